This design comes from an exercise in tuning for a short achievable clock period and few clock cycles on the open sky130 flow, not from production work.
RTL that was checked went through simulation tests only; none was proved equivalent to the original.
Order is by start time. A run may have started before the one above it ended, and the first run may already hold edits.
Not every run is shown, and edits may drop behaviour that the tests do not exercise.
Only the layout flow was run in runs 2 to 7, 12 to 14, 16 to 19, 21, 23, 24 and 26 to 28; the RTL was not checked for function there.
The clock cells of runs 6, 7 and 9 to 38 come from the design's own scripts or RTL, not from TritonCTS.
No driver is modelled on the clock port, so clock power and skew are understated where the tree is cut down; a real chip needs a root buffer or a tree.

$ cat design/flow/design.v
`default_nettype none
package axi_mem_pkg;
  localparam int AXI_ADDR_W = 32;
  localparam int AXI_DATA_W = 32;
  localparam int AXI_ID_W   = 4;
  localparam int AXI_STRB_W = AXI_DATA_W / 8;
  typedef enum logic [2:0] {
    size_1b = 3'd0,
    size_2b = 3'd1,
    size_4b = 3'd2
  } axi_size_e;
  typedef enum logic [1:0] {
    resp_okay   = 2'b00,
    resp_slverr = 2'b10
  } axi_resp_e;
  typedef struct packed {
    logic [AXI_ID_W-1:0]   id;
    logic [AXI_ADDR_W-1:0] addr;
    logic [3:0]            len;   
    axi_size_e             size;
  } axi_ax_t;
  typedef struct packed {
    logic [AXI_DATA_W-1:0] data;
    logic [AXI_STRB_W-1:0] strb;
    logic                  last;
  } axi_w_t;
  typedef struct packed {
    logic [AXI_ID_W-1:0]   id;
    logic [AXI_DATA_W-1:0] data;
    axi_resp_e             resp;
    logic                  last;
  } axi_r_t;
  typedef struct packed {
    logic [AXI_ID_W-1:0] id;
    axi_resp_e           resp;
  } axi_b_t;
  typedef enum logic {rd_idle, rd_beat} rd_state_e;
  typedef enum logic [1:0] {wr_idle, wr_beat, wr_resp} wr_state_e;
endpackage
`default_nettype wire
`timescale 1ns/10ps
`default_nettype none
module axi_burst_addr
#(
  parameter int MEM_BYTES = 128
) (
  input  wire                   aclk,
  input  wire                   arstn,
  input  wire                   load,      
  input  wire axi_mem_pkg::axi_ax_t          req,
  input  wire                   advance,   
  output logic [axi_mem_pkg::AXI_ADDR_W-1:0] beat_addr,
  output logic [axi_mem_pkg::AXI_STRB_W-1:0] lane_mask,
  output logic                  beat_last,
  output logic                  beat_err,
  output logic [axi_mem_pkg::AXI_ID_W-1:0]   id
);
  localparam logic [axi_mem_pkg::AXI_ADDR_W:0] MEM_LIMIT = MEM_BYTES;
  axi_mem_pkg::axi_ax_t               req_q;
  logic [axi_mem_pkg::AXI_ADDR_W-1:0] addr_q;
  logic [3:0]            beat_cnt;
  logic [axi_mem_pkg::AXI_ADDR_W-1:0] step;        
  logic [axi_mem_pkg::AXI_STRB_W-1:0] size_mask;
  logic [axi_mem_pkg::AXI_ADDR_W:0]   beat_end;    
  logic                  size_err;
  always_ff @(posedge aclk or negedge arstn) begin
    if (!arstn) begin
      beat_cnt <= '0;
    end else if (load) begin
      beat_cnt <= '0;
    end else if (advance) begin
      beat_cnt <= beat_cnt + 1'b1;
    end
  end
  always_ff @(posedge aclk) begin
    if (load) begin
      req_q  <= req;
      addr_q <= req.addr;
    end else if (advance) begin
      addr_q <= addr_q + step;   
    end
  end
  assign step = axi_mem_pkg::AXI_ADDR_W'(1) << req_q.size;
  always_comb begin
    case (req_q.size)
      axi_mem_pkg::size_1b: size_mask = 4'b0001;
      axi_mem_pkg::size_2b: size_mask = 4'b0011;
      default: size_mask = 4'b1111;
    endcase
  end
  assign lane_mask = size_mask << addr_q[1:0];
  assign beat_end  = {1'b0, addr_q} + {1'b0, step};
  assign size_err  = req_q.size > axi_mem_pkg::size_4b;
  assign beat_err  = size_err || (beat_end > MEM_LIMIT);
  assign beat_last = beat_cnt == req_q.len;
  assign beat_addr = addr_q;
  assign id        = req_q.id;
endmodule
`default_nettype wire
`timescale 1ns/10ps
`default_nettype none
module axi_byte_ram
#(
  parameter int MEM_BYTES = 128
) (
  input  wire                   aclk,
  input  wire                   we,
  input  wire [axi_mem_pkg::AXI_ADDR_W-1:0]  wr_addr,
  input  wire [axi_mem_pkg::AXI_STRB_W-1:0]  wr_lanes,   
  input  wire axi_mem_pkg::axi_w_t           wdata,
  input  wire [axi_mem_pkg::AXI_ADDR_W-1:0]  rd_addr,
  output logic [axi_mem_pkg::AXI_DATA_W-1:0] rd_word
);
  localparam int WORDS = MEM_BYTES / 4;
  localparam int IDX_W = (WORDS > 1) ? $clog2(WORDS) : 1;
  logic [axi_mem_pkg::AXI_DATA_W-1:0] mem [WORDS];
  logic [axi_mem_pkg::AXI_STRB_W-1:0] byte_en;
  logic [IDX_W-1:0]      wr_idx;
  logic [IDX_W-1:0]      rd_idx;
  assign wr_idx = wr_addr[IDX_W+1:2];
  assign rd_idx = rd_addr[IDX_W+1:2];
  assign byte_en = wr_lanes & wdata.strb;
  always_ff @(posedge aclk) begin
    if (we) begin
      for (int i = 0; i < axi_mem_pkg::AXI_STRB_W; i++) begin
        if (byte_en[i]) begin
          mem[wr_idx][8*i +: 8] <= wdata.data[8*i +: 8];
        end
      end
    end
  end
  assign rd_word = mem[rd_idx];
endmodule
`default_nettype wire
`timescale 1ns/10ps
`default_nettype none
module axi_mem_ctrl
(
  input  wire                  aclk,
  input  wire                  arstn,
  input  wire                  arvalid,
  output logic                 arready,
  input  wire                  awvalid,
  output logic                 awready,
  input  wire axi_mem_pkg::axi_w_t          w,
  input  wire                  wvalid,
  output logic                 wready,
  output axi_mem_pkg::axi_r_t               r,
  output logic                 rvalid,
  input  wire                  rready,
  output axi_mem_pkg::axi_b_t               b,
  output logic                 bvalid,
  input  wire                  bready,
  output logic                 rd_load,
  output logic                 rd_advance,
  input  wire                  rd_last,
  input  wire                  rd_err,
  input  wire [axi_mem_pkg::AXI_ID_W-1:0]   rd_id,
  input  wire [axi_mem_pkg::AXI_DATA_W-1:0] rd_word,
  output logic                 wr_load,
  output logic                 wr_advance,
  output logic                 ram_we,
  input  wire                  wr_last,
  input  wire                  wr_err,
  input  wire [axi_mem_pkg::AXI_ID_W-1:0]   wr_id
);
  axi_mem_pkg::rd_state_e rd_state;
  axi_mem_pkg::wr_state_e wr_state;
  logic   ar_hs, r_hs, aw_hs, w_hs, b_hs;
  axi_mem_pkg::axi_r_t r_beat;     
  axi_mem_pkg::axi_r_t r_hold;     
  logic   rd_hold;
  logic   wr_err_q;   
  logic   beat_bad;
  assign ar_hs = arvalid && arready;
  assign r_hs  = rvalid && rready;
  assign aw_hs = awvalid && awready;
  assign w_hs  = wvalid && wready;
  assign b_hs  = bvalid && bready;
  assign arready = rd_state == axi_mem_pkg::rd_idle;
  assign rvalid  = rd_state == axi_mem_pkg::rd_beat;
  assign awready = wr_state == axi_mem_pkg::wr_idle;
  assign wready  = wr_state == axi_mem_pkg::wr_beat;
  assign bvalid  = wr_state == axi_mem_pkg::wr_resp;
  assign rd_load    = ar_hs;
  assign rd_advance = r_hs && !rd_last;
  assign wr_load    = aw_hs;
  assign wr_advance = w_hs && !wr_last;
  assign ram_we     = w_hs && !wr_err;
  always_ff @(posedge aclk or negedge arstn) begin
    if (!arstn) begin
      rd_state <= axi_mem_pkg::rd_idle;
    end else begin
      case (rd_state)
        axi_mem_pkg::rd_idle: if (ar_hs) rd_state <= axi_mem_pkg::rd_beat;
        axi_mem_pkg::rd_beat: if (r_hs && rd_last) rd_state <= axi_mem_pkg::rd_idle;
      endcase
    end
  end
  always_comb begin
    r_beat.id   = rd_id;
    r_beat.data = rd_err ? '0 : rd_word;
    r_beat.resp = rd_err ? axi_mem_pkg::resp_slverr : axi_mem_pkg::resp_okay;
    r_beat.last = rd_last;
  end
  always_ff @(posedge aclk or negedge arstn) begin
    if (!arstn) rd_hold <= 1'b0;
    else        rd_hold <= rvalid && !rready;
  end
  always_ff @(posedge aclk) begin
    if (rvalid && !rready) r_hold <= r;
  end
  assign r = rd_hold ? r_hold : r_beat;
  assign beat_bad = wr_err || (w.last != wr_last);
  always_ff @(posedge aclk or negedge arstn) begin
    if (!arstn) begin
      wr_state <= axi_mem_pkg::wr_idle;
      wr_err_q <= 1'b0;
    end else begin
      case (wr_state)
        axi_mem_pkg::wr_idle: begin
          if (aw_hs) begin
            wr_state <= axi_mem_pkg::wr_beat;
            wr_err_q <= 1'b0;
          end
        end
        axi_mem_pkg::wr_beat: begin
          if (w_hs) begin
            wr_err_q <= wr_err_q || beat_bad;
            if (wr_last) wr_state <= axi_mem_pkg::wr_resp;
          end
        end
        axi_mem_pkg::wr_resp: if (b_hs) wr_state <= axi_mem_pkg::wr_idle;
        default: wr_state <= axi_mem_pkg::wr_idle;
      endcase
    end
  end
  always_ff @(posedge aclk) begin
    if (w_hs && wr_last) begin
      b.id   <= wr_id;
      b.resp <= (wr_err_q || beat_bad) ? axi_mem_pkg::resp_slverr : axi_mem_pkg::resp_okay;
    end
  end
endmodule
`default_nettype wire
`timescale 1ns/10ps
`default_nettype none
module axi_mem_top
#(
  parameter int MEM_BYTES = 128
) (
  input  wire          aclk,
  input  wire          arstn,
  input  wire axi_mem_pkg::axi_ax_t ar,
  input  wire          arvalid,
  output logic         arready,
  input  wire axi_mem_pkg::axi_ax_t aw,
  input  wire          awvalid,
  output logic         awready,
  input  wire axi_mem_pkg::axi_w_t  w,
  input  wire          wvalid,
  output logic         wready,
  output axi_mem_pkg::axi_r_t       r,
  output logic         rvalid,
  input  wire          rready,
  output axi_mem_pkg::axi_b_t       b,
  output logic         bvalid,
  input  wire          bready
);
  logic                  rd_load, rd_advance, rd_last, rd_err;
  logic [axi_mem_pkg::AXI_ID_W-1:0]   rd_id;
  logic [axi_mem_pkg::AXI_ADDR_W-1:0] rd_addr;
  logic [axi_mem_pkg::AXI_DATA_W-1:0] rd_word;
  logic                  wr_load, wr_advance, wr_last, wr_err, ram_we;
  logic [axi_mem_pkg::AXI_ID_W-1:0]   wr_id;
  logic [axi_mem_pkg::AXI_ADDR_W-1:0] wr_addr;
  logic [axi_mem_pkg::AXI_STRB_W-1:0] wr_lanes;
  axi_mem_ctrl u_ctrl (
    .aclk       (aclk),
    .arstn      (arstn),
    .arvalid    (arvalid),
    .arready    (arready),
    .awvalid    (awvalid),
    .awready    (awready),
    .w          (w),
    .wvalid     (wvalid),
    .wready     (wready),
    .r          (r),
    .rvalid     (rvalid),
    .rready     (rready),
    .b          (b),
    .bvalid     (bvalid),
    .bready     (bready),
    .rd_load    (rd_load),
    .rd_advance (rd_advance),
    .rd_last    (rd_last),
    .rd_err     (rd_err),
    .rd_id      (rd_id),
    .rd_word    (rd_word),
    .wr_load    (wr_load),
    .wr_advance (wr_advance),
    .ram_we     (ram_we),
    .wr_last    (wr_last),
    .wr_err     (wr_err),
    .wr_id      (wr_id)
  );
  axi_burst_addr #(.MEM_BYTES(MEM_BYTES)) u_rd_addr (
    .aclk      (aclk),
    .arstn     (arstn),
    .load      (rd_load),
    .req       (ar),
    .advance   (rd_advance),
    .beat_addr (rd_addr),
    .lane_mask (),
    .beat_last (rd_last),
    .beat_err  (rd_err),
    .id        (rd_id)
  );
  axi_burst_addr #(.MEM_BYTES(MEM_BYTES)) u_wr_addr (
    .aclk      (aclk),
    .arstn     (arstn),
    .load      (wr_load),
    .req       (aw),
    .advance   (wr_advance),
    .beat_addr (wr_addr),
    .lane_mask (wr_lanes),
    .beat_last (wr_last),
    .beat_err  (wr_err),
    .id        (wr_id)
  );
  axi_byte_ram #(.MEM_BYTES(MEM_BYTES)) u_ram (
    .aclk     (aclk),
    .we       (ram_we),
    .wr_addr  (wr_addr),
    .wr_lanes (wr_lanes),
    .wdata    (w),
    .rd_addr  (rd_addr),
    .rd_word  (rd_word)
  );
endmodule
`default_nettype wire
`timescale 1ns/10ps
`default_nettype none
module axi_mem (
  input  wire        aclk,
  input  wire        arstn,
  input  wire [3:0]  arid,
  input  wire [31:0] araddr,
  input  wire [3:0]  arlen,
  input  wire [2:0]  arsize,
  input  wire        arvalid,
  output wire        arready,
  input  wire [3:0]  awid,
  input  wire [31:0] awaddr,
  input  wire [3:0]  awlen,
  input  wire [2:0]  awsize,
  input  wire        awvalid,
  output wire        awready,
  input  wire [31:0] wdata,
  input  wire [3:0]  wstrb,
  input  wire        wlast,
  input  wire        wvalid,
  output wire        wready,
  output wire [3:0]  rid,
  output wire [31:0] rdata,
  output wire [1:0]  rresp,
  output wire        rlast,
  output wire        rvalid,
  input  wire        rready,
  output wire [3:0]  bid,
  output wire [1:0]  bresp,
  output wire        bvalid,
  input  wire        bready
);
  axi_mem_pkg::axi_ax_t ar_s, aw_s;
  axi_mem_pkg::axi_w_t  w_s;
  axi_mem_pkg::axi_r_t  r_s;
  axi_mem_pkg::axi_b_t  b_s;
  assign ar_s = {arid, araddr, arlen, arsize};
  assign aw_s = {awid, awaddr, awlen, awsize};
  assign w_s  = {wdata, wstrb, wlast};
  assign {rid, rdata, rresp, rlast} = r_s;
  assign {bid, bresp} = b_s;
  axi_mem_top #(.MEM_BYTES(128)) u_top (
    .aclk    (aclk),
    .arstn   (arstn),
    .ar      (ar_s),
    .arvalid (arvalid),
    .arready (arready),
    .aw      (aw_s),
    .awvalid (awvalid),
    .awready (awready),
    .w       (w_s),
    .wvalid  (wvalid),
    .wready  (wready),
    .r       (r_s),
    .rvalid  (rvalid),
    .rready  (rready),
    .b       (b_s),
    .bvalid  (bvalid),
    .bready  (bready)
  );
endmodule
`default_nettype wire
$ cat design/flow/run.sh
#!/bin/bash
# synth_recipe.tcl (not shown) runs the flow's synth.tcl, then flattens the netlist and writes it again
# the make line also repeats each setting of config.mk as NAME=value (left out here)
make -C /OpenROAD-flow-scripts/flow DESIGN_CONFIG=/design/flow/config.mk WORK_HOME=/design/flow/orfs CLKGATE_MAP_FILE= SYNTH_SCRIPT=/design/flow/synth_recipe.tcl finish
$ cat design/flow/config.mk
export PLATFORM = sky130hd
export DESIGN_NAME = axi_mem
export DESIGN_NICKNAME = axi_mem
export VERILOG_FILES = /design/flow/design.v
export SDC_FILE = /design/flow/constraint.sdc
export NUM_CORES = 4
export LEC_CHECK = 0
export CAP_MARGIN = 20
export CORE_MARGIN = 2
export CORE_UTILIZATION = 40
export SLEW_MARGIN = 20
$ cat design/flow/constraint.sdc
create_clock -name core_clock -period 6.0 [get_ports {aclk}]
set_input_delay 1.2000 -clock core_clock [delete_from_list [all_inputs] [get_ports {aclk}]]
set_output_delay 1.2000 -clock core_clock [all_outputs]
set_load 0.01 [all_outputs]
==> results of run 1 <==
==> cells in the mapped netlist (all sizes together) (18+ instances only) <==
| cell type | number |
|---|---|
| clkbuf | 126 |
| buf | 44 |
| mux2i | 39 |
| nor4 | 71 |
| xnor2 | 43 |
| ha | 18 |
| nand3 | 93 |
| o21ai | 88 |
| edfxtp | 1154 |
| nor2 | 170 |
| nand2 | 186 |
| and3 | 22 |
| mux4 | 320 |
| nand4 | 20 |
| xor2 | 30 |
| a21oi | 25 |
==> worst min-delay path by stage <==
stage,from,end,slack [ns],cells past startpoint
finish,u_top.u_wr_addr.req_q[39],u_top.u_ctrl.b[2],0.45,0
floorplan,u_top.u_wr_addr.req_q[39],u_top.u_ctrl.b[2],0.40,0
global route,u_top.u_wr_addr.req_q[39],u_top.u_ctrl.b[2],0.46,0
CTS,u_top.u_wr_addr.req_q[39],u_top.u_ctrl.b[2],0.45,0
global placement,u_top.u_wr_addr.req_q[40],u_top.u_ctrl.b[3],0.44,0
detailed placement,u_top.u_wr_addr.req_q[42],u_top.u_ctrl.b[5],0.43,0
==> logic make-up (layout without fill, tap and decap cells) <==
logic type,Yosys count,after routing,share of synthesized area
simple gates,641,641,0.0633
other cells,1,2,0.0000771
flops,1172,1172,0.721
xor+xnor,73,73,0.0131
compound gates,171,171,0.0219
buf+inv,185,585,0.0157
fa+ha+maj,20,20,0.00545
mux,372,372,0.159
==> area by class of cell <==
type	instances	area, µm²	area share
antenna	1	2.50	0.0000432
clock buffer	152	3400	0.0586
clock inverter	82	907	0.0157
inverter	15	56.3	0.000972
multi-input combinational	1278	13400	0.231
sequential	1172	35100	0.606
tap	1612	2020	0.0348
timing repair buffer	336	3060	0.0529
==> registers in the layout, indices dropped and copies added (netlist names), named ones only <==
name	count
u_top.u_ctrl.rd_hold	1
u_top.u_ram.mem	1024
u_top.u_ctrl.rd_state	1
u_top.u_ctrl.b	5
u_top.u_rd_addr.beat_cnt	4
u_top.u_wr_addr.req_q	11
u_top.u_ctrl.r_hold	39
u_top.u_wr_addr.addr_q	32
u_top.u_ctrl.wr_err_q	1
u_top.u_rd_addr.req_q	11
u_top.u_ctrl.wr_state	2
u_top.u_rd_addr.addr_q	32
u_top.u_wr_addr.beat_cnt	4
==> per-stage QoR <==
stage | cell area, µm² | hold slack, ns
after detailed placement | 53300 | 0.433
after global placement | 53200 | 0.439
after CTS | 57700 | 0.450
after floorplan | 48600 | 0.400
final | 58000 | 0.451
after global routing | 58000 | 0.463
==> repair_timing <==
action | CTS | global route
setup buffers | 11 | 6
hold buffers | 0 | 0
endpoints found under the setup margin | 33 | 32
pin swaps | 1 | 7
gates resized for setup | 55 | 64
==> routing by layer <==
layer | wire (µm) | share of wire
met1 | 51300 | 0.42
met3 | 6820 | 0.056
met4 | 2300 | 0.019
met2 | 60500 | 0.50
met5 | 13 | 0.00011
==> out/summary.txt, run 1 <==
Netlist Area Pre-Place = 48600 µm²
flop-to-flop setup slack = 0.55 ns
Die Span Y = 353 µm
RR Startpoint = u_top.u_wr_addr.req_q[1]
HPWL Detailed = 77.8 mm
Port Buffers = 178
Layout fillers = 9902
CTS Sinks = 1172
post-route minimum period = 5.80 ns
crit-path max FO = 11
Critical path buffers and inverters = 5
DP Worst Slack = 0.0926 ns
H-tree depth = 4
CTS Buf Count = 130
most frequent cells in the layout = edfxtp_1, mux4_2, nand2_1, nor2_1, buf_4
Syn-to-layout area delta = 19.1%
most common cell after layout, fill and taps aside = edfxtp_1
DRT iter0 DRCs = 2842
final clock skew = 0.0317 ns
TNS Setup = 0 ns
fin crit share = 0.967
row count = 127
Slew headroom = 0.285
Clock Latency Late Sink = 0.76 ns
Ys Warns = 3
Max Cap Viol = 0
Non-Filler Instances = 4648
crit-path cells = buf_4 -> nor3b_4 -> ha_1 -> a21o_1 -> nand4_1 -> buf_4 -> and3_4 -> or3_1 -> nand4_1 -> a2111oi_2 -> and4_1 -> nand4_1 -> buf_4 -> buf_6 -> o21ai_2 -> clkdlybuf4s50_1
final hold vios = 0
DR pass1 iterations = 7
antenna violations before repair = 4
critical path endpoint category = output port
flop and latch count out of synthesis = 1172
final setup margin = 0.199 ns
Area contributors post-synth = edfxtp_1, mux4_2, nand2_1
fraction of final layout cells sized beyond drive strength 1 = 0.274
CTS tree = done
Clk Tree Root Cell = clkbuf_16
die span in x = 353 µm
GR peak layer = met2
vias in the first global route = 27000
critical path's slowest cell = clkdlybuf4s50_1
CP arrival = 4.60 ns
reg2reg end = u_top.u_ram.mem[30][5]
RSZ-0062 raised after global routing = false
largest area contributor in the netlist = edfxtp_1
vias per inst = 5.60
Critical path destination = rdata[31]
met3 usage = 0.0349
Total Wirelength = 121 mm
FFs w/ async S/R, synth = 0.0111
first-pass GRT wire length = 180 mm
Slew @ Worst Pin = 1.07 ns
CP max stage delay = 0.55 ns
via count = 26000
Mean Syn Cell Area = 18.5 µm²
post-synth top area share = 0.712
CP required = 4.80 ns
# setup viols final = 0
Hold Crit Class = reg -> reg
Netlist cell types = 76
GRT Util Overall = 0.195
total grt overflow = 0
Crit Path Category = reg -> out
residual DRC count = 0
Total Die Area = 124000 µm²
Core Util, Final = 0.482
cells after synthesis = 2635
met1 Use GR = 0.264
wire length per cell = 26.0 µm
Clock Path Buffers = 3
met2 Use GR = 0.324
Seq/Total Area, Yosys = 0.721
Final Slew Violations = 0
Setup crit start kind = flop
FMAX = 0.172 GHz
Worst-path clk slew = 0.06 ns
initial core utilization = 0.404
Core Area = 120000 µm²
R2R depth = 12
predominant post-synthesis flop cell = edfxtp_1
Post-synth EDFFs = 1154
Final nets = 3083
Post-Place Cells = 4395
CP Depth = 16
Antenna Nets Post-Route = 0
largest net degree at the start of global routing = 75
status = timing/DRC/antenna clean
GP Congestion = 0.870
Ports = 180
Top delay family on crit path = buffers and inverters
CP startpoint = u_top.u_rd_addr.req_q[1]
Testbench counts, summed over its fixed seeds: cycles 84,334.
Power of run 1 is not shown: the default activity estimate is doubtful for this run.
==> run 2, diff against run 1 <==
==> design/flow/design.v (replaced) <==
`timescale 1ns/10ps
`default_nettype none
module axi_mem (
  input  wire        aclk,
  input  wire        arstn,
  input  wire [3:0]  arid,
  input  wire [31:0] araddr,
  input  wire [3:0]  arlen,
  input  wire [2:0]  arsize,
  input  wire        arvalid,
  output wire        arready,
  input  wire [3:0]  awid,
  input  wire [31:0] awaddr,
  input  wire [3:0]  awlen,
  input  wire [2:0]  awsize,
  input  wire        awvalid,
  output wire        awready,
  input  wire [31:0] wdata,
  input  wire [3:0]  wstrb,
  input  wire        wlast,
  input  wire        wvalid,
  output wire        wready,
  output wire [3:0]  rid,
  output wire [31:0] rdata,
  output wire [1:0]  rresp,
  output wire        rlast,
  output wire        rvalid,
  input  wire        rready,
  output wire [3:0]  bid,
  output wire [1:0]  bresp,
  output wire        bvalid,
  input  wire        bready
);
  reg [1023:0] mem;
  reg [127:0]  s2_we;     
  reg [31:0]   s2_data;
  integer      i;
  always @(posedge aclk) begin
    for (i = 0; i < 128; i = i + 1)
      if (s2_we[i]) mem[8*i +: 8] <= s2_data[8*(i%4) +: 8];
  end
  reg        r_idle;      
  reg        r_start;     
  reg        rvalid_q;
  reg [6:0]  ra;          
  reg [24:0] rhi;         
  reg        rhz, rho;    
  reg [2:0]  rsz;
  reg [3:0]  rcnt;        
  reg [3:0]  rid_q;
  reg [31:0] rdata_q;
  reg        rerr_q, rlast_q;
  wire       r_end  = rvalid_q & rready & rlast_q;
  wire       r_ld   = r_start | (rvalid_q & rready & ~rlast_q);
  wire       r_hz   = r_start ? ~|rhi : rhz;
  wire       r_ho   = r_start ?  &rhi : rho;
  wire [7:0] r_step = (rsz == 3'd0) ? 8'd1 : (rsz == 3'd1) ? 8'd2 : 8'd4;
  wire [7:0] r_nxt  = {1'b0, ra} + r_step;
  wire       r_low  = (rsz == 3'd1) ? (ra == 7'd127) :
                      (rsz == 3'd2) ? ((ra[6:2] == 5'd31) && (ra[1:0] != 2'd0)) : 1'b0;
  wire       r_err  = (rsz > 3'd2) | ~r_hz | r_low;
  wire [31:0] r_word = mem[{ra[6:2], 5'd0} +: 32];
  always @(posedge aclk or negedge arstn) begin
    if (!arstn) begin
      r_idle   <= 1'b1;
      r_start  <= 1'b0;
      rvalid_q <= 1'b0;
    end else begin
      r_start  <= r_idle & arvalid;
      r_idle   <= r_idle ? ~arvalid : r_end;
      rvalid_q <= r_start | (rvalid_q & ~r_end);
    end
  end
  always @(posedge aclk) begin
    if (r_idle) begin
      ra   <= araddr[6:0];
      rhi  <= araddr[31:7];
      rsz  <= arsize;
      rcnt <= arlen;
    end else if (r_ld) begin
      ra   <= r_nxt[6:0];
      rhz  <= r_nxt[7] ? r_ho : r_hz;
      rho  <= r_nxt[7] ? 1'b0 : r_ho;
      rcnt <= rcnt - 4'd1;
    end
  end
  always @(posedge aclk) begin
    if (r_idle) rid_q <= arid;
  end
  always @(posedge aclk) begin
    if (r_ld) begin
      rdata_q <= r_err ? 32'd0 : r_word;
      rerr_q  <= r_err;
      rlast_q <= (rcnt == 4'd0);
    end
  end
  assign arready = r_idle;
  assign rvalid  = rvalid_q;
  assign rid     = rid_q;
  assign rdata   = rdata_q;
  assign rresp   = {rerr_q, 1'b0};
  assign rlast   = rlast_q;
  reg        w_idle;      
  reg        w_first;     
  reg        w0_acc;      
  reg        wready_q;
  reg        bvalid_q;
  reg        bresp_q;
  reg [3:0]  bid_q;
  reg        s1_v;        
  reg [31:0] s1_data;
  reg [3:0]  s1_strb;
  reg        s1_last;
  reg [6:0]  pa;          
  reg [24:0] whi;
  reg        whz, who;
  reg [2:0]  wsz;
  reg [3:0]  wrem;        
  reg        sticky;      
  wire       w_hs   = wvalid & wready_q;
  wire       b_end  = bvalid_q & bready;
  wire       w_hz   = w_first ? ~|whi : whz;
  wire       w_ho   = w_first ?  &whi : who;
  wire [7:0] w_step = (wsz == 3'd0) ? 8'd1 : (wsz == 3'd1) ? 8'd2 : 8'd4;
  wire [7:0] p1     = {1'b0, pa} + w_step;
  wire       w_hz1  = p1[7] ? w_ho : w_hz;
  wire       w_szb  = wsz > 3'd2;
  wire       low0   = (wsz == 3'd1) ? (pa == 7'd127) :
                      (wsz == 3'd2) ? ((pa[6:2] == 5'd31) && (pa[1:0] != 2'd0)) : 1'b0;
  wire       low1   = (wsz == 3'd1) ? (p1[6:0] == 7'd127) :
                      (wsz == 3'd2) ? ((p1[6:2] == 5'd31) && (p1[1:0] != 2'd0)) : 1'b0;
  wire       err0   = w_szb | ~w_hz  | low0;    
  wire       err1   = w_szb | ~w_hz1 | low1;    
  wire       s1_bad = err0 | (s1_last != (wrem == 4'd0));
  wire       acc_last = s1_v ? (wrem == 4'd1) : (wrem == 4'd0);
  wire       acc_bad  = (s1_v ? err1 : err0) | (wlast != acc_last);
  wire       sticky_now = (~w_first & sticky) | (s1_v & s1_bad);
  wire       b_set_acc  = w_hs & ~w_idle & acc_last;
  wire       b_set_0    = w0_acc & (wrem == 4'd0);
  wire       b_next     = b_set_acc | b_set_0 | (bvalid_q & ~bready);
  always @(posedge aclk or negedge arstn) begin
    if (!arstn) begin
      w_idle   <= 1'b1;
      w_first  <= 1'b0;
      w0_acc   <= 1'b0;
      s1_v     <= 1'b0;
      bvalid_q <= 1'b0;
      wready_q <= 1'b1;
    end else begin
      w_idle   <= w_idle ? ~awvalid : b_end;
      w_first  <= w_idle & awvalid;
      w0_acc   <= w_idle & awvalid & w_hs;
      s1_v     <= w_hs;
      bvalid_q <= b_next;
      wready_q <= ~b_next;
    end
  end
  always @(posedge aclk) begin
    s1_data <= wdata;
    s1_strb <= wstrb;
    s1_last <= wlast;
  end
  always @(posedge aclk) begin
    if (w_idle) begin
      pa   <= awaddr[6:0];
      whi  <= awaddr[31:7];
      wsz  <= awsize;
      wrem <= awlen;
    end else begin
      if (s1_v) begin
        pa   <= p1[6:0];
        wrem <= wrem - 4'd1;
      end
      whz    <= s1_v ? w_hz1 : w_hz;
      who    <= s1_v ? (~p1[7] & w_ho) : w_ho;
      sticky <= sticky_now;
      if (b_set_acc)    bresp_q <= sticky_now | acc_bad;
      else if (b_set_0) bresp_q <= s1_bad;
    end
  end
  always @(posedge aclk) begin
    if (w_idle) bid_q <= awid;
  end
  wire [3:0] w_szm  = (wsz == 3'd0) ? 4'b0001 : (wsz == 3'd1) ? 4'b0011 : 4'b1111;
  wire [3:0] w_lane = w_szm << pa[1:0];
  wire [3:0] w_en   = w_lane & s1_strb & {4{s1_v & ~err0}};
  integer    w, b;
  always @(posedge aclk) begin
    s2_data <= s1_data;
    for (w = 0; w < 32; w = w + 1)
      for (b = 0; b < 4; b = b + 1)
        s2_we[4*w+b] <= w_en[b] & (pa[6:2] == w);
  end
  assign awready = w_idle;
  assign wready  = wready_q;
  assign bvalid  = bvalid_q;
  assign bid     = bid_q;
  assign bresp   = {bresp_q, 1'b0};
endmodule
`default_nettype wire
==> run 2 against run 1 <==
Critical path depth decreased by 15. Worst hold slack worse by 0.13 ns. Largest cell class unchanged. First-iteration DRC count down 12%. Fmax grew 51%. Area after synthesis is 1.3% higher. Final cell count down 4.5%. Highest routed layer unchanged. Via count shrank 7.8%. Clock-buffer cell count up 43. Sequential cell count up 184. Setup slack gained 2.0 ns. Global-route usage decreased by 1.5 points. Clock skew down 0.0034 ns.
==> out/summary.txt, run 2 <==
status = timing/DRC/antenna clean
Mean Syn Cell Area = 19.9 µm²
# setup viols final = 0
CTS Sinks = 1356
Clk Tree Root Cell = clkbuf_16
crit-path max FO = 53
fin crit share = 0.640
Core Area = 122000 µm²
most common cell after layout, fill and taps aside = edfxtp_1
Total Die Area = 126000 µm²
post-synth top area share = 0.701
final clock skew = 0.0282 ns
most frequent cell after synthesis = edfxtp_1
crit-path cells = clkdlybuf4s50_1
CTS resizes = 0
CP arrival = 2.64 ns
GRT Util Overall = 0.180
predominant post-synthesis flop cell = edfxtp_1
max reg flops = 1024
critical path's slowest cell = dfstp_2
Post-synth EDFFs = 1150
Largest Register = mem
Top delay family on crit path = flip-flops
Final Slew Violations = 0
Slew @ Worst Pin = 1.01 ns
first-pass GRT wire length = 167 mm
Final nets = 2832
HPWL Detailed = 67.5 mm
largest net degree at the start of global routing = 104
Ys Warns = 1
Hold Crit Class = reg -> reg
FMAX = 0.260 GHz
Netlist cell types = 52
Slew headroom = 0.328
CP required = 4.80 ns
Clock Latency Late Sink = 0.74 ns
Clock Path Buffers = 3
Total Wirelength = 113 mm
largest area contributor in the netlist = edfxtp_1
initial core utilization = 0.404
FFs w/ async S/R, synth = 0.00664
Ports = 180
die span in x = 355 µm
final hold vios = 0
wire length per cell = 25.4 µm
Die Span Y = 355 µm
Seq/Total Area, Yosys = 0.786
Area contributors post-synth = edfxtp_1, mux4_2, dfxtp_1
GP Congestion = 0.784
row count = 128
vias per inst = 5.41
Max Cap Viol = 0
Layout fillers = 10100
DRT iter0 DRCs = 2490
Setup crit start kind = flop
CTS tree = done
most frequent cells in the layout = edfxtp_1, mux4_2, clkdlybuf4s50_1, mux2i_1, dfxtp_1
fraction of final layout cells sized beyond drive strength 1 = 0.170
via count = 24000
Worst-path clk slew = 0.06 ns
cts hold-fix bufs = 0
Critical path buffers and inverters = 1
total grt overflow = 0
CTS Buf Count = 138
cells after synthesis = 2481
flop and latch count out of synthesis = 1356
residual DRC count = 0
TNS Setup = 0 ns
DR pass1 iterations = 5
Antenna Nets Post-Route = 0
RSZ-0062 raised after global routing = false
Largest regs = mem: 1024 flops, s2_we: 128 flops
Synth top cells by count = edfxtp_1, mux4_2, dfxtp_1, mux2i_1, nor2_1
CP max stage delay = 1.20 ns
H-tree depth = 4
post-route minimum period = 3.84 ns
vias in the first global route = 24900
Netlist Area Pre-Place = 49300 µm²
Port Buffers = 177
critical path endpoint category = output port
Syn-to-layout area delta = 16.4%
postcts setup bufs = 0
antenna violations before repair = 3
Crit Path Category = reg -> out
run 2: through the flow:
| step | cells | hold slack (ns) | area (µm²) | utilization | setup slack, ns |
|---|---|---|---|---|---|
| floorplan | 2482 | 0.310 | 49300 | - | 3.45 |
| global placement | 4175 | 0.314 | 52700 | 0.432 | 2.81 |
| detailed placement | 4175 | 0.312 | 52700 | 0.432 | 2.75 |
| CTS | 4432 | 0.326 | 57300 | 0.469 | 2.09 |
| global route | 4433 | 0.332 | 57300 | 0.470 | 2.01 |
| finish | 4437 | 0.325 | 57300 | 0.470 | 2.16 |
run 2: cell families (layout without fill, tap and decap cells):
logic type | after synthesis | in the layout | synth area share
AND/OR/NAND/NOR | 328 | 328 | 0.0327
XOR/XNOR | 15 | 15 | 0.00267
buffers and inverters | 156 | 481 | 0.0155
adder cells (fa/ha/maj) | 12 | 12 | 0.00335
flip-flops | 1356 | 1356 | 0.786
multiplexers | 387 | 387 | 0.131
other | 1 | 7 | 0.0000761
AO/OA/AOI/OAI | 226 | 226 | 0.0288
run 2: cell type report:
cell class	count	area (µm²)	share of cell area
flip-flops and latches	1356	38700	0.676
multi-input cells	970	9810	0.171
clock buffers	195	3980	0.0694
repair buffers	204	2040	0.0355
well taps	1625	2030	0.0355
clock inverters	62	638	0.0111
inverters	20	75.1	0.00131
diodes	5	12.5	0.000218
run 2: final timing paths:
kind | startpoint | end | slack, ns | depth (start not counted)
setup / recovery | w_idle | awready | 2.16 | 1
hold / removal | s1_data[9] | s2_data[9] | 0.33 | 0
setup reg to reg | ra[3] | rdata_q[17] | 2.76 | 7
hold reg to reg | s1_data[9] | s2_data[9] | 0.33 | 0
max in group asynchronous | arstn | w0_acc | 4.59 | 1
min in group asynchronous | arstn | rvalid_q | 0.92 | 1
run 2: metal layers:
layer / wire (µm) / GRT usage
met3: 7580 / 0.0389
met2: 54400 / 0.288
met1: 48200 / 0.247
met5: 33 / 0
met4: 2590 / 0.0550
Power of run 2 is not shown: the default activity estimate is doubtful for this run.
==> run 3, diff against run 2 <==
--- a/design/flow/config.mk
+++ b/design/flow/config.mk
@@ -5,7 +5,10 @@
 export SDC_FILE = /design/flow/constraint.sdc
 export NUM_CORES = 4
 export LEC_CHECK = 0
+export ABC_CLOCK_PERIOD_IN_PS = 2000
 export CAP_MARGIN = 20
 export CORE_MARGIN = 2
-export CORE_UTILIZATION = 40
+export CORE_UTILIZATION = 60
+export SETUP_SLACK_MARGIN = 4.0
 export SLEW_MARGIN = 20
+export TNS_END_PERCENT = 100
==> run 3 against run 2 <==
Sequential share of layout area decreased by 4.7 points. Critical path type unchanged. Clock skew is 0.0031 ns lower. Wire length is 17% higher. Die area shrank 33%. Critical path depth is the same. Global-route usage grew 13 points. Non-clock buffer count up 200. Still clean. Cell area increased by 7.6%. Utilization increased by 28 points. Fmax is 43% higher. Setup slack better by 1.2 ns. Via count grew 9.7%.
==> out/summary.txt, run 3 <==
Final Cell Area = 61700 µm²
Slew @ Worst Pin = 1.02 ns
critical path's slowest cell = dfstp_4
wire length per cell = 32.4 µm
RR Startpoint = ra[2]
hold path startpoint = s1_data[25]
main combinational cell family by area after synthesis = multiplexers
Top delay family on crit path = flip-flops
via count = 26300
Final Slew Violations = 0
total grt overflow = 0
final hold vios = 0
adder-cell share of the synthesized area = 0.00335
Post-DP Area = 52000 µm²
GRT Util Overall = 0.308
CTS Sinks = 1356
antenna violations before repair = 2
cts hold-fix bufs = 0
Synth top cells by count = edfxtp_1, mux4_2, dfxtp_1, mux2i_1, nor2_1
Hold Crit Class = reg -> reg
HPWL Detailed = 64.6 mm
Antenna Nets Post-Route = 0
final clock skew = 0.0252 ns
Ports = 180
complex-gate fraction of the synthesized area = 0.0288
FMAX = 0.372 GHz
flop and latch count out of synthesis = 1356
DRT iter0 DRCs = 3381
Post-Place Cells = 3620
DR pass1 iterations = 5
WHS = 0.323 ns
XOR/XNOR Fraction of Synth Area = 0.00267
Area contributors post-synth = edfxtp_1, mux4_2, dfxtp_1
Layout fillers = 4502
post-route minimum period = 2.69 ns
TNS Setup = 0 ns
Largest Register = mem
crit-path max FO = 2
CP arrival = 1.49 ns
cells after synthesis = 2481
most frequent cells in the layout = edfxtp_1, mux4_2, dfxtp_1, clkbuf_16, mux2i_1
Largest regs = mem: 1024 flops, s2_we: 128 flops
# setup viols final = 0
Netlist cell types = 52
vias per inst = 6.46
vias in the first global route = 26200
status = timing/DRC/antenna clean
fin crit share = 0.448
Clk Tree Root Cell = clkbuf_16
crit-path cells = buf_6
Non-Filler Instances = 4074
Setup crit start kind = flop
Syn-to-layout area delta = 25.2%
Ys Warns = 1
Core Area = 81700 µm²
Slew headroom = 0.321
initial core utilization = 0.603
CP required = 4.80 ns
critical path endpoint category = output port
Crit Path Category = reg -> out
Total Wirelength = 132 mm
Clock Path Buffers = 3
FFs w/ async S/R, synth = 0.00664
Netlist Area Pre-Place = 49300 µm²
Worst-path clk slew = 0.06 ns
Port Buffers = 177
CP startpoint = w_idle
Clock Latency Late Sink = 0.74 ns
Max Cap Viol = 0
largest net degree at the start of global routing = 58
post-synthesis mux area share = 0.131
Mean Syn Cell Area = 19.9 µm²
Die Span Y = 291 µm
Final nets = 3034
residual DRC count = 0
largest area contributor in the netlist = edfxtp_1
post-synth top area share = 0.701
CP max stage delay = 0.66 ns
row count = 105
RSZ-0062 raised after global routing = true
Seq/Total Area, Yosys = 0.786
die span in x = 291 µm
first-pass GRT wire length = 184 mm
Critical path buffers and inverters = 1
CTS Buf Count = 135
H-tree depth = 4
simple-gate portion of the synthesized area = 0.0327
most common cell after layout, fill and taps aside = edfxtp_1
GP Congestion = 0.818
predominant post-synthesis flop cell = edfxtp_1
fraction of final layout cells sized beyond drive strength 1 = 0.340
most frequent cell after synthesis = edfxtp_1
Post-synth EDFFs = 1150
max reg flops = 1024
Total Die Area = 84400 µm²
CTS tree = done
-- run 3: cell counts after synthesis --
Identical to the previous run, type by type.
-- run 3: final cells by class --
type                    instances  area, µm²  area share
inverters                      20       80.1     0.00130
repair inverters                1       7.51    0.000122
flip-flops and latches       1356      38800       0.628
clock buffers                 190       3810      0.0618
repair buffers                404       5280      0.0856
well taps                    1070       1340      0.0217
multi-input cells             974      11900       0.193
clock inverters                58        507     0.00822
diodes                          1       2.50   0.0000406
-- run 3: worst paths after layout --
check                           slack, ns  depth (start not counted)          end
worst max-delay path                 3.31                          1      awready
worst max register to register       3.44                          8  rdata_q[12]
worst min-delay path                 0.32                          0  s2_data[25]
max in group asynchronous            4.69                          1     rvalid_q
min in group asynchronous            0.86                          1       w0_acc
worst min register to register       0.32                          0  s2_data[25]
-- run 3: kinds of logic after synthesis --
group,after synthesis
other,1
AO/OA/AOI/OAI,226
AND/OR/NAND/NOR,328
multiplexers,387
buffers and inverters,156
flip-flops,1356
adder cells (fa/ha/maj),12
XOR/XNOR,15
-- run 3: worst register-to-register path, stage by stage, from the launching register on --
cell and delay (ns):
edfxtp_1 0.37, buf_4 0.13, buf_6 0.11, buf_12 0.17
buf_12 0.19, buf_16 0.16, mux4_2 0.51, mux4_2 0.46
o211a_1 0.23
-- run 3: through the flow --
| stage | setup slack, ns | util |
|---|---|---|
| floorplan | 3.63 | - |
| global placement | 2.44 | 0.637 |
| detailed placement | 2.43 | 0.637 |
| CTS | 3.27 | 0.730 |
| global route | 3.27 | 0.755 |
| finish | 3.31 | 0.755 |
-- run 3: metal layers --
| metal | part of all wire | track usage |
|---|---|---|
| met5 | 0 | 0 |
| met2 | 0.48 | 0.492 |
| met4 | 0.031 | 0.0907 |
| met1 | 0.38 | 0.440 |
| met3 | 0.10 | 0.0587 |
-- run 3: timing repair --
| action | in CTS | in global routing |
|---|---|---|
| resized for setup | 495 | 318 |
| endpoints found under the setup margin | 269 | 255 |
| setup buffers | 106 | 38 |
| gates cloned | 49 | 12 |
| pin swaps | 57 | 162 |
Power of run 3 is not shown: the default activity estimate is doubtful for this run.
==> run 4, diff against run 3 <==
==> design/flow/config.mk (replaced) <==
export PLATFORM = sky130hd
export DESIGN_NAME = axi_mem
export DESIGN_NICKNAME = axi_mem
export VERILOG_FILES = /design/flow/design.v
export SDC_FILE = /design/flow/constraint.sdc
export NUM_CORES = 4
export LEC_CHECK = 0
export CAP_MARGIN = 20
export CORE_MARGIN = 2
export CORE_UTILIZATION = 40
export SETUP_SLACK_MARGIN = 4.0
export SLEW_MARGIN = 20
export TNS_END_PERCENT = 100
==> run 4 against run 3 <==
Final cell count is 13% higher. Setup slack better by 0.011 ns. Wire length fell by 0.24%. Clock-buffer cell count up 1. Register-to-register slack better by 0.02 ns. Clock skew rose by 0.0027 ns. Worst hold slack lost 0.0020 ns. Cell area increased by 0.96%. Critical path depth unchanged. Synthesized cell count unchanged. Fmax up 0.41%. Utilization decreased by 24 points.
==> out/summary.txt, run 4 <==
most frequent cell after synthesis = edfxtp_1
post-route minimum period = 2.68 ns
WHS = 0.321 ns
critical path endpoint category = output port
GP Congestion = 0.808
vias in the first global route = 26400
most common cell after layout, fill and taps aside = edfxtp_1
most frequent cells in the layout = edfxtp_1, mux4_2, dfxtp_1, mux2i_1, clkbuf_16
Layout fillers = 9585
CP max stage delay = 0.53 ns
flop-to-flop setup slack = 3.46 ns
crit-path cells = buf_6
crit-path max FO = 1
CTS Sinks = 1356
Synth top cells by count = edfxtp_1, mux4_2, dfxtp_1, mux2i_1, nor2_1
Slew headroom = 0.312
residual DRC count = 0
fraction of final layout cells sized beyond drive strength 1 = 0.331
Syn-to-layout area delta = 26.4%
Largest Register = mem
largest area contributor in the netlist = edfxtp_1
first-pass GRT wire length = 185 mm
DRT iter0 DRCs = 3074
CP arrival = 1.48 ns
FF+latch area = 38700 µm²
Die Span Y = 355 µm
Clk Tree Root Cell = clkbuf_16
# setup viols final = 0
final clock skew = 0.0279 ns
Worst-path clk slew = 0.06 ns
CP required = 4.80 ns
hold endpoint = s2_data[31]
Total Wirelength = 132 mm
Core Area = 122000 µm²
fin crit share = 0.447
RR Startpoint = ra[2]
Port Buffers = 177
HPWL Detailed = 67.6 mm
Crit Path Category = reg -> out
row count = 128
wire length per cell = 28.5 µm
Netlist Area Pre-Place = 49300 µm²
post-synth top area share = 0.701
TNS Setup = 0 ns
predominant post-synthesis flop cell = edfxtp_1
Area contributors post-synth = edfxtp_1, mux4_2, dfxtp_1
R2R depth = 8
H-tree depth = 4
initial core utilization = 0.404
GRT Util Overall = 0.204
max reg flops = 1024
vias per inst = 5.60
FMAX = 0.373 GHz
CTS tree = done
# diodes = 0
FFs w/ async S/R, synth = 0.00664
cts hold-fix bufs = 0
Antenna Nets Post-Route = 0
CTS Buf Count = 142
Clock Latency Late Sink = 0.76 ns
status = timing/DRC/antenna clean
Post-synth EDFFs = 1150
Slew @ Worst Pin = 1.03 ns
antenna violations before repair = 1
Seq/Total Area, Yosys = 0.786
Mean Syn Cell Area = 19.9 µm²
reg2reg end = rdata_q[16]
Critical path buffers and inverters = 1
Netlist cell types = 52
via count = 25900
Top delay family on crit path = flip-flops
Ports = 180
total grt overflow = 0
Final nets = 3016
Largest regs = mem: 1024 flops, s2_we: 128 flops
Setup crit start kind = flop
Max Cap Viol = 0
Total Die Area = 126000 µm²
Final Slew Violations = 0
flop and latch count out of synthesis = 1356
hold path startpoint = s1_data[31]
Multi-input gate area = 11800 µm²
critical path's slowest cell = edfxtp_1
hold path cells = 0
RSZ-0062 raised after global routing = true
die span in x = 355 µm
largest net degree at the start of global routing = 68
DR pass1 iterations = 6
Ys Warns = 1
Clock Path Buffers = 3
final hold vios = 0
cells after synthesis = 2481
Hold Crit Class = reg -> reg
[run 4: cell types whose count changed in the layout (fill, tap and decap cells not counted), sizes merged, moves of 2 or more]
cell      change
buf          -22
clkbuf        -2
bufinv        +2
clkinvlp      +3
clkinv       +12
[run 4: worst max-delay path by stage]
stage	from	end	cells after the start
final	rdata_q[12]	rdata[12]	1
after global routing	rdata_q[15]	rdata[15]	1
after CTS	rdata_q[15]	rdata[15]	1
after detailed placement	ra[3]	rdata_q[19]	6
after global placement	ra[3]	rdata_q[19]	6
after floorplan	wsz[1]	bresp_q	9
[run 4: layer usage]
layer / part of all wire / global-route usage / wire length [µm] / vias to the layer above
li1: - / - / - / 10900
met1: 0.40 / 0.279 / 53100 / 13600
met2: 0.49 / 0.333 / 64400 / 1154
met3: 0.079 / 0.0396 / 10400 / 203
met4: 0.028 / 0.0582 / 3660 / 0
met5: 0 / 0 / 0 / -
[run 4: metrics by stage]
step | cells | cell area [µm²] | worst slack (ns) | util
5_1_grt | 4621 | 62300 | 3.28 | 0.510
3_5_place_dp | 4172 | 52700 | 2.38 | 0.432
2_1_floorplan | 2482 | 49700 | 3.63 | -
4_1_cts | 4587 | 60900 | 3.26 | 0.499
3_3_place_gp | 4172 | 52700 | 2.41 | 0.432
6_report | 4621 | 62300 | 3.32 | 0.510
[run 4: layout make-up]
| cell class | count | area share |
|---|---|---|
| inverter | 20 | 0.00131 |
| clock inverter | 75 | 0.0101 |
| sequential | 1356 | 0.622 |
| tap | 1625 | 0.0327 |
| multi-input combinational | 973 | 0.190 |
| timing repair buffer | 380 | 0.0800 |
| timing repair inverter | 1 | 0.000121 |
| clock buffer | 191 | 0.0631 |
[run 4: kinds of logic after synthesis]
family / after synthesis / share of synthesized area
adders and majority gates: 12 / 0.00335
buffers and inverters: 156 / 0.0155
xor gates and xnor gates: 15 / 0.00267
muxes: 387 / 0.131
and+or+nand+nor: 328 / 0.0327
AOI/OAI and AO/OA: 226 / 0.0288
other: 1 / 0.0000761
DFF: 1356 / 0.786
[run 4: repair_timing]
action | CTS | global route
pin swaps | 107 | 114
resized for setup | 576 | 218
setup buffers | 104 | 26
endpoints found under the setup margin | 270 | 217
gates cloned | 45 | 8
Power of run 4 is not shown: the default activity estimate is doubtful for this run.
==> run 5, diff against run 4 <==
==> design/flow/design.v (replaced) <==
`timescale 1ns/10ps
`default_nettype none
module axi_mem (
  input  wire        aclk,
  input  wire        arstn,
  input  wire [3:0]  arid,
  input  wire [31:0] araddr,
  input  wire [3:0]  arlen,
  input  wire [2:0]  arsize,
  input  wire        arvalid,
  output wire        arready,
  input  wire [3:0]  awid,
  input  wire [31:0] awaddr,
  input  wire [3:0]  awlen,
  input  wire [2:0]  awsize,
  input  wire        awvalid,
  output wire        awready,
  input  wire [31:0] wdata,
  input  wire [3:0]  wstrb,
  input  wire        wlast,
  input  wire        wvalid,
  output wire        wready,
  output wire [3:0]  rid,
  output wire [31:0] rdata,
  output wire [1:0]  rresp,
  output wire        rlast,
  output wire        rvalid,
  input  wire        rready,
  output wire [3:0]  bid,
  output wire [1:0]  bresp,
  output wire        bvalid,
  input  wire        bready
);
  reg [1023:0] mem;
  reg [31:0]   wsel;      
  reg [3:0]    s1_ben;    
  reg [31:0]   s1_data;
  integer      i;
  always @(posedge aclk) begin
    for (i = 0; i < 128; i = i + 1)
      if (s1_ben[i%4] && wsel[i/4]) mem[8*i +: 8] <= s1_data[8*(i%4) +: 8];
  end
  reg        r_busy;      
  wire       r_idle = ~r_busy;    
  reg        rvalid_q;
  reg [1:0]  ra;          
  reg [31:0] rsel;        
  reg        rw31;        
  reg        rhz, rho;    
  reg [2:0]  rsz;
  reg [3:0]  rrem;        
  reg [3:0]  rid_q;
  reg [31:0] rdata_q;
  reg        rerr_q, rlast_q;
  wire       r_end  = rvalid_q & rready & rlast_q;
  wire       r_adv  = rvalid_q & rready & ~rlast_q;
  wire [24:0] a_hi  = araddr[31:7];
  wire       a_hz   = a_hi == 25'd0;
  wire       a_ho   = &a_hi;
  wire [4:0] a_w    = araddr[6:2];
  wire [1:0] a_o    = araddr[1:0];
  wire       a_w31  = a_w == 5'd31;
  wire       a_err  = (arsize > 3'd2) | ~a_hz |
                      (a_w31 & (((arsize == 3'd1) & (a_o == 2'd3)) |
                                ((arsize == 3'd2) & (a_o != 2'd0))));
  wire [31:0] a_sel = 32'd1 << a_w;
  wire [2:0] a_off  = (arsize == 3'd0) ? {1'b0, a_o} + 3'd1 :
                      (arsize == 3'd1) ? {1'b0, a_o} + 3'd2 : {1'b1, a_o};
  wire       a_wc   = a_off[2];
  wire       a_hc   = a_wc & a_w31;
  wire [2:0] r_off  = (rsz == 3'd0) ? {1'b0, ra} + 3'd1 :
                      (rsz == 3'd1) ? {1'b0, ra} + 3'd2 : {1'b1, ra};
  wire       r_wc   = r_off[2];
  wire       r_hc   = r_wc & rw31;
  wire       r_err  = (rsz > 3'd2) | ~rhz |
                      (rw31 & (((rsz == 3'd1) & (ra == 2'd3)) | ((rsz == 3'd2) & (ra != 2'd0))));
  wire [31:0] m_sel = r_idle ? a_sel : rsel;
  wire        m_err = r_idle ? a_err : r_err;
  reg  [31:0] m_word;
  integer     k;
  always @* begin
    m_word = 32'd0;
    for (k = 0; k < 32; k = k + 1)
      m_word = m_word | (mem[32*k +: 32] & {32{m_sel[k]}});
  end
  always @(posedge aclk or negedge arstn) begin
    if (!arstn) begin
      r_busy   <= 1'b0;
      rvalid_q <= 1'b0;
    end else begin
      r_busy   <= r_idle ? arvalid : ~r_end;
      rvalid_q <= (r_idle & arvalid) | (rvalid_q & ~r_end);
    end
  end
  always @(posedge aclk) begin
    if (r_idle) begin
      ra   <= a_off[1:0];
      rsel <= a_wc ? {a_sel[30:0], a_sel[31]} : a_sel;
      rw31 <= a_wc ? (a_w == 5'd30) : a_w31;
      rhz  <= a_hc ? a_ho : a_hz;
      rho  <= a_ho & ~a_hc;
      rsz  <= arsize;
      rrem <= arlen;
    end else if (r_adv) begin
      ra   <= r_off[1:0];
      rsel <= r_wc ? {rsel[30:0], rsel[31]} : rsel;
      rw31 <= r_wc ? rsel[30] : rw31;
      rhz  <= r_hc ? rho : rhz;
      rho  <= rho & ~r_hc;
      rrem <= rrem - 4'd1;
    end
  end
  always @(posedge aclk or negedge arstn) begin
    if (!arstn) begin
      rid_q   <= 4'd0;
      rdata_q <= 32'd0;
      rerr_q  <= 1'b0;
      rlast_q <= 1'b0;
    end else begin
      if (r_idle) rid_q <= arid;
      if (r_idle | r_adv) begin
        rdata_q <= m_err ? 32'd0 : m_word;
        rerr_q  <= m_err;
        rlast_q <= r_idle ? (arlen == 4'd0) : (rrem == 4'd1);
      end
    end
  end
  assign arready = r_idle;
  assign rvalid  = rvalid_q;
  assign rid     = rid_q;
  assign rdata   = rdata_q;
  assign rresp   = {rerr_q, 1'b0};
  assign rlast   = rlast_q;
  reg        w_busy;      
  wire       w_idle = ~w_busy;    
  reg        wstop_q;     
  wire       wready_q = ~wstop_q;
  reg        bvalid_q;
  reg        bresp_q;
  reg [3:0]  bid_q;
  reg        sticky;      
  reg [1:0]  na;          
  reg [31:0] nsel;        
  reg        nw31;        
  reg        nhz, nho;    
  reg [2:0]  wsz;
  reg [3:0]  wrem;        
  wire       w_hs   = wvalid & wready_q;
  wire       b_end  = bvalid_q & bready;
  wire [4:0] b_w    = awaddr[6:2];
  wire [1:0] b_o    = awaddr[1:0];
  wire       b_hz   = awaddr[31:7] == 25'd0;
  wire       b_ho   = &awaddr[31:7];
  wire       b_w31  = b_w == 5'd31;
  wire       b_err  = (awsize > 3'd2) | ~b_hz |
                      (b_w31 & (((awsize == 3'd1) & (b_o == 2'd3)) |
                                ((awsize == 3'd2) & (b_o != 2'd0))));
  wire [3:0] b_szm  = (awsize == 3'd0) ? 4'b0001 : (awsize == 3'd1) ? 4'b0011 : 4'b1111;
  wire [3:0] b_lane = b_szm << b_o;
  wire [31:0] b_sel = 32'd1 << b_w;
  wire [2:0] b_off  = (awsize == 3'd0) ? {1'b0, b_o} + 3'd1 :
                      (awsize == 3'd1) ? {1'b0, b_o} + 3'd2 : {1'b1, b_o};
  wire       b_wc   = b_off[2];
  wire       b_hc   = b_wc & b_w31;
  wire       b_last = awlen == 4'd0;
  wire       n_err  = (wsz > 3'd2) | ~nhz |
                      (nw31 & (((wsz == 3'd1) & (na == 2'd3)) | ((wsz == 3'd2) & (na != 2'd0))));
  wire [3:0] n_szm  = (wsz == 3'd0) ? 4'b0001 : (wsz == 3'd1) ? 4'b0011 : 4'b1111;
  wire [3:0] n_lane = n_szm << na;
  wire [2:0] n_off  = (wsz == 3'd0) ? {1'b0, na} + 3'd1 :
                      (wsz == 3'd1) ? {1'b0, na} + 3'd2 : {1'b1, na};
  wire       n_wc   = n_off[2];
  wire       n_hc   = n_wc & nw31;
  wire       n_last = wrem == 4'd0;
  wire       t_err  = w_idle ? b_err  : n_err;
  wire       t_last = w_idle ? b_last : n_last;
  wire [3:0] t_lane = w_idle ? b_lane : n_lane;
  wire       t_bad  = t_err | (wlast != t_last);
  wire       bad_so_far = (w_busy & sticky) | t_bad;
  wire       b_set  = w_hs & t_last;
  wire       b_next = b_set | (bvalid_q & ~bready);
  always @(posedge aclk or negedge arstn) begin
    if (!arstn) begin
      w_busy   <= 1'b0;
      bvalid_q <= 1'b0;
      wstop_q  <= 1'b0;
      bid_q    <= 4'd0;
      bresp_q  <= 1'b0;
    end else begin
      w_busy   <= w_idle ? awvalid : ~b_end;
      bvalid_q <= b_next;
      wstop_q  <= b_next;
      if (w_idle) bid_q <= awid;
      if (b_set) bresp_q <= bad_so_far;
    end
  end
  always @(posedge aclk) begin
    if (w_idle) begin
      na   <= w_hs ? b_off[1:0] : b_o;
      nsel <= (w_hs & b_wc) ? {b_sel[30:0], b_sel[31]} : b_sel;
      nw31 <= (w_hs & b_wc) ? (b_w == 5'd30) : b_w31;
      nhz  <= (w_hs & b_hc) ? b_ho : b_hz;
      nho  <= b_ho & ~(w_hs & b_hc);
      wsz  <= awsize;
      wrem <= w_hs ? awlen - 4'd1 : awlen;
    end else if (w_hs) begin
      na   <= n_off[1:0];
      nsel <= n_wc ? {nsel[30:0], nsel[31]} : nsel;
      nw31 <= n_wc ? nsel[30] : nw31;
      nhz  <= n_hc ? nho : nhz;
      nho  <= nho & ~n_hc;
      wrem <= wrem - 4'd1;
    end
    if (w_idle | w_hs) sticky <= w_hs & bad_so_far;
  end
  always @(posedge aclk) begin
    s1_data <= wdata;
    s1_ben  <= t_lane & wstrb & {4{w_hs & ~t_err}};
    wsel    <= w_idle ? b_sel : nsel;
  end
  assign awready = w_idle;
  assign wready  = wready_q;
  assign bvalid  = bvalid_q;
  assign bid     = bid_q;
  assign bresp   = {bresp_q, 1'b0};
endmodule
`default_nettype wire
==> run 5 against run 4 <==
Final cell count up 32%. Critical endpoint is now rdata_q[30]. Cell area up 7.5%. Fmax down 6.6%. Synthesized cell count up 49%. Highest routed layer is now met5.
==> out/summary.txt, run 5 <==
HPWL Detailed = 153 mm
crit-path max FO = 14
Crit Path Category = reg -> reg
RSZ-0062 raised after global routing = true
via count = 46200
post-route minimum period = 2.87 ns
wire length per cell = 45.2 µm
Final Slew Violations = 0
initial core utilization = 0.401
fin crit share = 0.478
CTS tree = done
FFs w/ async S/R, synth = 0.0383
GRT Util Overall = 0.402
DRT iter0 DRCs = 10700
cells after synthesis = 3695
most frequent cell after synthesis = edfxtp_1
critical path endpoint category = flop
vias per inst = 7.59
Largest Register = mem
Worst-path clk slew = 0.06 ns
final hold vios = 0
Ys Warns = 1
# setup viols final = 0
vias in the first global route = 41800
Final nets = 4345
final clock skew = 0.0353 ns
residual DRC count = 0
Total Wirelength = 275 mm
TNS Setup = 0 ns
first-pass GRT wire length = 358 mm
antenna violations before repair = 22
CTS Sinks = 1228
Ports = 180
R2R depth = 7
Netlist cell types = 82
Clock Latency Late Sink = 0.80 ns
Die Span Y = 364 µm
most frequent cells in the layout = edfxtp_1, a22oi_1, buf_4, nand2_1, clkbuf_16
max reg flops = 1024
DR pass1 iterations = 15
status = timing/DRC/antenna clean
Core Area = 129000 µm²
flop and latch count out of synthesis = 1228
post-synth top area share = 0.645
Slew @ Worst Pin = 1.19 ns
H-tree depth = 4
Synth top cells by count = edfxtp_1, a22oi_1, nand2_1, clkbuf_1, and2_1
FMAX = 0.348 GHz
Hold Crit Class = in -> async
fraction of final layout cells sized beyond drive strength 1 = 0.280
CTS Buf Count = 134
total grt overflow = 0
CP required = 6.67 ns
Port Buffers = 177
die span in x = 364 µm
largest net degree at the start of global routing = 78
Clk Tree Root Cell = clkbuf_16
row count = 132
Slew headroom = 0.204
WHS = 0.460 ns
Area contributors post-synth = edfxtp_1, a22oi_1, dfxtp_1
Total Die Area = 133000 µm²
largest area contributor in the netlist = edfxtp_1
Syn-to-layout area delta = 29.0%
Post-synth EDFFs = 1113
Clock Path Buffers = 3
GP Congestion = 1.01
CP arrival = 3.54 ns
Antenna Nets Post-Route = 0
predominant post-synthesis flop cell = edfxtp_1
Mean Syn Cell Area = 14.0 µm²
Max Cap Viol = 0
Seq/Total Area, Yosys = 0.694
most common cell after layout, fill and taps aside = edfxtp_1
Setup crit start kind = flop
Netlist Area Pre-Place = 51800 µm²
cts hold-fix bufs = 0
-- run 5: layer usage --
| layer | up-vias | routed length [µm] | part of all wire | global-route usage |
|---|---|---|---|---|
| li1 | 16400 | - | - | - |
| met1 | 22100 | 88100 | 0.32 | 0.475 |
| met2 | 5828 | 105000 | 0.38 | 0.532 |
| met3 | 1820 | 54900 | 0.20 | 0.249 |
| met4 | 28 | 26500 | 0.096 | 0.273 |
| met5 | - | 611 | 0.0022 | 0.0385 |
-- run 5: stage by stage --
stage / instance area [µm²] / instances / util / setup WS, ns
2_1_floorplan: 52700 / 3696 / - / 3.01
3_3_place_gp: 56400 / 5476 / 0.437 / 1.19
3_5_place_dp: 56400 / 5477 / 0.437 / 1.12
4_1_cts: 65200 / 5991 / 0.505 / 3.21
5_1_grt: 66800 / 6054 / 0.517 / 3.18
6_report: 66900 / 6084 / 0.518 / 3.13
-- run 5: final timing paths --
| path | from | endpoint | slack [ns] |
|---|---|---|---|
| max | rsel[31] | rdata_q[30] | 3.13 |
| min | arstn | rdata_q[1] | 0.46 |
| max reg2reg | rsel[31] | rdata_q[30] | 3.13 |
| min reg2reg | nsel[1] | wsel[1] | 0.47 |
| max in group asynchronous | arstn | bvalid_q | 4.33 |
| min in group core_clock | nsel[1] | wsel[1] | 0.47 |
-- run 5: logic make-up (layout without fill, tap and decap cells) --
logic type,count (synthesis),count (layout),synth area share
XOR/XNOR,11,11,0.00186
adder cells (fa/ha/maj),17,17,0.00410
buffers and inverters,312,912,0.0255
multiplexers,18,18,0.00376
AO/OA/AOI/OAI,1247,1248,0.180
flip-flops,1228,1228,0.694
AND/OR/NAND/NOR,861,872,0.0908
other,1,36,0.0000723
-- run 5: layout make-up --
cell class | instances | area, µm²
timing repair buffer | 632 | 6980
clock buffer | 172 | 3670
clock inverter | 74 | 772
antenna | 34 | 85.1
sequential | 1228 | 36000
fill | 10700 | 62300
tap | 1742 | 2180
multi-input combinational | 2168 | 17000
timing repair inverter | 2 | 17.5
inverter | 32 | 156
-- run 5: critical path: stages, from the launching register on --
cell	delay, ns
edfxtp_1	0.72
buf_4	0.41
a22oi_1	0.21
a41oi_1	0.23
a21oi_1	0.18
nand2_1	0.11
or4_1	0.54
a221o_1	0.30
-- run 5: repair_timing --
action,CTS,global route
gates cloned,22,4
endpoints found under the setup margin,796,546
pin swaps,152,136
setup buffers,246,55
gates resized for setup,773,256
Power of run 5 is not shown: the default activity estimate is doubtful for this run.
==> run 6, diff against run 5 <==
==> design/flow/flow/run.sh (new file) <==
#!/bin/bash
# Standard ORFS flow, except that the clock tree is built by flow/cts_hook.tcl
# (sourced before CTS; it replaces clock_tree_synthesis). Each run's full
# output goes to its own log file here.
set -euo pipefail
export FLOW_CTS_LEAVES=${FLOW_CTS_LEAVES:-64}
export FLOW_CTS_LEAF_CELL=${FLOW_CTS_LEAF_CELL:-sky130_fd_sc_hd__clkbuf_16}
export FLOW_CTS_ROOT_CELL=${FLOW_CTS_ROOT_CELL:-sky130_fd_sc_hd__clkbuf_16}
bash standard.sh finish PRE_CTS_TCL=$PWD/flow/cts_hook.tcl > standard_flow.log 2>&1
==> design/flow/flow/cts_hook.tcl (new file) <==
# Clock tree built by hand: the clock port drives 4 root buffers (one per
# quadrant of the sinks), each root drives the leaf buffers of its quadrant,
# and each leaf drives a compact, equal-sized group of flip-flop clock pins.
# Every sink sits behind exactly two buffers of the same type, so the tree is
# balanced; it replaces TritonCTS, which adds a third level.
proc my_bisect {pts nleaf} {
  # pts: list of {x y iterm}; split along the longer side at the median
  if {$nleaf <= 1} { return [list $pts] }
  set xs [lmap p $pts {lindex $p 0}]
  set ys [lmap p $pts {lindex $p 1}]
  set w [expr {[tcl::mathfunc::max {*}$xs] - [tcl::mathfunc::min {*}$xs]}]
  set h [expr {[tcl::mathfunc::max {*}$ys] - [tcl::mathfunc::min {*}$ys]}]
  set k [expr {$w >= $h ? 0 : 1}]
  set s [lsort -integer -index $k $pts]
  set n [llength $s]
  set m [expr {$n / 2}]
  set half [expr {$nleaf / 2}]
  return [concat [my_bisect [lrange $s 0 [expr {$m - 1}]] $half] \
                 [my_bisect [lrange $s $m end] $half]]
}

proc my_centroid {pts} {
  set sx 0; set sy 0
  foreach p $pts { set sx [expr {$sx + [lindex $p 0]}]; set sy [expr {$sy + [lindex $p 1]}] }
  set n [llength $pts]
  return [list [expr {$sx / $n}] [expr {$sy / $n}]]
}

proc clock_tree_synthesis {args} {
  set nroot 4
  set nleaf $::env(FLOW_CTS_LEAVES)
  set leafcell $::env(FLOW_CTS_LEAF_CELL)
  set rootcell $::env(FLOW_CTS_ROOT_CELL)
  set db [ord::get_db]
  set block [ord::get_db_block]
  set clk [$block findNet aclk]
  set lm [$db findMaster $leafcell]
  set rm [$db findMaster $rootcell]
  set pts {}
  foreach it [$clk getITerms] {
    set bb [[$it getInst] getBBox]
    lappend pts [list [expr {([$bb xMin] + [$bb xMax]) / 2}] [expr {([$bb yMin] + [$bb yMax]) / 2}] $it]
  }
  puts "my_cts: [llength $pts] sinks, $nroot roots, $nleaf leaves"
  set per_root [expr {$nleaf / $nroot}]
  set quads [my_bisect $pts $nroot]
  set li 0
  set ri 0
  foreach q $quads {
    set rnet [odb::dbNet_create $block "clknet_root_$ri"]
    $rnet setSigType CLOCK
    set leaves [my_bisect $q $per_root]
    set lpts {}
    foreach g $leaves {
      set c [my_centroid $g]
      set inst [odb::dbInst_create $block $lm "clkbuf_leaf_$li"]
      $inst setLocation [lindex $c 0] [lindex $c 1]
      $inst setPlacementStatus PLACED
      set lnet [odb::dbNet_create $block "clknet_leaf_$li"]
      $lnet setSigType CLOCK
      foreach p $g {
        set it [lindex $p 2]
        $it disconnect
        $it connect $lnet
      }
      [$inst findITerm X] connect $lnet
      [$inst findITerm A] connect $rnet
      lappend lpts [list [lindex $c 0] [lindex $c 1]]
      puts "my_cts: leaf $li root $ri sinks [llength $g] at $c"
      incr li
    }
    set c [my_centroid $lpts]
    set rinst [odb::dbInst_create $block $rm "clkbuf_root_$ri"]
    $rinst setLocation [lindex $c 0] [lindex $c 1]
    $rinst setPlacementStatus PLACED
    [$rinst findITerm X] connect $rnet
    [$rinst findITerm A] connect $clk
    puts "my_cts: root $ri at $c"
    incr ri
  }
  global_connect
  set_propagated_clock [all_clocks]
}
==> design/flow/standard.sh (new file) <==
#!/bin/bash
# synth_recipe.tcl (not shown) runs the flow's synth.tcl, then flattens the netlist and writes it again
# the make line also repeats each setting of config.mk as NAME=value (left out here)
make -C /OpenROAD-flow-scripts/flow DESIGN_CONFIG=/design/flow/config.mk WORK_HOME=/design/flow/orfs CLKGATE_MAP_FILE= SYNTH_SCRIPT=/design/flow/synth_recipe.tcl "${@:-finish}"
removed: design/flow/run.sh
==> run 6 against run 5 <==
Still clean on timing, DRC and antenna. Clock skew is 0.0056 ns higher. Die area stayed put. Area after synthesis stayed put. Sequential cell count stayed put. Synthesized cell count stayed put. First-iteration DRC count is 3.1% higher. Sequential share of layout area is 1.8 points higher. Via count is 1.1% lower. Register-to-register slack worse by 0.08 ns. Setup slack worse by 0.081 ns. Fmax is 2.7% lower. Worst hold slack better by 0.019 ns. Critical path type unchanged. Critical endpoint is now rdata_q[7]. Largest cell class unchanged.
==> out/summary.txt, run 6 <==
status = timing/DRC/antenna clean
initial core utilization = 0.401
largest area contributor in the netlist = edfxtp_1
FFs w/ async S/R, synth = 0.0383
most common cell after layout, fill and taps aside = edfxtp_1
critical path's slowest cell = edfxtp_1
GP Congestion = 1.01
Highest Signal Layer = met5
Critical path buffers and inverters = 1
Final Slew Violations = 0
wire length per cell = 46.0 µm
max reg flops = 1024
CP required = 6.41 ns
row count = 132
most frequent cell after synthesis = edfxtp_1
fraction of final layout cells sized beyond drive strength 1 = 0.272
cells after synthesis = 3695
Slew @ Worst Pin = 1.18 ns
vias in the first global route = 41100
first-pass GRT wire length = 354 mm
total grt overflow = 0
Worst-path clk slew = 0.09 ns
final hold vios = 0
Ports = 180
crit-path max FO = 15
metal2 WL = 104 mm
post-route minimum period = 2.95 ns
final setup margin = 3.05 ns
Slew headroom = 0.212
flop and latch count out of synthesis = 1228
GRT Util Overall = 0.394
Non-Filler Instances = 5948
Synth top cells by count = edfxtp_1, a22oi_1, nand2_1, clkbuf_1, and2_1
Total Wirelength = 273 mm
post-synth top area share = 0.645
Die Span Y = 364 µm
residual DRC count = 0
die span in x = 364 µm
HPWL Detailed = 153 mm
antenna violations before repair = 25
fin crit share = 0.492
final clock skew = 0.0409 ns
met1 wire length = 87.4 mm
Setup crit start kind = flop
Clock Latency Late Sink = 0.54 ns
DR pass1 iterations = 13
Total Die Area = 133000 µm²
Netlist Area Pre-Place = 51800 µm²
most frequent cells in the layout = edfxtp_1, a22oi_1, buf_4, nand2_1, nand4_1
Mean Syn Cell Area = 14.0 µm²
Top delay family on crit path = compound AO/OA/AOI/OAI gates
critical path endpoint category = flop
Netlist cell types = 82
Area contributors post-synth = edfxtp_1, a22oi_1, dfxtp_1
CP max stage delay = 0.80 ns
via count = 45700
largest net degree at the start of global routing = 78
cts hold-fix bufs = 0
FMAX = 0.339 GHz
Post-synth EDFFs = 1113
DP Worst Slack = 1.12 ns
Seq/Total Area, Yosys = 0.694
TNS Setup = 0 ns
DR WL met3 = 54.6 mm
# setup viols final = 0
Syn-to-layout area delta = 24.8%
Ys Warns = 1
DRT iter0 DRCs = 11000
Post-Place Cells = 5477
RSZ-0062 raised after global routing = true
Final nets = 4323
Hold Crit Class = reg -> reg
CP arrival = 3.36 ns
predominant post-synthesis flop cell = edfxtp_1
crit-path cells = buf_4 -> a221oi_1 -> o211a_1 -> nand3_1 -> or4_4 -> a221o_1
Max Cap Viol = 0
Port Buffers = 177
Crit Path Category = reg -> reg
Core Area = 129000 µm²
Antenna Nets Post-Route = 0
vias per inst = 7.68
Largest Register = mem
==> run 6: cell counts after synthesis <==
No cell type changed its count.
==> run 6: worst reg2reg max path, cell delays in order (launching register included) <==
cell      delay [ns]
edfxtp_1        0.80
buf_4           0.47
a221oi_1        0.42
o211a_1         0.18
nand3_1         0.11
or4_4           0.55
a221o_1         0.32
==> run 6: cell families after synthesis <==
logic type	after synthesis	synth area share
AO/OA/AOI/OAI	1247	0.180
flip-flops	1228	0.694
AND/OR/NAND/NOR	861	0.0908
buffers and inverters	312	0.0255
multiplexers	18	0.00376
adder cells (fa/ha/maj)	17	0.00410
XOR/XNOR	11	0.00186
other	1	0.0000723
==> run 6: worst paths after layout <==
kind                               to     start  slack [ns]  depth (start not counted)
setup / recovery           rdata_q[7]  rsel[10]        3.05                          6
hold / removal                wsel[1]   nsel[1]        0.48                          2
setup reg to reg           rdata_q[7]  rsel[10]        3.05                          6
hold reg to reg               wsel[1]   nsel[1]        0.48                          2
max in group asynchronous      w_busy     arstn        4.08                          2
min in group asynchronous  rdata_q[1]     arstn        0.68                          1
==> run 6: timing repair <==
item | in CTS | in global routing
pin swaps | 144 | 166
gates resized for setup | 876 | 277
endpoints found under the setup margin | 819 | 520
setup buffers | 248 | 94
endpoints found under the hold margin | 0 | 0
gates cloned | 24 | 5
==> run 6: final cells by class <==
cell class	count	area, µm²
Antenna cell	32	80.1
Fill cell	10800	64400
Inverter	32	159
Timing Repair inverter	2	17.5
Tap cell	1742	2180
Multi-Input combinational cell	2169	17100
Sequential cell	1228	36000
Timing Repair Buffer	675	7460
Buffer	68	1700
==> run 6: metal layers <==
metal / GRT usage / vias up
met1: 0.477 / 21900
met2: 0.526 / 5707
li1: - / 16200
met3: 0.231 / 1772
met5: 0.0149 / -
met4: 0.252 / 37
==> run 6: through the flow <==
| stage | utilization | hold slack (ns) | instance area [µm²] |
|---|---|---|---|
| 2_1_floorplan | - | 0.434 | 52700 |
| 3_3_place_gp | 0.437 | 0.459 | 56400 |
| 3_5_place_dp | 0.437 | 0.457 | 56400 |
| 4_1_cts | 0.484 | 0.477 | 62500 |
| 5_1_grt | 0.501 | 0.516 | 64700 |
| 6_report | 0.501 | 0.479 | 64700 |
Power of run 6 is not shown: the default activity estimate is doubtful for this run.
==> run 7, diff against run 6 <==
--- a/design/flow/design.v
+++ b/design/flow/design.v
@@ -42,72 +42,60 @@
   end
   reg        r_busy;      
   wire       r_idle = ~r_busy;    
+  reg        r_start;     
   reg        rvalid_q;
   reg [1:0]  ra;          
+  reg [4:0]  rw;          
   reg [31:0] rsel;        
-  reg        rw31;        
   reg        rhz, rho;    
   reg [2:0]  rsz;
-  reg [3:0]  rrem;        
+  reg [3:0]  rcnt;        
   reg [3:0]  rid_q;
   reg [31:0] rdata_q;
   reg        rerr_q, rlast_q;
   wire       r_end  = rvalid_q & rready & rlast_q;
-  wire       r_adv  = rvalid_q & rready & ~rlast_q;
-  wire [24:0] a_hi  = araddr[31:7];
-  wire       a_hz   = a_hi == 25'd0;
-  wire       a_ho   = &a_hi;
-  wire [4:0] a_w    = araddr[6:2];
-  wire [1:0] a_o    = araddr[1:0];
-  wire       a_w31  = a_w == 5'd31;
-  wire       a_err  = (arsize > 3'd2) | ~a_hz |
-                      (a_w31 & (((arsize == 3'd1) & (a_o == 2'd3)) |
-                                ((arsize == 3'd2) & (a_o != 2'd0))));
-  wire [31:0] a_sel = 32'd1 << a_w;
-  wire [2:0] a_off  = (arsize == 3'd0) ? {1'b0, a_o} + 3'd1 :
-                      (arsize == 3'd1) ? {1'b0, a_o} + 3'd2 : {1'b1, a_o};
-  wire       a_wc   = a_off[2];
-  wire       a_hc   = a_wc & a_w31;
+  wire       r_ld   = r_start | (rvalid_q & rready & ~rlast_q);
   wire [2:0] r_off  = (rsz == 3'd0) ? {1'b0, ra} + 3'd1 :
                       (rsz == 3'd1) ? {1'b0, ra} + 3'd2 : {1'b1, ra};
-  wire       r_wc   = r_off[2];
-  wire       r_hc   = r_wc & rw31;
-  wire       r_err  = (rsz > 3'd2) | ~rhz |
-                      (rw31 & (((rsz == 3'd1) & (ra == 2'd3)) | ((rsz == 3'd2) & (ra != 2'd0))));
-  wire [31:0] m_sel = r_idle ? a_sel : rsel;
-  wire        m_err = r_idle ? a_err : r_err;
-  reg  [31:0] m_word;
-  integer     k;
+  wire       r_wc   = r_off[2];                   
+  wire       r_hc   = r_wc & (rw == 5'd31);       
+  wire       r_low  = (rw == 5'd31) &
+                      (((rsz == 3'd1) & (ra == 2'd3)) | ((rsz == 3'd2) & (ra != 2'd0)));
+  wire       r_err  = (rsz > 3'd2) | ~rhz | r_low;
+  reg [31:0] r_word;
+  integer    k;
   always @* begin
-    m_word = 32'd0;
+    r_word = 32'd0;
     for (k = 0; k < 32; k = k + 1)
-      m_word = m_word | (mem[32*k +: 32] & {32{m_sel[k]}});
+      r_word = r_word | (mem[32*k +: 32] & {32{rsel[k]}});
   end
   always @(posedge aclk or negedge arstn) begin
     if (!arstn) begin
       r_busy   <= 1'b0;
+      r_start  <= 1'b0;
       rvalid_q <= 1'b0;
     end else begin
+      r_start  <= r_idle & arvalid;
       r_busy   <= r_idle ? arvalid : ~r_end;
-      rvalid_q <= (r_idle & arvalid) | (rvalid_q & ~r_end);
+      rvalid_q <= r_start | (rvalid_q & ~r_end);
     end
   end
   always @(posedge aclk) begin
     if (r_idle) begin
-      ra   <= a_off[1:0];
-      rsel <= a_wc ? {a_sel[30:0], a_sel[31]} : a_sel;
-      rw31 <= a_wc ? (a_w == 5'd30) : a_w31;
-      rhz  <= a_hc ? a_ho : a_hz;
-      rho  <= a_ho & ~a_hc;
+      ra   <= araddr[1:0];
+      rw   <= araddr[6:2];
+      rsel <= 32'd1 << araddr[6:2];
+      rhz  <= araddr[31:7] == 25'd0;
+      rho  <= &araddr[31:7];
       rsz  <= arsize;
-      rrem <= arlen;
-    end else if (r_adv) begin
+      rcnt <= arlen;
+    end else if (r_ld) begin
       ra   <= r_off[1:0];
+      rw   <= rw + {4'd0, r_wc};
       rsel <= r_wc ? {rsel[30:0], rsel[31]} : rsel;
-      rw31 <= r_wc ? rsel[30] : rw31;
       rhz  <= r_hc ? rho : rhz;
       rho  <= rho & ~r_hc;
-      rrem <= rrem - 4'd1;
+      rcnt <= rcnt - 4'd1;
     end
   end
   always @(posedge aclk or negedge arstn) begin
@@ -118,10 +106,10 @@
       rlast_q <= 1'b0;
     end else begin
       if (r_idle) rid_q <= arid;
-      if (r_idle | r_adv) begin
-        rdata_q <= m_err ? 32'd0 : m_word;
-        rerr_q  <= m_err;
-        rlast_q <= r_idle ? (arlen == 4'd0) : (rrem == 4'd1);
+      if (r_ld) begin
+        rdata_q <= r_err ? 32'd0 : r_word;
+        rerr_q  <= r_err;
+        rlast_q <= (rcnt == 4'd0);
       end
     end
   end
==> run 7 against run 6 <==
Still clean on timing, DRC and antenna. Clock skew down 0.023 ns. Area after synthesis decreased by 12%. Register-to-register slack better by 0.92 ns. Sequential share of layout area is 13 points higher. Sequential cell count rose by 5. Worst hold slack better by 0.023 ns. Wire length shrank 46%. Utilization fell by 3.6 points. Synthesized cell count fell by 26%. Cell area down 19%. Critical path type is now in -> reg. Largest cell class unchanged.
==> out/summary.txt, run 7 <==
Largest Register = mem
Seq/Total Area, Yosys = 0.793
Total Wirelength = 147 mm
Final Slew Violations = 0
vias per inst = 6.30
flop and latch count out of synthesis = 1233
Final nets = 3073
Crit Path Category = in -> reg
initial core utilization = 0.404
flop-to-flop setup slack = 3.97 ns
FFs w/ async S/R, synth = 0.0389
most frequent cells in the layout = edfxtp_1, a22oi_1, nand4_1, nand2_1, and2_1
Netlist Area Pre-Place = 45500 µm²
FMAX = 0.413 GHz
row count = 123
first-pass GRT wire length = 202 mm
GP Congestion = 0.849
DR WL met3 = 17.7 mm
Non-Filler Instances = 4428
Area contributors post-synth = edfxtp_1, a22oi_1, dfxtp_1
Ys Warns = 1
Hold Crit Class = reg -> reg
Total Die Area = 117000 µm²
Port Buffers = 177
CP required = 6.23 ns
via count = 27900
most frequent cell after synthesis = edfxtp_1
crit-path max FO = 6
Ports = 180
R2R depth = 8
Post-synth EDFFs = 1117
Slew headroom = 0.236
fin crit share = 0.404
Layout fillers = 9607
CP arrival = 2.65 ns
largest area contributor in the netlist = edfxtp_1
Synth top cells by count = edfxtp_1, a22oi_1, clkbuf_1, nand4_1, and2_1
Setup crit start kind = primary input
final hold vios = 0
Final Cell Area = 52400 µm²
largest net degree at the start of global routing = 64
met1 wire length = 54.4 mm
vias in the first global route = 27000
fraction of final layout cells sized beyond drive strength 1 = 0.157
post-route minimum period = 2.42 ns
wire length per cell = 33.1 µm
Max Cap Viol = 0
cells after synthesis = 2726
RSZ-0062 raised after global routing = true
hold endpoint = rdata_q[0]
metal2 WL = 69.7 mm
final clock skew = 0.0177 ns
reg2reg end = nsel[30]
most common cell after layout, fill and taps aside = edfxtp_1
GRT Util Overall = 0.243
antenna violations before repair = 5
Antenna Nets Post-Route = 0
status = timing/DRC/antenna clean
Mean Syn Cell Area = 16.7 µm²
HPWL Detailed = 83.1 mm
residual DRC count = 0
Core Area = 113000 µm²
total grt overflow = 0
DRT iter0 DRCs = 4396
die span in x = 341 µm
DR pass1 iterations = 5
hold path startpoint = rdata_q[0]
cts hold-fix bufs = 0
Clock Latency Late Sink = 0.49 ns
hold path cells = 2
critical path endpoint category = flop
Post-Place Cells = 4267
max reg flops = 1024
Highest Signal Layer = met5
Syn-to-layout area delta = 15.1%
TNS Setup = 0 ns
Die Span Y = 341 µm
RR Startpoint = bvalid_q
Slew @ Worst Pin = 1.14 ns
# setup viols final = 0
post-synth top area share = 0.737
Post-DP Area = 49100 µm²
Worst-path clk slew = 0.08 ns
predominant post-synthesis flop cell = edfxtp_1
Netlist cell types = 66
[run 7: changes by cell type in the layout (fill, tap and decap cells not counted), moves of 49 or more]
cell and change:
nand3_1 -75, a221oi_1 -76, and2_1 +57, buf_12 -90
a21oi_1 -59, a22o_1 -76, a22oi_1 -66, and3_1 -70
buf_4 -197, and2_2 -60, nand2_1 -78, a22oi_2 -49
[run 7: cells by family after synthesis]
group / count (synthesis) / share of synthesized area
xor gates and xnor gates: 12 / 0.00247
and+or+nand+nor: 537 / 0.0662
adders and majority gates: 15 / 0.00412
muxes: 25 / 0.00621
buffers and inverters: 202 / 0.0172
DFF: 1233 / 0.793
other: 1 / 0.0000824
AOI/OAI and AO/OA: 701 / 0.111
[run 7: routing by layer]
layer,vias up,track usage
li1,11400,-
met1,14300,0.328
met2,1932,0.403
met3,289,0.0468
met4,2,0.0645
met5,-,0
[run 7: area by class of cell]
| type | count | area [µm²] | area share |
|---|---|---|---|
| sequential | 1233 | 36100 | 0.689 |
| multi-input combinational | 1294 | 9620 | 0.184 |
| inverter | 21 | 140 | 0.00267 |
| antenna | 2 | 5.00 | 0.0000955 |
| timing repair inverter | 1 | 8.76 | 0.000167 |
| tap | 1500 | 1880 | 0.0358 |
| buffer | 68 | 1700 | 0.0325 |
| timing repair buffer | 309 | 2930 | 0.0559 |
[run 7: per-stage QoR]
stage	utilization	hold WS [ns]	setup WS (ns)
3_5_place_dp	0.436	0.473	2.49
3_3_place_gp	0.436	0.477	2.45
5_1_grt	0.465	0.529	3.54
6_report	0.465	0.502	3.58
4_1_cts	0.460	0.492	3.61
2_1_floorplan	-	0.438	3.44
[run 7: worst max-delay path by stage]
stage / slack, ns / depth (start not counted) / endpoint / start
floorplan: 3.44 / 6 / nsel[24] / awsize[0]
global placement: 2.45 / 8 / nsel[24] / awsize[1]
detailed placement: 2.49 / 7 / nsel[24] / awaddr[1]
CTS: 3.61 / 8 / nsel[24] / awsize[0]
global route: 3.54 / 9 / nsel[30] / awsize[0]
finish: 3.58 / 9 / nsel[2] / awsize[2]
[run 7: worst max-delay path, stage by stage]
cell and delay (ns):
buf_6 0.11, nor3b_4 0.21, ha_2 0.22, nor3b_4 0.05, mux2i_4 0.17, buf_6 0.15
buf_4 0.12, mux2i_4 0.30, o31ai_1 0.09
[run 7: timing repair]
item                       CTS  global route
pin swaps                   43            27
setup endpoints to repair  525           476
cloned                       9             0
setup buffers               50            31
resized for setup          489            73
Power of run 7 is not shown: the default activity estimate is doubtful for this run.
==> run 8, diff against run 7 <==
==> design/flow/design.v (replaced) <==
`timescale 1ns/10ps
`default_nettype none
module axi_mem (
  input  wire        aclk,
  input  wire        arstn,
  input  wire [3:0]  arid,
  input  wire [31:0] araddr,
  input  wire [3:0]  arlen,
  input  wire [2:0]  arsize,
  input  wire        arvalid,
  output wire        arready,
  input  wire [3:0]  awid,
  input  wire [31:0] awaddr,
  input  wire [3:0]  awlen,
  input  wire [2:0]  awsize,
  input  wire        awvalid,
  output wire        awready,
  input  wire [31:0] wdata,
  input  wire [3:0]  wstrb,
  input  wire        wlast,
  input  wire        wvalid,
  output wire        wready,
  output wire [3:0]  rid,
  output wire [31:0] rdata,
  output wire [1:0]  rresp,
  output wire        rlast,
  output wire        rvalid,
  input  wire        rready,
  output wire [3:0]  bid,
  output wire [1:0]  bresp,
  output wire        bvalid,
  input  wire        bready
);
  reg [1023:0] mem;
  reg [4:0]    s2_word;   
  reg [3:0]    s2_en;     
  reg [31:0]   s2_data;
  integer      i;
  always @(posedge aclk) begin
    for (i = 0; i < 128; i = i + 1)
      if (s2_en[i%4] && s2_word == i/4) mem[8*i +: 8] <= s2_data[8*(i%4) +: 8];
  end
  reg        r_idle;      
  reg        r_start;     
  reg        rvalid_q;
  reg [1:0]  ra;          
  reg [4:0]  rw;          
  reg [31:0] rsel;        
  reg        rhz, rho;    
  reg [2:0]  rsz;
  reg [3:0]  rcnt;        
  reg [3:0]  rid_q;
  reg [31:0] rdata_q;
  reg        rerr_q, rlast_q;
  wire       r_end  = rvalid_q & rready & rlast_q;
  wire       r_ld   = r_start | (rvalid_q & rready & ~rlast_q);
  wire [2:0] r_off  = (rsz == 3'd0) ? {1'b0, ra} + 3'd1 :
                      (rsz == 3'd1) ? {1'b0, ra} + 3'd2 : {1'b1, ra};
  wire       r_wc   = r_off[2];                   
  wire       r_hc   = r_wc & (rw == 5'd31);       
  wire       r_low  = (rw == 5'd31) &
                      (((rsz == 3'd1) & (ra == 2'd3)) | ((rsz == 3'd2) & (ra != 2'd0)));
  wire       r_err  = (rsz > 3'd2) | ~rhz | r_low;
  reg [31:0] r_word;
  integer    k;
  always @* begin
    r_word = 32'd0;
    for (k = 0; k < 32; k = k + 1)
      r_word = r_word | (mem[32*k +: 32] & {32{rsel[k]}});
  end
  always @(posedge aclk or negedge arstn) begin
    if (!arstn) begin
      r_idle   <= 1'b1;
      r_start  <= 1'b0;
      rvalid_q <= 1'b0;
    end else begin
      r_start  <= r_idle & arvalid;
      r_idle   <= r_idle ? ~arvalid : r_end;
      rvalid_q <= r_start | (rvalid_q & ~r_end);
    end
  end
  always @(posedge aclk) begin
    if (r_idle) begin
      ra   <= araddr[1:0];
      rw   <= araddr[6:2];
      rsel <= 32'd1 << araddr[6:2];
      rhz  <= araddr[31:7] == 25'd0;
      rho  <= &araddr[31:7];
      rsz  <= arsize;
      rcnt <= arlen;
    end else if (r_ld) begin
      ra   <= r_off[1:0];
      rw   <= rw + {4'd0, r_wc};
      rsel <= r_wc ? {rsel[30:0], rsel[31]} : rsel;
      rhz  <= r_hc ? rho : rhz;
      rho  <= rho & ~r_hc;
      rcnt <= rcnt - 4'd1;
    end
  end
  always @(posedge aclk or negedge arstn) begin
    if (!arstn) begin
      rid_q   <= 4'd0;
      rdata_q <= 32'd0;
      rerr_q  <= 1'b0;
      rlast_q <= 1'b0;
    end else begin
      if (r_idle) rid_q <= arid;
      if (r_ld) begin
        rdata_q <= r_err ? 32'd0 : r_word;
        rerr_q  <= r_err;
        rlast_q <= (rcnt == 4'd0);
      end
    end
  end
  assign arready = r_idle;
  assign rvalid  = rvalid_q;
  assign rid     = rid_q;
  assign rdata   = rdata_q;
  assign rresp   = {rerr_q, 1'b0};
  assign rlast   = rlast_q;
  reg        w_idle;      
  reg        w_first;     
  reg        w0_acc;      
  reg        wready_q;
  reg        bvalid_q;
  reg        bresp_q;
  reg [3:0]  bid_q;
  reg        s1_v;        
  reg [31:0] s1_data;
  reg [3:0]  s1_strb;
  reg        s1_last;
  reg [6:0]  pa;          
  reg        whz, who;    
  reg [2:0]  wsz;
  reg [3:0]  wrem;        
  reg        sticky;      
  wire       w_hs   = wvalid & wready_q;
  wire       b_end  = bvalid_q & bready;
  wire [7:0] w_step = (wsz == 3'd0) ? 8'd1 : (wsz == 3'd1) ? 8'd2 : 8'd4;
  wire [7:0] p1     = {1'b0, pa} + w_step;
  wire       w_hz1  = p1[7] ? who : whz;
  wire       w_szb  = wsz > 3'd2;
  wire       low0   = (wsz == 3'd1) ? (pa == 7'd127) :
                      (wsz == 3'd2) ? ((pa[6:2] == 5'd31) && (pa[1:0] != 2'd0)) : 1'b0;
  wire       low1   = (wsz == 3'd1) ? (p1[6:0] == 7'd127) :
                      (wsz == 3'd2) ? ((p1[6:2] == 5'd31) && (p1[1:0] != 2'd0)) : 1'b0;
  wire       err0   = w_szb | ~whz   | low0;    
  wire       err1   = w_szb | ~w_hz1 | low1;    
  wire       s1_bad = err0 | (s1_last != (wrem == 4'd0));
  wire       acc_last = s1_v ? (wrem == 4'd1) : (wrem == 4'd0);
  wire       acc_bad  = (s1_v ? err1 : err0) | (wlast != acc_last);
  wire       sticky_now = (~w_first & sticky) | (s1_v & s1_bad);
  wire       b_set_acc  = w_hs & ~w_idle & acc_last;
  wire       b_set_0    = w0_acc & (wrem == 4'd0);
  wire       b_next     = b_set_acc | b_set_0 | (bvalid_q & ~bready);
  always @(posedge aclk or negedge arstn) begin
    if (!arstn) begin
      w_idle   <= 1'b1;
      w_first  <= 1'b0;
      w0_acc   <= 1'b0;
      s1_v     <= 1'b0;
      bvalid_q <= 1'b0;
      wready_q <= 1'b1;
      bid_q    <= 4'd0;
      bresp_q  <= 1'b0;
    end else begin
      w_idle   <= w_idle ? ~awvalid : b_end;
      w_first  <= w_idle & awvalid;
      w0_acc   <= w_idle & awvalid & w_hs;
      s1_v     <= w_hs;
      bvalid_q <= b_next;
      wready_q <= ~b_next;
      if (w_idle) bid_q <= awid;
      if (!w_idle) begin
        if (b_set_acc)    bresp_q <= sticky_now | acc_bad;
        else if (b_set_0) bresp_q <= s1_bad;
      end
    end
  end
  always @(posedge aclk) begin
    s1_data <= wdata;
    s1_strb <= wstrb;
    s1_last <= wlast;
  end
  always @(posedge aclk) begin
    if (w_idle) begin
      pa   <= awaddr[6:0];
      whz  <= awaddr[31:7] == 25'd0;
      who  <= &awaddr[31:7];
      wsz  <= awsize;
      wrem <= awlen;
    end else begin
      if (s1_v) begin
        pa   <= p1[6:0];
        wrem <= wrem - 4'd1;
        whz  <= w_hz1;
        who  <= who & ~p1[7];
      end
      sticky <= sticky_now;
    end
  end
  wire [3:0] w_szm  = (wsz == 3'd0) ? 4'b0001 : (wsz == 3'd1) ? 4'b0011 : 4'b1111;
  wire [3:0] w_lane = w_szm << pa[1:0];
  always @(posedge aclk) begin
    s2_data <= s1_data;
    s2_word <= pa[6:2];
    s2_en   <= w_lane & s1_strb & {4{s1_v & ~err0}};
  end
  assign awready = w_idle;
  assign wready  = wready_q;
  assign bvalid  = bvalid_q;
  assign bid     = bid_q;
  assign bresp   = {bresp_q, 1'b0};
endmodule
`default_nettype wire
==> design/flow/run.sh (new file) <==
#!/bin/bash
# synth_recipe.tcl (not shown) runs the flow's synth.tcl, then flattens the netlist and writes it again
# the make line also repeats each setting of config.mk as NAME=value (left out here)
make -C /OpenROAD-flow-scripts/flow DESIGN_CONFIG=/design/flow/config.mk WORK_HOME=/design/flow/orfs CLKGATE_MAP_FILE= SYNTH_SCRIPT=/design/flow/synth_recipe.tcl finish
--- a/design/flow/config.mk
+++ b/design/flow/config.mk
@@ -7,7 +7,7 @@
 export LEC_CHECK = 0
 export CAP_MARGIN = 20
 export CORE_MARGIN = 2
-export CORE_UTILIZATION = 40
+export CORE_UTILIZATION = 60
 export SETUP_SLACK_MARGIN = 4.0
 export SLEW_MARGIN = 20
 export TNS_END_PERCENT = 100
removed: design/flow/flow/run.sh
removed: design/flow/flow/cts_hook.tcl
removed: design/flow/standard.sh
==> run 8 against run 7 <==
Still clean. Worst hold slack worse by 0.18 ns. Utilization is 26 points higher. Area after synthesis is 2.6% lower. Fmax is 7.3% lower. Final cell count is 12% lower. Clock skew is 0.020 ns higher. Critical endpoint is now awready.
==> out/summary.txt, run 8 <==
final clock skew = 0.0373 ns
Seq/Total Area, Yosys = 0.802
cells after synthesis = 2577
Final nets = 2969
vias per inst = 6.97
CP max stage delay = 0.62 ns
Worst-path clk slew = 0.06 ns
post-synth top area share = 0.738
reg2reg end = bresp_q
Ports = 180
Total Wirelength = 140 mm
FMAX = 0.383 GHz
flop and latch count out of synthesis = 1219
Area contributors post-synth = edfxtp_1, a22oi_1, dfxtp_1
RSZ-0062 raised after global routing = true
hold path startpoint = s1_data[9]
status = timing/DRC/antenna clean
largest area contributor in the netlist = edfxtp_1
H-tree depth = 3
CTS Sinks = 1219
Ys Warns = 1
RR Startpoint = wsz[2]
# setup viols final = 0
Slew headroom = 0.236
Netlist Area Pre-Place = 44300 µm²
via count = 27100
GP Congestion = 0.867
post-route minimum period = 2.61 ns
crit-path max FO = 2
Clk Tree Root Cell = clkbuf_16
total grt overflow = 0
cts hold-fix bufs = 0
Post-synth EDFFs = 1089
Final Slew Violations = 0
CP required = 4.80 ns
Netlist cell types = 61
CTS tree = done
FF+latch area = 35600 µm²
predominant post-synthesis flop cell = edfxtp_1
fraction of final layout cells sized beyond drive strength 1 = 0.211
Port Buffers = 177
FFs w/ async S/R, synth = 0.0427
final hold vios = 0
DRT iter0 DRCs = 4121
Largest Register = mem
most common cell after layout, fill and taps aside = edfxtp_1
Multi-input gate area = 8960 µm²
flop-to-flop setup slack = 3.74 ns
Mean Syn Cell Area = 17.2 µm²
Core Util, Final = 0.722
Crit Path Category = reg -> out
largest net degree at the start of global routing = 53
antenna violations before repair = 1
fin crit share = 0.435
critical path endpoint category = output port
Slew @ Worst Pin = 1.14 ns
initial core utilization = 0.607
TNS Setup = 0 ns
HPWL Detailed = 75.5 mm
Die Span Y = 276 µm
Clock Path Buffers = 3
R2R depth = 9
row count = 99
Hold Crit Class = reg -> reg
CTS Buf Count = 118
Total Die Area = 76100 µm²
Syn-to-layout area delta = 19.0%
GRT Util Overall = 0.363
hold endpoint = s2_data[9]
hold path cells = 0
wire length per cell = 35.9 µm
CP arrival = 1.41 ns
# diodes = 0
Clock Latency Late Sink = 0.71 ns
max reg flops = 1024
first-pass GRT wire length = 190 mm
die span in x = 276 µm
most frequent cells in the layout = edfxtp_1, a22oi_1, clkdlybuf4s50_1, clkbuf_16, nand4_1
Setup crit start kind = flop
Max Cap Viol = 0
residual DRC count = 0
Layout fillers = 4570
vias in the first global route = 25800
Critical path buffers and inverters = 1
Antenna Nets Post-Route = 0
crit-path cells = buf_6
DR pass1 iterations = 18
Synth top cells by count = edfxtp_1, a22oi_1, clkbuf_1, and2_1, nand4_1
most frequent cell after synthesis = edfxtp_1
critical path's slowest cell = dfstp_4
Top delay family on crit path = flip-flops
Core Area = 73100 µm²
run 8: timing repair:
item                                     CTS  global route
cloned                                     2             5
resized for setup                        432           155
pin swaps                                 25            32
setup buffers                             36            24
endpoints found under the setup margin  1020           647
run 8: cells by family (layout without fill, tap and decap cells):
group                    after synthesis  count (layout)  share of synthesized area
AND/OR/NAND/NOR                      502             503                     0.0637
multiplexers                          17              17                    0.00429
adder cells (fa/ha/maj)               12              12                    0.00356
XOR/XNOR                              14              14                    0.00277
other                                  1               2                  0.0000846
AO/OA/AOI/OAI                        628             628                      0.107
buffers and inverters                184             537                     0.0165
flip-flops                          1219            1219                      0.802
run 8: stage by stage:
stage / setup slack (ns) / hold WS, ns / cells / instance area [µm²]
after floorplan: 3.80 / 0.310 / 2578 / 44500
after global placement: 2.44 / 0.310 / 3598 / 47100
after detailed placement: 2.43 / 0.312 / 3598 / 47100
after CTS: 3.35 / 0.326 / 3861 / 51900
after global routing: 3.36 / 0.327 / 3891 / 52700
final: 3.39 / 0.323 / 3891 / 52700
run 8: worst max path at each step:
stage          startpoint          end  slack [ns]  depth (start not counted)
2_1_floorplan      wsz[1]      bresp_q        3.80                         10
3_3_place_gp       rready   rdata_q[1]        2.44                          7
3_5_place_dp       rready  rdata_q[31]        2.43                          7
4_1_cts            r_idle      arready        3.35                          1
5_1_grt            r_idle      arready        3.36                          1
6_report           w_idle      awready        3.39                          1
run 8: routing by layer:
metal	part of all wire	wire, µm	track usage
met5	0	0	0
met4	0.045	6240	0.138
met2	0.47	65300	0.572
met1	0.36	50700	0.509
met3	0.12	17400	0.0719
run 8: final cells by class:
class	count	share of cell area
multi-input combinational	1176	0.170
inverter	22	0.00171
sequential	1219	0.675
tap	959	0.0228
clock buffer	152	0.0607
timing repair buffer	290	0.0550
clock inverter	73	0.0151
Testbench counts for the RTL of run 8, summed over its fixed seeds: cycles 85,021.
Power of run 8 is not shown: the default activity estimate is doubtful for this run.
==> run 9, diff against run 8 <==
==> design/flow/design.v (replaced) <==
`timescale 1ns/10ps
`default_nettype none
module axi_mem (
  input  wire        aclk,
  input  wire        arstn,
  input  wire [3:0]  arid,
  input  wire [31:0] araddr,
  input  wire [3:0]  arlen,
  input  wire [2:0]  arsize,
  input  wire        arvalid,
  output wire        arready,
  input  wire [3:0]  awid,
  input  wire [31:0] awaddr,
  input  wire [3:0]  awlen,
  input  wire [2:0]  awsize,
  input  wire        awvalid,
  output wire        awready,
  input  wire [31:0] wdata,
  input  wire [3:0]  wstrb,
  input  wire        wlast,
  input  wire        wvalid,
  output wire        wready,
  output wire [3:0]  rid,
  output wire [31:0] rdata,
  output wire [1:0]  rresp,
  output wire        rlast,
  output wire        rvalid,
  input  wire        rready,
  output wire [3:0]  bid,
  output wire [1:0]  bresp,
  output wire        bvalid,
  input  wire        bready
);
  reg [1023:0] mem;
  reg [31:0]   wsel;      
  reg [3:0]    s1_ben;    
  reg [31:0]   s1_data;
  integer      i;
  always @(posedge aclk) begin
    for (i = 0; i < 128; i = i + 1)
      if (s1_ben[i%4] && wsel[i/4]) mem[8*i +: 8] <= s1_data[8*(i%4) +: 8];
  end
  reg        r_busy;      
  wire       r_idle = ~r_busy;    
  reg        arready_q;   
  reg        r_start;     
  reg        rvalid_q;
  reg [1:0]  ra;          
  reg [4:0]  rw;          
  reg [31:0] rsel;        
  reg        rhz, rho;    
  reg [2:0]  rsz;
  reg [3:0]  rcnt;        
  reg [3:0]  rid_q;
  reg [31:0] rdata_q;
  reg        rerr_q, rlast_q;
  wire       r_end  = rvalid_q & rready & rlast_q;
  wire       r_ld   = r_start | (rvalid_q & rready & ~rlast_q);
  wire [2:0] r_off  = (rsz == 3'd0) ? {1'b0, ra} + 3'd1 :
                      (rsz == 3'd1) ? {1'b0, ra} + 3'd2 : {1'b1, ra};
  wire       r_wc   = r_off[2];                   
  wire       r_hc   = r_wc & (rw == 5'd31);       
  wire       r_low  = (rw == 5'd31) &
                      (((rsz == 3'd1) & (ra == 2'd3)) | ((rsz == 3'd2) & (ra != 2'd0)));
  wire       r_err  = (rsz > 3'd2) | ~rhz | r_low;
  reg [31:0] r_word;
  integer    k;
  always @* begin
    r_word = 32'd0;
    for (k = 0; k < 32; k = k + 1)
      r_word = r_word | (mem[32*k +: 32] & {32{rsel[k]}});
  end
  always @(posedge aclk or negedge arstn) begin
    if (!arstn) begin
      r_busy   <= 1'b0;
      arready_q <= 1'b0;
      r_start  <= 1'b0;
      rvalid_q <= 1'b0;
    end else begin
      r_start  <= r_idle & arvalid;
      r_busy   <= r_idle ? arvalid : ~r_end;
      arready_q <= r_idle ? ~arvalid : r_end;
      rvalid_q <= r_start | (rvalid_q & ~r_end);
    end
  end
  always @(posedge aclk) begin
    if (r_idle) begin
      ra   <= araddr[1:0];
      rw   <= araddr[6:2];
      rsel <= 32'd1 << araddr[6:2];
      rhz  <= araddr[31:7] == 25'd0;
      rho  <= &araddr[31:7];
      rsz  <= arsize;
      rcnt <= arlen;
    end else if (r_ld) begin
      ra   <= r_off[1:0];
      rw   <= rw + {4'd0, r_wc};
      rsel <= r_wc ? {rsel[30:0], rsel[31]} : rsel;
      rhz  <= r_hc ? rho : rhz;
      rho  <= rho & ~r_hc;
      rcnt <= rcnt - 4'd1;
    end
  end
  always @(posedge aclk or negedge arstn) begin
    if (!arstn) begin
      rid_q   <= 4'd0;
      rdata_q <= 32'd0;
      rerr_q  <= 1'b0;
      rlast_q <= 1'b0;
    end else begin
      if (r_idle) rid_q <= arid;
      if (r_ld) begin
        rdata_q <= r_err ? 32'd0 : r_word;
        rerr_q  <= r_err;
        rlast_q <= (rcnt == 4'd0);
      end
    end
  end
  assign arready = arready_q;
  assign rvalid  = rvalid_q;
  assign rid     = rid_q;
  assign rdata   = rdata_q;
  assign rresp   = {rerr_q, 1'b0};
  assign rlast   = rlast_q;
  reg        w_busy;      
  wire       w_idle = ~w_busy;    
  reg        awready_q;   
  reg        wstop_q;     
  wire       w_open  = ~wstop_q;
  reg        wready_q;    
  reg        bvalid_q;
  reg        bresp_q;
  reg [3:0]  bid_q;
  reg        sticky;      
  reg [1:0]  na,   pa;    
  reg [31:0] nsel, psel;  
  reg        nw31, pw31;  
  reg        nhz,  phz;   
  reg        nho,  pho;   
  reg [3:0]  wrem, prem;  
  reg [2:0]  wsz;
  reg        a0;
  wire       w_hs   = wvalid & w_open;
  wire       b_end  = bvalid_q & bready;
  wire [4:0] b_w    = awaddr[6:2];
  wire [1:0] b_o    = awaddr[1:0];
  wire       b_hz   = awaddr[31:7] == 25'd0;
  wire       b_ho   = &awaddr[31:7];
  wire       b_w31  = b_w == 5'd31;
  wire       b_err  = (awsize > 3'd2) | ~b_hz |
                      (b_w31 & (((awsize == 3'd1) & (b_o == 2'd3)) |
                                ((awsize == 3'd2) & (b_o != 2'd0))));
  wire [3:0] b_szm  = (awsize == 3'd0) ? 4'b0001 : (awsize == 3'd1) ? 4'b0011 : 4'b1111;
  wire [3:0] b_lane = b_szm << b_o;
  wire [31:0] b_sel = 32'd1 << b_w;
  wire [2:0] b_off  = (awsize == 3'd0) ? {1'b0, b_o} + 3'd1 :
                      (awsize == 3'd1) ? {1'b0, b_o} + 3'd2 : {1'b1, b_o};
  wire       b_wc   = b_off[2];
  wire       b_hc   = b_wc & b_w31;
  wire       b_last = awlen == 4'd0;
  wire [1:0] e_a    = a0 ? pa   : na;
  wire [31:0] e_sel = a0 ? psel : nsel;
  wire       e_w31  = a0 ? pw31 : nw31;
  wire       e_hz   = a0 ? phz  : nhz;
  wire       e_ho   = a0 ? pho  : nho;
  wire [3:0] e_rem  = a0 ? prem : wrem;
  wire       n_err  = (wsz > 3'd2) | ~e_hz |
                      (e_w31 & (((wsz == 3'd1) & (e_a == 2'd3)) | ((wsz == 3'd2) & (e_a != 2'd0))));
  wire [3:0] n_szm  = (wsz == 3'd0) ? 4'b0001 : (wsz == 3'd1) ? 4'b0011 : 4'b1111;
  wire [3:0] n_lane = n_szm << e_a;
  wire [2:0] n_off  = (wsz == 3'd0) ? {1'b0, e_a} + 3'd1 :
                      (wsz == 3'd1) ? {1'b0, e_a} + 3'd2 : {1'b1, e_a};
  wire       n_wc   = n_off[2];
  wire       n_hc   = n_wc & e_w31;
  wire       n_last = e_rem == 4'd0;
  wire       t_err  = w_idle ? b_err  : n_err;
  wire       t_last = w_idle ? b_last : n_last;
  wire [3:0] t_lane = w_idle ? b_lane : n_lane;
  wire       t_bad  = t_err | (wlast != t_last);
  wire       bad_so_far = (w_busy & sticky) | t_bad;
  wire       b_set  = w_hs & t_last;
  wire       b_next = b_set | (bvalid_q & ~bready);
  always @(posedge aclk or negedge arstn) begin
    if (!arstn) begin
      w_busy   <= 1'b0;
      awready_q <= 1'b0;
      bvalid_q <= 1'b0;
      wstop_q  <= 1'b0;
      wready_q <= 1'b0;
      bid_q    <= 4'd0;
      bresp_q  <= 1'b0;
    end else begin
      w_busy   <= w_idle ? awvalid : ~b_end;
      awready_q <= w_idle ? ~awvalid : b_end;
      bvalid_q <= b_next;
      wstop_q  <= b_next;
      wready_q <= ~b_next;
      if (w_idle) bid_q <= awid;
      if (b_set) bresp_q <= bad_so_far;
    end
  end
  always @(posedge aclk) begin
    a0 <= w_idle & w_hs;
    if (w_idle) begin
      na   <= b_o;
      nsel <= b_sel;
      nw31 <= b_w31;
      nhz  <= b_hz;
      nho  <= b_ho;
      wrem <= awlen;
      pa   <= b_off[1:0];
      psel <= b_wc ? {b_sel[30:0], b_sel[31]} : b_sel;
      pw31 <= b_wc ? (b_w == 5'd30) : b_w31;
      phz  <= b_hc ? b_ho : b_hz;
      pho  <= b_ho & ~b_hc;
      prem <= awlen - 4'd1;
      wsz  <= awsize;
    end else begin
      na   <= w_hs ? n_off[1:0] : e_a;
      nsel <= (w_hs & n_wc) ? {e_sel[30:0], e_sel[31]} : e_sel;
      nw31 <= (w_hs & n_wc) ? e_sel[30] : e_w31;
      nhz  <= (w_hs & n_hc) ? e_ho : e_hz;
      nho  <= e_ho & ~(w_hs & n_hc);
      wrem <= w_hs ? e_rem - 4'd1 : e_rem;
    end
    if (w_idle | w_hs) sticky <= w_hs & bad_so_far;
  end
  always @(posedge aclk) begin
    s1_data <= wdata;
    s1_ben  <= t_lane & wstrb & {4{w_hs & ~t_err}};
    wsel    <= w_idle ? b_sel : e_sel;
  end
  assign awready = awready_q;
  assign wready  = wready_q;
  assign bvalid  = bvalid_q;
  assign bid     = bid_q;
  assign bresp   = {bresp_q, 1'b0};
endmodule
`default_nettype wire
==> design/flow/flow/run.sh (new file) <==
#!/bin/bash
# Standard ORFS flow, except that the clock tree is built by flow/cts_hook.tcl
# (sourced before CTS; it replaces clock_tree_synthesis). Each run's full
# output goes to its own log file here.
set -euo pipefail
export FLOW_CTS_LEAVES=${FLOW_CTS_LEAVES:-64}
export FLOW_CTS_LEAF_CELL=${FLOW_CTS_LEAF_CELL:-sky130_fd_sc_hd__clkbuf_16}
export FLOW_CTS_ROOT_CELL=${FLOW_CTS_ROOT_CELL:-sky130_fd_sc_hd__clkbuf_16}
bash standard.sh finish PRE_CTS_TCL=$PWD/flow/cts_hook.tcl > standard_flow.log 2>&1
==> design/flow/flow/cts_hook.tcl: back to that of run 6 <==
==> design/flow/standard.sh (new file) <==
#!/bin/bash
# synth_recipe.tcl (not shown) runs the flow's synth.tcl, then flattens the netlist and writes it again
# the make line also repeats each setting of config.mk as NAME=value (left out here)
make -C /OpenROAD-flow-scripts/flow DESIGN_CONFIG=/design/flow/config.mk WORK_HOME=/design/flow/orfs CLKGATE_MAP_FILE= SYNTH_SCRIPT=/design/flow/synth_recipe.tcl "${@:-finish}"
--- a/design/flow/config.mk
+++ b/design/flow/config.mk
@@ -7,7 +7,7 @@
 export LEC_CHECK = 0
 export CAP_MARGIN = 20
 export CORE_MARGIN = 2
-export CORE_UTILIZATION = 60
+export CORE_UTILIZATION = 40
 export SETUP_SLACK_MARGIN = 4.0
 export SLEW_MARGIN = 20
 export TNS_END_PERCENT = 100
removed: design/flow/run.sh
==> run 9 against run 8 <==
Critical path depth is the same. Area after synthesis is 6.8% higher. First-iteration DRC count rose by 3.8%. Synthesized cell count rose by 14%. Wire length is 9.5% higher. Register-to-register slack worse by 0.09 ns. Die area increased by 59%. Final cell count is 21% higher. Highest routed layer is now met5. Still clean on timing, DRC and antenna. Largest cell class unchanged. Cell area rose by 4.4%. Clock skew decreased by 0.021 ns. Critical path type unchanged.
==> out/summary.txt, run 9 <==
total grt overflow = 0
crit-path cells = buf_6
Total Die Area = 121000 µm²
cells after synthesis = 2933
Total Wirelength = 153 mm
Setup crit start kind = flop
Slew headroom = 0.246
Syn-to-layout area delta = 16.3%
RSZ-0062 raised after global routing = true
Antenna Nets Post-Route = 0
die span in x = 348 µm
Post-synth EDFFs = 1117
Top delay family on crit path = flip-flops
vias per inst = 6.19
FMAX = 0.425 GHz
first-pass GRT wire length = 211 mm
cts hold-fix bufs = 0
wire length per cell = 32.5 µm
TNS Setup = 0 ns
Die Span Y = 348 µm
Final Slew Violations = 0
CP arrival = 1.15 ns
# diodes = 0
GRT Util Overall = 0.243
most common cell after layout, fill and taps aside = edfxtp_1
DRT iter0 DRCs = 4279
critical path's slowest cell = dfrtp_2
Hold Crit Class = reg -> reg
vias in the first global route = 27600
DR pass1 iterations = 5
Largest Register = mem
row count = 126
Netlist cell types = 63
post-synth top area share = 0.708
max reg flops = 1024
Ys Warns = 1
initial core utilization = 0.402
Slew @ Worst Pin = 1.13 ns
Worst-path clk slew = 0.10 ns
post-route minimum period = 2.35 ns
Area contributors post-synth = edfxtp_1, a22oi_1, dfxtp_1
fraction of final layout cells sized beyond drive strength 1 = 0.188
crit-path max FO = 2
residual DRC count = 0
Port Buffers = 177
Netlist Area Pre-Place = 47300 µm²
final clock skew = 0.0167 ns
most frequent cells in the layout = edfxtp_1, a22oi_1, nand2_1, nand4_1, buf_4
via count = 29100
final hold vios = 0
# setup viols final = 0
Synth top cells by count = edfxtp_1, a22oi_1, nand2_1, clkbuf_1, nand4_1
HPWL Detailed = 88.4 mm
Critical path buffers and inverters = 1
critical path endpoint category = output port
Crit Path Category = reg -> out
Clock Latency Late Sink = 0.50 ns
Mean Syn Cell Area = 16.1 µm²
GP Congestion = 0.822
CP max stage delay = 0.50 ns
antenna violations before repair = 6
largest area contributor in the netlist = edfxtp_1
Ports = 180
Max Cap Viol = 0
Final nets = 3313
fin crit share = 0.392
flop and latch count out of synthesis = 1278
Core Area = 118000 µm²
status = timing/DRC/antenna clean
most frequent cell after synthesis = edfxtp_1
FFs w/ async S/R, synth = 0.0399
Seq/Total Area, Yosys = 0.782
CP required = 4.80 ns
largest net degree at the start of global routing = 83
predominant post-synthesis flop cell = edfxtp_1
-- run 9: cell types whose count changed in the layout (fill, tap and decap cells not counted), moves of 41 or more --
| cell | delta |
|---|---|
| and2_1 | +104 |
| nand2_1 | +118 |
| clkdlybuf4s50_1 | -41 |
| a22oi_1 | +64 |
| clkbuf_16 | -52 |
| and2_4 | -45 |
| buf_4 | +45 |
| and2_2 | -59 |
-- run 9: path summary, 6_finish.rpt --
kind / startpoint / endpoint / slack (ns) / cells past startpoint
setup / recovery: rdata_q[22] / rdata[22] / 3.65 / 1
max in group asynchronous: arstn / w_busy / 4.48 / 1
hold / removal: rid_q[3] / rid_q[3] / 0.51 / 1
setup reg to reg: a0 / sticky / 3.65 / 10
hold reg to reg: rid_q[3] / rid_q[3] / 0.51 / 1
min in group asynchronous: arstn / rdata_q[10] / 0.81 / 1
-- run 9: layer usage --
metal | GRT usage | vias to the layer above | share of wire
met1 | 0.346 | 15000 | 0.39
met5 | 0 | - | 0.00016
li1 | - | 12100 | -
met3 | 0.0404 | 216 | 0.11
met2 | 0.395 | 1752 | 0.47
met4 | 0.0536 | 4 | 0.027
-- run 9: final cells by class --
type | count | area, µm²
inverters | 26 | 124
fillers | 9941 | 62700
plain buffers | 68 | 1700
multi-input cells | 1439 | 10700
repair buffers | 353 | 3600
flip-flops and latches | 1278 | 37100
well taps | 1536 | 1920
-- run 9: per-stage QoR --
step	setup WS (ns)	instance area [µm²]	hold slack (ns)	utilization	std cells
floorplan	3.44	47700	0.465	-	2934
global placement	2.50	51100	0.469	0.433	4511
detailed placement	2.40	51100	0.475	0.433	4511
CTS	3.65	54200	0.499	0.460	4667
global route	3.58	55100	0.520	0.468	4700
finish	3.65	55100	0.506	0.468	4700
-- run 9: cells by family after synthesis --
kind of cell	share of synthesized area
compound gates	0.106
xor+xnor	0.00222
buf+inv	0.0181
other cells	0.0000792
mux	0.0130
fa+ha+maj	0.00449
flops	0.782
simple gates	0.0744
-- run 9: what timing repair did --
| item | in CTS | in global routing |
|---|---|---|
| endpoints found under the setup margin | 760 | 377 |
| gates resized for setup | 560 | 133 |
| gates cloned | 13 | 2 |
| pin swaps | 65 | 54 |
| setup buffers | 75 | 30 |
Testbench counts for the RTL of run 9, summed over its fixed seeds: cycles 84,364.
Power of run 9 is not shown: the default activity estimate is doubtful for this run.
==> run 10, diff against run 9 <==
--- a/design/flow/config.mk
+++ b/design/flow/config.mk
@@ -7,7 +7,7 @@
 export LEC_CHECK = 0
 export CAP_MARGIN = 20
 export CORE_MARGIN = 2
-export CORE_UTILIZATION = 40
+export CORE_UTILIZATION = 55
 export SETUP_SLACK_MARGIN = 4.0
 export SLEW_MARGIN = 20
 export TNS_END_PERCENT = 100
==> run 10 against run 9 <==
Via count grew 2.2%. Sequential share of layout area rose by 0.29 points. Critical endpoint is now rdata[23]. Global-route usage up 9.4 points. Wire length up 0.36%. Sequential cell count did not move. First-iteration DRC count up 2.7%. Final cell count shrank 8.1%. Still clean on timing, DRC and antenna. Worst hold slack got worse by 0.026 ns. Utilization increased by 18 points.
==> out/summary.txt, run 10 <==
Total Wirelength = 153 mm
Mean Syn Cell Area = 16.1 µm²
vias in the first global route = 28300
most frequent cell after synthesis = edfxtp_1
final clock skew = 0.0271 ns
largest net degree at the start of global routing = 87
max reg flops = 1024
Ports = 180
most frequent cells in the layout = edfxtp_1, a22oi_1, nand2_1, nand4_1, buf_4
met2 Use GR = 0.548
CP arrival = 1.14 ns
Netlist cell types = 63
Layout fillers = 6066
FFs w/ async S/R, synth = 0.0399
predominant post-synthesis flop cell = edfxtp_1
RSZ-0062 raised after global routing = true
DRT iter0 DRCs = 4393
hold path cells = 2
main combinational cell family by area after synthesis = compound AO/OA/AOI/OAI gates
Final Slew Violations = 0
fraction of final layout cells sized beyond drive strength 1 = 0.196
Worst-path clk slew = 0.08 ns
CP required = 4.80 ns
met3 usage = 0.0617
antenna violations before repair = 7
most common cell after layout, fill and taps aside = edfxtp_1
wire length per cell = 35.5 µm
Clock Latency Late Sink = 0.50 ns
cts hold-fix bufs = 0
adder-cell share of the synthesized area = 0.00449
crit-path cells = buf_6
largest area contributor in the netlist = edfxtp_1
Total Die Area = 88400 µm²
post-route minimum period = 2.34 ns
FMAX = 0.427 GHz
die span in x = 297 µm
Port Buffers = 177
hold path startpoint = rdata_q[15]
simple-gate portion of the synthesized area = 0.0744
Netlist Area Pre-Place = 47300 µm²
critical path's slowest cell = dfrtp_2
Largest Register = mem
R2R depth = 9
initial core utilization = 0.555
CP max stage delay = 0.49 ns
reg2reg end = sticky
Hold Crit Class = reg -> reg
Syn-to-layout area delta = 15.8%
RR Startpoint = a0
HPWL Detailed = 88.3 mm
TNS Setup = 0 ns
vias per inst = 6.88
flop and latch count out of synthesis = 1278
Top delay family on crit path = flip-flops
critical path endpoint category = output port
Setup crit start kind = flop
Area contributors post-synth = edfxtp_1, a22oi_1, dfxtp_1
met1 Use GR = 0.476
GRT Util Overall = 0.337
GP Congestion = 0.894
GR peak layer = met2
fin crit share = 0.390
cells after synthesis = 2933
Slew @ Worst Pin = 1.15 ns
post-synthesis mux area share = 0.0130
post-synth top area share = 0.708
flop-to-flop setup slack = 3.70 ns
residual DRC count = 0
Ys Warns = 1
Crit Path Category = reg -> out
Max Cap Viol = 0
crit-path max FO = 2
Critical path buffers and inverters = 1
via count = 29700
Post-synth EDFFs = 1117
Seq/Total Area, Yosys = 0.782
Die Span Y = 297 µm
XOR/XNOR Fraction of Synth Area = 0.00222
Slew headroom = 0.235
row count = 107
Final nets = 3320
total grt overflow = 0
final hold vios = 0
status = timing/DRC/antenna clean
DR pass1 iterations = 5
Synth top cells by count = edfxtp_1, a22oi_1, nand2_1, clkbuf_1, nand4_1
# setup viols final = 0
Core Area = 85300 µm²
complex-gate fraction of the synthesized area = 0.106
first-pass GRT wire length = 211 mm
Antenna Nets Post-Route = 0
hold endpoint = rdata_q[15]
-- run 10: cell counts after synthesis --
No cell type changed its count.
-- run 10: logic make-up after synthesis --
family / count (synthesis)
flip-flops: 1278
buffers and inverters: 219
adder cells (fa/ha/maj): 17
XOR/XNOR: 12
multiplexers: 54
other: 1
AND/OR/NAND/NOR: 668
AO/OA/AOI/OAI: 684
-- run 10: final cells by class --
class,count,area (µm²),share of cell area
antenna,5,12.5,0.000228
inverter,26,124,0.00226
timing repair buffer,359,3640,0.0664
buffer,68,1700,0.0310
tap,1144,1430,0.0261
sequential,1278,37100,0.676
multi-input combinational,1440,10800,0.198
-- run 10: worst max-delay path by stage --
stage / startpoint / to / slack (ns) / depth (start not counted)
6_report: rdata_q[23] / rdata[23] / 3.66 / 1
5_1_grt: a0 / sticky / 3.62 / 9
4_1_cts: rdata_q[22] / rdata[22] / 3.67 / 1
3_5_place_dp: rready / rsel[9] / 2.37 / 6
3_3_place_gp: rready / rsel[27] / 2.44 / 6
2_1_floorplan: awaddr[8] / sticky / 3.44 / 5
-- run 10: routing by layer --
| layer | share of wire | vias to the layer above |
|---|---|---|
| met4 | 0.031 | 2 |
| met5 | 0.00070 | - |
| met3 | 0.11 | 278 |
| met1 | 0.38 | 15400 |
| li1 | - | 12100 |
| met2 | 0.48 | 1972 |
-- run 10: worst register-to-register path: stages (launching register included) --
cell and delay, ns:
dfxtp_4 0.36, buf_12 0.13, mux2_4 0.34, inv_4 0.08, ha_4 0.13, or3b_4 0.12
a21oi_2 0.06, a2111oi_4 0.40, nand2b_2 0.11, a311o_1 0.35
-- run 10: stage by stage --
step / instance area, µm² / instances / util / worst slack (ns) / hold WS [ns]
6_report: 54800 / 4320 / 0.643 / 3.66 / 0.479
5_1_grt: 54800 / 4315 / 0.643 / 3.62 / 0.518
4_1_cts: 53800 / 4295 / 0.631 / 3.67 / 0.494
3_5_place_dp: 50500 / 4116 / 0.593 / 2.37 / 0.479
3_3_place_gp: 50500 / 4115 / 0.592 / 2.44 / 0.468
2_1_floorplan: 47700 / 2934 / - / 3.44 / 0.465
-- run 10: what timing repair did --
item,CTS,global route
cloned,16,2
endpoints found under the setup margin,580,588
gates resized for setup,540,165
pin swaps,58,60
setup buffers,95,18
Power of run 10 is not shown: the default activity estimate is doubtful for this run.
==> run 11, diff against run 10 <==
--- a/design/flow/flow/run.sh
+++ b/design/flow/flow/run.sh
@@ -6,4 +6,4 @@
 export FLOW_CTS_LEAVES=${FLOW_CTS_LEAVES:-64}
 export FLOW_CTS_LEAF_CELL=${FLOW_CTS_LEAF_CELL:-sky130_fd_sc_hd__clkbuf_16}
 export FLOW_CTS_ROOT_CELL=${FLOW_CTS_ROOT_CELL:-sky130_fd_sc_hd__clkbuf_16}
-bash standard.sh finish PRE_CTS_TCL=$PWD/flow/cts_hook.tcl > standard_flow.log 2>&1
+bash standard.sh finish PRE_CTS_TCL=$PWD/flow/cts_hook.tcl BUFFER_PORTS_ARGS="-buffer_cell sky130_fd_sc_hd__buf_8" > standard_flow.log 2>&1
==> run 11 against run 10 <==
Global-route usage shrank 0.25 points. Worst hold slack improved by 0.065 ns. Via count fell by 1.9%. Final cell count is 0.51% lower. Critical path type is now in -> reg.
==> out/summary.txt, run 11 <==
Total Die Area = 88400 µm²
post-route minimum period = 2.34 ns
wire length per cell = 35.2 µm
post-synth top area share = 0.708
GP Congestion = 0.888
FFs w/ async S/R, synth = 0.0399
Area contributors post-synth = edfxtp_1, a22oi_1, dfxtp_1
flop and latch count out of synthesis = 1278
FF+latch area = 37100 µm²
Largest Register = mem
Critical path buffers and inverters = 1
largest area contributor in the netlist = edfxtp_1
vias in the first global route = 28200
predominant post-synthesis flop cell = edfxtp_1
Slew @ Worst Pin = 1.14 ns
Seq/Total Area, Yosys = 0.782
CP max stage delay = 0.57 ns
antenna violations before repair = 3
HPWL Detailed = 89.0 mm
Netlist Area Pre-Place = 47300 µm²
cts hold-fix bufs = 0
Layout fillers = 6048
Slew headroom = 0.239
Worst-path clk slew = 0.08 ns
Clock Latency Late Sink = 0.49 ns
RSZ-0062 raised after global routing = true
Synth top cells by count = edfxtp_1, a22oi_1, nand2_1, clkbuf_1, nand4_1
Ys Warns = 1
most common cell after layout, fill and taps aside = edfxtp_1
# setup viols final = 0
vias per inst = 6.78
via count = 29100
Setup crit start kind = primary input
Antenna Nets Post-Route = 0
most frequent cell after synthesis = edfxtp_1
most frequent cells in the layout = edfxtp_1, a22oi_1, nand2_1, buf_8, nand4_1
Final Slew Violations = 0
cells after synthesis = 2933
Top delay family on crit path = simple AND/OR/NAND/NOR gates
DRT iter0 DRCs = 4042
critical path's slowest cell = or4b_4
initial core utilization = 0.555
CP arrival = 2.76 ns
Post-synth EDFFs = 1117
Post-Place Cells = 4112
critical path endpoint category = flop
TNS Setup = 0 ns
Non-Filler Instances = 4298
max reg flops = 1024
Total Wirelength = 151 mm
die span in x = 297 µm
final hold vios = 0
fraction of final layout cells sized beyond drive strength 1 = 0.211
fin crit share = 0.390
first-pass GRT wire length = 211 mm
residual DRC count = 0
GRT Util Overall = 0.335
Port Buffers = 177
Ports = 180
Multi-input gate area = 10500 µm²
Max Cap Viol = 0
Hold Crit Class = reg -> reg
largest net degree at the start of global routing = 85
Final nets = 3293
row count = 107
Netlist cell types = 63
Die Span Y = 297 µm
CP required = 6.42 ns
FMAX = 0.427 GHz
Mean Syn Cell Area = 16.1 µm²
crit-path cells = buf_8 -> nor4_4 -> nand4_1 -> or4b_4 -> nor2b_4 -> o2111a_1
final clock skew = 0.0226 ns
WHS = 0.545 ns
Core Area = 85300 µm²
Crit Path Category = in -> reg
DR pass1 iterations = 6
Syn-to-layout area delta = 16.5%
crit-path max FO = 4
status = timing/DRC/antenna clean
total grt overflow = 0
[run 11: cell counts after synthesis]
No cell type changed its count.
[run 11: layout make-up]
type,instances,area share
well taps,1144,0.0259
diodes,10,0.000454
repair buffers,333,0.0780
multi-input cells,1439,0.191
flip-flops and latches,1278,0.672
inverters,26,0.00225
plain buffers,68,0.0308
[run 11: path summary, 6_finish.rpt]
kind,to,slack [ns],startpoint,cells past startpoint
max in group asynchronous,w_busy,4.88,arstn,1
worst max-delay path,s1_ben[2],3.66,awaddr[10],6
worst min-delay path,rdata_q[15],0.54,rdata_q[15],2
worst max register to register,sticky,3.68,a0,9
worst min register to register,rdata_q[15],0.54,rdata_q[15],2
min in group asynchronous,rdata_q[8],0.64,arstn,1
[run 11: metal layers]
| layer | vias to the layer above | global-route usage | wire (µm) |
|---|---|---|---|
| li1 | 12100 | - | - |
| met1 | 15000 | 0.480 | 59000 |
| met2 | 1812 | 0.537 | 70800 |
| met3 | 279 | 0.0603 | 16500 |
| met4 | 0 | 0.0836 | 4750 |
| met5 | - | 0 | 0 |
[run 11: logic make-up after synthesis]
| group | Yosys count | share of synthesized area |
|---|---|---|
| mux | 54 | 0.0130 |
| xor+xnor | 12 | 0.00222 |
| other cells | 1 | 0.0000792 |
| simple gates | 668 | 0.0744 |
| flops | 1278 | 0.782 |
| buf+inv | 219 | 0.0181 |
| compound gates | 684 | 0.106 |
| fa+ha+maj | 17 | 0.00449 |
[run 11: worst min-delay path: stages, from the launching register on]
cell	delay, ns
dfrtp_1	0.38
nand2_1	0.06
o21ai_1	0.06
[run 11: through the flow]
step / utilization / worst slack [ns] / area [µm²]
2_1_floorplan: - / 3.44 / 47700
3_3_place_gp: 0.603 / 2.75 / 51400
3_5_place_dp: 0.603 / 2.66 / 51400
4_1_cts: 0.640 / 3.66 / 54600
5_1_grt: 0.647 / 3.58 / 55100
6_report: 0.647 / 3.66 / 55200
[run 11: what timing repair did]
| action | in CTS | in global routing |
|---|---|---|
| pin swaps | 48 | 54 |
| endpoints found under the setup margin | 491 | 512 |
| setup buffers | 67 | 29 |
| gates cloned | 12 | 0 |
| resized for setup | 158 | 89 |
Power of run 11 is not shown: the default activity estimate is doubtful for this run.
==> run 12, diff against run 11 <==
--- a/design/flow/design.v
+++ b/design/flow/design.v
@@ -32,13 +32,13 @@
   input  wire        bready
 );
   reg [1023:0] mem;
-  reg [31:0]   wsel;      
-  reg [3:0]    s1_ben;    
-  reg [31:0]   s1_data;
+  reg [31:0]   sb_sel;    
+  reg [3:0]    sb_ben;    
+  reg [31:0]   sb_data;
   integer      i;
   always @(posedge aclk) begin
     for (i = 0; i < 128; i = i + 1)
-      if (s1_ben[i%4] && wsel[i/4]) mem[8*i +: 8] <= s1_data[8*(i%4) +: 8];
+      if (sb_ben[i%4] && sb_sel[i/4]) mem[8*i +: 8] <= sb_data[8*(i%4) +: 8];
   end
   reg        r_busy;      
   wire       r_idle = ~r_busy;    
@@ -132,103 +132,177 @@
   reg        bresp_q;
   reg [3:0]  bid_q;
   reg        sticky;      
-  reg [1:0]  na,   pa;    
-  reg [31:0] nsel, psel;  
-  reg        nw31, pw31;  
-  reg        nhz,  phz;   
-  reg        nho,  pho;   
-  reg [3:0]  wrem, prem;  
+  reg        a0;          
   reg [2:0]  wsz;
-  reg        a0;
+  reg [1:0]  n_off,  p_off;
+  reg [31:0] n_sel,  p_sel;
+  reg        n_w31,  p_w31;
+  reg        n_hz,   p_hz;
+  reg        n_ho,   p_ho;
+  reg [3:0]  n_rem,  p_rem;
+  reg        n_err,  p_err;
+  reg [3:0]  n_lane, p_lane;
+  reg        n_last, p_last;
+  reg        n_wc,   p_wc;
+  reg        sa_v;
+  reg [31:0] sa_data;
+  reg [3:0]  sa_strb;
+  reg        sa_last;     
+  reg [3:0]  sa_ben;      
+  reg [31:0] sa_sel;
   wire       w_hs   = wvalid & w_open;
   wire       b_end  = bvalid_q & bready;
+  function automatic [3:0] f_mask(input [2:0] sz);
+    f_mask = (sz == 3'd0) ? 4'b0001 : (sz == 3'd1) ? 4'b0011 : 4'b1111;
+  endfunction
+  function automatic [2:0] f_off(input [2:0] sz, input [1:0] off);
+    f_off = (sz == 3'd0) ? {1'b0, off} + 3'd1 :
+            (sz == 3'd1) ? {1'b0, off} + 3'd2 : {1'b1, off};
+  endfunction
+  function automatic f_err(input [2:0] sz, input hz, input w31, input [1:0] off);
+    f_err = (sz > 3'd2) | ~hz |
+            (w31 & (((sz == 3'd1) & (off == 2'd3)) | ((sz == 3'd2) & (off != 2'd0))));
+  endfunction
   wire [4:0] b_w    = awaddr[6:2];
   wire [1:0] b_o    = awaddr[1:0];
   wire       b_hz   = awaddr[31:7] == 25'd0;
   wire       b_ho   = &awaddr[31:7];
   wire       b_w31  = b_w == 5'd31;
-  wire       b_err  = (awsize > 3'd2) | ~b_hz |
-                      (b_w31 & (((awsize == 3'd1) & (b_o == 2'd3)) |
-                                ((awsize == 3'd2) & (b_o != 2'd0))));
-  wire [3:0] b_szm  = (awsize == 3'd0) ? 4'b0001 : (awsize == 3'd1) ? 4'b0011 : 4'b1111;
-  wire [3:0] b_lane = b_szm << b_o;
   wire [31:0] b_sel = 32'd1 << b_w;
-  wire [2:0] b_off  = (awsize == 3'd0) ? {1'b0, b_o} + 3'd1 :
-                      (awsize == 3'd1) ? {1'b0, b_o} + 3'd2 : {1'b1, b_o};
+  wire       b_err  = f_err(awsize, b_hz, b_w31, b_o);
+  wire [2:0] b_off  = f_off(awsize, b_o);
   wire       b_wc   = b_off[2];
   wire       b_hc   = b_wc & b_w31;
-  wire       b_last = awlen == 4'd0;
-  wire [1:0] e_a    = a0 ? pa   : na;
-  wire [31:0] e_sel = a0 ? psel : nsel;
-  wire       e_w31  = a0 ? pw31 : nw31;
-  wire       e_hz   = a0 ? phz  : nhz;
-  wire       e_ho   = a0 ? pho  : nho;
-  wire [3:0] e_rem  = a0 ? prem : wrem;
-  wire       n_err  = (wsz > 3'd2) | ~e_hz |
-                      (e_w31 & (((wsz == 3'd1) & (e_a == 2'd3)) | ((wsz == 3'd2) & (e_a != 2'd0))));
-  wire [3:0] n_szm  = (wsz == 3'd0) ? 4'b0001 : (wsz == 3'd1) ? 4'b0011 : 4'b1111;
-  wire [3:0] n_lane = n_szm << e_a;
-  wire [2:0] n_off  = (wsz == 3'd0) ? {1'b0, e_a} + 3'd1 :
-                      (wsz == 3'd1) ? {1'b0, e_a} + 3'd2 : {1'b1, e_a};
-  wire       n_wc   = n_off[2];
-  wire       n_hc   = n_wc & e_w31;
-  wire       n_last = e_rem == 4'd0;
-  wire       t_err  = w_idle ? b_err  : n_err;
-  wire       t_last = w_idle ? b_last : n_last;
-  wire [3:0] t_lane = w_idle ? b_lane : n_lane;
-  wire       t_bad  = t_err | (wlast != t_last);
-  wire       bad_so_far = (w_busy & sticky) | t_bad;
-  wire       b_set  = w_hs & t_last;
-  wire       b_next = b_set | (bvalid_q & ~bready);
+  wire [1:0] b1_o   = b_off[1:0];
+  wire [31:0] b1_sel = b_wc ? {b_sel[30:0], b_sel[31]} : b_sel;
+  wire       b1_w31 = b_wc ? (b_w == 5'd30) : b_w31;
+  wire       b1_hz  = b_hc ? b_ho : b_hz;
+  wire       b1_ho  = b_ho & ~b_hc;
+  wire [2:0] b1_off = f_off(awsize, b1_o);
+  wire [2:0] nx_o3  = f_off(wsz, n_off);
+  wire [1:0] nx_off = nx_o3[1:0];
+  wire [31:0] nx_sel = n_wc ? {n_sel[30:0], n_sel[31]} : n_sel;
+  wire       nx_w31 = n_wc ? n_sel[30] : n_w31;
+  wire       nx_hz  = (n_wc & n_w31) ? n_ho : n_hz;
+  wire       nx_ho  = n_ho & ~(n_wc & n_w31);
+  wire [3:0] nx_rem = n_rem - 4'd1;
+  wire [2:0] nx_o4  = f_off(wsz, nx_off);
+  wire [2:0] px_o3  = f_off(wsz, p_off);
+  wire [1:0] px_off = px_o3[1:0];
+  wire [31:0] px_sel = p_wc ? {p_sel[30:0], p_sel[31]} : p_sel;
+  wire       px_w31 = p_wc ? p_sel[30] : p_w31;
+  wire       px_hz  = (p_wc & p_w31) ? p_ho : p_hz;
+  wire       px_ho  = p_ho & ~(p_wc & p_w31);
+  wire [3:0] px_rem = p_rem - 4'd1;
+  wire [2:0] px_o4  = f_off(wsz, px_off);
+  wire       e_err  = a0 ? p_err  : n_err;
+  wire [3:0] e_lane = a0 ? p_lane : n_lane;
+  wire       e_last = a0 ? p_last : n_last;
+  wire [31:0] e_sel = a0 ? p_sel  : n_sel;
+  wire       e_bad  = e_err | (wlast != e_last);
+  wire       bad0   = a0 & (n_err | (sa_last != n_last));
+  wire       sticky_now = sticky | bad0;
+  wire       b_set0 = w_idle & awvalid & w_hs & (awlen == 4'd0);
+  wire       b_set1 = w_busy & w_hs & e_last;
+  wire       b_next = b_set0 | b_set1 | (bvalid_q & ~bready);
   always @(posedge aclk or negedge arstn) begin
     if (!arstn) begin
-      w_busy   <= 1'b0;
+      w_busy    <= 1'b0;
       awready_q <= 1'b0;
-      bvalid_q <= 1'b0;
-      wstop_q  <= 1'b0;
-      wready_q <= 1'b0;
-      bid_q    <= 4'd0;
-      bresp_q  <= 1'b0;
+      bvalid_q  <= 1'b0;
+      wstop_q   <= 1'b0;
+      wready_q  <= 1'b0;
+      bid_q     <= 4'd0;
+      bresp_q   <= 1'b0;
+      sa_v      <= 1'b0;
     end else begin
-      w_busy   <= w_idle ? awvalid : ~b_end;
+      w_busy    <= w_idle ? awvalid : ~b_end;
       awready_q <= w_idle ? ~awvalid : b_end;
-      bvalid_q <= b_next;
-      wstop_q  <= b_next;
-      wready_q <= ~b_next;
+      bvalid_q  <= b_next;
+      wstop_q   <= b_next;
+      wready_q  <= ~b_next;
+      sa_v      <= w_hs;
       if (w_idle) bid_q <= awid;
-      if (b_set) bresp_q <= bad_so_far;
+      if (b_set0)      bresp_q <= b_err | ~wlast;
+      else if (b_set1) bresp_q <= sticky_now | e_bad;
     end
   end
   always @(posedge aclk) begin
     a0 <= w_idle & w_hs;
+    sticky <= w_idle ? 1'b0 : (sticky_now | (w_hs & e_bad));
     if (w_idle) begin
-      na   <= b_o;
-      nsel <= b_sel;
-      nw31 <= b_w31;
-      nhz  <= b_hz;
-      nho  <= b_ho;
-      wrem <= awlen;
-      pa   <= b_off[1:0];
-      psel <= b_wc ? {b_sel[30:0], b_sel[31]} : b_sel;
-      pw31 <= b_wc ? (b_w == 5'd30) : b_w31;
-      phz  <= b_hc ? b_ho : b_hz;
-      pho  <= b_ho & ~b_hc;
-      prem <= awlen - 4'd1;
-      wsz  <= awsize;
+      wsz    <= awsize;
+      n_off  <= b_o;
+      n_sel  <= b_sel;
+      n_w31  <= b_w31;
+      n_hz   <= b_hz;
+      n_ho   <= b_ho;
+      n_rem  <= awlen;
+      n_err  <= b_err;
+      n_lane <= f_mask(awsize) << b_o;
+      n_last <= awlen == 4'd0;
+      n_wc   <= b_wc;
+      p_off  <= b1_o;
+      p_sel  <= b1_sel;
+      p_w31  <= b1_w31;
+      p_hz   <= b1_hz;
+      p_ho   <= b1_ho;
+      p_rem  <= awlen - 4'd1;
+      p_err  <= f_err(awsize, b1_hz, b1_w31, b1_o);
+      p_lane <= f_mask(awsize) << b1_o;
+      p_last <= awlen == 4'd1;
+      p_wc   <= b1_off[2];
     end else begin
-      na   <= w_hs ? n_off[1:0] : e_a;
-      nsel <= (w_hs & n_wc) ? {e_sel[30:0], e_sel[31]} : e_sel;
-      nw31 <= (w_hs & n_wc) ? e_sel[30] : e_w31;
-      nhz  <= (w_hs & n_hc) ? e_ho : e_hz;
-      nho  <= e_ho & ~(w_hs & n_hc);
-      wrem <= w_hs ? e_rem - 4'd1 : e_rem;
-    end
-    if (w_idle | w_hs) sticky <= w_hs & bad_so_far;
+      case ({a0, w_hs})
+        2'b00: ;                         
+        2'b01: begin                     
+          n_off  <= nx_off;
+          n_sel  <= nx_sel;
+          n_w31  <= nx_w31;
+          n_hz   <= nx_hz;
+          n_ho   <= nx_ho;
+          n_rem  <= nx_rem;
+          n_err  <= f_err(wsz, nx_hz, nx_w31, nx_off);
+          n_lane <= f_mask(wsz) << nx_off;
+          n_last <= n_rem == 4'd1;
+          n_wc   <= nx_o4[2];
+        end
+        2'b10: begin                     
+          n_off  <= p_off;
+          n_sel  <= p_sel;
+          n_w31  <= p_w31;
+          n_hz   <= p_hz;
+          n_ho   <= p_ho;
+          n_rem  <= p_rem;
+          n_err  <= p_err;
+          n_lane <= p_lane;
+          n_last <= p_last;
+          n_wc   <= p_wc;
+        end
+        default: begin                   
+          n_off  <= px_off;
+          n_sel  <= px_sel;
+          n_w31  <= px_w31;
+          n_hz   <= px_hz;
+          n_ho   <= px_ho;
+          n_rem  <= px_rem;
+          n_err  <= f_err(wsz, px_hz, px_w31, px_off);
+          n_lane <= f_mask(wsz) << px_off;
+          n_last <= p_rem == 4'd1;
+          n_wc   <= px_o4[2];
+        end
+      endcase
+    end
   end
   always @(posedge aclk) begin
-    s1_data <= wdata;
-    s1_ben  <= t_lane & wstrb & {4{w_hs & ~t_err}};
-    wsel    <= w_idle ? b_sel : e_sel;
+    sa_data <= wdata;
+    sa_strb <= wstrb;
+    sa_last <= wlast;
+    sa_ben  <= e_lane & wstrb & {4{~e_err}};
+    sa_sel  <= e_sel;
+    sb_data <= sa_data;
+    sb_ben  <= (a0 ? (n_lane & sa_strb & {4{~n_err}}) : sa_ben) & {4{sa_v}};
+    sb_sel  <= a0 ? n_sel : sa_sel;
   end
   assign awready = awready_q;
   assign wready  = wready_q;
==> design/flow/flow/run.sh (replaced) <==
#!/bin/bash
# Standard ORFS flow (standard.sh) with three changes:
# - the ports get sky130_fd_sc_hd__buf_8 buffers (sized later as usual)
#   instead of the delay cells buffer_ports picks by default;
# - before CTS, flow/move_hook.tcl moves each output's flip-flop next to the
#   port's output buffer;
# - the clock tree is built by flow/cts_hook.tcl (sourced before CTS; it
#   replaces clock_tree_synthesis): 4 root buffers on the clock port, each
#   driving the leaf buffers of one quadrant.
# The make output goes to standard_flow.log; each tool's own logs stay under
# orfs/logs.
set -euo pipefail
export FLOW_CTS_LEAVES=64
export FLOW_CTS_LEAF_CELL=sky130_fd_sc_hd__clkbuf_16
export FLOW_CTS_ROOT_CELL=sky130_fd_sc_hd__clkbuf_16
export FLOW_MOVE_OUTPUTS=1
cat flow/move_hook.tcl flow/cts_hook.tcl > pre_cts.tcl
bash standard.sh finish PRE_CTS_TCL=$PWD/pre_cts.tcl \
  BUFFER_PORTS_ARGS="-buffer_cell sky130_fd_sc_hd__buf_8" > standard_flow.log 2>&1
--- a/design/flow/flow/cts_hook.tcl
+++ b/design/flow/flow/cts_hook.tcl
@@ -27,6 +27,9 @@
 }
 
 proc clock_tree_synthesis {args} {
+  if {[info exists ::env(FLOW_MOVE_OUTPUTS)] && $::env(FLOW_MOVE_OUTPUTS)} {
+    my_move_output_flops
+  }
   set nroot 4
   set nleaf $::env(FLOW_CTS_LEAVES)
   set leafcell $::env(FLOW_CTS_LEAF_CELL)
==> design/flow/flow/move_hook.tcl (new file) <==
# Move each output's flip-flop (and the gate that feeds its D pin from its
# own Q, if any) next to the port's output buffer, so that the flip-flop
# drives a short wire. Flip-flops whose Q feeds more logic stay.
proc my_move_output_flops {} {
  set block [ord::get_db_block]
  set moved 0
  foreach bt [$block getBTerms] {
    if {[$bt getIoType] ne "OUTPUT"} { continue }
    set pnet [$bt getNet]
    if {$pnet eq "NULL"} { continue }
    set ob ""
    foreach it [$pnet getITerms] { if {[$it isOutputSignal]} { set ob [$it getInst] } }
    if {$ob eq ""} { continue }
    set a [$ob findITerm A]
    if {$a eq "NULL"} { continue }
    set qnet [$a getNet]
    if {$qnet eq "NULL"} { continue }
    set ff ""
    foreach it [$qnet getITerms] { if {[$it isOutputSignal]} { set ff [$it getInst] } }
    if {$ff eq ""} { continue }
    set mname [[$ff getMaster] getName]
    if {![string match "*__df*" $mname] && ![string match "*__edf*" $mname]} { continue }
    set loads {}
    foreach it [$qnet getITerms] { if {![$it isOutputSignal]} { lappend loads [$it getInst] } }
    set d [$ff findITerm D]
    set g ""
    if {$d ne "NULL" && [$d getNet] ne "NULL"} {
      foreach it [[$d getNet] getITerms] { if {[$it isOutputSignal]} { set g [$it getInst] } }
    }
    set others {}
    foreach l $loads { if {$l ne $ob} { lappend others $l } }
    if {[llength $others] > 1} { puts "my_move: keep [$ff getName] ([llength $loads] loads)"; continue }
    set loc [$ob getLocation]
    $ff setLocation [lindex $loc 0] [lindex $loc 1]
    foreach o $others { $o setLocation [lindex $loc 0] [lindex $loc 1] }
    if {$g ne "" && [llength $others] == 1} { $g setLocation [lindex $loc 0] [lindex $loc 1] }
    incr moved
  }
  puts "my_move: moved $moved output flip-flops"
}
==> run 12 against run 11 <==
Still clean on timing, DRC and antenna. Global-route usage is 1.7 points higher. Synthesized cell count is 8.4% higher. Clock skew is 0.0083 ns higher. Sequential cell count is 88 higher. Die area is 7.9% higher.
==> out/summary.txt, run 12 <==
status = timing/DRC/antenna clean
CP arrival = 2.64 ns
critical path's slowest cell = mux2i_4
Largest Register = mem
RSZ-0062 raised after global routing = true
Netlist Area Pre-Place = 51100 µm²
DR pass1 iterations = 5
row count = 111
largest area contributor in the netlist = edfxtp_1
Top delay family on crit path = multiplexers
FMAX = 0.418 GHz
cts hold-fix bufs = 0
Final Slew Violations = 0
Clock Latency Late Sink = 0.51 ns
Layout fillers = 6266
residual DRC count = 0
Ports = 180
reg2reg end = n_sel[22]
cells after synthesis = 3179
fraction of final layout cells sized beyond drive strength 1 = 0.241
predominant post-synthesis flop cell = edfxtp_1
initial core utilization = 0.556
Area contributors post-synth = edfxtp_1, a22oi_1, dfxtp_1
max reg flops = 1024
post-synth top area share = 0.687
Port Buffers = 177
vias in the first global route = 31100
final clock skew = 0.0309 ns
Total Die Area = 95500 µm²
GP Congestion = 0.869
Post-synth EDFFs = 1171
CP required = 6.25 ns
via count = 32400
fin crit share = 0.399
CP max stage delay = 0.30 ns
FFs w/ async S/R, synth = 0.0381
R2R depth = 9
Syn-to-layout area delta = 18.7%
post-route minimum period = 2.40 ns
CP Depth = 7
Crit Path Category = in -> reg
most common cell after layout, fill and taps aside = edfxtp_1
Critical path destination = p_err
critical path endpoint category = flop
wire length per cell = 36.8 µm
crit-path cells = buf_12 -> nor3_4 -> mux2i_4 -> buf_12 -> nor3b_4 -> mux2i_1 -> o311ai_1
Hold Crit Class = reg -> reg
Worst-path clk slew = 0.10 ns
Slew @ Worst Pin = 1.14 ns
die span in x = 309 µm
CP startpoint = awsize[0]
Setup crit start kind = primary input
Critical path buffers and inverters = 2
final hold vios = 0
largest net degree at the start of global routing = 66
antenna violations before repair = 16
GRT Util Overall = 0.351
# setup viols final = 0
Seq/Total Area, Yosys = 0.769
Crit path top cell by count = buf_12
DRT iter0 DRCs = 4826
first-pass GRT wire length = 235 mm
crit-path max FO = 6
total grt overflow = 0
HPWL Detailed = 94.8 mm
Ys Warns = 1
flop-to-flop setup slack = 3.80 ns
Die Span Y = 309 µm
Max Cap Viol = 0
Final nets = 3561
Antenna Nets Post-Route = 0
TNS Setup = 0 ns
Netlist cell types = 70
Synth top cells by count = edfxtp_1, a22oi_1, clkbuf_1, dfxtp_1, nand4_1
vias per inst = 6.95
Total Wirelength = 172 mm
most frequent cell after synthesis = edfxtp_1
flop and latch count out of synthesis = 1366
Slew headroom = 0.242
Mean Syn Cell Area = 16.1 µm²
Core Area = 91900 µm²
most frequent cells in the layout = edfxtp_1, a22oi_1, buf_8, nand4_1, dfxtp_1
RR Startpoint = wstop_q
run 12: cell types whose count changed in the layout (fill, tap and decap cells not counted), sizes merged, moves of 9 or more:
cell / change
a22o: +16
dfxtp: +33
a211oi: +26
o21ai: +9
nor3: +15
inv: +14
mux2: +41
a31oi: -25
nand2: -99
nor2b: +27
a21oi: +30
a22oi: +33
buf: +45
edfxtp: +54
run 12: worst reg2reg max path, cell delays in order (launching register included):
cell and delay (ns):
dfrtp_1 0.41, buf_4 0.15, nand2b_4 0.16, buf_12 0.13, ha_4 0.29, buf_8 0.17
buf_16 0.15, a211oi_4 0.20, a21oi_1 0.10, a22o_1 0.20
run 12: worst min-delay path by stage:
stage             endpoint         from  slack (ns)  cells after the start
2_1_floorplan   sb_data[0]   sa_data[0]        0.31                      0
6_report       sb_data[29]  sa_data[29]        0.33                      0
4_1_cts         sb_data[2]   sa_data[2]        0.33                      0
3_5_place_dp    sb_data[4]   sa_data[4]        0.31                      0
5_1_grt        sb_data[17]  sa_data[17]        0.34                      0
3_3_place_gp   sb_data[16]  sa_data[16]        0.31                      0
run 12: stage by stage:
stage          setup slack [ns]  hold slack, ns   util  instance area [µm²]  cells
2_1_floorplan              3.13           0.310      -                52100   3180
3_3_place_gp               2.60           0.310  0.603                55400   4422
3_5_place_dp               2.53           0.312  0.603                55400   4422
4_1_cts                    3.63           0.329  0.647                59500   4604
5_1_grt                    3.55           0.339  0.660                60700   4654
6_report                   3.60           0.329  0.660                60700   4659
run 12: routing by layer:
metal  track usage  up-vias  part of all wire
li1              -    13100                 -
met1         0.487    16600              0.37
met2         0.562     2238              0.47
met3        0.0600      422              0.11
met4         0.134       12             0.049
met5             0        -           0.00048
run 12: cell families after synthesis:
family	count (synthesis)	synth area share
flops	1366	0.769
fa+ha+maj	19	0.00465
xor+xnor	16	0.00289
buf+inv	261	0.0198
mux	97	0.0214
compound gates	804	0.115
other cells	1	0.0000733
simple gates	615	0.0674
run 12: timing repair:
item                                    4_1_cts  5_1_grt
setup buffers                                94       44
resized for setup                           194      170
pin swaps                                    59       75
cloned                                       20        5
endpoints found under the setup margin      342      543
run 12: final cells by class:
class	instances	area [µm²]	share of cell area
tap	1243	1560	0.0256
buffer	68	1700	0.0280
antenna	6	15.0	0.000247
inverter	41	173	0.00285
sequential	1366	39400	0.648
multi-input combinational	1554	12400	0.205
timing repair buffer	381	5470	0.0902
Power of run 12 is not shown: the default activity estimate is doubtful for this run.
==> run 13, diff against run 12 <==
--- a/design/flow/design.v
+++ b/design/flow/design.v
@@ -52,8 +52,9 @@
   reg [2:0]  rsz;
   reg [3:0]  rcnt;        
   reg [3:0]  rid_q;
-  reg [31:0] rdata_q;
-  reg        rerr_q, rlast_q;
+  reg [31:0] rdata_q, rdata_h;    
+  reg        rerr_q, rerr_h, rlast_q;
+  reg [3:0]  rid_h;
   wire       r_end  = rvalid_q & rready & rlast_q;
   wire       r_ld   = r_start | (rvalid_q & rready & ~rlast_q);
   wire [2:0] r_off  = (rsz == 3'd0) ? {1'b0, ra} + 3'd1 :
@@ -102,19 +103,16 @@
     end
   end
   always @(posedge aclk or negedge arstn) begin
-    if (!arstn) begin
-      rid_q   <= 4'd0;
-      rdata_q <= 32'd0;
-      rerr_q  <= 1'b0;
-      rlast_q <= 1'b0;
-    end else begin
-      if (r_idle) rid_q <= arid;
-      if (r_ld) begin
-        rdata_q <= r_err ? 32'd0 : r_word;
-        rerr_q  <= r_err;
-        rlast_q <= (rcnt == 4'd0);
-      end
-    end
+    if (!arstn) rlast_q <= 1'b0;
+    else if (r_ld) rlast_q <= (rcnt == 4'd0);
+  end
+  always @(posedge aclk) begin
+    rid_q   <= r_idle ? arid : rid_h;
+    rid_h   <= r_idle ? arid : rid_q;
+    rdata_q <= r_ld ? (r_err ? 32'd0 : r_word) : rdata_h;
+    rdata_h <= r_ld ? (r_err ? 32'd0 : r_word) : rdata_q;
+    rerr_q  <= r_ld ? r_err : rerr_h;
+    rerr_h  <= r_ld ? r_err : rerr_q;
   end
   assign arready = arready_q;
   assign rvalid  = rvalid_q;
==> run 13 against run 12 <==
Final cell count up 0.82%. Area after synthesis up 1.3%. Sequential share of layout area down 0.62 points. Worst hold slack worse by 0.0031 ns. Register-to-register slack worse by 0.08 ns. Utilization up 0.63 points. Global-route usage down 1.1 points. Via count up 0.75%. Wire length up 1.7%. Synthesized cell count up 1.4%. Cell area up 2.5%. Critical path type unchanged.
==> out/summary.txt, run 13 <==
Ports = 180
metal2 WL = 82.2 mm
# setup viols final = 0
Final nets = 3586
cells after synthesis = 3223
RR Startpoint = wsz[2]
final clock skew = 0.0191 ns
Critical path buffers and inverters = 2
first-pass GRT wire length = 234 mm
met1 wire length = 64.5 mm
largest net degree at the start of global routing = 85
Slew headroom = 0.216
Netlist cell types = 71
RSZ-0062 raised after global routing = true
Total Die Area = 96700 µm²
most common cell after layout, fill and taps aside = edfxtp_1
critical path's slowest cell = nor3_1
Seq/Total Area, Yosys = 0.770
Hold Crit Class = reg -> reg
largest area contributor in the netlist = edfxtp_1
vias in the first global route = 31000
flop-to-flop setup slack = 3.72 ns
post-route minimum period = 2.33 ns
Worst-path clk slew = 0.09 ns
Die Span Y = 311 µm
DRT iter0 DRCs = 5701
fin crit share = 0.388
Antenna Nets Post-Route = 0
Clock Latency Late Sink = 0.50 ns
Post-synth EDFFs = 1171
Setup crit start kind = primary input
CP required = 6.27 ns
crit-path cells = buf_8 -> nand2b_4 -> ha_4 -> buf_4 -> nor3_1 -> o221ai_1 -> and3_1
GP Congestion = 0.835
R2R depth = 5
fraction of final layout cells sized beyond drive strength 1 = 0.260
CP Depth = 7
row count = 112
Netlist Area Pre-Place = 51800 µm²
Highest Signal Layer = met4
status = timing/DRC/antenna clean
Largest Register = mem
Top delay family on crit path = simple AND/OR/NAND/NOR gates
TNS Setup = 0 ns
most frequent cell after synthesis = edfxtp_1
Mean Syn Cell Area = 16.1 µm²
critical path endpoint category = flop
flop and latch count out of synthesis = 1403
Slew @ Worst Pin = 1.17 ns
FFs w/ async S/R, synth = 0.0107
DR WL met3 = 20.6 mm
CP startpoint = wvalid
max reg flops = 1024
via count = 32600
most frequent cells in the layout = edfxtp_1, a22oi_1, buf_8, dfxtp_1, nand4_1
Synth top cells by count = edfxtp_1, a22oi_1, dfxtp_1, clkbuf_1, nand4_1
Max Cap Viol = 0
CP arrival = 2.60 ns
total grt overflow = 0
Crit Path Category = in -> reg
vias per inst = 6.95
Core Util, Final = 0.666
Port Buffers = 177
crit-path max FO = 8
Area contributors post-synth = edfxtp_1, dfxtp_1, a22oi_1
final hold vios = 0
Layout fillers = 6375
HPWL Detailed = 90.6 mm
FMAX = 0.429 GHz
reg2reg end = n_lane[2]
Syn-to-layout area delta = 20.0%
GRT Util Overall = 0.341
initial core utilization = 0.555
Critical path destination = n_lane[2]
post-synth top area share = 0.679
Total Wirelength = 175 mm
Core Area = 93300 µm²
predominant post-synthesis flop cell = edfxtp_1
Ys Warns = 1
CP max stage delay = 0.42 ns
antenna violations before repair = 7
Final Slew Violations = 0
residual DRC count = 0
wire length per cell = 37.2 µm
die span in x = 311 µm
DR pass1 iterations = 5
## run 13: metrics by stage
stage | std cells | hold WS (ns) | setup slack (ns) | area (µm²)
floorplan | 3224 | 0.310 | 3.24 | 52500
global placement | 4469 | 0.310 | 2.22 | 55900
detailed placement | 4469 | 0.312 | 2.16 | 55900
CTS | 4636 | 0.328 | 3.72 | 60500
global route | 4691 | 0.330 | 3.62 | 62200
finish | 4697 | 0.326 | 3.67 | 62200
## run 13: cell type report
| class | count | area, µm² | area share |
|---|---|---|---|
| tap | 1254 | 1570 | 0.0252 |
| buffer | 68 | 1700 | 0.0274 |
| inverter | 41 | 195 | 0.00314 |
| timing repair buffer | 363 | 5500 | 0.0885 |
| sequential | 1403 | 39900 | 0.642 |
| multi-input combinational | 1553 | 13100 | 0.211 |
| antenna | 8 | 20.0 | 0.000322 |
| timing repair inverter | 7 | 134 | 0.00215 |
## run 13: cell families after synthesis
kind of cell / count (synthesis) / share of synthesized area
flip-flops: 1403 / 0.770
AND/OR/NAND/NOR: 608 / 0.0652
other: 1 / 0.0000724
XOR/XNOR: 17 / 0.00287
adder cells (fa/ha/maj): 19 / 0.00459
AO/OA/AOI/OAI: 824 / 0.120
multiplexers: 81 / 0.0175
buffers and inverters: 270 / 0.0204
## run 13: worst min-delay path by stage
stage                 from     endpoint  slack (ns)  depth (start not counted)
2_1_floorplan   sa_data[0]   sb_data[0]        0.31                          0
5_1_grt        sa_data[18]  sb_data[18]        0.33                          0
4_1_cts        sa_data[18]  sb_data[18]        0.33                          0
3_3_place_gp   sa_data[14]  sb_data[14]        0.31                          0
3_5_place_dp    sa_data[4]   sb_data[4]        0.31                          0
6_report       sa_data[18]  sb_data[18]        0.33                          0
## run 13: repair_timing
action | 4_1_cts | 5_1_grt
gates cloned | 26 | 13
resized for setup | 356 | 201
pin swaps | 95 | 115
setup buffers | 73 | 39
setup endpoints to repair | 334 | 438
hold buffers | 0 | 0
## run 13: metal layers
metal / global-route usage / vias to the layer above
li1: - / 13300
met1: 0.484 / 16700
met2: 0.550 / 2290
met3: 0.0511 / 374
met4: 0.105 / 0
met5: 0 / -
Power of run 13 is not shown: the default activity estimate is doubtful for this run.
==> run 14, diff against run 13 <==
==> design/flow/design.v (replaced) <==
`timescale 1ns/10ps
`default_nettype none
module axi_mem (
  input  wire        aclk,
  input  wire        arstn,
  input  wire [3:0]  arid,
  input  wire [31:0] araddr,
  input  wire [3:0]  arlen,
  input  wire [2:0]  arsize,
  input  wire        arvalid,
  output wire        arready,
  input  wire [3:0]  awid,
  input  wire [31:0] awaddr,
  input  wire [3:0]  awlen,
  input  wire [2:0]  awsize,
  input  wire        awvalid,
  output wire        awready,
  input  wire [31:0] wdata,
  input  wire [3:0]  wstrb,
  input  wire        wlast,
  input  wire        wvalid,
  output wire        wready,
  output wire [3:0]  rid,
  output wire [31:0] rdata,
  output wire [1:0]  rresp,
  output wire        rlast,
  output wire        rvalid,
  input  wire        rready,
  output wire [3:0]  bid,
  output wire [1:0]  bresp,
  output wire        bvalid,
  input  wire        bready
);
  reg [1023:0] mem;
  reg [31:0]   wsel;      
  reg [3:0]    s1_ben;    
  reg [31:0]   s1_data;
  integer      i;
  always @(posedge aclk) begin
    for (i = 0; i < 128; i = i + 1)
      if (s1_ben[i%4] && wsel[i/4]) mem[8*i +: 8] <= s1_data[8*(i%4) +: 8];
  end
  reg        r_busy;      
  wire       r_idle = ~r_busy;    
  reg        arready_q;   
  reg        rvalid_q;
  reg [1:0]  ra;          
  reg [31:0] rsel;        
  reg        rw31;        
  reg        rhz, rho;    
  reg [2:0]  rsz;
  reg [3:0]  rrem;        
  reg [3:0]  rid_q;
  reg [31:0] rdata_lo, rdata_hi;   
  reg        rerr_q, rlast_q;
  wire       r_end  = rvalid_q & rready & rlast_q;
  wire       r_adv  = rvalid_q & rready & ~rlast_q;
  wire [24:0] a_hi  = araddr[31:7];
  wire       a_hz   = a_hi == 25'd0;
  wire       a_ho   = &a_hi;
  wire [4:0] a_w    = araddr[6:2];
  wire [1:0] a_o    = araddr[1:0];
  wire       a_w31  = a_w == 5'd31;
  wire       a_err  = (arsize > 3'd2) | ~a_hz |
                      (a_w31 & (((arsize == 3'd1) & (a_o == 2'd3)) |
                                ((arsize == 3'd2) & (a_o != 2'd0))));
  wire [31:0] a_sel = 32'd1 << a_w;
  wire [2:0] a_off  = (arsize == 3'd0) ? {1'b0, a_o} + 3'd1 :
                      (arsize == 3'd1) ? {1'b0, a_o} + 3'd2 : {1'b1, a_o};
  wire       a_wc   = a_off[2];
  wire       a_hc   = a_wc & a_w31;
  wire [2:0] r_off  = (rsz == 3'd0) ? {1'b0, ra} + 3'd1 :
                      (rsz == 3'd1) ? {1'b0, ra} + 3'd2 : {1'b1, ra};
  wire       r_wc   = r_off[2];
  wire       r_hc   = r_wc & rw31;
  wire       r_err  = (rsz > 3'd2) | ~rhz |
                      (rw31 & (((rsz == 3'd1) & (ra == 2'd3)) | ((rsz == 3'd2) & (ra != 2'd0))));
  wire [31:0] m_sel = r_idle ? a_sel : rsel;
  wire        m_err = r_idle ? a_err : r_err;
  reg  [31:0] m_lo, m_hi;
  integer     k;
  always @* begin
    m_lo = 32'd0;
    m_hi = 32'd0;
    for (k = 0; k < 16; k = k + 1) begin
      m_lo = m_lo | (mem[32*k +: 32] & {32{m_sel[k]}});
      m_hi = m_hi | (mem[32*(k+16) +: 32] & {32{m_sel[k+16]}});
    end
  end
  always @(posedge aclk or negedge arstn) begin
    if (!arstn) begin
      r_busy   <= 1'b0;
      arready_q <= 1'b0;
      rvalid_q <= 1'b0;
    end else begin
      r_busy   <= r_idle ? arvalid : ~r_end;
      arready_q <= r_idle ? ~arvalid : r_end;
      rvalid_q <= (r_idle & arvalid) | (rvalid_q & ~r_end);
    end
  end
  always @(posedge aclk) begin
    if (r_idle) begin
      ra   <= a_off[1:0];
      rsel <= a_wc ? {a_sel[30:0], a_sel[31]} : a_sel;
      rw31 <= a_wc ? (a_w == 5'd30) : a_w31;
      rhz  <= a_hc ? a_ho : a_hz;
      rho  <= a_ho & ~a_hc;
      rsz  <= arsize;
      rrem <= arlen;
    end else if (r_adv) begin
      ra   <= r_off[1:0];
      rsel <= r_wc ? {rsel[30:0], rsel[31]} : rsel;
      rw31 <= r_wc ? rsel[30] : rw31;
      rhz  <= r_hc ? rho : rhz;
      rho  <= rho & ~r_hc;
      rrem <= rrem - 4'd1;
    end
  end
  always @(posedge aclk or negedge arstn) begin
    if (!arstn) begin
      rid_q   <= 4'd0;
      rdata_lo <= 32'd0;
      rdata_hi <= 32'd0;
      rerr_q  <= 1'b0;
      rlast_q <= 1'b0;
    end else begin
      if (r_idle) rid_q <= arid;
      if (r_idle | r_adv) begin
        rdata_lo <= m_err ? 32'd0 : m_lo;
        rdata_hi <= m_err ? 32'd0 : m_hi;
        rerr_q  <= m_err;
        rlast_q <= r_idle ? (arlen == 4'd0) : (rrem == 4'd1);
      end
    end
  end
  assign arready = arready_q;
  assign rvalid  = rvalid_q;
  assign rid     = rid_q;
  assign rdata   = rdata_lo | rdata_hi;
  assign rresp   = {rerr_q, 1'b0};
  assign rlast   = rlast_q;
  reg        w_busy;      
  wire       w_idle = ~w_busy;    
  reg        awready_q;   
  reg        wstop_q;     
  wire       w_open  = ~wstop_q;
  reg        wready_q;    
  reg        bvalid_q;
  reg        bresp_q;
  reg [3:0]  bid_q;
  reg        sticky;      
  reg [1:0]  na,   pa;    
  reg [31:0] nsel, psel;  
  reg        nw31, pw31;  
  reg        nhz,  phz;   
  reg        nho,  pho;   
  reg [3:0]  wrem, prem;  
  reg [2:0]  wsz;
  reg        a0;
  wire       w_hs   = wvalid & w_open;
  wire       b_end  = bvalid_q & bready;
  wire [4:0] b_w    = awaddr[6:2];
  wire [1:0] b_o    = awaddr[1:0];
  wire       b_hz   = awaddr[31:7] == 25'd0;
  wire       b_ho   = &awaddr[31:7];
  wire       b_w31  = b_w == 5'd31;
  wire       b_err  = (awsize > 3'd2) | ~b_hz |
                      (b_w31 & (((awsize == 3'd1) & (b_o == 2'd3)) |
                                ((awsize == 3'd2) & (b_o != 2'd0))));
  wire [3:0] b_szm  = (awsize == 3'd0) ? 4'b0001 : (awsize == 3'd1) ? 4'b0011 : 4'b1111;
  wire [3:0] b_lane = b_szm << b_o;
  wire [31:0] b_sel = 32'd1 << b_w;
  wire [2:0] b_off  = (awsize == 3'd0) ? {1'b0, b_o} + 3'd1 :
                      (awsize == 3'd1) ? {1'b0, b_o} + 3'd2 : {1'b1, b_o};
  wire       b_wc   = b_off[2];
  wire       b_hc   = b_wc & b_w31;
  wire       b_last = awlen == 4'd0;
  wire [1:0] e_a    = a0 ? pa   : na;
  wire [31:0] e_sel = a0 ? psel : nsel;
  wire       e_w31  = a0 ? pw31 : nw31;
  wire       e_hz   = a0 ? phz  : nhz;
  wire       e_ho   = a0 ? pho  : nho;
  wire [3:0] e_rem  = a0 ? prem : wrem;
  wire       n_err  = (wsz > 3'd2) | ~e_hz |
                      (e_w31 & (((wsz == 3'd1) & (e_a == 2'd3)) | ((wsz == 3'd2) & (e_a != 2'd0))));
  wire [3:0] n_szm  = (wsz == 3'd0) ? 4'b0001 : (wsz == 3'd1) ? 4'b0011 : 4'b1111;
  wire [3:0] n_lane = n_szm << e_a;
  wire [2:0] n_off  = (wsz == 3'd0) ? {1'b0, e_a} + 3'd1 :
                      (wsz == 3'd1) ? {1'b0, e_a} + 3'd2 : {1'b1, e_a};
  wire       n_wc   = n_off[2];
  wire       n_hc   = n_wc & e_w31;
  wire       n_last = e_rem == 4'd0;
  wire       t_err  = w_idle ? b_err  : n_err;
  wire       t_last = w_idle ? b_last : n_last;
  wire [3:0] t_lane = w_idle ? b_lane : n_lane;
  wire       t_bad  = t_err | (wlast != t_last);
  wire       bad_so_far = (w_busy & sticky) | t_bad;
  wire       b_set  = w_hs & t_last;
  wire       b_next = b_set | (bvalid_q & ~bready);
  always @(posedge aclk or negedge arstn) begin
    if (!arstn) begin
      w_busy   <= 1'b0;
      awready_q <= 1'b0;
      bvalid_q <= 1'b0;
      wstop_q  <= 1'b0;
      wready_q <= 1'b0;
      bid_q    <= 4'd0;
      bresp_q  <= 1'b0;
    end else begin
      w_busy   <= w_idle ? awvalid : ~b_end;
      awready_q <= w_idle ? ~awvalid : b_end;
      bvalid_q <= b_next;
      wstop_q  <= b_next;
      wready_q <= ~b_next;
      if (w_idle) bid_q <= awid;
      if (b_set) bresp_q <= bad_so_far;
    end
  end
  always @(posedge aclk) begin
    a0 <= w_idle & w_hs;
    if (w_idle) begin
      na   <= b_o;
      nsel <= b_sel;
      nw31 <= b_w31;
      nhz  <= b_hz;
      nho  <= b_ho;
      wrem <= awlen;
      pa   <= b_off[1:0];
      psel <= b_wc ? {b_sel[30:0], b_sel[31]} : b_sel;
      pw31 <= b_wc ? (b_w == 5'd30) : b_w31;
      phz  <= b_hc ? b_ho : b_hz;
      pho  <= b_ho & ~b_hc;
      prem <= awlen - 4'd1;
      wsz  <= awsize;
    end else begin
      na   <= w_hs ? n_off[1:0] : e_a;
      nsel <= (w_hs & n_wc) ? {e_sel[30:0], e_sel[31]} : e_sel;
      nw31 <= (w_hs & n_wc) ? e_sel[30] : e_w31;
      nhz  <= (w_hs & n_hc) ? e_ho : e_hz;
      nho  <= e_ho & ~(w_hs & n_hc);
      wrem <= w_hs ? e_rem - 4'd1 : e_rem;
    end
    if (w_idle | w_hs) sticky <= w_hs & bad_so_far;
  end
  always @(posedge aclk) begin
    s1_data <= wdata;
    s1_ben  <= t_lane & wstrb & {4{w_hs & ~t_err}};
    wsel    <= w_idle ? b_sel : e_sel;
  end
  assign awready = awready_q;
  assign wready  = wready_q;
  assign bvalid  = bvalid_q;
  assign bid     = bid_q;
  assign bresp   = {bresp_q, 1'b0};
endmodule
`default_nettype wire
==> run 14 against run 13 <==
Critical endpoint is now rdata_hi[8]. Fmax is 15% lower. Highest routed layer is now met5. Via count rose by 37%. Sequential cell count fell by 98. Critical path depth up 3. Setup slack worse by 0.40 ns. Sequential share of layout area fell by 8.6 points. Still clean on timing, DRC and antenna. Synthesized cell count is 21% higher. Utilization rose by 1.5 points. Die area grew 6.2%.
==> out/summary.txt, run 14 <==
status = timing/DRC/antenna clean
FF+latch area = 37800 µm²
Netlist cell types = 73
Clock Latency Late Sink = 0.54 ns
GRT Util Overall = 0.450
cts hold-fix bufs = 0
GP Congestion = 0.976
Post-Place Cells = 5156
Crit path top cell by count = buf_16
WHS = 0.515 ns
wire length per cell = 43.3 µm
final hold vios = 0
GR peak layer = met2
predominant post-synthesis flop cell = edfxtp_1
Antenna Nets Post-Route = 0
Post-synth EDFFs = 1113
Worst-path clk slew = 0.09 ns
total grt overflow = 0
DP Worst Slack = 1.51 ns
Total Wirelength = 243 mm
flop and latch count out of synthesis = 1305
crit-path cells = buf_16 -> or4b_4 -> buf_6 -> nor2_4 -> buf_12 -> buf_16 -> a22oi_1 -> nand3_1 -> a2111o_1 -> a22o_1
Hold Crit Class = reg -> reg
Non-Filler Instances = 5600
FFs w/ async S/R, synth = 0.0628
row count = 116
cells after synthesis = 3895
FMAX = 0.366 GHz
post-route minimum period = 2.73 ns
DR pass1 iterations = 10
via count = 44800
critical path's slowest cell = or4b_4
fraction of final layout cells sized beyond drive strength 1 = 0.281
die span in x = 320 µm
Ys Warns = 1
met3 usage = 0.190
Layout fillers = 6686
DRT iter0 DRCs = 9394
Critical path buffers and inverters = 4
largest net degree at the start of global routing = 69
Total Die Area = 103000 µm²
met1 Use GR = 0.582
Max Cap Viol = 0
Mean Syn Cell Area = 14.1 µm²
Multi-input gate area = 18600 µm²
CP arrival = 3.20 ns
Syn-to-layout area delta = 23.4%
Synth top cells by count = edfxtp_1, a22oi_1, a22o_1, clkbuf_1, a221oi_1
Port Buffers = 177
CP max stage delay = 0.58 ns
critical path endpoint category = flop
Slew headroom = 0.184
# setup viols final = 0
final setup margin = 3.27 ns
max reg flops = 1024
Core Area = 99700 µm²
vias in the first global route = 42200
final clock skew = 0.0369 ns
initial core utilization = 0.552
Seq/Total Area, Yosys = 0.684
Setup crit start kind = primary input
first-pass GRT wire length = 325 mm
Top delay family on crit path = simple AND/OR/NAND/NOR gates
Final Slew Violations = 0
crit-path max FO = 9
HPWL Detailed = 125 mm
most frequent cell after synthesis = edfxtp_1
Largest Register = mem
met2 Use GR = 0.638
post-synth top area share = 0.607
TNS Setup = 0 ns
residual DRC count = 0
vias per inst = 8.00
Crit Path Category = in -> reg
Ports = 180
Area contributors post-synth = edfxtp_1, a22oi_1, a22o_1
CP required = 6.47 ns
fin crit share = 0.455
most common cell after layout, fill and taps aside = edfxtp_1
most frequent cells in the layout = edfxtp_1, a22oi_1, a22o_1, buf_4, buf_8
Final nets = 4430
Netlist Area Pre-Place = 55100 µm²
RSZ-0062 raised after global routing = true
Die Span Y = 320 µm
largest area contributor in the netlist = edfxtp_1
Slew @ Worst Pin = 1.22 ns
antenna violations before repair = 30
## run 14: cell types whose count changed after synthesis, sizes merged, moves of 40 or more
cell	before	now
buf	25	109
a22o	16	272
dfxtp	217	110
a221oi	35	179
nand2	69	113
a22oi	515	588
a21o	72	3
dfrtp	15	82
and3	6	74
o21ai	30	102
nand4	144	104
nand3	12	124
edfxtp	1171	1113
## run 14: final timing paths
check	depth (start not counted)	end	start	slack, ns
max reg2reg	10	rdata_hi[8]	r_busy	3.28
max	10	rdata_hi[8]	araddr[4]	3.27
min reg2reg	1	rdata_hi[24]	rdata_hi[24]	0.51
max in group asynchronous	2	rdata_hi[23]	arstn	4.18
min	1	rdata_hi[24]	rdata_hi[24]	0.51
min in group asynchronous	1	rdata_hi[7]	arstn	0.57
## run 14: routing by layer
layer	up-vias	part of all wire
li1	16800	-
met1	21800	0.33
met2	4899	0.41
met3	1278	0.18
met4	32	0.077
met5	-	0.0013
## run 14: timing repair
item | CTS | global route
setup buffers | 225 | 66
setup endpoints to repair | 955 | 258
cloned | 45 | 17
pin swaps | 116 | 186
resized for setup | 381 | 238
## run 14: logic make-up after synthesis
logic type	after synthesis	synth area share
adder cells (fa/ha/maj)	19	0.00432
flip-flops	1305	0.684
other	1	0.0000681
XOR/XNOR	11	0.00175
AND/OR/NAND/NOR	855	0.0877
buffers and inverters	340	0.0258
multiplexers	58	0.0116
AO/OA/AOI/OAI	1306	0.185
## run 14: through the flow
step	util	area, µm²
finish	0.681	67900
global route	0.681	67900
CTS	0.659	65800
detailed placement	0.597	59600
global placement	0.597	59500
floorplan	-	56300
## run 14: cell type report
type                       count  area share
buffer                        68      0.0250
timing repair buffer         601       0.118
antenna                       23    0.000847
sequential                  1305       0.556
tap                         1298      0.0239
multi-input combinational   2269       0.274
inverter                      36     0.00221
Power of run 14 is not shown: the default activity estimate is doubtful for this run.
==> run 15, diff against run 14 <==
==> design/flow/design.v: back to that of run 9 <==
==> run 15 against run 14 <==
Still clean on timing, DRC and antenna. Fmax grew 17%. Register-to-register slack gained 0.39 ns. Clock skew shrank 0.011 ns. Critical path depth shrank 4. Critical path type unchanged. Highest routed layer unchanged.
==> out/summary.txt, run 15 <==
Slew @ Worst Pin = 1.13 ns
GP Congestion = 0.888
largest area contributor in the netlist = edfxtp_1
CP max stage delay = 0.57 ns
FMAX = 0.429 GHz
Setup crit start kind = primary input
Total Wirelength = 156 mm
Worst-path clk slew = 0.09 ns
Crit Path Category = in -> reg
most common cell after layout, fill and taps aside = edfxtp_1
fraction of final layout cells sized beyond drive strength 1 = 0.219
crit-path cells = buf_8 -> nor4_4 -> nand4_1 -> or4b_4 -> nor2b_4 -> o2111a_1
residual DRC count = 0
Die Span Y = 297 µm
critical path endpoint category = flop
Largest Register = mem
die span in x = 297 µm
Max Cap Viol = 0
post-synth top area share = 0.708
status = timing/DRC/antenna clean
Final Cell Area = 55700 µm²
crit-path max FO = 4
total grt overflow = 0
critical path's slowest cell = or4b_4
predominant post-synthesis flop cell = edfxtp_1
Post-DP Area = 51400 µm²
DR pass1 iterations = 6
TNS Setup = 0 ns
cells after synthesis = 2933
flop and latch count out of synthesis = 1278
vias per inst = 6.85
Area contributors post-synth = edfxtp_1, a22oi_1, dfxtp_1
post-route minimum period = 2.33 ns
fin crit share = 0.388
Total Die Area = 88400 µm²
row count = 107
FFs w/ async S/R, synth = 0.0399
Port Buffers = 177
Ys Warns = 1
# setup viols final = 0
Core Area = 85300 µm²
antenna violations before repair = 6
final setup margin = 3.67 ns
most frequent cell after synthesis = edfxtp_1
CP required = 6.43 ns
wire length per cell = 36.3 µm
Mean Syn Cell Area = 16.1 µm²
RSZ-0062 raised after global routing = true
final clock skew = 0.0256 ns
Netlist Area Pre-Place = 47300 µm²
Antenna Nets Post-Route = 0
GRT Util Overall = 0.339
largest net degree at the start of global routing = 85
Ports = 180
most frequent cells in the layout = edfxtp_1, a22oi_1, nand2_1, buf_8, nand4_1
Syn-to-layout area delta = 17.6%
DP Worst Slack = 2.66 ns
Seq/Total Area, Yosys = 0.782
initial core utilization = 0.555
Hold Crit Class = reg -> reg
HPWL Detailed = 89.0 mm
CP arrival = 2.76 ns
WHS = 0.542 ns
first-pass GRT wire length = 213 mm
cts hold-fix bufs = 0
Slew headroom = 0.248
vias in the first global route = 28200
max reg flops = 1024
DRT iter0 DRCs = 4586
Netlist cell types = 63
final hold vios = 0
Final Slew Violations = 0
Synth top cells by count = edfxtp_1, a22oi_1, nand2_1, clkbuf_1, nand4_1
flop-to-flop setup slack = 3.67 ns
Final nets = 3303
Clock Latency Late Sink = 0.50 ns
Layout fillers = 5919
Post-synth EDFFs = 1117
via count = 29500
[run 15: cell count changes after synthesis, moves of 46 or more]
| cell | change |
|---|---|
| buf_2 | -53 |
| nand3_1 | -108 |
| o21ai_0 | -46 |
| and3_1 | -71 |
| a22o_1 | -250 |
| nand2_1 | +78 |
| a221oi_1 | -179 |
| a22oi_1 | -75 |
[run 15: cell type report]
cell class / instances / area (µm²) / area share
antenna: 5 / 12.5 / 0.000225
timing repair buffer: 343 / 4620 / 0.0830
multi-input combinational: 1439 / 10700 / 0.193
tap: 1144 / 1430 / 0.0257
buffer: 68 / 1700 / 0.0306
inverter: 26 / 126 / 0.00227
sequential: 1278 / 37100 / 0.665
[run 15: cells by family (layout without fill, tap and decap cells)]
logic type	after synthesis	after routing	synth area share
flip-flops	1278	1278	0.782
AO/OA/AOI/OAI	684	684	0.106
AND/OR/NAND/NOR	668	670	0.0744
buffers and inverters	219	437	0.0181
multiplexers	54	54	0.0130
adder cells (fa/ha/maj)	17	17	0.00449
XOR/XNOR	12	12	0.00222
other	1	7	0.0000792
[run 15: worst max-delay path: cells and delay by family]
kind | cells | cell delay, ns
simple gates | 4 | 1.24
buf+inv | 1 | 0.10
compound gates | 1 | 0.22
[run 15: metal layers]
metal | GRT usage | up-vias | wire length [µm]
li1 | - | 12100 | -
met1 | 0.489 | 15200 | 60200
met4 | 0.0818 | 2 | 4860
met3 | 0.0616 | 284 | 18100
met5 | 0 | - | 13
met2 | 0.543 | 1916 | 73200
[run 15: per-stage QoR]
| stage | util | cells |
|---|---|---|
| after global routing | 0.653 | 4299 |
| after global placement | 0.603 | 4112 |
| final | 0.653 | 4303 |
| after floorplan | - | 2934 |
| after detailed placement | 0.603 | 4112 |
| after CTS | 0.642 | 4255 |
[run 15: repair_timing]
| item | CTS | global route |
|---|---|---|
| gates cloned | 13 | 7 |
| setup buffers | 62 | 36 |
| setup endpoints to repair | 524 | 504 |
| resized for setup | 178 | 121 |
| pin swaps | 49 | 58 |
[run 15: worst paths after layout]
check | endpoint | startpoint | depth (start not counted)
worst max-delay path | s1_ben[2] | awaddr[10] | 6
worst min-delay path | rdata_q[18] | rdata_q[18] | 2
worst max register to register | sticky | a0 | 9
worst min register to register | rdata_q[18] | rdata_q[18] | 2
max in group asynchronous | w_busy | arstn | 1
min in group asynchronous | rdata_q[8] | arstn | 1
Testbench counts for the RTL of run 15, summed over its fixed seeds: cycles 84,364.
Power of run 15 is not shown: the default activity estimate is doubtful for this run.
==> run 16, diff against run 15 <==
==> design/flow/design.v (replaced) <==
`timescale 1ns/10ps
`default_nettype none
module axi_mem (
  input  wire        aclk,
  input  wire        arstn,
  input  wire [3:0]  arid,
  input  wire [31:0] araddr,
  input  wire [3:0]  arlen,
  input  wire [2:0]  arsize,
  input  wire        arvalid,
  output wire        arready,
  input  wire [3:0]  awid,
  input  wire [31:0] awaddr,
  input  wire [3:0]  awlen,
  input  wire [2:0]  awsize,
  input  wire        awvalid,
  output wire        awready,
  input  wire [31:0] wdata,
  input  wire [3:0]  wstrb,
  input  wire        wlast,
  input  wire        wvalid,
  output wire        wready,
  output wire [3:0]  rid,
  output wire [31:0] rdata,
  output wire [1:0]  rresp,
  output wire        rlast,
  output wire        rvalid,
  input  wire        rready,
  output wire [3:0]  bid,
  output wire [1:0]  bresp,
  output wire        bvalid,
  input  wire        bready
);
  reg [1023:0] mem;
  reg [31:0]   sb_sel;    
  reg [3:0]    sb_ben;    
  reg [31:0]   sb_data;
  integer      i;
  always @(posedge aclk) begin
    for (i = 0; i < 128; i = i + 1)
      if (sb_ben[i%4] && sb_sel[i/4]) mem[8*i +: 8] <= sb_data[8*(i%4) +: 8];
  end
  reg        r_busy;      
  wire       r_idle = ~r_busy;    
  reg        arready_q;   
  reg        r_start;     
  reg        rvalid_q;
  reg [1:0]  ra;          
  reg [4:0]  rw;          
  reg [31:0] rsel;        
  reg        rhz, rho;    
  reg [2:0]  rsz;
  reg [3:0]  rcnt;        
  reg [3:0]  rid_q;
  reg [31:0] rdata_q, rdata_h;    
  reg        rerr_q, rerr_h, rlast_q;
  reg [3:0]  rid_h;
  wire       r_end  = rvalid_q & rready & rlast_q;
  wire       r_ld   = r_start | (rvalid_q & rready & ~rlast_q);
  wire [2:0] r_off  = (rsz == 3'd0) ? {1'b0, ra} + 3'd1 :
                      (rsz == 3'd1) ? {1'b0, ra} + 3'd2 : {1'b1, ra};
  wire       r_wc   = r_off[2];                   
  wire       r_hc   = r_wc & (rw == 5'd31);       
  wire       r_low  = (rw == 5'd31) &
                      (((rsz == 3'd1) & (ra == 2'd3)) | ((rsz == 3'd2) & (ra != 2'd0)));
  wire       r_err  = (rsz > 3'd2) | ~rhz | r_low;
  reg [31:0] r_word;
  integer    k;
  always @* begin
    r_word = 32'd0;
    for (k = 0; k < 32; k = k + 1)
      r_word = r_word | (mem[32*k +: 32] & {32{rsel[k]}});
  end
  always @(posedge aclk or negedge arstn) begin
    if (!arstn) begin
      r_busy   <= 1'b0;
      arready_q <= 1'b0;
      r_start  <= 1'b0;
      rvalid_q <= 1'b0;
    end else begin
      r_start  <= r_idle & arvalid;
      r_busy   <= r_idle ? arvalid : ~r_end;
      arready_q <= r_idle ? ~arvalid : r_end;
      rvalid_q <= r_start | (rvalid_q & ~r_end);
    end
  end
  always @(posedge aclk) begin
    if (r_idle) begin
      ra   <= araddr[1:0];
      rw   <= araddr[6:2];
      rsel <= 32'd1 << araddr[6:2];
      rhz  <= araddr[31:7] == 25'd0;
      rho  <= &araddr[31:7];
      rsz  <= arsize;
      rcnt <= arlen;
    end else if (r_ld) begin
      ra   <= r_off[1:0];
      rw   <= rw + {4'd0, r_wc};
      rsel <= r_wc ? {rsel[30:0], rsel[31]} : rsel;
      rhz  <= r_hc ? rho : rhz;
      rho  <= rho & ~r_hc;
      rcnt <= rcnt - 4'd1;
    end
  end
  always @(posedge aclk or negedge arstn) begin
    if (!arstn) rlast_q <= 1'b0;
    else if (r_ld) rlast_q <= (rcnt == 4'd0);
  end
  always @(posedge aclk) begin
    rid_q   <= r_idle ? arid : rid_h;
    rid_h   <= r_idle ? arid : rid_q;
    rdata_q <= r_ld ? (r_err ? 32'd0 : r_word) : rdata_h;
    rdata_h <= r_ld ? (r_err ? 32'd0 : r_word) : rdata_q;
    rerr_q  <= r_ld ? r_err : rerr_h;
    rerr_h  <= r_ld ? r_err : rerr_q;
  end
  assign arready = arready_q;
  assign rvalid  = rvalid_q;
  assign rid     = rid_q;
  assign rdata   = rdata_q;
  assign rresp   = {rerr_q, 1'b0};
  assign rlast   = rlast_q;
  reg        w_busy;      
  wire       w_idle = ~w_busy;    
  reg        awready_q;   
  reg        wstop_q;     
  wire       w_open  = ~wstop_q;
  reg        wready_q;    
  reg        bvalid_q;
  reg        bresp_q;
  reg [3:0]  bid_q;
  reg        sticky;      
  reg        a0;          
  reg        ws0, ws1, ws2, wsb;    
  reg [1:0]  n_off,  p_off;
  reg [31:0] n_sel,  p_sel;
  reg        n_w31,  p_w31;
  reg        n_hz,   p_hz;
  reg        n_ho,   p_ho;
  reg [3:0]  n_rem,  p_rem;
  reg        n_err,  p_err;
  reg [3:0]  n_lane, p_lane;
  reg        n_last, p_last;
  reg        n_wc,   p_wc;
  reg        sa_v;
  reg [31:0] sa_data;
  reg [3:0]  sa_strb;
  reg        sa_last;     
  reg [3:0]  sa_ben;      
  reg [31:0] sa_sel;
  wire       w_hs   = wvalid & w_open;
  wire       b_end  = bvalid_q & bready;
  function automatic [3:0] f_mask(input [2:0] sz);
    f_mask = (sz == 3'd0) ? 4'b0001 : (sz == 3'd1) ? 4'b0011 : 4'b1111;
  endfunction
  function automatic [2:0] f_off(input [2:0] sz, input [1:0] off);
    f_off = (sz == 3'd0) ? {1'b0, off} + 3'd1 :
            (sz == 3'd1) ? {1'b0, off} + 3'd2 : {1'b1, off};
  endfunction
  function automatic f_err(input [2:0] sz, input hz, input w31, input [1:0] off);
    f_err = (sz > 3'd2) | ~hz |
            (w31 & (((sz == 3'd1) & (off == 2'd3)) | ((sz == 3'd2) & (off != 2'd0))));
  endfunction
  function automatic [3:0] g_lane(input [1:0] off);
    g_lane = ws0 ? (4'b0001 << off) : ws1 ? (4'b0011 << off) : (4'b1111 << off);
  endfunction
  function automatic [2:0] g_off(input [1:0] off);
    g_off = ws0 ? {1'b0, off} + 3'd1 : ws1 ? {1'b0, off} + 3'd2 : {1'b1, off};
  endfunction
  function automatic g_err(input hz, input w31, input [1:0] off);
    g_err = wsb | ~hz | (w31 & ((ws1 & (off == 2'd3)) | (ws2 & (off != 2'd0))));
  endfunction
  wire [4:0] b_w    = awaddr[6:2];
  wire [1:0] b_o    = awaddr[1:0];
  wire       b_hz   = awaddr[31:7] == 25'd0;
  wire       b_ho   = &awaddr[31:7];
  wire       b_w31  = b_w == 5'd31;
  wire [31:0] b_sel = 32'd1 << b_w;
  wire       b_err  = f_err(awsize, b_hz, b_w31, b_o);
  wire [2:0] b_off  = f_off(awsize, b_o);
  wire       b_wc   = b_off[2];
  wire       b_hc   = b_wc & b_w31;
  wire [1:0] b1_o   = b_off[1:0];
  wire [31:0] b1_sel = b_wc ? {b_sel[30:0], b_sel[31]} : b_sel;
  wire       b1_w31 = b_wc ? (b_w == 5'd30) : b_w31;
  wire       b1_hz  = b_hc ? b_ho : b_hz;
  wire       b1_ho  = b_ho & ~b_hc;
  wire [2:0] b1_off = f_off(awsize, b1_o);
  wire [2:0] nx_o3  = g_off(n_off);
  wire [1:0] nx_off = nx_o3[1:0];
  wire [31:0] nx_sel = n_wc ? {n_sel[30:0], n_sel[31]} : n_sel;
  wire       nx_w31 = n_wc ? n_sel[30] : n_w31;
  wire       nx_hz  = (n_wc & n_w31) ? n_ho : n_hz;
  wire       nx_ho  = n_ho & ~(n_wc & n_w31);
  wire [3:0] nx_rem = n_rem - 4'd1;
  wire [2:0] nx_o4  = g_off(nx_off);
  wire [2:0] px_o3  = g_off(p_off);
  wire [1:0] px_off = px_o3[1:0];
  wire [31:0] px_sel = p_wc ? {p_sel[30:0], p_sel[31]} : p_sel;
  wire       px_w31 = p_wc ? p_sel[30] : p_w31;
  wire       px_hz  = (p_wc & p_w31) ? p_ho : p_hz;
  wire       px_ho  = p_ho & ~(p_wc & p_w31);
  wire [3:0] px_rem = p_rem - 4'd1;
  wire [2:0] px_o4  = g_off(px_off);
  wire       e_err  = a0 ? p_err  : n_err;
  wire [3:0] e_lane = a0 ? p_lane : n_lane;
  wire       e_last = a0 ? p_last : n_last;
  wire [31:0] e_sel = a0 ? p_sel  : n_sel;
  wire       e_bad  = e_err | (wlast != e_last);
  wire       bad0   = a0 & (n_err | (sa_last != n_last));
  wire       sticky_now = sticky | bad0;
  wire       b_set0 = w_idle & awvalid & w_hs & (awlen == 4'd0);
  wire       b_set1 = w_busy & w_hs & e_last;
  wire       b_next = b_set0 | b_set1 | (bvalid_q & ~bready);
  always @(posedge aclk or negedge arstn) begin
    if (!arstn) begin
      w_busy    <= 1'b0;
      awready_q <= 1'b0;
      bvalid_q  <= 1'b0;
      wstop_q   <= 1'b0;
      wready_q  <= 1'b0;
      bid_q     <= 4'd0;
      bresp_q   <= 1'b0;
      sa_v      <= 1'b0;
    end else begin
      w_busy    <= w_idle ? awvalid : ~b_end;
      awready_q <= w_idle ? ~awvalid : b_end;
      bvalid_q  <= b_next;
      wstop_q   <= b_next;
      wready_q  <= ~b_next;
      sa_v      <= w_hs;
      if (w_idle) bid_q <= awid;
      if (b_set0)      bresp_q <= b_err | ~wlast;
      else if (b_set1) bresp_q <= sticky_now | e_bad;
    end
  end
  always @(posedge aclk) begin
    a0 <= w_idle & w_hs;
    sticky <= w_idle ? 1'b0 : (sticky_now | (w_hs & e_bad));
    if (w_idle) begin
      ws0    <= awsize == 3'd0;
      ws1    <= awsize == 3'd1;
      ws2    <= awsize == 3'd2;
      wsb    <= awsize > 3'd2;
      n_off  <= b_o;
      n_sel  <= b_sel;
      n_w31  <= b_w31;
      n_hz   <= b_hz;
      n_ho   <= b_ho;
      n_rem  <= awlen;
      n_err  <= b_err;
      n_lane <= f_mask(awsize) << b_o;
      n_last <= awlen == 4'd0;
      n_wc   <= b_wc;
      p_off  <= b1_o;
      p_sel  <= b1_sel;
      p_w31  <= b1_w31;
      p_hz   <= b1_hz;
      p_ho   <= b1_ho;
      p_rem  <= awlen - 4'd1;
      p_err  <= f_err(awsize, b1_hz, b1_w31, b1_o);
      p_lane <= f_mask(awsize) << b1_o;
      p_last <= awlen == 4'd1;
      p_wc   <= b1_off[2];
    end else begin
      case ({a0, w_hs})
        2'b00: ;                         
        2'b01: begin                     
          n_off  <= nx_off;
          n_sel  <= nx_sel;
          n_w31  <= nx_w31;
          n_hz   <= nx_hz;
          n_ho   <= nx_ho;
          n_rem  <= nx_rem;
          n_err  <= g_err(nx_hz, nx_w31, nx_off);
          n_lane <= g_lane(nx_off);
          n_last <= n_rem == 4'd1;
          n_wc   <= nx_o4[2];
        end
        2'b10: begin                     
          n_off  <= p_off;
          n_sel  <= p_sel;
          n_w31  <= p_w31;
          n_hz   <= p_hz;
          n_ho   <= p_ho;
          n_rem  <= p_rem;
          n_err  <= p_err;
          n_lane <= p_lane;
          n_last <= p_last;
          n_wc   <= p_wc;
        end
        default: begin                   
          n_off  <= px_off;
          n_sel  <= px_sel;
          n_w31  <= px_w31;
          n_hz   <= px_hz;
          n_ho   <= px_ho;
          n_rem  <= px_rem;
          n_err  <= g_err(px_hz, px_w31, px_off);
          n_lane <= g_lane(px_off);
          n_last <= p_rem == 4'd1;
          n_wc   <= px_o4[2];
        end
      endcase
    end
  end
  always @(posedge aclk) begin
    sa_data <= wdata;
    sa_strb <= wstrb;
    sa_last <= wlast;
    sa_ben  <= e_lane & wstrb & {4{~e_err}};
    sa_sel  <= e_sel;
    sb_data <= sa_data;
    sb_ben  <= (a0 ? (n_lane & sa_strb & {4{~n_err}}) : sa_ben) & {4{sa_v}};
    sb_sel  <= a0 ? n_sel : sa_sel;
  end
  assign awready = awready_q;
  assign wready  = wready_q;
  assign bvalid  = bvalid_q;
  assign bid     = bid_q;
  assign bresp   = {bresp_q, 1'b0};
endmodule
`default_nettype wire
--- a/design/flow/flow/run.sh
+++ b/design/flow/flow/run.sh
@@ -10,7 +10,7 @@
 # The make output goes to standard_flow.log; each tool's own logs stay under
 # orfs/logs.
 set -euo pipefail
-export FLOW_CTS_LEAVES=64
+export FLOW_CTS_LEAVES=48
 export FLOW_CTS_LEAF_CELL=sky130_fd_sc_hd__clkbuf_16
 export FLOW_CTS_ROOT_CELL=sky130_fd_sc_hd__clkbuf_16
 export FLOW_MOVE_OUTPUTS=1
--- a/design/flow/flow/cts_hook.tcl
+++ b/design/flow/flow/cts_hook.tcl
@@ -4,7 +4,8 @@
 # Every sink sits behind exactly two buffers of the same type, so the tree is
 # balanced; it replaces TritonCTS, which adds a third level.
 proc my_bisect {pts nleaf} {
-  # pts: list of {x y iterm}; split along the longer side at the median
+  # pts: list of {x y iterm}; split along the longer side into groups whose
+  # sizes follow the number of leaves on each side
   if {$nleaf <= 1} { return [list $pts] }
   set xs [lmap p $pts {lindex $p 0}]
   set ys [lmap p $pts {lindex $p 1}]
@@ -13,10 +14,11 @@
   set k [expr {$w >= $h ? 0 : 1}]
   set s [lsort -integer -index $k $pts]
   set n [llength $s]
-  set m [expr {$n / 2}]
-  set half [expr {$nleaf / 2}]
-  return [concat [my_bisect [lrange $s 0 [expr {$m - 1}]] $half] \
-                 [my_bisect [lrange $s $m end] $half]]
+  set n1 [expr {$nleaf / 2}]
+  set n2 [expr {$nleaf - $n1}]
+  set m [expr {($n * $n1) / $nleaf}]
+  return [concat [my_bisect [lrange $s 0 [expr {$m - 1}]] $n1] \
+                 [my_bisect [lrange $s $m end] $n2]]
 }
 
 proc my_centroid {pts} {
==> run 16 against run 15 <==
Worst hold slack worse by 0.21 ns. Sequential cell count up 126. Global-route usage up 1.3 points. Via count up 14%. Register-to-register slack better by 0.09 ns. Critical path type unchanged. Critical path depth unchanged. Final cell count up 11%. Fmax down 2.1%. Setup slack worse by 0.051 ns.
==> out/summary.txt, run 16 <==
status = timing/DRC/antenna clean
post-route minimum period = 2.38 ns
DR pass1 iterations = 5
# setup viols final = 0
via count = 33500
Final nets = 3678
met3 usage = 0.0630
Largest Register = mem
Ports = 180
GR peak layer = met2
Crit Path Category = in -> reg
flop and latch count out of synthesis = 1404
RSZ-0062 raised after global routing = true
Ys Warns = 1
Netlist Area Pre-Place = 52000 µm²
hold path startpoint = sa_data[16]
first-pass GRT wire length = 242 mm
fraction of final layout cells sized beyond drive strength 1 = 0.295
final setup margin = 3.62 ns
Clock Latency Late Sink = 0.48 ns
critical path endpoint category = flop
Worst-path clk slew = 0.11 ns
hold path cells = 0
TNS Setup = 0 ns
wire length per cell = 38.0 µm
Post-synth EDFFs = 1172
Slew @ Worst Pin = 1.16 ns
Max Cap Viol = 0
final hold vios = 0
critical path's slowest cell = nor4b_1
Seq/Total Area, Yosys = 0.768
Final Cell Area = 63600 µm²
Slew headroom = 0.226
Netlist cell types = 70
Top delay family on crit path = simple AND/OR/NAND/NOR gates
Setup crit start kind = primary input
cts hold-fix bufs = 0
DRT iter0 DRCs = 5767
cells after synthesis = 3235
DP Worst Slack = 2.28 ns
final clock skew = 0.0346 ns
Core Area = 93500 µm²
most common cell after layout, fill and taps aside = edfxtp_1
CP required = 6.32 ns
Final Slew Violations = 0
max reg flops = 1024
Post-DP Area = 56000 µm²
flop-to-flop setup slack = 3.76 ns
Die Span Y = 311 µm
Mean Syn Cell Area = 16.1 µm²
antenna violations before repair = 9
crit-path cells = buf_12 -> nor3_4 -> ha_1 -> nor4b_1 -> o21ai_0 -> o211ai_2
HPWL Detailed = 93.4 mm
row count = 112
Syn-to-layout area delta = 22.3%
most frequent cell after synthesis = edfxtp_1
vias per inst = 7.01
RR Startpoint = wstop_q
met1 Use GR = 0.479
predominant post-synthesis flop cell = edfxtp_1
GRT Util Overall = 0.352
Hold Crit Class = reg -> reg
largest net degree at the start of global routing = 81
Antenna Nets Post-Route = 0
Total Wirelength = 182 mm
reg2reg end = n_lane[2]
hold endpoint = sb_data[16]
fin crit share = 0.397
Area contributors post-synth = edfxtp_1, dfxtp_1, a22oi_1
total grt overflow = 0
GP Congestion = 0.851
R2R depth = 10
residual DRC count = 0
crit-path max FO = 6
CP arrival = 2.70 ns
die span in x = 311 µm
most frequent cells in the layout = edfxtp_1, a22oi_1, buf_8, dfxtp_1, a22oi_2
met2 Use GR = 0.567
CP max stage delay = 0.42 ns
initial core utilization = 0.556
largest area contributor in the netlist = edfxtp_1
Synth top cells by count = edfxtp_1, a22oi_1, dfxtp_1, clkbuf_1, nand4_1
FMAX = 0.420 GHz
vias in the first global route = 31400
post-synth top area share = 0.677
FFs w/ async S/R, synth = 0.0107
Critical path buffers and inverters = 1
Total Die Area = 97000 µm²
Port Buffers = 177
run 16: worst reg2reg max path, delay by kind of cell, from the launching register on:
| kind | cells | cell delay (ns) |
|---|---|---|
| compound gates | 1 | 0.09 |
| mux | 1 | 0.21 |
| simple gates | 4 | 0.76 |
| buf+inv | 3 | 0.39 |
| flops | 1 | 0.43 |
| fa+ha+maj | 1 | 0.23 |
run 16: area by class of cell:
class / count / area [µm²]
multi-input combinational: 1561 / 13500
timing repair inverter: 6 / 110
tap: 1254 / 1570
buffer: 52 / 1300
timing repair buffer: 462 / 6920
antenna: 4 / 10.0
inverter: 42 / 205
fill: 6232 / 29900
sequential: 1404 / 40000
run 16: logic make-up (layout without fill, tap and decap cells):
kind of cell               Yosys count  count (layout)  synth area share
AOI/OAI and AO/OA                  824             825             0.119
xor gates and xnor gates            19              19           0.00320
adders and majority gates           19              19           0.00457
buffers and inverters              273             562            0.0208
DFF                               1404            1404             0.768
muxes                               87              87            0.0188
other                                1               6         0.0000721
and+or+nand+nor                    608             609            0.0655
run 16: layer usage:
metal | routed length (µm) | vias up
li1 | - | 13400
met4 | 10700 | 2
met5 | 11 | -
met2 | 83800 | 2435
met1 | 65000 | 17200
met3 | 22300 | 471
run 16: how the worst max path moves through the flow:
stage | endpoint | start | cells after the start | slack, ns
after CTS | p_sel[18] | awsize[0] | 7 | 3.72
after floorplan | n_sel[0] | wvalid | 7 | 3.30
after global routing | p_err | awsize[1] | 6 | 3.59
after detailed placement | n_rem[0] | wvalid | 9 | 2.28
after global placement | n_rem[1] | wvalid | 9 | 2.30
final | p_err | awsize[1] | 6 | 3.62
run 16: through the flow:
step	utilization	std cells	hold WS [ns]
after global placement	0.599	4482	0.309
after global routing	0.680	4781	0.336
after floorplan	-	3236	0.310
after CTS	0.656	4699	0.336
final	0.680	4785	0.332
after detailed placement	0.599	4483	0.312
run 16: timing repair:
| item | CTS | global route |
|---|---|---|
| gates cloned | 36 | 14 |
| pin swaps | 167 | 167 |
| setup endpoints to repair | 494 | 363 |
| gates resized for setup | 415 | 266 |
| setup buffers | 128 | 66 |
| hold endpoints to repair | 0 | 0 |
Power of run 16 is not shown: the default activity estimate is doubtful for this run.
==> run 17, diff against run 16 <==
--- a/design/flow/config.mk
+++ b/design/flow/config.mk
@@ -7,7 +7,7 @@
 export LEC_CHECK = 0
 export CAP_MARGIN = 20
 export CORE_MARGIN = 2
-export CORE_UTILIZATION = 55
+export CORE_UTILIZATION = 65
 export SETUP_SLACK_MARGIN = 4.0
 export SLEW_MARGIN = 20
 export TNS_END_PERCENT = 100
==> run 17 against run 16 <==
Utilization rose by 10 points. Wire length decreased by 7.7%. Final cell count shrank 5.8%. Sequential share of layout area is 1.6 points higher. First-iteration DRC count shrank 2.9%. Register-to-register slack worse by 0.04 ns. Critical path depth up 2. Clock skew shrank 0.017 ns.
==> out/summary.txt, run 17 <==
status = timing/DRC/antenna clean
# setup viols final = 0
Top delay family on crit path = simple AND/OR/NAND/NOR gates
Antenna Nets Post-Route = 0
Die Span Y = 287 µm
Slew headroom = 0.222
vias per inst = 7.40
Area contributors post-synth = edfxtp_1, dfxtp_1, a22oi_1
HPWL Detailed = 87.2 mm
residual DRC count = 0
Final nets = 3599
flop and latch count out of synthesis = 1404
FFs w/ async S/R, synth = 0.0107
CP required = 6.33 ns
Port Buffers = 177
Largest Register = mem
TNS Setup = 0 ns
final clock skew = 0.0177 ns
CP max stage delay = 0.42 ns
post-route minimum period = 2.39 ns
via count = 33400
critical path endpoint category = flop
Mean Syn Cell Area = 16.1 µm²
critical path's slowest cell = a211oi_1
Clock Latency Late Sink = 0.47 ns
most common cell after layout, fill and taps aside = edfxtp_1
Synth top cells by count = edfxtp_1, a22oi_1, dfxtp_1, clkbuf_1, nand4_1
Slew @ Worst Pin = 1.17 ns
Worst-path clk slew = 0.11 ns
final setup margin = 3.61 ns
antenna violations before repair = 6
cells after synthesis = 3235
Ports = 180
first-pass GRT wire length = 228 mm
Total Die Area = 82200 µm²
Critical path buffers and inverters = 2
GRT Util Overall = 0.392
largest area contributor in the netlist = edfxtp_1
GP Congestion = 0.871
DP Worst Slack = 2.23 ns
DR pass1 iterations = 8
initial core utilization = 0.657
Netlist cell types = 70
post-synth top area share = 0.677
Core Area = 79100 µm²
cts hold-fix bufs = 0
Syn-to-layout area delta = 19.3%
RSZ-0062 raised after global routing = true
wire length per cell = 37.2 µm
die span in x = 287 µm
Netlist Area Pre-Place = 52000 µm²
fin crit share = 0.398
FMAX = 0.419 GHz
CP arrival = 2.72 ns
Final Slew Violations = 0
crit-path max FO = 26
flop-to-flop setup slack = 3.72 ns
predominant post-synthesis flop cell = edfxtp_1
final hold vios = 0
fraction of final layout cells sized beyond drive strength 1 = 0.263
most frequent cells in the layout = edfxtp_1, a22oi_1, buf_8, dfxtp_1, nand4_1
Hold Crit Class = reg -> reg
most frequent cell after synthesis = edfxtp_1
max reg flops = 1024
Ys Warns = 1
vias in the first global route = 31600
Setup crit start kind = primary input
Post-synth EDFFs = 1172
total grt overflow = 0
largest net degree at the start of global routing = 82
Crit Path Category = in -> reg
crit-path cells = buf_8 -> nand2b_4 -> ha_4 -> buf_12 -> nand2b_1 -> a211oi_1 -> mux2i_1 -> nand3_1
Seq/Total Area, Yosys = 0.768
row count = 103
Total Wirelength = 168 mm
Max Cap Viol = 0
DRT iter0 DRCs = 5600
Core Util, Final = 0.783
## run 17: cell counts after synthesis
Identical to the previous run, type by type.
## run 17: final timing paths
check                             from  depth (start not counted)           to
max in group asynchronous        arstn                          1     rvalid_q
min in group asynchronous        arstn                          1     wready_q
hold / removal             sa_data[19]                          0  sb_data[19]
setup reg to reg               rsel[8]                          8  rdata_q[23]
setup / recovery                wvalid                          8    n_lane[2]
hold reg to reg            sa_data[19]                          0  sb_data[19]
## run 17: per-stage QoR
stage	area [µm²]	hold WS, ns	instances
floorplan	52500	0.310	3236
global placement	55700	0.311	4273
detailed placement	55700	0.312	4273
CTS	60500	0.336	4446
global route	62000	0.335	4499
finish	62000	0.331	4508
## run 17: cells by family (layout without fill, tap and decap cells)
group / Yosys count / count (layout) / share of synthesized area
buf+inv: 273 / 483 / 0.0208
fa+ha+maj: 19 / 19 / 0.00457
xor+xnor: 19 / 19 / 0.00320
other cells: 1 / 12 / 0.0000721
mux: 87 / 87 / 0.0188
simple gates: 608 / 609 / 0.0655
flops: 1404 / 1404 / 0.768
compound gates: 824 / 825 / 0.119
## run 17: what timing repair did
item,CTS,global route
endpoints found under the setup margin,481,385
gates cloned,33,8
pin swaps,135,152
setup buffers,88,44
endpoints found under the hold margin,0,0
gates resized for setup,392,198
## run 17: layer usage
| layer | GRT usage | wire length [µm] | vias to the layer above |
|---|---|---|---|
| met5 | 0 | 0 | - |
| met4 | 0.179 | 10500 | 0 |
| met3 | 0.0975 | 24100 | 601 |
| met2 | 0.617 | 77200 | 2899 |
| met1 | 0.524 | 56100 | 16600 |
| li1 | - | - | 13300 |
## run 17: layout make-up
cell class | instances | area (µm²)
Antenna cell | 10 | 25.0
Timing Repair inverter | 4 | 78.8
Inverter | 42 | 205
Timing Repair Buffer | 385 | 5790
Sequential cell | 1404 | 40000
Tap cell | 1050 | 1310
Fill cell | 4237 | 17100
Buffer | 52 | 1300
Multi-Input combinational cell | 1561 | 13300
Power of run 17 is not shown: the default activity estimate is doubtful for this run.
==> run 18, diff against run 17 <==
--- a/design/flow/design.v
+++ b/design/flow/design.v
@@ -45,6 +45,8 @@
   reg        arready_q;   
   reg        r_start;     
   reg        rvalid_q;
+  reg        rvalid_o;    
+  reg        rlast_o;     
   reg [1:0]  ra;          
   reg [4:0]  rw;          
   reg [31:0] rsel;        
@@ -77,11 +79,13 @@
       arready_q <= 1'b0;
       r_start  <= 1'b0;
       rvalid_q <= 1'b0;
+      rvalid_o <= 1'b0;
     end else begin
       r_start  <= r_idle & arvalid;
       r_busy   <= r_idle ? arvalid : ~r_end;
       arready_q <= r_idle ? ~arvalid : r_end;
-      rvalid_q <= r_start | (rvalid_q & ~r_end);
+      rvalid_q <= r_start | (rvalid_o & ~r_end);
+      rvalid_o <= r_start | (rvalid_q & ~r_end);
     end
   end
   always @(posedge aclk) begin
@@ -103,8 +107,13 @@
     end
   end
   always @(posedge aclk or negedge arstn) begin
-    if (!arstn) rlast_q <= 1'b0;
-    else if (r_ld) rlast_q <= (rcnt == 4'd0);
+    if (!arstn) begin
+      rlast_q <= 1'b0;
+      rlast_o <= 1'b0;
+    end else begin
+      rlast_q <= r_ld ? (rcnt == 4'd0) : rlast_o;
+      rlast_o <= r_ld ? (rcnt == 4'd0) : rlast_q;
+    end
   end
   always @(posedge aclk) begin
     rid_q   <= r_idle ? arid : rid_h;
@@ -115,18 +124,18 @@
     rerr_h  <= r_ld ? r_err : rerr_q;
   end
   assign arready = arready_q;
-  assign rvalid  = rvalid_q;
+  assign rvalid  = rvalid_o;
   assign rid     = rid_q;
   assign rdata   = rdata_q;
   assign rresp   = {rerr_q, 1'b0};
-  assign rlast   = rlast_q;
+  assign rlast   = rlast_o;
   reg        w_busy;      
   wire       w_idle = ~w_busy;    
   reg        awready_q;   
-  reg        wstop_q;     
-  wire       w_open  = ~wstop_q;
+  wire       w_open  = ~bvalid_q;   
   reg        wready_q;    
   reg        bvalid_q;
+  reg        bvalid_o;    
   reg        bresp_q;
   reg [3:0]  bid_q;
   reg        sticky;      
@@ -217,7 +226,7 @@
       w_busy    <= 1'b0;
       awready_q <= 1'b0;
       bvalid_q  <= 1'b0;
-      wstop_q   <= 1'b0;
+      bvalid_o  <= 1'b0;
       wready_q  <= 1'b0;
       bid_q     <= 4'd0;
       bresp_q   <= 1'b0;
@@ -225,8 +234,8 @@
     end else begin
       w_busy    <= w_idle ? awvalid : ~b_end;
       awready_q <= w_idle ? ~awvalid : b_end;
-      bvalid_q  <= b_next;
-      wstop_q   <= b_next;
+      bvalid_q  <= b_set0 | b_set1 | (bvalid_o & ~bready);
+      bvalid_o  <= b_next;
       wready_q  <= ~b_next;
       sa_v      <= w_hs;
       if (w_idle) bid_q <= awid;
@@ -316,7 +325,7 @@
   end
   assign awready = awready_q;
   assign wready  = wready_q;
-  assign bvalid  = bvalid_q;
+  assign bvalid  = bvalid_o;
   assign bid     = bid_q;
   assign bresp   = {bresp_q, 1'b0};
 endmodule
--- a/design/flow/flow/run.sh
+++ b/design/flow/flow/run.sh
@@ -10,7 +10,7 @@
 # The make output goes to standard_flow.log; each tool's own logs stay under
 # orfs/logs.
 set -euo pipefail
-export FLOW_CTS_LEAVES=48
+export FLOW_CTS_LEAVES=64
 export FLOW_CTS_LEAF_CELL=sky130_fd_sc_hd__clkbuf_16
 export FLOW_CTS_ROOT_CELL=sky130_fd_sc_hd__clkbuf_16
 export FLOW_MOVE_OUTPUTS=1
--- a/design/flow/config.mk
+++ b/design/flow/config.mk
@@ -7,7 +7,7 @@
 export LEC_CHECK = 0
 export CAP_MARGIN = 20
 export CORE_MARGIN = 2
-export CORE_UTILIZATION = 65
+export CORE_UTILIZATION = 55
 export SETUP_SLACK_MARGIN = 4.0
 export SLEW_MARGIN = 20
 export TNS_END_PERCENT = 100
==> run 18 against run 17 <==
Global-route usage is 2.9 points lower. Area after synthesis up 0.50%. Die area grew 18%. First-iteration DRC count hardly changed. Utilization fell by 12 points. Clock skew up 0.019 ns. Register-to-register slack improved by 0.11 ns.
==> out/summary.txt, run 18 <==
FFs w/ async S/R, synth = 0.0128
Multi-input gate area = 13000 µm²
Total Wirelength = 182 mm
total grt overflow = 0
Hold Crit Class = reg -> reg
# setup viols final = 0
Antenna Nets Post-Route = 0
Top delay family on crit path = simple AND/OR/NAND/NOR gates
Seq/Total Area, Yosys = 0.766
max reg flops = 1024
flop and latch count out of synthesis = 1407
Mean Syn Cell Area = 16.0 µm²
Largest Register = mem
GP Congestion = 0.857
TNS Setup = 0 ns
first-pass GRT wire length = 250 mm
initial core utilization = 0.552
HPWL Detailed = 93.7 mm
WHS = 0.324 ns
via count = 33500
largest net degree at the start of global routing = 75
Port Buffers = 177
critical path endpoint category = flop
status = timing/DRC/antenna clean
crit-path max FO = 6
residual DRC count = 0
wire length per cell = 37.8 µm
Final Slew Violations = 0
Die Span Y = 312 µm
Final nets = 3691
post-synth top area share = 0.674
vias per inst = 6.97
Synth top cells by count = edfxtp_1, a22oi_1, dfxtp_1, clkbuf_1, nand4_1
CP max stage delay = 0.34 ns
Clock Latency Late Sink = 0.51 ns
post-route minimum period = 2.34 ns
Slew headroom = 0.247
Core Util, Final = 0.668
Area contributors post-synth = edfxtp_1, dfxtp_1, a22oi_1
FMAX = 0.427 GHz
GRT Util Overall = 0.363
Core Area = 94600 µm²
DRT iter0 DRCs = 5598
fin crit share = 0.390
Crit Path Category = in -> reg
CP arrival = 2.65 ns
vias in the first global route = 32000
CP required = 6.31 ns
RSZ-0062 raised after global routing = true
die span in x = 312 µm
Ports = 180
Max Cap Viol = 0
crit-path cells = buf_12 -> nor2_4 -> and2_4 -> ha_4 -> inv_2 -> mux2_4 -> xnor2_4 -> buf_4 -> nor3_1
row count = 113
Slew @ Worst Pin = 1.13 ns
Netlist Area Pre-Place = 52200 µm²
Layout fillers = 6374
Critical path buffers and inverters = 3
FF+latch area = 40100 µm²
cells after synthesis = 3257
fraction of final layout cells sized beyond drive strength 1 = 0.260
most frequent cells in the layout = edfxtp_1, a22oi_1, buf_8, dfxtp_1, nand4_1
DR pass1 iterations = 5
Worst-path clk slew = 0.09 ns
Syn-to-layout area delta = 21.0%
cts hold-fix bufs = 0
final clock skew = 0.0365 ns
most common cell after layout, fill and taps aside = edfxtp_1
Ys Warns = 1
Netlist cell types = 72
Total Die Area = 97500 µm²
largest area contributor in the netlist = edfxtp_1
most frequent cell after synthesis = edfxtp_1
critical path's slowest cell = mux2_4
Setup crit start kind = primary input
Post-synth EDFFs = 1172
predominant post-synthesis flop cell = edfxtp_1
final hold vios = 0
antenna violations before repair = 14
-- run 18: cell count changes in the layout (fill, tap and decap cells not counted), sizes merged, moves of 18 or more --
cell / before / now
a211oi: 38 / 18
buf: 375 / 431
mux2i: 14 / 32
nand2: 70 / 91
o32ai: 34 / 9
-- run 18: kinds of logic after synthesis --
logic type                 after synthesis  share of synthesized area
xor gates and xnor gates                20                    0.00371
adders and majority gates               19                    0.00455
and+or+nand+nor                        624                     0.0663
DFF                                   1407                      0.766
AOI/OAI and AO/OA                      807                      0.116
other                                    1                  0.0000718
muxes                                  111                     0.0232
buffers and inverters                  268                     0.0203
-- run 18: layout make-up --
cell class,count,area share
diodes,4,0.000158
plain buffers,68,0.0269
inverters,41,0.00299
multi-input cells,1586,0.206
flip-flops and latches,1407,0.634
well taps,1265,0.0250
repair buffers,437,0.104
repair inverters,1,0.000178
-- run 18: timing repair --
action,in CTS,in global routing
cloned,39,5
pin swaps,114,104
setup endpoints to repair,518,543
setup buffers,134,39
gates resized for setup,368,151
-- run 18: routing by layer --
metal / GRT usage / wire length [µm]
met5: 0 / 77
met2: 0.575 / 83800
met3: 0.0816 / 22700
met1: 0.499 / 66700
met4: 0.131 / 8680
-- run 18: worst paths after layout --
path                                  start          end  slack [ns]  cells after the start
min in group asynchronous             arstn     rvalid_q        0.50                      1
max in group asynchronous             arstn       w_busy        5.32                      1
worst max register to register      rsel[0]  rdata_q[15]        3.83                      9
worst min register to register  sa_data[20]  sb_data[20]        0.32                      0
worst min-delay path            sa_data[20]  sb_data[20]        0.32                      0
worst max-delay path              awsize[1]     p_sel[5]        3.66                      9
-- run 18: worst reg2reg max path: stages (launching register included) --
cell      delay [ns]
edfxtp_1        0.41
buf_8           0.18
buf_16          0.17
buf_16          0.18
a22oi_2         0.18
nand4_1         0.22
nor4_4          0.33
buf_4           0.21
nor2_4          0.05
a21o_1          0.15
-- run 18: through the flow --
stage | setup slack [ns] | instances | cell area, µm²
after floorplan | 3.11 | 3258 | 53100
after global placement | 2.64 | 4520 | 56500
after detailed placement | 2.57 | 4520 | 56500
after CTS | 3.71 | 4761 | 62000
after global routing | 3.63 | 4805 | 63200
final | 3.66 | 4809 | 63200
Power of run 18 is not shown: the default activity estimate is doubtful for this run.
==> run 19, diff against run 18 <==
--- a/design/flow/design.v
+++ b/design/flow/design.v
@@ -140,6 +140,7 @@
   reg [3:0]  bid_q;
   reg        sticky;      
   reg        a0;          
+  reg        a0s;         
   reg        ws0, ws1, ws2, wsb;    
   reg [1:0]  n_off,  p_off;
   reg [31:0] n_sel,  p_sel;
@@ -211,10 +212,10 @@
   wire       px_ho  = p_ho & ~(p_wc & p_w31);
   wire [3:0] px_rem = p_rem - 4'd1;
   wire [2:0] px_o4  = g_off(px_off);
-  wire       e_err  = a0 ? p_err  : n_err;
-  wire [3:0] e_lane = a0 ? p_lane : n_lane;
-  wire       e_last = a0 ? p_last : n_last;
-  wire [31:0] e_sel = a0 ? p_sel  : n_sel;
+  wire       e_err  = a0s ? p_err  : n_err;
+  wire [3:0] e_lane = a0s ? p_lane : n_lane;
+  wire       e_last = a0s ? p_last : n_last;
+  wire [31:0] e_sel = a0s ? p_sel  : n_sel;
   wire       e_bad  = e_err | (wlast != e_last);
   wire       bad0   = a0 & (n_err | (sa_last != n_last));
   wire       sticky_now = sticky | bad0;
@@ -245,6 +246,7 @@
   end
   always @(posedge aclk) begin
     a0 <= w_idle & w_hs;
+    if (w_idle | w_hs) a0s <= w_idle & w_hs;
     sticky <= w_idle ? 1'b0 : (sticky_now | (w_hs & e_bad));
     if (w_idle) begin
       ws0    <= awsize == 3'd0;
@@ -272,45 +274,18 @@
       p_last <= awlen == 4'd1;
       p_wc   <= b1_off[2];
     end else begin
-      case ({a0, w_hs})
-        2'b00: ;                         
-        2'b01: begin                     
-          n_off  <= nx_off;
-          n_sel  <= nx_sel;
-          n_w31  <= nx_w31;
-          n_hz   <= nx_hz;
-          n_ho   <= nx_ho;
-          n_rem  <= nx_rem;
-          n_err  <= g_err(nx_hz, nx_w31, nx_off);
-          n_lane <= g_lane(nx_off);
-          n_last <= n_rem == 4'd1;
-          n_wc   <= nx_o4[2];
-        end
-        2'b10: begin                     
-          n_off  <= p_off;
-          n_sel  <= p_sel;
-          n_w31  <= p_w31;
-          n_hz   <= p_hz;
-          n_ho   <= p_ho;
-          n_rem  <= p_rem;
-          n_err  <= p_err;
-          n_lane <= p_lane;
-          n_last <= p_last;
-          n_wc   <= p_wc;
-        end
-        default: begin                   
-          n_off  <= px_off;
-          n_sel  <= px_sel;
-          n_w31  <= px_w31;
-          n_hz   <= px_hz;
-          n_ho   <= px_ho;
-          n_rem  <= px_rem;
-          n_err  <= g_err(px_hz, px_w31, px_off);
-          n_lane <= g_lane(px_off);
-          n_last <= p_rem == 4'd1;
-          n_wc   <= px_o4[2];
-        end
-      endcase
+      if (w_hs) begin                    
+        n_off  <= a0s ? px_off : nx_off;
+        n_sel  <= a0s ? px_sel : nx_sel;
+        n_w31  <= a0s ? px_w31 : nx_w31;
+        n_hz   <= a0s ? px_hz  : nx_hz;
+        n_ho   <= a0s ? px_ho  : nx_ho;
+        n_rem  <= a0s ? px_rem : nx_rem;
+        n_err  <= a0s ? g_err(px_hz, px_w31, px_off) : g_err(nx_hz, nx_w31, nx_off);
+        n_lane <= a0s ? g_lane(px_off) : g_lane(nx_off);
+        n_last <= a0s ? (p_rem == 4'd1) : (n_rem == 4'd1);
+        n_wc   <= a0s ? px_o4[2] : nx_o4[2];
+      end
     end
   end
   always @(posedge aclk) begin
==> run 19 against run 18 <==
First-iteration DRC count down 11%. Still clean. Fmax shrank 2.1%. Register-to-register slack worse by 0.06 ns. Highest routed layer unchanged. Cell area down 2.5%. Die area is 1.2% lower. Sequential cell count up 1. Global-route usage is 1.9 points lower.
==> out/summary.txt, run 19 <==
vias in the first global route = 30500
Post-Place Cells = 4448
via count = 32200
Post-synth EDFFs = 1173
Crit Path Category = in -> reg
status = timing/DRC/antenna clean
most common cell after layout, fill and taps aside = edfxtp_1
most frequent cell after synthesis = edfxtp_1
Clock Latency Late Sink = 0.51 ns
Total Wirelength = 175 mm
CP arrival = 2.63 ns
flop and latch count out of synthesis = 1408
initial core utilization = 0.553
row count = 112
predominant post-synthesis flop cell = edfxtp_1
first-pass GRT wire length = 232 mm
HPWL Detailed = 91.6 mm
Core Area = 93200 µm²
Final Slew Violations = 0
Slew @ Worst Pin = 1.13 ns
Syn-to-layout area delta = 19.4%
Antenna Nets Post-Route = 0
post-synth top area share = 0.683
Non-Filler Instances = 4704
most frequent cells in the layout = edfxtp_1, a22oi_1, buf_8, dfxtp_1, nand4_1
antenna violations before repair = 10
DRT iter0 DRCs = 4969
Layout fillers = 6455
Synth top cells by count = edfxtp_1, a22oi_1, dfxtp_1, clkbuf_1, nand4_1
FFs w/ async S/R, synth = 0.0128
CP required = 6.24 ns
wire length per cell = 37.2 µm
Hold Crit Class = reg -> reg
Seq/Total Area, Yosys = 0.776
GP Congestion = 0.849
Port Buffers = 177
largest area contributor in the netlist = edfxtp_1
Critical path buffers and inverters = 2
Max Cap Viol = 0
Ports = 180
crit-path cells = buf_12 -> nor3b_4 -> ha_4 -> o31a_1 -> buf_6 -> or2_4 -> nor3b_4 -> a21oi_4 -> nor2_1
Total Die Area = 96200 µm²
Top delay family on crit path = simple AND/OR/NAND/NOR gates
critical path's slowest cell = or2_4
total grt overflow = 0
residual DRC count = 0
Crit path top cell by count = nor3b_4
crit-path max FO = 8
fraction of final layout cells sized beyond drive strength 1 = 0.257
Netlist Area Pre-Place = 51600 µm²
final clock skew = 0.0278 ns
critical path endpoint category = flop
Largest Register = mem
max reg flops = 1024
Slew headroom = 0.243
GRT Util Overall = 0.345
FMAX = 0.418 GHz
vias per inst = 6.84
DR pass1 iterations = 6
die span in x = 310 µm
Setup crit start kind = primary input
Area contributors post-synth = edfxtp_1, dfxtp_1, a22oi_1
cells after synthesis = 3183
TNS Setup = 0 ns
final hold vios = 0
largest net degree at the start of global routing = 53
fin crit share = 0.398
CP max stage delay = 0.28 ns
Ys Warns = 1
# setup viols final = 0
WHS = 0.329 ns
Worst-path clk slew = 0.08 ns
Final nets = 3593
RSZ-0062 raised after global routing = true
post-route minimum period = 2.39 ns
Mean Syn Cell Area = 16.2 µm²
Die Span Y = 310 µm
Netlist cell types = 66
[run 19: cell count changes after synthesis, sizes merged, moves of 9 or more]
cell	delta
a211oi	-16
a221o	-19
a221oi	-18
a32o	-13
and2	-9
buf	+9
clkbuf	-20
mux2i	+10
nor2b	-9
nor3	-11
o21ai	+34
o22ai	+36
[run 19: layer usage]
layer | share of wire | track usage
met3 | 0.12 | 0.0544
met5 | 0.00033 | 0
met2 | 0.47 | 0.561
met4 | 0.049 | 0.125
met1 | 0.37 | 0.475
[run 19: worst paths after layout]
| path | cells after the start | slack, ns | from | to |
|---|---|---|---|---|
| min reg2reg | 0 | 0.33 | sa_data[20] | sb_data[20] |
| min in group asynchronous | 1 | 0.50 | arstn | bvalid_o |
| max | 9 | 3.61 | awsize[0] | p_sel[14] |
| max in group asynchronous | 1 | 5.32 | arstn | r_busy |
| max reg2reg | 8 | 3.77 | rsel[15] | rdata_q[13] |
| min | 0 | 0.33 | sa_data[20] | sb_data[20] |
[run 19: cells by family (layout without fill, tap and decap cells)]
logic type | Yosys count | after routing | share of synthesized area
flops | 1408 | 1408 | 0.776
simple gates | 593 | 593 | 0.0638
compound gates | 778 | 779 | 0.109
other cells | 1 | 7 | 0.0000727
fa+ha+maj | 16 | 16 | 0.00388
mux | 117 | 117 | 0.0245
buf+inv | 250 | 510 | 0.0190
xor+xnor | 20 | 20 | 0.00340
[run 19: per-stage QoR]
step	util	setup slack [ns]	cell area [µm²]
floorplan	-	3.19	52200
global placement	0.598	2.39	55700
detailed placement	0.598	2.32	55800
CTS	0.642	3.65	59800
global route	0.661	3.55	61600
finish	0.661	3.61	61600
[run 19: timing repair]
item                                    CTS  global route
cloned                                   15            14
pin swaps                                82           123
setup buffers                            91            63
gates resized for setup                 251           211
hold buffers                              0             0
endpoints found under the setup margin  377           403
[run 19: area by class of cell]
cell class | count | area [µm²] | share of cell area
buffer | 68 | 1700 | 0.0276
multi-input combinational | 1527 | 12300 | 0.199
timing repair buffer | 408 | 5820 | 0.0945
inverter | 34 | 130 | 0.00211
sequential | 1408 | 40100 | 0.651
antenna | 5 | 12.5 | 0.000203
tap | 1254 | 1570 | 0.0255
Power of run 19 is not shown: the default activity estimate is doubtful for this run.
==> run 20, diff against run 19 <==
==> design/flow/design.v: back to that of run 9 <==
--- a/design/flow/flow/cts_hook.tcl
+++ b/design/flow/flow/cts_hook.tcl
@@ -4,8 +4,7 @@
 # Every sink sits behind exactly two buffers of the same type, so the tree is
 # balanced; it replaces TritonCTS, which adds a third level.
 proc my_bisect {pts nleaf} {
-  # pts: list of {x y iterm}; split along the longer side into groups whose
-  # sizes follow the number of leaves on each side
+  # pts: list of {x y iterm}; split along the longer side at the median
   if {$nleaf <= 1} { return [list $pts] }
   set xs [lmap p $pts {lindex $p 0}]
   set ys [lmap p $pts {lindex $p 1}]
@@ -14,11 +13,10 @@
   set k [expr {$w >= $h ? 0 : 1}]
   set s [lsort -integer -index $k $pts]
   set n [llength $s]
-  set n1 [expr {$nleaf / 2}]
-  set n2 [expr {$nleaf - $n1}]
-  set m [expr {($n * $n1) / $nleaf}]
-  return [concat [my_bisect [lrange $s 0 [expr {$m - 1}]] $n1] \
-                 [my_bisect [lrange $s $m end] $n2]]
+  set m [expr {$n / 2}]
+  set half [expr {$nleaf / 2}]
+  return [concat [my_bisect [lrange $s 0 [expr {$m - 1}]] $half] \
+                 [my_bisect [lrange $s $m end] $half]]
 }
 
 proc my_centroid {pts} {
--- a/design/flow/config.mk
+++ b/design/flow/config.mk
@@ -8,6 +8,7 @@
 export CAP_MARGIN = 20
 export CORE_MARGIN = 2
 export CORE_UTILIZATION = 55
+export PLACE_DENSITY = 0.75
 export SETUP_SLACK_MARGIN = 4.0
 export SLEW_MARGIN = 20
 export TNS_END_PERCENT = 100
==> run 20 against run 19 <==
Still clean on timing, DRC and antenna. Setup slack better by 0.037 ns. Worst hold slack better by 0.21 ns. Via count down 4.6%. Final cell count down 8.0%. Critical path depth down 3. Global-route usage down 1.7 points. Sequential cell count down 130. Die area down 8.1%. Clock skew down 0.0096 ns. Synthesized cell count down 7.9%. Cell area down 8.6%. First-iteration DRC count up 12%. Critical endpoint is now sticky.
==> out/summary.txt, run 20 <==
most common cell after layout, fill and taps aside = edfxtp_1
cells after synthesis = 2933
GRT Util Overall = 0.328
Syn-to-layout area delta = 18.9%
adder-cell share of the synthesized area = 0.00449
post-synth top area share = 0.708
Total Die Area = 88400 µm²
Antenna Nets Post-Route = 0
Clock Latency Late Sink = 0.50 ns
DP Worst Slack = 2.77 ns
initial core utilization = 0.555
Setup crit start kind = primary input
Die Span Y = 297 µm
CP required = 6.24 ns
antenna violations before repair = 12
crit-path max FO = 3
predominant post-synthesis flop cell = edfxtp_1
fin crit share = 0.392
main combinational cell family by area after synthesis = compound AO/OA/AOI/OAI gates
CP arrival = 2.59 ns
most frequent cell after synthesis = edfxtp_1
vias in the first global route = 29400
post-synthesis mux area share = 0.0130
reg2reg end = sticky
Critical path destination = sticky
row count = 107
TNS Setup = 0 ns
RR Startpoint = pa[1]
XOR/XNOR Fraction of Synth Area = 0.00222
Mean Syn Cell Area = 16.1 µm²
first-pass GRT wire length = 209 mm
R2R depth = 9
Seq/Total Area, Yosys = 0.782
vias per inst = 7.09
largest net degree at the start of global routing = 87
Netlist cell types = 63
GP Congestion = 0.904
Post-synth EDFFs = 1117
Crit path top cell by count = nor4_4
final hold vios = 0
final setup margin = 3.65 ns
FMAX = 0.425 GHz
wire length per cell = 35.7 µm
Core Area = 85300 µm²
Layout fillers = 5487
Crit Path Category = in -> reg
FF+latch area = 37000 µm²
RSZ-0062 raised after global routing = true
Max Cap Viol = 0
Ports = 180
final clock skew = 0.0182 ns
Final nets = 3322
CP startpoint = awaddr[10]
Netlist Area Pre-Place = 47300 µm²
Slew headroom = 0.240
Post-Place Cells = 4112
most frequent cells in the layout = edfxtp_1, a22oi_1, nand2_1, buf_8, nand4_1
Non-Filler Instances = 4326
DR pass1 iterations = 7
critical path endpoint category = flop
crit-path cells = buf_8 -> nor4_4 -> nand4_1 -> nor4_4 -> a211oi_2 -> a311o_1
Port Buffers = 177
Largest Register = mem
flop-to-flop setup slack = 3.71 ns
flop and latch count out of synthesis = 1278
HPWL Detailed = 84.2 mm
simple-gate portion of the synthesized area = 0.0744
Multi-input gate area = 10900 µm²
Final Slew Violations = 0
Ys Warns = 1
die span in x = 297 µm
FFs w/ async S/R, synth = 0.0399
Worst-path clk slew = 0.08 ns
Synth top cells by count = edfxtp_1, a22oi_1, nand2_1, clkbuf_1, nand4_1
largest area contributor in the netlist = edfxtp_1
residual DRC count = 0
post-route minimum period = 2.35 ns
Slew @ Worst Pin = 1.14 ns
Hold Crit Class = reg -> reg
Total Wirelength = 154 mm
total grt overflow = 0
fraction of final layout cells sized beyond drive strength 1 = 0.225
max reg flops = 1024
critical path's slowest cell = nor4_4
complex-gate fraction of the synthesized area = 0.106
Area contributors post-synth = edfxtp_1, a22oi_1, dfxtp_1
status = timing/DRC/antenna clean
via count = 30700
cts hold-fix bufs = 0
Core Util, Final = 0.660
DRT iter0 DRCs = 5560
CP max stage delay = 0.42 ns
# setup viols final = 0
run 20: cell count changes in the layout (fill, tap and decap cells not counted), sizes merged, moves of 10 or more:
| cell | before | now |
|---|---|---|
| dfxtp | 217 | 110 |
| buf | 392 | 347 |
| o22ai | 41 | 9 |
| mux2i | 42 | 5 |
| mux2 | 75 | 49 |
| dfrtp | 18 | 51 |
| a31oi | 4 | 33 |
| a21o | 69 | 2 |
| edfxtp | 1173 | 1117 |
| o21ai | 65 | 55 |
| nand2 | 94 | 192 |
run 20: worst min-delay path by stage:
| stage | start | to | cells after the start |
|---|---|---|---|
| CTS | rdata_q[0] | rdata_q[0] | 2 |
| global route | rdata_q[15] | rdata_q[15] | 2 |
| detailed placement | rdata_q[12] | rdata_q[12] | 2 |
| global placement | rdata_q[12] | rdata_q[12] | 2 |
| finish | rdata_q[15] | rdata_q[15] | 2 |
| floorplan | rerr_q | rerr_q | 1 |
run 20: cells by family (layout without fill, tap and decap cells):
family,count (synthesis),after routing
AOI/OAI and AO/OA,684,684
xor gates and xnor gates,12,12
adders and majority gates,17,17
buffers and inverters,219,457
DFF,1278,1278
muxes,54,54
other,1,11
and+or+nand+nor,668,669
run 20: final cells by class:
| class | count | area share |
|---|---|---|
| sequential | 1278 | 0.658 |
| multi-input combinational | 1438 | 0.194 |
| timing repair buffer | 363 | 0.0895 |
| buffer | 68 | 0.0302 |
| tap | 1144 | 0.0254 |
| inverter | 26 | 0.00220 |
| antenna | 9 | 0.000400 |
run 20: metrics by stage:
step | area (µm²) | hold WS, ns
after global placement | 51400 | 0.514
final | 56300 | 0.538
after floorplan | 47700 | 0.465
after CTS | 54800 | 0.542
after global routing | 56300 | 0.553
after detailed placement | 51400 | 0.522
run 20: worst max-delay path: cells and delay by family:
kind | cells | cell delay [ns]
and+or+nand+nor | 3 | 0.90
AOI/OAI and AO/OA | 2 | 0.39
buffers and inverters | 1 | 0.10
run 20: per-layer routing:
metal  vias to the layer above  wire length, µm  track usage
li1                      12100                -            -
met2                      2864            70000        0.519
met1                     15100            50400        0.428
met5                         -               63            0
met4                        10            10100        0.142
met3                       574            24000       0.0901
run 20: repair_timing:
| item | in CTS | in global routing |
|---|---|---|
| endpoints found under the setup margin | 292 | 498 |
| pin swaps | 38 | 84 |
| gates cloned | 13 | 13 |
| setup buffers | 59 | 52 |
| gates resized for setup | 158 | 195 |
Testbench counts for the RTL of run 20, summed over its fixed seeds: cycles 84,364.
Power of run 20 is not shown: the default activity estimate is doubtful for this run.
==> run 21, diff against run 20 <==
==> design/flow/design.v: back to that of run 18 <==
--- a/design/flow/flow/cts_hook.tcl
+++ b/design/flow/flow/cts_hook.tcl
@@ -4,7 +4,8 @@
 # Every sink sits behind exactly two buffers of the same type, so the tree is
 # balanced; it replaces TritonCTS, which adds a third level.
 proc my_bisect {pts nleaf} {
-  # pts: list of {x y iterm}; split along the longer side at the median
+  # pts: list of {x y iterm}; split along the longer side into groups whose
+  # sizes follow the number of leaves on each side
   if {$nleaf <= 1} { return [list $pts] }
   set xs [lmap p $pts {lindex $p 0}]
   set ys [lmap p $pts {lindex $p 1}]
@@ -13,10 +14,11 @@
   set k [expr {$w >= $h ? 0 : 1}]
   set s [lsort -integer -index $k $pts]
   set n [llength $s]
-  set m [expr {$n / 2}]
-  set half [expr {$nleaf / 2}]
-  return [concat [my_bisect [lrange $s 0 [expr {$m - 1}]] $half] \
-                 [my_bisect [lrange $s $m end] $half]]
+  set n1 [expr {$nleaf / 2}]
+  set n2 [expr {$nleaf - $n1}]
+  set m [expr {($n * $n1) / $nleaf}]
+  return [concat [my_bisect [lrange $s 0 [expr {$m - 1}]] $n1] \
+                 [my_bisect [lrange $s $m end] $n2]]
 }
 
 proc my_centroid {pts} {
==> run 21 against run 20 <==
Final cell count increased by 11%. Global-route usage up 1.5 points. Synthesized cell count rose by 11%. Wire length rose by 14%. Critical path type is now reg -> reg. Setup slack better by 0.049 ns. Fmax rose by 2.1%. Cell area grew 13%. Utilization rose by 1.1 points. Via count up 12%. Die area increased by 10%. Still clean.
==> out/summary.txt, run 21 <==
residual DRC count = 0
FMAX = 0.434 GHz
most frequent cell after synthesis = edfxtp_1
post-route minimum period = 2.30 ns
crit-path max FO = 8
DR pass1 iterations = 6
Total Wirelength = 177 mm
R2R depth = 7
RR Startpoint = rsel[28]
flop-to-flop setup slack = 3.70 ns
Slew @ Worst Pin = 1.28 ns
Port Buffers = 177
CP arrival = 2.71 ns
Area contributors post-synth = edfxtp_1, dfxtp_1, a22oi_1
hold path startpoint = sa_data[30]
critical path's slowest cell = nor4_4
Highest Signal Layer = met5
CP max stage delay = 0.78 ns
Mean Syn Cell Area = 16.0 µm²
hold endpoint = sb_data[30]
RSZ-0062 raised after global routing = true
Final nets = 3698
metal2 WL = 79.7 mm
Crit Path Category = reg -> reg
status = timing/DRC/antenna clean
fraction of final layout cells sized beyond drive strength 1 = 0.274
Ports = 180
Syn-to-layout area delta = 21.5%
row count = 113
GRT Util Overall = 0.343
die span in x = 312 µm
Netlist Area Pre-Place = 52200 µm²
Worst-path clk slew = 0.10 ns
predominant post-synthesis flop cell = edfxtp_1
Hold Crit Class = reg -> reg
first-pass GRT wire length = 241 mm
FFs w/ async S/R, synth = 0.0128
hold path cells = 0
GP Congestion = 0.888
Setup crit start kind = flop
Synth top cells by count = edfxtp_1, a22oi_1, dfxtp_1, clkbuf_1, nand4_1
# setup viols final = 0
most frequent cells in the layout = edfxtp_1, a22oi_1, buf_8, dfxtp_1, nand4_1
Slew headroom = 0.144
max reg flops = 1024
HPWL Detailed = 90.0 mm
critical path endpoint category = flop
largest net degree at the start of global routing = 81
reg2reg end = rdata_q[27]
Seq/Total Area, Yosys = 0.766
vias per inst = 7.16
via count = 34500
TNS Setup = 0 ns
initial core utilization = 0.552
largest area contributor in the netlist = edfxtp_1
Core Area = 94600 µm²
fin crit share = 0.384
wire length per cell = 36.6 µm
flop and latch count out of synthesis = 1407
Antenna Nets Post-Route = 0
Total Die Area = 97500 µm²
cts hold-fix bufs = 0
DRT iter0 DRCs = 6271
Post-synth EDFFs = 1172
final clock skew = 0.0242 ns
cells after synthesis = 3257
final hold vios = 0
Max Cap Viol = 0
crit-path cells = buf_6 -> buf_12 -> a22oi_2 -> nand4_1 -> nor4_4 -> nor2_4 -> a21o_1
CP required = 6.40 ns
met1 wire length = 55.3 mm
Ys Warns = 1
DR WL met3 = 26.9 mm
Largest Register = mem
vias in the first global route = 33200
Final Slew Violations = 0
most common cell after layout, fill and taps aside = edfxtp_1
Clock Latency Late Sink = 0.52 ns
total grt overflow = 0
Netlist cell types = 72
post-synth top area share = 0.674
antenna violations before repair = 7
Die Span Y = 312 µm
run 21: critical path, delay by kind of cell (launching register included):
family	cells	cell delay, ns
buffers and inverters	2	0.35
and+or+nand+nor	3	1.08
DFF	1	0.41
AOI/OAI and AO/OA	2	0.33
run 21: what timing repair did:
action                                 CTS  global route
setup buffers                          133            44
gates cloned                            42             5
endpoints found under the hold margin    0             0
setup endpoints to repair              297           448
pin swaps                              132           139
resized for setup                      381           163
run 21: cell families (layout without fill, tap and decap cells):
kind of cell | Yosys count | in the layout | share of synthesized area
DFF | 1407 | 1407 | 0.766
AOI/OAI and AO/OA | 807 | 809 | 0.116
and+or+nand+nor | 624 | 625 | 0.0663
buffers and inverters | 268 | 554 | 0.0203
muxes | 111 | 111 | 0.0232
xor gates and xnor gates | 20 | 20 | 0.00371
adders and majority gates | 19 | 19 | 0.00455
other | 1 | 9 | 0.0000718
run 21: per-layer routing:
layer  vias to the layer above  GRT usage
li1                      13500          -
met1                     17000      0.424
met2                      3222      0.534
met3                       789      0.101
met4                         6      0.211
met5                         -          0
run 21: cell type report:
class | count | area [µm²]
Fill cell | 5832 | 31100
Timing Repair Buffer | 442 | 6560
Tap cell | 1265 | 1580
Buffer | 68 | 1700
Multi-Input combinational cell | 1586 | 13300
Timing Repair inverter | 3 | 56.3
Inverter | 41 | 188
Sequential cell | 1407 | 40100
Antenna cell | 7 | 17.5
run 21: worst max-delay path by stage:
stage | startpoint | end
finish | rsel[28] | rdata_q[27]
CTS | awsize[2] | p_err
floorplan | awsize[1] | p_err
detailed placement | wvalid | n_sel[23]
global placement | wvalid | n_sel[24]
global route | awsize[1] | n_lane[2]
run 21: stage by stage:
step           cell area [µm²]  utilization  cells  worst slack [ns]  hold slack [ns]
3_3_place_gp             56500        0.598   4519              2.70            0.315
3_5_place_dp             56500        0.598   4519              2.68            0.312
6_report                 63500        0.671   4819              3.70            0.329
4_1_cts                  62100        0.657   4762              3.71            0.333
5_1_grt                  63500        0.671   4812              3.67            0.334
2_1_floorplan            53100            -   3258              3.11            0.310
Power of run 21 is not shown: the default activity estimate is doubtful for this run.
==> run 22, diff against run 21 <==
--- a/design/flow/design.v
+++ b/design/flow/design.v
@@ -140,17 +140,26 @@
   reg [3:0]  bid_q;
   reg        sticky;      
   reg        a0;          
+  reg        a0s;         
   reg        ws0, ws1, ws2, wsb;    
   reg [1:0]  n_off,  p_off;
-  reg [31:0] n_sel,  p_sel;
-  reg        n_w31,  p_w31;
-  reg        n_hz,   p_hz;
-  reg        n_ho,   p_ho;
-  reg [3:0]  n_rem,  p_rem;
-  reg        n_err,  p_err;
+  reg [31:0] n_sel;
+  reg        n_w31;
+  reg        n_hz;
+  reg        n_ho;
+  reg [3:0]  n_rem;
+  reg        n_err;
   reg [3:0]  n_lane, p_lane;
   reg        n_last, p_last;
   reg        n_wc,   p_wc;
+  reg        n_hc;            
+  reg        p_low;           
+  wire [31:0] p_sel = n_wc ? {n_sel[30:0], n_sel[31]} : n_sel;
+  wire       p_w31  = n_wc ? n_sel[30] : n_w31;
+  wire       p_hz   = n_hc ? n_ho : n_hz;
+  wire       p_ho   = n_ho & ~n_hc;
+  wire [3:0] p_rem  = n_rem - 4'd1;
+  wire       p_err  = wsb | ~p_hz | (p_w31 & p_low);
   reg        sa_v;
   reg [31:0] sa_data;
   reg [3:0]  sa_strb;
@@ -190,10 +199,6 @@
   wire       b_wc   = b_off[2];
   wire       b_hc   = b_wc & b_w31;
   wire [1:0] b1_o   = b_off[1:0];
-  wire [31:0] b1_sel = b_wc ? {b_sel[30:0], b_sel[31]} : b_sel;
-  wire       b1_w31 = b_wc ? (b_w == 5'd30) : b_w31;
-  wire       b1_hz  = b_hc ? b_ho : b_hz;
-  wire       b1_ho  = b_ho & ~b_hc;
   wire [2:0] b1_off = f_off(awsize, b1_o);
   wire [2:0] nx_o3  = g_off(n_off);
   wire [1:0] nx_off = nx_o3[1:0];
@@ -211,10 +216,10 @@
   wire       px_ho  = p_ho & ~(p_wc & p_w31);
   wire [3:0] px_rem = p_rem - 4'd1;
   wire [2:0] px_o4  = g_off(px_off);
-  wire       e_err  = a0 ? p_err  : n_err;
-  wire [3:0] e_lane = a0 ? p_lane : n_lane;
-  wire       e_last = a0 ? p_last : n_last;
-  wire [31:0] e_sel = a0 ? p_sel  : n_sel;
+  wire       e_err  = a0s ? p_err  : n_err;
+  wire [3:0] e_lane = a0s ? p_lane : n_lane;
+  wire       e_last = a0s ? p_last : n_last;
+  wire [31:0] e_sel = a0s ? p_sel  : n_sel;
   wire       e_bad  = e_err | (wlast != e_last);
   wire       bad0   = a0 & (n_err | (sa_last != n_last));
   wire       sticky_now = sticky | bad0;
@@ -245,6 +250,7 @@
   end
   always @(posedge aclk) begin
     a0 <= w_idle & w_hs;
+    if (w_idle | w_hs) a0s <= w_idle & w_hs;
     sticky <= w_idle ? 1'b0 : (sticky_now | (w_hs & e_bad));
     if (w_idle) begin
       ws0    <= awsize == 3'd0;
@@ -261,56 +267,26 @@
       n_lane <= f_mask(awsize) << b_o;
       n_last <= awlen == 4'd0;
       n_wc   <= b_wc;
+      n_hc   <= b_hc;
       p_off  <= b1_o;
-      p_sel  <= b1_sel;
-      p_w31  <= b1_w31;
-      p_hz   <= b1_hz;
-      p_ho   <= b1_ho;
-      p_rem  <= awlen - 4'd1;
-      p_err  <= f_err(awsize, b1_hz, b1_w31, b1_o);
+      p_low  <= ((awsize == 3'd1) & (b1_o == 2'd3)) | ((awsize == 3'd2) & (b1_o != 2'd0));
       p_lane <= f_mask(awsize) << b1_o;
       p_last <= awlen == 4'd1;
       p_wc   <= b1_off[2];
     end else begin
-      case ({a0, w_hs})
-        2'b00: ;                         
-        2'b01: begin                     
-          n_off  <= nx_off;
-          n_sel  <= nx_sel;
-          n_w31  <= nx_w31;
-          n_hz   <= nx_hz;
-          n_ho   <= nx_ho;
-          n_rem  <= nx_rem;
-          n_err  <= g_err(nx_hz, nx_w31, nx_off);
-          n_lane <= g_lane(nx_off);
-          n_last <= n_rem == 4'd1;
-          n_wc   <= nx_o4[2];
-        end
-        2'b10: begin                     
-          n_off  <= p_off;
-          n_sel  <= p_sel;
-          n_w31  <= p_w31;
-          n_hz   <= p_hz;
-          n_ho   <= p_ho;
-          n_rem  <= p_rem;
-          n_err  <= p_err;
-          n_lane <= p_lane;
-          n_last <= p_last;
-          n_wc   <= p_wc;
-        end
-        default: begin                   
-          n_off  <= px_off;
-          n_sel  <= px_sel;
-          n_w31  <= px_w31;
-          n_hz   <= px_hz;
-          n_ho   <= px_ho;
-          n_rem  <= px_rem;
-          n_err  <= g_err(px_hz, px_w31, px_off);
-          n_lane <= g_lane(px_off);
-          n_last <= p_rem == 4'd1;
-          n_wc   <= px_o4[2];
-        end
-      endcase
+      if (w_hs) begin                    
+        n_off  <= a0s ? px_off : nx_off;
+        n_sel  <= a0s ? px_sel : nx_sel;
+        n_w31  <= a0s ? px_w31 : nx_w31;
+        n_hz   <= a0s ? px_hz  : nx_hz;
+        n_ho   <= a0s ? px_ho  : nx_ho;
+        n_rem  <= a0s ? px_rem : nx_rem;
+        n_err  <= a0s ? g_err(px_hz, px_w31, px_off) : g_err(nx_hz, nx_w31, nx_off);
+        n_lane <= a0s ? g_lane(px_off) : g_lane(nx_off);
+        n_last <= a0s ? (p_rem == 4'd1) : (n_rem == 4'd1);
+        n_wc   <= a0s ? px_o4[2] : nx_o4[2];
+        n_hc   <= a0s ? (px_o4[2] & px_w31) : (nx_o4[2] & nx_w31);
+      end
     end
   end
   always @(posedge aclk) begin
--- a/design/flow/config.mk
+++ b/design/flow/config.mk
@@ -8,7 +8,6 @@
 export CAP_MARGIN = 20
 export CORE_MARGIN = 2
 export CORE_UTILIZATION = 55
-export PLACE_DENSITY = 0.75
 export SETUP_SLACK_MARGIN = 4.0
 export SLEW_MARGIN = 20
 export TNS_END_PERCENT = 100
==> run 22 against run 21 <==
Area after synthesis down 3.8%. Critical path depth decreased by 6. Wire length increased by 0.72%.
==> out/summary.txt, run 22 <==
status = timing/DRC/antenna clean
first-pass GRT wire length = 241 mm
row count = 110
crit-path max FO = 2
critical path's slowest cell = dfrtp_1
Netlist Area Pre-Place = 50200 µm²
cells after synthesis = 3088
RR Startpoint = rsel[3]
Slew headroom = 0.221
CP startpoint = rvalid_o
post-synth top area share = 0.678
Total Wirelength = 178 mm
Hold Crit Class = reg -> reg
CP max stage delay = 0.42 ns
met1 Use GR = 0.496
Syn-to-layout area delta = 22.2%
flop-to-flop setup slack = 3.81 ns
CP required = 4.80 ns
Ys Warns = 1
met2 Use GR = 0.579
most frequent cells in the layout = edfxtp_1, a22oi_1, buf_8, dfxtp_1, a22oi_2
hold path cells = 0
via count = 32300
flop and latch count out of synthesis = 1370
Final nets = 3560
vias per inst = 7.02
final clock skew = 0.0206 ns
Largest Register = mem
residual DRC count = 0
DR pass1 iterations = 5
antenna violations before repair = 10
Final Slew Violations = 0
Mean Syn Cell Area = 16.3 µm²
Synth top cells by count = edfxtp_1, a22oi_1, dfxtp_1, clkbuf_1, nand4_1
FFs w/ async S/R, synth = 0.0131
GR peak layer = met2
GP Congestion = 0.840
Area contributors post-synth = edfxtp_1, dfxtp_1, a22oi_1
Crit Path Category = reg -> out
predominant post-synthesis flop cell = edfxtp_1
critical path endpoint category = output port
max reg flops = 1024
wire length per cell = 38.7 µm
Antenna Nets Post-Route = 0
Post-synth EDFFs = 1135
Port Buffers = 177
CP arrival = 1.06 ns
Worst-path clk slew = 0.08 ns
TNS Setup = 0 ns
DRT iter0 DRCs = 5748
met3 usage = 0.0802
Clock Latency Late Sink = 0.51 ns
die span in x = 306 µm
Ports = 180
GRT Util Overall = 0.368
hold endpoint = sb_data[25]
Layout fillers = 5967
Core Area = 90300 µm²
largest net degree at the start of global routing = 70
Top delay family on crit path = flip-flops
Critical path buffers and inverters = 1
RSZ-0062 raised after global routing = true
FMAX = 0.442 GHz
final hold vios = 0
# setup viols final = 0
R2R depth = 8
WHS = 0.330 ns
Total Die Area = 93800 µm²
hold path startpoint = sa_data[25]
fin crit share = 0.377
most frequent cell after synthesis = edfxtp_1
crit-path cells = buf_8
Slew @ Worst Pin = 1.17 ns
Max Cap Viol = 0
largest area contributor in the netlist = edfxtp_1
initial core utilization = 0.556
reg2reg end = rdata_h[22]
Die Span Y = 306 µm
most common cell after layout, fill and taps aside = edfxtp_1
Setup crit start kind = flop
fraction of final layout cells sized beyond drive strength 1 = 0.283
Netlist cell types = 62
Seq/Total Area, Yosys = 0.774
total grt overflow = 0
cts hold-fix bufs = 0
vias in the first global route = 30900
post-route minimum period = 2.26 ns
HPWL Detailed = 89.5 mm
## run 22: changes by cell type after synthesis, sizes merged, moves of 12 or more
cell | before | now
nor2 | 91 | 70
a32o | 20 | 36
nor2b | 22 | 8
nand2 | 91 | 115
buf | 31 | 17
nand3 | 23 | 11
edfxtp | 1172 | 1135
a221oi | 18 | 0
a221o | 19 | 0
## run 22: cell families after synthesis
logic type,Yosys count,share of synthesized area
compound gates,746,0.112
xor+xnor,17,0.00296
fa+ha+maj,15,0.00369
buf+inv,236,0.0182
flops,1370,0.774
mux,120,0.0260
other cells,1,0.0000747
simple gates,583,0.0632
## run 22: timing repair
| item | in CTS | in global routing |
|---|---|---|
| pin swaps | 114 | 139 |
| endpoints found under the setup margin | 227 | 505 |
| resized for setup | 349 | 177 |
| hold endpoints to repair | 0 | 0 |
| gates cloned | 35 | 6 |
| setup buffers | 131 | 68 |
## run 22: layout make-up
type,instances,area [µm²],area share
Timing Repair Buffer,462,6740,0.110
Sequential cell,1370,38900,0.635
Multi-Input combinational cell,1484,12400,0.202
Buffer,68,1700,0.0277
Inverter,30,124,0.00202
Antenna cell,6,15.0,0.000245
Tap cell,1176,1470,0.0240
## run 22: layer usage
layer | share of wire | routed length [µm] | vias up
li1 | - | - | 12900
met1 | 0.35 | 62800 | 16400
met2 | 0.46 | 81300 | 2400
met3 | 0.13 | 23100 | 490
met4 | 0.060 | 10700 | 4
met5 | 0.00015 | 26 | -
## run 22: worst max-delay path by stage
| stage | end | slack (ns) | cells after the start |
|---|---|---|---|
| global placement | rdata_q[16] | 2.77 | 7 |
| CTS | rvalid | 3.73 | 1 |
| finish | rvalid | 3.74 | 1 |
| floorplan | bresp_q | 3.63 | 5 |
| detailed placement | rdata_q[17] | 2.70 | 7 |
| global route | bresp[1] | 3.72 | 1 |
## run 22: through the flow
stage / cell area [µm²] / instances / setup WS [ns] / utilization
after global routing: 61400 / 4590 / 3.72 / 0.680
after global placement: 54400 / 4281 / 2.77 / 0.602
final: 61400 / 4596 / 3.74 / 0.680
after floorplan: 50800 / 3089 / 3.63 / -
after detailed placement: 54400 / 4281 / 2.70 / 0.602
after CTS: 59700 / 4515 / 3.73 / 0.662
Testbench counts for the RTL of run 22, summed over its fixed seeds: cycles 84,364.
Power of run 22 is not shown: the default activity estimate is doubtful for this run.
==> run 23, diff against run 22 <==
--- a/design/flow/design.v
+++ b/design/flow/design.v
@@ -76,14 +76,12 @@
   always @(posedge aclk or negedge arstn) begin
     if (!arstn) begin
       r_busy   <= 1'b0;
-      arready_q <= 1'b0;
       r_start  <= 1'b0;
       rvalid_q <= 1'b0;
       rvalid_o <= 1'b0;
     end else begin
       r_start  <= r_idle & arvalid;
       r_busy   <= r_idle ? arvalid : ~r_end;
-      arready_q <= r_idle ? ~arvalid : r_end;
       rvalid_q <= r_start | (rvalid_o & ~r_end);
       rvalid_o <= r_start | (rvalid_q & ~r_end);
     end
@@ -106,16 +104,10 @@
       rcnt <= rcnt - 4'd1;
     end
   end
-  always @(posedge aclk or negedge arstn) begin
-    if (!arstn) begin
-      rlast_q <= 1'b0;
-      rlast_o <= 1'b0;
-    end else begin
-      rlast_q <= r_ld ? (rcnt == 4'd0) : rlast_o;
-      rlast_o <= r_ld ? (rcnt == 4'd0) : rlast_q;
-    end
-  end
   always @(posedge aclk) begin
+    arready_q <= r_idle ? ~arvalid : r_end;
+    rlast_q <= r_ld ? (rcnt == 4'd0) : rlast_o;
+    rlast_o <= r_ld ? (rcnt == 4'd0) : rlast_q;
     rid_q   <= r_idle ? arid : rid_h;
     rid_h   <= r_idle ? arid : rid_q;
     rdata_q <= r_ld ? (r_err ? 32'd0 : r_word) : rdata_h;
@@ -136,8 +128,8 @@
   reg        wready_q;    
   reg        bvalid_q;
   reg        bvalid_o;    
-  reg        bresp_q;
-  reg [3:0]  bid_q;
+  reg        bresp_q, bresp_h;   
+  reg [3:0]  bid_q, bid_h;
   reg        sticky;      
   reg        a0;          
   reg        a0s;         
@@ -229,25 +221,25 @@
   always @(posedge aclk or negedge arstn) begin
     if (!arstn) begin
       w_busy    <= 1'b0;
-      awready_q <= 1'b0;
       bvalid_q  <= 1'b0;
       bvalid_o  <= 1'b0;
-      wready_q  <= 1'b0;
-      bid_q     <= 4'd0;
-      bresp_q   <= 1'b0;
       sa_v      <= 1'b0;
     end else begin
       w_busy    <= w_idle ? awvalid : ~b_end;
-      awready_q <= w_idle ? ~awvalid : b_end;
       bvalid_q  <= b_set0 | b_set1 | (bvalid_o & ~bready);
       bvalid_o  <= b_next;
-      wready_q  <= ~b_next;
       sa_v      <= w_hs;
-      if (w_idle) bid_q <= awid;
-      if (b_set0)      bresp_q <= b_err | ~wlast;
-      else if (b_set1) bresp_q <= sticky_now | e_bad;
     end
   end
+  wire       bresp_nx = b_set0 ? (b_err | ~wlast) : (sticky_now | e_bad);
+  always @(posedge aclk) begin
+    awready_q <= w_idle ? ~awvalid : b_end;
+    wready_q  <= ~b_next;
+    bid_q     <= w_idle ? awid : bid_h;
+    bid_h     <= w_idle ? awid : bid_q;
+    bresp_q   <= (b_set0 | b_set1) ? bresp_nx : bresp_h;
+    bresp_h   <= (b_set0 | b_set1) ? bresp_nx : bresp_q;
+  end
   always @(posedge aclk) begin
     a0 <= w_idle & w_hs;
     if (w_idle | w_hs) a0s <= w_idle & w_hs;
--- a/design/flow/flow/run.sh
+++ b/design/flow/flow/run.sh
@@ -10,7 +10,7 @@
 # The make output goes to standard_flow.log; each tool's own logs stay under
 # orfs/logs.
 set -euo pipefail
-export FLOW_CTS_LEAVES=64
+export FLOW_CTS_LEAVES=56
 export FLOW_CTS_LEAF_CELL=sky130_fd_sc_hd__clkbuf_16
 export FLOW_CTS_ROOT_CELL=sky130_fd_sc_hd__clkbuf_16
 export FLOW_MOVE_OUTPUTS=1
==> run 23 against run 22 <==
Largest cell class unchanged. Sequential cell count is 5 higher. Critical endpoint is now rdata_q[11]. Wire length is 1.8% higher. Utilization is 1.1 points lower. Setup slack worse by 0.029 ns. Highest routed layer unchanged. Clock skew is 0.0045 ns higher. Cell area is 0.57% lower. Critical path depth is 6 higher.
==> out/summary.txt, run 23 <==
status = timing/DRC/antenna clean
GRT Util Overall = 0.374
Layout fillers = 6129
Ports = 180
CP max stage delay = 0.48 ns
reg2reg end = rdata_q[11]
Post-synth EDFFs = 1135
most frequent cells in the layout = edfxtp_1, a22oi_1, buf_8, dfxtp_1, nand4_1
crit-path max FO = 33
antenna violations before repair = 16
R2R depth = 7
vias in the first global route = 30800
predominant post-synthesis flop cell = edfxtp_1
Antenna Nets Post-Route = 0
final hold vios = 0
Core Area = 91200 µm²
# setup viols final = 0
hold path startpoint = sa_data[27]
FMAX = 0.436 GHz
flop-to-flop setup slack = 3.71 ns
RR Startpoint = rsel[26]
vias per inst = 7.00
Max Cap Viol = 0
row count = 111
FFs w/ async S/R, synth = 0.00582
Worst-path clk slew = 0.10 ns
DR WL met3 = 22.9 mm
Slew headroom = 0.228
wire length per cell = 39.2 µm
met1 wire length = 65.6 mm
CP startpoint = rsel[26]
Netlist Area Pre-Place = 50400 µm²
DRT iter0 DRCs = 5672
metal2 WL = 82.1 mm
fin crit share = 0.382
Slew @ Worst Pin = 1.16 ns
Clock Latency Late Sink = 0.49 ns
Largest Register = mem
critical path's slowest cell = nor4_4
DR pass1 iterations = 8
Final nets = 3573
largest net degree at the start of global routing = 76
largest area contributor in the netlist = edfxtp_1
critical path endpoint category = flop
Setup crit start kind = flop
initial core utilization = 0.552
most common cell after layout, fill and taps aside = edfxtp_1
HPWL Detailed = 90.9 mm
Area contributors post-synth = edfxtp_1, dfxtp_1, a22oi_1
total grt overflow = 0
GP Congestion = 0.847
Syn-to-layout area delta = 21.0%
Total Wirelength = 181 mm
Seq/Total Area, Yosys = 0.772
Die Span Y = 307 µm
cts hold-fix bufs = 0
final setup margin = 3.71 ns
max reg flops = 1024
Multi-input gate area = 12400 µm²
Port Buffers = 177
Mean Syn Cell Area = 16.1 µm²
first-pass GRT wire length = 244 mm
Highest Signal Layer = met5
Netlist cell types = 58
CP required = 6.38 ns
fraction of final layout cells sized beyond drive strength 1 = 0.270
Ys Warns = 1
die span in x = 307 µm
Critical path buffers and inverters = 2
post-synth top area share = 0.676
Final Slew Violations = 0
RSZ-0062 raised after global routing = true
FF+latch area = 39000 µm²
DP Worst Slack = 2.83 ns
post-route minimum period = 2.29 ns
Total Die Area = 94100 µm²
most frequent cell after synthesis = edfxtp_1
hold path cells = 0
cells after synthesis = 3128
Crit Path Category = reg -> reg
hold endpoint = sb_data[27]
flop and latch count out of synthesis = 1375
CP arrival = 2.68 ns
Synth top cells by count = edfxtp_1, a22oi_1, dfxtp_1, clkbuf_1, nand2_1
Top delay family on crit path = simple AND/OR/NAND/NOR gates
via count = 32300
Hold Crit Class = reg -> reg
final clock skew = 0.0251 ns
crit-path cells = buf_12 -> a22oi_2 -> nand4_1 -> nor4_4 -> buf_4 -> nor2_4 -> a21o_1
residual DRC count = 0
TNS Setup = 0 ns
## run 23: layer usage
| metal | GRT usage | vias to the layer above |
|---|---|---|
| met5 | 0 | - |
| met4 | 0.161 | 8 |
| met3 | 0.0842 | 484 |
| met2 | 0.583 | 2357 |
| met1 | 0.510 | 16500 |
| li1 | - | 13000 |
## run 23: worst max path at each step
stage | depth (start not counted) | to
floorplan | 5 | n_err
global placement | 6 | rdata_q[2]
detailed placement | 6 | rdata_h[31]
CTS | 1 | rvalid
global route | 8 | rdata_h[13]
finish | 7 | rdata_q[11]
## run 23: logic make-up after synthesis
group	share of synthesized area
AO/OA/AOI/OAI	0.112
XOR/XNOR	0.00295
adder cells (fa/ha/maj)	0.00367
buffers and inverters	0.0182
flip-flops	0.772
multiplexers	0.0245
other	0.0000744
AND/OR/NAND/NOR	0.0664
## run 23: repair_timing
item / CTS / global route
gates resized for setup: 366 / 132
setup buffers: 105 / 64
pin swaps: 117 / 117
gates cloned: 40 / 6
endpoints found under the setup margin: 223 / 456
## run 23: layout make-up
| type | instances | share of cell area |
|---|---|---|
| sequential | 1375 | 0.639 |
| buffer | 60 | 0.0246 |
| antenna | 6 | 0.000246 |
| timing repair inverter | 1 | 0.000123 |
| timing repair buffer | 443 | 0.106 |
| multi-input combinational | 1518 | 0.203 |
| tap | 1186 | 0.0243 |
| inverter | 30 | 0.00211 |
## run 23: stage by stage
step	hold slack [ns]	utilization	area [µm²]	std cells
after floorplan	0.310	-	51000	3129
after global placement	0.310	0.599	54700	4337
after detailed placement	0.313	0.599	54700	4337
after CTS	0.333	0.654	59700	4542
after global routing	0.334	0.669	61000	4613
final	0.330	0.669	61000	4619
Power of run 23 is not shown: the default activity estimate is doubtful for this run.
==> run 24, diff against run 23 <==
--- a/design/flow/config.mk
+++ b/design/flow/config.mk
@@ -8,6 +8,7 @@
 export CAP_MARGIN = 20
 export CORE_MARGIN = 2
 export CORE_UTILIZATION = 55
+export PLACE_DENSITY = 0.75
 export SETUP_SLACK_MARGIN = 4.0
 export SLEW_MARGIN = 20
 export TNS_END_PERCENT = 100
==> run 24 against run 23 <==
Final cell count decreased by 1.2%. Cell area decreased by 2.5%. Wire length decreased by 8.4%. Largest cell class unchanged. Highest routed layer unchanged.
==> out/summary.txt, run 24 <==
Largest Register = mem
post-route minimum period = 2.33 ns
WHS = 0.331 ns
die span in x = 307 µm
most common cell after layout, fill and taps aside = edfxtp_1
antenna violations before repair = 16
Core Util, Final = 0.652
fin crit share = 0.389
crit-path max FO = 9
DRT iter0 DRCs = 5821
met1 Use GR = 0.411
largest net degree at the start of global routing = 75
most frequent cells in the layout = edfxtp_1, a22oi_1, buf_8, dfxtp_1, nand4_1
Post-synth EDFFs = 1135
max reg flops = 1024
TNS Setup = 0 ns
adder-cell share of the synthesized area = 0.00367
total grt overflow = 0
CP max stage delay = 0.49 ns
CP arrival = 2.71 ns
Crit path top cell by count = buf_4
Core Area = 91200 µm²
GR peak layer = met2
Worst-path clk slew = 0.10 ns
wire length per cell = 36.3 µm
row count = 111
Synth top cells by count = edfxtp_1, a22oi_1, dfxtp_1, clkbuf_1, nand2_1
first-pass GRT wire length = 214 mm
Ports = 180
status = timing/DRC/antenna clean
vias per inst = 7.13
HPWL Detailed = 86.4 mm
Slew headroom = 0.206
largest area contributor in the netlist = edfxtp_1
Clock Latency Late Sink = 0.50 ns
most frequent cell after synthesis = edfxtp_1
initial core utilization = 0.552
Final Slew Violations = 0
residual DRC count = 0
Final nets = 3510
Total Wirelength = 166 mm
Netlist cell types = 58
final hold vios = 0
post-synth top area share = 0.676
cells after synthesis = 3128
fraction of final layout cells sized beyond drive strength 1 = 0.236
Seq/Total Area, Yosys = 0.772
FFs w/ async S/R, synth = 0.00582
complex-gate fraction of the synthesized area = 0.112
met2 Use GR = 0.513
RSZ-0062 raised after global routing = true
final clock skew = 0.0347 ns
GP Congestion = 0.904
Area contributors post-synth = edfxtp_1, dfxtp_1, a22oi_1
DR pass1 iterations = 8
critical path endpoint category = flop
Max Cap Viol = 0
CP required = 6.38 ns
cts hold-fix bufs = 0
critical path's slowest cell = edfxtp_1
crit-path cells = buf_12 -> buf_4 -> a22oi_1 -> nand4_1 -> nor4_2 -> buf_4 -> nor2_4 -> a21o_1
XOR/XNOR Fraction of Synth Area = 0.00295
Mean Syn Cell Area = 16.1 µm²
vias in the first global route = 30100
Antenna Nets Post-Route = 0
Setup crit start kind = flop
via count = 32500
Post-DP Area = 54700 µm²
post-synthesis mux area share = 0.0245
Syn-to-layout area delta = 18.0%
Netlist Area Pre-Place = 50400 µm²
# setup viols final = 0
Hold Crit Class = reg -> reg
met3 usage = 0.0826
simple-gate portion of the synthesized area = 0.0664
Die Span Y = 307 µm
Final Cell Area = 59500 µm²
flop and latch count out of synthesis = 1375
main combinational cell family by area after synthesis = compound AO/OA/AOI/OAI gates
predominant post-synthesis flop cell = edfxtp_1
Slew @ Worst Pin = 1.19 ns
GRT Util Overall = 0.316
Ys Warns = 1
Port Buffers = 177
Total Die Area = 94100 µm²
FMAX = 0.428 GHz
Crit Path Category = reg -> reg
run 24: final timing paths:
check,from,to,slack (ns),cells after the start
worst max register to register,rsel[19],rdata_h[6],3.67,8
worst min-delay path,sa_data[2],sb_data[2],0.33,0
max in group asynchronous,arstn,w_busy,5.31,1
worst max-delay path,rsel[19],rdata_h[6],3.67,8
min in group asynchronous,arstn,rvalid_o,0.51,1
worst min register to register,sa_data[2],sb_data[2],0.33,0
run 24: kinds of logic (layout without fill, tap and decap cells):
logic type	Yosys count	after routing
AO/OA/AOI/OAI	747	748
other	1	15
XOR/XNOR	17	17
buffers and inverters	236	470
adder cells (fa/ha/maj)	15	15
flip-flops	1375	1375
AND/OR/NAND/NOR	623	623
multiplexers	114	114
run 24: layout make-up:
class                      count  area [µm²]
sequential                  1375       39000
fill                        5894       31800
multi-input combinational   1519       12100
timing repair buffer         379        5200
buffer                        60        1500
tap                         1186        1480
inverter                      30         123
antenna                       13        32.5
timing repair inverter         1        7.51
run 24: what timing repair did:
item / 4_1_cts / 5_1_grt
gates cloned: 6 / 30
setup endpoints to repair: 218 / 242
pin swaps: 46 / 112
endpoints found under the hold margin: 0 / 0
gates resized for setup: 189 / 204
setup buffers: 50 / 62
run 24: metal layers:
metal / wire length (µm) / up-vias
met5: 83 / -
met4: 10900 / 14
met3: 26600 / 642
met2: 74800 / 3161
met1: 53400 / 15800
li1: - / 12900
run 24: metrics by stage:
stage | instances | worst slack (ns)
floorplan | 3129 | 3.64
global placement | 4340 | 2.91
detailed placement | 4341 | 2.90
CTS | 4457 | 3.76
global route | 4554 | 3.72
finish | 4563 | 3.67
run 24: critical path: cells and delay by family, from the launching register on:
kind	cells	cell delay [ns]
flops	1	0.49
simple gates	3	0.72
compound gates	2	0.37
buf+inv	3	0.64
Power of run 24 is not shown: the default activity estimate is doubtful for this run.
==> run 25, diff against run 24 <==
==> design/flow/design.v: back to that of run 22 <==
--- a/design/flow/flow/run.sh
+++ b/design/flow/flow/run.sh
@@ -10,7 +10,7 @@
 # The make output goes to standard_flow.log; each tool's own logs stay under
 # orfs/logs.
 set -euo pipefail
-export FLOW_CTS_LEAVES=56
+export FLOW_CTS_LEAVES=64
 export FLOW_CTS_LEAF_CELL=sky130_fd_sc_hd__clkbuf_16
 export FLOW_CTS_ROOT_CELL=sky130_fd_sc_hd__clkbuf_16
 export FLOW_MOVE_OUTPUTS=1
==> run 25 against run 24 <==
Still clean. Clock skew down 0.011 ns. Synthesized cell count fell by 1.3%. Setup slack better by 0.095 ns. Final cell count decreased by 1.4%. Worst hold slack lost 0.0022 ns. Global-route usage is 0.31 points lower. Sequential cell count shrank 5. Sequential share of layout area is 0.13 points higher. Via count decreased by 2.1%. Utilization increased by 0.47 points. Critical path type is now reg -> out.
==> out/summary.txt, run 25 <==
largest net degree at the start of global routing = 73
CP required = 4.80 ns
Final Cell Area = 59300 µm²
main combinational cell family by area after synthesis = compound AO/OA/AOI/OAI gates
Post-synth EDFFs = 1135
GRT Util Overall = 0.313
complex-gate fraction of the synthesized area = 0.112
Syn-to-layout area delta = 18.0%
post-synth top area share = 0.678
Synth top cells by count = edfxtp_1, a22oi_1, dfxtp_1, clkbuf_1, nand4_1
initial core utilization = 0.556
max reg flops = 1024
Final Slew Violations = 0
residual DRC count = 0
most frequent cell after synthesis = edfxtp_1
FMAX = 0.447 GHz
Largest Register = mem
fraction of final layout cells sized beyond drive strength 1 = 0.234
vias per inst = 7.08
Mean Syn Cell Area = 16.3 µm²
Top delay family on crit path = flip-flops
post-synthesis mux area share = 0.0260
via count = 31800
Post-DP Area = 54400 µm²
Crit Path Category = reg -> out
Slew @ Worst Pin = 1.19 ns
Hold Crit Class = reg -> reg
wire length per cell = 35.6 µm
Netlist cell types = 62
crit-path max FO = 2
cells after synthesis = 3088
XOR/XNOR Fraction of Synth Area = 0.00296
CP arrival = 1.04 ns
total grt overflow = 0
crit-path cells = buf_8
Ports = 180
simple-gate portion of the synthesized area = 0.0632
Core Util, Final = 0.657
Die Span Y = 306 µm
predominant post-synthesis flop cell = edfxtp_1
DP Worst Slack = 2.84 ns
# setup viols final = 0
post-route minimum period = 2.24 ns
flop and latch count out of synthesis = 1370
Port Buffers = 177
FFs w/ async S/R, synth = 0.0131
HPWL Detailed = 84.7 mm
critical path endpoint category = output port
Total Wirelength = 160 mm
Total Die Area = 93800 µm²
Netlist Area Pre-Place = 50200 µm²
vias in the first global route = 30500
Seq/Total Area, Yosys = 0.774
DR pass1 iterations = 6
first-pass GRT wire length = 212 mm
final hold vios = 0
most frequent cells in the layout = edfxtp_1, a22oi_1, buf_8, dfxtp_1, nand4_1
CP max stage delay = 0.42 ns
Critical path buffers and inverters = 1
final clock skew = 0.0236 ns
DRT iter0 DRCs = 5826
Slew headroom = 0.206
Core Area = 90300 µm²
die span in x = 306 µm
row count = 110
antenna violations before repair = 5
Clock Latency Late Sink = 0.50 ns
critical path's slowest cell = dfrtp_1
most common cell after layout, fill and taps aside = edfxtp_1
Area contributors post-synth = edfxtp_1, dfxtp_1, a22oi_1
Antenna Nets Post-Route = 0
GP Congestion = 0.878
Max Cap Viol = 0
final setup margin = 3.76 ns
TNS Setup = 0 ns
cts hold-fix bufs = 0
adder-cell share of the synthesized area = 0.00369
largest area contributor in the netlist = edfxtp_1
RSZ-0062 raised after global routing = true
Ys Warns = 1
status = timing/DRC/antenna clean
fin crit share = 0.373
Final nets = 3458
Setup crit start kind = flop
Worst-path clk slew = 0.09 ns
## run 25: changes by cell type in the layout (fill, tap and decap cells not counted), sizes merged, moves of 4 or more
cell | before | now
and3 | 11 | 17
mux2 | 74 | 81
dfrtp | 8 | 18
diode | 13 | 9
a22o | 29 | 24
nand2 | 149 | 115
clkbuf | 79 | 84
buf | 359 | 342
nand2b | 10 | 5
nor3b | 12 | 6
a32o | 29 | 36
dfxtp | 232 | 217
## run 25: cell families (layout without fill, tap and decap cells)
kind of cell	after synthesis	count (layout)
flops	1370	1370
buf+inv	236	458
simple gates	583	583
compound gates	746	747
fa+ha+maj	15	15
other cells	1	11
xor+xnor	17	17
mux	120	120
## run 25: final timing paths
path | startpoint | endpoint | slack, ns | depth (start not counted)
worst max-delay path | bid_q[3] | bid[3] | 3.76 | 1
worst min-delay path | sa_data[17] | sb_data[17] | 0.33 | 0
worst max register to register | rsel[30] | rdata_h[18] | 3.84 | 9
worst min register to register | sa_data[17] | sb_data[17] | 0.33 | 0
max in group asynchronous | arstn | r_busy | 5.29 | 1
min in group asynchronous | arstn | bid_q[3] | 0.52 | 1
## run 25: through the flow
stage	hold slack, ns	std cells
floorplan	0.310	3089
global placement	0.317	4281
detailed placement	0.312	4282
CTS	0.332	4422
global route	0.334	4488
finish	0.329	4497
## run 25: what timing repair did
action                     CTS  global route
resized for setup          189           176
setup buffers               63            45
pin swaps                   38           106
setup endpoints to repair  208           307
gates cloned                 9            20
## run 25: area by class of cell
cell class              instances  area (µm²)
diodes                          9        22.5
plain buffers                  68        1700
fillers                      5796       31000
inverters                      30         125
multi-input cells            1484       11900
flip-flops and latches       1370       38900
well taps                    1176        1470
repair buffers                360        5110
## run 25: routing by layer
metal  GRT usage  vias up  part of all wire
met5           0        -                 0
met3      0.0716      610              0.15
met2       0.502     2986              0.45
met1       0.408    15500              0.32
li1            -    12700                 -
met4       0.149        0             0.073
Testbench counts for the RTL of run 25, summed over its fixed seeds: cycles 84,364.
Power of run 25 is not shown: the default activity estimate is doubtful for this run.
==> run 26, diff against run 25 <==
--- a/design/flow/design.v
+++ b/design/flow/design.v
@@ -49,7 +49,7 @@
   reg        rlast_o;     
   reg [1:0]  ra;          
   reg [4:0]  rw;          
-  reg [31:0] rsel;        
+  reg [31:0] rsel_a, rsel_b;   
   reg        rhz, rho;    
   reg [2:0]  rsz;
   reg [3:0]  rcnt;        
@@ -71,28 +71,31 @@
   always @* begin
     r_word = 32'd0;
     for (k = 0; k < 32; k = k + 1)
-      r_word = r_word | (mem[32*k +: 32] & {32{rsel[k]}});
+      r_word = r_word | (mem[32*k +: 32] & {{16{rsel_b[k]}}, {16{rsel_a[k]}}});
   end
   always @(posedge aclk or negedge arstn) begin
     if (!arstn) begin
       r_busy   <= 1'b0;
-      arready_q <= 1'b0;
       r_start  <= 1'b0;
       rvalid_q <= 1'b0;
       rvalid_o <= 1'b0;
     end else begin
       r_start  <= r_idle & arvalid;
       r_busy   <= r_idle ? arvalid : ~r_end;
-      arready_q <= r_idle ? ~arvalid : r_end;
       rvalid_q <= r_start | (rvalid_o & ~r_end);
       rvalid_o <= r_start | (rvalid_q & ~r_end);
     end
   end
+  wire [31:0] a_dec = 32'd1 << araddr[6:2];
+  wire        r_rot = r_ld & r_wc;
+  always @(posedge aclk) begin
+    rsel_a <= r_idle ? a_dec : r_rot ? {rsel_b[30:0], rsel_b[31]} : rsel_b;
+    rsel_b <= r_idle ? a_dec : r_rot ? {rsel_a[30:0], rsel_a[31]} : rsel_a;
+  end
   always @(posedge aclk) begin
     if (r_idle) begin
       ra   <= araddr[1:0];
       rw   <= araddr[6:2];
-      rsel <= 32'd1 << araddr[6:2];
       rhz  <= araddr[31:7] == 25'd0;
       rho  <= &araddr[31:7];
       rsz  <= arsize;
@@ -100,22 +103,15 @@
     end else if (r_ld) begin
       ra   <= r_off[1:0];
       rw   <= rw + {4'd0, r_wc};
-      rsel <= r_wc ? {rsel[30:0], rsel[31]} : rsel;
       rhz  <= r_hc ? rho : rhz;
       rho  <= rho & ~r_hc;
       rcnt <= rcnt - 4'd1;
     end
   end
-  always @(posedge aclk or negedge arstn) begin
-    if (!arstn) begin
-      rlast_q <= 1'b0;
-      rlast_o <= 1'b0;
-    end else begin
-      rlast_q <= r_ld ? (rcnt == 4'd0) : rlast_o;
-      rlast_o <= r_ld ? (rcnt == 4'd0) : rlast_q;
-    end
-  end
   always @(posedge aclk) begin
+    arready_q <= r_idle ? ~arvalid : r_end;
+    rlast_q <= r_ld ? (rcnt == 4'd0) : rlast_o;
+    rlast_o <= r_ld ? (rcnt == 4'd0) : rlast_q;
     rid_q   <= r_idle ? arid : rid_h;
     rid_h   <= r_idle ? arid : rid_q;
     rdata_q <= r_ld ? (r_err ? 32'd0 : r_word) : rdata_h;
@@ -136,8 +132,8 @@
   reg        wready_q;    
   reg        bvalid_q;
   reg        bvalid_o;    
-  reg        bresp_q;
-  reg [3:0]  bid_q;
+  reg        bresp_q, bresp_h;   
+  reg [3:0]  bid_q, bid_h;
   reg        sticky;      
   reg        a0;          
   reg        a0s;         
@@ -229,25 +225,25 @@
   always @(posedge aclk or negedge arstn) begin
     if (!arstn) begin
       w_busy    <= 1'b0;
-      awready_q <= 1'b0;
       bvalid_q  <= 1'b0;
       bvalid_o  <= 1'b0;
-      wready_q  <= 1'b0;
-      bid_q     <= 4'd0;
-      bresp_q   <= 1'b0;
       sa_v      <= 1'b0;
     end else begin
       w_busy    <= w_idle ? awvalid : ~b_end;
-      awready_q <= w_idle ? ~awvalid : b_end;
       bvalid_q  <= b_set0 | b_set1 | (bvalid_o & ~bready);
       bvalid_o  <= b_next;
-      wready_q  <= ~b_next;
       sa_v      <= w_hs;
-      if (w_idle) bid_q <= awid;
-      if (b_set0)      bresp_q <= b_err | ~wlast;
-      else if (b_set1) bresp_q <= sticky_now | e_bad;
     end
   end
+  wire       bresp_nx = b_set0 ? (b_err | ~wlast) : (sticky_now | e_bad);
+  always @(posedge aclk) begin
+    awready_q <= w_idle ? ~awvalid : b_end;
+    wready_q  <= ~b_next;
+    bid_q     <= w_idle ? awid : bid_h;
+    bid_h     <= w_idle ? awid : bid_q;
+    bresp_q   <= (b_set0 | b_set1) ? bresp_nx : bresp_h;
+    bresp_h   <= (b_set0 | b_set1) ? bresp_nx : bresp_q;
+  end
   always @(posedge aclk) begin
     a0 <= w_idle & w_hs;
     if (w_idle | w_hs) a0s <= w_idle & w_hs;
--- a/design/flow/flow/run.sh
+++ b/design/flow/flow/run.sh
@@ -10,7 +10,7 @@
 # The make output goes to standard_flow.log; each tool's own logs stay under
 # orfs/logs.
 set -euo pipefail
-export FLOW_CTS_LEAVES=64
+export FLOW_CTS_LEAVES=56
 export FLOW_CTS_LEAF_CELL=sky130_fd_sc_hd__clkbuf_16
 export FLOW_CTS_ROOT_CELL=sky130_fd_sc_hd__clkbuf_16
 export FLOW_MOVE_OUTPUTS=1
--- a/design/flow/config.mk
+++ b/design/flow/config.mk
@@ -8,7 +8,6 @@
 export CAP_MARGIN = 20
 export CORE_MARGIN = 2
 export CORE_UTILIZATION = 55
-export PLACE_DENSITY = 0.75
 export SETUP_SLACK_MARGIN = 4.0
 export SLEW_MARGIN = 20
 export TNS_END_PERCENT = 100
==> run 26 against run 25 <==
First-iteration DRC count is 20% lower. Die area is 2.4% higher. Register-to-register slack better by 0.11 ns. Critical endpoint is now rvalid. Utilization is 1.8 points lower. Final cell count is 4.6% higher. Fmax is 0.31% lower. Critical path depth stayed put. Worst hold slack worse by 0.00070 ns. Area after synthesis is 2.5% higher. Sequential share of layout area is 0.55 points higher. Sequential cell count is 37 higher.
==> out/summary.txt, run 26 <==
status = timing/DRC/antenna clean
DR pass1 iterations = 10
Layout fillers = 6713
GP Congestion = 0.878
residual DRC count = 0
row count = 112
Ys Warns = 1
Ports = 180
fin crit share = 0.374
most common cell after layout, fill and taps aside = edfxtp_1
flop and latch count out of synthesis = 1407
Core Area = 93000 µm²
Netlist cell types = 68
Worst-path clk slew = 0.11 ns
Mean Syn Cell Area = 15.8 µm²
FFs w/ async S/R, synth = 0.00569
GRT Util Overall = 0.325
Critical path buffers and inverters = 1
Seq/Total Area, Yosys = 0.763
total grt overflow = 0
Final nets = 3594
largest net degree at the start of global routing = 78
WHS = 0.328 ns
Hold Crit Class = reg -> reg
Port Buffers = 177
FMAX = 0.445 GHz
CP required = 4.80 ns
critical path endpoint category = output port
Slew @ Worst Pin = 1.15 ns
vias in the first global route = 30200
crit-path max FO = 2
Clock Latency Late Sink = 0.50 ns
Setup crit start kind = flop
Syn-to-layout area delta = 15.5%
wire length per cell = 34.1 µm
post-route minimum period = 2.25 ns
antenna violations before repair = 11
die span in x = 310 µm
Slew headroom = 0.230
Post-synth EDFFs = 1103
initial core utilization = 0.553
final hold vios = 0
cells after synthesis = 3264
via count = 31700
Antenna Nets Post-Route = 0
post-synth top area share = 0.644
vias per inst = 6.73
Total Wirelength = 161 mm
CP max stage delay = 0.42 ns
Area contributors post-synth = edfxtp_1, dfxtp_1, a22oi_1
final clock skew = 0.0244 ns
crit-path cells = buf_8
HPWL Detailed = 94.3 mm
max reg flops = 1024
Total Die Area = 96000 µm²
Max Cap Viol = 0
fraction of final layout cells sized beyond drive strength 1 = 0.205
RSZ-0062 raised after global routing = true
Die Span Y = 310 µm
critical path's slowest cell = dfrtp_1
Top delay family on crit path = flip-flops
most frequent cell after synthesis = edfxtp_1
most frequent cells in the layout = edfxtp_1, a22oi_1, dfxtp_1, buf_8, nand2_1
Final Slew Violations = 0
# setup viols final = 0
TNS Setup = 0 ns
Largest Register = mem
first-pass GRT wire length = 222 mm
predominant post-synthesis flop cell = edfxtp_1
Netlist Area Pre-Place = 51500 µm²
DRT iter0 DRCs = 4674
largest area contributor in the netlist = edfxtp_1
Synth top cells by count = edfxtp_1, a22oi_1, dfxtp_1, nand2_1
Crit Path Category = reg -> out
CP arrival = 1.05 ns
-- run 26: cell type report --
cell class / instances / area (µm²) / share of cell area
Multi-Input combinational cell: 1619 / 12400 / 0.209
Timing Repair Buffer: 334 / 4440 / 0.0747
Inverter: 28 / 113 / 0.00189
Sequential cell: 1407 / 39400 / 0.662
Tap cell: 1254 / 1570 / 0.0264
Buffer: 60 / 1500 / 0.0253
Antenna cell: 4 / 10.0 / 0.000168
-- run 26: through the flow --
| stage | setup slack [ns] | std cells | cell area [µm²] | util |
|---|---|---|---|---|
| 2_1_floorplan | 3.66 | 3265 | 52100 | - |
| 3_3_place_gp | 2.89 | 4556 | 55900 | 0.600 |
| 3_5_place_dp | 2.85 | 4556 | 55900 | 0.600 |
| 4_1_cts | 3.74 | 4657 | 58500 | 0.629 |
| 5_1_grt | 3.71 | 4702 | 59400 | 0.639 |
| 6_report | 3.75 | 4706 | 59400 | 0.639 |
-- run 26: worst paths after layout --
check,from,end,slack (ns),depth (start not counted)
min reg2reg,sa_data[26],sb_data[26],0.33,0
min,sa_data[26],sb_data[26],0.33,0
max in group asynchronous,arstn,r_busy,5.31,1
min in group asynchronous,arstn,w_busy,0.51,1
max reg2reg,rsel_b[25],rdata_q[23],3.95,6
max,rvalid_o,rvalid,3.75,1
-- run 26: routing by layer --
metal,up-vias,wire length (µm),track usage
met3,229,18300,0.0573
met5,-,9,0
li1,13100,-,-
met4,2,4080,0.0698
met2,1966,75300,0.523
met1,16300,62800,0.467
-- run 26: logic make-up after synthesis --
group	after synthesis	synth area share
buffers and inverters	243	0.0190
AND/OR/NAND/NOR	634	0.0655
flip-flops	1407	0.763
AO/OA/AOI/OAI	764	0.109
other	1	0.0000729
adder cells (fa/ha/maj)	15	0.00360
XOR/XNOR	18	0.00306
multiplexers	182	0.0373
-- run 26: timing repair --
| action | in CTS | in global routing |
|---|---|---|
| resized for setup | 165 | 114 |
| endpoints found under the setup margin | 329 | 253 |
| pin swaps | 25 | 45 |
| setup buffers | 31 | 42 |
| hold buffers | 0 | 0 |
| cloned | 10 | 3 |
Power of run 26 is not shown: the default activity estimate is doubtful for this run.
==> run 27, diff against run 26 <==
--- a/design/flow/config.mk
+++ b/design/flow/config.mk
@@ -8,6 +8,7 @@
 export CAP_MARGIN = 20
 export CORE_MARGIN = 2
 export CORE_UTILIZATION = 55
+export PLACE_DENSITY = 0.75
 export SETUP_SLACK_MARGIN = 4.0
 export SLEW_MARGIN = 20
 export TNS_END_PERCENT = 100
==> run 27 against run 26 <==
Global-route usage is 1.5 points lower. Wire length is 4.9% lower. Register-to-register slack worse by 0.06 ns. Cell area is 0.93% lower. Sequential cell count stayed put. Sequential share of layout area is 0.62 points higher. Still clean. Highest routed layer unchanged. Critical endpoint unchanged. Setup slack worse by 0.0020 ns. Critical path type unchanged. Fmax hardly changed.
==> out/summary.txt, run 27 <==
CP arrival = 1.05 ns
Core Area = 93000 µm²
Non-Filler Instances = 4701
Post-DP Area = 55800 µm²
vias in the first global route = 29900
Multi-input gate area = 12200 µm²
DRT iter0 DRCs = 5224
CP max stage delay = 0.42 ns
final hold vios = 0
Post-Place Cells = 4552
cts hold-fix bufs = 0
crit-path max FO = 2
Layout fillers = 6497
hold endpoint = sb_data[26]
die span in x = 310 µm
Crit Path Category = reg -> out
RSZ-0062 raised after global routing = true
Largest Register = mem
most frequent cell after synthesis = edfxtp_1
GRT Util Overall = 0.309
Area contributors post-synth = edfxtp_1, dfxtp_1, a22oi_1
fraction of final layout cells sized beyond drive strength 1 = 0.194
HPWL Detailed = 89.0 mm
critical path endpoint category = output port
Final Slew Violations = 0
vias per inst = 6.75
Syn-to-layout area delta = 14.4%
RR Startpoint = n_sel[30]
antenna violations before repair = 8
TNS Setup = 0 ns
hold path cells = 0
reg2reg end = n_err
total grt overflow = 0
Total Wirelength = 153 mm
most frequent cells in the layout = edfxtp_1, a22oi_1, dfxtp_1, buf_8, nand2_1
Seq/Total Area, Yosys = 0.763
DR pass1 iterations = 8
Post-synth EDFFs = 1103
via count = 31700
Clock Latency Late Sink = 0.49 ns
Worst-path clk slew = 0.10 ns
Total Die Area = 96000 µm²
Setup crit start kind = flop
Critical path buffers and inverters = 1
hold path startpoint = sa_data[26]
post-route minimum period = 2.25 ns
fin crit share = 0.375
CP required = 4.80 ns
Slew @ Worst Pin = 1.14 ns
FFs w/ async S/R, synth = 0.00569
Synth top cells by count = edfxtp_1, a22oi_1, dfxtp_1, nand2_1
# setup viols final = 0
final clock skew = 0.0259 ns
largest net degree at the start of global routing = 78
flop-to-flop setup slack = 3.89 ns
Ys Warns = 1
Max Cap Viol = 0
predominant post-synthesis flop cell = edfxtp_1
most common cell after layout, fill and taps aside = edfxtp_1
FMAX = 0.445 GHz
Port Buffers = 177
Top delay family on crit path = flip-flops
row count = 112
max reg flops = 1024
post-synth top area share = 0.644
GP Congestion = 0.879
Final nets = 3572
Slew headroom = 0.236
crit-path cells = buf_8
status = timing/DRC/antenna clean
cells after synthesis = 3264
Hold Crit Class = reg -> reg
first-pass GRT wire length = 213 mm
R2R depth = 5
residual DRC count = 0
FF+latch area = 39400 µm²
Die Span Y = 310 µm
flop and latch count out of synthesis = 1407
Netlist Area Pre-Place = 51500 µm²
largest area contributor in the netlist = edfxtp_1
critical path's slowest cell = dfrtp_1
Netlist cell types = 68
Mean Syn Cell Area = 15.8 µm²
wire length per cell = 32.5 µm
Final Cell Area = 58900 µm²
Ports = 180
Antenna Nets Post-Route = 0
initial core utilization = 0.553
run 27: cell counts after synthesis:
Identical to the previous run, type by type.
run 27: how the worst max path moves through the flow:
stage / from / end / slack (ns) / cells past startpoint
2_1_floorplan: awsize[2] / p_low / 3.66 / 8
3_3_place_gp: rready / rlast_o / 2.93 / 5
3_5_place_dp: rready / rlast_o / 2.87 / 5
4_1_cts: bvalid_o / bvalid / 3.75 / 1
5_1_grt: rvalid_o / rvalid / 3.73 / 1
6_report: rvalid_o / rvalid / 3.75 / 1
run 27: logic make-up after synthesis:
group / share of synthesized area
AO/OA/AOI/OAI: 0.109
XOR/XNOR: 0.00306
buffers and inverters: 0.0190
flip-flops: 0.763
adder cells (fa/ha/maj): 0.00360
other: 0.0000729
multiplexers: 0.0373
AND/OR/NAND/NOR: 0.0655
run 27: layout make-up:
class / count / area share
well taps: 1254 / 0.0266
multi-input cells: 1618 / 0.208
diodes: 21 / 0.000893
inverters: 28 / 0.00196
flip-flops and latches: 1407 / 0.669
plain buffers: 60 / 0.0255
repair buffers: 313 / 0.0684
run 27: metal layers:
metal	share of wire	GRT usage	vias up
met4	0.040	0.0999	8
met1	0.36	0.422	15800
li1	-	-	13100
met2	0.46	0.487	2383
met5	0.00033	0	-
met3	0.14	0.0833	382
run 27: timing repair:
action,CTS,global route
pin swaps,15,28
setup buffers,24,36
gates resized for setup,130,85
cloned,6,2
hold endpoints to repair,0,0
endpoints found under the setup margin,274,249
run 27: through the flow:
stage / util / setup slack, ns / hold WS [ns]
2_1_floorplan: - / 3.66 / 0.310
3_3_place_gp: 0.600 / 2.93 / 0.310
3_5_place_dp: 0.600 / 2.87 / 0.312
4_1_cts: 0.625 / 3.75 / 0.333
5_1_grt: 0.632 / 3.73 / 0.332
6_report: 0.633 / 3.75 / 0.326
Power of run 27 is not shown: the default activity estimate is doubtful for this run.
==> run 28, diff against run 27 <==
--- a/design/flow/flow/run.sh
+++ b/design/flow/flow/run.sh
@@ -14,6 +14,7 @@
 export FLOW_CTS_LEAF_CELL=sky130_fd_sc_hd__clkbuf_16
 export FLOW_CTS_ROOT_CELL=sky130_fd_sc_hd__clkbuf_16
 export FLOW_MOVE_OUTPUTS=1
+export FLOW_MOVE_RDATA=0.6
 cat flow/move_hook.tcl flow/cts_hook.tcl > pre_cts.tcl
 bash standard.sh finish PRE_CTS_TCL=$PWD/pre_cts.tcl \
   BUFFER_PORTS_ARGS="-buffer_cell sky130_fd_sc_hd__buf_8" > standard_flow.log 2>&1
--- a/design/flow/flow/move_hook.tcl
+++ b/design/flow/flow/move_hook.tcl
@@ -1,6 +1,3 @@
-# Move each output's flip-flop (and the gate that feeds its D pin from its
-# own Q, if any) next to the port's output buffer, so that the flip-flop
-# drives a short wire. Flip-flops whose Q feeds more logic stay.
 proc my_move_output_flops {} {
   set block [ord::get_db_block]
   set moved 0
@@ -30,10 +27,34 @@
     set others {}
     foreach l $loads { if {$l ne $ob} { lappend others $l } }
     if {[llength $others] > 1} { puts "my_move: keep [$ff getName] ([llength $loads] loads)"; continue }
-    set loc [$ob getLocation]
-    $ff setLocation [lindex $loc 0] [lindex $loc 1]
-    foreach o $others { $o setLocation [lindex $loc 0] [lindex $loc 1] }
-    if {$g ne "" && [llength $others] == 1} { $g setLocation [lindex $loc 0] [lindex $loc 1] }
+    # rdata's flip-flops go only part of the way: their D side (the word
+    # select) is long as well
+    set f 1.0
+    if {[string match "rdata*" [$bt getName]] && [info exists ::env(FLOW_MOVE_RDATA)]} {
+      set f $::env(FLOW_MOVE_RDATA)
+    }
+    set ol [$ob getLocation]
+    set fl [$ff getLocation]
+    set x [expr {int([lindex $fl 0] + $f * ([lindex $ol 0] - [lindex $fl 0]))}]
+    set y [expr {int([lindex $fl 1] + $f * ([lindex $ol 1] - [lindex $fl 1]))}]
+    $ff setLocation $x $y
+    foreach o $others {
+      $o setLocation $x $y
+      # a copy register fed by that gate moves along too
+      foreach oit [$o getITerms] {
+        if {![$oit isOutputSignal] || [$oit getNet] eq "NULL"} { continue }
+        foreach lit [[$oit getNet] getITerms] {
+          set li [$lit getInst]
+          if {[$lit getMTerm] ne "NULL" && [[$lit getMTerm] getName] eq "D" && $li ne $ff} {
+            set q [$li findITerm Q]
+            if {$q ne "NULL" && [$q getNet] ne "NULL" && [llength [[$q getNet] getITerms]] <= 3} {
+              $li setLocation $x $y
+            }
+          }
+        }
+      }
+    }
+    if {$g ne "" && [llength $others] == 1} { $g setLocation $x $y }
     incr moved
   }
   puts "my_move: moved $moved output flip-flops"
--- a/design/flow/config.mk
+++ b/design/flow/config.mk
@@ -8,7 +8,6 @@
 export CAP_MARGIN = 20
 export CORE_MARGIN = 2
 export CORE_UTILIZATION = 55
-export PLACE_DENSITY = 0.75
 export SETUP_SLACK_MARGIN = 4.0
 export SLEW_MARGIN = 20
 export TNS_END_PERCENT = 100
==> run 28 against run 27 <==
Worst hold slack about the same. Via count down 0.55%. Fmax rose by 0.40%. Global-route usage is 1.3 points higher. Still clean. Synthesized cell count unchanged.
==> out/summary.txt, run 28 <==
status = timing/DRC/antenna clean
Slew headroom = 0.245
FFs w/ async S/R, synth = 0.00569
Final Slew Violations = 0
vias in the first global route = 30200
die span in x = 310 µm
Antenna Nets Post-Route = 0
DR pass1 iterations = 8
max reg flops = 1024
Mean Syn Cell Area = 15.8 µm²
antenna violations before repair = 8
Core Area = 93000 µm²
row count = 112
Max Cap Viol = 0
residual DRC count = 0
cells after synthesis = 3264
Ports = 180
CP required = 4.80 ns
most frequent cells in the layout = edfxtp_1, a22oi_1, dfxtp_1, buf_8, nand2_1
Hold Crit Class = reg -> reg
Ys Warns = 1
met2 Use GR = 0.519
# setup viols final = 0
TNS Setup = 0 ns
CP arrival = 1.04 ns
most common cell after layout, fill and taps aside = edfxtp_1
Final nets = 3583
RR Startpoint = rsel_a[7]
Setup crit start kind = flop
Post-Place Cells = 4556
GR peak layer = met2
wire length per cell = 33.9 µm
post-route minimum period = 2.24 ns
Slew @ Worst Pin = 1.13 ns
critical path's slowest cell = dfrtp_1
critical path endpoint category = output port
Largest Register = mem
Core Util, Final = 0.636
fin crit share = 0.373
RSZ-0062 raised after global routing = true
Netlist cell types = 68
Crit Path Category = reg -> out
Worst-path clk slew = 0.10 ns
largest net degree at the start of global routing = 78
final clock skew = 0.0255 ns
CP max stage delay = 0.42 ns
first-pass GRT wire length = 220 mm
crit-path cells = buf_8
Critical path buffers and inverters = 1
predominant post-synthesis flop cell = edfxtp_1
flop and latch count out of synthesis = 1407
Seq/Total Area, Yosys = 0.763
FMAX = 0.447 GHz
Syn-to-layout area delta = 15.1%
Top delay family on crit path = flip-flops
Non-Filler Instances = 4694
Area contributors post-synth = edfxtp_1, dfxtp_1, a22oi_1
Total Wirelength = 159 mm
HPWL Detailed = 94.3 mm
via count = 31600
crit-path max FO = 2
total grt overflow = 0
most frequent cell after synthesis = edfxtp_1
Layout fillers = 6740
final hold vios = 0
Netlist Area Pre-Place = 51500 µm²
Total Die Area = 96000 µm²
post-synth top area share = 0.644
fraction of final layout cells sized beyond drive strength 1 = 0.202
Port Buffers = 177
met1 Use GR = 0.464
DRT iter0 DRCs = 4714
Die Span Y = 310 µm
met3 usage = 0.0539
Clock Latency Late Sink = 0.49 ns
CP startpoint = bvalid_o
GRT Util Overall = 0.323
initial core utilization = 0.553
vias per inst = 6.73
hold path startpoint = sa_data[26]
GP Congestion = 0.878
largest area contributor in the netlist = edfxtp_1
Post-synth EDFFs = 1103
Synth top cells by count = edfxtp_1, a22oi_1, dfxtp_1, nand2_1
## run 28: changes by cell type in the layout (fill, tap and decap cells not counted), sizes merged
cell,before,now
diode,21,3
buf,309,318
bufbuf,2,5
clkbuf,62,61
clkinv,0,1
inv,28,27
## run 28: cells by family after synthesis
| kind of cell | count (synthesis) | synth area share |
|---|---|---|
| compound gates | 764 | 0.109 |
| xor+xnor | 18 | 0.00306 |
| fa+ha+maj | 15 | 0.00360 |
| buf+inv | 243 | 0.0190 |
| flops | 1407 | 0.763 |
| mux | 182 | 0.0373 |
| other cells | 1 | 0.0000729 |
| simple gates | 634 | 0.0655 |
## run 28: cell type report
type / count / area, µm² / share of cell area
diodes: 3 / 7.51 / 0.000127
flip-flops and latches: 1407 / 39400 / 0.665
multi-input cells: 1618 / 12400 / 0.209
repair buffers: 324 / 4310 / 0.0728
well taps: 1254 / 1570 / 0.0265
inverters: 28 / 113 / 0.00190
plain buffers: 60 / 1500 / 0.0254
## run 28: per-stage QoR
| stage | hold WS, ns | setup slack (ns) | cell area (µm²) |
|---|---|---|---|
| global route | 0.336 | 3.71 | 59200 |
| CTS | 0.332 | 3.74 | 58500 |
| finish | 0.326 | 3.76 | 59200 |
| global placement | 0.310 | 2.89 | 55900 |
| floorplan | 0.310 | 3.66 | 52100 |
| detailed placement | 0.312 | 2.85 | 55900 |
## run 28: worst paths after layout
kind | end | slack [ns] | depth (start not counted)
setup reg to reg | rdata_q[15] | 3.90 | 7
max in group asynchronous | r_busy | 5.30 | 1
hold / removal | sb_data[26] | 0.33 | 0
min in group asynchronous | w_busy | 0.51 | 1
hold reg to reg | sb_data[26] | 0.33 | 0
setup / recovery | bvalid | 3.76 | 1
## run 28: per-layer routing
layer	up-vias	share of wire	wire length [µm]
met5	-	0.000063	10
met3	242	0.11	17500
met1	16300	0.39	62000
li1	13100	-	-
met4	2	0.029	4560
met2	1955	0.47	74900
## run 28: what timing repair did
action	in CTS	in global routing
pin swaps	29	40
hold buffers	0	0
setup buffers	33	30
gates resized for setup	161	97
endpoints found under the hold margin	0	0
endpoints found under the setup margin	326	257
cloned	9	2
## run 28: worst register-to-register path, stage by stage (launching register included)
cell	delay, ns
dfxtp_1	0.34
buf_12	0.18
a22oi_2	0.24
nand4_1	0.32
nor4_2	0.49
buf_4	0.23
nor2_4	0.05
a21o_1	0.15
Power of run 28 is not shown: the default activity estimate is doubtful for this run.
==> run 29, diff against run 28 <==
--- a/design/flow/design.v
+++ b/design/flow/design.v
@@ -82,8 +82,8 @@
     end else begin
       r_start  <= r_idle & arvalid;
       r_busy   <= r_idle ? arvalid : ~r_end;
-      rvalid_q <= r_start | (rvalid_o & ~r_end);
-      rvalid_o <= r_start | (rvalid_q & ~r_end);
+      rvalid_q <= r_start | (rvalid_q & ~r_end);
+      rvalid_o <= r_start | (rvalid_q & ~(rready & rlast_o));
     end
   end
   wire [31:0] a_dec = 32'd1 << araddr[6:2];
@@ -230,8 +230,8 @@
       sa_v      <= 1'b0;
     end else begin
       w_busy    <= w_idle ? awvalid : ~b_end;
-      bvalid_q  <= b_set0 | b_set1 | (bvalid_o & ~bready);
-      bvalid_o  <= b_next;
+      bvalid_q  <= b_next;
+      bvalid_o  <= b_set0 | b_set1 | (~wready_q & ~bready);
       sa_v      <= w_hs;
     end
   end
--- a/design/flow/flow/run.sh
+++ b/design/flow/flow/run.sh
@@ -14,7 +14,6 @@
 export FLOW_CTS_LEAF_CELL=sky130_fd_sc_hd__clkbuf_16
 export FLOW_CTS_ROOT_CELL=sky130_fd_sc_hd__clkbuf_16
 export FLOW_MOVE_OUTPUTS=1
-export FLOW_MOVE_RDATA=0.6
 cat flow/move_hook.tcl flow/cts_hook.tcl > pre_cts.tcl
 bash standard.sh finish PRE_CTS_TCL=$PWD/pre_cts.tcl \
   BUFFER_PORTS_ARGS="-buffer_cell sky130_fd_sc_hd__buf_8" > standard_flow.log 2>&1
==> run 29 against run 28 <==
Wire length grew 1.1%. Via count shrank 1.6%. Sequential cell count is the same. Sequential share of layout area grew 0.30 points. Area after synthesis hardly changed. Global-route usage up 0.46 points. Setup slack better by 0.021 ns. Worst hold slack lost 0.00069 ns. Final cell count shrank 0.30%. Synthesized cell count is essentially flat. Register-to-register slack about the same. Critical path type unchanged. Critical endpoint unchanged.
==> out/summary.txt, run 29 <==
status = timing/DRC/antenna clean
Crit Path Category = reg -> out
Syn-to-layout area delta = 14.6%
Hold Crit Class = reg -> reg
first-pass GRT wire length = 222 mm
most common cell after layout, fill and taps aside = edfxtp_1
# setup viols final = 0
FMAX = 0.451 GHz
Post-DP Area = 55700 µm²
fin crit share = 0.370
WHS = 0.325 ns
DR WL met3 = 16.2 mm
Synth top cells by count = edfxtp_1, a22oi_1, dfxtp_1, nand2_1, clkbuf_1
Ports = 180
Slew @ Worst Pin = 1.12 ns
Top delay family on crit path = flip-flops
cells after synthesis = 3261
largest area contributor in the netlist = edfxtp_1
crit-path max FO = 1
Total Wirelength = 161 mm
Critical path buffers and inverters = 1
Final Cell Area = 59000 µm²
Mean Syn Cell Area = 15.8 µm²
cts hold-fix bufs = 0
CP arrival = 1.02 ns
initial core utilization = 0.553
Post-synth EDFFs = 1103
Final nets = 3570
max reg flops = 1024
most frequent cells in the layout = edfxtp_1, a22oi_1, dfxtp_1, buf_8, nand2_1
Max Cap Viol = 0
vias per inst = 6.64
metal2 WL = 74.4 mm
Die Span Y = 310 µm
residual DRC count = 0
crit-path cells = buf_8
final clock skew = 0.0239 ns
met1 wire length = 64.0 mm
FFs w/ async S/R, synth = 0.00569
RSZ-0062 raised after global routing = true
GP Congestion = 0.856
post-synth top area share = 0.644
Area contributors post-synth = edfxtp_1, dfxtp_1, a22oi_1
via count = 31100
CP max stage delay = 0.40 ns
vias in the first global route = 30100
Ys Warns = 1
row count = 112
Seq/Total Area, Yosys = 0.763
largest net degree at the start of global routing = 72
Port Buffers = 177
HPWL Detailed = 96.5 mm
Largest Register = mem
Clock Latency Late Sink = 0.49 ns
Highest Signal Layer = met4
Worst-path clk slew = 0.10 ns
fraction of final layout cells sized beyond drive strength 1 = 0.200
DRT iter0 DRCs = 4315
most frequent cell after synthesis = edfxtp_1
critical path's slowest cell = dfrtp_1
CP required = 4.80 ns
predominant post-synthesis flop cell = edfxtp_1
Antenna Nets Post-Route = 0
post-route minimum period = 2.22 ns
final hold vios = 0
Total Die Area = 96000 µm²
Slew headroom = 0.250
DR pass1 iterations = 6
die span in x = 310 µm
Netlist cell types = 62
flop and latch count out of synthesis = 1407
total grt overflow = 0
Netlist Area Pre-Place = 51400 µm²
antenna violations before repair = 1
Setup crit start kind = flop
critical path endpoint category = output port
Core Area = 93000 µm²
TNS Setup = 0 ns
Final Slew Violations = 0
GRT Util Overall = 0.327
wire length per cell = 34.4 µm
## run 29: changes by cell type after synthesis, moves of 3 or more
cell / before / now
buf_2: 17 / 9
buf_1: 44 / 41
nor3_1: 18 / 15
clkbuf_1: 143 / 152
nor2_1: 69 / 64
a21o_1: 72 / 75
and3_1: 6 / 9
## run 29: timing repair
| item | CTS | global route |
|---|---|---|
| pin swaps | 25 | 46 |
| resized for setup | 170 | 119 |
| gates cloned | 7 | 4 |
| setup buffers | 33 | 20 |
| endpoints found under the setup margin | 301 | 557 |
## run 29: per-layer routing
layer	global-route usage	vias up
li1	-	13100
met1	0.470	16000
met2	0.520	1699
met3	0.0539	301
met4	0.0953	0
met5	0	-
## run 29: cell type report
class | instances | area (µm²)
Fill cell | 6723 | 34100
Sequential cell | 1407 | 39400
Antenna cell | 2 | 5.00
Multi-Input combinational cell | 1620 | 12400
Inverter | 28 | 118
Tap cell | 1254 | 1570
Buffer | 60 | 1500
Timing Repair Buffer | 309 | 3980
## run 29: worst paths after layout
kind                       slack, ns  cells after the start          end   startpoint
max in group asynchronous       5.29                      1       w_busy        arstn
setup / recovery                3.78                      1       bvalid     bvalid_o
hold / removal                  0.33                      0  sb_data[11]  sa_data[11]
hold reg to reg                 0.33                      0  sb_data[11]  sa_data[11]
min in group asynchronous       0.52                      1     rvalid_o        arstn
setup reg to reg                3.90                     11  rdata_q[15]        ra[0]
## run 29: kinds of logic after synthesis
kind of cell               after synthesis  share of synthesized area
muxes                                  180                     0.0369
AOI/OAI and AO/OA                      769                      0.109
other                                    1                  0.0000729
DFF                                   1407                      0.763
adders and majority gates               15                    0.00360
xor gates and xnor gates                18                    0.00307
buffers and inverters                  241                     0.0187
and+or+nand+nor                        630                     0.0653
## run 29: through the flow
step                      utilization  setup slack (ns)  std cells
final                           0.634              3.78       4680
after CTS                       0.626              3.74       4654
after global routing            0.634              3.74       4678
after floorplan                     -              3.66       3262
after detailed placement        0.599              3.00       4554
after global placement          0.599              3.01       4553
Testbench counts for the RTL of run 29, summed over its fixed seeds: cycles 84,364.
Power of run 29 is not shown: the default activity estimate is doubtful for this run.
==> run 30, diff against run 29 <==
--- a/design/flow/config.mk
+++ b/design/flow/config.mk
@@ -8,6 +8,7 @@
 export CAP_MARGIN = 20
 export CORE_MARGIN = 2
 export CORE_UTILIZATION = 55
+export PLACE_DENSITY = 0.75
 export SETUP_SLACK_MARGIN = 4.0
 export SLEW_MARGIN = 20
 export TNS_END_PERCENT = 100
==> run 30 against run 29 <==
Die area did not move. Worst hold slack worse by 0.0027 ns. Setup slack improved by 0.018 ns. Highest routed layer is now met5.
==> out/summary.txt, run 30 <==
Ports = 180
antenna violations before repair = 6
Layout fillers = 6564
status = timing/DRC/antenna clean
first-pass GRT wire length = 211 mm
Seq/Total Area, Yosys = 0.763
Crit Path Category = reg -> out
Die Span Y = 310 µm
residual DRC count = 0
FMAX = 0.454 GHz
largest area contributor in the netlist = edfxtp_1
Synth top cells by count = edfxtp_1, a22oi_1, dfxtp_1, nand2_1, clkbuf_1
Area contributors post-synth = edfxtp_1, dfxtp_1, a22oi_1
Slew @ Worst Pin = 1.19 ns
post-route minimum period = 2.20 ns
GRT Util Overall = 0.305
Critical path buffers and inverters = 1
Hold Crit Class = reg -> reg
wire length per cell = 32.1 µm
max reg flops = 1024
HPWL Detailed = 91.1 mm
via count = 31600
predominant post-synthesis flop cell = edfxtp_1
Worst-path clk slew = 0.10 ns
Max Cap Viol = 0
Syn-to-layout area delta = 14.5%
Netlist cell types = 62
CP arrival = 1.00 ns
Largest Register = mem
GP Congestion = 0.897
initial core utilization = 0.553
Top delay family on crit path = flip-flops
final clock skew = 0.0206 ns
cells after synthesis = 3261
critical path's slowest cell = dfrtp_1
most common cell after layout, fill and taps aside = edfxtp_1
Final Slew Violations = 0
Post-Place Cells = 4563
CP max stage delay = 0.40 ns
Non-Filler Instances = 4701
Total Wirelength = 151 mm
die span in x = 310 µm
fraction of final layout cells sized beyond drive strength 1 = 0.201
row count = 112
Antenna Nets Post-Route = 0
largest net degree at the start of global routing = 73
TNS Setup = 0 ns
Mean Syn Cell Area = 15.8 µm²
Final nets = 3589
FFs w/ async S/R, synth = 0.00569
most frequent cells in the layout = edfxtp_1, a22oi_1, dfxtp_1, buf_8, nand2_1
DRT iter0 DRCs = 5346
WHS = 0.322 ns
flop-to-flop setup slack = 3.93 ns
Core Area = 93000 µm²
Ys Warns = 1
Netlist Area Pre-Place = 51400 µm²
FF+latch area = 39400 µm²
most frequent cell after synthesis = edfxtp_1
post-synth top area share = 0.644
CP required = 4.80 ns
crit-path max FO = 1
total grt overflow = 0
Slew headroom = 0.208
crit-path cells = buf_8
flop and latch count out of synthesis = 1407
Port Buffers = 177
Clock Latency Late Sink = 0.48 ns
critical path endpoint category = output port
fin crit share = 0.367
vias in the first global route = 30500
Setup crit start kind = flop
final hold vios = 0
DR pass1 iterations = 6
Post-synth EDFFs = 1103
# setup viols final = 0
vias per inst = 6.72
Core Util, Final = 0.633
RSZ-0062 raised after global routing = true
Multi-input gate area = 12200 µm²
Total Die Area = 96000 µm²
## run 30: cell counts after synthesis
Identical to the previous run, type by type.
## run 30: routing by layer
metal | part of all wire | global-route usage | up-vias
met5 | 0.00038 | 0 | -
met4 | 0.041 | 0.109 | 8
met3 | 0.14 | 0.0711 | 337
met2 | 0.47 | 0.495 | 2400
met1 | 0.35 | 0.405 | 15700
li1 | - | - | 13100
## run 30: path summary, 6_finish.rpt
check	cells past startpoint	endpoint	from
setup / recovery	1	rvalid	rvalid_o
hold / removal	0	sb_data[3]	sa_data[3]
setup reg to reg	6	rdata_q[5]	rsel_a[31]
hold reg to reg	0	sb_data[3]	sa_data[3]
max in group asynchronous	1	w_busy	arstn
min in group asynchronous	1	r_busy	arstn
## run 30: logic make-up (layout without fill, tap and decap cells)
kind of cell / count (synthesis) / after routing / share of synthesized area
buffers and inverters: 241 / 417 / 0.0187
DFF: 1407 / 1407 / 0.763
muxes: 180 / 180 / 0.0369
adders and majority gates: 15 / 15 / 0.00360
xor gates and xnor gates: 18 / 18 / 0.00307
AOI/OAI and AO/OA: 769 / 770 / 0.109
and+or+nand+nor: 630 / 634 / 0.0653
other: 1 / 6 / 0.0000729
## run 30: through the flow
stage                     area (µm²)  worst slack [ns]
final                          58900              3.80
after global routing           58900              3.77
after CTS                      58000              3.78
after detailed placement       55800              3.06
after global placement         55800              3.11
after floorplan                51900              3.66
## run 30: final cells by class
type	instances	area share
Antenna cell	4	0.000170
Buffer	60	0.0255
Inverter	28	0.00178
Multi-Input combinational cell	1619	0.207
Sequential cell	1407	0.668
Tap cell	1254	0.0266
Timing Repair Buffer	329	0.0705
## run 30: what timing repair did
item,in CTS,in global routing
setup buffers,28,37
resized for setup,141,110
cloned,4,4
setup endpoints to repair,268,446
hold buffers,0,0
pin swaps,30,49
Power of run 30 is not shown: the default activity estimate is doubtful for this run.
==> run 31, diff against run 30 <==
--- a/design/flow/config.mk
+++ b/design/flow/config.mk
@@ -7,8 +7,7 @@
 export LEC_CHECK = 0
 export CAP_MARGIN = 20
 export CORE_MARGIN = 2
-export CORE_UTILIZATION = 55
-export PLACE_DENSITY = 0.75
+export CORE_UTILIZATION = 65
 export SETUP_SLACK_MARGIN = 4.0
 export SLEW_MARGIN = 20
 export TNS_END_PERCENT = 100
==> run 31 against run 30 <==
Worst hold slack better by 0.0084 ns. Setup slack got worse by 0.015 ns. Register-to-register slack improved by 0.06 ns. Via count increased by 0.89%. Critical path type unchanged. Critical endpoint unchanged.
==> out/summary.txt, run 31 <==
Max Cap Viol = 0
Final Cell Area = 58600 µm²
most frequent cell after synthesis = edfxtp_1
wire length per cell = 34.6 µm
Netlist cell types = 62
GP Congestion = 0.891
via count = 31900
most common cell after layout, fill and taps aside = edfxtp_1
Core Area = 78600 µm²
CP Depth = 1
Highest Signal Layer = met5
crit-path cells = buf_8
RSZ-0062 raised after global routing = true
TNS Setup = 0 ns
Netlist Area Pre-Place = 51400 µm²
critical path's slowest cell = dfrtp_1
Mean Syn Cell Area = 15.8 µm²
vias per inst = 7.11
CP arrival = 1.02 ns
Clock Latency Late Sink = 0.48 ns
Total Die Area = 81400 µm²
CP required = 4.80 ns
status = timing/DRC/antenna clean
Final nets = 3573
reg2reg end = rdata_q[31]
max reg flops = 1024
Die Span Y = 285 µm
Seq/Total Area, Yosys = 0.763
FFs w/ async S/R, synth = 0.00569
Layout fillers = 4733
largest net degree at the start of global routing = 80
cts hold-fix bufs = 0
Critical path buffers and inverters = 1
Post-synth EDFFs = 1103
DR WL met3 = 18.6 mm
CP startpoint = rvalid_o
R2R depth = 6
post-synth top area share = 0.644
Syn-to-layout area delta = 13.8%
Setup crit start kind = flop
Critical path destination = rvalid
met1 wire length = 55.5 mm
CP max stage delay = 0.41 ns
metal2 WL = 74.0 mm
first-pass GRT wire length = 217 mm
FMAX = 0.451 GHz
row count = 103
cells after synthesis = 3261
Worst-path clk slew = 0.10 ns
Ports = 180
crit-path max FO = 1
largest area contributor in the netlist = edfxtp_1
Post-Place Cells = 4351
RR Startpoint = rsel_b[2]
Crit Path Category = reg -> out
Slew @ Worst Pin = 1.15 ns
Non-Filler Instances = 4482
Ys Warns = 1
# setup viols final = 0
DRT iter0 DRCs = 4819
Final Slew Violations = 0
Port Buffers = 177
flop and latch count out of synthesis = 1407
Largest Register = mem
final hold vios = 0
fin crit share = 0.369
Top delay family on crit path = flip-flops
Synth top cells by count = edfxtp_1, a22oi_1, dfxtp_1, nand2_1, clkbuf_1
die span in x = 285 µm
post-route minimum period = 2.22 ns
Area contributors post-synth = edfxtp_1, dfxtp_1, a22oi_1
Slew headroom = 0.230
vias in the first global route = 30400
GRT Util Overall = 0.371
DR pass1 iterations = 6
Core Util, Final = 0.745
Post-DP Area = 55500 µm²
Total Wirelength = 155 mm
Antenna Nets Post-Route = 0
Hold Crit Class = reg -> reg
HPWL Detailed = 93.2 mm
fraction of final layout cells sized beyond drive strength 1 = 0.192
most frequent cells in the layout = edfxtp_1, a22oi_1, dfxtp_1, buf_8, nand2_1
initial core utilization = 0.654
residual DRC count = 0
critical path endpoint category = output port
antenna violations before repair = 4
final clock skew = 0.0300 ns
flop-to-flop setup slack = 3.99 ns
total grt overflow = 0
predominant post-synthesis flop cell = edfxtp_1
## run 31: changes by cell type in the layout (fill, tap and decap cells not counted), sizes merged
| cell | before | now |
|---|---|---|
| buf | 327 | 309 |
| nand2 | 168 | 170 |
| bufbuf | 1 | 0 |
| clkbuf | 61 | 62 |
| diode | 4 | 5 |
## run 31: cell type report
class                   count  area, µm²  area share
diodes                      5       12.5    0.000214
plain buffers              60       1500      0.0256
inverters                  28        105     0.00179
multi-input cells        1621      12300       0.210
flip-flops and latches   1407      39400       0.672
well taps                1050       1310      0.0224
repair buffers            311       3970      0.0678
## run 31: worst min path at each step
stage / start / end / slack, ns / cells after the start
finish: sa_data[31] / sb_data[31] / 0.33 / 0
detailed placement: sa_data[23] / sb_data[23] / 0.31 / 0
global route: sa_data[13] / sb_data[13] / 0.34 / 0
CTS: sa_data[23] / sb_data[23] / 0.33 / 0
floorplan: sa_data[0] / sb_data[0] / 0.31 / 0
global placement: sa_data[28] / sb_data[28] / 0.31 / 0
## run 31: stage by stage
| stage | hold WS (ns) | setup WS (ns) |
|---|---|---|
| after global placement | 0.311 | 3.05 |
| final | 0.331 | 3.78 |
| after floorplan | 0.310 | 3.66 |
| after global routing | 0.336 | 3.75 |
| after CTS | 0.333 | 3.77 |
| after detailed placement | 0.313 | 2.98 |
## run 31: metal layers
layer,vias to the layer above,GRT usage
met5,-,0
met4,4,0.135
met3,367,0.0624
met2,2317,0.598
met1,16100,0.518
li1,13100,-
## run 31: timing repair
action / in CTS / in global routing
setup endpoints to repair: 247 / 611
cloned: 5 / 7
pin swaps: 18 / 40
hold endpoints to repair: 0 / 0
gates resized for setup: 126 / 112
setup buffers: 22 / 30
## run 31: logic make-up after synthesis
kind of cell | synth area share
DFF | 0.763
xor gates and xnor gates | 0.00307
and+or+nand+nor | 0.0653
muxes | 0.0369
AOI/OAI and AO/OA | 0.109
buffers and inverters | 0.0187
adders and majority gates | 0.00360
other | 0.0000729
Power of run 31 is not shown: the default activity estimate is doubtful for this run.
==> run 32, diff against run 31 <==
--- a/design/flow/flow/run.sh
+++ b/design/flow/flow/run.sh
@@ -10,7 +10,7 @@
 # The make output goes to standard_flow.log; each tool's own logs stay under
 # orfs/logs.
 set -euo pipefail
-export FLOW_CTS_LEAVES=56
+export FLOW_CTS_LEAVES=60
 export FLOW_CTS_LEAF_CELL=sky130_fd_sc_hd__clkbuf_16
 export FLOW_CTS_ROOT_CELL=sky130_fd_sc_hd__clkbuf_16
 export FLOW_MOVE_OUTPUTS=1
--- a/design/flow/config.mk
+++ b/design/flow/config.mk
@@ -7,7 +7,8 @@
 export LEC_CHECK = 0
 export CAP_MARGIN = 20
 export CORE_MARGIN = 2
-export CORE_UTILIZATION = 65
+export CORE_UTILIZATION = 55
+export PLACE_DENSITY = 0.75
 export SETUP_SLACK_MARGIN = 4.0
 export SLEW_MARGIN = 20
 export TNS_END_PERCENT = 100
==> run 32 against run 31 <==
Setup slack barely moved. Utilization down 11 points. Critical path depth is the same. Still clean. Sequential share of layout area fell by 0.57 points. Critical endpoint unchanged. Largest cell class unchanged. Fmax hardly changed. Cell area is 0.90% higher. Via count is 0.14% higher. Sequential cell count stayed put. Synthesized cell count unchanged. Critical path type unchanged.
==> out/summary.txt, run 32 <==
most frequent cell after synthesis = edfxtp_1
Top delay family on crit path = flip-flops
Ys Warns = 1
Max Cap Viol = 0
FMAX = 0.451 GHz
CP max stage delay = 0.40 ns
Total Wirelength = 152 mm
HPWL Detailed = 91.1 mm
Core Area = 93000 µm²
fraction of final layout cells sized beyond drive strength 1 = 0.202
met2 Use GR = 0.495
CP arrival = 1.02 ns
final hold vios = 0
wire length per cell = 32.1 µm
Netlist Area Pre-Place = 51400 µm²
GRT Util Overall = 0.305
Post-synth EDFFs = 1103
Slew @ Worst Pin = 1.19 ns
vias in the first global route = 30500
most common cell after layout, fill and taps aside = edfxtp_1
GP Congestion = 0.897
die span in x = 310 µm
cells after synthesis = 3261
# setup viols final = 0
RSZ-0062 raised after global routing = true
crit-path cells = buf_8
Final Slew Violations = 0
fin crit share = 0.369
Worst-path clk slew = 0.10 ns
vias per inst = 6.76
predominant post-synthesis flop cell = edfxtp_1
Ports = 180
DRT iter0 DRCs = 5215
Netlist cell types = 62
FFs w/ async S/R, synth = 0.00569
most frequent cells in the layout = edfxtp_1, a22oi_1, dfxtp_1, buf_8, nand2_1
cts hold-fix bufs = 0
Seq/Total Area, Yosys = 0.763
critical path endpoint category = output port
CP required = 4.80 ns
antenna violations before repair = 5
first-pass GRT wire length = 212 mm
Hold Crit Class = reg -> reg
flop and latch count out of synthesis = 1407
Port Buffers = 177
initial core utilization = 0.553
largest net degree at the start of global routing = 73
Die Span Y = 310 µm
Post-DP Area = 55800 µm²
Antenna Nets Post-Route = 0
Syn-to-layout area delta = 14.9%
via count = 31900
Final nets = 3599
post-route minimum period = 2.22 ns
met1 Use GR = 0.408
row count = 112
Synth top cells by count = edfxtp_1, a22oi_1, dfxtp_1, nand2_1, clkbuf_1
crit-path max FO = 1
max reg flops = 1024
largest area contributor in the netlist = edfxtp_1
Slew headroom = 0.204
status = timing/DRC/antenna clean
final clock skew = 0.0266 ns
GR peak layer = met2
Total Die Area = 96000 µm²
Area contributors post-synth = edfxtp_1, dfxtp_1, a22oi_1
DR pass1 iterations = 6
Crit Path Category = reg -> out
Mean Syn Cell Area = 15.8 µm²
Largest Register = mem
critical path's slowest cell = dfrtp_1
Final Cell Area = 59100 µm²
met3 usage = 0.0676
post-synth top area share = 0.644
total grt overflow = 0
Setup crit start kind = flop
residual DRC count = 0
Critical path buffers and inverters = 1
TNS Setup = 0 ns
Clock Latency Late Sink = 0.50 ns
-- run 32: cell counts after synthesis --
Identical to the previous run, type by type.
-- run 32: cell families after synthesis --
family | Yosys count | share of synthesized area
XOR/XNOR | 18 | 0.00307
flip-flops | 1407 | 0.763
AND/OR/NAND/NOR | 630 | 0.0653
AO/OA/AOI/OAI | 769 | 0.109
buffers and inverters | 241 | 0.0187
adder cells (fa/ha/maj) | 15 | 0.00360
other | 1 | 0.0000729
multiplexers | 180 | 0.0369
-- run 32: area by class of cell --
class / count / area, µm²
flip-flops and latches: 1407 / 39400
fillers: 6545 / 34000
multi-input cells: 1617 / 12100
well taps: 1254 / 1570
plain buffers: 64 / 1600
repair buffers: 337 / 4270
diodes: 13 / 32.5
inverters: 28 / 105
-- run 32: timing repair --
action / in CTS / in global routing
resized for setup: 141 / 119
pin swaps: 23 / 49
endpoints found under the setup margin: 289 / 375
setup buffers: 22 / 51
gates cloned: 4 / 1
-- run 32: routing by layer --
layer  part of all wire  wire length (µm)  vias up
met2               0.46             70500     2483
met1               0.35             53500    15900
met3               0.14             20500      402
li1                   -                 -    13200
met5                  0                 0        -
met4              0.047              7070        0
-- run 32: path summary, 6_finish.rpt --
| kind | from | end | slack, ns | cells after the start |
|---|---|---|---|---|
| min reg2reg | sa_data[3] | sb_data[3] | 0.33 | 0 |
| min | sa_data[3] | sb_data[3] | 0.33 | 0 |
| min in group asynchronous | arstn | r_busy | 0.52 | 1 |
| max in group asynchronous | arstn | w_busy | 5.29 | 1 |
| max reg2reg | rsel_b[12] | rdata_q[21] | 3.98 | 6 |
| max | rvalid_o | rvalid | 3.78 | 1 |
-- run 32: through the flow --
| step | hold slack, ns | setup slack [ns] | util | instances |
|---|---|---|---|---|
| 4_1_cts | 0.332 | 3.77 | 0.624 | 4653 |
| 2_1_floorplan | 0.310 | 3.66 | - | 3262 |
| 3_3_place_gp | 0.312 | 3.11 | 0.599 | 4563 |
| 5_1_grt | 0.333 | 3.77 | 0.635 | 4709 |
| 6_report | 0.327 | 3.78 | 0.635 | 4720 |
| 3_5_place_dp | 0.312 | 3.06 | 0.599 | 4563 |
Power of run 32 is not shown: the default activity estimate is doubtful for this run.
==> run 33, diff against run 32 <==
--- a/design/flow/flow/run.sh
+++ b/design/flow/flow/run.sh
@@ -10,9 +10,9 @@
 # The make output goes to standard_flow.log; each tool's own logs stay under
 # orfs/logs.
 set -euo pipefail
-export FLOW_CTS_LEAVES=60
+export FLOW_CTS_LEAVES=56
 export FLOW_CTS_LEAF_CELL=sky130_fd_sc_hd__clkbuf_16
-export FLOW_CTS_ROOT_CELL=sky130_fd_sc_hd__clkbuf_16
+export FLOW_CTS_ROOT_CELL=sky130_fd_sc_hd__buf_16
 export FLOW_MOVE_OUTPUTS=1
 cat flow/move_hook.tcl flow/cts_hook.tcl > pre_cts.tcl
 bash standard.sh finish PRE_CTS_TCL=$PWD/pre_cts.tcl \
==> run 33 against run 32 <==
Register-to-register slack got worse by 0.04 ns. Critical path depth unchanged. Via count decreased by 0.39%. Synthesized cell count unchanged. Area after synthesis is the same. Highest routed layer is now met5. Utilization fell by 0.15 points. First-iteration DRC count rose by 3.1%. Worst hold slack lost 0.0041 ns. Sequential share of layout area up 0.14 points. Die area is the same. Global-route usage is essentially flat.
==> out/summary.txt, run 33 <==
flop and latch count out of synthesis = 1407
critical path endpoint category = output port
Layout fillers = 6550
initial core utilization = 0.553
Mean Syn Cell Area = 15.8 µm²
R2R depth = 6
Ys Warns = 1
Ports = 180
Antenna Nets Post-Route = 0
Total Die Area = 96000 µm²
most common cell after layout, fill and taps aside = edfxtp_1
Area contributors post-synth = edfxtp_1, dfxtp_1, a22oi_1
Die Span Y = 310 µm
most frequent cells in the layout = edfxtp_1, a22oi_1, dfxtp_1, buf_8, nand2_1
Slew headroom = 0.200
Slew @ Worst Pin = 1.20 ns
FMAX = 0.458 GHz
FFs w/ async S/R, synth = 0.00569
status = timing/DRC/antenna clean
cts hold-fix bufs = 0
Post-DP Area = 55800 µm²
GP Congestion = 0.897
cells after synthesis = 3261
via count = 31800
Synth top cells by count = edfxtp_1, a22oi_1, dfxtp_1, nand2_1, clkbuf_1
fin crit share = 0.364
CP arrival = 0.98 ns
antenna violations before repair = 5
largest net degree at the start of global routing = 73
Worst-path clk slew = 0.10 ns
row count = 112
critical path's slowest cell = dfrtp_1
Final nets = 3589
Largest Register = mem
largest area contributor in the netlist = edfxtp_1
hold path cells = 0
RSZ-0062 raised after global routing = true
adder-cell share of the synthesized area = 0.00360
# setup viols final = 0
Crit Path Category = reg -> out
total grt overflow = 0
crit-path cells = buf_8
post-route minimum period = 2.18 ns
XOR/XNOR Fraction of Synth Area = 0.00307
final clock skew = 0.0234 ns
Top delay family on crit path = flip-flops
Netlist cell types = 62
post-synth top area share = 0.644
vias per inst = 6.75
max reg flops = 1024
Max Cap Viol = 0
die span in x = 310 µm
Syn-to-layout area delta = 14.6%
CP max stage delay = 0.40 ns
Final Cell Area = 58900 µm²
predominant post-synthesis flop cell = edfxtp_1
HPWL Detailed = 91.1 mm
Port Buffers = 177
CP required = 4.80 ns
residual DRC count = 0
DR pass1 iterations = 6
Total Wirelength = 151 mm
most frequent cell after synthesis = edfxtp_1
Seq/Total Area, Yosys = 0.763
Core Util, Final = 0.633
Non-Filler Instances = 4710
simple-gate portion of the synthesized area = 0.0653
crit-path max FO = 1
fraction of final layout cells sized beyond drive strength 1 = 0.200
first-pass GRT wire length = 212 mm
wire length per cell = 32.0 µm
Setup crit start kind = flop
Final Slew Violations = 0
Critical path buffers and inverters = 1
Multi-input gate area = 12200 µm²
main combinational cell family by area after synthesis = compound AO/OA/AOI/OAI gates
DRT iter0 DRCs = 5377
Clock Latency Late Sink = 0.46 ns
complex-gate fraction of the synthesized area = 0.109
FF+latch area = 39400 µm²
Core Area = 93000 µm²
final hold vios = 0
vias in the first global route = 30500
TNS Setup = 0 ns
Hold Crit Class = reg -> reg
Post-synth EDFFs = 1103
post-synthesis mux area share = 0.0369
GRT Util Overall = 0.305
Netlist Area Pre-Place = 51400 µm²
CP Depth = 1
Post-Place Cells = 4563
-- run 33: changes by cell type in the layout (fill, tap and decap cells not counted), moves of 2 or more --
cell	change
nor2_2	-5
nor2_4	+5
buf_12	-5
dfxtp_4	-2
buf_4	-6
buf_16	+4
dfxtp_1	+2
clkbuf_16	-7
buf_8	-4
buf_6	+5
-- run 33: cells by family after synthesis --
family	Yosys count
buffers and inverters	241
adder cells (fa/ha/maj)	15
flip-flops	1407
AND/OR/NAND/NOR	630
AO/OA/AOI/OAI	769
other	1
multiplexers	180
XOR/XNOR	18
-- run 33: cell type report --
| type | instances | share of cell area |
|---|---|---|
| flip-flops and latches | 1407 | 0.668 |
| multi-input cells | 1619 | 0.207 |
| repair buffers | 329 | 0.0705 |
| inverters | 28 | 0.00178 |
| plain buffers | 60 | 0.0256 |
| diodes | 13 | 0.000552 |
| well taps | 1254 | 0.0266 |
-- run 33: worst paths after layout --
| path | startpoint | to | slack [ns] |
|---|---|---|---|
| max | rvalid_o | rvalid | 3.82 |
| min | sa_data[3] | sb_data[3] | 0.32 |
| max reg2reg | rsel_b[4] | rdata_q[20] | 3.94 |
| min reg2reg | sa_data[3] | sb_data[3] | 0.32 |
| max in group asynchronous | arstn | w_busy | 5.25 |
| min in group asynchronous | arstn | r_busy | 0.55 |
-- run 33: metrics by stage --
stage | setup slack [ns] | hold slack [ns]
final | 3.82 | 0.323
after global routing | 3.80 | 0.328
after CTS | 3.81 | 0.329
after detailed placement | 3.06 | 0.312
after global placement | 3.11 | 0.312
after floorplan | 3.66 | 0.310
-- run 33: per-layer routing --
metal / global-route usage / up-vias / routed length (µm)
met5: 0 / - / 44
met4: 0.106 / 6 / 6490
met3: 0.0681 / 364 / 21100
met2: 0.495 / 2475 / 70300
met1: 0.409 / 15800 / 53000
li1: - / 13200 / -
-- run 33: timing repair --
| action | 4_1_cts | 5_1_grt |
|---|---|---|
| hold endpoints to repair | 0 | 0 |
| gates resized for setup | 143 | 106 |
| gates cloned | 4 | 5 |
| pin swaps | 28 | 51 |
| setup endpoints to repair | 266 | 448 |
| setup buffers | 33 | 31 |
Power of run 33 is not shown: the default activity estimate is doubtful for this run.
==> run 34, diff against run 33 <==
--- a/design/flow/flow/run.sh
+++ b/design/flow/flow/run.sh
@@ -10,7 +10,7 @@
 # The make output goes to standard_flow.log; each tool's own logs stay under
 # orfs/logs.
 set -euo pipefail
-export FLOW_CTS_LEAVES=56
+export FLOW_CTS_LEAVES=52
 export FLOW_CTS_LEAF_CELL=sky130_fd_sc_hd__clkbuf_16
 export FLOW_CTS_ROOT_CELL=sky130_fd_sc_hd__buf_16
 export FLOW_MOVE_OUTPUTS=1
==> run 34 against run 33 <==
Still clean. Clock skew rose by 0.0059 ns. Global-route usage shrank 0.082 points. Wire length is 0.34% lower. Area after synthesis unchanged.
==> out/summary.txt, run 34 <==
Total Die Area = 96000 µm²
critical path endpoint category = output port
Non-Filler Instances = 4698
Netlist cell types = 62
Core Area = 93000 µm²
DR pass1 iterations = 6
simple-gate portion of the synthesized area = 0.0653
Max Cap Viol = 0
Clock Latency Late Sink = 0.45 ns
crit-path max FO = 1
RR Startpoint = rsel_b[12]
Worst-path clk slew = 0.11 ns
critical path's slowest cell = dfrtp_1
Setup crit start kind = flop
FFs w/ async S/R, synth = 0.00569
XOR/XNOR Fraction of Synth Area = 0.00307
main combinational cell family by area after synthesis = compound AO/OA/AOI/OAI gates
complex-gate fraction of the synthesized area = 0.109
Slew headroom = 0.157
via count = 31700
CP required = 4.80 ns
CP arrival = 0.99 ns
GRT Util Overall = 0.304
Ports = 180
Port Buffers = 177
post-synthesis mux area share = 0.0369
die span in x = 310 µm
TNS Setup = 0 ns
Final Cell Area = 58800 µm²
initial core utilization = 0.553
Synth top cells by count = edfxtp_1, a22oi_1, dfxtp_1, nand2_1, clkbuf_1
R2R depth = 7
most frequent cells in the layout = edfxtp_1, a22oi_1, dfxtp_1, buf_8, nand2_1
Critical path destination = rvalid
first-pass GRT wire length = 211 mm
fraction of final layout cells sized beyond drive strength 1 = 0.199
adder-cell share of the synthesized area = 0.00360
FMAX = 0.457 GHz
vias in the first global route = 30400
# setup viols final = 0
antenna violations before repair = 5
GP Congestion = 0.897
flop-to-flop setup slack = 3.94 ns
DRT iter0 DRCs = 5375
cells after synthesis = 3261
max reg flops = 1024
Slew @ Worst Pin = 1.26 ns
CP max stage delay = 0.41 ns
Ys Warns = 1
Antenna Nets Post-Route = 0
crit-path cells = buf_8
Critical path buffers and inverters = 1
CP startpoint = rvalid_o
Hold Crit Class = reg -> reg
largest area contributor in the netlist = edfxtp_1
Top delay family on crit path = flip-flops
Post-Place Cells = 4563
status = timing/DRC/antenna clean
HPWL Detailed = 91.1 mm
total grt overflow = 0
Netlist Area Pre-Place = 51400 µm²
Largest Register = mem
post-route minimum period = 2.19 ns
post-synth top area share = 0.644
Area contributors post-synth = edfxtp_1, dfxtp_1, a22oi_1
reg2reg end = rdata_h[26]
largest net degree at the start of global routing = 73
Total Wirelength = 150 mm
Layout fillers = 6549
predominant post-synthesis flop cell = edfxtp_1
Final nets = 3580
Post-synth EDFFs = 1103
row count = 112
residual DRC count = 0
Mean Syn Cell Area = 15.8 µm²
most frequent cell after synthesis = edfxtp_1
Final Slew Violations = 0
most common cell after layout, fill and taps aside = edfxtp_1
cts hold-fix bufs = 0
Crit Path Category = reg -> out
Syn-to-layout area delta = 14.4%
Die Span Y = 310 µm
vias per inst = 6.74
fin crit share = 0.365
RSZ-0062 raised after global routing = true
final hold vios = 0
Seq/Total Area, Yosys = 0.763
final clock skew = 0.0293 ns
wire length per cell = 32.0 µm
flop and latch count out of synthesis = 1407
Post-DP Area = 55800 µm²
CP Depth = 1
-- run 34: cell counts after synthesis --
No cell type changed its count.
-- run 34: logic make-up after synthesis --
group | Yosys count
DFF | 1407
AOI/OAI and AO/OA | 769
and+or+nand+nor | 630
buffers and inverters | 241
muxes | 180
xor gates and xnor gates | 18
adders and majority gates | 15
other | 1
-- run 34: what timing repair did --
item,4_1_cts,5_1_grt
pin swaps,30,53
resized for setup,145,110
setup buffers,25,34
gates cloned,5,3
setup endpoints to repair,307,366
-- run 34: worst min-delay path by stage --
stage | endpoint | cells after the start | slack [ns] | startpoint
6_report | sb_data[3] | 0 | 0.32 | sa_data[3]
2_1_floorplan | sb_data[0] | 0 | 0.31 | sa_data[0]
3_5_place_dp | sb_data[18] | 0 | 0.31 | sa_data[18]
3_3_place_gp | sb_data[30] | 0 | 0.31 | sa_data[30]
5_1_grt | sb_data[3] | 0 | 0.33 | sa_data[3]
4_1_cts | sb_data[3] | 0 | 0.33 | sa_data[3]
-- run 34: metrics by stage --
stage	util	setup slack (ns)	hold WS, ns
finish	0.632	3.81	0.323
global route	0.632	3.80	0.328
CTS	0.623	3.80	0.329
detailed placement	0.599	3.06	0.312
global placement	0.599	3.11	0.312
floorplan	-	3.66	0.310
-- run 34: cell type report --
cell class,count,area [µm²],share of cell area
antenna,10,25.0,0.000425
buffer,56,1410,0.0240
inverter,28,105,0.00179
multi-input combinational,1618,12200,0.207
sequential,1407,39400,0.669
tap,1254,1570,0.0267
timing repair buffer,325,4190,0.0712
-- run 34: routing by layer --
layer  up-vias  routed length, µm  track usage
li1      13100                  -            -
met1     15800              53000        0.408
met2      2377              69800        0.492
met3       383              21000       0.0716
met4         0               6520        0.103
met5         -                  0      0.00657
Power of run 34 is not shown: the default activity estimate is doubtful for this run.
==> run 35, diff against run 34 <==
--- a/design/flow/flow/run.sh
+++ b/design/flow/flow/run.sh
@@ -10,7 +10,7 @@
 # The make output goes to standard_flow.log; each tool's own logs stay under
 # orfs/logs.
 set -euo pipefail
-export FLOW_CTS_LEAVES=52
+export FLOW_CTS_LEAVES=56
 export FLOW_CTS_LEAF_CELL=sky130_fd_sc_hd__clkbuf_16
 export FLOW_CTS_ROOT_CELL=sky130_fd_sc_hd__buf_16
 export FLOW_MOVE_OUTPUTS=1
--- a/design/flow/config.mk
+++ b/design/flow/config.mk
@@ -8,7 +8,7 @@
 export CAP_MARGIN = 20
 export CORE_MARGIN = 2
 export CORE_UTILIZATION = 55
-export PLACE_DENSITY = 0.75
+export PLACE_DENSITY = 0.8
 export SETUP_SLACK_MARGIN = 4.0
 export SLEW_MARGIN = 20
 export TNS_END_PERCENT = 100
==> run 35 against run 34 <==
Still clean on timing, DRC and antenna. Sequential cell count stayed put. Setup slack got worse by 0.014 ns. Synthesized cell count stayed put. Wire length about the same. Clock skew up 0.0066 ns.
==> out/summary.txt, run 35 <==
CP arrival = 1.00 ns
Total Die Area = 96000 µm²
residual DRC count = 0
Netlist cell types = 62
Hold Crit Class = reg -> reg
die span in x = 310 µm
vias per inst = 6.83
critical path endpoint category = output port
most frequent cells in the layout = edfxtp_1, a22oi_1, dfxtp_1, buf_8, nand2_1
post-synth top area share = 0.644
max reg flops = 1024
Die Span Y = 310 µm
Slew @ Worst Pin = 1.20 ns
Total Wirelength = 150 mm
fin crit share = 0.367
Port Buffers = 177
post-route minimum period = 2.20 ns
fraction of final layout cells sized beyond drive strength 1 = 0.200
Post-Place Cells = 4555
largest area contributor in the netlist = edfxtp_1
first-pass GRT wire length = 210 mm
critical path's slowest cell = dfrtp_1
Clock Latency Late Sink = 0.47 ns
Ys Warns = 1
Final Slew Violations = 0
row count = 112
Ports = 180
Antenna Nets Post-Route = 0
most frequent cell after synthesis = edfxtp_1
Max Cap Viol = 0
GRT Util Overall = 0.303
Final nets = 3567
Layout fillers = 6335
predominant post-synthesis flop cell = edfxtp_1
RSZ-0062 raised after global routing = true
Crit Path Category = reg -> out
crit-path max FO = 1
WHS = 0.330 ns
FMAX = 0.454 GHz
Post-synth EDFFs = 1103
Slew headroom = 0.198
cells after synthesis = 3261
Largest Register = mem
TNS Setup = 0 ns
Non-Filler Instances = 4683
CP required = 4.80 ns
CP max stage delay = 0.41 ns
FFs w/ async S/R, synth = 0.00569
Worst-path clk slew = 0.10 ns
wire length per cell = 32.1 µm
total grt overflow = 0
Seq/Total Area, Yosys = 0.763
final hold vios = 0
# setup viols final = 0
DRT iter0 DRCs = 5585
Area contributors post-synth = edfxtp_1, dfxtp_1, a22oi_1
Netlist Area Pre-Place = 51400 µm²
Setup crit start kind = flop
GP Congestion = 0.917
most common cell after layout, fill and taps aside = edfxtp_1
initial core utilization = 0.553
Top delay family on crit path = flip-flops
Syn-to-layout area delta = 14.5%
Core Area = 93000 µm²
HPWL Detailed = 89.3 mm
Synth top cells by count = edfxtp_1, a22oi_1, dfxtp_1, nand2_1, clkbuf_1
status = timing/DRC/antenna clean
antenna violations before repair = 6
largest net degree at the start of global routing = 80
vias in the first global route = 30800
Mean Syn Cell Area = 15.8 µm²
final clock skew = 0.0359 ns
via count = 32000
Multi-input gate area = 12300 µm²
DR pass1 iterations = 9
crit-path cells = buf_8
FF+latch area = 39400 µm²
flop and latch count out of synthesis = 1407
Critical path buffers and inverters = 1
[run 35: cell counts after synthesis]
No cell type changed its count.
[run 35: cell type report]
type | instances | share of cell area
Sequential cell | 1407 | 0.668
Multi-Input combinational cell | 1617 | 0.209
Timing Repair Buffer | 309 | 0.0680
Tap cell | 1254 | 0.0266
Buffer | 60 | 0.0257
Inverter | 28 | 0.00189
Antenna cell | 8 | 0.000340
[run 35: kinds of logic after synthesis]
| group | count (synthesis) | share of synthesized area |
|---|---|---|
| AO/OA/AOI/OAI | 769 | 0.109 |
| XOR/XNOR | 18 | 0.00307 |
| adder cells (fa/ha/maj) | 15 | 0.00360 |
| buffers and inverters | 241 | 0.0187 |
| flip-flops | 1407 | 0.763 |
| multiplexers | 180 | 0.0369 |
| other | 1 | 0.0000729 |
| AND/OR/NAND/NOR | 630 | 0.0653 |
[run 35: layer usage]
layer	vias up	routed length, µm	global-route usage
met5	-	13	0
met4	2	8530	0.129
met3	528	21500	0.0804
met2	2703	69400	0.485
met1	15700	50900	0.392
li1	13100	-	-
[run 35: through the flow]
step / area [µm²] / setup slack, ns / util
2_1_floorplan: 51900 / 3.66 / -
6_report: 58900 / 3.80 / 0.633
3_5_place_dp: 55700 / 3.09 / 0.599
5_1_grt: 58900 / 3.80 / 0.633
3_3_place_gp: 55700 / 3.11 / 0.599
4_1_cts: 57900 / 3.80 / 0.622
[run 35: path summary, 6_finish.rpt]
| kind | startpoint | to | slack [ns] | cells after the start |
|---|---|---|---|---|
| min | sa_data[1] | sb_data[1] | 0.33 | 0 |
| max | rvalid_o | rvalid | 3.80 | 1 |
| min reg2reg | sa_data[1] | sb_data[1] | 0.33 | 0 |
| max in group asynchronous | arstn | w_busy | 5.27 | 1 |
| min in group asynchronous | arstn | r_busy | 0.53 | 1 |
| max reg2reg | rsel_a[25] | rdata_h[14] | 3.99 | 6 |
[run 35: repair_timing]
item / in CTS / in global routing
cloned: 1 / 7
hold buffers: 0 / 0
setup buffers: 27 / 25
setup endpoints to repair: 296 / 322
gates resized for setup: 132 / 147
pin swaps: 23 / 55
Power of run 35 is not shown: the default activity estimate is doubtful for this run.
==> run 36, diff against run 35 <==
--- a/design/flow/config.mk
+++ b/design/flow/config.mk
@@ -7,8 +7,8 @@
 export LEC_CHECK = 0
 export CAP_MARGIN = 20
 export CORE_MARGIN = 2
-export CORE_UTILIZATION = 55
-export PLACE_DENSITY = 0.8
+export CORE_UTILIZATION = 50
+export PLACE_DENSITY = 0.75
 export SETUP_SLACK_MARGIN = 4.0
 export SLEW_MARGIN = 20
 export TNS_END_PERCENT = 100
==> run 36 against run 35 <==
Utilization fell by 5.1 points. Via count is 0.32% lower. Final cell count rose by 2.8%. Critical path depth unchanged. Sequential cell count stayed put. Critical path type unchanged. Critical endpoint unchanged.
==> out/summary.txt, run 36 <==
Core Area = 102000 µm²
fraction of final layout cells sized beyond drive strength 1 = 0.200
Post-Place Cells = 4674
FFs w/ async S/R, synth = 0.00569
Syn-to-layout area delta = 15.2%
Max Cap Viol = 0
R2R depth = 6
initial core utilization = 0.505
DR pass1 iterations = 5
status = timing/DRC/antenna clean
Crit Path Category = reg -> out
via count = 31900
most frequent cells in the layout = edfxtp_1, a22oi_1, dfxtp_1, buf_8, nand2_1
max reg flops = 1024
Hold Crit Class = reg -> reg
flop-to-flop setup slack = 3.93 ns
Total Die Area = 105000 µm²
CP arrival = 0.99 ns
GP Congestion = 0.900
post-synth top area share = 0.644
flop and latch count out of synthesis = 1407
Synth top cells by count = edfxtp_1, a22oi_1, dfxtp_1, nand2_1, clkbuf_1
total grt overflow = 0
RR Startpoint = rsel_a[24]
Total Wirelength = 150 mm
first-pass GRT wire length = 212 mm
wire length per cell = 31.2 µm
Multi-input gate area = 12300 µm²
FF+latch area = 39400 µm²
most frequent cell after synthesis = edfxtp_1
Netlist Area Pre-Place = 51400 µm²
antenna violations before repair = 7
Antenna Nets Post-Route = 0
row count = 117
Port Buffers = 177
most common cell after layout, fill and taps aside = edfxtp_1
Top delay family on crit path = flip-flops
met3 usage = 0.0652
die span in x = 325 µm
DP Worst Slack = 3.27 ns
Ys Warns = 1
Post-synth EDFFs = 1103
hold endpoint = sb_data[5]
RSZ-0062 raised after global routing = true
Worst-path clk slew = 0.10 ns
final setup margin = 3.81 ns
largest net degree at the start of global routing = 79
critical path endpoint category = output port
Seq/Total Area, Yosys = 0.763
Layout fillers = 7451
crit-path cells = buf_8
residual DRC count = 0
Non-Filler Instances = 4816
hold path cells = 0
cts hold-fix bufs = 0
Area contributors post-synth = edfxtp_1, dfxtp_1, a22oi_1
Slew headroom = 0.207
Slew @ Worst Pin = 1.19 ns
met1 Use GR = 0.368
DRT iter0 DRCs = 5263
Final nets = 3584
Critical path buffers and inverters = 1
final clock skew = 0.0221 ns
Final Slew Violations = 0
final hold vios = 0
GRT Util Overall = 0.273
crit-path max FO = 1
reg2reg end = rdata_q[11]
HPWL Detailed = 88.9 mm
Mean Syn Cell Area = 15.8 µm²
cells after synthesis = 3261
# setup viols final = 0
met2 Use GR = 0.438
vias in the first global route = 30500
GR peak layer = met2
CP max stage delay = 0.41 ns
FMAX = 0.456 GHz
vias per inst = 6.62
CP required = 4.80 ns
largest area contributor in the netlist = edfxtp_1
hold path startpoint = sa_data[5]
Clock Latency Late Sink = 0.46 ns
predominant post-synthesis flop cell = edfxtp_1
critical path's slowest cell = dfrtp_1
fin crit share = 0.366
Ports = 180
post-route minimum period = 2.19 ns
Setup crit start kind = flop
Largest Register = mem
Die Span Y = 325 µm
Netlist cell types = 62
TNS Setup = 0 ns
run 36: changes by cell type in the layout (fill, tap and decap cells not counted), moves of 7 or more:
| cell | change |
|---|---|
| nor2_1 | -15 |
| buf_4 | +16 |
| dfxtp_1 | +7 |
| a22oi_1 | +20 |
| nor2_2 | -10 |
| a22oi_2 | -20 |
| nor2_4 | +25 |
| dfxtp_2 | -10 |
run 36: metrics by stage:
stage / util / hold WS [ns] / cell area (µm²)
3_3_place_gp: 0.549 / 0.313 / 55900
5_1_grt: 0.581 / 0.331 / 59200
2_1_floorplan: - / 0.310 / 51900
3_5_place_dp: 0.549 / 0.312 / 55900
6_report: 0.582 / 0.321 / 59300
4_1_cts: 0.574 / 0.324 / 58500
run 36: metal layers:
layer	part of all wire	up-vias
met5	0.00085	-
met4	0.043	4
met3	0.14	405
met2	0.46	2525
met1	0.36	15800
li1	-	13100
run 36: area by class of cell:
| type | count | share of cell area |
|---|---|---|
| inverters | 28 | 0.00186 |
| multi-input cells | 1617 | 0.208 |
| well taps | 1368 | 0.0289 |
| diodes | 10 | 0.000422 |
| flip-flops and latches | 1407 | 0.664 |
| repair buffers | 326 | 0.0707 |
| plain buffers | 60 | 0.0255 |
run 36: cells by family after synthesis:
| logic type | share of synthesized area |
|---|---|
| flops | 0.763 |
| compound gates | 0.109 |
| simple gates | 0.0653 |
| buf+inv | 0.0187 |
| mux | 0.0369 |
| xor+xnor | 0.00307 |
| fa+ha+maj | 0.00360 |
| other cells | 0.0000729 |
run 36: what timing repair did:
item | in CTS | in global routing
cloned | 6 | 5
pin swaps | 33 | 51
setup buffers | 40 | 19
gates resized for setup | 189 | 101
endpoints found under the setup margin | 357 | 359
run 36: worst max path at each step:
| stage | cells past startpoint | startpoint | slack (ns) | endpoint |
|---|---|---|---|---|
| after detailed placement | 5 | w_busy | 3.27 | n_sel[29] |
| after CTS | 1 | rvalid_o | 3.79 | rvalid |
| final | 1 | rvalid_o | 3.81 | rvalid |
| after global placement | 5 | w_busy | 3.31 | n_sel[27] |
| after global routing | 1 | rvalid_o | 3.78 | rvalid |
| after floorplan | 8 | awsize[2] | 3.66 | p_low |
Power of run 36 is not shown: the default activity estimate is doubtful for this run.
==> run 37, diff against run 36 <==
--- a/design/flow/flow/run.sh
+++ b/design/flow/flow/run.sh
@@ -1,6 +1,6 @@
 #!/bin/bash
 # Standard ORFS flow (standard.sh) with three changes:
-# - the ports get sky130_fd_sc_hd__buf_8 buffers (sized later as usual)
+# - the ports get sky130_fd_sc_hd__buf_6 buffers (sized later as usual)
 #   instead of the delay cells buffer_ports picks by default;
 # - before CTS, flow/move_hook.tcl moves each output's flip-flop next to the
 #   port's output buffer;
@@ -16,4 +16,4 @@
 export FLOW_MOVE_OUTPUTS=1
 cat flow/move_hook.tcl flow/cts_hook.tcl > pre_cts.tcl
 bash standard.sh finish PRE_CTS_TCL=$PWD/pre_cts.tcl \
-  BUFFER_PORTS_ARGS="-buffer_cell sky130_fd_sc_hd__buf_8" > standard_flow.log 2>&1
+  BUFFER_PORTS_ARGS="-buffer_cell sky130_fd_sc_hd__buf_6" > standard_flow.log 2>&1
--- a/design/flow/flow/cts_hook.tcl
+++ b/design/flow/flow/cts_hook.tcl
@@ -1,8 +1,8 @@
 # Clock tree built by hand: the clock port drives 4 root buffers (one per
 # quadrant of the sinks), each root drives the leaf buffers of its quadrant,
 # and each leaf drives a compact, equal-sized group of flip-flop clock pins.
-# Every sink sits behind exactly two buffers of the same type, so the tree is
-# balanced; it replaces TritonCTS, which adds a third level.
+# Every sink sits behind exactly one root and one leaf buffer, so the tree
+# is balanced; it replaces TritonCTS, which adds a third level.
 proc my_bisect {pts nleaf} {
   # pts: list of {x y iterm}; split along the longer side into groups whose
   # sizes follow the number of leaves on each side
--- a/design/flow/config.mk
+++ b/design/flow/config.mk
@@ -7,7 +7,7 @@
 export LEC_CHECK = 0
 export CAP_MARGIN = 20
 export CORE_MARGIN = 2
-export CORE_UTILIZATION = 50
+export CORE_UTILIZATION = 55
 export PLACE_DENSITY = 0.75
 export SETUP_SLACK_MARGIN = 4.0
 export SLEW_MARGIN = 20
==> run 37 against run 36 <==
Still clean. Setup slack better by 0.0029 ns. Final cell count down 2.2%. First-iteration DRC count down 0.97%. Cell area down 0.92%. Critical path type unchanged.
==> out/summary.txt, run 37 <==
crit-path cells = buf_6
antenna violations before repair = 10
critical path's slowest cell = dfrtp_1
Critical path buffers and inverters = 1
final setup margin = 3.81 ns
largest net degree at the start of global routing = 79
TNS Setup = 0 ns
Clock Latency Late Sink = 0.46 ns
cells after synthesis = 3261
flop and latch count out of synthesis = 1407
status = timing/DRC/antenna clean
vias per inst = 6.72
CP arrival = 0.99 ns
Netlist Area Pre-Place = 51400 µm²
Total Die Area = 96000 µm²
Final nets = 3595
Die Span Y = 310 µm
Final Slew Violations = 0
Total Wirelength = 151 mm
CP required = 4.80 ns
most common cell after layout, fill and taps aside = edfxtp_1
final hold vios = 0
Post-synth EDFFs = 1103
HPWL Detailed = 90.3 mm
row count = 112
max reg flops = 1024
Max Cap Viol = 0
Ports = 180
Slew @ Worst Pin = 1.20 ns
CP max stage delay = 0.41 ns
Setup crit start kind = flop
# setup viols final = 0
DP Worst Slack = 3.07 ns
Netlist cell types = 62
Mean Syn Cell Area = 15.8 µm²
Syn-to-layout area delta = 14.1%
total grt overflow = 0
fin crit share = 0.365
Port Buffers = 177
Crit Path Category = reg -> out
Hold Crit Class = reg -> reg
crit-path max FO = 1
DRT iter0 DRCs = 5212
via count = 31700
Non-Filler Instances = 4710
Core Area = 93000 µm²
initial core utilization = 0.553
Worst-path clk slew = 0.10 ns
vias in the first global route = 30100
Slew headroom = 0.200
Largest Register = mem
largest area contributor in the netlist = edfxtp_1
residual DRC count = 0
wire length per cell = 32.1 µm
FMAX = 0.456 GHz
post-synth top area share = 0.644
FFs w/ async S/R, synth = 0.00569
die span in x = 310 µm
predominant post-synthesis flop cell = edfxtp_1
most frequent cells in the layout = edfxtp_1, a22oi_1, dfxtp_1, buf_6, nand2_1
most frequent cell after synthesis = edfxtp_1
Seq/Total Area, Yosys = 0.763
Area contributors post-synth = edfxtp_1, dfxtp_1, a22oi_1
post-route minimum period = 2.19 ns
GP Congestion = 0.894
fraction of final layout cells sized beyond drive strength 1 = 0.206
GRT Util Overall = 0.303
first-pass GRT wire length = 208 mm
critical path endpoint category = output port
Synth top cells by count = edfxtp_1, a22oi_1, dfxtp_1, nand2_1, clkbuf_1
Top delay family on crit path = flip-flops
Post-Place Cells = 4562
RSZ-0062 raised after global routing = true
Ys Warns = 1
final clock skew = 0.0135 ns
DR pass1 iterations = 7
Antenna Nets Post-Route = 0
-- run 37: worst register-to-register path, stage by stage, from the launching register on --
cell and delay [ns]:
dfxtp_1 0.31, buf_4 0.22, a22oi_1 0.29, nand4_1 0.30, nor4_4 0.57, nor2_4 0.09, a21o_1 0.17
-- run 37: final timing paths --
path / startpoint / to / slack [ns] / cells past startpoint
min in group asynchronous: arstn / bvalid_o / 0.57 / 1
setup reg to reg: rsel_a[31] / rdata_q[11] / 3.94 / 6
max in group asynchronous: arstn / w_busy / 5.23 / 1
hold / removal: sa_data[31] / sb_data[31] / 0.33 / 0
hold reg to reg: sa_data[31] / sb_data[31] / 0.33 / 0
setup / recovery: rvalid_o / rvalid / 3.81 / 1
-- run 37: cells by family after synthesis --
group | Yosys count | synth area share
compound gates | 769 | 0.109
xor+xnor | 18 | 0.00307
fa+ha+maj | 15 | 0.00360
buf+inv | 241 | 0.0187
flops | 1407 | 0.763
mux | 180 | 0.0369
other cells | 1 | 0.0000729
simple gates | 630 | 0.0653
-- run 37: layer usage --
layer | GRT usage | routed length (µm) | vias up
met5 | 0 | 87 | -
li1 | - | - | 13100
met2 | 0.495 | 71200 | 2290
met1 | 0.392 | 52800 | 15900
met4 | 0.103 | 6150 | 6
met3 | 0.0871 | 20800 | 353
-- run 37: final cells by class --
| type | instances | area, µm² |
|---|---|---|
| Antenna cell | 7 | 17.5 |
| Buffer | 60 | 1510 |
| Fill cell | 6478 | 34300 |
| Inverter | 28 | 108 |
| Multi-Input combinational cell | 1617 | 12300 |
| Sequential cell | 1407 | 39400 |
| Tap cell | 1254 | 1570 |
| Timing Repair Buffer | 337 | 3830 |
-- run 37: per-stage QoR --
step                       util  area, µm²  hold WS, ns
after global routing      0.631      58700        0.337
final                     0.631      58700        0.330
after CTS                 0.619      57600        0.334
after global placement    0.592      55100        0.311
after floorplan               -      51900        0.310
after detailed placement  0.592      55100        0.312
-- run 37: what timing repair did --
| item | CTS | global route |
|---|---|---|
| pin swaps | 23 | 63 |
| setup buffers | 38 | 35 |
| endpoints found under the setup margin | 293 | 360 |
| hold buffers | 0 | 0 |
| gates cloned | 5 | 3 |
| resized for setup | 167 | 156 |
Power of run 37 is not shown: the default activity estimate is doubtful for this run.
==> run 38, diff against run 37 <==
--- a/design/flow/flow/run.sh
+++ b/design/flow/flow/run.sh
@@ -1,6 +1,6 @@
 #!/bin/bash
 # Standard ORFS flow (standard.sh) with three changes:
-# - the ports get sky130_fd_sc_hd__buf_6 buffers (sized later as usual)
+# - the ports get sky130_fd_sc_hd__buf_4 buffers (sized later as usual)
 #   instead of the delay cells buffer_ports picks by default;
 # - before CTS, flow/move_hook.tcl moves each output's flip-flop next to the
 #   port's output buffer;
@@ -16,4 +16,4 @@
 export FLOW_MOVE_OUTPUTS=1
 cat flow/move_hook.tcl flow/cts_hook.tcl > pre_cts.tcl
 bash standard.sh finish PRE_CTS_TCL=$PWD/pre_cts.tcl \
-  BUFFER_PORTS_ARGS="-buffer_cell sky130_fd_sc_hd__buf_6" > standard_flow.log 2>&1
+  BUFFER_PORTS_ARGS="-buffer_cell sky130_fd_sc_hd__buf_4" > standard_flow.log 2>&1
==> run 38 against run 37 <==
Largest cell class unchanged. Utilization down 1.0 points. Highest routed layer unchanged. Cell area fell by 1.7%. Via count fell by 0.43%. First-iteration DRC count is 3.9% higher. Clock skew up 0.014 ns. Worst hold slack got worse by 0.0079 ns. Critical path depth unchanged. Area after synthesis unchanged. Wire length is 0.17% higher. Register-to-register slack is essentially flat. Global-route usage up 0.31 points.
==> out/summary.txt, run 38 <==
GRT Util Overall = 0.306
fraction of final layout cells sized beyond drive strength 1 = 0.197
Area contributors post-synth = edfxtp_1, dfxtp_1, a22oi_1
Post-Place Cells = 4561
critical path's slowest cell = dfrtp_1
Ports = 180
CP required = 4.80 ns
antenna violations before repair = 5
Syn-to-layout area delta = 12.2%
Crit Path Category = reg -> out
Core Area = 93000 µm²
vias per inst = 6.73
crit-path cells = buf_6
most frequent cells in the layout = edfxtp_1, a22oi_1, dfxtp_1, buf_4, nand2_1
DR pass1 iterations = 8
Slew @ Worst Pin = 1.15 ns
WHS = 0.322 ns
cts hold-fix bufs = 0
Largest Register = mem
Antenna Nets Post-Route = 0
post-synth top area share = 0.644
Seq/Total Area, Yosys = 0.763
first-pass GRT wire length = 212 mm
Slew headroom = 0.230
most frequent cell after synthesis = edfxtp_1
predominant post-synthesis flop cell = edfxtp_1
Critical path buffers and inverters = 1
max reg flops = 1024
Final Slew Violations = 0
Non-Filler Instances = 4683
RSZ-0062 raised after global routing = true
wire length per cell = 32.3 µm
cells after synthesis = 3261
row count = 112
DRT iter0 DRCs = 5417
Netlist cell types = 62
Post-synth EDFFs = 1103
Total Die Area = 96000 µm²
flop and latch count out of synthesis = 1407
total grt overflow = 0
Port Buffers = 177
crit-path max FO = 1
largest area contributor in the netlist = edfxtp_1
TNS Setup = 0 ns
CP max stage delay = 0.40 ns
Synth top cells by count = edfxtp_1, a22oi_1, dfxtp_1, nand2_1, clkbuf_1
GP Congestion = 0.899
vias in the first global route = 30400
largest net degree at the start of global routing = 79
post-route minimum period = 2.18 ns
final hold vios = 0
final clock skew = 0.0270 ns
Die Span Y = 310 µm
Setup crit start kind = flop
fin crit share = 0.363
FMAX = 0.460 GHz
FFs w/ async S/R, synth = 0.00569
CP arrival = 0.98 ns
via count = 31500
status = timing/DRC/antenna clean
Top delay family on crit path = flip-flops
Worst-path clk slew = 0.10 ns
Max Cap Viol = 0
Mean Syn Cell Area = 15.8 µm²
initial core utilization = 0.553
Hold Crit Class = reg -> reg
Final nets = 3566
Ys Warns = 1
most common cell after layout, fill and taps aside = edfxtp_1
Clock Latency Late Sink = 0.46 ns
HPWL Detailed = 90.6 mm
# setup viols final = 0
residual DRC count = 0
critical path endpoint category = output port
Total Wirelength = 151 mm
die span in x = 310 µm
Netlist Area Pre-Place = 51400 µm²
## run 38: cell families (layout without fill, tap and decap cells)
kind of cell	count (synthesis)	in the layout	synth area share
other	1	11	0.0000729
AND/OR/NAND/NOR	630	632	0.0653
XOR/XNOR	18	18	0.00307
flip-flops	1407	1407	0.763
adder cells (fa/ha/maj)	15	15	0.00360
buffers and inverters	241	397	0.0187
multiplexers	180	180	0.0369
AO/OA/AOI/OAI	769	769	0.109
## run 38: cell type report
type                            instances  area [µm²]
Timing Repair Buffer                  309        2940
Inverter                               28         108
Sequential cell                      1407       39400
Buffer                                 60        1510
Fill cell                            6571       35300
Multi-Input combinational cell       1616       12200
Antenna cell                            9        22.5
Tap cell                             1254        1570
## run 38: worst paths after layout
check                      slack, ns          end  depth (start not counted)        from
setup reg to reg                3.95  rdata_q[12]                          6  rsel_a[30]
min in group asynchronous       0.62     bvalid_q                          1       arstn
max in group asynchronous       5.14       w_busy                          1       arstn
setup / recovery                3.82       rvalid                          1    rvalid_o
hold / removal                  0.32   sb_data[3]                          0  sa_data[3]
hold reg to reg                 0.32   sb_data[3]                          0  sa_data[3]
## run 38: per-layer routing
| layer | share of wire | up-vias | GRT usage |
|---|---|---|---|
| met2 | 0.46 | 2341 | 0.489 |
| met3 | 0.14 | 388 | 0.0678 |
| met4 | 0.047 | 2 | 0.119 |
| met1 | 0.36 | 15700 | 0.413 |
| met5 | 0.00026 | - | 0 |
| li1 | - | 13100 | - |
## run 38: repair_timing
item                       4_1_cts  5_1_grt
cloned                           3        3
setup endpoints to repair      337      299
resized for setup              203      131
setup buffers                   24       21
pin swaps                       30       47
## run 38: per-stage QoR
stage / util / worst slack, ns / area, µm²
2_1_floorplan: - / 3.66 / 51900
3_3_place_gp: 0.585 / 3.34 / 54400
3_5_place_dp: 0.585 / 3.33 / 54400
4_1_cts: 0.612 / 3.83 / 56900
5_1_grt: 0.620 / 3.80 / 57700
6_report: 0.620 / 3.82 / 57700
Power of run 38 is not shown: the default activity estimate is doubtful for this run.

## what the ideal ports hide
No port has a modelled driver above. Below, the same layouts with a new extraction and two added sets of constraints. Step 1, drivers: a clkbuf_16 drives aclk and a buf_2 each remaining input, both assumed. Step 2 also shifts input and output timing later by t, the mid clock arrival at the registers, as if the neighbouring blocks saw the same clock. a / b / c = ideal / step 1 / step 2; a / b = the first two.
| run | t (ns) | slack for setup (ns) | worst register clock-pin slew, ns | pins driven straight from the clock port |
|---|---|---|---|---|
| run 1 | 0.824 | 0.199 / 0.124 / 0.547 | 0.06 / 0.06 | 1 |
| run 2 | 0.801 | 2.159 / 2.087 / 2.760 | 0.07 / 0.07 | 1 |
| run 3 | 0.794 | 3.310 / 3.239 / 3.158 | 0.07 / 0.07 | 1 |
| run 4 | 0.820 | 3.321 / 3.243 / 3.048 | 0.07 / 0.07 | 1 |
| run 5 | 0.853 | 3.130 / 3.130 / 2.307 | 0.07 / 0.07 | 1 |
| run 6 | 0.689 | 3.049 / 3.049 / 2.374 | 0.10 / 0.10 | 4 |
| run 7 | 0.628 | 3.579 / 3.519 / 3.065 | 0.09 / 0.09 | 4 |
| run 8 | 0.761 | 3.388 / 3.314 / 3.260 | 0.07 / 0.07 | 1 |
| run 9 | 0.643 | 3.645 / 3.491 / 3.195 | 0.10 / 0.10 | 4 |
| run 10 | 0.647 | 3.661 / 3.504 / 3.196 | 0.09 / 0.09 | 4 |
| run 11 | 0.635 | 3.660 / 3.521 / 3.125 | 0.09 / 0.09 | 4 |
| run 12 | 0.651 | 3.605 / 3.573 / 3.067 | 0.10 / 0.10 | 4 |
| run 13 | 0.653 | 3.672 / 3.586 / 3.116 | 0.10 / 0.10 | 4 |
| run 14 | 0.702 | 3.268 / 3.164 / 2.566 | 0.10 / 0.10 | 4 |
| run 15 | 0.637 | 3.669 / 3.590 / 3.131 | 0.09 / 0.09 | 4 |
| run 16 | 0.625 | 3.619 / 3.565 / 3.108 | 0.12 / 0.12 | 4 |
| run 17 | 0.611 | 3.613 / 3.616 / 3.106 | 0.12 / 0.12 | 4 |
| run 18 | 0.653 | 3.661 / 3.568 / 3.108 | 0.10 / 0.10 | 4 |
| run 19 | 0.655 | 3.610 / 3.572 / 3.061 | 0.10 / 0.10 | 4 |
| run 20 | 0.639 | 3.647 / 3.595 / 3.116 | 0.09 / 0.09 | 4 |
| run 21 | 0.663 | 3.695 / 3.567 / 3.127 | 0.10 / 0.10 | 4 |
| run 22 | 0.652 | 3.735 / 3.583 / 3.359 | 0.10 / 0.10 | 4 |
| run 23 | 0.637 | 3.706 / 3.582 / 3.411 | 0.10 / 0.10 | 4 |
| run 24 | 0.637 | 3.666 / 3.605 / 3.428 | 0.11 / 0.11 | 4 |
| run 25 | 0.645 | 3.761 / 3.603 / 3.396 | 0.09 / 0.09 | 4 |
| run 26 | 0.644 | 3.754 / 3.591 / 3.464 | 0.11 / 0.11 | 4 |
| run 27 | 0.627 | 3.752 / 3.597 / 3.331 | 0.11 / 0.11 | 4 |
| run 28 | 0.641 | 3.761 / 3.599 / 3.463 | 0.11 / 0.11 | 4 |
| run 29 | 0.637 | 3.781 / 3.624 / 3.345 | 0.11 / 0.11 | 4 |
| run 30 | 0.625 | 3.799 / 3.646 / 3.471 | 0.10 / 0.10 | 4 |
| run 31 | 0.617 | 3.784 / 3.635 / 3.408 | 0.11 / 0.11 | 4 |
| run 32 | 0.637 | 3.783 / 3.630 / 3.457 | 0.10 / 0.10 | 4 |
| run 33 | 0.619 | 3.819 / 3.651 / 3.427 | 0.10 / 0.10 | 4 |
| run 34 | 0.615 | 3.809 / 3.634 / 3.480 | 0.11 / 0.11 | 4 |
| run 35 | 0.622 | 3.795 / 3.623 / 3.433 | 0.11 / 0.11 | 4 |
| run 36 | 0.625 | 3.806 / 3.629 / 3.443 | 0.11 / 0.11 | 4 |
| run 37 | 0.620 | 3.809 / 3.637 / 3.429 | 0.10 / 0.10 | 4 |
| run 38 | 0.625 | 3.824 / 3.651 / 3.417 | 0.11 / 0.11 | 4 |
After both steps every run listed still meets setup and hold. For run 5, which loses most, drivers alone change the setup slack by 0.000 ns; drivers and shift together by -0.823 ns.
